What follows belongs to an exercise in optimizing a design on an open flow for small area; a production flow would make more cautious choices.
At most, simulation tests tie the RTL to the original design; equivalence was not proved.
The runs stand in the order in which they began. Some may have run side by side, so a run need not build on the results above it, and the first need not be the original design.
Some runs may be left out. An edit can pass the tests and still lose a function that they never use.
No functional check of the RTL was part of runs 2, 5 to 12, 14, 16, 17, 22, 25, 28, 30 and 31.

File: design/flow/design.v
module window_mult_pipe #(
  parameter int K   = 3,
  parameter int NI  = 8,
  parameter int NF  = 8,
  parameter int LAT = 2,
  parameter int CW  = 5
) (
  input  logic                            clk,
  input  logic                            rst_n,
  input  logic                            in_valid,
  output logic                            in_ready,
  input  logic                            sgn_i,
  input  logic [K*K*NI-1:0]               i_flat,
  input  logic [K*K*NF-1:0]               f_flat,
  input  logic [CW-1:0]                   row_in,
  input  logic [CW-1:0]                   col_in,
  input  logic                            done_in,
  output logic                            out_valid,
  input  logic                            out_ready,
  output logic [K*K*(NI+NF)-1:0]          d_flat,
  output logic [CW-1:0]                   row_out,
  output logic [CW-1:0]                   col_out,
  output logic                            done_out,
  output logic [NI+NF+$clog2(K*K)-1:0]    sum_o
);
  localparam int N  = K * K;
  localparam int W  = NI + NF;
  localparam int SW = W + $clog2(N);
  logic           w_en;
  logic [N*W-1:0] w_prod;
  logic [LAT-1:0] r_vld;
  logic [N*W-1:0] r_dat [LAT];
  logic [CW-1:0]  r_row [LAT];
  logic [CW-1:0]  r_col [LAT];
  logic [LAT-1:0] r_done;
  assign w_en     = !out_valid || out_ready;
  assign in_ready = w_en;
  for (genvar e = 0; e < N; e++) begin : g_lane
    logic [W-1:0] w_px;
    logic [W-1:0] w_fx;
    assign w_px = sgn_i ? {{NF{i_flat[e*NI+NI-1]}}, i_flat[e*NI +: NI]}
                        : {{NF{1'b0}}, i_flat[e*NI +: NI]};
    assign w_fx = {{NI{f_flat[e*NF+NF-1]}}, f_flat[e*NF +: NF]};
    assign w_prod[e*W +: W] = w_px * w_fx;
  end
  always_ff @(posedge clk or negedge rst_n) begin
    if (!rst_n) begin
      r_vld  <= '0;
      r_done <= '0;
      for (int s = 0; s < LAT; s++) begin
        r_dat[s] <= '0;
        r_row[s] <= '0;
        r_col[s] <= '0;
      end
    end else if (w_en) begin
      r_vld[0] <= in_valid;
      if (in_valid) begin
        r_dat[0]  <= w_prod;
        r_row[0]  <= row_in;
        r_col[0]  <= col_in;
        r_done[0] <= done_in;
      end
      for (int s = 1; s < LAT; s++) begin
        r_vld[s] <= r_vld[s-1];
        if (r_vld[s-1]) begin
          r_dat[s]  <= r_dat[s-1];
          r_row[s]  <= r_row[s-1];
          r_col[s]  <= r_col[s-1];
          r_done[s] <= r_done[s-1];
        end
      end
    end
  end
  logic [SW-1:0]  w_sum;
  logic           r_s_vld;
  logic [N*W-1:0] r_s_dat;
  logic [CW-1:0]  r_s_row;
  logic [CW-1:0]  r_s_col;
  logic           r_s_done;
  logic [SW-1:0]  r_s_sum;
  always_comb begin
    w_sum = '0;
    for (int e = 0; e < N; e++) begin
      w_sum = w_sum + SW'($signed(r_dat[LAT-1][e*W +: W]));
    end
  end
  always_ff @(posedge clk or negedge rst_n) begin
    if (!rst_n) begin
      r_s_vld  <= 1'b0;
      r_s_dat  <= '0;
      r_s_row  <= '0;
      r_s_col  <= '0;
      r_s_done <= 1'b0;
      r_s_sum  <= '0;
    end else if (w_en) begin
      r_s_vld <= r_vld[LAT-1];
      if (r_vld[LAT-1]) begin
        r_s_dat  <= r_dat[LAT-1];
        r_s_row  <= r_row[LAT-1];
        r_s_col  <= r_col[LAT-1];
        r_s_done <= r_done[LAT-1];
        r_s_sum  <= w_sum;
      end
    end
  end
  assign out_valid = r_s_vld;
  assign d_flat    = r_s_dat;
  assign row_out   = r_s_row;
  assign col_out   = r_s_col;
  assign done_out  = r_s_done;
  assign sum_o     = r_s_sum;
endmodule
File: design/flow/run.sh
#!/bin/bash
# synth_recipe.tcl (not shown) runs the flow's synth.tcl, then flattens the netlist and writes it again
# the make line also repeats each setting of config.mk as NAME=value (left out here)
make -C /OpenROAD-flow-scripts/flow DESIGN_CONFIG=/design/flow/config.mk WORK_HOME=/design/flow/orfs CLKGATE_MAP_FILE= SYNTH_SCRIPT=/design/flow/synth_recipe.tcl finish
File: design/flow/config.mk
export PLATFORM = sky130hd
export DESIGN_NAME = window_mult_pipe
export DESIGN_NICKNAME = window_mult_pipe
export VERILOG_FILES = /design/flow/design.v
export SDC_FILE = /design/flow/constraint.sdc
export NUM_CORES = 4
export LEC_CHECK = 0
export CAP_MARGIN = 20
export CORE_MARGIN = 2
export CORE_UTILIZATION = 40
export SLEW_MARGIN = 20
File: design/flow/constraint.sdc
create_clock -name core_clock -period 6.5 [get_ports {clk}]
set_input_delay 1.3000 -clock core_clock [delete_from_list [all_inputs] [get_ports {clk}]]
set_output_delay 1.3000 -clock core_clock [all_outputs]
set_load 0.01 [all_outputs]
==> flow_summary.json, run 1 <==
{
  "ys.flop_type": "dfrtp_1",
  "period_share": 0.841,
  "antenna_found_initial": 2,
  "num_io_pins": 337,
  "ant_nets": 0,
  "post-route-util": 0.465,
  "clk_latency_ns": 0.63,
  "synth_comb_area_leader": "adder cells",
  "synthMuxAreaShare": 0.0788,
  "synthSimpleGateAreaFrac": 0.106,
  "port_buffers": 336,
  "grt_max_degree": 158,
  "setup_viol": 0,
  "crit_slowest_cell": "clkdlybuf4s50_1",
  "synth.avg_cell_area_um2": 10.5,
  "cts_tree": "done",
  "num_vias": 29100,
  "wl_met3_um": 4430,
  "r2r_end": "r_s_sum[18]$_DFFE_PN0P_",
  "crit_type": "primary input to flip-flop",
  "crit_arrival_ns": 5.95,
  "hold_depth": 2,
  "routabilityCongestion": 0.848,
  "dieArea_um2": 114000,
  "min_path_type": "flip-flop to flip-flop",
  "hp-start": "r_dat[0][122]$_DFFE_PN0P_",
  "synth_edf_count": 0,
  "rrSetupSlack_ns": 1.60,
  "die_height_um": 337,
  "synth_most_common_cell": "inv_1",
  "synth_cell_type_count": 44,
  "topRoutingLayerUsed": "met4",
  "grt-ovfl-total": 0,
  "ctsRootBufferMaster": "clkbuf_16",
  "h-tree-depth": 2,
  "seq_area_frac_synth": 0.275,
  "place_hpwl_um": 91900,
  "synth_area_leader_cell": "fa_1",
  "path_cells": "clkdlybuf4s50_1 > and2_0 > nand2_1 > fa_1 > fa_1 > inv_1 > fa_1 > inv_1 > fa_1 > inv_1 > ha_1 > o21a_1 > a31oi_1 > o21bai_1 > a21oi_1 > xor2_1 > o21ai_1",
  "synth_area_um2": 44500,
  "worst_path_largest_cell_delay_ns": 0.71,
  "synthXorXnorAreaFrac": 0.0309,
  "critPathCaptureType": "flip-flop",
  "final-max-slew-violation-count": 0,
  "cts_max_path_buffers": 3,
  "grt_util_all_layers": 0.205,
  "required_ns": 6.98,
  "synth.top_cell.area_share": 0.287,
  "crit_path_frequent_cell": "fa_1",
  "crit_path_max_fanout": 12,
  "clock_skew_ns": 0.0418,
  "grt_pass1_vias": 30900,
  "route.met2.wl_um": 53800,
  "hold_viol": 0,
  "synth_compound_area_frac": 0.0594,
  "synth_area_leaders": "fa_1, dfrtp_1, ha_1, mux2_2, inv_1",
  "outcome": "no timing/DRC/antenna violations",
  "initial_core_util": 0.402,
  "coreArea_um2": 111000,
  "clkTransAtPathRegs_ns": 0.06,
  "rsz0062_at_grt": "no",
  "clock_sinks": 488,
  "wl_per_cell_um": 18.7,
  "vias_per_cell": 4.81,
  "drtIter0Drc": 1283,
  "ys_seq_elements": 488,
  "ys_async_sr_fraction": 1.00,
  "start_kind": "primary input",
  "yosys_warnings": 4,
  "period_minus_slack_ns": 5.46,
  "min_to": "r_dat[0][122]$_DFFE_PN0P_",
  "detail_route.first_pass.iterations": 5,
  "holdWs_ns": 0.470,
  "reg2reg_from": "r_dat[1][114]$_DFFE_PN0P_",
  "area_growth_pct": 15.5,
  "drt_wl_total_um": 113000,
  "nNetsFinal": 5595,
  "cts-resized-gates": 0,
  "reg2reg_depth": 16,
  "drive_gt1_frac": 0.0945,
  "fin_setup_tns_ns": 0,
  "hold_buffers": 0,
  "synth_common_cells": "inv_1, fa_1, dfrtp_1",
  "grt_pass1_wl_um": 180000,
  "tightest_slew_ns": 1.01,
  "post-route-drc-count": 0,
  "die_w_um": 337,
  "synthCells": 4216,
  "relSlewSlack": 0.325,
  "wl_met1_um": 52100,
  "rows": 122,
  "cap_violations": 0,
  "synth_fa_ha_area_frac": 0.366,
  "cts_setup_buffers": 0,
  "cts_made_buffers": 55,
  "timing.fmax_ghz": 0.183
}
## worst max-delay path by stage
stage / start / end / slack, ns / cells after the start
5_1_grt: i_flat[7] / r_dat[0][13]$_DFFE_PN0P_ / 0.75 / 17
6_report: i_flat[7] / r_dat[0][13]$_DFFE_PN0P_ / 1.04 / 17
2_1_floorplan: sgn_i / r_dat[0][93]$_DFFE_PN0P_ / 0.95 / 18
4_1_cts: i_flat[7] / r_dat[0][13]$_DFFE_PN0P_ / 1.04 / 17
3_5_place_dp: i_flat[7] / r_dat[0][13]$_DFFE_PN0P_ / 0.40 / 17
3_3_place_gp: i_flat[63] / r_dat[0][125]$_DFFE_PN0P_ / 0.47 / 17
## layer usage
metal / vias up / track usage
li1: 13700 / -
met4: 0 / 0.0466
met1: 14900 / 0.288
met3: 103 / 0.0276
met2: 447 / 0.340
met5: - / 0
## cell families (layout without fill, tap and decap cells)
logic type,Yosys count,in the layout
buf+inv,982,1326
other cells,0,1
simple gates,934,934
fa+ha+maj,918,918
xor+xnor,157,157
compound gates,426,426
flops,488,488
mux,311,311
## per-stage QoR
stage	instance area, um^2	worst slack, ns	instances
floorplan	44500	0.948	4216
global placement	49500	0.473	5948
detailed placement	49500	0.403	5948
CTS	51400	1.04	6048
global route	51400	0.752	6048
finish	51400	1.04	6049
## state kept, by name, indices dropped and copies added, names as in the netlist
register	cells
r_s_dat	144
r_s_done	1
r_dat	288
r_s_row	5
r_s_col	5
r_vld	2
r_s_vld	1
r_done	2
r_col	10
r_s_sum	20
r_row	10
## final cells by class
cell class,instances,area (um^2)
inverters,869,3260
clock inverters,20,308
well taps,1488,1860
flip-flops and latches,488,12200
clock buffers,80,1590
repair buffers,357,3610
fillers,10400,59200
diodes,1,2.50
multi-input cells,2746,28500
## placed cells by master, fill, tap and decap left out, drive strengths merged, types with 22 or more instances in the layout
cell	Yosys	routed
a211oi	30	30
clkbuf	65	80
and3	34	34
xor2	64	64
o21a	30	30
xnor2	93	93
nand2b	49	49
and2	352	352
a21o	30	30
a31oi	22	22
mux2	311	311
clkdlybuf4s50	0	334
nand2	373	373
o21ai	209	209
fa	637	637
a21oi	38	38
ha	281	281
buf	48	23
nor2	73	73
dfrtp	488	488
inv	869	871
## worst max-delay path, delay by kind of cell
family	cells	cell delay, ns
adder cells (fa/ha/maj)	5	2.29
buffers and inverters	4	0.85
AO/OA/AOI/OAI	5	0.82
AND/OR/NAND/NOR	2	0.52
XOR/XNOR	1	0.16
Power of run 1 is not shown: default switching activity piles up to over one toggle a cycle in this logic, so the estimate is an artifact.
==> run 2: changes to the inputs <==
==> design/flow/design.v (replaced) <==
module window_mult_pipe #(
  parameter int K   = 3,
  parameter int NI  = 8,
  parameter int NF  = 8,
  parameter int LAT = 2,
  parameter int CW  = 5
) (
  input  logic                            clk,
  input  logic                            rst_n,
  input  logic                            in_valid,
  output logic                            in_ready,
  input  logic                            sgn_i,
  input  logic [K*K*NI-1:0]               i_flat,
  input  logic [K*K*NF-1:0]               f_flat,
  input  logic [CW-1:0]                   row_in,
  input  logic [CW-1:0]                   col_in,
  input  logic                            done_in,
  output logic                            out_valid,
  input  logic                            out_ready,
  output logic [K*K*(NI+NF)-1:0]          d_flat,
  output logic [CW-1:0]                   row_out,
  output logic [CW-1:0]                   col_out,
  output logic                            done_out,
  output logic [NI+NF+$clog2(K*K)-1:0]    sum_o
);
  localparam int N  = K * K;
  localparam int W  = NI + NF;
  localparam int SW = W + $clog2(N);
  localparam int SB = 2 * CW + 1;
  logic w_en;
  assign w_en     = !out_valid || out_ready;
  assign in_ready = w_en;
  logic [2:0] r_vld;
  always_ff @(posedge clk or negedge rst_n) begin
    if (!rst_n)    r_vld <= '0;
    else if (w_en) r_vld <= {r_vld[1:0], in_valid};
  end
  assign out_valid = r_vld[2];
  logic [N*NI-1:0] r1_i;
  logic [N*NF-1:0] r1_f;
  logic            r1_s;
  logic [SB-1:0]   r1_sb, r2_sb, r3_sb;
  logic [N*W-1:0]  r2_d, r3_d;
  logic [N*W-1:0]  w_prod;
  for (genvar e = 0; e < N; e++) begin : g_lane
    wm_mul u_mul (.p(r1_i[e*NI +: NI]), .s(r1_s), .f(r1_f[e*NF +: NF]), .y(w_prod[e*W +: W]));
  end
  always_ff @(posedge clk) begin
    if (w_en) begin
      r1_i  <= i_flat;
      r1_f  <= f_flat;
      r1_s  <= sgn_i;
      r1_sb <= {done_in, col_in, row_in};
      r2_d  <= w_prod;
      r2_sb <= r1_sb;
      r3_d  <= r2_d;
      r3_sb <= r2_sb;
    end
  end
  logic [SW-1:0] w_sum;
  wm_sum u_sum (.d(r3_d), .y(w_sum));
  assign d_flat   = r3_d;
  assign row_out  = r3_sb[CW-1:0];
  assign col_out  = r3_sb[2*CW-1:CW];
  assign done_out = r3_sb[2*CW];
  assign sum_o    = w_sum;
endmodule
module wm_fa (input logic a, input logic b, input logic c, output logic s, output logic co);
  assign s  = a ^ b ^ c;
  assign co = (a & b) | (a & c) | (b & c);
endmodule
module wm_ha (input logic a, input logic b, output logic s, output logic co);
  assign s  = a ^ b;
  assign co = a & b;
endmodule
module wm_mul (
  input  logic [7:0]  p,
  input  logic        s,
  input  logic [7:0]  f,
  output logic [15:0] y
);
  wire q = s & p[7];
  wire pp1 = (p[0] & f[0]);
  wire pp2 = (p[0] & f[1]);
  wire pp3 = (p[1] & f[0]);
  wire pp4 = (p[0] & f[2]);
  wire pp5 = (p[1] & f[1]);
  wire pp6 = (p[2] & f[0]);
  wire pp7 = (p[0] & f[3]);
  wire pp8 = (p[1] & f[2]);
  wire pp9 = (p[2] & f[1]);
  wire pp10 = (p[3] & f[0]);
  wire pp11 = (p[0] & f[4]);
  wire pp12 = (p[1] & f[3]);
  wire pp13 = (p[2] & f[2]);
  wire pp14 = (p[3] & f[1]);
  wire pp15 = (p[4] & f[0]);
  wire pp16 = (p[0] & f[5]);
  wire pp17 = (p[1] & f[4]);
  wire pp18 = (p[2] & f[3]);
  wire pp19 = (p[3] & f[2]);
  wire pp20 = (p[4] & f[1]);
  wire pp21 = (p[5] & f[0]);
  wire pp22 = (p[0] & f[6]);
  wire pp23 = (p[1] & f[5]);
  wire pp24 = (p[2] & f[4]);
  wire pp25 = (p[3] & f[3]);
  wire pp26 = (p[4] & f[2]);
  wire pp27 = (p[5] & f[1]);
  wire pp28 = (p[6] & f[0]);
  wire pp29 = (p[1] & f[6]);
  wire pp30 = (p[2] & f[5]);
  wire pp31 = (p[3] & f[4]);
  wire pp32 = (p[4] & f[3]);
  wire pp33 = (p[5] & f[2]);
  wire pp34 = (p[6] & f[1]);
  wire pp35 = (p[7] & f[0]);
  wire pp36 = ~(p[0] & f[7]);
  wire pp37 = (p[2] & f[6]);
  wire pp38 = (p[3] & f[5]);
  wire pp39 = (p[4] & f[4]);
  wire pp40 = (p[5] & f[3]);
  wire pp41 = (p[6] & f[2]);
  wire pp42 = (p[7] & f[1]);
  wire pp43 = ~(p[1] & f[7]);
  wire pp44 = ~(q & f[0]);
  wire pp45 = (p[3] & f[6]);
  wire pp46 = (p[4] & f[5]);
  wire pp47 = (p[5] & f[4]);
  wire pp48 = (p[6] & f[3]);
  wire pp49 = (p[7] & f[2]);
  wire pp50 = ~(p[2] & f[7]);
  wire pp51 = ~(q & f[1]);
  wire pp52 = (p[4] & f[6]);
  wire pp53 = (p[5] & f[5]);
  wire pp54 = (p[6] & f[4]);
  wire pp55 = (p[7] & f[3]);
  wire pp56 = ~(p[3] & f[7]);
  wire pp57 = ~(q & f[2]);
  wire pp58 = (p[5] & f[6]);
  wire pp59 = (p[6] & f[5]);
  wire pp60 = (p[7] & f[4]);
  wire pp61 = ~(p[4] & f[7]);
  wire pp62 = ~(q & f[3]);
  wire pp63 = (p[6] & f[6]);
  wire pp64 = (p[7] & f[5]);
  wire pp65 = ~(p[5] & f[7]);
  wire pp66 = ~(q & f[4]);
  wire pp67 = (p[7] & f[6]);
  wire pp68 = ~(p[6] & f[7]);
  wire pp69 = ~(q & f[5]);
  wire pp70 = ~(p[7] & f[7]);
  wire pp71 = ~(q & f[6]);
  wire pp72 = (q & f[7]);
  wire n73 = ~pp29;
  wire n74 = ~pp37;
  wire s75, c76;
  wm_ha u_ha77 (.a(pp22), .b(pp23), .s(s75), .co(c76));
  wire s78, c79;
  wm_fa u_fa80 (.a(pp30), .b(pp31), .c(pp32), .s(s78), .co(c79));
  wire s81, c82;
  wm_ha u_ha83 (.a(pp33), .b(pp34), .s(s81), .co(c82));
  wire s84, c85;
  wm_fa u_fa86 (.a(pp38), .b(pp39), .c(pp40), .s(s84), .co(c85));
  wire s87, c88;
  wm_fa u_fa89 (.a(pp41), .b(pp42), .c(pp43), .s(s87), .co(c88));
  wire s90, c91;
  wm_ha u_ha92 (.a(pp44), .b(pp29), .s(s90), .co(c91));
  wire s93, c94;
  wm_fa u_fa95 (.a(pp45), .b(pp46), .c(pp47), .s(s93), .co(c94));
  wire s96, c97;
  wm_fa u_fa98 (.a(pp48), .b(pp49), .c(pp50), .s(s96), .co(c97));
  wire s99, c100;
  wm_ha u_ha101 (.a(pp51), .b(pp37), .s(s99), .co(c100));
  wire s102, c103;
  wm_fa u_fa104 (.a(pp52), .b(pp53), .c(pp54), .s(s102), .co(c103));
  wire s105, c106;
  wm_ha u_ha107 (.a(pp55), .b(pp56), .s(s105), .co(c106));
  wire s108, c109;
  wm_ha u_ha110 (.a(pp58), .b(pp59), .s(s108), .co(c109));
  wire s111, c112;
  wm_ha u_ha113 (.a(pp11), .b(pp12), .s(s111), .co(c112));
  wire s114, c115;
  wm_fa u_fa116 (.a(pp16), .b(pp17), .c(pp18), .s(s114), .co(c115));
  wire s117, c118;
  wm_ha u_ha119 (.a(pp19), .b(pp20), .s(s117), .co(c118));
  wire s120, c121;
  wm_fa u_fa122 (.a(pp24), .b(pp25), .c(pp26), .s(s120), .co(c121));
  wire s123, c124;
  wm_fa u_fa125 (.a(pp27), .b(pp28), .c(s75), .s(s123), .co(c124));
  wire s126, c127;
  wm_fa u_fa128 (.a(pp35), .b(pp36), .c(n73), .s(s126), .co(c127));
  wire s129, c130;
  wm_fa u_fa131 (.a(s78), .b(s81), .c(c76), .s(s129), .co(c130));
  wire s132, c133;
  wm_fa u_fa134 (.a(n74), .b(s84), .c(s87), .s(s132), .co(c133));
  wire s135, c136;
  wm_fa u_fa137 (.a(s90), .b(c79), .c(c82), .s(s135), .co(c136));
  wire s138, c139;
  wm_fa u_fa140 (.a(s93), .b(s96), .c(s99), .s(s138), .co(c139));
  wire s141, c142;
  wm_fa u_fa143 (.a(c85), .b(c88), .c(c91), .s(s141), .co(c142));
  wire s144, c145;
  wm_fa u_fa146 (.a(pp57), .b(s102), .c(s105), .s(s144), .co(c145));
  wire s147, c148;
  wm_fa u_fa149 (.a(c94), .b(c97), .c(c100), .s(s147), .co(c148));
  wire s150, c151;
  wm_fa u_fa152 (.a(pp60), .b(pp61), .c(pp62), .s(s150), .co(c151));
  wire s153, c154;
  wm_fa u_fa155 (.a(s108), .b(c103), .c(c106), .s(s153), .co(c154));
  wire s156, c157;
  wm_fa u_fa158 (.a(pp63), .b(pp64), .c(pp65), .s(s156), .co(c157));
  wire s159, c160;
  wm_ha u_ha161 (.a(pp66), .b(c109), .s(s159), .co(c160));
  wire s162, c163;
  wm_ha u_ha164 (.a(pp67), .b(pp68), .s(s162), .co(c163));
  wire s165, c166;
  wm_ha u_ha167 (.a(pp7), .b(pp8), .s(s165), .co(c166));
  wire s168, c169;
  wm_fa u_fa170 (.a(pp13), .b(pp14), .c(pp15), .s(s168), .co(c169));
  wire s171, c172;
  wm_fa u_fa173 (.a(pp21), .b(s114), .c(s117), .s(s171), .co(c172));
  wire s174, c175;
  wm_fa u_fa176 (.a(s120), .b(s123), .c(c115), .s(s174), .co(c175));
  wire s177, c178;
  wm_fa u_fa179 (.a(s126), .b(s129), .c(c121), .s(s177), .co(c178));
  wire s180, c181;
  wm_fa u_fa182 (.a(s132), .b(s135), .c(c127), .s(s180), .co(c181));
  wire s183, c184;
  wm_fa u_fa185 (.a(s138), .b(s141), .c(c133), .s(s183), .co(c184));
  wire s186, c187;
  wm_fa u_fa188 (.a(s144), .b(s147), .c(c139), .s(s186), .co(c187));
  wire s189, c190;
  wm_fa u_fa191 (.a(s150), .b(s153), .c(c145), .s(s189), .co(c190));
  wire s192, c193;
  wm_fa u_fa194 (.a(s156), .b(s159), .c(c151), .s(s192), .co(c193));
  wire s195, c196;
  wm_fa u_fa197 (.a(pp69), .b(s162), .c(c157), .s(s195), .co(c196));
  wire s198, c199;
  wm_ha u_ha200 (.a(pp70), .b(pp71), .s(s198), .co(c199));
  wire s201, c202;
  wm_ha u_ha203 (.a(pp4), .b(pp5), .s(s201), .co(c202));
  wire s204, c205;
  wm_fa u_fa206 (.a(pp9), .b(pp10), .c(s165), .s(s204), .co(c205));
  wire s207, c208;
  wm_fa u_fa209 (.a(s111), .b(s168), .c(c166), .s(s207), .co(c208));
  wire s210, c211;
  wm_fa u_fa212 (.a(c112), .b(s171), .c(c169), .s(s210), .co(c211));
  wire s213, c214;
  wm_fa u_fa215 (.a(c118), .b(s174), .c(c172), .s(s213), .co(c214));
  wire s216, c217;
  wm_fa u_fa218 (.a(c124), .b(s177), .c(c175), .s(s216), .co(c217));
  wire s219, c220;
  wm_fa u_fa221 (.a(c130), .b(s180), .c(c178), .s(s219), .co(c220));
  wire s222, c223;
  wm_fa u_fa224 (.a(c136), .b(s183), .c(c181), .s(s222), .co(c223));
  wire s225, c226;
  wm_fa u_fa227 (.a(c142), .b(s186), .c(c184), .s(s225), .co(c226));
  wire s228, c229;
  wm_fa u_fa230 (.a(c148), .b(s189), .c(c187), .s(s228), .co(c229));
  wire s231, c232;
  wm_fa u_fa233 (.a(c154), .b(s192), .c(c190), .s(s231), .co(c232));
  wire s234, c235;
  wm_fa u_fa236 (.a(c160), .b(s195), .c(c193), .s(s234), .co(c235));
  wire s237, c238;
  wm_fa u_fa239 (.a(c163), .b(s198), .c(c196), .s(s237), .co(c238));
  wire s240, c241;
  wm_ha u_ha242 (.a(pp72), .b(c199), .s(s240), .co(c241));
  wire s243, c244;
  wm_ha u_ha245 (.a(pp2), .b(pp3), .s(s243), .co(c244));
  wire s246, c247;
  wm_fa u_fa248 (.a(pp6), .b(s201), .c(c244), .s(s246), .co(c247));
  wire s249, c250;
  wm_fa u_fa251 (.a(s204), .b(c202), .c(c247), .s(s249), .co(c250));
  wire s252, c253;
  wm_fa u_fa254 (.a(s207), .b(c205), .c(c250), .s(s252), .co(c253));
  wire s255, c256;
  wm_fa u_fa257 (.a(s210), .b(c208), .c(c253), .s(s255), .co(c256));
  wire s258, c259;
  wm_fa u_fa260 (.a(s213), .b(c211), .c(c256), .s(s258), .co(c259));
  wire s261, c262;
  wm_fa u_fa263 (.a(s216), .b(c214), .c(c259), .s(s261), .co(c262));
  wire s264, c265;
  wm_fa u_fa266 (.a(s219), .b(c217), .c(c262), .s(s264), .co(c265));
  wire s267, c268;
  wm_fa u_fa269 (.a(s222), .b(c220), .c(c265), .s(s267), .co(c268));
  wire s270, c271;
  wm_fa u_fa272 (.a(s225), .b(c223), .c(c268), .s(s270), .co(c271));
  wire s273, c274;
  wm_fa u_fa275 (.a(s228), .b(c226), .c(c271), .s(s273), .co(c274));
  wire s276, c277;
  wm_fa u_fa278 (.a(s231), .b(c229), .c(c274), .s(s276), .co(c277));
  wire s279, c280;
  wm_fa u_fa281 (.a(s234), .b(c232), .c(c277), .s(s279), .co(c280));
  wire s282, c283;
  wm_fa u_fa284 (.a(s237), .b(c235), .c(c280), .s(s282), .co(c283));
  wire s285 = s240 ^ c238 ^ c283;
  assign y = {s285, s282, s279, s276, s273, s270, s267, s264, s261, s258, s255, s252, s249, s246, s243, pp1};
endmodule
module wm_sum (
  input  logic [143:0] d,
  output logic [19:0]  y
);
  wire t1 = ~d[15];
  wire t2 = ~d[31];
  wire t3 = ~d[47];
  wire t4 = ~d[63];
  wire t5 = ~d[79];
  wire t6 = ~d[95];
  wire t7 = ~d[111];
  wire t8 = ~d[127];
  wire t9 = ~d[143];
  wire n10 = ~t1;
  wire n11 = ~t1;
  wire n12 = ~t1;
  wire s13, c14;
  wm_fa u_fa15 (.a(d[0]), .b(d[16]), .c(d[32]), .s(s13), .co(c14));
  wire s16, c17;
  wm_ha u_ha18 (.a(d[48]), .b(d[64]), .s(s16), .co(c17));
  wire s19, c20;
  wm_fa u_fa21 (.a(d[1]), .b(d[17]), .c(d[33]), .s(s19), .co(c20));
  wire s22, c23;
  wm_fa u_fa24 (.a(d[49]), .b(d[65]), .c(d[81]), .s(s22), .co(c23));
  wire s25, c26;
  wm_ha u_ha27 (.a(d[97]), .b(d[113]), .s(s25), .co(c26));
  wire s28, c29;
  wm_fa u_fa30 (.a(d[2]), .b(d[18]), .c(d[34]), .s(s28), .co(c29));
  wire s31, c32;
  wm_fa u_fa33 (.a(d[50]), .b(d[66]), .c(d[82]), .s(s31), .co(c32));
  wire s34, c35;
  wm_fa u_fa36 (.a(d[98]), .b(d[114]), .c(d[130]), .s(s34), .co(c35));
  wire s37, c38;
  wm_fa u_fa39 (.a(d[3]), .b(d[19]), .c(d[35]), .s(s37), .co(c38));
  wire s40, c41;
  wm_fa u_fa42 (.a(d[51]), .b(d[67]), .c(d[83]), .s(s40), .co(c41));
  wire s43, c44;
  wm_fa u_fa45 (.a(d[99]), .b(d[115]), .c(d[131]), .s(s43), .co(c44));
  wire s46, c47;
  wm_fa u_fa48 (.a(d[4]), .b(d[20]), .c(d[36]), .s(s46), .co(c47));
  wire s49, c50;
  wm_fa u_fa51 (.a(d[52]), .b(d[68]), .c(d[84]), .s(s49), .co(c50));
  wire s52, c53;
  wm_fa u_fa54 (.a(d[100]), .b(d[116]), .c(d[132]), .s(s52), .co(c53));
  wire s55, c56;
  wm_fa u_fa57 (.a(d[5]), .b(d[21]), .c(d[37]), .s(s55), .co(c56));
  wire s58, c59;
  wm_fa u_fa60 (.a(d[53]), .b(d[69]), .c(d[85]), .s(s58), .co(c59));
  wire s61, c62;
  wm_fa u_fa63 (.a(d[101]), .b(d[117]), .c(d[133]), .s(s61), .co(c62));
  wire s64, c65;
  wm_fa u_fa66 (.a(d[6]), .b(d[22]), .c(d[38]), .s(s64), .co(c65));
  wire s67, c68;
  wm_fa u_fa69 (.a(d[54]), .b(d[70]), .c(d[86]), .s(s67), .co(c68));
  wire s70, c71;
  wm_fa u_fa72 (.a(d[102]), .b(d[118]), .c(d[134]), .s(s70), .co(c71));
  wire s73, c74;
  wm_fa u_fa75 (.a(d[7]), .b(d[23]), .c(d[39]), .s(s73), .co(c74));
  wire s76, c77;
  wm_fa u_fa78 (.a(d[55]), .b(d[71]), .c(d[87]), .s(s76), .co(c77));
  wire s79, c80;
  wm_fa u_fa81 (.a(d[103]), .b(d[119]), .c(d[135]), .s(s79), .co(c80));
  wire s82, c83;
  wm_fa u_fa84 (.a(d[8]), .b(d[24]), .c(d[40]), .s(s82), .co(c83));
  wire s85, c86;
  wm_fa u_fa87 (.a(d[56]), .b(d[72]), .c(d[88]), .s(s85), .co(c86));
  wire s88, c89;
  wm_fa u_fa90 (.a(d[104]), .b(d[120]), .c(d[136]), .s(s88), .co(c89));
  wire s91, c92;
  wm_fa u_fa93 (.a(d[9]), .b(d[25]), .c(d[41]), .s(s91), .co(c92));
  wire s94, c95;
  wm_fa u_fa96 (.a(d[57]), .b(d[73]), .c(d[89]), .s(s94), .co(c95));
  wire s97, c98;
  wm_fa u_fa99 (.a(d[105]), .b(d[121]), .c(d[137]), .s(s97), .co(c98));
  wire s100, c101;
  wm_fa u_fa102 (.a(d[10]), .b(d[26]), .c(d[42]), .s(s100), .co(c101));
  wire s103, c104;
  wm_fa u_fa105 (.a(d[58]), .b(d[74]), .c(d[90]), .s(s103), .co(c104));
  wire s106, c107;
  wm_fa u_fa108 (.a(d[106]), .b(d[122]), .c(d[138]), .s(s106), .co(c107));
  wire s109, c110;
  wm_fa u_fa111 (.a(d[11]), .b(d[27]), .c(d[43]), .s(s109), .co(c110));
  wire s112, c113;
  wm_fa u_fa114 (.a(d[59]), .b(d[75]), .c(d[91]), .s(s112), .co(c113));
  wire s115, c116;
  wm_fa u_fa117 (.a(d[107]), .b(d[123]), .c(d[139]), .s(s115), .co(c116));
  wire s118, c119;
  wm_fa u_fa120 (.a(d[12]), .b(d[28]), .c(d[44]), .s(s118), .co(c119));
  wire s121, c122;
  wm_fa u_fa123 (.a(d[60]), .b(d[76]), .c(d[92]), .s(s121), .co(c122));
  wire s124, c125;
  wm_fa u_fa126 (.a(d[108]), .b(d[124]), .c(d[140]), .s(s124), .co(c125));
  wire s127, c128;
  wm_fa u_fa129 (.a(d[13]), .b(d[29]), .c(d[45]), .s(s127), .co(c128));
  wire s130, c131;
  wm_fa u_fa132 (.a(d[61]), .b(d[77]), .c(d[93]), .s(s130), .co(c131));
  wire s133, c134;
  wm_fa u_fa135 (.a(d[109]), .b(d[125]), .c(d[141]), .s(s133), .co(c134));
  wire s136, c137;
  wm_fa u_fa138 (.a(d[14]), .b(d[30]), .c(d[46]), .s(s136), .co(c137));
  wire s139, c140;
  wm_fa u_fa141 (.a(d[62]), .b(d[78]), .c(d[94]), .s(s139), .co(c140));
  wire s142, c143;
  wm_fa u_fa144 (.a(d[110]), .b(d[126]), .c(d[142]), .s(s142), .co(c143));
  wire s145, c146;
  wm_fa u_fa147 (.a(t2), .b(t3), .c(t4), .s(s145), .co(c146));
  wire s148, c149;
  wm_fa u_fa150 (.a(t5), .b(t6), .c(t7), .s(s148), .co(c149));
  wire s151, c152;
  wm_fa u_fa153 (.a(t8), .b(t9), .c(n10), .s(s151), .co(c152));
  wire s154, c155;
  wm_fa u_fa156 (.a(d[80]), .b(d[96]), .c(d[112]), .s(s154), .co(c155));
  wire s157, c158;
  wm_fa u_fa159 (.a(d[129]), .b(s19), .c(s22), .s(s157), .co(c158));
  wire s160, c161;
  wm_ha u_ha162 (.a(s25), .b(c14), .s(s160), .co(c161));
  wire s163, c164;
  wm_fa u_fa165 (.a(s28), .b(s31), .c(s34), .s(s163), .co(c164));
  wire s166, c167;
  wm_fa u_fa168 (.a(c20), .b(c23), .c(c26), .s(s166), .co(c167));
  wire s169, c170;
  wm_fa u_fa171 (.a(s37), .b(s40), .c(s43), .s(s169), .co(c170));
  wire s172, c173;
  wm_fa u_fa174 (.a(c29), .b(c32), .c(c35), .s(s172), .co(c173));
  wire s175, c176;
  wm_fa u_fa177 (.a(s46), .b(s49), .c(s52), .s(s175), .co(c176));
  wire s178, c179;
  wm_fa u_fa180 (.a(c38), .b(c41), .c(c44), .s(s178), .co(c179));
  wire s181, c182;
  wm_fa u_fa183 (.a(s55), .b(s58), .c(s61), .s(s181), .co(c182));
  wire s184, c185;
  wm_fa u_fa186 (.a(c47), .b(c50), .c(c53), .s(s184), .co(c185));
  wire s187, c188;
  wm_fa u_fa189 (.a(s64), .b(s67), .c(s70), .s(s187), .co(c188));
  wire s190, c191;
  wm_fa u_fa192 (.a(c56), .b(c59), .c(c62), .s(s190), .co(c191));
  wire s193, c194;
  wm_fa u_fa195 (.a(s73), .b(s76), .c(s79), .s(s193), .co(c194));
  wire s196, c197;
  wm_fa u_fa198 (.a(c65), .b(c68), .c(c71), .s(s196), .co(c197));
  wire s199, c200;
  wm_fa u_fa201 (.a(s82), .b(s85), .c(s88), .s(s199), .co(c200));
  wire s202, c203;
  wm_fa u_fa204 (.a(c74), .b(c77), .c(c80), .s(s202), .co(c203));
  wire s205, c206;
  wm_fa u_fa207 (.a(s91), .b(s94), .c(s97), .s(s205), .co(c206));
  wire s208, c209;
  wm_fa u_fa210 (.a(c83), .b(c86), .c(c89), .s(s208), .co(c209));
  wire s211, c212;
  wm_fa u_fa213 (.a(s100), .b(s103), .c(s106), .s(s211), .co(c212));
  wire s214, c215;
  wm_fa u_fa216 (.a(c92), .b(c95), .c(c98), .s(s214), .co(c215));
  wire s217, c218;
  wm_fa u_fa219 (.a(s109), .b(s112), .c(s115), .s(s217), .co(c218));
  wire s220, c221;
  wm_fa u_fa222 (.a(c101), .b(c104), .c(c107), .s(s220), .co(c221));
  wire s223, c224;
  wm_fa u_fa225 (.a(s118), .b(s121), .c(s124), .s(s223), .co(c224));
  wire s226, c227;
  wm_fa u_fa228 (.a(c110), .b(c113), .c(c116), .s(s226), .co(c227));
  wire s229, c230;
  wm_fa u_fa231 (.a(s127), .b(s130), .c(s133), .s(s229), .co(c230));
  wire s232, c233;
  wm_fa u_fa234 (.a(c119), .b(c122), .c(c125), .s(s232), .co(c233));
  wire s235, c236;
  wm_fa u_fa237 (.a(s136), .b(s139), .c(s142), .s(s235), .co(c236));
  wire s238, c239;
  wm_fa u_fa240 (.a(c128), .b(c131), .c(c134), .s(s238), .co(c239));
  wire s241, c242;
  wm_fa u_fa243 (.a(s145), .b(s148), .c(s151), .s(s241), .co(c242));
  wire s244, c245;
  wm_fa u_fa246 (.a(c137), .b(c140), .c(c143), .s(s244), .co(c245));
  wire s247, c248;
  wm_fa u_fa249 (.a(n11), .b(c146), .c(c149), .s(s247), .co(c248));
  wire s250, c251;
  wm_ha u_ha252 (.a(d[128]), .b(s13), .s(s250), .co(c251));
  wire s253, c254;
  wm_fa u_fa255 (.a(c17), .b(s157), .c(s160), .s(s253), .co(c254));
  wire s256, c257;
  wm_fa u_fa258 (.a(s163), .b(s166), .c(c158), .s(s256), .co(c257));
  wire s259, c260;
  wm_fa u_fa261 (.a(s169), .b(s172), .c(c164), .s(s259), .co(c260));
  wire s262, c263;
  wm_fa u_fa264 (.a(s175), .b(s178), .c(c170), .s(s262), .co(c263));
  wire s265, c266;
  wm_fa u_fa267 (.a(s181), .b(s184), .c(c176), .s(s265), .co(c266));
  wire s268, c269;
  wm_fa u_fa270 (.a(s187), .b(s190), .c(c182), .s(s268), .co(c269));
  wire s271, c272;
  wm_fa u_fa273 (.a(s193), .b(s196), .c(c188), .s(s271), .co(c272));
  wire s274, c275;
  wm_fa u_fa276 (.a(s199), .b(s202), .c(c194), .s(s274), .co(c275));
  wire s277, c278;
  wm_fa u_fa279 (.a(s205), .b(s208), .c(c200), .s(s277), .co(c278));
  wire s280, c281;
  wm_fa u_fa282 (.a(s211), .b(s214), .c(c206), .s(s280), .co(c281));
  wire s283, c284;
  wm_fa u_fa285 (.a(s217), .b(s220), .c(c212), .s(s283), .co(c284));
  wire s286, c287;
  wm_fa u_fa288 (.a(s223), .b(s226), .c(c218), .s(s286), .co(c287));
  wire s289, c290;
  wm_fa u_fa291 (.a(s229), .b(s232), .c(c224), .s(s289), .co(c290));
  wire s292, c293;
  wm_fa u_fa294 (.a(s235), .b(s238), .c(c230), .s(s292), .co(c293));
  wire s295, c296;
  wm_fa u_fa297 (.a(s241), .b(s244), .c(c236), .s(s295), .co(c296));
  wire s298, c299;
  wm_fa u_fa300 (.a(c152), .b(s247), .c(c242), .s(s298), .co(c299));
  wire s301, c302;
  wm_ha u_ha303 (.a(s16), .b(s154), .s(s301), .co(c302));
  wire s304, c305;
  wm_fa u_fa306 (.a(c155), .b(s253), .c(c251), .s(s304), .co(c305));
  wire s307, c308;
  wm_fa u_fa309 (.a(c161), .b(s256), .c(c254), .s(s307), .co(c308));
  wire s310, c311;
  wm_fa u_fa312 (.a(c167), .b(s259), .c(c257), .s(s310), .co(c311));
  wire s313, c314;
  wm_fa u_fa315 (.a(c173), .b(s262), .c(c260), .s(s313), .co(c314));
  wire s316, c317;
  wm_fa u_fa318 (.a(c179), .b(s265), .c(c263), .s(s316), .co(c317));
  wire s319, c320;
  wm_fa u_fa321 (.a(c185), .b(s268), .c(c266), .s(s319), .co(c320));
  wire s322, c323;
  wm_fa u_fa324 (.a(c191), .b(s271), .c(c269), .s(s322), .co(c323));
  wire s325, c326;
  wm_fa u_fa327 (.a(c197), .b(s274), .c(c272), .s(s325), .co(c326));
  wire s328, c329;
  wm_fa u_fa330 (.a(c203), .b(s277), .c(c275), .s(s328), .co(c329));
  wire s331, c332;
  wm_fa u_fa333 (.a(c209), .b(s280), .c(c278), .s(s331), .co(c332));
  wire s334, c335;
  wm_fa u_fa336 (.a(c215), .b(s283), .c(c281), .s(s334), .co(c335));
  wire s337, c338;
  wm_fa u_fa339 (.a(c221), .b(s286), .c(c284), .s(s337), .co(c338));
  wire s340, c341;
  wm_fa u_fa342 (.a(c227), .b(s289), .c(c287), .s(s340), .co(c341));
  wire s343, c344;
  wm_fa u_fa345 (.a(c233), .b(s292), .c(c290), .s(s343), .co(c344));
  wire s346, c347;
  wm_fa u_fa348 (.a(c239), .b(s295), .c(c293), .s(s346), .co(c347));
  wire s349, c350;
  wm_fa u_fa351 (.a(c245), .b(s298), .c(c296), .s(s349), .co(c350));
  wire s352, c353;
  wm_fa u_fa354 (.a(n12), .b(c248), .c(c299), .s(s352), .co(c353));
  wire s355, c356;
  wm_ha u_ha357 (.a(s250), .b(s301), .s(s355), .co(c356));
  wire s358, c359;
  wm_fa u_fa360 (.a(s304), .b(c302), .c(c356), .s(s358), .co(c359));
  wire s361, c362;
  wm_fa u_fa363 (.a(s307), .b(c305), .c(c359), .s(s361), .co(c362));
  wire s364, c365;
  wm_fa u_fa366 (.a(s310), .b(c308), .c(c362), .s(s364), .co(c365));
  wire s367, c368;
  wm_fa u_fa369 (.a(s313), .b(c311), .c(c365), .s(s367), .co(c368));
  wire s370, c371;
  wm_fa u_fa372 (.a(s316), .b(c314), .c(c368), .s(s370), .co(c371));
  wire s373, c374;
  wm_fa u_fa375 (.a(s319), .b(c317), .c(c371), .s(s373), .co(c374));
  wire s376, c377;
  wm_fa u_fa378 (.a(s322), .b(c320), .c(c374), .s(s376), .co(c377));
  wire s379, c380;
  wm_fa u_fa381 (.a(s325), .b(c323), .c(c377), .s(s379), .co(c380));
  wire s382, c383;
  wm_fa u_fa384 (.a(s328), .b(c326), .c(c380), .s(s382), .co(c383));
  wire s385, c386;
  wm_fa u_fa387 (.a(s331), .b(c329), .c(c383), .s(s385), .co(c386));
  wire s388, c389;
  wm_fa u_fa390 (.a(s334), .b(c332), .c(c386), .s(s388), .co(c389));
  wire s391, c392;
  wm_fa u_fa393 (.a(s337), .b(c335), .c(c389), .s(s391), .co(c392));
  wire s394, c395;
  wm_fa u_fa396 (.a(s340), .b(c338), .c(c392), .s(s394), .co(c395));
  wire s397, c398;
  wm_fa u_fa399 (.a(s343), .b(c341), .c(c395), .s(s397), .co(c398));
  wire s400, c401;
  wm_fa u_fa402 (.a(s346), .b(c344), .c(c398), .s(s400), .co(c401));
  wire s403, c404;
  wm_fa u_fa405 (.a(s349), .b(c347), .c(c401), .s(s403), .co(c404));
  wire s406, c407;
  wm_fa u_fa408 (.a(s352), .b(c350), .c(c404), .s(s406), .co(c407));
  wire s409, c410;
  wm_fa u_fa411 (.a(t1), .b(c353), .c(c407), .s(s409), .co(c410));
  wire s412 = 1'b1 ^ c410;
  assign y = {s412, s409, s406, s403, s400, s397, s394, s391, s388, s385, s382, s379, s376, s373, s370, s367, s364, s361, s358, s355};
endmodule
--- a/design/flow/config.mk
+++ b/design/flow/config.mk
@@ -9,3 +9,4 @@
 export CORE_MARGIN = 2
 export CORE_UTILIZATION = 40
 export SLEW_MARGIN = 20
+export SYNTH_HIERARCHICAL = 1
==> run 2 against run 1 <==
Compared with the run above:
- the layout now fails its checks (setup timing)
- worst hold slack lost 0.062 ns
- design area is 18% lower
- first-iteration DRC count down 10%
- core utilization increased by 3.6 points
- clock-buffer cell count fell by 14
- cell count fell by 37%
- non-clock buffer count increased by 302
- global-route usage grew 0.37 points
- synthesized cell count is 50% lower
- clock skew down 0.021 ns
- routed wire length is 23% lower
- critical path type is now flip-flop to primary output
- largest cell class unchanged
- highest routed layer is now met5
==> flow_summary.json, run 2 <==
{
  "grt_pass1_vias": 20700,
  "grt_util_met3": 0.0550,
  "post-route-drc-count": 0,
  "vias_per_cell": 4.78,
  "crit_type": "flip-flop to primary output",
  "initial_core_util": 0.405,
  "drive_gt1_frac": 0.205,
  "mostFrequentLayoutCells": "fa_1, and2_1, edfxtp_1",
  "fill_cells": 7156,
  "h-tree-depth": 2,
  "rsz0062_at_grt": "yes",
  "port_buffers": 336,
  "multi_input_area_um2": 18600,
  "synthCells": 2121,
  "drt_wl_total_um": 87400,
  "ys_seq_elements": 469,
  "register_area_um2": 14100,
  "cts_tree": "done",
  "synth_area_um2": 33900,
  "synth.avg_cell_area_um2": 16.0,
  "grt_util_all_layers": 0.209,
  "start_kind": "flip-flop",
  "synth_area_leaders": "edfxtp_1, fa_1, and2_1, ha_1, buf_4",
  "synth_edf_count": 466,
  "final-max-slew-violation-count": 0,
  "detail_route.first_pass.iterations": 5,
  "grt_pass1_wl_um": 132000,
  "synthXorXnorAreaFrac": 0.00631,
  "ant_nets": 0,
  "synthMuxAreaShare": 0.000885,
  "period_share": 1.68,
  "seq_area_frac_synth": 0.415,
  "hold_viol": 0,
  "timing.fmax_ghz": 0.0916,
  "clock_skew_ns": 0.0212,
  "coreArea_um2": 83800,
  "worst_slack_ns": -4.42,
  "crit_arrival_ns": 9.62,
  "tightest_slew_ns": 0.929,
  "outcome": "complete, but fails checks",
  "routabilityCongestion": 0.872,
  "grt-ovfl-total": 0,
  "place_area_um2": 39500,
  "crit_path_max_fanout": 2,
  "required_ns": 5.20,
  "drtIter0Drc": 1150,
  "clkTransAtPathRegs_ns": 0.06,
  "place_hpwl_um": 71800,
  "synthSimpleGateAreaFrac": 0.115,
  "dieArea_um2": 87100,
  "ys_async_sr_fraction": 0.00640,
  "fin_area_um2": 42000,
  "synth_area_leader_cell": "edfxtp_1",
  "num_vias": 18300,
  "gr-usage-met1": 0.283,
  "die_w_um": 295,
  "synth_compound_area_frac": 0,
  "yosys_warnings": 7,
  "antenna_found_initial": 6,
  "grt_util_met2": 0.329,
  "clk_latency_ns": 0.62,
  "synth_most_common_cell": "fa_1",
  "num_io_pins": 337,
  "final_common_cell": "fa_1",
  "path_cells": "fa_1 > fa_1 > fa_1 > fa_1 > fa_2 > fa_2 > fa_2 > fa_2 > fa_2 > fa_2 > fa_2 > fa_2 > fa_2 > fa_2 > fa_2 > fa_2 > fa_2 > fa_2 > fa_2 > fa_2 > fa_2 > fa_1 > buf_2",
  "period_minus_slack_ns": 10.92,
  "min_path_type": "flip-flop to flip-flop",
  "crit_slowest_cell": "fa_1",
  "synth_cell_type_count": 17,
  "cap_violations": 0,
  "violations": "setup timing",
  "area_growth_pct": 23.9,
  "clock_sinks": 469,
  "largest_registers": "r2_d: 144 flops, r3_d: 144 flops",
  "synth_comb_area_leader": "adder cells",
  "critPathCaptureType": "primary output",
  "synth_fa_ha_area_frac": 0.419,
  "cts_made_buffers": 57,
  "worst_path_largest_cell_delay_ns": 0.59,
  "crit_path_frequent_cell": "fa_2",
  "rows": 106,
  "setup_viol": 14,
  "nNetsFinal": 3562,
  "wl_per_cell_um": 22.9,
  "synth.top_cell.area_share": 0.413,
  "top_usage_layer": "met2",
  "ys.flop_type": "edfxtp_1",
  "synth_common_cells": "fa_1, and2_1, edfxtp_1",
  "relSlewSlack": 0.381,
  "ctsRootBufferMaster": "clkbuf_16",
  "cts_max_path_buffers": 3,
  "die_height_um": 295,
  "grt_max_degree": 152
}
## run 2: changes by cell type in the layout (fill, tap and decap cells not counted), moves of 73 or more
cell | previous run | this run
and2_1 | 347 | 490
o21ai_0 | 178 | 0
xnor2_1 | 93 | 0
dfrtp_1 | 488 | 3
inv_1 | 869 | 10
edfxtp_1 | 0 | 466
buf_4 | 14 | 315
nand2_1 | 370 | 90
ha_1 | 281 | 140
mux2_2 | 309 | 0
nor2_1 | 73 | 0
fa_2 | 0 | 101
fa_1 | 637 | 521
## run 2: logic make-up after synthesis
family | Yosys count
AND/OR/NAND/NOR | 668
buffers and inverters | 210
flip-flops | 469
XOR/XNOR | 9
adder cells (fa/ha/maj) | 763
multiplexers | 2
## run 2: per-stage QoR
step / setup WS, ns / hold WS, ns / cells / TNS [ns] / utilization
floorplan: -3.53 / 0.400 / 2121 / -23.99 / -
global placement: -4.18 / 0.402 / 3684 / -34.19 / 0.472
detailed placement: -4.23 / 0.405 / 3684 / -35.47 / 0.472
CTS: -4.53 / 0.404 / 3813 / -36.48 / 0.500
global route: -4.63 / 0.413 / 3818 / -37.85 / 0.501
finish: -4.42 / 0.409 / 3820 / -35.44 / 0.501
## run 2: per-layer routing
layer | vias up | share of wire
met5 | - | 0.00015
met4 | 2 | 0.033
met3 | 120 | 0.074
met2 | 526 | 0.47
met1 | 9661 | 0.42
li1 | 7951 | -
## run 2: modules after synthesis, one instance, submodules excluded
module,area [um^2],cells,flops+latches,copies in the design
wm_ha,12.5,1,0,141
wm_sum,188,30,0,1
wm_fa,20.0,1,0,622
window_mult_pipe,14100,473,469,1
wm_mul,599,95,0,9
## run 2: worst paths after layout
path	from	to	slack, ns	depth (start not counted)
worst max-delay path	r3_d[17]$_DFFE_PP_	sum_o[18]	-4.42	23
worst min register to register	r2_d[117]$_DFFE_PP_	r3_d[117]$_DFFE_PP_	0.41	0
worst max register to register	r1_i[34]$_DFFE_PP_	r2_d[78]$_DFFE_PP_	0.15	14
max in group asynchronous	rst_n	r_vld[0]$_DFFE_PN0P_	5.50	1
worst min-delay path	r2_d[117]$_DFFE_PP_	r3_d[117]$_DFFE_PP_	0.41	0
min in group asynchronous	rst_n	r_vld[2]$_DFFE_PN0P_	0.86	1
## run 2: area by class of cell
cell class / count / area share
Clock buffer: 66 / 0.0358
Multi-Input combinational cell: 1442 / 0.444
Inverter: 10 / 0.000893
Antenna cell: 2 / 0.000119
Clock inverter: 38 / 0.0119
Sequential cell: 469 / 0.335
Tap cell: 1134 / 0.0338
Timing Repair Buffer: 659 / 0.139
## run 2: worst max-delay path, delay by kind of cell, from the launching register on
kind	cells	cell delay, ns
buf+inv	1	0.12
fa+ha+maj	22	8.46
flops	1	0.42
## run 2: repair_timing
item                                    4_1_cts  5_1_grt
gates resized for setup                     131       30
hold buffers                                  0        0
endpoints found under the hold margin         0        0
endpoints found under the setup margin       34       26
setup buffers                                26        5
pin swaps                                    35       29
Power of run 2 is left out for the same reason.
==> run 3: changes to the inputs <==
--- a/design/flow/design.v
+++ b/design/flow/design.v
@@ -541,44 +541,142 @@
   wm_fa u_fa351 (.a(c245), .b(s298), .c(c296), .s(s349), .co(c350));
   wire s352, c353;
   wm_fa u_fa354 (.a(n12), .b(c248), .c(c299), .s(s352), .co(c353));
-  wire s355, c356;
-  wm_ha u_ha357 (.a(s250), .b(s301), .s(s355), .co(c356));
-  wire s358, c359;
-  wm_fa u_fa360 (.a(s304), .b(c302), .c(c356), .s(s358), .co(c359));
-  wire s361, c362;
-  wm_fa u_fa363 (.a(s307), .b(c305), .c(c359), .s(s361), .co(c362));
-  wire s364, c365;
-  wm_fa u_fa366 (.a(s310), .b(c308), .c(c362), .s(s364), .co(c365));
-  wire s367, c368;
-  wm_fa u_fa369 (.a(s313), .b(c311), .c(c365), .s(s367), .co(c368));
-  wire s370, c371;
-  wm_fa u_fa372 (.a(s316), .b(c314), .c(c368), .s(s370), .co(c371));
-  wire s373, c374;
-  wm_fa u_fa375 (.a(s319), .b(c317), .c(c371), .s(s373), .co(c374));
-  wire s376, c377;
-  wm_fa u_fa378 (.a(s322), .b(c320), .c(c374), .s(s376), .co(c377));
-  wire s379, c380;
-  wm_fa u_fa381 (.a(s325), .b(c323), .c(c377), .s(s379), .co(c380));
-  wire s382, c383;
-  wm_fa u_fa384 (.a(s328), .b(c326), .c(c380), .s(s382), .co(c383));
-  wire s385, c386;
-  wm_fa u_fa387 (.a(s331), .b(c329), .c(c383), .s(s385), .co(c386));
-  wire s388, c389;
-  wm_fa u_fa390 (.a(s334), .b(c332), .c(c386), .s(s388), .co(c389));
-  wire s391, c392;
-  wm_fa u_fa393 (.a(s337), .b(c335), .c(c389), .s(s391), .co(c392));
-  wire s394, c395;
-  wm_fa u_fa396 (.a(s340), .b(c338), .c(c392), .s(s394), .co(c395));
-  wire s397, c398;
-  wm_fa u_fa399 (.a(s343), .b(c341), .c(c395), .s(s397), .co(c398));
-  wire s400, c401;
-  wm_fa u_fa402 (.a(s346), .b(c344), .c(c398), .s(s400), .co(c401));
-  wire s403, c404;
-  wm_fa u_fa405 (.a(s349), .b(c347), .c(c401), .s(s403), .co(c404));
-  wire s406, c407;
-  wm_fa u_fa408 (.a(s352), .b(c350), .c(c404), .s(s406), .co(c407));
-  wire s409, c410;
-  wm_fa u_fa411 (.a(t1), .b(c353), .c(c407), .s(s409), .co(c410));
-  wire s412 = 1'b1 ^ c410;
-  assign y = {s412, s409, s406, s403, s400, s397, s394, s391, s388, s385, s382, s379, s376, s373, s370, s367, s364, s361, s358, s355};
+  wire g355 = s250 & s301;
+  wire p356 = s250 ^ s301;
+  wire g357 = s304 & c302;
+  wire p358 = s304 ^ c302;
+  wire g359 = s307 & c305;
+  wire p360 = s307 ^ c305;
+  wire g361 = s310 & c308;
+  wire p362 = s310 ^ c308;
+  wire g363 = s313 & c311;
+  wire p364 = s313 ^ c311;
+  wire g365 = s316 & c314;
+  wire p366 = s316 ^ c314;
+  wire g367 = s319 & c317;
+  wire p368 = s319 ^ c317;
+  wire g369 = s322 & c320;
+  wire p370 = s322 ^ c320;
+  wire g371 = s325 & c323;
+  wire p372 = s325 ^ c323;
+  wire g373 = s328 & c326;
+  wire p374 = s328 ^ c326;
+  wire g375 = s331 & c329;
+  wire p376 = s331 ^ c329;
+  wire g377 = s334 & c332;
+  wire p378 = s334 ^ c332;
+  wire g379 = s337 & c335;
+  wire p380 = s337 ^ c335;
+  wire g381 = s340 & c338;
+  wire p382 = s340 ^ c338;
+  wire g383 = s343 & c341;
+  wire p384 = s343 ^ c341;
+  wire g385 = s346 & c344;
+  wire p386 = s346 ^ c344;
+  wire g387 = s349 & c347;
+  wire p388 = s349 ^ c347;
+  wire g389 = s352 & c350;
+  wire p390 = s352 ^ c350;
+  wire g391 = t1 & c353;
+  wire p392 = t1 ^ c353;
+  wire G393 = g357 | (p358 & g355);
+  wire P394 = p358 & p356;
+  wire G395 = g361 | (p362 & g359);
+  wire P396 = p362 & p360;
+  wire G397 = g365 | (p366 & g363);
+  wire P398 = p366 & p364;
+  wire G399 = g369 | (p370 & g367);
+  wire P400 = p370 & p368;
+  wire G401 = g373 | (p374 & g371);
+  wire P402 = p374 & p372;
+  wire G403 = g377 | (p378 & g375);
+  wire P404 = p378 & p376;
+  wire G405 = g381 | (p382 & g379);
+  wire P406 = p382 & p380;
+  wire G407 = g385 | (p386 & g383);
+  wire P408 = p386 & p384;
+  wire G409 = g389 | (p390 & g387);
+  wire P410 = p390 & p388;
+  wire G411 = 1'b0 | (1'b1 & g391);
+  wire P412 = 1'b1 & p392;
+  wire G413 = g359 | (p360 & G393);
+  wire P414 = p360 & P394;
+  wire G415 = G395 | (P396 & G393);
+  wire P416 = P396 & P394;
+  wire G417 = g367 | (p368 & G397);
+  wire P418 = p368 & P398;
+  wire G419 = G399 | (P400 & G397);
+  wire P420 = P400 & P398;
+  wire G421 = g375 | (p376 & G401);
+  wire P422 = p376 & P402;
+  wire G423 = G403 | (P404 & G401);
+  wire P424 = P404 & P402;
+  wire G425 = g383 | (p384 & G405);
+  wire P426 = p384 & P406;
+  wire G427 = G407 | (P408 & G405);
+  wire P428 = P408 & P406;
+  wire G429 = g391 | (p392 & G409);
+  wire P430 = p392 & P410;
+  wire G431 = G411 | (P412 & G409);
+  wire P432 = P412 & P410;
+  wire G433 = g363 | (p364 & G415);
+  wire P434 = p364 & P416;
+  wire G435 = G397 | (P398 & G415);
+  wire P436 = P398 & P416;
+  wire G437 = G417 | (P418 & G415);
+  wire P438 = P418 & P416;
+  wire G439 = G419 | (P420 & G415);
+  wire P440 = P420 & P416;
+  wire G441 = g379 | (p380 & G423);
+  wire P442 = p380 & P424;
+  wire G443 = G405 | (P406 & G423);
+  wire P444 = P406 & P424;
+  wire G445 = G425 | (P426 & G423);
+  wire P446 = P426 & P424;
+  wire G447 = G427 | (P428 & G423);
+  wire P448 = P428 & P424;
+  wire G449 = g371 | (p372 & G439);
+  wire P450 = p372 & P440;
+  wire G451 = G401 | (P402 & G439);
+  wire P452 = P402 & P440;
+  wire G453 = G421 | (P422 & G439);
+  wire P454 = P422 & P440;
+  wire G455 = G423 | (P424 & G439);
+  wire P456 = P424 & P440;
+  wire G457 = G441 | (P442 & G439);
+  wire P458 = P442 & P440;
+  wire G459 = G443 | (P444 & G439);
+  wire P460 = P444 & P440;
+  wire G461 = G445 | (P446 & G439);
+  wire P462 = P446 & P440;
+  wire G463 = G447 | (P448 & G439);
+  wire P464 = P448 & P440;
+  wire G465 = g387 | (p388 & G463);
+  wire P466 = p388 & P464;
+  wire G467 = G409 | (P410 & G463);
+  wire P468 = P410 & P464;
+  wire G469 = G429 | (P430 & G463);
+  wire P470 = P430 & P464;
+  wire G471 = G431 | (P432 & G463);
+  wire P472 = P432 & P464;
+  wire y473 = p358 ^ g355;
+  wire y474 = p360 ^ G393;
+  wire y475 = p362 ^ G413;
+  wire y476 = p364 ^ G415;
+  wire y477 = p366 ^ G433;
+  wire y478 = p368 ^ G435;
+  wire y479 = p370 ^ G437;
+  wire y480 = p372 ^ G439;
+  wire y481 = p374 ^ G449;
+  wire y482 = p376 ^ G451;
+  wire y483 = p378 ^ G453;
+  wire y484 = p380 ^ G455;
+  wire y485 = p382 ^ G457;
+  wire y486 = p384 ^ G459;
+  wire y487 = p386 ^ G461;
+  wire y488 = p388 ^ G463;
+  wire y489 = p390 ^ G465;
+  wire y490 = p392 ^ G467;
+  wire y491 = 1'b1 ^ G469;
+  assign y = {y491, y490, y489, y488, y487, y486, y485, y484, y483, y482, y481, y480, y479, y478, y477, y476, y475, y474, y473, p356};
 endmodule
==> run 3 against run 2 <==
Compared with the run above:
- now clean on timing, DRC and antenna
- highest routed layer is now met4
- first-iteration DRC count decreased by 10%
- critical path depth decreased by 9
- core utilization decreased by 1.1 points
- non-clock buffer count shrank 90
- synthesized cell count grew 4.1%
- routed wire length up 0.43%
- design area down 0.48%
- critical path type unchanged
==> flow_summary.json, run 3 <==
{
  "outcome": "no timing/DRC/antenna violations",
  "clock_skew_ns": 0.0184,
  "num_io_pins": 337,
  "drt_wl_total_um": 87800,
  "mostFrequentLayoutCells": "fa_1, and2_1, edfxtp_1",
  "antenna_cells": 0,
  "post-route-drc-count": 0,
  "drive_gt1_frac": 0.169,
  "place_hpwl_um": 72000,
  "fin_setup_tns_ns": 0,
  "rsz0062_at_grt": "yes",
  "ant_nets": 0,
  "cts_made_buffers": 55,
  "hold_viol": 0,
  "place_area_um2": 38900,
  "grt-ovfl-total": 0,
  "vias_per_cell": 4.90,
  "drtIter0Drc": 1030,
  "coreArea_um2": 85300,
  "synth_area_leaders": "edfxtp_1, fa_1, and2_1, ha_1, buf_4",
  "initial_core_util": 0.404,
  "min_path_type": "flip-flop to flip-flop",
  "crit_arrival_ns": 5.18,
  "final_common_cell": "fa_1",
  "crit_path_max_fanout": 2,
  "synth_cell_type_count": 45,
  "nNetsFinal": 3561,
  "holdWs_ns": 0.405,
  "synth.top_cell.area_share": 0.407,
  "synth.avg_cell_area_um2": 15.6,
  "grt_pass1_vias": 21500,
  "setup_viol": 0,
  "grt_util_all_layers": 0.204,
  "die_height_um": 297,
  "period_minus_slack_ns": 6.48,
  "synth_area_um2": 34400,
  "start_kind": "flip-flop",
  "period_share": 0.997,
  "largest_registers": "r2_d: 144 flops, r3_d: 144 flops",
  "timing.fmax_ghz": 0.154,
  "dieArea_um2": 88400,
  "clkTransAtPathRegs_ns": 0.06,
  "synth_edf_count": 466,
  "pre_cts_ws_ns": -0.165,
  "final-max-slew-violation-count": 0,
  "worst_slack_ns": 0.0166,
  "wl_per_cell_um": 23.0,
  "yosys_warnings": 7,
  "num_vias": 18700,
  "grt_max_degree": 159,
  "routabilityCongestion": 0.865,
  "rows": 107,
  "cap_violations": 0,
  "hold_buffers": 0,
  "clk_latency_ns": 0.62,
  "grt_pass1_wl_um": 134000,
  "relSlewSlack": 0.397,
  "required_ns": 5.20,
  "tightest_slew_ns": 0.904,
  "clock_sinks": 469,
  "ys_async_sr_fraction": 0.00640,
  "synth_common_cells": "fa_1, and2_1, edfxtp_1",
  "detail_route.first_pass.iterations": 5,
  "ctsRootBufferMaster": "clkbuf_16",
  "seq_area_frac_synth": 0.409,
  "synth_area_leader_cell": "edfxtp_1",
  "die_w_um": 297,
  "synthCells": 2208,
  "antenna_found_initial": 0,
  "h-tree-depth": 2,
  "fin_area_um2": 41800,
  "cts_max_path_buffers": 3,
  "crit_type": "flip-flop to primary output",
  "ys_seq_elements": 469,
  "critPathCaptureType": "primary output",
  "port_buffers": 336,
  "synth_most_common_cell": "fa_1",
  "ys.flop_type": "edfxtp_1",
  "cts_tree": "done",
  "area_growth_pct": 21.5
}
[run 3: changes by cell type in the layout (fill, tap and decap cells not counted), moves of 6 or more]
cell     before  now
buf_4       315  229
buf_6        16    6
fa_1        521  528
inv_1        10   18
xor2_1        0    8
nand2_1      90   96
ha_1        140  151
fa_2        101   81
[run 3: through the flow]
| step | cells | utilization |
|---|---|---|
| 2_1_floorplan | 2208 | - |
| 3_3_place_gp | 3634 | 0.456 |
| 3_5_place_dp | 3634 | 0.456 |
| 4_1_cts | 3800 | 0.486 |
| 5_1_grt | 3823 | 0.490 |
| 6_report | 3823 | 0.490 |
[run 3: path summary, 6_finish.rpt]
kind / from / to / slack, ns / cells past startpoint
max in group asynchronous: rst_n / r_vld[1]$_DFFE_PN0P_ / 5.49 / 1
min reg2reg: r2_d[38]$_DFFE_PP_ / r3_d[38]$_DFFE_PP_ / 0.41 / 0
min: r2_d[38]$_DFFE_PP_ / r3_d[38]$_DFFE_PP_ / 0.41 / 0
min in group asynchronous: rst_n / r_vld[2]$_DFFE_PN0P_ / 0.87 / 1
max reg2reg: r1_i[8]$_DFFE_PP_ / r2_d[31]$_DFFE_PP_ / 0.14 / 16
max: r3_d[11]$_DFFE_PP_ / sum_o[17] / 0.02 / 14
[run 3: what timing repair did]
item,in CTS,in global routing
pin swaps,65,44
endpoints found under the setup margin,30,27
setup buffers,64,24
gates resized for setup,89,67
[run 3: modules after synthesis (local to each module, per instance)]
module,times used,cells inside
window_mult_pipe,1,473
wm_fa,604,1
wm_ha,140,1
wm_mul,9,95
wm_sum,1,136
[run 3: cell families (layout without fill, tap and decap cells)]
group | count (synthesis) | in the layout | share of synthesized area
simple gates | 695 | 695 | 0.117
xor+xnor | 20 | 20 | 0.00902
compound gates | 36 | 36 | 0.00782
fa+ha+maj | 767 | 767 | 0.412
flops | 469 | 469 | 0.409
mux | 2 | 2 | 0.000873
buf+inv | 219 | 690 | 0.0447
[run 3: metal layers]
metal	global-route usage	vias up	part of all wire	routed length [um]
met5	0	-	0	0
met2	0.330	498	0.48	42600
li1	-	8105	-	-
met4	0.0452	0	0.019	1660
met1	0.287	10100	0.44	38500
met3	0.0392	81	0.058	5120
[run 3: layout make-up]
class | count | area [um^2]
well taps | 1144 | 1430
inverters | 19 | 71.3
fillers | 7346 | 43500
flip-flops and latches | 469 | 14100
repair buffers | 569 | 5130
multi-input cells | 1520 | 19200
clock inverters | 35 | 464
clock buffers | 67 | 1460
[run 3: worst max-delay path, stage by stage (launching register included)]
cell and delay (ns):
edfxtp_1 0.53, fa_1 0.55, fa_1 0.57, fa_1 0.43, fa_1 0.47, ha_1 0.35, a21o_2 0.24, a31oi_4 0.17
and3b_2 0.26, nor2_1 0.10, nand2_1 0.08, fa_2 0.36, xor2_1 0.17, buf_4 0.16, buf_6 0.12
Power of run 3 is left out for the same reason.
==> run 4: changes to the inputs <==
==> design/flow/flow/run.sh (new file) <==
#!/bin/bash
# The standard layout, with the port buffers made of the smallest buffer and a clock tree
# without dummy loads. Each tool's output goes to orfs/logs; make's own output to flow_make.log.
set -euo pipefail
bash standard.sh \
  "BUFFER_PORTS_ARGS=-buffer_cell sky130_fd_sc_hd__buf_1" \
  "CTS_ARGS=-sink_clustering_enable -repair_clock_nets -dont_use_dummy_load" \
  finish > flow_make.log 2>&1
==> design/flow/standard.sh (new file) <==
#!/bin/bash
# synth_recipe.tcl (not shown) runs the flow's synth.tcl, then flattens the netlist and writes it again
# the make line also repeats each setting of config.mk as NAME=value (left out here)
make -C /OpenROAD-flow-scripts/flow DESIGN_CONFIG=/design/flow/config.mk WORK_HOME=/design/flow/orfs CLKGATE_MAP_FILE= SYNTH_SCRIPT=/design/flow/synth_recipe.tcl "${@:-finish}"
removed: design/flow/run.sh
==> run 4 against run 3 <==
Compared with the run above:
- synthesized area is the same
- register-to-register slack better by 0.03 ns
- maximum frequency rose by 0.48%
- cell count is 1.8% lower
- via count decreased by 1.1%
- sequential share of layout area grew 2.4 points
- routed wire length fell by 1.9%
- critical path type unchanged
==> flow_summary.json, run 4 <==
{
  "synth_compound_area_frac": 0.00782,
  "ys_async_sr_fraction": 0.00640,
  "vias_per_cell": 4.94,
  "crit_cells": 13,
  "h-tree-depth": 2,
  "ys.flop_type": "edfxtp_1",
  "reg2reg_from": "r1_i[65]$_DFFE_PP_",
  "area_growth_pct": 13.5,
  "antenna_cells": 0,
  "seq_area_frac_synth": 0.409,
  "drtIter0Drc": 1169,
  "final-max-slew-violation-count": 0,
  "rsz0062_at_grt": "yes",
  "antenna_found_initial": 7,
  "num_vias": 18500,
  "hold_buffers": 0,
  "cts_max_path_buffers": 3,
  "wl_per_cell_um": 22.9,
  "reg2reg_depth": 16,
  "rrSetupSlack_ns": 0.17,
  "cts_tree": "done",
  "cap_violations": 0,
  "timing.fmax_ghz": 0.155,
  "worst_path_largest_cell_delay_ns": 0.61,
  "port_buffers": 336,
  "place_area_um2": 36700,
  "ys_seq_elements": 469,
  "r2r_end": "r2_d[143]$_DFFE_PP_",
  "rows": 107,
  "synthMuxAreaShare": 0.000873,
  "die_height_um": 297,
  "grt_max_degree": 154,
  "synth_cell_type_count": 45,
  "crit_path_end": "sum_o[17]",
  "synth_most_common_cell": "fa_1",
  "crit_buf_inv": 1,
  "drt_wl_total_um": 86100,
  "coreArea_um2": 85300,
  "relSlewSlack": 0.389,
  "largest_registers": "r2_d: 144 flops, r3_d: 144 flops",
  "clock_skew_ns": 0.0312,
  "path_delay_family": "adder cells",
  "grt_pass1_vias": 21100,
  "num_io_pins": 337,
  "synthXorXnorAreaFrac": 0.00902,
  "min_path_type": "flip-flop to flip-flop",
  "place_hpwl_um": 70600,
  "synth_edf_count": 466,
  "ctsRootBufferMaster": "clkbuf_16",
  "synth_common_cells": "fa_1, and2_1, edfxtp_1",
  "synth_comb_area_leader": "adder cells",
  "detail_route.first_pass.iterations": 5,
  "synthSimpleGateAreaFrac": 0.117,
  "period_share": 0.993,
  "dieArea_um2": 88400,
  "yosys_warnings": 7,
  "ant_nets": 0,
  "synth_fa_ha_area_frac": 0.412,
  "critPathCaptureType": "primary output",
  "grt-ovfl-total": 0,
  "fin_area_um2": 39100,
  "final_common_cell": "fa_1",
  "routabilityCongestion": 0.886,
  "crit_slowest_cell": "fa_1",
  "path_cells": "fa_1 > fa_1 > fa_1 > fa_1 > ha_1 > a21o_1 > a31oi_2 > and3b_2 > nor2_1 > nand2_1 > fa_2 > xor2_2 > buf_2",
  "period_minus_slack_ns": 6.45,
  "grt_util_all_layers": 0.201,
  "outcome": "no timing/DRC/antenna violations",
  "cts_made_buffers": 56,
  "synth_area_leaders": "edfxtp_1, fa_1, and2_1, ha_1, buf_4",
  "mostFrequentLayoutCells": "fa_1, and2_1, edfxtp_1",
  "crit_arrival_ns": 5.15,
  "post-route-drc-count": 0,
  "crit_path_frequent_cell": "fa_1",
  "drive_gt1_frac": 0.149,
  "synth.top_cell.area_share": 0.407,
  "initial_core_util": 0.404,
  "hp-start": "r2_d[135]$_DFFE_PP_",
  "clkTransAtPathRegs_ns": 0.06,
  "grt_pass1_wl_um": 131000,
  "required_ns": 5.20,
  "hold_viol": 0,
  "nNetsFinal": 3538,
  "startpoint": "r3_d[41]$_DFFE_PP_",
  "tightest_slew_ns": 0.917,
  "synth_area_leader_cell": "edfxtp_1",
  "crit_type": "flip-flop to primary output",
  "synth_area_um2": 34400,
  "start_kind": "flip-flop",
  "setup_viol": 0,
  "clk_latency_ns": 0.62,
  "fill_cells": 7639,
  "die_w_um": 297,
  "clock_sinks": 469,
  "crit_path_max_fanout": 2,
  "synthCells": 2208,
  "synth.avg_cell_area_um2": 15.6
}
## run 4: cell counts after synthesis
Identical to the previous run, type by type.
## run 4: worst reg2reg max path, cell delays in order (launching register included)
cell and delay [ns]:
edfxtp_1 0.48, and2_4 0.22, ha_4 0.27, fa_1 0.46, fa_2 0.40, fa_1 0.39, fa_2 0.35, fa_2 0.35
fa_2 0.35, fa_2 0.35, fa_2 0.35, fa_1 0.39, fa_1 0.38, fa_1 0.39, fa_2 0.35, fa_1 0.38
xor3_1 0.19
## run 4: area by class of cell
class	instances	area [um^2]	area share
well taps	1144	1430	0.0366
repair buffers	545	2900	0.0742
flip-flops and latches	469	14100	0.360
inverters	19	71.3	0.00183
multi-input cells	1520	19200	0.491
clock buffers	56	1400	0.0359
## run 4: worst min path at each step
stage                                endpoint  slack [ns]  cells past startpoint
final                     r3_d[135]$_DFFE_PP_        0.41                      0
after global routing        r3_d[6]$_DFFE_PP_        0.42                      0
after CTS                  r3_d[23]$_DFFE_PP_        0.41                      0
after detailed placement   r3_d[10]$_DFFE_PP_        0.40                      0
after global placement     r3_d[14]$_DFFE_PP_        0.40                      0
after floorplan            r2_sb[0]$_DFFE_PP_        0.40                      0
## run 4: kinds of logic after synthesis
group                    after synthesis
AND/OR/NAND/NOR                      695
adder cells (fa/ha/maj)              767
flip-flops                           469
multiplexers                           2
XOR/XNOR                              20
AO/OA/AOI/OAI                         36
buffers and inverters                219
## run 4: what timing repair did
action	CTS	global route
pin swaps	48	51
setup buffers	54	24
gates resized for setup	62	51
setup endpoints to repair	27	28
## run 4: metal layers
metal / global-route usage / wire (um) / vias to the layer above
li1: - / - / 8015
met1: 0.283 / 38000 / 9868
met2: 0.316 / 40200 / 530
met3: 0.0383 / 5130 / 117
met4: 0.0657 / 2700 / 6
met5: 0 / 41 / -
## run 4: Yosys stat by module, one instance, submodules excluded
module            area, um^2  cells inside  flops+latches
wm_sum                  1060           136              0
wm_fa                   20.0             1              0
window_mult_pipe       14100           473            469
wm_mul                   599            95              0
wm_ha                   12.5             1              0
## run 4: metrics by stage
| step | hold WS [ns] | util | setup slack, ns | instances | TNS, ns |
|---|---|---|---|---|---|
| after detailed placement | 0.405 | 0.430 | -0.237 | 3619 | -1.38 |
| final | 0.408 | 0.458 | 0.0479 | 3753 | 0 |
| after global routing | 0.418 | 0.458 | -0.134 | 3753 | -0.492 |
| after global placement | 0.401 | 0.430 | -0.149 | 3619 | -0.482 |
| after CTS | 0.406 | 0.454 | -0.0358 | 3729 | -0.0879 |
| after floorplan | 0.400 | - | 0.0196 | 2208 | 0 |
Power of run 4 is left out for the same reason.
==> run 5: changes to the inputs <==
--- a/design/flow/design.v
+++ b/design/flow/design.v
@@ -43,7 +43,8 @@
   logic [N*W-1:0]  r2_d, r3_d;
   logic [N*W-1:0]  w_prod;
   for (genvar e = 0; e < N; e++) begin : g_lane
-    wm_mul u_mul (.p(r1_i[e*NI +: NI]), .s(r1_s), .f(r1_f[e*NF +: NF]), .y(w_prod[e*W +: W]));
+    wm_mul u_mul (.p(r1_i[e*NI +: NI]), .pn(~r1_i[e*NI +: NI]), .s(r1_s), .f(r1_f[e*NF +: NF]),
+                  .fn(~r1_f[e*NF +: NF]), .y(w_prod[e*W +: W]));
   end
   always_ff @(posedge clk) begin
     if (w_en) begin
@@ -75,78 +76,80 @@
 endmodule
 module wm_mul (
   input  logic [7:0]  p,
+  input  logic [7:0]  pn,
+  input  logic [7:0]  fn,
   input  logic        s,
   input  logic [7:0]  f,
   output logic [15:0] y
 );
   wire q = s & p[7];
-  wire pp1 = (p[0] & f[0]);
-  wire pp2 = (p[0] & f[1]);
-  wire pp3 = (p[1] & f[0]);
-  wire pp4 = (p[0] & f[2]);
-  wire pp5 = (p[1] & f[1]);
-  wire pp6 = (p[2] & f[0]);
-  wire pp7 = (p[0] & f[3]);
-  wire pp8 = (p[1] & f[2]);
-  wire pp9 = (p[2] & f[1]);
-  wire pp10 = (p[3] & f[0]);
-  wire pp11 = (p[0] & f[4]);
-  wire pp12 = (p[1] & f[3]);
-  wire pp13 = (p[2] & f[2]);
-  wire pp14 = (p[3] & f[1]);
-  wire pp15 = (p[4] & f[0]);
-  wire pp16 = (p[0] & f[5]);
-  wire pp17 = (p[1] & f[4]);
-  wire pp18 = (p[2] & f[3]);
-  wire pp19 = (p[3] & f[2]);
-  wire pp20 = (p[4] & f[1]);
-  wire pp21 = (p[5] & f[0]);
-  wire pp22 = (p[0] & f[6]);
-  wire pp23 = (p[1] & f[5]);
-  wire pp24 = (p[2] & f[4]);
-  wire pp25 = (p[3] & f[3]);
-  wire pp26 = (p[4] & f[2]);
-  wire pp27 = (p[5] & f[1]);
-  wire pp28 = (p[6] & f[0]);
-  wire pp29 = (p[1] & f[6]);
-  wire pp30 = (p[2] & f[5]);
-  wire pp31 = (p[3] & f[4]);
-  wire pp32 = (p[4] & f[3]);
-  wire pp33 = (p[5] & f[2]);
-  wire pp34 = (p[6] & f[1]);
-  wire pp35 = (p[7] & f[0]);
+  wire pp1 = ~(pn[0] | fn[0]);
+  wire pp2 = ~(pn[0] | fn[1]);
+  wire pp3 = ~(pn[1] | fn[0]);
+  wire pp4 = ~(pn[0] | fn[2]);
+  wire pp5 = ~(pn[1] | fn[1]);
+  wire pp6 = ~(pn[2] | fn[0]);
+  wire pp7 = ~(pn[0] | fn[3]);
+  wire pp8 = ~(pn[1] | fn[2]);
+  wire pp9 = ~(pn[2] | fn[1]);
+  wire pp10 = ~(pn[3] | fn[0]);
+  wire pp11 = ~(pn[0] | fn[4]);
+  wire pp12 = ~(pn[1] | fn[3]);
+  wire pp13 = ~(pn[2] | fn[2]);
+  wire pp14 = ~(pn[3] | fn[1]);
+  wire pp15 = ~(pn[4] | fn[0]);
+  wire pp16 = ~(pn[0] | fn[5]);
+  wire pp17 = ~(pn[1] | fn[4]);
+  wire pp18 = ~(pn[2] | fn[3]);
+  wire pp19 = ~(pn[3] | fn[2]);
+  wire pp20 = ~(pn[4] | fn[1]);
+  wire pp21 = ~(pn[5] | fn[0]);
+  wire pp22 = ~(pn[0] | fn[6]);
+  wire pp23 = ~(pn[1] | fn[5]);
+  wire pp24 = ~(pn[2] | fn[4]);
+  wire pp25 = ~(pn[3] | fn[3]);
+  wire pp26 = ~(pn[4] | fn[2]);
+  wire pp27 = ~(pn[5] | fn[1]);
+  wire pp28 = ~(pn[6] | fn[0]);
+  wire pp29 = ~(pn[1] | fn[6]);
+  wire pp30 = ~(pn[2] | fn[5]);
+  wire pp31 = ~(pn[3] | fn[4]);
+  wire pp32 = ~(pn[4] | fn[3]);
+  wire pp33 = ~(pn[5] | fn[2]);
+  wire pp34 = ~(pn[6] | fn[1]);
+  wire pp35 = ~(pn[7] | fn[0]);
   wire pp36 = ~(p[0] & f[7]);
-  wire pp37 = (p[2] & f[6]);
-  wire pp38 = (p[3] & f[5]);
-  wire pp39 = (p[4] & f[4]);
-  wire pp40 = (p[5] & f[3]);
-  wire pp41 = (p[6] & f[2]);
-  wire pp42 = (p[7] & f[1]);
+  wire pp37 = ~(pn[2] | fn[6]);
+  wire pp38 = ~(pn[3] | fn[5]);
+  wire pp39 = ~(pn[4] | fn[4]);
+  wire pp40 = ~(pn[5] | fn[3]);
+  wire pp41 = ~(pn[6] | fn[2]);
+  wire pp42 = ~(pn[7] | fn[1]);
   wire pp43 = ~(p[1] & f[7]);
   wire pp44 = ~(q & f[0]);
-  wire pp45 = (p[3] & f[6]);
-  wire pp46 = (p[4] & f[5]);
-  wire pp47 = (p[5] & f[4]);
-  wire pp48 = (p[6] & f[3]);
-  wire pp49 = (p[7] & f[2]);
+  wire pp45 = ~(pn[3] | fn[6]);
+  wire pp46 = ~(pn[4] | fn[5]);
+  wire pp47 = ~(pn[5] | fn[4]);
+  wire pp48 = ~(pn[6] | fn[3]);
+  wire pp49 = ~(pn[7] | fn[2]);
   wire pp50 = ~(p[2] & f[7]);
   wire pp51 = ~(q & f[1]);
-  wire pp52 = (p[4] & f[6]);
-  wire pp53 = (p[5] & f[5]);
-  wire pp54 = (p[6] & f[4]);
-  wire pp55 = (p[7] & f[3]);
+  wire pp52 = ~(pn[4] | fn[6]);
+  wire pp53 = ~(pn[5] | fn[5]);
+  wire pp54 = ~(pn[6] | fn[4]);
+  wire pp55 = ~(pn[7] | fn[3]);
   wire pp56 = ~(p[3] & f[7]);
   wire pp57 = ~(q & f[2]);
-  wire pp58 = (p[5] & f[6]);
-  wire pp59 = (p[6] & f[5]);
-  wire pp60 = (p[7] & f[4]);
+  wire pp58 = ~(pn[5] | fn[6]);
+  wire pp59 = ~(pn[6] | fn[5]);
+  wire pp60 = ~(pn[7] | fn[4]);
   wire pp61 = ~(p[4] & f[7]);
   wire pp62 = ~(q & f[3]);
-  wire pp63 = (p[6] & f[6]);
-  wire pp64 = (p[7] & f[5]);
+  wire pp63 = ~(pn[6] | fn[6]);
+  wire pp64 = ~(pn[7] | fn[5]);
   wire pp65 = ~(p[5] & f[7]);
   wire pp66 = ~(q & f[4]);
-  wire pp67 = (p[7] & f[6]);
+  wire pp67 = ~(pn[7] | fn[6]);
   wire pp68 = ~(p[6] & f[7]);
   wire pp69 = ~(q & f[5]);
   wire pp70 = ~(p[7] & f[7]);
==> run 5 against run 4 <==
Compared with the run above:
- still clean
- routed wire length grew 2.9%
- synthesized cell count rose by 9.0%
- sequential share of layout area rose by 0.073 points
- cell count increased by 5.5%
- clock-buffer cell count grew 2
- maximum frequency increased by 0.85%
- via count increased by 4.2%
- critical path depth is the same
- largest cell class unchanged
==> flow_summary.json, run 5 <==
{
  "clkTransAtPathRegs_ns": 0.06,
  "wl_per_cell_um": 22.4,
  "relSlewSlack": 0.296,
  "synthCells": 2406,
  "crit_slowest_cell": "fa_2",
  "crit_buf_inv": 1,
  "start_kind": "flip-flop",
  "crit_arrival_ns": 5.10,
  "nNetsFinal": 3755,
  "timing.fmax_ghz": 0.156,
  "grt_max_degree": 176,
  "die_height_um": 295,
  "dieArea_um2": 87300,
  "cts_tree": "done",
  "critPathCaptureType": "primary output",
  "grt_pass1_vias": 21900,
  "synth.avg_cell_area_um2": 14.1,
  "ctsRootBufferMaster": "clkbuf_16",
  "min_path_type": "flip-flop to flip-flop",
  "largest_registers": "r2_d: 144 flops, r3_d: 144 flops",
  "crit_path_frequent_cell": "fa_1",
  "worst_path_largest_cell_delay_ns": 0.67,
  "top_usage_layer": "met2",
  "initial_core_util": 0.405,
  "detail_route.first_pass.iterations": 5,
  "rsz0062_at_grt": "yes",
  "hold_buffers": 0,
  "grt_pass1_wl_um": 134000,
  "final-max-slew-violation-count": 0,
  "drt_wl_total_um": 88600,
  "period_share": 0.984,
  "drive_gt1_frac": 0.179,
  "grt_util_met2": 0.331,
  "tightest_slew_ns": 1.06,
  "h-tree-depth": 2,
  "cap_violations": 0,
  "period_minus_slack_ns": 6.40,
  "crit_path_max_fanout": 6,
  "cts_made_buffers": 58,
  "post-route-drc-count": 0,
  "rows": 106,
  "drtIter0Drc": 1330,
  "die_w_um": 295,
  "grt_util_all_layers": 0.211,
  "ant_nets": 0,
  "required_ns": 5.20,
  "mostFrequentLayoutCells": "fa_1, nor2_1, edfxtp_1",
  "hold_viol": 0,
  "clk_latency_ns": 0.62,
  "cts_max_path_buffers": 3,
  "rrSetupSlack_ns": 0.17,
  "grt-ovfl-total": 0,
  "crit_type": "flip-flop to primary output",
  "vias_per_cell": 4.88,
  "antenna_cells": 0,
  "antenna_found_initial": 7,
  "port_buffers": 336,
  "synth_area_um2": 34000,
  "area_growth_pct": 14.8,
  "clock_skew_ns": 0.0480,
  "coreArea_um2": 83800,
  "outcome": "no timing/DRC/antenna violations",
  "holdWs_ns": 0.407,
  "gr-usage-met1": 0.295,
  "yosys_warnings": 7,
  "final_common_cell": "fa_1",
  "grt_util_met3": 0.0490,
  "path_cells": "fa_2 > fa_1 > fa_1 > fa_1 > ha_4 > a21o_2 > a31oi_4 > and3b_2 > nor2_1 > nand2_1 > fa_2 > xor2_4 > buf_2",
  "num_vias": 19300,
  "path_delay_family": "adder cells",
  "clock_sinks": 469,
  "num_io_pins": 337,
  "setup_viol": 0,
  "place_hpwl_um": 74200,
  "routabilityCongestion": 0.921
}
==> run 5: area by class of cell <==
| type | count | area, um^2 |
|---|---|---|
| fillers | 7557 | 44800 |
| multi-input cells | 1520 | 18000 |
| flip-flops and latches | 469 | 14100 |
| repair buffers | 625 | 3480 |
| clock buffers | 58 | 1450 |
| well taps | 1134 | 1420 |
| inverters | 154 | 581 |
==> run 5: what timing repair did <==
item	in CTS	in global routing
setup endpoints to repair	25	26
setup buffers	56	37
pin swaps	23	54
resized for setup	94	57
gates cloned	0	0
==> run 5: stage by stage <==
stage | util | cell area, um^2 | TNS (ns) | setup WS (ns) | instances
detailed placement | 0.435 | 36500 | -1.58 | -0.233 | 3809
CTS | 0.460 | 38500 | 0 | 0.000183 | 3923
global route | 0.465 | 39000 | -0.156 | -0.0560 | 3960
global placement | 0.435 | 36500 | -0.659 | -0.144 | 3809
floorplan | - | 34100 | 0 | 0.0114 | 2406
finish | 0.465 | 39000 | 0 | 0.102 | 3960
==> run 5: final timing paths <==
kind	start	endpoint	cells past startpoint
max	r3_d[107]$_DFFE_PP_	sum_o[17]	13
max reg2reg	r1_f[27]$_DFFE_PP_	r2_d[63]$_DFFE_PP_	17
min in group asynchronous	rst_n	r_vld[1]$_DFFE_PN0P_	1
min	r2_d[48]$_DFFE_PP_	r3_d[48]$_DFFE_PP_	0
min reg2reg	r2_d[48]$_DFFE_PP_	r3_d[48]$_DFFE_PP_	0
max in group asynchronous	rst_n	r_vld[0]$_DFFE_PN0P_	1
==> run 5: per-layer routing <==
layer | routed length (um) | part of all wire
met4 | 2620 | 0.030
met5 | 54 | 0.00061
met3 | 6620 | 0.075
met2 | 40900 | 0.46
met1 | 38400 | 0.43
Power of run 5 is left out for the same reason.
==> run 6: changes to the inputs <==
--- a/design/flow/flow/run.sh
+++ b/design/flow/flow/run.sh
@@ -4,5 +4,5 @@
 set -euo pipefail
 bash standard.sh \
   "BUFFER_PORTS_ARGS=-buffer_cell sky130_fd_sc_hd__buf_1" \
-  "CTS_ARGS=-sink_clustering_enable -repair_clock_nets -dont_use_dummy_load" \
+  "CTS_ARGS=-sink_clustering_enable -repair_clock_nets -dont_use_dummy_load -buf_list {sky130_fd_sc_hd__clkbuf_4 sky130_fd_sc_hd__clkbuf_8}" \
   finish > flow_make.log 2>&1
==> run 6 against run 5 <==
Compared with the run above:
- routed wire length up 0.24%
- first-iteration DRC count decreased by 7.6%
- cell count up 0.93%
- non-clock buffer count rose by 5
- via count up 0.72%
- clock-buffer cell count is 30 higher
==> flow_summary.json, run 6 <==
{
  "cap_violations": 0,
  "ctsRootBufferMaster": "clkbuf_8",
  "grt_util_all_layers": 0.213,
  "clk_latency_ns": 0.70,
  "hold_viol": 0,
  "rrSetupSlack_ns": 0.14,
  "fill_cells": 7569,
  "synth_area_um2": 34000,
  "post-route-util": 0.463,
  "crit_type": "flip-flop to primary output",
  "setup_viol": 0,
  "dieArea_um2": 87300,
  "h-tree-depth": 3,
  "outcome": "no timing/DRC/antenna violations",
  "reg2reg_depth": 17,
  "crit_slowest_cell": "fa_1",
  "vias_per_cell": 4.87,
  "start_kind": "flip-flop",
  "die_height_um": 295,
  "cts_tree": "done",
  "crit_arrival_ns": 5.14,
  "clock_sinks": 469,
  "post-route-drc-count": 0,
  "synth.avg_cell_area_um2": 14.1,
  "clock_skew_ns": 0.0595,
  "drtIter0Drc": 1229,
  "drt_wl_total_um": 88900,
  "routabilityCongestion": 0.921,
  "worst_path_largest_cell_delay_ns": 0.58,
  "period_share": 0.991,
  "antenna_found_initial": 8,
  "crit_path_max_fanout": 6,
  "ant_nets": 0,
  "register_area_um2": 14100,
  "grt_max_degree": 176,
  "final_common_cell": "fa_1",
  "hold_buffers": 0,
  "initial_core_util": 0.405,
  "die_w_um": 295,
  "critPathCaptureType": "primary output",
  "grt-ovfl-total": 0,
  "crit_path_frequent_cell": "fa_1",
  "coreArea_um2": 83800,
  "area_growth_pct": 14.3,
  "largest_registers": "r2_d: 144 flops, r3_d: 144 flops",
  "num_vias": 19500,
  "nNetsFinal": 3790,
  "grt_pass1_wl_um": 135000,
  "min_path_type": "primary input to asynchronous set/reset pin",
  "rows": 106,
  "grt_pass1_vias": 22200,
  "period_minus_slack_ns": 6.44,
  "rsz0062_at_grt": "yes",
  "drive_gt1_frac": 0.194,
  "synthCells": 2406,
  "timing.fmax_ghz": 0.155,
  "place_hpwl_um": 74200,
  "cts_max_path_buffers": 3,
  "clkTransAtPathRegs_ns": 0.05,
  "yosys_warnings": 7,
  "fin_setup_tns_ns": 0,
  "multi_input_area_um2": 18000,
  "path_cells": "fa_1 > fa_1 > fa_1 > fa_1 > ha_2 > and3_1 > nand3_1 > a21oi_4 > nor2_1 > nand2_1 > fa_2 > buf_6",
  "required_ns": 5.20,
  "num_io_pins": 337,
  "final-max-slew-violation-count": 0,
  "cts_made_buffers": 88,
  "relSlewSlack": 0.334,
  "mostFrequentLayoutCells": "fa_1, nor2_1, edfxtp_1",
  "tightest_slew_ns": 0.999,
  "detail_route.first_pass.iterations": 4,
  "port_buffers": 336,
  "wl_per_cell_um": 22.2
}
run 6: path summary, 6_finish.rpt:
check                              startpoint                    to
setup / recovery           r3_d[13]$_DFFE_PP_             sum_o[16]
max in group asynchronous               rst_n  r_vld[0]$_DFFE_PN0P_
min in group core_clock    r2_d[31]$_DFFE_PP_    r3_d[31]$_DFFE_PP_
hold / removal                          rst_n  r_vld[1]$_DFFE_PN0P_
hold reg to reg            r2_d[31]$_DFFE_PP_    r3_d[31]$_DFFE_PP_
setup reg to reg           r1_f[29]$_DFFE_PP_    r2_d[63]$_DFFE_PP_
run 6: final cells by class:
class / instances / share of cell area
multi-input combinational: 1520 / 0.464
timing repair buffer: 630 / 0.0910
sequential: 469 / 0.362
tap: 1134 / 0.0365
antenna: 2 / 0.000129
inverter: 154 / 0.0150
clock buffer: 88 / 0.0312
run 6: worst max-delay path, delay by kind of cell, from the launching register on:
family          cells  cell delay (ns)
flops               1             0.53
compound gates      1             0.20
fa+ha+maj           6             3.02
simple gates        4             0.52
buf+inv             1             0.15
run 6: metrics by stage:
stage / area (um^2) / std cells / hold WS [ns] / setup WS (ns)
finish: 38800 / 3997 / 0.396 / 0.0583
global route: 38800 / 3997 / 0.344 / -0.152
CTS: 38400 / 3967 / 0.320 / -0.0537
detailed placement: 36500 / 3809 / 0.405 / -0.233
global placement: 36500 / 3809 / 0.400 / -0.144
floorplan: 34100 / 2406 / 0.400 / 0.0114
run 6: timing repair:
| action | CTS | global route |
|---|---|---|
| pin swaps | 46 | 55 |
| gates resized for setup | 107 | 60 |
| setup buffers | 70 | 28 |
| endpoints found under the setup margin | 25 | 25 |
run 6: per-layer routing:
| metal | share of wire | vias to the layer above | wire length (um) | global-route usage |
|---|---|---|---|---|
| met4 | 0.022 | 4 | 2000 | 0.0514 |
| met1 | 0.43 | 10200 | 38600 | 0.297 |
| li1 | - | 8503 | - | - |
| met2 | 0.47 | 630 | 41600 | 0.337 |
| met3 | 0.074 | 108 | 6600 | 0.0540 |
| met5 | 0.00029 | - | 26 | 0 |
Power of run 6 is left out for the same reason.
==> run 7: changes to the inputs <==
==> design/flow/flow/run.sh (replaced) <==
#!/bin/bash
# The standard layout, with the port buffers made of the smallest buffer and a clock tree
# without dummy loads. Each tool's output goes to orfs/logs; make's own output to flow_make.log.
set -euo pipefail
bash standard.sh \
  "BUFFER_PORTS_ARGS=-buffer_cell sky130_fd_sc_hd__buf_1" \
  "CTS_ARGS=-sink_clustering_enable -repair_clock_nets -dont_use_dummy_load" \
  finish > flow_make.log 2>&1
--- a/design/flow/config.mk
+++ b/design/flow/config.mk
@@ -8,5 +8,6 @@
 export CAP_MARGIN = 20
 export CORE_MARGIN = 2
 export CORE_UTILIZATION = 40
+export GPL_TIMING_DRIVEN = 0
 export SLEW_MARGIN = 20
 export SYNTH_HIERARCHICAL = 1
==> run 7 against run 6 <==
Compared with the run above:
- routed wire length shrank 4.9%
- synthesized area is the same
- core utilization grew 1.5 points
- first-iteration DRC count grew 11%
- worst hold slack lost 0.0063 ns
- via count grew 1.7%
- clock-buffer cell count shrank 29
- sequential cell count is the same
- sequential share of layout area shrank 1.1 points
- register-to-register slack lost 0.08 ns
- critical path depth grew 7
==> flow_summary.json, run 7 <==
{
  "num_io_pins": 337,
  "grt_util_all_layers": 0.200,
  "port_buffers": 336,
  "drive_gt1_frac": 0.211,
  "area_growth_pct": 17.9,
  "wl_per_cell_um": 21.0,
  "rsz0062_at_grt": "yes",
  "nNetsFinal": 3828,
  "largest_registers": "r2_d: 144 flops, r3_d: 144 flops",
  "period_share": 0.990,
  "rrSetupSlack_ns": 0.06,
  "outcome": "no timing/DRC/antenna violations",
  "cap_violations": 0,
  "drtIter0Drc": 1363,
  "drt_wl_total_um": 84500,
  "hold_buffers": 0,
  "crit_type": "flip-flop to flip-flop",
  "die_w_um": 295,
  "place_hpwl_um": 69200,
  "synthCells": 2406,
  "synth_area_um2": 34000,
  "place_area_um2": 37100,
  "timing.fmax_ghz": 0.155,
  "crit_slowest_cell": "fa_1",
  "clock_sinks": 469,
  "clock_skew_ns": 0.0442,
  "start_kind": "flip-flop",
  "period_minus_slack_ns": 6.44,
  "tightest_slew_ns": 0.536,
  "antenna_cells": 0,
  "path_delay_family": "adder cells",
  "grt-ovfl-total": 0,
  "detail_route.first_pass.iterations": 6,
  "relSlewSlack": 0.642,
  "fin_setup_tns_ns": 0,
  "grt_pass1_wl_um": 129000,
  "mostFrequentLayoutCells": "fa_1, nor2_1, edfxtp_1",
  "path_cells": "inv_1 > clkbuf_8 > nor2_1 > ha_1 > fa_1 > fa_2 > fa_2 > fa_2 > fa_2 > fa_2 > fa_2 > fa_2 > fa_2 > fa_2 > fa_2 > fa_1 > fa_1 > xor3_1 > buf_4",
  "initial_core_util": 0.405,
  "required_ns": 6.88,
  "grt_max_degree": 59,
  "ctsRootBufferMaster": "clkbuf_16",
  "coreArea_um2": 83800,
  "crit_arrival_ns": 6.82,
  "cts_max_path_buffers": 3,
  "yosys_warnings": 7,
  "hold_viol": 0,
  "h-tree-depth": 2,
  "crit_buf_inv": 3,
  "min_path_type": "flip-flop to flip-flop",
  "crit_path_max_fanout": 8,
  "critPathCaptureType": "flip-flop",
  "rows": 106,
  "final-max-slew-violation-count": 0,
  "fin_area_um2": 40100,
  "fill_cells": 7540,
  "synth.avg_cell_area_um2": 14.1,
  "final_common_cell": "fa_1",
  "cts_made_buffers": 59,
  "antenna_found_initial": 3,
  "cts_tree": "done",
  "die_height_um": 295,
  "setup_viol": 0,
  "post-route-drc-count": 0,
  "routabilityCongestion": 0.891,
  "grt_pass1_vias": 21800,
  "ant_nets": 0,
  "worst_path_largest_cell_delay_ns": 0.50,
  "crit_path_frequent_cell": "fa_2",
  "num_vias": 19800,
  "clkTransAtPathRegs_ns": 0.06,
  "dieArea_um2": 87300,
  "clk_latency_ns": 0.65,
  "vias_per_cell": 4.91
}
## run 7: area by class of cell
class	count	area [um^2]	area share
Multi-Input combinational cell	1520	18200	0.454
Sequential cell	469	14100	0.351
Timing Repair Buffer	438	2310	0.0576
Buffer	259	2040	0.0509
Clock buffer	59	1480	0.0369
Tap cell	1134	1420	0.0354
Inverter	154	578	0.0144
## run 7: metal layers
| metal | track usage | wire (um) | up-vias |
|---|---|---|---|
| li1 | - | - | 8599 |
| met1 | 0.286 | 37200 | 10400 |
| met2 | 0.314 | 39400 | 702 |
| met3 | 0.0398 | 6010 | 117 |
| met4 | 0.0472 | 1930 | 0 |
| met5 | 0 | 0 | - |
## run 7: path summary, 6_finish.rpt
check                                       end                start  cells after the start
max in group asynchronous  r_vld[2]$_DFFE_PN0P_                rst_n                      1
min reg2reg                 r3_d[137]$_DFFE_PP_  r2_d[137]$_DFFE_PP_                      0
max reg2reg                  r2_d[79]$_DFFE_PP_   r1_i[33]$_DFFE_PP_                     19
min in group asynchronous  r_vld[1]$_DFFE_PN0P_                rst_n                      1
max                          r2_d[79]$_DFFE_PP_   r1_i[33]$_DFFE_PP_                     19
min                         r3_d[137]$_DFFE_PP_  r2_d[137]$_DFFE_PP_                      0
## run 7: repair_timing
action	CTS	global route
endpoints found under the setup margin	28	22
pin swaps	93	53
setup buffers	69	21
gates resized for setup	202	69
## run 7: through the flow
step | std cells | setup WS, ns | util | hold slack, ns
detailed placement | 3888 | -0.534 | 0.442 | 0.405
floorplan | 2406 | 0.0114 | - | 0.400
global route | 4033 | -0.157 | 0.478 | 0.388
CTS | 4013 | -0.165 | 0.473 | 0.382
finish | 4033 | 0.0643 | 0.478 | 0.390
global placement | 3876 | -1.60 | 0.439 | 0.401
Power of run 7 is left out for the same reason.
==> run 8: changes to the inputs <==
--- a/design/flow/flow/run.sh
+++ b/design/flow/flow/run.sh
@@ -4,5 +4,5 @@
 set -euo pipefail
 bash standard.sh \
   "BUFFER_PORTS_ARGS=-buffer_cell sky130_fd_sc_hd__buf_1" \
-  "CTS_ARGS=-sink_clustering_enable -repair_clock_nets -dont_use_dummy_load" \
+  "CTS_ARGS=-sink_clustering_enable -repair_clock_nets -dont_use_dummy_load -buf_list {sky130_fd_sc_hd__clkbuf_4 sky130_fd_sc_hd__clkbuf_8}" \
   finish > flow_make.log 2>&1
--- a/design/flow/config.mk
+++ b/design/flow/config.mk
@@ -7,7 +7,7 @@
 export LEC_CHECK = 0
 export CAP_MARGIN = 20
 export CORE_MARGIN = 2
-export CORE_UTILIZATION = 40
-export GPL_TIMING_DRIVEN = 0
+export CORE_UTILIZATION = 60
+export PLACE_DENSITY = 0.72
 export SLEW_MARGIN = 20
 export SYNTH_HIERARCHICAL = 1
==> run 8 against run 7 <==
Compared with the run above:
- design area down 4.6%
- sequential share of layout area up 1.7 points
- non-clock buffer count down 75
- critical path depth down 7
==> flow_summary.json, run 8 <==
{
  "start_kind": "flip-flop",
  "crit_type": "flip-flop to primary output",
  "drtIter0Drc": 1340,
  "hold_buffers": 0,
  "clkTransAtPathRegs_ns": 0.05,
  "die_height_um": 242,
  "required_ns": 5.20,
  "largest_registers": "r2_d: 144 flops, r3_d: 144 flops",
  "port_buffers": 336,
  "ctsRootBufferMaster": "clkbuf_8",
  "place_area_um2": 35900,
  "antenna_found_initial": 2,
  "drive_gt1_frac": 0.186,
  "clock_sinks": 469,
  "path_cells": "fa_2 > fa_1 > fa_1 > fa_1 > ha_1 > o211ai_1 > or3_4 > a21oi_4 > nor2_1 > nand2_1 > fa_2 > buf_6",
  "dieArea_um2": 58500,
  "h-tree-depth": 3,
  "grt_pass1_wl_um": 126000,
  "wl_per_cell_um": 22.6,
  "final_common_cell": "fa_1",
  "area_growth_pct": 12.5,
  "period_share": 0.993,
  "detail_route.first_pass.iterations": 5,
  "grt_util_all_layers": 0.294,
  "grt-ovfl-total": 0,
  "drt_wl_total_um": 81500,
  "timing.fmax_ghz": 0.155,
  "synth_area_um2": 34000,
  "coreArea_um2": 56200,
  "post-route-drc-count": 0,
  "initial_core_util": 0.605,
  "synthCells": 2406,
  "worst_path_largest_cell_delay_ns": 0.66,
  "rows": 87,
  "cts_max_path_buffers": 3,
  "num_io_pins": 337,
  "num_vias": 19700,
  "crit_slowest_cell": "fa_2",
  "period_minus_slack_ns": 6.45,
  "tightest_slew_ns": 0.834,
  "final-max-slew-violation-count": 0,
  "critPathCaptureType": "primary output",
  "fin_setup_tns_ns": 0,
  "multi_input_area_um2": 18000,
  "mostFrequentLayoutCells": "fa_1, nor2_1, edfxtp_1",
  "crit_arrival_ns": 5.15,
  "crit_path_frequent_cell": "fa_1",
  "hold_viol": 0,
  "cts_made_buffers": 85,
  "grt_pass1_vias": 21900,
  "ant_nets": 0,
  "routabilityCongestion": 0.935,
  "outcome": "no timing/DRC/antenna violations",
  "fill_cells": 4090,
  "crit_path_max_fanout": 2,
  "min_path_type": "flip-flop to flip-flop",
  "clk_latency_ns": 0.68,
  "fin_area_um2": 38200,
  "post-route-util": 0.680,
  "register_area_um2": 14100,
  "relSlewSlack": 0.444,
  "cts_tree": "done",
  "place_hpwl_um": 66700,
  "grt_max_degree": 135,
  "rsz0062_at_grt": "yes",
  "clock_skew_ns": 0.0608,
  "cap_violations": 0,
  "die_w_um": 242,
  "nNetsFinal": 3779,
  "synth.avg_cell_area_um2": 14.1,
  "vias_per_cell": 5.46,
  "yosys_warnings": 7,
  "setup_viol": 0
}
==> run 8: cell types whose count changed in the layout (fill, tap and decap cells not counted), sizes merged <==
| cell | before | now |
|---|---|---|
| clkbuf | 79 | 85 |
| buf | 677 | 622 |
| diode | 0 | 1 |
==> run 8: critical path, delay by kind of cell, from the launching register on <==
kind                       cells  cell delay [ns]
adders and majority gates      6             2.88
buffers and inverters          1             0.15
AOI/OAI and AO/OA              2             0.32
DFF                            1             0.53
and+or+nand+nor                3             0.61
==> run 8: final timing paths <==
check	from	to	depth (start not counted)	slack, ns
hold reg to reg	r2_d[10]$_DFFE_PP_	r3_d[10]$_DFFE_PP_	0	0.39
min in group asynchronous	rst_n	r_vld[0]$_DFFE_PN0P_	1	0.43
hold / removal	r2_d[10]$_DFFE_PP_	r3_d[10]$_DFFE_PP_	0	0.39
setup / recovery	r3_d[116]$_DFFE_PP_	sum_o[16]	12	0.05
max in group asynchronous	rst_n	r_vld[1]$_DFFE_PN0P_	1	5.91
setup reg to reg	r1_f[10]$_DFFE_PP_	r2_d[31]$_DFFE_PP_	17	0.15
==> run 8: timing repair <==
action,CTS,global route
setup buffers,68,32
setup endpoints to repair,25,25
pin swaps,35,44
gates resized for setup,91,58
==> run 8: final cells by class <==
cell class	count	area share
multi-input cells	1520	0.470
flip-flops and latches	469	0.368
repair buffers	622	0.0907
clock buffers	85	0.0306
well taps	756	0.0248
inverters	154	0.0151
diodes	1	0.0000655
==> run 8: layer usage <==
layer	vias to the layer above	global-route usage	part of all wire
met5	-	0	0
met4	0	0.128	0.047
met3	165	0.0818	0.088
met2	846	0.453	0.48
met1	10200	0.398	0.39
li1	8490	-	-
==> run 8: through the flow <==
| stage | hold WS (ns) | worst slack (ns) | instances |
|---|---|---|---|
| floorplan | 0.400 | 0.0114 | 2406 |
| global placement | 0.401 | -0.0971 | 3421 |
| detailed placement | 0.405 | -0.226 | 3421 |
| CTS | 0.378 | -0.0219 | 3574 |
| global route | 0.401 | -0.0981 | 3607 |
| finish | 0.392 | 0.0482 | 3607 |
Power of run 8 is left out for the same reason.
==> run 9: changes to the inputs <==
--- a/design/flow/design.v
+++ b/design/flow/design.v
@@ -41,11 +41,14 @@
   logic            r1_s;
   logic [SB-1:0]   r1_sb, r2_sb, r3_sb;
   logic [N*W-1:0]  r2_d, r3_d;
+  logic [SW-1:0]   r3_sum;
+  logic [SW-1:0]   w_sum;
   logic [N*W-1:0]  w_prod;
   for (genvar e = 0; e < N; e++) begin : g_lane
     wm_mul u_mul (.p(r1_i[e*NI +: NI]), .pn(~r1_i[e*NI +: NI]), .s(r1_s), .f(r1_f[e*NF +: NF]),
                   .fn(~r1_f[e*NF +: NF]), .y(w_prod[e*W +: W]));
   end
+  wm_sum u_sum (.d(r2_d), .y(w_sum));
   always_ff @(posedge clk) begin
     if (w_en) begin
       r1_i  <= i_flat;
@@ -56,15 +59,14 @@
       r2_sb <= r1_sb;
       r3_d  <= r2_d;
       r3_sb <= r2_sb;
+      r3_sum <= w_sum;
     end
   end
-  logic [SW-1:0] w_sum;
-  wm_sum u_sum (.d(r3_d), .y(w_sum));
   assign d_flat   = r3_d;
   assign row_out  = r3_sb[CW-1:0];
   assign col_out  = r3_sb[2*CW-1:CW];
   assign done_out = r3_sb[2*CW];
-  assign sum_o    = w_sum;
+  assign sum_o    = r3_sum;
 endmodule
 module wm_fa (input logic a, input logic b, input logic c, output logic s, output logic co);
   assign s  = a ^ b ^ c;
==> run 9 against run 8 <==
Compared with the run above:
- non-clock buffer count is 93 lower
- global-route usage shrank 1.6 points
- setup slack better by 0.11 ns
- critical endpoint is now r2_d[95]$_DFFE_PP_
- highest routed layer is now met5
- cell count shrank 2.0%
- critical path depth is 5 higher
- synthesized area is 1.8% higher
==> flow_summary.json, run 9 <==
{
  "outcome": "no timing/DRC/antenna violations",
  "pre_cts_ws_ns": -0.213,
  "num_io_pins": 337,
  "grt_util_all_layers": 0.278,
  "post-route-drc-count": 0,
  "fin_area_um2": 37900,
  "r2r_end": "r2_d[95]$_DFFE_PP_",
  "largest_registers": "r2_d: 144 flops, r3_d: 144 flops",
  "worst_slack_ns": 0.162,
  "start_kind": "flip-flop",
  "final-max-slew-violation-count": 0,
  "reg2reg_from": "r1_i[41]$_DFFE_PP_",
  "ctsRootBufferMaster": "clkbuf_8",
  "fill_cells": 4127,
  "period_minus_slack_ns": 6.34,
  "critPathCaptureType": "flip-flop",
  "nNetsFinal": 3706,
  "die_w_um": 244,
  "vias_per_cell": 5.45,
  "dp.cells": 3421,
  "dieArea_um2": 59500,
  "synthCells": 2426,
  "place_area_um2": 36400,
  "hold_viol": 0,
  "cts_max_path_buffers": 3,
  "grt_pass1_vias": 21300,
  "ant_nets": 0,
  "min_to": "r2_sb[3]$_DFFE_PP_",
  "clock_skew_ns": 0.0405,
  "setup_viol": 0,
  "tightest_slew_ns": 0.889,
  "drt_wl_total_um": 78700,
  "cts_tree": "done",
  "required_ns": 6.87,
  "coreArea_um2": 56700,
  "fin_setup_tns_ns": 0,
  "cts_made_buffers": 85,
  "cap_violations": 0,
  "crit_arrival_ns": 6.71,
  "yosys_warnings": 7,
  "area_growth_pct": 9.65,
  "routabilityCongestion": 0.915,
  "hold_depth": 0,
  "synth_area_um2": 34600,
  "reg2reg_depth": 17,
  "instances_no_fill": 3535,
  "clock_sinks": 489,
  "grt_max_degree": 167,
  "rrSetupSlack_ns": 0.16,
  "initial_core_util": 0.609,
  "port_buffers": 336,
  "grt-ovfl-total": 0,
  "drive_gt1_frac": 0.145,
  "grt_pass1_wl_um": 122000,
  "timing.fmax_ghz": 0.158,
  "min_path_type": "flip-flop to flip-flop",
  "num_vias": 19300,
  "wl_per_cell_um": 22.2,
  "rows": 87,
  "period_share": 0.975,
  "drtIter0Drc": 1475,
  "clk_latency_ns": 0.67,
  "detail_route.first_pass.iterations": 6,
  "die_height_um": 244,
  "relSlewSlack": 0.407,
  "final_common_cell": "fa_1",
  "synth.avg_cell_area_um2": 14.2,
  "antenna_found_initial": 6,
  "h-tree-depth": 3,
  "mostFrequentLayoutCells": "fa_1, nor2_1, edfxtp_1",
  "clkTransAtPathRegs_ns": 0.05,
  "crit_path_max_fanout": 7,
  "place_hpwl_um": 64000,
  "hp-start": "r1_sb[3]$_DFFE_PP_",
  "crit_type": "flip-flop to flip-flop"
}
## run 9: changes by cell type in the layout (fill, tap and decap cells not counted), moves of 3 or more
cell      before  now
fa_1         539  546
ha_1         148  158
inv_2         52   47
inv_1        102  105
buf_1        332  336
fa_2          70   63
buf_4        284  188
edfxtp_1     466  486
ha_4           8    0
## run 9: final cells by class
cell class              count  area, um^2  area share
diodes                      2        5.00    0.000132
clock buffers              85        1170      0.0309
inverters                 154         583      0.0154
multi-input cells        1520       17800       0.468
flip-flops and latches    489       14700       0.387
well taps                 756         946      0.0250
repair buffers            529        2770      0.0732
## run 9: stage by stage
step,util,hold WS [ns]
detailed placement,0.641,0.405
floorplan,-,0.400
global route,0.668,0.397
CTS,0.665,0.379
global placement,0.641,0.401
finish,0.668,0.423
## run 9: worst max-delay path by stage
stage	depth (start not counted)	slack [ns]	from	endpoint
final	17	0.16	r1_i[41]$_DFFE_PP_	r2_d[95]$_DFFE_PP_
after global routing	16	-0.005	r1_i[49]$_DFFE_PP_	r2_d[111]$_DFFE_PP_
after CTS	17	0.007	r1_f[67]$_DFFE_PP_	r2_d[143]$_DFFE_PP_
after detailed placement	17	-0.21	r1_i[32]$_DFFE_PP_	r2_d[79]$_DFFE_PP_
after global placement	17	-0.08	r1_f[58]$_DFFE_PP_	r2_d[127]$_DFFE_PP_
after floorplan	18	0.01	r1_f[53]$_DFFE_PP_	r2_d[111]$_DFFE_PP_
## run 9: timing repair
action	CTS	global route
gates resized for setup	61	46
endpoints found under the setup margin	15	14
hold buffers	0	0
pin swaps	2	21
setup buffers	19	8
## run 9: critical path, cell delays in order (launching register included)
cell and delay [ns]:
edfxtp_1 0.41, inv_2 0.15, nor2_1 0.07, ha_1 0.30, fa_1 0.47, fa_2 0.40
fa_1 0.40, fa_2 0.36, fa_2 0.34, fa_1 0.38, fa_2 0.36, fa_1 0.39
fa_2 0.36, fa_1 0.39, fa_2 0.36, fa_2 0.35, fa_1 0.38, xor3_1 0.19
## run 9: routing by layer
layer | share of wire | up-vias | global-route usage
li1 | - | 8387 | -
met1 | 0.41 | 10000 | 0.390
met2 | 0.48 | 727 | 0.431
met3 | 0.073 | 147 | 0.0610
met4 | 0.043 | 2 | 0.113
met5 | 0.00023 | - | 0
Power of run 9 is left out for the same reason.
==> run 10: changes to the inputs <==
--- a/design/flow/design.v
+++ b/design/flow/design.v
@@ -41,14 +41,11 @@
   logic            r1_s;
   logic [SB-1:0]   r1_sb, r2_sb, r3_sb;
   logic [N*W-1:0]  r2_d, r3_d;
-  logic [SW-1:0]   r3_sum;
-  logic [SW-1:0]   w_sum;
   logic [N*W-1:0]  w_prod;
   for (genvar e = 0; e < N; e++) begin : g_lane
     wm_mul u_mul (.p(r1_i[e*NI +: NI]), .pn(~r1_i[e*NI +: NI]), .s(r1_s), .f(r1_f[e*NF +: NF]),
                   .fn(~r1_f[e*NF +: NF]), .y(w_prod[e*W +: W]));
   end
-  wm_sum u_sum (.d(r2_d), .y(w_sum));
   always_ff @(posedge clk) begin
     if (w_en) begin
       r1_i  <= i_flat;
@@ -59,14 +56,15 @@
       r2_sb <= r1_sb;
       r3_d  <= r2_d;
       r3_sb <= r2_sb;
-      r3_sum <= w_sum;
     end
   end
+  logic [SW-1:0] w_sum;
+  wm_sum u_sum (.d(r3_d), .y(w_sum));
   assign d_flat   = r3_d;
   assign row_out  = r3_sb[CW-1:0];
   assign col_out  = r3_sb[2*CW-1:CW];
   assign done_out = r3_sb[2*CW];
-  assign sum_o    = r3_sum;
+  assign sum_o    = w_sum;
 endmodule
 module wm_fa (input logic a, input logic b, input logic c, output logic s, output logic co);
   assign s  = a ^ b ^ c;
==> design/flow/flow/run.sh (replaced) <==
#!/bin/bash
# The standard layout, with the port buffers made of the smallest buffer and a clock tree
# without dummy loads. Each tool's output goes to orfs/logs; make's own output to flow_make.log.
set -euo pipefail
bash standard.sh \
  "BUFFER_PORTS_ARGS=-buffer_cell sky130_fd_sc_hd__buf_1" \
  "CTS_ARGS=-sink_clustering_enable -repair_clock_nets -dont_use_dummy_load -sink_clustering_size 24 -sink_clustering_max_diameter 80 -buf_list {sky130_fd_sc_hd__clkbuf_8 sky130_fd_sc_hd__clkbuf_16}" \
  finish > flow_make.log 2>&1
==> run 10 against run 9 <==
Compared with the run above:
- worst hold slack lost 0.039 ns
- synthesized cell count shrank 0.82%
- critical path depth shrank 5
- critical path type is now flip-flop to primary output
- synthesized area shrank 1.7%
- setup slack lost 0.051 ns
- design area shrank 0.27%
- maximum frequency shrank 0.80%
- first-iteration DRC count shrank 13%
- still clean on timing, DRC and antenna
- non-clock buffer count grew 81
- register-to-register slack lost 0.02 ns
==> flow_summary.json, run 10 <==
{
  "final_common_cell": "fa_1",
  "drtIter0Drc": 1282,
  "crit_arrival_ns": 5.09,
  "synthCells": 2406,
  "grt_pass1_wl_um": 125000,
  "drt_wl_total_um": 80900,
  "rrSetupSlack_ns": 0.14,
  "reg2reg_depth": 16,
  "antenna_cells": 0,
  "relSlewSlack": 0.448,
  "period_share": 0.983,
  "num_io_pins": 337,
  "fin_setup_tns_ns": 0,
  "mostFrequentLayoutCells": "fa_1, nor2_1, edfxtp_1",
  "grt_util_all_layers": 0.290,
  "dieArea_um2": 58500,
  "die_w_um": 242,
  "required_ns": 5.20,
  "fill_cells": 4141,
  "hold_depth": 0,
  "rsz0062_at_grt": "yes",
  "cts_max_path_buffers": 3,
  "final-max-slew-violation-count": 0,
  "outcome": "no timing/DRC/antenna violations",
  "synth_area_um2": 34000,
  "grt-ovfl-total": 0,
  "grt_max_degree": 135,
  "instances_no_fill": 3546,
  "wl_per_cell_um": 22.8,
  "yosys_warnings": 7,
  "cap_violations": 0,
  "h-tree-depth": 2,
  "drive_gt1_frac": 0.166,
  "antenna_found_initial": 1,
  "cts_made_buffers": 37,
  "clock_skew_ns": 0.0496,
  "port_buffers": 336,
  "setup_viol": 0,
  "synth.avg_cell_area_um2": 14.1,
  "clk_latency_ns": 0.57,
  "vias_per_cell": 5.46,
  "clkTransAtPathRegs_ns": 0.09,
  "start_kind": "flip-flop",
  "min_path_type": "flip-flop to flip-flop",
  "post-route-drc-count": 0,
  "ant_nets": 0,
  "tightest_slew_ns": 0.829,
  "area_growth_pct": 11.3,
  "routabilityCongestion": 0.935,
  "cts_tree": "done",
  "place_hpwl_um": 66700,
  "clock_sinks": 469,
  "num_vias": 19400,
  "rows": 87,
  "period_minus_slack_ns": 6.39,
  "coreArea_um2": 56200,
  "r2r_end": "r2_d[79]$_DFFE_PP_",
  "hold_viol": 0,
  "reg2reg_from": "r1_i[32]$_DFFE_PP_",
  "ctsRootBufferMaster": "clkbuf_16",
  "detail_route.first_pass.iterations": 5,
  "die_height_um": 242,
  "crit_path_max_fanout": 3,
  "dp.cells": 3421,
  "hp-start": "r2_d[119]$_DFFE_PP_",
  "nNetsFinal": 3719,
  "crit_type": "flip-flop to primary output",
  "hold_buffers": 0,
  "largest_registers": "r2_d: 144 flops, r3_d: 144 flops",
  "timing.fmax_ghz": 0.157,
  "initial_core_util": 0.605,
  "grt_pass1_vias": 21400,
  "min_to": "r3_d[119]$_DFFE_PP_",
  "critPathCaptureType": "primary output"
}
-- run 10: changes by cell type in the layout (fill, tap and decap cells not counted), moves of 3 or more --
cell,before,now
clkbuf_8,85,0
buf_4,188,271
clkbuf_16,0,37
edfxtp_1,486,466
ha_1,158,150
ha_4,0,6
buf_1,336,332
fa_1,546,542
fa_2,63,67
inv_2,47,50
-- run 10: what timing repair did --
item,4_1_cts,5_1_grt
pin swaps,8,40
cloned,0,0
setup buffers,37,51
gates resized for setup,62,74
setup endpoints to repair,23,25
-- run 10: routing by layer --
| metal | track usage | part of all wire | vias up |
|---|---|---|---|
| li1 | - | - | 8372 |
| met1 | 0.398 | 0.40 | 10000 |
| met2 | 0.453 | 0.47 | 802 |
| met3 | 0.0682 | 0.083 | 148 |
| met4 | 0.123 | 0.047 | 0 |
| met5 | 0 | 0 | - |
-- run 10: how the worst max path moves through the flow --
stage                        start                   to  slack [ns]  cells after the start
5_1_grt         r1_i[32]$_DFFE_PP_   r2_d[79]$_DFFE_PP_       -0.10                     17
2_1_floorplan   r1_f[53]$_DFFE_PP_  r2_d[111]$_DFFE_PP_        0.01                     18
4_1_cts         r1_i[56]$_DFFE_PP_  r2_d[127]$_DFFE_PP_      0.0005                     17
3_3_place_gp    r1_f[10]$_DFFE_PP_   r2_d[31]$_DFFE_PP_        -0.1                     17
6_report       r3_d[117]$_DFFE_PP_            sum_o[16]        0.11                     12
3_5_place_dp    r1_i[65]$_DFFE_PP_  r2_d[143]$_DFFE_PP_       -0.23                     17
-- run 10: critical path, cell delays in order (launching register included) --
cell and delay [ns]:
edfxtp_1 0.52, fa_1 0.64, fa_1 0.46, fa_1 0.57
fa_1 0.46, ha_4 0.30, o211ai_1 0.14, or3_4 0.40
a21oi_4 0.19, nor2_1 0.06, nand2_1 0.10, fa_2 0.49
clkbuf_2 0.16
-- run 10: area by class of cell --
class	instances	area, um^2	share of cell area
Timing Repair Buffer	610	3370	0.0891
Multi-Input combinational cell	1520	17900	0.474
Tap cell	756	946	0.0250
Sequential cell	469	14100	0.372
Inverter	154	581	0.0154
Clock buffer	37	926	0.0245
-- run 10: per-stage QoR --
step,hold WS (ns),cell area (um^2),utilization,setup slack (ns)
finish,0.384,37800,0.673,0.110
global route,0.388,37800,0.673,-0.101
CTS,0.386,37200,0.662,0.000478
detailed placement,0.405,35900,0.639,-0.226
global placement,0.401,35900,0.639,-0.0971
floorplan,0.400,34100,-,0.0114
Power of run 10 is left out for the same reason.
==> run 11: changes to the inputs <==
--- a/design/flow/design.v
+++ b/design/flow/design.v
@@ -41,11 +41,14 @@
   logic            r1_s;
   logic [SB-1:0]   r1_sb, r2_sb, r3_sb;
   logic [N*W-1:0]  r2_d, r3_d;
+  logic [SW-1:0]   r3_sum;
+  logic [SW-1:0]   w_sum;
   logic [N*W-1:0]  w_prod;
   for (genvar e = 0; e < N; e++) begin : g_lane
     wm_mul u_mul (.p(r1_i[e*NI +: NI]), .pn(~r1_i[e*NI +: NI]), .s(r1_s), .f(r1_f[e*NF +: NF]),
                   .fn(~r1_f[e*NF +: NF]), .y(w_prod[e*W +: W]));
   end
+  wm_sum u_sum (.d(r2_d), .y(w_sum));
   always_ff @(posedge clk) begin
     if (w_en) begin
       r1_i  <= i_flat;
@@ -56,15 +59,14 @@
       r2_sb <= r1_sb;
       r3_d  <= r2_d;
       r3_sb <= r2_sb;
+      r3_sum <= w_sum;
     end
   end
-  logic [SW-1:0] w_sum;
-  wm_sum u_sum (.d(r3_d), .y(w_sum));
   assign d_flat   = r3_d;
   assign row_out  = r3_sb[CW-1:0];
   assign col_out  = r3_sb[2*CW-1:CW];
   assign done_out = r3_sb[2*CW];
-  assign sum_o    = w_sum;
+  assign sum_o    = r3_sum;
 endmodule
 module wm_fa (input logic a, input logic b, input logic c, output logic s, output logic co);
   assign s  = a ^ b ^ c;
==> design/flow/flow/run.sh (replaced) <==
#!/bin/bash
# The standard layout, with the port buffers made of the smallest buffer and a clock tree
# without dummy loads. Each tool's output goes to orfs/logs; make's own output to flow_make.log.
set -euo pipefail
bash standard.sh \
  "BUFFER_PORTS_ARGS=-buffer_cell sky130_fd_sc_hd__buf_1" \
  "CTS_ARGS=-sink_clustering_enable -repair_clock_nets -dont_use_dummy_load -sink_clustering_size 30 -sink_clustering_max_diameter 80 -buf_list {sky130_fd_sc_hd__clkbuf_8 sky130_fd_sc_hd__clkbuf_16}" \
  finish > flow_make.log 2>&1
==> run 11 against run 10 <==
Compared with the run above:
- still clean on timing, DRC and antenna
- sequential share of layout area up 1.9 points
- worst hold slack improved by 0.021 ns
- setup slack improved by 0.047 ns
- critical path type is now flip-flop to flip-flop
- critical endpoint is now r2_d[79]$_DFFE_PP_
- largest cell class unchanged
==> flow_summary.json, run 11 <==
{
  "initial_core_util": 0.609,
  "die_w_um": 244,
  "num_io_pins": 337,
  "min_path_type": "flip-flop to flip-flop",
  "crit_type": "flip-flop to flip-flop",
  "hp-start": "r1_sb[10]$_DFFE_PP_",
  "crit_cells": 17,
  "dieArea_um2": 59500,
  "port_buffers": 336,
  "yosys_warnings": 7,
  "num_vias": 19000,
  "pre_cts_ws_ns": -0.213,
  "reg2reg_depth": 17,
  "hold_viol": 0,
  "nNetsFinal": 3649,
  "fin_area_um2": 37500,
  "grt_pass1_vias": 20900,
  "crit_path_max_fanout": 6,
  "grt-ovfl-total": 0,
  "mostFrequentLayoutCells": "fa_1, nor2_1, edfxtp_1",
  "clock_sinks": 489,
  "path_cells": "inv_2 > nor2_1 > ha_1 > fa_1 > fa_2 > fa_1 > fa_1 > fa_1 > fa_2 > fa_2 > fa_1 > fa_2 > fa_2 > fa_2 > fa_1 > fa_1 > xor3_1",
  "post-route-drc-count": 0,
  "clkTransAtPathRegs_ns": 0.10,
  "period_minus_slack_ns": 6.34,
  "final_common_cell": "fa_1",
  "rows": 87,
  "hold_buffers": 0,
  "rrSetupSlack_ns": 0.16,
  "start_kind": "flip-flop",
  "grt_pass1_wl_um": 120000,
  "antenna_found_initial": 5,
  "critPathCaptureType": "flip-flop",
  "coreArea_um2": 56700,
  "ctsRootBufferMaster": "clkbuf_16",
  "place_area_um2": 36400,
  "crit_arrival_ns": 6.73,
  "worst_slack_ns": 0.157,
  "r2r_end": "r2_d[79]$_DFFE_PP_",
  "dp.cells": 3421,
  "tightest_slew_ns": 0.913,
  "routabilityCongestion": 0.915,
  "cts_tree": "done",
  "synthCells": 2426,
  "wl_per_cell_um": 22.3,
  "setup_viol": 0,
  "grt_util_all_layers": 0.272,
  "clk_latency_ns": 0.65,
  "period_share": 0.976,
  "startpoint": "r1_i[32]$_DFFE_PP_",
  "final-max-slew-violation-count": 0,
  "synth.avg_cell_area_um2": 14.2,
  "largest_registers": "r2_d: 144 flops, r3_d: 144 flops",
  "required_ns": 6.88,
  "cts_made_buffers": 31,
  "crit_path_frequent_cell": "fa_1",
  "h-tree-depth": 1,
  "outcome": "no timing/DRC/antenna violations",
  "clock_skew_ns": 0.0617,
  "synth_area_um2": 34600,
  "ant_nets": 0,
  "drt_wl_total_um": 77500,
  "grt_max_degree": 167,
  "die_height_um": 244,
  "cap_violations": 0,
  "relSlewSlack": 0.391,
  "drive_gt1_frac": 0.128,
  "place_hpwl_um": 64000,
  "timing.fmax_ghz": 0.158,
  "vias_per_cell": 5.45,
  "worst_path_largest_cell_delay_ns": 0.47,
  "path_delay_family": "adder cells",
  "cts_max_path_buffers": 3,
  "reg2reg_from": "r1_i[32]$_DFFE_PP_",
  "detail_route.first_pass.iterations": 5,
  "crit_path_end": "r2_d[79]$_DFFE_PP_",
  "area_growth_pct": 8.40,
  "crit_slowest_cell": "fa_1",
  "instances_no_fill": 3478,
  "drtIter0Drc": 1477,
  "crit_buf_inv": 1
}
==> run 11: changes by cell type in the layout (fill, tap and decap cells not counted), moves of 4 or more <==
cell / delta
buf_4: -85
edfxtp_1: +20
ha_1: +8
clkbuf_16: -6
ha_4: -6
buf_1: +4
fa_1: +4
fa_2: -4
==> run 11: what timing repair did <==
action / 4_1_cts / 5_1_grt
resized for setup: 65 / 42
cloned: 0 / 0
pin swaps: 2 / 21
endpoints found under the setup margin: 15 / 12
setup buffers: 15 / 9
==> run 11: worst min path at each step <==
stage / to / depth (start not counted)
after global placement: r3_sb[0]$_DFFE_PP_ / 0
after global routing: r3_sb[5]$_DFFE_PP_ / 0
after CTS: r2_sb[10]$_DFFE_PP_ / 0
after floorplan: r2_sb[0]$_DFFE_PP_ / 0
after detailed placement: r2_sb[10]$_DFFE_PP_ / 0
final: r2_sb[10]$_DFFE_PP_ / 0
==> run 11: worst register-to-register path: stages, from the launching register on <==
cell	delay, ns
edfxtp_1	0.42
inv_2	0.13
nor2_1	0.06
ha_1	0.31
fa_1	0.47
fa_2	0.40
fa_1	0.38
fa_1	0.39
fa_1	0.40
fa_2	0.35
fa_2	0.35
fa_1	0.40
fa_2	0.36
fa_2	0.36
fa_2	0.36
fa_1	0.39
fa_1	0.39
xor3_1	0.19
==> run 11: layer usage <==
layer / wire (um) / share of wire / global-route usage / up-vias
met5: 0 / 0 / 0 / -
met3: 5530 / 0.071 / 0.0453 / 116
met4: 3320 / 0.043 / 0.101 / 0
li1: - / - / - / 8275
met1: 31500 / 0.41 / 0.389 / 9858
met2: 37200 / 0.48 / 0.429 / 706
==> run 11: through the flow <==
| stage | hold slack [ns] | util | setup TNS, ns |
|---|---|---|---|
| after floorplan | 0.400 | - | 0 |
| after global placement | 0.401 | 0.641 | -0.375 |
| after detailed placement | 0.405 | 0.641 | -1.53 |
| after CTS | 0.401 | 0.658 | 0 |
| after global routing | 0.412 | 0.661 | -0.00286 |
| final | 0.405 | 0.661 | 0 |
==> run 11: area by class of cell <==
cell class	count	area (um^2)
Sequential cell	489	14700
Antenna cell	2	5.00
Multi-Input combinational cell	1520	17800
Inverter	154	583
Clock buffer	31	776
Fill cell	4130	19200
Tap cell	756	946
Timing Repair Buffer	526	2740
Power of run 11 is left out for the same reason.
==> run 12: changes to the inputs <==
==> design/flow/flow/run.sh (replaced) <==
#!/bin/bash
# The standard layout, with the port buffers made of the smallest buffer and a clock tree
# without dummy loads. Each tool's output goes to orfs/logs; make's own output to flow_make.log.
set -euo pipefail
bash standard.sh \
  "BUFFER_PORTS_ARGS=-buffer_cell sky130_fd_sc_hd__buf_1" \
  "CTS_ARGS=-sink_clustering_enable -repair_clock_nets -dont_use_dummy_load -sink_clustering_size 18 -sink_clustering_max_diameter 60 -buf_list {sky130_fd_sc_hd__clkbuf_8}" \
  finish > flow_make.log 2>&1
==> run 12 against run 11 <==
Compared with the run above:
- setup slack worse by 0.019 ns
- critical endpoint is now r2_d[31]$_DFFE_PP_
- sequential cell count unchanged
- global-route usage up 0.20 points
- maximum frequency down 0.31%
- worst hold slack got worse by 0.0053 ns
- non-clock buffer count is 4 lower
- design area decreased by 0.40%
- still clean
- via count is 0.80% higher
- synthesized cell count did not move
- die area did not move
==> flow_summary.json, run 12 <==
{
  "outcome": "no timing/DRC/antenna violations",
  "final_common_cell": "fa_1",
  "dieArea_um2": 59500,
  "routabilityCongestion": 0.915,
  "clock_sinks": 489,
  "mostFrequentLayoutCells": "fa_1, nor2_1, edfxtp_1",
  "wl_per_cell_um": 22.3,
  "largest_registers": "r2_d: 144 flops, r3_d: 144 flops",
  "clock_skew_ns": 0.0643,
  "hold_viol": 0,
  "num_vias": 19100,
  "hold_depth": 0,
  "rsz0062_at_grt": "no",
  "grt_pass1_vias": 21000,
  "cts_tree": "done",
  "final-max-slew-violation-count": 0,
  "instances_no_fill": 3490,
  "fin_area_um2": 37300,
  "min_path_type": "flip-flop to flip-flop",
  "period_share": 0.979,
  "crit_path_max_fanout": 4,
  "area_growth_pct": 7.97,
  "place_hpwl_um": 64000,
  "clk_latency_ns": 0.65,
  "cts_made_buffers": 47,
  "port_buffers": 336,
  "initial_core_util": 0.609,
  "detail_route.first_pass.iterations": 5,
  "drive_gt1_frac": 0.132,
  "nNetsFinal": 3661,
  "clkTransAtPathRegs_ns": 0.10,
  "dp.cells": 3421,
  "post-route-util": 0.658,
  "ant_nets": 0,
  "synth.avg_cell_area_um2": 14.2,
  "die_w_um": 244,
  "start_kind": "flip-flop",
  "holdWs_ns": 0.400,
  "relSlewSlack": 0.396,
  "drt_wl_total_um": 77900,
  "rows": 87,
  "vias_per_cell": 5.47,
  "grt_util_all_layers": 0.274,
  "grt_pass1_wl_um": 121000,
  "h-tree-depth": 2,
  "post-route-drc-count": 0,
  "yosys_warnings": 7,
  "reg2reg_depth": 17,
  "num_io_pins": 337,
  "synth_area_um2": 34600,
  "die_height_um": 244,
  "crit_type": "flip-flop to flip-flop",
  "cap_violations": 0,
  "antenna_found_initial": 7,
  "place_area_um2": 36400,
  "grt_max_degree": 167,
  "drtIter0Drc": 1458,
  "crit_arrival_ns": 6.74,
  "synthCells": 2426,
  "timing.fmax_ghz": 0.157,
  "coreArea_um2": 56700,
  "critPathCaptureType": "flip-flop",
  "required_ns": 6.87,
  "ctsRootBufferMaster": "clkbuf_8",
  "setup_viol": 0,
  "grt-ovfl-total": 0,
  "cts_max_path_buffers": 3,
  "period_minus_slack_ns": 6.36,
  "tightest_slew_ns": 0.906
}
## run 12: cell count changes in the layout (fill, tap and decap cells not counted), sizes merged
cell	before	now
clkbuf	31	47
buf	526	522
## run 12: path summary, 6_finish.rpt
check                                   start                    to  slack, ns
min                        r2_sb[5]$_DFFE_PP_    r3_sb[5]$_DFFE_PP_       0.40
max                         r1_i[8]$_DFFE_PP_    r2_d[31]$_DFFE_PP_       0.14
min in group asynchronous               rst_n  r_vld[1]$_DFFE_PN0P_       0.48
min reg2reg                r2_sb[5]$_DFFE_PP_    r3_sb[5]$_DFFE_PP_       0.40
max reg2reg                 r1_i[8]$_DFFE_PP_    r2_d[31]$_DFFE_PP_       0.14
max in group asynchronous               rst_n  r_vld[2]$_DFFE_PN0P_       5.88
## run 12: metal layers
metal,up-vias,part of all wire,global-route usage,wire length [um]
li1,8282,-,-,-
met1,9954,0.40,0.386,31400
met2,732,0.48,0.432,37500
met3,135,0.074,0.0517,5790
met4,4,0.041,0.106,3170
met5,-,0.00039,0,30
## run 12: layout make-up
| class | count | area, um^2 |
|---|---|---|
| fillers | 4187 | 19400 |
| multi-input cells | 1520 | 17700 |
| flip-flops and latches | 489 | 14700 |
| repair buffers | 522 | 2720 |
| well taps | 756 | 946 |
| clock buffers | 47 | 647 |
| inverters | 154 | 586 |
| diodes | 2 | 5.00 |
## run 12: worst max-delay path: stages, from the launching register on
cell,delay (ns)
edfxtp_1,0.40
inv_2,0.10
nor2_1,0.05
ha_1,0.32
fa_1,0.49
fa_2,0.42
fa_2,0.36
fa_2,0.41
fa_2,0.35
fa_2,0.35
fa_1,0.38
fa_1,0.40
fa_2,0.36
fa_1,0.39
fa_1,0.39
fa_1,0.38
fa_1,0.39
xor3_1,0.19
## run 12: what timing repair did
action | CTS | global route
hold buffers | 0 | 0
setup buffers | 13 | 7
gates resized for setup | 68 | 41
pin swaps | 2 | 22
endpoints found under the setup margin | 15 | 13
## run 12: through the flow
| step | worst slack [ns] | setup TNS, ns |
|---|---|---|
| floorplan | 0.0110 | 0 |
| global placement | -0.0786 | -0.375 |
| detailed placement | -0.213 | -1.53 |
| CTS | 0.0133 | 0 |
| global route | 0.0000475 | 0 |
| finish | 0.138 | 0 |
Power of run 12 is left out for the same reason.
==> run 13: changes to the inputs <==
==> design/flow/design.v (replaced) <==
module window_mult_pipe #(
  parameter int K   = 3,
  parameter int NI  = 8,
  parameter int NF  = 8,
  parameter int LAT = 2,
  parameter int CW  = 5
) (
  input  logic                            clk,
  input  logic                            rst_n,
  input  logic                            in_valid,
  output logic                            in_ready,
  input  logic                            sgn_i,
  input  logic [K*K*NI-1:0]               i_flat,
  input  logic [K*K*NF-1:0]               f_flat,
  input  logic [CW-1:0]                   row_in,
  input  logic [CW-1:0]                   col_in,
  input  logic                            done_in,
  output logic                            out_valid,
  input  logic                            out_ready,
  output logic [K*K*(NI+NF)-1:0]          d_flat,
  output logic [CW-1:0]                   row_out,
  output logic [CW-1:0]                   col_out,
  output logic                            done_out,
  output logic [NI+NF+$clog2(K*K)-1:0]    sum_o
);
  localparam int N  = K * K;
  localparam int W  = NI + NF;
  localparam int SW = W + $clog2(N);
  localparam int SB = 2 * CW + 1;
  logic w_en;
  assign w_en     = !out_valid || out_ready;
  assign in_ready = w_en;
  logic [2:0] r_vld;
  always_ff @(posedge clk or negedge rst_n) begin
    if (!rst_n)    r_vld <= '0;
    else if (w_en) r_vld <= {r_vld[1:0], in_valid};
  end
  assign out_valid = r_vld[2];
  logic [N*NI-1:0] r1_i;
  logic [N*NF-1:0] r1_f;
  logic            r1_s;
  logic [SB-1:0]   r1_sb, r2_sb, r3_sb;
  logic [N*W-1:0]  r2_d, r3_d;
  logic [SW-1:0]   r3_sum;
  logic [SW-1:0]   w_sum;
  logic [N*W-1:0]  w_prod;
  for (genvar e = 0; e < N; e++) begin : g_lane
    wm_mul u_mul (.p(r1_i[e*NI +: NI]), .pn(~r1_i[e*NI +: NI]), .s(r1_s), .f(r1_f[e*NF +: NF]),
                  .fn(~r1_f[e*NF +: NF]), .y(w_prod[e*W +: W]));
  end
  wm_sum u_sum (.d(r2_d), .y(w_sum));
  always_ff @(posedge clk) begin
    if (w_en) begin
      r1_i  <= i_flat;
      r1_f  <= f_flat;
      r1_s  <= sgn_i;
      r1_sb <= {done_in, col_in, row_in};
      r2_d  <= w_prod;
      r2_sb <= r1_sb;
      r3_d  <= r2_d;
      r3_sb <= r2_sb;
      r3_sum <= w_sum;
    end
  end
  assign d_flat   = r3_d;
  assign row_out  = r3_sb[CW-1:0];
  assign col_out  = r3_sb[2*CW-1:CW];
  assign done_out = r3_sb[2*CW];
  assign sum_o    = r3_sum;
endmodule
module wm_fa (input logic a, input logic b, input logic c, output logic s, output logic co);
  assign s  = a ^ b ^ c;
  assign co = (a & b) | (a & c) | (b & c);
endmodule
module wm_ha (input logic a, input logic b, output logic s, output logic co);
  assign s  = a ^ b;
  assign co = a & b;
endmodule
module wm_mul (
  input  logic [7:0]  p,
  input  logic [7:0]  pn,
  input  logic        s,
  input  logic [7:0]  f,
  input  logic [7:0]  fn,
  output logic [15:0] y
);
  wire q = s & p[7];
  wire pp1 = ~(pn[0] | fn[0]);
  wire pp2 = ~(pn[0] | fn[1]);
  wire pp3 = ~(pn[1] | fn[0]);
  wire pp4 = ~(pn[0] | fn[2]);
  wire pp5 = ~(pn[1] | fn[1]);
  wire pp6 = ~(pn[2] | fn[0]);
  wire pp7 = ~(pn[0] | fn[3]);
  wire pp8 = ~(pn[1] | fn[2]);
  wire pp9 = ~(pn[2] | fn[1]);
  wire pp10 = ~(pn[3] | fn[0]);
  wire pp11 = ~(pn[0] | fn[4]);
  wire pp12 = ~(pn[1] | fn[3]);
  wire pp13 = ~(pn[2] | fn[2]);
  wire pp14 = ~(pn[3] | fn[1]);
  wire pp15 = ~(pn[4] | fn[0]);
  wire pp16 = ~(pn[0] | fn[5]);
  wire pp17 = ~(pn[1] | fn[4]);
  wire pp18 = ~(pn[2] | fn[3]);
  wire pp19 = ~(pn[3] | fn[2]);
  wire pp20 = ~(pn[4] | fn[1]);
  wire pp21 = ~(pn[5] | fn[0]);
  wire pp22 = ~(pn[0] | fn[6]);
  wire pp23 = ~(pn[1] | fn[5]);
  wire pp24 = ~(pn[2] | fn[4]);
  wire pp25 = ~(pn[3] | fn[3]);
  wire pp26 = ~(pn[4] | fn[2]);
  wire pp27 = ~(pn[5] | fn[1]);
  wire pp28 = ~(pn[6] | fn[0]);
  wire pp29 = ~(pn[1] | fn[6]);
  wire pp30 = ~(pn[2] | fn[5]);
  wire pp31 = ~(pn[3] | fn[4]);
  wire pp32 = ~(pn[4] | fn[3]);
  wire pp33 = ~(pn[5] | fn[2]);
  wire pp34 = ~(pn[6] | fn[1]);
  wire pp35 = ~(pn[7] | fn[0]);
  wire pp36 = ~(p[0] & f[7]);
  wire pp37 = ~(pn[2] | fn[6]);
  wire pp38 = ~(pn[3] | fn[5]);
  wire pp39 = ~(pn[4] | fn[4]);
  wire pp40 = ~(pn[5] | fn[3]);
  wire pp41 = ~(pn[6] | fn[2]);
  wire pp42 = ~(pn[7] | fn[1]);
  wire pp43 = ~(p[1] & f[7]);
  wire pp44 = ~(q & f[0]);
  wire pp45 = ~(pn[3] | fn[6]);
  wire pp46 = ~(pn[4] | fn[5]);
  wire pp47 = ~(pn[5] | fn[4]);
  wire pp48 = ~(pn[6] | fn[3]);
  wire pp49 = ~(pn[7] | fn[2]);
  wire pp50 = ~(p[2] & f[7]);
  wire pp51 = ~(q & f[1]);
  wire pp52 = ~(pn[4] | fn[6]);
  wire pp53 = ~(pn[5] | fn[5]);
  wire pp54 = ~(pn[6] | fn[4]);
  wire pp55 = ~(pn[7] | fn[3]);
  wire pp56 = ~(p[3] & f[7]);
  wire pp57 = ~(q & f[2]);
  wire pp58 = ~(pn[5] | fn[6]);
  wire pp59 = ~(pn[6] | fn[5]);
  wire pp60 = ~(pn[7] | fn[4]);
  wire pp61 = ~(p[4] & f[7]);
  wire pp62 = ~(q & f[3]);
  wire pp63 = ~(pn[6] | fn[6]);
  wire pp64 = ~(pn[7] | fn[5]);
  wire pp65 = ~(p[5] & f[7]);
  wire pp66 = ~(q & f[4]);
  wire pp67 = ~(pn[7] | fn[6]);
  wire pp68 = ~(p[6] & f[7]);
  wire pp69 = ~(q & f[5]);
  wire pp70 = ~(p[7] & f[7]);
  wire pp71 = ~(q & f[6]);
  wire pp72 = (q & f[7]);
  wire n73 = ~pp29;
  wire n74 = ~pp37;
  wire s75, c76;
  wm_ha u_ha77 (.a(pp4), .b(pp5), .s(s75), .co(c76));
  wire s78, c79;
  wm_fa u_fa80 (.a(pp7), .b(pp8), .c(pp9), .s(s78), .co(c79));
  wire s81, c82;
  wm_ha u_ha83 (.a(pp10), .b(c76), .s(s81), .co(c82));
  wire s84, c85;
  wm_fa u_fa86 (.a(pp11), .b(pp12), .c(pp13), .s(s84), .co(c85));
  wire s87, c88;
  wm_fa u_fa89 (.a(pp14), .b(pp15), .c(c79), .s(s87), .co(c88));
  wire s90, c91;
  wm_ha u_ha92 (.a(c82), .b(s84), .s(s90), .co(c91));
  wire s93, c94;
  wm_fa u_fa95 (.a(pp16), .b(pp17), .c(pp18), .s(s93), .co(c94));
  wire s96, c97;
  wm_fa u_fa98 (.a(pp19), .b(pp20), .c(pp21), .s(s96), .co(c97));
  wire s99, c100;
  wm_fa u_fa101 (.a(c85), .b(s93), .c(s96), .s(s99), .co(c100));
  wire s102, c103;
  wm_ha u_ha104 (.a(c91), .b(c88), .s(s102), .co(c103));
  wire s105, c106;
  wm_fa u_fa107 (.a(pp22), .b(pp23), .c(pp24), .s(s105), .co(c106));
  wire s108, c109;
  wm_fa u_fa110 (.a(pp25), .b(pp26), .c(pp27), .s(s108), .co(c109));
  wire s111, c112;
  wm_fa u_fa113 (.a(pp28), .b(c94), .c(c97), .s(s111), .co(c112));
  wire s114, c115;
  wm_fa u_fa116 (.a(s105), .b(s108), .c(s111), .s(s114), .co(c115));
  wire s117, c118;
  wm_ha u_ha119 (.a(c100), .b(c103), .s(s117), .co(c118));
  wire s120, c121;
  wm_fa u_fa122 (.a(pp30), .b(pp31), .c(pp32), .s(s120), .co(c121));
  wire s123, c124;
  wm_fa u_fa125 (.a(pp33), .b(pp34), .c(pp35), .s(s123), .co(c124));
  wire s126, c127;
  wm_fa u_fa128 (.a(pp36), .b(n73), .c(c106), .s(s126), .co(c127));
  wire s129, c130;
  wm_fa u_fa131 (.a(c109), .b(s120), .c(s123), .s(s129), .co(c130));
  wire s132, c133;
  wm_fa u_fa134 (.a(c112), .b(s126), .c(s129), .s(s132), .co(c133));
  wire s135, c136;
  wm_ha u_ha137 (.a(c118), .b(c115), .s(s135), .co(c136));
  wire s138, c139;
  wm_fa u_fa140 (.a(pp38), .b(pp39), .c(pp40), .s(s138), .co(c139));
  wire s141, c142;
  wm_fa u_fa143 (.a(pp41), .b(pp42), .c(pp43), .s(s141), .co(c142));
  wire s144, c145;
  wm_fa u_fa146 (.a(pp44), .b(pp29), .c(n74), .s(s144), .co(c145));
  wire s147, c148;
  wm_fa u_fa149 (.a(c121), .b(c124), .c(s138), .s(s147), .co(c148));
  wire s150, c151;
  wm_fa u_fa152 (.a(s141), .b(s144), .c(c127), .s(s150), .co(c151));
  wire s153, c154;
  wm_fa u_fa155 (.a(c130), .b(s147), .c(s150), .s(s153), .co(c154));
  wire s156, c157;
  wm_ha u_ha158 (.a(c133), .b(c136), .s(s156), .co(c157));
  wire s159, c160;
  wm_fa u_fa161 (.a(pp45), .b(pp46), .c(pp47), .s(s159), .co(c160));
  wire s162, c163;
  wm_fa u_fa164 (.a(pp48), .b(pp49), .c(pp50), .s(s162), .co(c163));
  wire s165, c166;
  wm_fa u_fa167 (.a(pp51), .b(pp37), .c(c139), .s(s165), .co(c166));
  wire s168, c169;
  wm_fa u_fa170 (.a(c142), .b(c145), .c(s159), .s(s168), .co(c169));
  wire s171, c172;
  wm_fa u_fa173 (.a(s162), .b(c148), .c(s165), .s(s171), .co(c172));
  wire s174, c175;
  wm_fa u_fa176 (.a(s168), .b(c151), .c(s171), .s(s174), .co(c175));
  wire s177, c178;
  wm_ha u_ha179 (.a(c154), .b(c157), .s(s177), .co(c178));
  wire s180, c181;
  wm_fa u_fa182 (.a(pp52), .b(pp53), .c(pp54), .s(s180), .co(c181));
  wire s183, c184;
  wm_fa u_fa185 (.a(pp55), .b(pp56), .c(pp57), .s(s183), .co(c184));
  wire s186, c187;
  wm_fa u_fa188 (.a(c160), .b(c163), .c(s180), .s(s186), .co(c187));
  wire s189, c190;
  wm_fa u_fa191 (.a(s183), .b(c166), .c(c169), .s(s189), .co(c190));
  wire s192, c193;
  wm_fa u_fa194 (.a(s186), .b(c172), .c(s189), .s(s192), .co(c193));
  wire s195, c196;
  wm_ha u_ha197 (.a(c175), .b(s192), .s(s195), .co(c196));
  wire s198, c199;
  wm_fa u_fa200 (.a(pp58), .b(pp59), .c(pp60), .s(s198), .co(c199));
  wire s201, c202;
  wm_fa u_fa203 (.a(pp61), .b(pp62), .c(c181), .s(s201), .co(c202));
  wire s204, c205;
  wm_fa u_fa206 (.a(c184), .b(s198), .c(c187), .s(s204), .co(c205));
  wire s207, c208;
  wm_fa u_fa209 (.a(s201), .b(c190), .c(s204), .s(s207), .co(c208));
  wire s210, c211;
  wm_ha u_ha212 (.a(c193), .b(s207), .s(s210), .co(c211));
  wire s213, c214;
  wm_fa u_fa215 (.a(pp63), .b(pp64), .c(pp65), .s(s213), .co(c214));
  wire s216, c217;
  wm_fa u_fa218 (.a(pp66), .b(c199), .c(s213), .s(s216), .co(c217));
  wire s219, c220;
  wm_fa u_fa221 (.a(c202), .b(s216), .c(c205), .s(s219), .co(c220));
  wire s222, c223;
  wm_ha u_ha224 (.a(c208), .b(s219), .s(s222), .co(c223));
  wire s225, c226;
  wm_fa u_fa227 (.a(pp67), .b(pp68), .c(pp69), .s(s225), .co(c226));
  wire s228, c229;
  wm_fa u_fa230 (.a(c214), .b(s225), .c(c217), .s(s228), .co(c229));
  wire s231, c232;
  wm_ha u_ha233 (.a(s228), .b(c220), .s(s231), .co(c232));
  wire s234, c235;
  wm_fa u_fa236 (.a(pp70), .b(pp71), .c(c226), .s(s234), .co(c235));
  wire s237, c238;
  wm_ha u_ha239 (.a(s234), .b(c229), .s(s237), .co(c238));
  wire x240 = pp72 ^ c235;
  wire s241, c242;
  wm_ha u_ha243 (.a(pp2), .b(pp3), .s(s241), .co(c242));
  wire s244, c245;
  wm_fa u_fa246 (.a(pp6), .b(s75), .c(c242), .s(s244), .co(c245));
  wire s247, c248;
  wm_fa u_fa249 (.a(s78), .b(s81), .c(c245), .s(s247), .co(c248));
  wire s250, c251;
  wm_fa u_fa252 (.a(s90), .b(s87), .c(c248), .s(s250), .co(c251));
  wire s253, c254;
  wm_fa u_fa255 (.a(s99), .b(s102), .c(c251), .s(s253), .co(c254));
  wire s256, c257;
  wm_fa u_fa258 (.a(s117), .b(s114), .c(c254), .s(s256), .co(c257));
  wire s259, c260;
  wm_fa u_fa261 (.a(s132), .b(s135), .c(c257), .s(s259), .co(c260));
  wire s262, c263;
  wm_fa u_fa264 (.a(s153), .b(s156), .c(c260), .s(s262), .co(c263));
  wire s265, c266;
  wm_fa u_fa267 (.a(s174), .b(s177), .c(c263), .s(s265), .co(c266));
  wire s268, c269;
  wm_ha u_ha270 (.a(c178), .b(s195), .s(s268), .co(c269));
  wire s271, c272;
  wm_fa u_fa273 (.a(c196), .b(s210), .c(c269), .s(s271), .co(c272));
  wire s274, c275;
  wm_fa u_fa276 (.a(s222), .b(c211), .c(c272), .s(s274), .co(c275));
  wire s277, c278;
  wm_fa u_fa279 (.a(s231), .b(c223), .c(c275), .s(s277), .co(c278));
  wire s280, c281;
  wm_fa u_fa282 (.a(s237), .b(c232), .c(c278), .s(s280), .co(c281));
  wire x283 = x240 ^ c238 ^ c281;
  wire y284 = s268 ^ c266;
  wire k285 = c266 & s268;
  wire y286 = s271 ^ k285;
  wire k287 = k285 & s271;
  wire y288 = s274 ^ k287;
  wire k289 = k287 & s274;
  wire y290 = s277 ^ k289;
  wire k291 = k289 & s277;
  wire y292 = s280 ^ k291;
  wire k293 = k291 & s280;
  wire y294 = x283 ^ k293;
  assign y = {y294, y292, y290, y288, y286, y284, s265, s262, s259, s256, s253, s250, s247, s244, s241, pp1};
endmodule
module wm_sum (
  input  logic [143:0] d,
  output logic [19:0]  y
);
  wire t1 = ~d[15];
  wire t2 = ~d[31];
  wire t3 = ~d[47];
  wire t4 = ~d[63];
  wire t5 = ~d[79];
  wire t6 = ~d[95];
  wire t7 = ~d[111];
  wire t8 = ~d[127];
  wire t9 = ~d[143];
  wire n10 = ~t1;
  wire n11 = ~t1;
  wire n12 = ~t1;
  wire s13, c14;
  wm_fa u_fa15 (.a(d[0]), .b(d[16]), .c(d[32]), .s(s13), .co(c14));
  wire s16, c17;
  wm_fa u_fa18 (.a(d[48]), .b(d[64]), .c(d[80]), .s(s16), .co(c17));
  wire s19, c20;
  wm_fa u_fa21 (.a(d[96]), .b(d[112]), .c(d[128]), .s(s19), .co(c20));
  wire s22, c23;
  wm_ha u_ha24 (.a(s13), .b(s16), .s(s22), .co(c23));
  wire s25, c26;
  wm_fa u_fa27 (.a(d[1]), .b(d[17]), .c(d[33]), .s(s25), .co(c26));
  wire s28, c29;
  wm_fa u_fa30 (.a(d[49]), .b(d[65]), .c(d[81]), .s(s28), .co(c29));
  wire s31, c32;
  wm_fa u_fa33 (.a(d[97]), .b(d[113]), .c(d[129]), .s(s31), .co(c32));
  wire s34, c35;
  wm_fa u_fa36 (.a(c14), .b(c17), .c(c20), .s(s34), .co(c35));
  wire s37, c38;
  wm_fa u_fa39 (.a(s25), .b(s28), .c(s31), .s(s37), .co(c38));
  wire s40, c41;
  wm_ha u_ha42 (.a(c23), .b(s34), .s(s40), .co(c41));
  wire s43, c44;
  wm_fa u_fa45 (.a(d[2]), .b(d[18]), .c(d[34]), .s(s43), .co(c44));
  wire s46, c47;
  wm_fa u_fa48 (.a(d[50]), .b(d[66]), .c(d[82]), .s(s46), .co(c47));
  wire s49, c50;
  wm_fa u_fa51 (.a(d[98]), .b(d[114]), .c(d[130]), .s(s49), .co(c50));
  wire s52, c53;
  wm_fa u_fa54 (.a(c26), .b(c29), .c(c32), .s(s52), .co(c53));
  wire s55, c56;
  wm_fa u_fa57 (.a(s43), .b(s46), .c(s49), .s(s55), .co(c56));
  wire s58, c59;
  wm_fa u_fa60 (.a(c35), .b(c38), .c(s52), .s(s58), .co(c59));
  wire s61, c62;
  wm_ha u_ha63 (.a(s55), .b(c41), .s(s61), .co(c62));
  wire s64, c65;
  wm_fa u_fa66 (.a(d[3]), .b(d[19]), .c(d[35]), .s(s64), .co(c65));
  wire s67, c68;
  wm_fa u_fa69 (.a(d[51]), .b(d[67]), .c(d[83]), .s(s67), .co(c68));
  wire s70, c71;
  wm_fa u_fa72 (.a(d[99]), .b(d[115]), .c(d[131]), .s(s70), .co(c71));
  wire s73, c74;
  wm_fa u_fa75 (.a(c44), .b(c47), .c(c50), .s(s73), .co(c74));
  wire s76, c77;
  wm_fa u_fa78 (.a(s64), .b(s67), .c(s70), .s(s76), .co(c77));
  wire s79, c80;
  wm_fa u_fa81 (.a(c53), .b(c56), .c(s73), .s(s79), .co(c80));
  wire s82, c83;
  wm_fa u_fa84 (.a(s76), .b(c59), .c(c62), .s(s82), .co(c83));
  wire s85, c86;
  wm_fa u_fa87 (.a(d[4]), .b(d[20]), .c(d[36]), .s(s85), .co(c86));
  wire s88, c89;
  wm_fa u_fa90 (.a(d[52]), .b(d[68]), .c(d[84]), .s(s88), .co(c89));
  wire s91, c92;
  wm_fa u_fa93 (.a(d[100]), .b(d[116]), .c(d[132]), .s(s91), .co(c92));
  wire s94, c95;
  wm_fa u_fa96 (.a(c65), .b(c68), .c(c71), .s(s94), .co(c95));
  wire s97, c98;
  wm_fa u_fa99 (.a(s85), .b(s88), .c(s91), .s(s97), .co(c98));
  wire s100, c101;
  wm_fa u_fa102 (.a(c74), .b(c77), .c(s94), .s(s100), .co(c101));
  wire s103, c104;
  wm_fa u_fa105 (.a(s97), .b(c80), .c(s100), .s(s103), .co(c104));
  wire s106, c107;
  wm_fa u_fa108 (.a(d[5]), .b(d[21]), .c(d[37]), .s(s106), .co(c107));
  wire s109, c110;
  wm_fa u_fa111 (.a(d[53]), .b(d[69]), .c(d[85]), .s(s109), .co(c110));
  wire s112, c113;
  wm_fa u_fa114 (.a(d[101]), .b(d[117]), .c(d[133]), .s(s112), .co(c113));
  wire s115, c116;
  wm_fa u_fa117 (.a(c86), .b(c89), .c(c92), .s(s115), .co(c116));
  wire s118, c119;
  wm_fa u_fa120 (.a(s106), .b(s109), .c(s112), .s(s118), .co(c119));
  wire s121, c122;
  wm_fa u_fa123 (.a(c95), .b(c98), .c(s115), .s(s121), .co(c122));
  wire s124, c125;
  wm_fa u_fa126 (.a(s118), .b(c101), .c(s121), .s(s124), .co(c125));
  wire s127, c128;
  wm_fa u_fa129 (.a(d[6]), .b(d[22]), .c(d[38]), .s(s127), .co(c128));
  wire s130, c131;
  wm_fa u_fa132 (.a(d[54]), .b(d[70]), .c(d[86]), .s(s130), .co(c131));
  wire s133, c134;
  wm_fa u_fa135 (.a(d[102]), .b(d[118]), .c(d[134]), .s(s133), .co(c134));
  wire s136, c137;
  wm_fa u_fa138 (.a(c107), .b(c110), .c(c113), .s(s136), .co(c137));
  wire s139, c140;
  wm_fa u_fa141 (.a(s127), .b(s130), .c(s133), .s(s139), .co(c140));
  wire s142, c143;
  wm_fa u_fa144 (.a(c116), .b(c119), .c(s136), .s(s142), .co(c143));
  wire s145, c146;
  wm_fa u_fa147 (.a(s139), .b(c122), .c(s142), .s(s145), .co(c146));
  wire s148, c149;
  wm_fa u_fa150 (.a(d[7]), .b(d[23]), .c(d[39]), .s(s148), .co(c149));
  wire s151, c152;
  wm_fa u_fa153 (.a(d[55]), .b(d[71]), .c(d[87]), .s(s151), .co(c152));
  wire s154, c155;
  wm_fa u_fa156 (.a(d[103]), .b(d[119]), .c(d[135]), .s(s154), .co(c155));
  wire s157, c158;
  wm_fa u_fa159 (.a(c128), .b(c131), .c(c134), .s(s157), .co(c158));
  wire s160, c161;
  wm_fa u_fa162 (.a(s148), .b(s151), .c(s154), .s(s160), .co(c161));
  wire s163, c164;
  wm_fa u_fa165 (.a(c137), .b(c140), .c(s157), .s(s163), .co(c164));
  wire s166, c167;
  wm_fa u_fa168 (.a(s160), .b(c143), .c(s163), .s(s166), .co(c167));
  wire s169, c170;
  wm_fa u_fa171 (.a(d[8]), .b(d[24]), .c(d[40]), .s(s169), .co(c170));
  wire s172, c173;
  wm_fa u_fa174 (.a(d[56]), .b(d[72]), .c(d[88]), .s(s172), .co(c173));
  wire s175, c176;
  wm_fa u_fa177 (.a(d[104]), .b(d[120]), .c(d[136]), .s(s175), .co(c176));
  wire s178, c179;
  wm_fa u_fa180 (.a(c149), .b(c152), .c(c155), .s(s178), .co(c179));
  wire s181, c182;
  wm_fa u_fa183 (.a(s169), .b(s172), .c(s175), .s(s181), .co(c182));
  wire s184, c185;
  wm_fa u_fa186 (.a(c158), .b(c161), .c(s178), .s(s184), .co(c185));
  wire s187, c188;
  wm_fa u_fa189 (.a(s181), .b(c164), .c(s184), .s(s187), .co(c188));
  wire s190, c191;
  wm_fa u_fa192 (.a(d[9]), .b(d[25]), .c(d[41]), .s(s190), .co(c191));
  wire s193, c194;
  wm_fa u_fa195 (.a(d[57]), .b(d[73]), .c(d[89]), .s(s193), .co(c194));
  wire s196, c197;
  wm_fa u_fa198 (.a(d[105]), .b(d[121]), .c(d[137]), .s(s196), .co(c197));
  wire s199, c200;
  wm_fa u_fa201 (.a(c170), .b(c173), .c(c176), .s(s199), .co(c200));
  wire s202, c203;
  wm_fa u_fa204 (.a(s190), .b(s193), .c(s196), .s(s202), .co(c203));
  wire s205, c206;
  wm_fa u_fa207 (.a(c179), .b(c182), .c(s199), .s(s205), .co(c206));
  wire s208, c209;
  wm_fa u_fa210 (.a(s202), .b(c185), .c(s205), .s(s208), .co(c209));
  wire s211, c212;
  wm_fa u_fa213 (.a(d[10]), .b(d[26]), .c(d[42]), .s(s211), .co(c212));
  wire s214, c215;
  wm_fa u_fa216 (.a(d[58]), .b(d[74]), .c(d[90]), .s(s214), .co(c215));
  wire s217, c218;
  wm_fa u_fa219 (.a(d[106]), .b(d[122]), .c(d[138]), .s(s217), .co(c218));
  wire s220, c221;
  wm_fa u_fa222 (.a(c191), .b(c194), .c(c197), .s(s220), .co(c221));
  wire s223, c224;
  wm_fa u_fa225 (.a(s211), .b(s214), .c(s217), .s(s223), .co(c224));
  wire s226, c227;
  wm_fa u_fa228 (.a(c200), .b(c203), .c(s220), .s(s226), .co(c227));
  wire s229, c230;
  wm_fa u_fa231 (.a(s223), .b(c206), .c(s226), .s(s229), .co(c230));
  wire s232, c233;
  wm_fa u_fa234 (.a(d[11]), .b(d[27]), .c(d[43]), .s(s232), .co(c233));
  wire s235, c236;
  wm_fa u_fa237 (.a(d[59]), .b(d[75]), .c(d[91]), .s(s235), .co(c236));
  wire s238, c239;
  wm_fa u_fa240 (.a(d[107]), .b(d[123]), .c(d[139]), .s(s238), .co(c239));
  wire s241, c242;
  wm_fa u_fa243 (.a(c212), .b(c215), .c(c218), .s(s241), .co(c242));
  wire s244, c245;
  wm_fa u_fa246 (.a(s232), .b(s235), .c(s238), .s(s244), .co(c245));
  wire s247, c248;
  wm_fa u_fa249 (.a(c221), .b(c224), .c(s241), .s(s247), .co(c248));
  wire s250, c251;
  wm_fa u_fa252 (.a(s244), .b(c227), .c(s247), .s(s250), .co(c251));
  wire s253, c254;
  wm_fa u_fa255 (.a(d[12]), .b(d[28]), .c(d[44]), .s(s253), .co(c254));
  wire s256, c257;
  wm_fa u_fa258 (.a(d[60]), .b(d[76]), .c(d[92]), .s(s256), .co(c257));
  wire s259, c260;
  wm_fa u_fa261 (.a(d[108]), .b(d[124]), .c(d[140]), .s(s259), .co(c260));
  wire s262, c263;
  wm_fa u_fa264 (.a(c233), .b(c236), .c(c239), .s(s262), .co(c263));
  wire s265, c266;
  wm_fa u_fa267 (.a(s253), .b(s256), .c(s259), .s(s265), .co(c266));
  wire s268, c269;
  wm_fa u_fa270 (.a(c242), .b(c245), .c(s262), .s(s268), .co(c269));
  wire s271, c272;
  wm_fa u_fa273 (.a(s265), .b(c248), .c(s268), .s(s271), .co(c272));
  wire s274, c275;
  wm_fa u_fa276 (.a(d[13]), .b(d[29]), .c(d[45]), .s(s274), .co(c275));
  wire s277, c278;
  wm_fa u_fa279 (.a(d[61]), .b(d[77]), .c(d[93]), .s(s277), .co(c278));
  wire s280, c281;
  wm_fa u_fa282 (.a(d[109]), .b(d[125]), .c(d[141]), .s(s280), .co(c281));
  wire s283, c284;
  wm_fa u_fa285 (.a(c254), .b(c257), .c(c260), .s(s283), .co(c284));
  wire s286, c287;
  wm_fa u_fa288 (.a(s274), .b(s277), .c(s280), .s(s286), .co(c287));
  wire s289, c290;
  wm_fa u_fa291 (.a(c263), .b(c266), .c(s283), .s(s289), .co(c290));
  wire s292, c293;
  wm_fa u_fa294 (.a(s286), .b(c269), .c(s289), .s(s292), .co(c293));
  wire s295, c296;
  wm_fa u_fa297 (.a(d[14]), .b(d[30]), .c(d[46]), .s(s295), .co(c296));
  wire s298, c299;
  wm_fa u_fa300 (.a(d[62]), .b(d[78]), .c(d[94]), .s(s298), .co(c299));
  wire s301, c302;
  wm_fa u_fa303 (.a(d[110]), .b(d[126]), .c(d[142]), .s(s301), .co(c302));
  wire s304, c305;
  wm_fa u_fa306 (.a(c275), .b(c278), .c(c281), .s(s304), .co(c305));
  wire s307, c308;
  wm_fa u_fa309 (.a(s295), .b(s298), .c(s301), .s(s307), .co(c308));
  wire s310, c311;
  wm_fa u_fa312 (.a(c284), .b(c287), .c(s304), .s(s310), .co(c311));
  wire s313, c314;
  wm_fa u_fa315 (.a(s307), .b(c290), .c(s310), .s(s313), .co(c314));
  wire s316, c317;
  wm_fa u_fa318 (.a(t2), .b(t3), .c(t4), .s(s316), .co(c317));
  wire s319, c320;
  wm_fa u_fa321 (.a(t5), .b(t6), .c(t7), .s(s319), .co(c320));
  wire s322, c323;
  wm_fa u_fa324 (.a(t8), .b(t9), .c(n10), .s(s322), .co(c323));
  wire s325, c326;
  wm_fa u_fa327 (.a(c296), .b(c299), .c(c302), .s(s325), .co(c326));
  wire s328, c329;
  wm_fa u_fa330 (.a(s316), .b(s319), .c(s322), .s(s328), .co(c329));
  wire s331, c332;
  wm_fa u_fa333 (.a(c305), .b(c308), .c(s325), .s(s331), .co(c332));
  wire s334, c335;
  wm_fa u_fa336 (.a(s328), .b(c311), .c(s331), .s(s334), .co(c335));
  wire s337, c338;
  wm_fa u_fa339 (.a(n11), .b(c317), .c(c320), .s(s337), .co(c338));
  wire s340, c341;
  wm_fa u_fa342 (.a(c323), .b(c326), .c(s337), .s(s340), .co(c341));
  wire s343, c344;
  wm_fa u_fa345 (.a(c329), .b(c332), .c(s340), .s(s343), .co(c344));
  wire s346, c347;
  wm_fa u_fa348 (.a(n12), .b(c338), .c(c341), .s(s346), .co(c347));
  wire g349 = s19 & s22;
  wire p350 = s19 ^ s22;
  wire g351 = s37 & s40;
  wire p352 = s37 ^ s40;
  wire g353 = s58 & s61;
  wire p354 = s58 ^ s61;
  wire g355 = s79 & s82;
  wire p356 = s79 ^ s82;
  wire g357 = c83 & s103;
  wire p358 = c83 ^ s103;
  wire g359 = c104 & s124;
  wire p360 = c104 ^ s124;
  wire g361 = c125 & s145;
  wire p362 = c125 ^ s145;
  wire g363 = c146 & s166;
  wire p364 = c146 ^ s166;
  wire g365 = c167 & s187;
  wire p366 = c167 ^ s187;
  wire g367 = c188 & s208;
  wire p368 = c188 ^ s208;
  wire g369 = c209 & s229;
  wire p370 = c209 ^ s229;
  wire g371 = c230 & s250;
  wire p372 = c230 ^ s250;
  wire g373 = c251 & s271;
  wire p374 = c251 ^ s271;
  wire g375 = c272 & s292;
  wire p376 = c272 ^ s292;
  wire g377 = c293 & s313;
  wire p378 = c293 ^ s313;
  wire g379 = c314 & s334;
  wire p380 = c314 ^ s334;
  wire g381 = c335 & s343;
  wire p382 = c335 ^ s343;
  wire g383 = c344 & s346;
  wire p384 = c344 ^ s346;
  wire g385 = t1 & c347;
  wire p386 = t1 ^ c347;
  wire G387 = g351 | (p352 & g349);
  wire P388 = p352 & p350;
  wire G389 = g355 | (p356 & g353);
  wire P390 = p356 & p354;
  wire G391 = g359 | (p360 & g357);
  wire P392 = p360 & p358;
  wire G393 = g363 | (p364 & g361);
  wire P394 = p364 & p362;
  wire G395 = g367 | (p368 & g365);
  wire P396 = p368 & p366;
  wire G397 = g371 | (p372 & g369);
  wire P398 = p372 & p370;
  wire G399 = g375 | (p376 & g373);
  wire P400 = p376 & p374;
  wire G401 = g379 | (p380 & g377);
  wire P402 = p380 & p378;
  wire G403 = g383 | (p384 & g381);
  wire P404 = p384 & p382;
  wire G405 = 1'b0 | (1'b1 & g385);
  wire P406 = 1'b1 & p386;
  wire G407 = g353 | (p354 & G387);
  wire P408 = p354 & P388;
  wire G409 = G389 | (P390 & G387);
  wire P410 = P390 & P388;
  wire G411 = g361 | (p362 & G391);
  wire P412 = p362 & P392;
  wire G413 = G393 | (P394 & G391);
  wire P414 = P394 & P392;
  wire G415 = g369 | (p370 & G395);
  wire P416 = p370 & P396;
  wire G417 = G397 | (P398 & G395);
  wire P418 = P398 & P396;
  wire G419 = g377 | (p378 & G399);
  wire P420 = p378 & P400;
  wire G421 = G401 | (P402 & G399);
  wire P422 = P402 & P400;
  wire G423 = g385 | (p386 & G403);
  wire P424 = p386 & P404;
  wire G425 = G405 | (P406 & G403);
  wire P426 = P406 & P404;
  wire G427 = g357 | (p358 & G409);
  wire P428 = p358 & P410;
  wire G429 = G391 | (P392 & G409);
  wire P430 = P392 & P410;
  wire G431 = G411 | (P412 & G409);
  wire P432 = P412 & P410;
  wire G433 = G413 | (P414 & G409);
  wire P434 = P414 & P410;
  wire G435 = g373 | (p374 & G417);
  wire P436 = p374 & P418;
  wire G437 = G399 | (P400 & G417);
  wire P438 = P400 & P418;
  wire G439 = G419 | (P420 & G417);
  wire P440 = P420 & P418;
  wire G441 = G421 | (P422 & G417);
  wire P442 = P422 & P418;
  wire G443 = g365 | (p366 & G433);
  wire P444 = p366 & P434;
  wire G445 = G395 | (P396 & G433);
  wire P446 = P396 & P434;
  wire G447 = G415 | (P416 & G433);
  wire P448 = P416 & P434;
  wire G449 = G417 | (P418 & G433);
  wire P450 = P418 & P434;
  wire G451 = G435 | (P436 & G433);
  wire P452 = P436 & P434;
  wire G453 = G437 | (P438 & G433);
  wire P454 = P438 & P434;
  wire G455 = G439 | (P440 & G433);
  wire P456 = P440 & P434;
  wire G457 = G441 | (P442 & G433);
  wire P458 = P442 & P434;
  wire G459 = g381 | (p382 & G457);
  wire P460 = p382 & P458;
  wire G461 = G403 | (P404 & G457);
  wire P462 = P404 & P458;
  wire G463 = G423 | (P424 & G457);
  wire P464 = P424 & P458;
  wire G465 = G425 | (P426 & G457);
  wire P466 = P426 & P458;
  wire y467 = p352 ^ g349;
  wire y468 = p354 ^ G387;
  wire y469 = p356 ^ G407;
  wire y470 = p358 ^ G409;
  wire y471 = p360 ^ G427;
  wire y472 = p362 ^ G429;
  wire y473 = p364 ^ G431;
  wire y474 = p366 ^ G433;
  wire y475 = p368 ^ G443;
  wire y476 = p370 ^ G445;
  wire y477 = p372 ^ G447;
  wire y478 = p374 ^ G449;
  wire y479 = p376 ^ G451;
  wire y480 = p378 ^ G453;
  wire y481 = p380 ^ G455;
  wire y482 = p382 ^ G457;
  wire y483 = p384 ^ G459;
  wire y484 = p386 ^ G461;
  wire y485 = 1'b1 ^ G463;
  assign y = {y485, y484, y483, y482, y481, y480, y479, y478, y477, y476, y475, y474, y473, y472, y471, y470, y469, y468, y467, p350};
endmodule
==> run 13 against run 12 <==
Compared with the run above:
- still clean on timing, DRC and antenna
- setup slack improved by 0.24 ns
- clock-buffer cell count stayed put
- synthesized cell count grew 1.4%
- critical endpoint is now r2_d[47]$_DFFE_PP_
==> flow_summary.json, run 13 <==
{
  "relSlewSlack": 0.337,
  "clk_latency_ns": 0.67,
  "crit_path_end": "r2_d[47]$_DFFE_PP_",
  "place_area_um2": 35600,
  "timing.fmax_ghz": 0.163,
  "cap_violations": 0,
  "crit_arrival_ns": 6.49,
  "grt_pass1_vias": 20700,
  "num_vias": 18800,
  "routabilityCongestion": 0.908,
  "detail_route.first_pass.iterations": 5,
  "final_common_cell": "fa_1",
  "clock_sinks": 489,
  "cts_setup_buffers": 0,
  "drt_wl_total_um": 75300,
  "hold_buffers": 0,
  "dieArea_um2": 60000,
  "startpoint": "r1_s$_DFFE_PP_",
  "crit_cells": 16,
  "fin_area_um2": 36300,
  "clock_skew_ns": 0.0778,
  "crit_path_max_fanout": 17,
  "min_path_type": "flip-flop to flip-flop",
  "tightest_slew_ns": 0.995,
  "wl_per_cell_um": 22.2,
  "worst_slack_ns": 0.376,
  "hold_viol": 0,
  "grt-ovfl-total": 0,
  "period_share": 0.942,
  "required_ns": 6.86,
  "grt_pass1_wl_um": 118000,
  "start_kind": "flip-flop",
  "num_io_pins": 337,
  "mostFrequentLayoutCells": "fa_1, nor2_1, edfxtp_1",
  "vias_per_cell": 5.55,
  "drtIter0Drc": 1230,
  "rows": 88,
  "antenna_found_initial": 1,
  "place_hpwl_um": 61600,
  "grt_max_degree": 187,
  "rrSetupSlack_ns": 0.38,
  "r2r_end": "r2_d[47]$_DFFE_PP_",
  "crit_path_frequent_cell": "fa_1",
  "path_delay_family": "adder cells",
  "rsz0062_at_grt": "no",
  "cts-resized-gates": 0,
  "holdWs_ns": 0.426,
  "outcome": "no timing/DRC/antenna violations",
  "cts_max_path_buffers": 3,
  "crit_buf_inv": 1,
  "clkTransAtPathRegs_ns": 0.07,
  "synthCells": 2460,
  "crit_type": "flip-flop to flip-flop",
  "fin_setup_tns_ns": 0,
  "crit_slowest_cell": "fa_1",
  "area_growth_pct": 4.13,
  "cts_made_buffers": 47,
  "coreArea_um2": 57600,
  "drive_gt1_frac": 0.0329,
  "die_height_um": 245,
  "critPathCaptureType": "flip-flop",
  "die_w_um": 245,
  "post-route-drc-count": 0,
  "initial_core_util": 0.605,
  "ctsRootBufferMaster": "clkbuf_8",
  "pre_cts_ws_ns": 0.364,
  "ant_nets": 0,
  "hp-start": "r2_sb[9]$_DFFE_PP_",
  "final-max-slew-violation-count": 0,
  "synth_area_um2": 34800,
  "synth.avg_cell_area_um2": 14.2,
  "worst_path_largest_cell_delay_ns": 0.53,
  "reg2reg_depth": 16,
  "reg2reg_from": "r1_s$_DFFE_PP_",
  "yosys_warnings": 7,
  "port_buffers": 336,
  "grt_util_all_layers": 0.265,
  "nNetsFinal": 3579,
  "setup_viol": 0,
  "path_cells": "buf_4 > and2_1 > nand2_1 > fa_1 > fa_1 > fa_1 > fa_1 > ha_1 > ha_1 > fa_1 > fa_1 > fa_1 > fa_1 > ha_1 > xor2_1 > xnor3_1",
  "largest_registers": "r2_d: 144 flops, r3_d: 144 flops",
  "cts_tree": "done",
  "h-tree-depth": 2,
  "period_minus_slack_ns": 6.12
}
==> run 13: layer usage <==
layer	part of all wire	GRT usage	vias to the layer above
met5	0	0	-
met4	0.033	0.0829	0
met3	0.068	0.0423	105
met2	0.49	0.429	738
met1	0.41	0.377	9860
li1	-	-	8088
==> run 13: worst min path at each step <==
| stage | end | slack [ns] | cells past startpoint |
|---|---|---|---|
| after CTS | r_vld[2]$_DFFE_PN0P_ | 0.39 | 1 |
| after detailed placement | r3_sb[4]$_DFFE_PP_ | 0.41 | 0 |
| after floorplan | r2_sb[0]$_DFFE_PP_ | 0.40 | 0 |
| final | r3_sb[9]$_DFFE_PP_ | 0.43 | 0 |
| after global placement | r3_sb[2]$_DFFE_PP_ | 0.40 | 0 |
| after global routing | r_vld[0]$_DFFE_PN0P_ | 0.41 | 1 |
==> run 13: cell type report <==
| cell class | instances | area (um^2) |
|---|---|---|
| inverters | 172 | 646 |
| flip-flops and latches | 489 | 14700 |
| repair buffers | 345 | 1340 |
| clock buffers | 47 | 647 |
| multi-input cells | 1563 | 18000 |
| diodes | 2 | 5.00 |
| well taps | 765 | 957 |
| fillers | 4360 | 21300 |
==> run 13: per-stage QoR <==
step	cells	utilization
6_report	3383	0.630
5_1_grt	3383	0.630
4_1_cts	3381	0.630
3_5_place_dp	3334	0.618
3_3_place_gp	3334	0.618
2_1_floorplan	2460	-
Power of run 13 is left out for the same reason.
==> run 14: changes to the inputs <==
--- a/design/flow/design.v
+++ b/design/flow/design.v
@@ -41,14 +41,11 @@
   logic            r1_s;
   logic [SB-1:0]   r1_sb, r2_sb, r3_sb;
   logic [N*W-1:0]  r2_d, r3_d;
-  logic [SW-1:0]   r3_sum;
-  logic [SW-1:0]   w_sum;
   logic [N*W-1:0]  w_prod;
   for (genvar e = 0; e < N; e++) begin : g_lane
     wm_mul u_mul (.p(r1_i[e*NI +: NI]), .pn(~r1_i[e*NI +: NI]), .s(r1_s), .f(r1_f[e*NF +: NF]),
                   .fn(~r1_f[e*NF +: NF]), .y(w_prod[e*W +: W]));
   end
-  wm_sum u_sum (.d(r2_d), .y(w_sum));
   always_ff @(posedge clk) begin
     if (w_en) begin
       r1_i  <= i_flat;
@@ -59,14 +56,18 @@
       r2_sb <= r1_sb;
       r3_d  <= r2_d;
       r3_sb <= r2_sb;
-      r3_sum <= w_sum;
     end
   end
+  logic [SW-1:0] w_sum;
+  wm_sum u_sum (.d(r3_d), .y(w_sum));
   assign d_flat   = r3_d;
   assign row_out  = r3_sb[CW-1:0];
   assign col_out  = r3_sb[2*CW-1:CW];
   assign done_out = r3_sb[2*CW];
-  assign sum_o    = r3_sum;
+  assign sum_o    = w_sum;
+endmodule
+module wm_cpa20 (input logic [19:0] a, input logic [19:0] b, output logic [19:0] y);
+  assign y = a + b;
 endmodule
 module wm_fa (input logic a, input logic b, input logic c, output logic s, output logic co);
   assign s  = a ^ b ^ c;
==> run 14 against run 13 <==
Compared with the run above:
- critical endpoint is now sum_o[17]
- global-route usage increased by 0.36 points
- synthesized cell count decreased by 0.81%
- still clean on timing, DRC and antenna
- design area decreased by 0.77%
- register-to-register slack about the same
- non-clock buffer count increased by 34
- sequential share of layout area decreased by 1.4 points
==> flow_summary.json, run 14 <==
{
  "area_growth_pct": 5.14,
  "cts_made_buffers": 44,
  "crit_type": "flip-flop to primary output",
  "port_buffers": 336,
  "synth_area_um2": 34200,
  "setup_viol": 0,
  "clkTransAtPathRegs_ns": 0.11,
  "ctsRootBufferMaster": "clkbuf_8",
  "hold_buffers": 0,
  "num_io_pins": 337,
  "mostFrequentLayoutCells": "fa_1, nor2_1, edfxtp_1",
  "grt_max_degree": 154,
  "final-max-slew-violation-count": 0,
  "instances_no_fill": 3384,
  "clk_latency_ns": 0.66,
  "die_height_um": 243,
  "drt_wl_total_um": 75900,
  "grt_util_all_layers": 0.269,
  "num_vias": 18600,
  "relSlewSlack": 0.364,
  "timing.fmax_ghz": 0.158,
  "wl_per_cell_um": 22.4,
  "nNetsFinal": 3590,
  "start_kind": "flip-flop",
  "cts_tree": "done",
  "synth.avg_cell_area_um2": 14.0,
  "h-tree-depth": 2,
  "multi_input_area_um2": 18100,
  "dp.cells": 3316,
  "fin_area_um2": 36000,
  "clock_skew_ns": 0.0504,
  "vias_per_cell": 5.50,
  "register_area_um2": 14100,
  "place_hpwl_um": 62400,
  "grt_pass1_wl_um": 118000,
  "drtIter0Drc": 1119,
  "antenna_found_initial": 1,
  "hold_viol": 0,
  "final_common_cell": "fa_1",
  "drive_gt1_frac": 0.0552,
  "routabilityCongestion": 0.938,
  "outcome": "no timing/DRC/antenna violations",
  "detail_route.first_pass.iterations": 7,
  "ant_nets": 0,
  "crit_slowest_cell": "fa_1",
  "rows": 87,
  "coreArea_um2": 56400,
  "crit_arrival_ns": 5.04,
  "period_minus_slack_ns": 6.34,
  "cts_max_path_buffers": 3,
  "cap_violations": 0,
  "worst_path_largest_cell_delay_ns": 0.57,
  "grt_pass1_vias": 20300,
  "critPathCaptureType": "primary output",
  "dieArea_um2": 59000,
  "fill_cells": 4309,
  "place_area_um2": 35100,
  "die_w_um": 243,
  "tightest_slew_ns": 0.954,
  "crit_buf_inv": 1,
  "min_path_type": "flip-flop to flip-flop",
  "path_cells": "fa_1 > fa_1 > fa_1 > fa_1 > ha_1 > o211ai_1 > or3_4 > a21oi_4 > nor2_1 > nand2_1 > fa_2 > xor2_2 > buf_2",
  "post-route-util": 0.638,
  "crit_path_frequent_cell": "fa_1",
  "yosys_warnings": 7,
  "synthCells": 2440,
  "path_delay_family": "adder cells",
  "holdWs_ns": 0.376,
  "clock_sinks": 469,
  "required_ns": 5.20,
  "crit_path_max_fanout": 3,
  "post-route-drc-count": 0,
  "grt-ovfl-total": 0,
  "initial_core_util": 0.607,
  "largest_registers": "r2_d: 144 flops, r3_d: 144 flops",
  "period_share": 0.975
}
-- run 14: path summary, 6_finish.rpt --
path                       slack, ns  depth (start not counted)                from              endpoint
max                             0.16                         13  r3_d[19]$_DFFE_PP_             sum_o[17]
min                             0.38                          0  r2_d[81]$_DFFE_PP_    r3_d[81]$_DFFE_PP_
max reg2reg                     0.38                         16      r1_s$_DFFE_PP_    r2_d[95]$_DFFE_PP_
min reg2reg                     0.38                          0  r2_d[81]$_DFFE_PP_    r3_d[81]$_DFFE_PP_
max in group asynchronous       5.89                          1               rst_n  r_vld[1]$_DFFE_PN0P_
min in group asynchronous       0.45                          1               rst_n  r_vld[0]$_DFFE_PN0P_
-- run 14: repair_timing --
item,in CTS,in global routing
pin swaps,3,8
gates resized for setup,6,24
setup endpoints to repair,4,7
setup buffers,6,17
-- run 14: stage by stage --
stage               setup TNS (ns)  setup WS (ns)
global route              -0.00138       -0.00138
global placement                 0          0.615
CTS                              0       0.000299
detailed placement               0          0.420
finish                           0          0.162
floorplan                        0          0.620
-- run 14: area by class of cell --
cell class                 instances  share of cell area
inverter                         172              0.0179
sequential                       469               0.391
antenna                            1           0.0000695
timing repair buffer             379              0.0451
clock buffer                      44              0.0168
tap                              756              0.0263
multi-input combinational       1563               0.503
-- run 14: layer usage --
metal	vias to the layer above	global-route usage	part of all wire
met5	-	0	0
met4	0	0.0776	0.029
met3	100	0.0543	0.075
met2	626	0.433	0.49
met1	9818	0.378	0.41
li1	8067	-	-
Power of run 14 is left out for the same reason.
==> run 15: changes to the inputs <==
--- a/design/flow/design.v
+++ b/design/flow/design.v
@@ -41,11 +41,14 @@
   logic            r1_s;
   logic [SB-1:0]   r1_sb, r2_sb, r3_sb;
   logic [N*W-1:0]  r2_d, r3_d;
+  logic [SW-1:0]   r3_sum;
+  logic [SW-1:0]   w_sum;
   logic [N*W-1:0]  w_prod;
   for (genvar e = 0; e < N; e++) begin : g_lane
     wm_mul u_mul (.p(r1_i[e*NI +: NI]), .pn(~r1_i[e*NI +: NI]), .s(r1_s), .f(r1_f[e*NF +: NF]),
                   .fn(~r1_f[e*NF +: NF]), .y(w_prod[e*W +: W]));
   end
+  wm_sum u_sum (.d(r2_d), .y(w_sum));
   always_ff @(posedge clk) begin
     if (w_en) begin
       r1_i  <= i_flat;
@@ -56,18 +59,14 @@
       r2_sb <= r1_sb;
       r3_d  <= r2_d;
       r3_sb <= r2_sb;
+      r3_sum <= w_sum;
     end
   end
-  logic [SW-1:0] w_sum;
-  wm_sum u_sum (.d(r3_d), .y(w_sum));
   assign d_flat   = r3_d;
   assign row_out  = r3_sb[CW-1:0];
   assign col_out  = r3_sb[2*CW-1:CW];
   assign done_out = r3_sb[2*CW];
-  assign sum_o    = w_sum;
-endmodule
-module wm_cpa20 (input logic [19:0] a, input logic [19:0] b, output logic [19:0] y);
-  assign y = a + b;
+  assign sum_o    = r3_sum;
 endmodule
 module wm_fa (input logic a, input logic b, input logic c, output logic s, output logic co);
   assign s  = a ^ b ^ c;
--- a/design/flow/config.mk
+++ b/design/flow/config.mk
@@ -5,6 +5,7 @@
 export SDC_FILE = /design/flow/constraint.sdc
 export NUM_CORES = 4
 export LEC_CHECK = 0
+export ABC_AREA = 1
 export CAP_MARGIN = 20
 export CORE_MARGIN = 2
 export CORE_UTILIZATION = 60
==> run 15 against run 14 <==
Compared with the run above:
- design area is 2.2% higher
- synthesized cell count rose by 9.9%
- routed wire length grew 2.6%
- clock skew rose by 0.018 ns
- maximum frequency up 8.4%
- critical path type is now flip-flop to flip-flop
==> flow_summary.json, run 15 <==
{
  "synth_area_um2": 35400,
  "route.met2.wl_um": 37800,
  "routabilityCongestion": 0.894,
  "fin_setup_tns_ns": 0,
  "cts_setup_buffers": 0,
  "worst_path_largest_cell_delay_ns": 0.50,
  "crit_slowest_cell": "fa_1",
  "min_to": "r2_sb[6]$_DFFE_PP_",
  "reg2reg_depth": 21,
  "grt_max_degree": 173,
  "clkTransAtPathRegs_ns": 0.10,
  "final_common_cell": "fa_1",
  "initial_core_util": 0.603,
  "clock_skew_ns": 0.0682,
  "grt_util_all_layers": 0.269,
  "grt-ovfl-total": 0,
  "largest_registers": "r2_d: 144 flops, r3_d: 144 flops",
  "setup_viol": 0,
  "synthCells": 2682,
  "multi_input_area_um2": 18200,
  "path_delay_family": "adder cells",
  "drtIter0Drc": 1307,
  "ant_nets": 0,
  "timing.fmax_ghz": 0.171,
  "rsz0062_at_grt": "no",
  "clk_latency_ns": 0.68,
  "start_kind": "flip-flop",
  "wl_met3_um": 5570,
  "rrSetupSlack_ns": 0.66,
  "hold_buffers": 0,
  "required_ns": 6.91,
  "crit_buf_inv": 4,
  "post-route-drc-count": 0,
  "detail_route.first_pass.iterations": 6,
  "wl_met1_um": 31600,
  "fill_cells": 4481,
  "clock_sinks": 489,
  "wl_per_cell_um": 21.6,
  "coreArea_um2": 58700,
  "crit_arrival_ns": 6.26,
  "crit_path_frequent_cell": "fa_1",
  "cts-resized-gates": 0,
  "die_height_um": 247,
  "drt_wl_total_um": 77900,
  "h-tree-depth": 2,
  "rows": 89,
  "crit_type": "flip-flop to flip-flop",
  "dieArea_um2": 60900,
  "hold_depth": 0,
  "period_share": 0.899,
  "yosys_warnings": 7,
  "synth.avg_cell_area_um2": 13.2,
  "die_w_um": 247,
  "outcome": "no timing/DRC/antenna violations",
  "register_area_um2": 14700,
  "relSlewSlack": 0.388,
  "tightest_slew_ns": 0.918,
  "cts_tree": "done",
  "final-max-slew-violation-count": 0,
  "reg2reg_from": "r1_s$_DFFE_PP_",
  "path_cells": "buf_12 > nand2_1 > inv_1 > nand2_1 > fa_1 > fa_1 > fa_1 > fa_1 > ha_1 > ha_1 > fa_1 > fa_1 > fa_1 > fa_1 > ha_1 > inv_1 > nand4_1 > nand2_1 > nand2_1 > nand2_1 > inv_1",
  "num_vias": 19800,
  "cts_made_buffers": 47,
  "port_buffers": 336,
  "antenna_found_initial": 1,
  "topRoutingLayerUsed": "met4",
  "place_hpwl_um": 63600,
  "cap_violations": 0,
  "period_minus_slack_ns": 5.84,
  "dp.cells": 3560,
  "min_path_type": "flip-flop to flip-flop",
  "r2r_end": "r2_d[47]$_DFFE_PP_",
  "hold_viol": 0,
  "crit_path_max_fanout": 27,
  "mostFrequentLayoutCells": "fa_1, nor2_1, edfxtp_1",
  "cts_max_path_buffers": 3,
  "critPathCaptureType": "flip-flop",
  "area_growth_pct": 3.92,
  "hp-start": "r1_sb[6]$_DFFE_PP_",
  "place_area_um2": 36100,
  "startpoint": "r1_s$_DFFE_PP_",
  "grt_pass1_wl_um": 122000,
  "fin_area_um2": 36800,
  "instances_no_fill": 3608,
  "ctsRootBufferMaster": "clkbuf_8",
  "drive_gt1_frac": 0.0286,
  "post-route-util": 0.627,
  "grt_pass1_vias": 21300,
  "num_io_pins": 337,
  "nNetsFinal": 3797,
  "vias_per_cell": 5.48
}
[run 15: final cells by class]
class / instances / share of cell area
Antenna cell: 1 / 0.0000680
Multi-Input combinational cell: 1708 / 0.495
Timing Repair Buffer: 341 / 0.0363
Tap cell: 773 / 0.0263
Sequential cell: 489 / 0.399
Inverter: 249 / 0.0254
Clock buffer: 47 / 0.0176
[run 15: how the worst max path moves through the flow]
stage | cells past startpoint | to
floorplan | 2 | in_ready
global placement | 21 | r2_d[143]$_DFFE_PP_
detailed placement | 21 | r2_d[47]$_DFFE_PP_
CTS | 22 | r2_d[47]$_DFFE_PP_
global route | 22 | r2_d[47]$_DFFE_PP_
finish | 21 | r2_d[47]$_DFFE_PP_
[run 15: worst register-to-register path: stages (launching register included)]
cell and delay [ns]:
edfxtp_1 0.37, buf_12 0.24, nand2_1 0.12, inv_1 0.21, nand2_1 0.12, fa_1 0.46
fa_1 0.42, fa_1 0.50, fa_1 0.41, ha_1 0.29, ha_1 0.19, fa_1 0.37
fa_1 0.39, fa_1 0.39, fa_1 0.45, ha_1 0.23, inv_1 0.06, nand4_1 0.09
nand2_1 0.12, nand2_1 0.08, nand2_1 0.09, inv_1 0.05
[run 15: routing by layer]
metal / vias to the layer above / GRT usage
met2: 728 / 0.434
met3: 117 / 0.0436
li1: 8644 / -
met5: - / 0
met1: 10300 / 0.377
met4: 0 / 0.0939
[run 15: metrics by stage]
step	worst slack (ns)	hold slack, ns
finish	0.656	0.408
global route	0.330	0.419
CTS	0.641	0.404
detailed placement	0.627	0.405
global placement	0.758	0.401
floorplan	0.547	0.400
Power of run 15 is left out for the same reason.
==> run 16: changes to the inputs <==
--- a/design/flow/design.v
+++ b/design/flow/design.v
@@ -41,14 +41,11 @@
   logic            r1_s;
   logic [SB-1:0]   r1_sb, r2_sb, r3_sb;
   logic [N*W-1:0]  r2_d, r3_d;
-  logic [SW-1:0]   r3_sum;
-  logic [SW-1:0]   w_sum;
   logic [N*W-1:0]  w_prod;
   for (genvar e = 0; e < N; e++) begin : g_lane
     wm_mul u_mul (.p(r1_i[e*NI +: NI]), .pn(~r1_i[e*NI +: NI]), .s(r1_s), .f(r1_f[e*NF +: NF]),
                   .fn(~r1_f[e*NF +: NF]), .y(w_prod[e*W +: W]));
   end
-  wm_sum u_sum (.d(r2_d), .y(w_sum));
   always_ff @(posedge clk) begin
     if (w_en) begin
       r1_i  <= i_flat;
@@ -59,14 +56,18 @@
       r2_sb <= r1_sb;
       r3_d  <= r2_d;
       r3_sb <= r2_sb;
-      r3_sum <= w_sum;
     end
   end
+  logic [SW-1:0] w_sum;
+  wm_sum u_sum (.d(r3_d), .y(w_sum));
   assign d_flat   = r3_d;
   assign row_out  = r3_sb[CW-1:0];
   assign col_out  = r3_sb[2*CW-1:CW];
   assign done_out = r3_sb[2*CW];
-  assign sum_o    = r3_sum;
+  assign sum_o    = w_sum;
+endmodule
+module wm_cpa20 (input logic [19:0] a, input logic [19:0] b, output logic [19:0] y);
+  assign y = a + b;
 endmodule
 module wm_fa (input logic a, input logic b, input logic c, output logic s, output logic co);
   assign s  = a ^ b ^ c;
@@ -552,142 +553,132 @@
   wm_fa u_fa345 (.a(c329), .b(c332), .c(s340), .s(s343), .co(c344));
   wire s346, c347;
   wm_fa u_fa348 (.a(n12), .b(c338), .c(c341), .s(s346), .co(c347));
-  wire g349 = s19 & s22;
-  wire p350 = s19 ^ s22;
-  wire g351 = s37 & s40;
-  wire p352 = s37 ^ s40;
-  wire g353 = s58 & s61;
-  wire p354 = s58 ^ s61;
-  wire g355 = s79 & s82;
-  wire p356 = s79 ^ s82;
-  wire g357 = c83 & s103;
-  wire p358 = c83 ^ s103;
-  wire g359 = c104 & s124;
-  wire p360 = c104 ^ s124;
-  wire g361 = c125 & s145;
-  wire p362 = c125 ^ s145;
-  wire g363 = c146 & s166;
-  wire p364 = c146 ^ s166;
-  wire g365 = c167 & s187;
-  wire p366 = c167 ^ s187;
-  wire g367 = c188 & s208;
-  wire p368 = c188 ^ s208;
-  wire g369 = c209 & s229;
-  wire p370 = c209 ^ s229;
-  wire g371 = c230 & s250;
-  wire p372 = c230 ^ s250;
-  wire g373 = c251 & s271;
-  wire p374 = c251 ^ s271;
-  wire g375 = c272 & s292;
-  wire p376 = c272 ^ s292;
-  wire g377 = c293 & s313;
-  wire p378 = c293 ^ s313;
-  wire g379 = c314 & s334;
-  wire p380 = c314 ^ s334;
-  wire g381 = c335 & s343;
-  wire p382 = c335 ^ s343;
-  wire g383 = c344 & s346;
-  wire p384 = c344 ^ s346;
-  wire g385 = t1 & c347;
-  wire p386 = t1 ^ c347;
-  wire G387 = g351 | (p352 & g349);
-  wire P388 = p352 & p350;
-  wire G389 = g355 | (p356 & g353);
-  wire P390 = p356 & p354;
-  wire G391 = g359 | (p360 & g357);
-  wire P392 = p360 & p358;
-  wire G393 = g363 | (p364 & g361);
-  wire P394 = p364 & p362;
-  wire G395 = g367 | (p368 & g365);
-  wire P396 = p368 & p366;
-  wire G397 = g371 | (p372 & g369);
-  wire P398 = p372 & p370;
-  wire G399 = g375 | (p376 & g373);
-  wire P400 = p376 & p374;
-  wire G401 = g379 | (p380 & g377);
-  wire P402 = p380 & p378;
-  wire G403 = g383 | (p384 & g381);
-  wire P404 = p384 & p382;
-  wire G405 = 1'b0 | (1'b1 & g385);
-  wire P406 = 1'b1 & p386;
-  wire G407 = g353 | (p354 & G387);
-  wire P408 = p354 & P388;
-  wire G409 = G389 | (P390 & G387);
-  wire P410 = P390 & P388;
-  wire G411 = g361 | (p362 & G391);
-  wire P412 = p362 & P392;
-  wire G413 = G393 | (P394 & G391);
-  wire P414 = P394 & P392;
-  wire G415 = g369 | (p370 & G395);
-  wire P416 = p370 & P396;
-  wire G417 = G397 | (P398 & G395);
-  wire P418 = P398 & P396;
-  wire G419 = g377 | (p378 & G399);
-  wire P420 = p378 & P400;
-  wire G421 = G401 | (P402 & G399);
-  wire P422 = P402 & P400;
-  wire G423 = g385 | (p386 & G403);
-  wire P424 = p386 & P404;
-  wire G425 = G405 | (P406 & G403);
-  wire P426 = P406 & P404;
-  wire G427 = g357 | (p358 & G409);
-  wire P428 = p358 & P410;
-  wire G429 = G391 | (P392 & G409);
-  wire P430 = P392 & P410;
-  wire G431 = G411 | (P412 & G409);
-  wire P432 = P412 & P410;
-  wire G433 = G413 | (P414 & G409);
-  wire P434 = P414 & P410;
-  wire G435 = g373 | (p374 & G417);
-  wire P436 = p374 & P418;
-  wire G437 = G399 | (P400 & G417);
-  wire P438 = P400 & P418;
-  wire G439 = G419 | (P420 & G417);
-  wire P440 = P420 & P418;
-  wire G441 = G421 | (P422 & G417);
-  wire P442 = P422 & P418;
-  wire G443 = g365 | (p366 & G433);
-  wire P444 = p366 & P434;
-  wire G445 = G395 | (P396 & G433);
-  wire P446 = P396 & P434;
-  wire G447 = G415 | (P416 & G433);
-  wire P448 = P416 & P434;
-  wire G449 = G417 | (P418 & G433);
-  wire P450 = P418 & P434;
-  wire G451 = G435 | (P436 & G433);
-  wire P452 = P436 & P434;
-  wire G453 = G437 | (P438 & G433);
-  wire P454 = P438 & P434;
-  wire G455 = G439 | (P440 & G433);
-  wire P456 = P440 & P434;
-  wire G457 = G441 | (P442 & G433);
-  wire P458 = P442 & P434;
-  wire G459 = g381 | (p382 & G457);
-  wire P460 = p382 & P458;
-  wire G461 = G403 | (P404 & G457);
-  wire P462 = P404 & P458;
-  wire G463 = G423 | (P424 & G457);
-  wire P464 = P424 & P458;
-  wire G465 = G425 | (P426 & G457);
-  wire P466 = P426 & P458;
-  wire y467 = p352 ^ g349;
-  wire y468 = p354 ^ G387;
-  wire y469 = p356 ^ G407;
-  wire y470 = p358 ^ G409;
-  wire y471 = p360 ^ G427;
-  wire y472 = p362 ^ G429;
-  wire y473 = p364 ^ G431;
-  wire y474 = p366 ^ G433;
-  wire y475 = p368 ^ G443;
-  wire y476 = p370 ^ G445;
-  wire y477 = p372 ^ G447;
-  wire y478 = p374 ^ G449;
-  wire y479 = p376 ^ G451;
-  wire y480 = p378 ^ G453;
-  wire y481 = p380 ^ G455;
-  wire y482 = p382 ^ G457;
-  wire y483 = p384 ^ G459;
-  wire y484 = p386 ^ G461;
-  wire y485 = 1'b1 ^ G463;
-  assign y = {y485, y484, y483, y482, y481, y480, y479, y478, y477, y476, y475, y474, y473, y472, y471, y470, y469, y468, y467, p350};
+  wire s349, c350;
+  wm_ha u_ha351 (.a(s19), .b(s22), .s(s349), .co(c350));
+  wire s352, c353;
+  wm_ha u_ha354 (.a(s37), .b(s40), .s(s352), .co(c353));
+  wire s355, c356;
+  wm_ha u_ha357 (.a(s58), .b(s61), .s(s355), .co(c356));
+  wire s358, c359;
+  wm_ha u_ha360 (.a(s79), .b(s82), .s(s358), .co(c359));
+  wire s361, c362;
+  wm_ha u_ha363 (.a(c83), .b(s103), .s(s361), .co(c362));
+  wire s364, c365;
+  wm_ha u_ha366 (.a(c104), .b(s124), .s(s364), .co(c365));
+  wire s367, c368;
+  wm_ha u_ha369 (.a(c125), .b(s145), .s(s367), .co(c368));
+  wire s370, c371;
+  wm_ha u_ha372 (.a(c146), .b(s166), .s(s370), .co(c371));
+  wire s373, c374;
+  wm_ha u_ha375 (.a(c167), .b(s187), .s(s373), .co(c374));
+  wire s376, c377;
+  wm_ha u_ha378 (.a(c188), .b(s208), .s(s376), .co(c377));
+  wire s379, c380;
+  wm_ha u_ha381 (.a(c209), .b(s229), .s(s379), .co(c380));
+  wire s382, c383;
+  wm_ha u_ha384 (.a(c230), .b(s250), .s(s382), .co(c383));
+  wire s385, c386;
+  wm_ha u_ha387 (.a(c251), .b(s271), .s(s385), .co(c386));
+  wire s388, c389;
+  wm_ha u_ha390 (.a(c272), .b(s292), .s(s388), .co(c389));
+  wire s391, c392;
+  wm_ha u_ha393 (.a(c293), .b(s313), .s(s391), .co(c392));
+  wire s394, c395;
+  wm_ha u_ha396 (.a(c314), .b(s334), .s(s394), .co(c395));
+  wire s397, c398;
+  wm_ha u_ha399 (.a(c335), .b(s343), .s(s397), .co(c398));
+  wire s400, c401;
+  wm_ha u_ha402 (.a(c344), .b(s346), .s(s400), .co(c401));
+  wire s403, c404;
+  wm_ha u_ha405 (.a(t1), .b(c347), .s(s403), .co(c404));
+  wire [19:0] pfx406;
+  wm_pfx20 u_pfx406 (.g({1'b0, c404, c401, c398, c395, c392, c389, c386, c383, c380, c377, c374, c371, c368, c365, c362, c359, c356, c353, c350}), .p({1'b1, s403, s400, s397, s394, s391, s388, s385, s382, s379, s376, s373, s370, s367, s364, s361, s358, s355, s352, s349}), .y(pfx406));
+  assign y = {pfx406[19], pfx406[18], pfx406[17], pfx406[16], pfx406[15], pfx406[14], pfx406[13], pfx406[12], pfx406[11], pfx406[10], pfx406[9], pfx406[8], pfx406[7], pfx406[6], pfx406[5], pfx406[4], pfx406[3], pfx406[2], pfx406[1], pfx406[0]};
+endmodule
+module wm_pfx20 (
+  input  logic [19:0] g,
+  input  logic [19:0] p,
+  output logic [19:0] y
+);
+  wire G1 = g[1] | (p[1] & g[0]);
+  wire P2 = p[1] & p[0];
+  wire G3 = g[3] | (p[3] & g[2]);
+  wire P4 = p[3] & p[2];
+  wire G5 = g[5] | (p[5] & g[4]);
+  wire P6 = p[5] & p[4];
+  wire G7 = g[7] | (p[7] & g[6]);
+  wire P8 = p[7] & p[6];
+  wire G9 = g[9] | (p[9] & g[8]);
+  wire P10 = p[9] & p[8];
+  wire G11 = g[11] | (p[11] & g[10]);
+  wire P12 = p[11] & p[10];
+  wire G13 = g[13] | (p[13] & g[12]);
+  wire P14 = p[13] & p[12];
+  wire G15 = g[15] | (p[15] & g[14]);
+  wire P16 = p[15] & p[14];
+  wire G17 = g[17] | (p[17] & g[16]);
+  wire P18 = p[17] & p[16];
+  wire G19 = g[19] | (p[19] & g[18]);
+  wire P20 = p[19] & p[18];
+  wire G21 = g[2] | (p[2] & G1);
+  wire P22 = p[2] & P2;
+  wire G23 = G3 | (P4 & G1);
+  wire P24 = P4 & P2;
+  wire G25 = g[6] | (p[6] & G5);
+  wire P26 = p[6] & P6;
+  wire G27 = G7 | (P8 & G5);
+  wire P28 = P8 & P6;
+  wire G29 = g[10] | (p[10] & G9);
+  wire P30 = p[10] & P10;
+  wire G31 = G11 | (P12 & G9);
+  wire P32 = P12 & P10;
+  wire G33 = g[14] | (p[14] & G13);
+  wire P34 = p[14] & P14;
+  wire G35 = G15 | (P16 & G13);
+  wire P36 = P16 & P14;
+  wire G37 = g[18] | (p[18] & G17);
+  wire P38 = p[18] & P18;
+  wire G39 = G19 | (P20 & G17);
+  wire P40 = P20 & P18;
+  wire G41 = g[4] | (p[4] & G23);
+  wire P42 = p[4] & P24;
+  wire G43 = G5 | (P6 & G23);
+  wire P44 = P6 & P24;
+  wire G45 = G25 | (P26 & G23);
+  wire P46 = P26 & P24;
+  wire G47 = G27 | (P28 & G23);
+  wire P48 = P28 & P24;
+  wire G49 = g[12] | (p[12] & G31);
+  wire P50 = p[12] & P32;
+  wire G51 = G13 | (P14 & G31);
+  wire P52 = P14 & P32;
+  wire G53 = G33 | (P34 & G31);
+  wire P54 = P34 & P32;
+  wire G55 = G35 | (P36 & G31);
+  wire P56 = P36 & P32;
+  wire G57 = g[8] | (p[8] & G47);
+  wire P58 = p[8] & P48;
+  wire G59 = G9 | (P10 & G47);
+  wire P60 = P10 & P48;
+  wire G61 = G29 | (P30 & G47);
+  wire P62 = P30 & P48;
+  wire G63 = G31 | (P32 & G47);
+  wire P64 = P32 & P48;
+  wire G65 = G49 | (P50 & G47);
+  wire P66 = P50 & P48;
+  wire G67 = G51 | (P52 & G47);
+  wire P68 = P52 & P48;
+  wire G69 = G53 | (P54 & G47);
+  wire P70 = P54 & P48;
+  wire G71 = G55 | (P56 & G47);
+  wire P72 = P56 & P48;
+  wire G73 = g[16] | (p[16] & G71);
+  wire P74 = p[16] & P72;
+  wire G75 = G17 | (P18 & G71);
+  wire P76 = P18 & P72;
+  wire G77 = G37 | (P38 & G71);
+  wire P78 = P38 & P72;
+  wire G79 = G39 | (P40 & G71);
+  wire P80 = P40 & P72;
+  assign y = {p[19] ^ G77, p[18] ^ G75, p[17] ^ G73, p[16] ^ G71, p[15] ^ G69, p[14] ^ G67, p[13] ^ G65, p[12] ^ G63, p[11] ^ G61, p[10] ^ G59, p[9] ^ G57, p[8] ^ G47, p[7] ^ G45, p[6] ^ G43, p[5] ^ G41, p[4] ^ G23, p[3] ^ G21, p[2] ^ G1, p[1] ^ g[0], p[0]};
 endmodule
--- a/design/flow/config.mk
+++ b/design/flow/config.mk
@@ -5,7 +5,6 @@
 export SDC_FILE = /design/flow/constraint.sdc
 export NUM_CORES = 4
 export LEC_CHECK = 0
-export ABC_AREA = 1
 export CAP_MARGIN = 20
 export CORE_MARGIN = 2
 export CORE_UTILIZATION = 60
==> run 16 against run 15 <==
Compared with the run above:
- still clean on timing, DRC and antenna
- synthesized area fell by 4.1%
- sequential cell count down 20
- critical path depth fell by 8
==> flow_summary.json, run 16 <==
{
  "crit_arrival_ns": 5.06,
  "grt-ovfl-total": 0,
  "hold_buffers": 0,
  "rows": 87,
  "grt_max_degree": 185,
  "cts_made_buffers": 48,
  "reg2reg_depth": 18,
  "hold_viol": 0,
  "tightest_slew_ns": 1.05,
  "area_growth_pct": 6.16,
  "mostFrequentLayoutCells": "fa_1, nor2_1, edfxtp_1",
  "wl_per_cell_um": 22.7,
  "num_io_pins": 337,
  "cts_max_path_buffers": 3,
  "r2r_end": "r2_d[95]$_DFFE_PP_",
  "drive_gt1_frac": 0.0642,
  "die_w_um": 242,
  "place_area_um2": 35000,
  "reg2reg_from": "r1_f[42]$_DFFE_PP_",
  "period_minus_slack_ns": 6.36,
  "worst_slack_ns": 0.142,
  "largest_registers": "r2_d: 144 flops, r3_d: 144 flops",
  "outcome": "no timing/DRC/antenna violations",
  "vias_per_cell": 5.49,
  "yosys_warnings": 7,
  "fin_area_um2": 36000,
  "cap_violations": 0,
  "ctsRootBufferMaster": "clkbuf_8",
  "die_height_um": 242,
  "port_buffers": 336,
  "drtIter0Drc": 1295,
  "rrSetupSlack_ns": 0.50,
  "grt_util_all_layers": 0.275,
  "clkTransAtPathRegs_ns": 0.11,
  "hold_depth": 0,
  "h-tree-depth": 2,
  "final-max-slew-violation-count": 0,
  "pre_cts_ws_ns": 0.458,
  "clk_latency_ns": 0.68,
  "coreArea_um2": 56200,
  "period_share": 0.978,
  "crit_path_max_fanout": 3,
  "drt_wl_total_um": 76500,
  "start_kind": "flip-flop",
  "ant_nets": 0,
  "synthCells": 2404,
  "holdWs_ns": 0.363,
  "cts_tree": "done",
  "relSlewSlack": 0.300,
  "grt_pass1_wl_um": 119000,
  "dieArea_um2": 58500,
  "hp-start": "r2_d[107]$_DFFE_PP_",
  "min_path_type": "flip-flop to flip-flop",
  "nNetsFinal": 3582,
  "routabilityCongestion": 0.917,
  "setup_viol": 0,
  "fill_cells": 4312,
  "critPathCaptureType": "primary output",
  "synth.avg_cell_area_um2": 14.1,
  "detail_route.first_pass.iterations": 5,
  "clock_sinks": 469,
  "num_vias": 18500,
  "post-route-drc-count": 0,
  "grt_pass1_vias": 20600,
  "place_hpwl_um": 62700,
  "min_to": "r3_d[107]$_DFFE_PP_",
  "crit_type": "flip-flop to primary output",
  "timing.fmax_ghz": 0.157,
  "synth_area_um2": 33900,
  "antenna_found_initial": 3,
  "clock_skew_ns": 0.0772,
  "required_ns": 5.20,
  "post-route-util": 0.642,
  "final_common_cell": "fa_1",
  "initial_core_util": 0.604
}
## run 16: area by class of cell
type / instances / area (um^2) / share of cell area
antenna: 1 / 2.50 / 0.0000694
clock buffer: 48 / 661 / 0.0183
inverter: 166 / 623 / 0.0173
multi-input combinational: 1552 / 18100 / 0.502
sequential: 469 / 14100 / 0.390
tap: 756 / 946 / 0.0262
timing repair buffer: 383 / 1660 / 0.0459
## run 16: routing by layer
metal	vias to the layer above	part of all wire	track usage
met5	-	0.0014	0.0131
met3	92	0.084	0.0727
met2	671	0.49	0.444
li1	8005	-	-
met1	9759	0.39	0.374
met4	2	0.025	0.0723
## run 16: worst max-delay path by stage
stage | start | to | slack (ns) | depth (start not counted)
6_report | r3_d[98]$_DFFE_PP_ | sum_o[17] | 0.14 | 13
5_1_grt | r3_d[1]$_DFFE_PP_ | sum_o[17] | -0.01 | 13
4_1_cts | r3_d[71]$_DFFE_PP_ | sum_o[17] | -0.006 | 13
3_5_place_dp | r1_s$_DFFE_PP_ | r2_d[15]$_DFFE_PP_ | 0.46 | 16
3_3_place_gp | r1_s$_DFFE_PP_ | r2_d[15]$_DFFE_PP_ | 0.56 | 16
2_1_floorplan | r1_s$_DFFE_PP_ | r2_d[111]$_DFFE_PP_ | 0.62 | 17
## run 16: critical path, cell delays in order (launching register included)
cell      delay (ns)
edfxtp_1        0.45
fa_1            0.55
fa_1            0.45
fa_1            0.58
fa_1            0.46
ha_4            0.30
nand3_1         0.14
a211oi_4        0.26
o311ai_4        0.15
o31ai_4         0.38
ha_2            0.23
nor2_2          0.05
xnor2_2         0.22
buf_2           0.18
## run 16: per-stage QoR
stage,TNS [ns],cells
2_1_floorplan,0,2404
3_3_place_gp,0,3299
3_5_place_dp,0,3299
4_1_cts,-0.00601,3353
5_1_grt,-0.0149,3375
6_report,0,3375
## run 16: what timing repair did
item	CTS	global route
setup buffers	6	20
pin swaps	6	17
gates resized for setup	7	40
endpoints found under the setup margin	3	6
Power of run 16 is left out for the same reason.
==> run 17: changes to the inputs <==
==> design/flow/flow/run.sh (replaced) <==
#!/bin/bash
# The standard layout, with the port buffers made of the smallest buffer and a clock tree
# without dummy loads. Each tool's output goes to orfs/logs; make's own output to flow_make.log.
set -euo pipefail
bash standard.sh \
  "BUFFER_PORTS_ARGS=-buffer_cell sky130_fd_sc_hd__buf_1" \
  "CTS_ARGS=-sink_clustering_enable -repair_clock_nets -dont_use_dummy_load -sink_clustering_size 10 -sink_clustering_max_diameter 45 -buf_list {sky130_fd_sc_hd__clkbuf_4}" \
  finish > flow_make.log 2>&1
==> run 17 against run 16 <==
Compared with the run above:
- global-route usage grew 0.36 points
- design area rose by 0.56%
- routed wire length up 0.68%
- cell count rose by 1.4%
- clock-buffer cell count up 26
- core utilization is 0.36 points higher
- via count increased by 0.99%
- sequential share of layout area fell by 0.22 points
==> flow_summary.json, run 17 <==
{
  "outcome": "no timing/DRC/antenna violations",
  "clock_sinks": 469,
  "drive_gt1_frac": 0.0913,
  "critPathCaptureType": "primary output",
  "final-max-slew-violation-count": 0,
  "area_growth_pct": 6.76,
  "tightest_slew_ns": 1.02,
  "min_path_type": "primary input to asynchronous set/reset pin",
  "rsz0062_at_grt": "yes",
  "post-route-drc-count": 0,
  "wl_per_cell_um": 22.5,
  "grt_pass1_vias": 21000,
  "vias_per_cell": 5.47,
  "cap_violations": 0,
  "final_common_cell": "fa_1",
  "start_kind": "flip-flop",
  "drt_wl_total_um": 77000,
  "cts_max_path_buffers": 3,
  "mostFrequentLayoutCells": "fa_1, nor2_1, edfxtp_1",
  "grt-ovfl-total": 0,
  "required_ns": 5.20,
  "period_share": 0.995,
  "num_io_pins": 337,
  "clkTransAtPathRegs_ns": 0.10,
  "nNetsFinal": 3626,
  "multi_input_area_um2": 18200,
  "synth_area_um2": 33900,
  "cts_tree": "done",
  "grt_max_degree": 185,
  "synth.avg_cell_area_um2": 14.1,
  "die_height_um": 242,
  "die_w_um": 242,
  "hold_viol": 0,
  "relSlewSlack": 0.322,
  "ctsRootBufferMaster": "clkbuf_4",
  "crit_path_max_fanout": 3,
  "h-tree-depth": 3,
  "timing.fmax_ghz": 0.155,
  "setup_viol": 0,
  "clk_latency_ns": 0.83,
  "grt_pass1_wl_um": 120000,
  "fin_area_um2": 36200,
  "register_area_um2": 14100,
  "num_vias": 18700,
  "detail_route.first_pass.iterations": 5,
  "dieArea_um2": 58500,
  "crit_type": "flip-flop to primary output",
  "clock_skew_ns": 0.0946,
  "cts_made_buffers": 74,
  "coreArea_um2": 56200,
  "drtIter0Drc": 1255,
  "hold_buffers": 0,
  "rows": 87,
  "place_area_um2": 35000,
  "port_buffers": 336,
  "crit_arrival_ns": 5.17,
  "yosys_warnings": 7,
  "ant_nets": 0,
  "initial_core_util": 0.604,
  "synthCells": 2404,
  "grt_util_all_layers": 0.278,
  "routabilityCongestion": 0.917,
  "place_hpwl_um": 62700,
  "period_minus_slack_ns": 6.47,
  "largest_registers": "r2_d: 144 flops, r3_d: 144 flops",
  "antenna_found_initial": 4,
  "fill_cells": 4282
}
## run 17: path summary, 6_finish.rpt
check,from,endpoint,slack (ns),depth (start not counted)
worst max-delay path,r3_d[6]$_DFFE_PP_,sum_o[18],0.03,13
worst min-delay path,rst_n,r_vld[1]$_DFFE_PN0P_,0.25,1
worst max register to register,r1_s$_DFFE_PP_,r2_d[15]$_DFFE_PP_,0.45,16
worst min register to register,r2_d[115]$_DFFE_PP_,r3_d[115]$_DFFE_PP_,0.36,0
max in group asynchronous,rst_n,r_vld[0]$_DFFE_PN0P_,6.10,1
min in group core_clock,r2_d[115]$_DFFE_PP_,r3_d[115]$_DFFE_PP_,0.36,0
## run 17: layout make-up
type                    count  area share
multi-input cells        1552       0.503
flip-flops and latches    469       0.388
diodes                      5    0.000345
clock buffers              74      0.0153
repair buffers            401      0.0500
inverters                 166      0.0172
well taps                 756      0.0261
## run 17: critical path, cell delays in order (launching register included)
cell	delay, ns
edfxtp_1	0.50
fa_2	0.46
fa_1	0.57
fa_1	0.43
fa_1	0.49
ha_4	0.32
nand3_4	0.09
a211oi_4	0.29
o311ai_4	0.14
o31ai_4	0.39
buf_4	0.19
a31oi_4	0.09
xnor2_1	0.17
buf_4	0.17
## run 17: through the flow
stage          setup TNS (ns)   util  instances  worst slack [ns]  hold slack, ns
2_1_floorplan               0      -       2404             0.620           0.400
6_report                    0  0.645       3423            0.0336           0.253
3_3_place_gp                0  0.622       3299             0.557           0.401
3_5_place_dp                0  0.622       3299             0.458           0.405
4_1_cts               -0.0492  0.640       3404           -0.0360           0.167
5_1_grt                -0.709  0.645       3422            -0.178           0.184
## run 17: metal layers
layer	track usage	share of wire	wire, um
met3	0.0856	0.093	7200
met1	0.373	0.39	29800
met4	0.0692	0.024	1850
met5	0	0	0
met2	0.451	0.50	38200
## run 17: repair_timing
item / in CTS / in global routing
setup endpoints to repair: 9 / 9
endpoints found under the hold margin: 0 / 0
setup buffers: 31 / 13
gates resized for setup: 54 / 34
pin swaps: 34 / 20
Power of run 17 is left out for the same reason.
==> run 18: changes to the inputs <==
--- a/design/flow/design.v
+++ b/design/flow/design.v
@@ -66,6 +66,10 @@
   assign done_out = r3_sb[2*CW];
   assign sum_o    = w_sum;
 endmodule
+module wm_fa1 (input logic a, input logic b, output logic s, output logic co);
+  assign s  = ~(a ^ b);
+  assign co = a | b;
+endmodule
 module wm_cpa20 (input logic [19:0] a, input logic [19:0] b, output logic [19:0] y);
   assign y = a + b;
 endmodule
@@ -158,160 +162,145 @@
   wire pp70 = ~(p[7] & f[7]);
   wire pp71 = ~(q & f[6]);
   wire pp72 = (q & f[7]);
-  wire n73 = ~pp29;
-  wire n74 = ~pp37;
-  wire s75, c76;
-  wm_ha u_ha77 (.a(pp4), .b(pp5), .s(s75), .co(c76));
-  wire s78, c79;
-  wm_fa u_fa80 (.a(pp7), .b(pp8), .c(pp9), .s(s78), .co(c79));
-  wire s81, c82;
-  wm_ha u_ha83 (.a(pp10), .b(c76), .s(s81), .co(c82));
-  wire s84, c85;
-  wm_fa u_fa86 (.a(pp11), .b(pp12), .c(pp13), .s(s84), .co(c85));
-  wire s87, c88;
-  wm_fa u_fa89 (.a(pp14), .b(pp15), .c(c79), .s(s87), .co(c88));
-  wire s90, c91;
-  wm_ha u_ha92 (.a(c82), .b(s84), .s(s90), .co(c91));
-  wire s93, c94;
-  wm_fa u_fa95 (.a(pp16), .b(pp17), .c(pp18), .s(s93), .co(c94));
-  wire s96, c97;
-  wm_fa u_fa98 (.a(pp19), .b(pp20), .c(pp21), .s(s96), .co(c97));
-  wire s99, c100;
-  wm_fa u_fa101 (.a(c85), .b(s93), .c(s96), .s(s99), .co(c100));
-  wire s102, c103;
-  wm_ha u_ha104 (.a(c91), .b(c88), .s(s102), .co(c103));
-  wire s105, c106;
-  wm_fa u_fa107 (.a(pp22), .b(pp23), .c(pp24), .s(s105), .co(c106));
-  wire s108, c109;
-  wm_fa u_fa110 (.a(pp25), .b(pp26), .c(pp27), .s(s108), .co(c109));
-  wire s111, c112;
-  wm_fa u_fa113 (.a(pp28), .b(c94), .c(c97), .s(s111), .co(c112));
-  wire s114, c115;
-  wm_fa u_fa116 (.a(s105), .b(s108), .c(s111), .s(s114), .co(c115));
-  wire s117, c118;
-  wm_ha u_ha119 (.a(c100), .b(c103), .s(s117), .co(c118));
-  wire s120, c121;
-  wm_fa u_fa122 (.a(pp30), .b(pp31), .c(pp32), .s(s120), .co(c121));
-  wire s123, c124;
-  wm_fa u_fa125 (.a(pp33), .b(pp34), .c(pp35), .s(s123), .co(c124));
-  wire s126, c127;
-  wm_fa u_fa128 (.a(pp36), .b(n73), .c(c106), .s(s126), .co(c127));
-  wire s129, c130;
-  wm_fa u_fa131 (.a(c109), .b(s120), .c(s123), .s(s129), .co(c130));
-  wire s132, c133;
-  wm_fa u_fa134 (.a(c112), .b(s126), .c(s129), .s(s132), .co(c133));
-  wire s135, c136;
-  wm_ha u_ha137 (.a(c118), .b(c115), .s(s135), .co(c136));
-  wire s138, c139;
-  wm_fa u_fa140 (.a(pp38), .b(pp39), .c(pp40), .s(s138), .co(c139));
-  wire s141, c142;
-  wm_fa u_fa143 (.a(pp41), .b(pp42), .c(pp43), .s(s141), .co(c142));
-  wire s144, c145;
-  wm_fa u_fa146 (.a(pp44), .b(pp29), .c(n74), .s(s144), .co(c145));
-  wire s147, c148;
-  wm_fa u_fa149 (.a(c121), .b(c124), .c(s138), .s(s147), .co(c148));
-  wire s150, c151;
-  wm_fa u_fa152 (.a(s141), .b(s144), .c(c127), .s(s150), .co(c151));
-  wire s153, c154;
-  wm_fa u_fa155 (.a(c130), .b(s147), .c(s150), .s(s153), .co(c154));
-  wire s156, c157;
-  wm_ha u_ha158 (.a(c133), .b(c136), .s(s156), .co(c157));
-  wire s159, c160;
-  wm_fa u_fa161 (.a(pp45), .b(pp46), .c(pp47), .s(s159), .co(c160));
-  wire s162, c163;
-  wm_fa u_fa164 (.a(pp48), .b(pp49), .c(pp50), .s(s162), .co(c163));
-  wire s165, c166;
-  wm_fa u_fa167 (.a(pp51), .b(pp37), .c(c139), .s(s165), .co(c166));
-  wire s168, c169;
-  wm_fa u_fa170 (.a(c142), .b(c145), .c(s159), .s(s168), .co(c169));
-  wire s171, c172;
-  wm_fa u_fa173 (.a(s162), .b(c148), .c(s165), .s(s171), .co(c172));
-  wire s174, c175;
-  wm_fa u_fa176 (.a(s168), .b(c151), .c(s171), .s(s174), .co(c175));
-  wire s177, c178;
-  wm_ha u_ha179 (.a(c154), .b(c157), .s(s177), .co(c178));
-  wire s180, c181;
-  wm_fa u_fa182 (.a(pp52), .b(pp53), .c(pp54), .s(s180), .co(c181));
-  wire s183, c184;
-  wm_fa u_fa185 (.a(pp55), .b(pp56), .c(pp57), .s(s183), .co(c184));
-  wire s186, c187;
-  wm_fa u_fa188 (.a(c160), .b(c163), .c(s180), .s(s186), .co(c187));
-  wire s189, c190;
-  wm_fa u_fa191 (.a(s183), .b(c166), .c(c169), .s(s189), .co(c190));
-  wire s192, c193;
-  wm_fa u_fa194 (.a(s186), .b(c172), .c(s189), .s(s192), .co(c193));
-  wire s195, c196;
-  wm_ha u_ha197 (.a(c175), .b(s192), .s(s195), .co(c196));
-  wire s198, c199;
-  wm_fa u_fa200 (.a(pp58), .b(pp59), .c(pp60), .s(s198), .co(c199));
-  wire s201, c202;
-  wm_fa u_fa203 (.a(pp61), .b(pp62), .c(c181), .s(s201), .co(c202));
-  wire s204, c205;
-  wm_fa u_fa206 (.a(c184), .b(s198), .c(c187), .s(s204), .co(c205));
-  wire s207, c208;
-  wm_fa u_fa209 (.a(s201), .b(c190), .c(s204), .s(s207), .co(c208));
-  wire s210, c211;
-  wm_ha u_ha212 (.a(c193), .b(s207), .s(s210), .co(c211));
-  wire s213, c214;
-  wm_fa u_fa215 (.a(pp63), .b(pp64), .c(pp65), .s(s213), .co(c214));
-  wire s216, c217;
-  wm_fa u_fa218 (.a(pp66), .b(c199), .c(s213), .s(s216), .co(c217));
-  wire s219, c220;
-  wm_fa u_fa221 (.a(c202), .b(s216), .c(c205), .s(s219), .co(c220));
-  wire s222, c223;
-  wm_ha u_ha224 (.a(c208), .b(s219), .s(s222), .co(c223));
-  wire s225, c226;
-  wm_fa u_fa227 (.a(pp67), .b(pp68), .c(pp69), .s(s225), .co(c226));
-  wire s228, c229;
-  wm_fa u_fa230 (.a(c214), .b(s225), .c(c217), .s(s228), .co(c229));
-  wire s231, c232;
-  wm_ha u_ha233 (.a(s228), .b(c220), .s(s231), .co(c232));
-  wire s234, c235;
-  wm_fa u_fa236 (.a(pp70), .b(pp71), .c(c226), .s(s234), .co(c235));
-  wire s237, c238;
-  wm_ha u_ha239 (.a(s234), .b(c229), .s(s237), .co(c238));
-  wire x240 = pp72 ^ c235;
+  wire s73, c74;
+  wm_ha u_ha75 (.a(pp4), .b(pp5), .s(s73), .co(c74));
+  wire s76, c77;
+  wm_fa u_fa78 (.a(pp7), .b(pp8), .c(pp9), .s(s76), .co(c77));
+  wire s79, c80;
+  wm_ha u_ha81 (.a(pp10), .b(c74), .s(s79), .co(c80));
+  wire s82, c83;
+  wm_fa u_fa84 (.a(pp11), .b(pp12), .c(pp13), .s(s82), .co(c83));
+  wire s85, c86;
+  wm_fa u_fa87 (.a(pp14), .b(pp15), .c(c77), .s(s85), .co(c86));
+  wire s88, c89;
+  wm_ha u_ha90 (.a(c80), .b(s82), .s(s88), .co(c89));
+  wire s91, c92;
+  wm_fa u_fa93 (.a(pp16), .b(pp17), .c(pp18), .s(s91), .co(c92));
+  wire s94, c95;
+  wm_fa u_fa96 (.a(pp19), .b(pp20), .c(pp21), .s(s94), .co(c95));
+  wire s97, c98;
+  wm_fa u_fa99 (.a(c83), .b(s91), .c(s94), .s(s97), .co(c98));
+  wire s100, c101;
+  wm_ha u_ha102 (.a(c89), .b(c86), .s(s100), .co(c101));
+  wire s103, c104;
+  wm_fa u_fa105 (.a(pp22), .b(pp23), .c(pp24), .s(s103), .co(c104));
+  wire s106, c107;
+  wm_fa u_fa108 (.a(pp25), .b(pp26), .c(pp27), .s(s106), .co(c107));
+  wire s109, c110;
+  wm_fa u_fa111 (.a(pp28), .b(c92), .c(c95), .s(s109), .co(c110));
+  wire s112, c113;
+  wm_fa u_fa114 (.a(s103), .b(s106), .c(s109), .s(s112), .co(c113));
+  wire s115, c116;
+  wm_ha u_ha117 (.a(c98), .b(c101), .s(s115), .co(c116));
+  wire s118, c119;
+  wm_fa1 u_fk120 (.a(pp29), .b(pp30), .s(s118), .co(c119));
+  wire s121, c122;
+  wm_fa u_fa123 (.a(pp31), .b(pp32), .c(pp33), .s(s121), .co(c122));
+  wire s124, c125;
+  wm_fa u_fa126 (.a(pp34), .b(pp35), .c(pp36), .s(s124), .co(c125));
+  wire s127, c128;
+  wm_fa u_fa129 (.a(s118), .b(c104), .c(c107), .s(s127), .co(c128));
+  wire s130, c131;
+  wm_fa u_fa132 (.a(s121), .b(s124), .c(c110), .s(s130), .co(c131));
+  wire s133, c134;
+  wm_fa u_fa135 (.a(s127), .b(c116), .c(c113), .s(s133), .co(c134));
+  wire s136, c137;
+  wm_fa1 u_fk138 (.a(pp37), .b(pp38), .s(s136), .co(c137));
+  wire s139, c140;
+  wm_fa u_fa141 (.a(pp39), .b(pp40), .c(pp41), .s(s139), .co(c140));
+  wire s142, c143;
+  wm_fa u_fa144 (.a(pp42), .b(pp43), .c(pp44), .s(s142), .co(c143));
+  wire s145, c146;
+  wm_fa u_fa147 (.a(c119), .b(s136), .c(c122), .s(s145), .co(c146));
+  wire s148, c149;
+  wm_fa u_fa150 (.a(c125), .b(s139), .c(s142), .s(s148), .co(c149));
+  wire s151, c152;
+  wm_fa u_fa153 (.a(c128), .b(s145), .c(s148), .s(s151), .co(c152));
+  wire s154, c155;
+  wm_ha u_ha156 (.a(c131), .b(s151), .s(s154), .co(c155));
+  wire s157, c158;
+  wm_fa u_fa159 (.a(pp45), .b(pp46), .c(pp47), .s(s157), .co(c158));
+  wire s160, c161;
+  wm_fa u_fa162 (.a(pp48), .b(pp49), .c(pp50), .s(s160), .co(c161));
+  wire s163, c164;
+  wm_fa u_fa165 (.a(pp51), .b(c137), .c(c140), .s(s163), .co(c164));
+  wire s166, c167;
+  wm_fa u_fa168 (.a(c143), .b(s157), .c(s160), .s(s166), .co(c167));
+  wire s169, c170;
+  wm_fa u_fa171 (.a(c146), .b(s163), .c(c149), .s(s169), .co(c170));
+  wire s172, c173;
+  wm_fa u_fa174 (.a(s166), .b(c152), .c(s169), .s(s172), .co(c173));
+  wire s175, c176;
+  wm_fa u_fa177 (.a(pp52), .b(pp53), .c(pp54), .s(s175), .co(c176));
+  wire s178, c179;
+  wm_fa u_fa180 (.a(pp55), .b(pp56), .c(pp57), .s(s178), .co(c179));
+  wire s181, c182;
+  wm_fa u_fa183 (.a(c158), .b(c161), .c(s175), .s(s181), .co(c182));
+  wire s184, c185;
+  wm_fa u_fa186 (.a(s178), .b(c164), .c(c167), .s(s184), .co(c185));
+  wire s187, c188;
+  wm_fa u_fa189 (.a(s181), .b(c170), .c(s184), .s(s187), .co(c188));
+  wire s190, c191;
+  wm_fa u_fa192 (.a(pp58), .b(pp59), .c(pp60), .s(s190), .co(c191));
+  wire s193, c194;
+  wm_fa u_fa195 (.a(pp61), .b(pp62), .c(c176), .s(s193), .co(c194));
+  wire s196, c197;
+  wm_fa u_fa198 (.a(c179), .b(s190), .c(c182), .s(s196), .co(c197));
+  wire s199, c200;
+  wm_fa u_fa201 (.a(s193), .b(c185), .c(s196), .s(s199), .co(c200));
+  wire s202, c203;
+  wm_fa u_fa204 (.a(pp63), .b(pp64), .c(pp65), .s(s202), .co(c203));
+  wire s205, c206;
+  wm_fa u_fa207 (.a(pp66), .b(c191), .c(s202), .s(s205), .co(c206));
+  wire s208, c209;
+  wm_fa u_fa210 (.a(c194), .b(s205), .c(c197), .s(s208), .co(c209));
+  wire s211, c212;
+  wm_fa u_fa213 (.a(pp67), .b(pp68), .c(pp69), .s(s211), .co(c212));
+  wire s214, c215;
+  wm_fa u_fa216 (.a(c203), .b(s211), .c(c206), .s(s214), .co(c215));
+  wire s217, c218;
+  wm_fa u_fa219 (.a(pp70), .b(pp71), .c(c212), .s(s217), .co(c218));
+  wire s220, c221;
+  wm_ha u_ha222 (.a(pp2), .b(pp3), .s(s220), .co(c221));
+  wire s223, c224;
+  wm_fa u_fa225 (.a(pp6), .b(s73), .c(c221), .s(s223), .co(c224));
+  wire s226, c227;
+  wm_fa u_fa228 (.a(s76), .b(s79), .c(c224), .s(s226), .co(c227));
+  wire s229, c230;
+  wm_fa u_fa231 (.a(s88), .b(s85), .c(c227), .s(s229), .co(c230));
+  wire s232, c233;
+  wm_fa u_fa234 (.a(s97), .b(s100), .c(c230), .s(s232), .co(c233));
+  wire s235, c236;
+  wm_fa u_fa237 (.a(s115), .b(s112), .c(c233), .s(s235), .co(c236));
+  wire s238, c239;
+  wm_fa u_fa240 (.a(s130), .b(s133), .c(c236), .s(s238), .co(c239));
   wire s241, c242;
-  wm_ha u_ha243 (.a(pp2), .b(pp3), .s(s241), .co(c242));
+  wm_fa u_fa243 (.a(c134), .b(s154), .c(c239), .s(s241), .co(c242));
   wire s244, c245;
-  wm_fa u_fa246 (.a(pp6), .b(s75), .c(c242), .s(s244), .co(c245));
+  wm_fa u_fa246 (.a(c155), .b(s172), .c(c242), .s(s244), .co(c245));
   wire s247, c248;
-  wm_fa u_fa249 (.a(s78), .b(s81), .c(c245), .s(s247), .co(c248));
+  wm_ha u_ha249 (.a(c173), .b(s187), .s(s247), .co(c248));
   wire s250, c251;
-  wm_fa u_fa252 (.a(s90), .b(s87), .c(c248), .s(s250), .co(c251));
+  wm_fa u_fa252 (.a(c188), .b(s199), .c(c248), .s(s250), .co(c251));
   wire s253, c254;
-  wm_fa u_fa255 (.a(s99), .b(s102), .c(c251), .s(s253), .co(c254));
+  wm_fa u_fa255 (.a(c200), .b(s208), .c(c251), .s(s253), .co(c254));
   wire s256, c257;
-  wm_fa u_fa258 (.a(s117), .b(s114), .c(c254), .s(s256), .co(c257));
+  wm_fa u_fa258 (.a(s214), .b(c209), .c(c254), .s(s256), .co(c257));
   wire s259, c260;
-  wm_fa u_fa261 (.a(s132), .b(s135), .c(c257), .s(s259), .co(c260));
-  wire s262, c263;
-  wm_fa u_fa264 (.a(s153), .b(s156), .c(c260), .s(s262), .co(c263));
-  wire s265, c266;
-  wm_fa u_fa267 (.a(s174), .b(s177), .c(c263), .s(s265), .co(c266));
-  wire s268, c269;
-  wm_ha u_ha270 (.a(c178), .b(s195), .s(s268), .co(c269));
-  wire s271, c272;
-  wm_fa u_fa273 (.a(c196), .b(s210), .c(c269), .s(s271), .co(c272));
-  wire s274, c275;
-  wm_fa u_fa276 (.a(s222), .b(c211), .c(c272), .s(s274), .co(c275));
-  wire s277, c278;
-  wm_fa u_fa279 (.a(s231), .b(c223), .c(c275), .s(s277), .co(c278));
-  wire s280, c281;
-  wm_fa u_fa282 (.a(s237), .b(c232), .c(c278), .s(s280), .co(c281));
-  wire x283 = x240 ^ c238 ^ c281;
-  wire y284 = s268 ^ c266;
-  wire k285 = c266 & s268;
-  wire y286 = s271 ^ k285;
-  wire k287 = k285 & s271;
-  wire y288 = s274 ^ k287;
-  wire k289 = k287 & s274;
-  wire y290 = s277 ^ k289;
-  wire k291 = k289 & s277;
-  wire y292 = s280 ^ k291;
-  wire k293 = k291 & s280;
-  wire y294 = x283 ^ k293;
-  assign y = {y294, y292, y290, y288, y286, y284, s265, s262, s259, s256, s253, s250, s247, s244, s241, pp1};
+  wm_fa u_fa261 (.a(s217), .b(c215), .c(c257), .s(s259), .co(c260));
+  wire x262 = pp72 ^ c218 ^ c260;
+  wire y263 = s247 ^ c245;
+  wire k264 = c245 & s247;
+  wire y265 = s250 ^ k264;
+  wire k266 = k264 & s250;
+  wire y267 = s253 ^ k266;
+  wire k268 = k266 & s253;
+  wire y269 = s256 ^ k268;
+  wire k270 = k268 & s256;
+  wire y271 = s259 ^ k270;
+  wire k272 = k270 & s259;
+  wire y273 = x262 ^ k272;
+  assign y = {y273, y271, y269, y267, y265, y263, s244, s241, s238, s235, s232, s229, s226, s223, s220, pp1};
 endmodule
 module wm_sum (
   input  logic [143:0] d,
==> design/flow/flow/run.sh (replaced) <==
#!/bin/bash
# The standard layout, with the port buffers made of the smallest buffer and a clock tree
# without dummy loads. Each tool's output goes to orfs/logs; make's own output to flow_make.log.
set -euo pipefail
bash standard.sh \
  "BUFFER_PORTS_ARGS=-buffer_cell sky130_fd_sc_hd__buf_1" \
  "CTS_ARGS=-sink_clustering_enable -repair_clock_nets -dont_use_dummy_load -sink_clustering_size 18 -sink_clustering_max_diameter 60 -buf_list {sky130_fd_sc_hd__clkbuf_8}" \
  finish > flow_make.log 2>&1
--- a/design/flow/config.mk
+++ b/design/flow/config.mk
@@ -7,7 +7,7 @@
 export LEC_CHECK = 0
 export CAP_MARGIN = 20
 export CORE_MARGIN = 2
-export CORE_UTILIZATION = 60
-export PLACE_DENSITY = 0.72
+export CORE_UTILIZATION = 70
+export PLACE_DENSITY = 0.8
 export SLEW_MARGIN = 20
 export SYNTH_HIERARCHICAL = 1
==> run 18 against run 17 <==
Compared with the run above:
- still clean on timing, DRC and antenna
- core utilization is 9.9 points higher
- first-iteration DRC count is 47% higher
- via count is 1.3% lower
- non-clock buffer count is 50 lower
- highest routed layer unchanged
==> flow_summary.json, run 18 <==
{
  "tightest_slew_ns": 1.04,
  "topRoutingLayerUsed": "met4",
  "period_share": 0.982,
  "setup_viol": 0,
  "num_vias": 18500,
  "grt_max_degree": 185,
  "crit_arrival_ns": 5.08,
  "place_hpwl_um": 59800,
  "hold_buffers": 0,
  "routabilityCongestion": 0.924,
  "antenna_cells": 0,
  "clk_latency_ns": 0.65,
  "hp-start": "r2_d[42]$_DFFE_PP_",
  "reg2reg_from": "r1_f[2]$_DFFE_PP_",
  "cts_tree": "done",
  "initial_core_util": 0.713,
  "cap_violations": 0,
  "dp.cells": 3128,
  "grt_pass1_wl_um": 115000,
  "hold_depth": 0,
  "reg2reg_depth": 18,
  "rows": 79,
  "h-tree-depth": 2,
  "wl_met3_um": 6850,
  "place_area_um2": 34000,
  "hold_viol": 0,
  "drt_wl_total_um": 73800,
  "critPathCaptureType": "primary output",
  "rrSetupSlack_ns": 0.67,
  "pre_cts_ws_ns": 0.690,
  "r2r_end": "r2_d[15]$_DFFE_PP_",
  "num_io_pins": 337,
  "start_kind": "flip-flop",
  "ctsRootBufferMaster": "clkbuf_8",
  "crit_type": "flip-flop to primary output",
  "period_minus_slack_ns": 6.38,
  "post-route-drc-count": 0,
  "min_to": "r3_d[42]$_DFFE_PP_",
  "synth.avg_cell_area_um2": 13.9,
  "yosys_warnings": 7,
  "wl_per_cell_um": 23.2,
  "wl_met1_um": 27800,
  "timing.fmax_ghz": 0.157,
  "vias_per_cell": 5.81,
  "final_common_cell": "fa_1",
  "post-route-util": 0.744,
  "fin_area_um2": 34800,
  "crit_path_max_fanout": 4,
  "die_height_um": 222,
  "outcome": "no timing/DRC/antenna violations",
  "clock_skew_ns": 0.0552,
  "coreArea_um2": 46800,
  "grt_util_all_layers": 0.316,
  "port_buffers": 336,
  "final-max-slew-violation-count": 0,
  "grt-ovfl-total": 0,
  "largest_registers": "r2_d: 144 flops, r3_d: 144 flops",
  "detail_route.first_pass.iterations": 6,
  "nNetsFinal": 3480,
  "synth_area_um2": 33300,
  "mostFrequentLayoutCells": "fa_1, nor2_1, edfxtp_1",
  "ant_nets": 0,
  "grt_pass1_vias": 20300,
  "dieArea_um2": 49400,
  "clock_sinks": 469,
  "cts_max_path_buffers": 3,
  "die_w_um": 222,
  "route.met2.wl_um": 36100,
  "clkTransAtPathRegs_ns": 0.10,
  "instances_no_fill": 3177,
  "cts_made_buffers": 41,
  "relSlewSlack": 0.307,
  "worst_slack_ns": 0.117,
  "antenna_found_initial": 0,
  "required_ns": 5.20,
  "synthCells": 2404,
  "min_path_type": "flip-flop to flip-flop",
  "drtIter0Drc": 1845,
  "area_growth_pct": 4.46,
  "drive_gt1_frac": 0.0354
}
[run 18: final cells by class]
cell class | count | area [um^2]
repair buffers | 351 | 1410
well taps | 607 | 759
multi-input cells | 1489 | 17200
fillers | 2980 | 12000
clock buffers | 41 | 564
inverters | 220 | 826
flip-flops and latches | 469 | 14100
[run 18: metal layers]
layer / vias to the layer above / GRT usage
met5: - / 0
met4: 0 / 0.122
met3: 133 / 0.0738
met2: 869 / 0.502
met1: 9665 / 0.433
li1: 7799 / -
[run 18: repair_timing]
| action | in CTS | in global routing |
|---|---|---|
| resized for setup | 1 | 31 |
| setup buffers | 0 | 8 |
| pin swaps | 2 | 13 |
| setup endpoints to repair | 2 | 5 |
[run 18: worst max-delay path by stage]
stage                                   start            endpoint  slack (ns)  cells after the start
final                     r3_d[100]$_DFFE_PP_           sum_o[17]        0.12                     13
after global routing        r3_d[2]$_DFFE_PP_           sum_o[17]       -0.04                     13
after CTS                 r3_d[100]$_DFFE_PP_           sum_o[17]        0.03                     13
after detailed placement    r1_f[2]$_DFFE_PP_  r2_d[15]$_DFFE_PP_        0.69                     18
after global placement    r3_d[100]$_DFFE_PP_           sum_o[19]        0.77                     12
after floorplan                     out_ready            in_ready        0.66                      1
[run 18: critical path, cell delays in order (launching register included)]
cell and delay, ns:
edfxtp_1 0.46, fa_1 0.54, fa_1 0.54, fa_1 0.43, fa_1 0.49, ha_4 0.32
a21o_1 0.17, nor3b_4 0.25, o311ai_4 0.18, o31ai_4 0.33, ha_2 0.23, nor2_1 0.06
xnor2_1 0.26, buf_2 0.19
[run 18: per-stage QoR]
stage / setup TNS (ns) / hold slack (ns)
2_1_floorplan: 0 / 0.400
3_3_place_gp: 0 / 0.401
3_5_place_dp: 0 / 0.405
4_1_cts: 0 / 0.366
5_1_grt: -0.0645 / 0.377
6_report: 0 / 0.374
Power of run 18 is left out for the same reason.
==> run 19: changes to the inputs <==
--- a/design/flow/config.mk
+++ b/design/flow/config.mk
@@ -7,7 +7,7 @@
 export LEC_CHECK = 0
 export CAP_MARGIN = 20
 export CORE_MARGIN = 2
-export CORE_UTILIZATION = 70
-export PLACE_DENSITY = 0.8
+export CORE_UTILIZATION = 60
+export PLACE_DENSITY = 0.72
 export SLEW_MARGIN = 20
 export SYNTH_HIERARCHICAL = 1
==> run 19 against run 18 <==
Compared with the run above:
- still clean
- die area up 16%
- global-route usage down 4.2 points
- clock-buffer cell count up 7
- clock skew up 0.057 ns
- non-clock buffer count up 11
- maximum frequency up 0.11%
- core utilization down 11 points
- routed wire length up 0.60%
- critical path depth unchanged
- largest cell class unchanged
- highest routed layer unchanged
==> flow_summary.json, run 19 <==
{
  "min_to": "r3_d[133]$_DFFE_PP_",
  "num_vias": 18200,
  "worst_path_largest_cell_delay_ns": 0.54,
  "clock_skew_ns": 0.112,
  "hold_buffers": 0,
  "rrSetupSlack_ns": 0.74,
  "ant_nets": 0,
  "dieArea_um2": 57400,
  "drtIter0Drc": 1410,
  "crit_path_max_fanout": 3,
  "instances_no_fill": 3336,
  "clk_latency_ns": 0.70,
  "cts_made_buffers": 48,
  "required_ns": 5.20,
  "h-tree-depth": 2,
  "synthCells": 2404,
  "rsz0062_at_grt": "yes",
  "clock_sinks": 469,
  "largest_registers": "r2_d: 144 flops, r3_d: 144 flops",
  "crit_buf_inv": 1,
  "grt-ovfl-total": 0,
  "clkTransAtPathRegs_ns": 0.09,
  "period_minus_slack_ns": 6.38,
  "port_buffers": 336,
  "synth_area_um2": 33300,
  "path_cells": "fa_1 > fa_1 > fa_1 > fa_1 > ha_4 > o211ai_1 > a211oi_4 > o311ai_4 > o31ai_4 > ha_2 > nor2_1 > xnor2_1 > clkbuf_2",
  "hold_depth": 0,
  "critPathCaptureType": "primary output",
  "grt_max_degree": 173,
  "area_growth_pct": 5.45,
  "drive_gt1_frac": 0.0398,
  "synth.avg_cell_area_um2": 13.9,
  "crit_arrival_ns": 5.08,
  "post-route-drc-count": 0,
  "worst_slack_ns": 0.124,
  "final_common_cell": "fa_1",
  "rows": 86,
  "fill_cells": 4084,
  "hp-start": "r2_d[133]$_DFFE_PP_",
  "r2r_end": "r2_d[95]$_DFFE_PP_",
  "vias_per_cell": 5.45,
  "final-max-slew-violation-count": 0,
  "timing.fmax_ghz": 0.157,
  "antenna_cells": 0,
  "wl_per_cell_um": 22.3,
  "cts_tree": "done",
  "dp.cells": 3273,
  "num_io_pins": 337,
  "reg2reg_depth": 18,
  "antenna_found_initial": 2,
  "crit_type": "flip-flop to primary output",
  "start_kind": "flip-flop",
  "outcome": "no timing/DRC/antenna violations",
  "detail_route.first_pass.iterations": 7,
  "pre_cts_ws_ns": 0.666,
  "ctsRootBufferMaster": "clkbuf_8",
  "setup_viol": 0,
  "die_height_um": 240,
  "nNetsFinal": 3498,
  "grt_util_all_layers": 0.273,
  "cts_max_path_buffers": 3,
  "hold_viol": 0,
  "crit_path_frequent_cell": "fa_1",
  "period_share": 0.981,
  "min_path_type": "flip-flop to flip-flop",
  "relSlewSlack": 0.376,
  "cap_violations": 0,
  "tightest_slew_ns": 0.935,
  "initial_core_util": 0.606,
  "die_w_um": 240,
  "reg2reg_from": "r1_i[40]$_DFFE_PP_",
  "mostFrequentLayoutCells": "fa_1, nor2_1, edfxtp_1",
  "path_delay_family": "adder cells",
  "grt_pass1_vias": 20100,
  "routabilityCongestion": 0.894,
  "yosys_warnings": 7,
  "drt_wl_total_um": 74300,
  "crit_slowest_cell": "fa_1",
  "coreArea_um2": 55000,
  "grt_pass1_wl_um": 115000,
  "place_hpwl_um": 60100
}
run 19: how the worst max path moves through the flow:
stage | end | depth (start not counted) | slack (ns) | start
2_1_floorplan | in_ready | 1 | 0.66 | out_ready
3_3_place_gp | sum_o[15] | 12 | 0.71 | r3_d[20]$_DFFE_PP_
3_5_place_dp | sum_o[15] | 12 | 0.67 | r3_d[20]$_DFFE_PP_
4_1_cts | sum_o[15] | 12 | 0.02 | r3_d[4]$_DFFE_PP_
5_1_grt | sum_o[9] | 15 | -0.12 | r3_d[97]$_DFFE_PP_
6_report | sum_o[17] | 13 | 0.12 | r3_d[1]$_DFFE_PP_
run 19: area by class of cell:
| cell class | count | area, um^2 | area share |
|---|---|---|---|
| Multi-Input combinational cell | 1489 | 17200 | 0.488 |
| Sequential cell | 469 | 14100 | 0.400 |
| Timing Repair Buffer | 362 | 1480 | 0.0422 |
| Tap cell | 748 | 936 | 0.0266 |
| Inverter | 220 | 826 | 0.0235 |
| Clock buffer | 48 | 661 | 0.0188 |
run 19: stage by stage:
step	instance area [um^2]	hold WS, ns	util	TNS (ns)
2_1_floorplan	33300	0.400	-	0
3_3_place_gp	34200	0.400	0.622	0
6_report	35100	0.345	0.639	0
5_1_grt	35100	0.347	0.639	-0.151
3_5_place_dp	34200	0.405	0.622	0
4_1_cts	34900	0.349	0.635	0
run 19: timing repair:
| action | 4_1_cts | 5_1_grt |
|---|---|---|
| setup endpoints to repair | 2 | 8 |
| endpoints found under the hold margin | 0 | 0 |
| pin swaps | 1 | 12 |
| setup buffers | 1 | 14 |
| cloned | 0 | 0 |
| resized for setup | 1 | 20 |
run 19: per-layer routing:
| layer | routed length (um) | share of wire | GRT usage | up-vias |
|---|---|---|---|---|
| met1 | 29600 | 0.40 | 0.377 | 9547 |
| met2 | 35500 | 0.48 | 0.434 | 716 |
| met3 | 6700 | 0.090 | 0.0667 | 103 |
| li1 | - | - | - | 7830 |
| met4 | 2460 | 0.033 | 0.0888 | 0 |
| met5 | 0 | 0 | 0 | - |
Power of run 19 is left out for the same reason.
==> run 20: changes to the inputs <==
--- a/design/flow/design.v
+++ b/design/flow/design.v
@@ -66,10 +66,6 @@
   assign done_out = r3_sb[2*CW];
   assign sum_o    = w_sum;
 endmodule
-module wm_fa1 (input logic a, input logic b, output logic s, output logic co);
-  assign s  = ~(a ^ b);
-  assign co = a | b;
-endmodule
 module wm_cpa20 (input logic [19:0] a, input logic [19:0] b, output logic [19:0] y);
   assign y = a + b;
 endmodule
@@ -193,27 +189,27 @@
   wire s115, c116;
   wm_ha u_ha117 (.a(c98), .b(c101), .s(s115), .co(c116));
   wire s118, c119;
-  wm_fa1 u_fk120 (.a(pp29), .b(pp30), .s(s118), .co(c119));
+  wm_fa u_fk120 (.a(1'b1), .b(pp29), .c(pp30), .s(s118), .co(c119));
   wire s121, c122;
   wm_fa u_fa123 (.a(pp31), .b(pp32), .c(pp33), .s(s121), .co(c122));
   wire s124, c125;
   wm_fa u_fa126 (.a(pp34), .b(pp35), .c(pp36), .s(s124), .co(c125));
   wire s127, c128;
-  wm_fa u_fa129 (.a(s118), .b(c104), .c(c107), .s(s127), .co(c128));
+  wm_fa u_fa129 (.a(c104), .b(c107), .c(s118), .s(s127), .co(c128));
   wire s130, c131;
   wm_fa u_fa132 (.a(s121), .b(s124), .c(c110), .s(s130), .co(c131));
   wire s133, c134;
   wm_fa u_fa135 (.a(s127), .b(c116), .c(c113), .s(s133), .co(c134));
   wire s136, c137;
-  wm_fa1 u_fk138 (.a(pp37), .b(pp38), .s(s136), .co(c137));
+  wm_fa u_fk138 (.a(1'b1), .b(pp37), .c(pp38), .s(s136), .co(c137));
   wire s139, c140;
   wm_fa u_fa141 (.a(pp39), .b(pp40), .c(pp41), .s(s139), .co(c140));
   wire s142, c143;
   wm_fa u_fa144 (.a(pp42), .b(pp43), .c(pp44), .s(s142), .co(c143));
   wire s145, c146;
-  wm_fa u_fa147 (.a(c119), .b(s136), .c(c122), .s(s145), .co(c146));
+  wm_fa u_fa147 (.a(c119), .b(c122), .c(c125), .s(s145), .co(c146));
   wire s148, c149;
-  wm_fa u_fa150 (.a(c125), .b(s139), .c(s142), .s(s148), .co(c149));
+  wm_fa u_fa150 (.a(s136), .b(s139), .c(s142), .s(s148), .co(c149));
   wire s151, c152;
   wm_fa u_fa153 (.a(c128), .b(s145), .c(s148), .s(s151), .co(c152));
   wire s154, c155;
==> design/flow/config.mk (replaced) <==
export PLATFORM = sky130hd
export DESIGN_NAME = window_mult_pipe
export DESIGN_NICKNAME = window_mult_pipe
export VERILOG_FILES = /design/flow/design.v
export SDC_FILE = /design/flow/constraint.sdc
export NUM_CORES = 4
export LEC_CHECK = 0
export CAP_MARGIN = 0
export CORE_MARGIN = 2
export CORE_UTILIZATION = 76
export PLACE_DENSITY = 0.86
export SLEW_MARGIN = 0
export SYNTH_HIERARCHICAL = 1
==> run 20 against run 19 <==
Compared with the run above:
- still clean on timing, DRC and antenna
- clock-buffer cell count is 10 lower
- maximum frequency is 0.31% higher
- setup slack better by 0.020 ns
- global-route usage is 7.1 points higher
- first-iteration DRC count is 52% higher
- cell count is 6.9% lower
- die area is 21% lower
- core utilization is 17 points higher
- synthesized area is 0.30% lower
- via count is 2.4% higher
- sequential share of layout area is 0.53 points higher
- sequential cell count stayed put
==> flow_summary.json, run 20 <==
{
  "period_share": 0.978,
  "largest_registers": "r2_d: 144 flops, r3_d: 144 flops",
  "antenna_cells": 0,
  "crit_path_max_fanout": 4,
  "initial_core_util": 0.771,
  "drt_wl_total_um": 73900,
  "grt-ovfl-total": 0,
  "path_cells": "fa_1 > fa_1 > fa_1 > fa_1 > ha_2 > nand3_2 > nor3b_4 > o311ai_4 > o31ai_4 > ha_2 > nor2_1 > xnor2_1 > clkbuf_2",
  "die_w_um": 213,
  "timing.fmax_ghz": 0.157,
  "num_vias": 18600,
  "synth.avg_cell_area_um2": 14.2,
  "clock_skew_ns": 0.0820,
  "setup_viol": 0,
  "antenna_found_initial": 1,
  "holdWs_ns": 0.368,
  "vias_per_cell": 6.00,
  "h-tree-depth": 2,
  "crit_buf_inv": 1,
  "worst_path_largest_cell_delay_ns": 0.57,
  "min_path_type": "flip-flop to flip-flop",
  "post-route-drc-count": 0,
  "num_io_pins": 337,
  "cts_max_path_buffers": 3,
  "cts_tree": "done",
  "final-max-slew-violation-count": 0,
  "grt_max_degree": 174,
  "crit_path_frequent_cell": "fa_1",
  "mostFrequentLayoutCells": "fa_1, nor2_1, edfxtp_1",
  "hold_viol": 0,
  "clock_sinks": 469,
  "grt_pass1_vias": 20000,
  "path_delay_family": "adder cells",
  "place_hpwl_um": 59400,
  "synth_area_um2": 33200,
  "grt_util_all_layers": 0.345,
  "clk_latency_ns": 0.65,
  "wl_per_cell_um": 23.8,
  "area_growth_pct": 4.38,
  "ctsRootBufferMaster": "clkbuf_8",
  "required_ns": 5.20,
  "clkTransAtPathRegs_ns": 0.10,
  "tightest_slew_ns": 1.07,
  "ant_nets": 0,
  "port_buffers": 336,
  "crit_arrival_ns": 5.06,
  "detail_route.first_pass.iterations": 6,
  "grt_pass1_wl_um": 113000,
  "hold_depth": 0,
  "instances_no_fill": 3105,
  "rows": 76,
  "cap_violations": 0,
  "coreArea_um2": 43100,
  "period_minus_slack_ns": 6.36,
  "crit_slowest_cell": "fa_1",
  "relSlewSlack": 0.289,
  "nNetsFinal": 3430,
  "start_kind": "flip-flop",
  "yosys_warnings": 7,
  "dieArea_um2": 45400,
  "die_height_um": 213,
  "crit_cells": 13,
  "outcome": "no timing/DRC/antenna violations",
  "synthCells": 2341,
  "reg2reg_depth": 18,
  "drtIter0Drc": 2145,
  "routabilityCongestion": 0.913,
  "dp.cells": 3054,
  "drive_gt1_frac": 0.0349,
  "cts_made_buffers": 38,
  "critPathCaptureType": "primary output",
  "final_common_cell": "fa_1",
  "crit_type": "flip-flop to primary output"
}
run 20: metal layers:
metal / vias up / track usage / part of all wire
met5: - / 0 / 0
met4: 0 / 0.130 / 0.042
met3: 146 / 0.0747 / 0.096
met2: 1046 / 0.552 / 0.49
met1: 9777 / 0.477 / 0.37
li1: 7663 / - / -
run 20: what timing repair did:
item,4_1_cts,5_1_grt
pin swaps,0,12
gates resized for setup,0,22
setup buffers,1,12
endpoints found under the setup margin,2,4
hold buffers,0,0
run 20: final timing paths:
kind	slack [ns]	from	to
max	0.14	r3_d[71]$_DFFE_PP_	sum_o[17]
min	0.37	r2_d[100]$_DFFE_PP_	r3_d[100]$_DFFE_PP_
max reg2reg	0.60	r1_f[34]$_DFFE_PP_	r2_d[79]$_DFFE_PP_
min reg2reg	0.37	r2_d[100]$_DFFE_PP_	r3_d[100]$_DFFE_PP_
max in group asynchronous	5.87	rst_n	r_vld[2]$_DFFE_PN0P_
min in group asynchronous	0.47	rst_n	r_vld[1]$_DFFE_PN0P_
run 20: final cells by class:
class | instances | area, um^2
multi-input combinational | 1507 | 17300
clock buffer | 38 | 523
sequential | 469 | 14100
inverter | 148 | 556
tap | 585 | 732
timing repair buffer | 358 | 1470
fill | 2451 | 8400
run 20: worst reg2reg max path, stage by stage, from the launching register on:
cell and delay (ns):
edfxtp_1 0.41, inv_1 0.24, nor2_1 0.12, ha_1 0.37
fa_1 0.45, fa_1 0.39, fa_1 0.42, fa_1 0.42
fa_1 0.39, fa_1 0.38, fa_1 0.39, fa_1 0.39
ha_1 0.21, ha_1 0.18, ha_1 0.19, ha_1 0.18
ha_1 0.19, xnor3_1 0.19, xor2_1 0.15
run 20: stage by stage:
step / setup slack, ns / TNS, ns / utilization / cell area, um^2
3_5_place_dp: 0.674 / 0 / 0.788 / 33900
6_report: 0.143 / 0 / 0.805 / 34700
3_3_place_gp: 0.765 / 0 / 0.788 / 33900
2_1_floorplan: 0.661 / 0 / - / 33200
5_1_grt: -0.0380 / -0.0514 / 0.805 / 34700
4_1_cts: 0.0268 / 0 / 0.800 / 34500
Power of run 20 is left out for the same reason.
==> run 21: changes to the inputs <==
--- a/design/flow/config.mk
+++ b/design/flow/config.mk
@@ -5,9 +5,9 @@
 export SDC_FILE = /design/flow/constraint.sdc
 export NUM_CORES = 4
 export LEC_CHECK = 0
-export CAP_MARGIN = 0
+export CAP_MARGIN = 20
 export CORE_MARGIN = 2
 export CORE_UTILIZATION = 76
 export PLACE_DENSITY = 0.86
-export SLEW_MARGIN = 0
+export SLEW_MARGIN = 20
 export SYNTH_HIERARCHICAL = 1
==> run 21 against run 20 <==
Compared with the run above:
- still clean on timing, DRC and antenna
- maximum frequency unchanged
- core utilization unchanged
- sequential share of layout area unchanged
- cell count unchanged
- routed wire length unchanged
- synthesized area unchanged
==> flow_summary.json, run 21 <==
{
  "outcome": "no timing/DRC/antenna violations",
  "post-route-drc-count": 0,
  "crit_path_max_fanout": 4,
  "synth.avg_cell_area_um2": 14.2,
  "tightest_slew_ns": 1.07,
  "period_share": 0.978,
  "pre_cts_ws_ns": 0.674,
  "clock_skew_ns": 0.0820,
  "worst_path_largest_cell_delay_ns": 0.57,
  "antenna_cells": 0,
  "place_hpwl_um": 59400,
  "rows": 76,
  "grt_pass1_wl_um": 113000,
  "crit_path_frequent_cell": "fa_1",
  "critPathCaptureType": "primary output",
  "relSlewSlack": 0.289,
  "required_ns": 5.20,
  "synthCells": 2341,
  "die_height_um": 213,
  "cap_violations": 0,
  "num_io_pins": 337,
  "num_vias": 18600,
  "ctsRootBufferMaster": "clkbuf_8",
  "min_path_type": "flip-flop to flip-flop",
  "synth_area_um2": 33200,
  "mostFrequentLayoutCells": "fa_1, nor2_1, edfxtp_1",
  "worst_slack_ns": 0.143,
  "final-max-slew-violation-count": 0,
  "die_w_um": 213,
  "antenna_found_initial": 1,
  "cts_max_path_buffers": 3,
  "hold_viol": 0,
  "crit_arrival_ns": 5.06,
  "drive_gt1_frac": 0.0349,
  "fin_setup_tns_ns": 0,
  "routabilityCongestion": 0.913,
  "path_cells": "fa_1 > fa_1 > fa_1 > fa_1 > ha_2 > nand3_2 > nor3b_4 > o311ai_4 > o31ai_4 > ha_2 > nor2_1 > xnor2_1 > clkbuf_2",
  "ant_nets": 0,
  "clk_latency_ns": 0.65,
  "fin_area_um2": 34700,
  "crit_buf_inv": 1,
  "timing.fmax_ghz": 0.157,
  "grt_pass1_vias": 20000,
  "nNetsFinal": 3430,
  "hold_buffers": 0,
  "clock_sinks": 469,
  "vias_per_cell": 6.00,
  "initial_core_util": 0.771,
  "h-tree-depth": 2,
  "clkTransAtPathRegs_ns": 0.10,
  "dieArea_um2": 45400,
  "path_delay_family": "adder cells",
  "place_area_um2": 33900,
  "cts_made_buffers": 38,
  "period_minus_slack_ns": 6.36,
  "drtIter0Drc": 2145,
  "yosys_warnings": 7,
  "drt_wl_total_um": 73900,
  "port_buffers": 336,
  "instances_no_fill": 3105,
  "coreArea_um2": 43100,
  "detail_route.first_pass.iterations": 6,
  "wl_per_cell_um": 23.8,
  "crit_slowest_cell": "fa_1",
  "grt_util_all_layers": 0.345,
  "final_common_cell": "fa_1",
  "crit_type": "flip-flop to primary output",
  "setup_viol": 0,
  "start_kind": "flip-flop",
  "grt_max_degree": 174,
  "grt-ovfl-total": 0,
  "dp.cells": 3054,
  "largest_registers": "r2_d: 144 flops, r3_d: 144 flops",
  "cts_tree": "done",
  "area_growth_pct": 4.38
}
run 21: cell type report:
type                    instances  area, um^2
inverters                     148         556
flip-flops and latches        469       14100
multi-input cells            1507       17300
fillers                      2451        8400
clock buffers                  38         523
repair buffers                358        1470
well taps                     585         732
run 21: worst paths after layout:
kind	start	endpoint	slack, ns	depth (start not counted)
max	r3_d[71]$_DFFE_PP_	sum_o[17]	0.14	13
min	r2_d[100]$_DFFE_PP_	r3_d[100]$_DFFE_PP_	0.37	0
max reg2reg	r1_f[34]$_DFFE_PP_	r2_d[79]$_DFFE_PP_	0.60	18
min reg2reg	r2_d[100]$_DFFE_PP_	r3_d[100]$_DFFE_PP_	0.37	0
max in group asynchronous	rst_n	r_vld[2]$_DFFE_PN0P_	5.87	1
min in group asynchronous	rst_n	r_vld[1]$_DFFE_PN0P_	0.47	1
run 21: worst reg2reg max path: cells and delay by family (launching register included):
kind,cells,cell delay [ns]
buf+inv,1,0.24
xor+xnor,2,0.34
flops,1,0.41
simple gates,1,0.12
fa+ha+maj,14,4.55
run 21: stage by stage:
stage | hold slack (ns) | utilization
after global routing | 0.377 | 0.805
after detailed placement | 0.405 | 0.788
after floorplan | 0.400 | -
after CTS | 0.375 | 0.800
after global placement | 0.400 | 0.788
final | 0.368 | 0.805
run 21: layer usage:
metal / wire [um] / global-route usage
met4: 3140 / 0.130
met5: 0 / 0
met3: 7130 / 0.0747
met2: 36400 / 0.552
met1: 27200 / 0.477
run 21: repair_timing:
action / in CTS / in global routing
setup buffers: 1 / 12
endpoints found under the setup margin: 2 / 4
pin swaps: 0 / 12
resized for setup: 0 / 22
Power of run 21 is left out for the same reason.
==> run 22: changes to the inputs <==
--- a/design/flow/design.v
+++ b/design/flow/design.v
@@ -275,28 +275,24 @@
   wire s244, c245;
   wm_fa u_fa246 (.a(c155), .b(s172), .c(c242), .s(s244), .co(c245));
   wire s247, c248;
-  wm_ha u_ha249 (.a(c173), .b(s187), .s(s247), .co(c248));
+  wm_fa u_fa249 (.a(c173), .b(s187), .c(c245), .s(s247), .co(c248));
   wire s250, c251;
   wm_fa u_fa252 (.a(c188), .b(s199), .c(c248), .s(s250), .co(c251));
   wire s253, c254;
-  wm_fa u_fa255 (.a(c200), .b(s208), .c(c251), .s(s253), .co(c254));
+  wm_ha u_ha255 (.a(c200), .b(s208), .s(s253), .co(c254));
   wire s256, c257;
   wm_fa u_fa258 (.a(s214), .b(c209), .c(c254), .s(s256), .co(c257));
   wire s259, c260;
   wm_fa u_fa261 (.a(s217), .b(c215), .c(c257), .s(s259), .co(c260));
   wire x262 = pp72 ^ c218 ^ c260;
-  wire y263 = s247 ^ c245;
-  wire k264 = c245 & s247;
-  wire y265 = s250 ^ k264;
-  wire k266 = k264 & s250;
-  wire y267 = s253 ^ k266;
-  wire k268 = k266 & s253;
-  wire y269 = s256 ^ k268;
-  wire k270 = k268 & s256;
-  wire y271 = s259 ^ k270;
-  wire k272 = k270 & s259;
-  wire y273 = x262 ^ k272;
-  assign y = {y273, y271, y269, y267, y265, y263, s244, s241, s238, s235, s232, s229, s226, s223, s220, pp1};
+  wire y263 = s253 ^ c251;
+  wire k264 = c251 & s253;
+  wire y265 = s256 ^ k264;
+  wire k266 = k264 & s256;
+  wire y267 = s259 ^ k266;
+  wire k268 = k266 & s259;
+  wire y269 = x262 ^ k268;
+  assign y = {y269, y267, y265, y263, s250, s247, s244, s241, s238, s235, s232, s229, s226, s223, s220, pp1};
 endmodule
 module wm_sum (
   input  logic [143:0] d,
==> run 22 against run 21 <==
Compared with the run above:
- still clean on timing, DRC and antenna
- die area shrank 0.67%
- first-iteration DRC count decreased by 22%
- clock skew up 0.0051 ns
- critical path depth is the same
- design area grew 0.25%
- register-to-register slack got worse by 0.33 ns
- sequential cell count is the same
- via count down 1.1%
- core utilization is 0.38 points higher
- critical path type unchanged
- critical endpoint unchanged
==> flow_summary.json, run 22 <==
{
  "area_growth_pct": 5.36,
  "crit_buf_inv": 1,
  "synthCells": 2323,
  "num_vias": 18400,
  "clkTransAtPathRegs_ns": 0.10,
  "clock_skew_ns": 0.0871,
  "crit_path_frequent_cell": "fa_1",
  "port_buffers": 336,
  "cts_made_buffers": 40,
  "post-route-util": 0.809,
  "timing.fmax_ghz": 0.154,
  "wl_met1_um": 27200,
  "post-route-drc-count": 0,
  "required_ns": 5.20,
  "yosys_warnings": 7,
  "synth_area_um2": 33000,
  "worst_path_largest_cell_delay_ns": 0.56,
  "mostFrequentLayoutCells": "fa_1, nor2_1, edfxtp_1",
  "grt_pass1_wl_um": 113000,
  "critPathCaptureType": "primary output",
  "routabilityCongestion": 0.927,
  "cap_violations": 0,
  "num_io_pins": 337,
  "grt_util_all_layers": 0.350,
  "drtIter0Drc": 1680,
  "hold_viol": 0,
  "tightest_slew_ns": 0.905,
  "min_path_type": "flip-flop to flip-flop",
  "ant_nets": 0,
  "rows": 76,
  "period_share": 0.999,
  "period_minus_slack_ns": 6.49,
  "topRoutingLayerUsed": "met4",
  "initial_core_util": 0.768,
  "cts_max_path_buffers": 3,
  "detail_route.first_pass.iterations": 6,
  "crit_type": "flip-flop to primary output",
  "vias_per_cell": 5.91,
  "ctsRootBufferMaster": "clkbuf_8",
  "final-max-slew-violation-count": 0,
  "crit_path_max_fanout": 4,
  "die_w_um": 212,
  "antenna_found_initial": 1,
  "h-tree-depth": 2,
  "coreArea_um2": 43000,
  "rsz0062_at_grt": "yes",
  "largest_registers": "r2_d: 144 flops, r3_d: 144 flops",
  "wl_per_cell_um": 23.6,
  "hold_buffers": 0,
  "route.met2.wl_um": 35600,
  "clock_sinks": 469,
  "grt-ovfl-total": 0,
  "clk_latency_ns": 0.68,
  "crit_arrival_ns": 5.19,
  "path_cells": "fa_1 > fa_1 > fa_1 > fa_1 > ha_4 > a21o_1 > nor3b_4 > o311ai_4 > o31ai_4 > ha_2 > nor2_2 > xnor2_2 > buf_2",
  "relSlewSlack": 0.397,
  "start_kind": "flip-flop",
  "path_delay_family": "adder cells",
  "grt_pass1_vias": 20100,
  "outcome": "no timing/DRC/antenna violations",
  "synth.avg_cell_area_um2": 14.2,
  "crit_slowest_cell": "fa_1",
  "dieArea_um2": 45100,
  "die_height_um": 212,
  "final_common_cell": "fa_1",
  "place_hpwl_um": 59700,
  "grt_max_degree": 147,
  "setup_viol": 0,
  "drt_wl_total_um": 73700,
  "nNetsFinal": 3425,
  "drive_gt1_frac": 0.0525,
  "wl_met3_um": 7380,
  "holdWs_ns": 0.367,
  "cts_tree": "done"
}
-- run 22: area by class of cell --
| type | count | area (um^2) |
|---|---|---|
| clock buffer | 40 | 551 |
| tap | 585 | 732 |
| inverter | 148 | 556 |
| fill | 2397 | 8220 |
| sequential | 469 | 14100 |
| multi-input combinational | 1489 | 17200 |
| antenna | 1 | 2.50 |
| timing repair buffer | 387 | 1670 |
-- run 22: path summary, 6_finish.rpt --
check	start	end	slack, ns	depth (start not counted)
max	r3_d[99]$_DFFE_PP_	sum_o[17]	0.008	13
min	r2_d[53]$_DFFE_PP_	r3_d[53]$_DFFE_PP_	0.37	0
max reg2reg	r1_f[42]$_DFFE_PP_	r2_d[95]$_DFFE_PP_	0.27	18
min reg2reg	r2_d[53]$_DFFE_PP_	r3_d[53]$_DFFE_PP_	0.37	0
max in group asynchronous	rst_n	r_vld[2]$_DFFE_PN0P_	5.88	1
min in group asynchronous	rst_n	r_vld[0]$_DFFE_PN0P_	0.46	1
-- run 22: repair_timing --
item                       CTS  global route
setup endpoints to repair    2             6
pin swaps                    5            20
setup buffers                7            21
gates resized for setup      7            30
-- run 22: layer usage --
metal  track usage  vias to the layer above
li1              -                     7660
met1         0.487                     9576
met2         0.547                     1014
met3        0.0804                      176
met4         0.149                        0
met5             0                        -
-- run 22: through the flow --
| step | TNS (ns) | cell area, um^2 | setup slack (ns) | cells |
|---|---|---|---|---|
| floorplan | 0 | 33000 | 0.439 | 2332 |
| global placement | 0 | 33800 | 0.462 | 3050 |
| detailed placement | 0 | 33800 | 0.292 | 3050 |
| CTS | 0 | 34500 | 0.00232 | 3097 |
| global route | -0.248 | 34800 | -0.105 | 3118 |
| finish | 0 | 34800 | 0.00796 | 3119 |
Power of run 22 is left out for the same reason.
==> run 23: changes to the inputs <==
--- a/design/flow/design.v
+++ b/design/flow/design.v
@@ -275,24 +275,28 @@
   wire s244, c245;
   wm_fa u_fa246 (.a(c155), .b(s172), .c(c242), .s(s244), .co(c245));
   wire s247, c248;
-  wm_fa u_fa249 (.a(c173), .b(s187), .c(c245), .s(s247), .co(c248));
+  wm_ha u_ha249 (.a(c173), .b(s187), .s(s247), .co(c248));
   wire s250, c251;
   wm_fa u_fa252 (.a(c188), .b(s199), .c(c248), .s(s250), .co(c251));
   wire s253, c254;
-  wm_ha u_ha255 (.a(c200), .b(s208), .s(s253), .co(c254));
+  wm_fa u_fa255 (.a(c200), .b(s208), .c(c251), .s(s253), .co(c254));
   wire s256, c257;
   wm_fa u_fa258 (.a(s214), .b(c209), .c(c254), .s(s256), .co(c257));
   wire s259, c260;
   wm_fa u_fa261 (.a(s217), .b(c215), .c(c257), .s(s259), .co(c260));
   wire x262 = pp72 ^ c218 ^ c260;
-  wire y263 = s253 ^ c251;
-  wire k264 = c251 & s253;
-  wire y265 = s256 ^ k264;
-  wire k266 = k264 & s256;
-  wire y267 = s259 ^ k266;
-  wire k268 = k266 & s259;
-  wire y269 = x262 ^ k268;
-  assign y = {y269, y267, y265, y263, s250, s247, s244, s241, s238, s235, s232, s229, s226, s223, s220, pp1};
+  wire y263 = s247 ^ c245;
+  wire k264 = c245 & s247;
+  wire y265 = s250 ^ k264;
+  wire k266 = k264 & s250;
+  wire y267 = s253 ^ k266;
+  wire k268 = k266 & s253;
+  wire y269 = s256 ^ k268;
+  wire k270 = k268 & s256;
+  wire y271 = s259 ^ k270;
+  wire k272 = k270 & s259;
+  wire y273 = x262 ^ k272;
+  assign y = {y273, y271, y269, y267, y265, y263, s244, s241, s238, s235, s232, s229, s226, s223, s220, pp1};
 endmodule
 module wm_sum (
   input  logic [143:0] d,
--- a/design/flow/config.mk
+++ b/design/flow/config.mk
@@ -5,6 +5,7 @@
 export SDC_FILE = /design/flow/constraint.sdc
 export NUM_CORES = 4
 export LEC_CHECK = 0
+export ABC_CLOCK_PERIOD_IN_PS = 3500
 export CAP_MARGIN = 20
 export CORE_MARGIN = 2
 export CORE_UTILIZATION = 76
==> run 23 against run 22 <==
Compared with the run above:
- still clean on timing, DRC and antenna
- via count up 1.1%
- register-to-register slack better by 0.33 ns
- critical path depth unchanged
- die area up 0.67%
- design area down 0.25%
- critical path type unchanged
- largest cell class unchanged
==> flow_summary.json, run 23 <==
{
  "register_area_um2": 14100,
  "fin_setup_tns_ns": 0,
  "required_ns": 5.20,
  "grt_util_all_layers": 0.345,
  "drt_wl_total_um": 73900,
  "hold_viol": 0,
  "rows": 76,
  "nNetsFinal": 3430,
  "synth_area_um2": 33200,
  "fin_area_um2": 34700,
  "setup_viol": 0,
  "coreArea_um2": 43100,
  "synthCells": 2341,
  "area_growth_pct": 4.38,
  "die_height_um": 213,
  "clock_sinks": 469,
  "outcome": "no timing/DRC/antenna violations",
  "grt-ovfl-total": 0,
  "grt_pass1_vias": 20000,
  "final-max-slew-violation-count": 0,
  "antenna_found_initial": 1,
  "dieArea_um2": 45400,
  "grt_pass1_wl_um": 113000,
  "critPathCaptureType": "primary output",
  "ant_nets": 0,
  "crit_type": "flip-flop to primary output",
  "cts_made_buffers": 38,
  "grt_max_degree": 174,
  "h-tree-depth": 2,
  "multi_input_area_um2": 17300,
  "fill_cells": 2451,
  "hold_buffers": 0,
  "initial_core_util": 0.771,
  "crit_arrival_ns": 5.06,
  "dp.cells": 3054,
  "final_common_cell": "fa_1",
  "vias_per_cell": 6.00,
  "routabilityCongestion": 0.913,
  "detail_route.first_pass.iterations": 6,
  "port_buffers": 336,
  "pre_cts_ws_ns": 0.674,
  "relSlewSlack": 0.289,
  "place_area_um2": 33900,
  "clock_skew_ns": 0.0820,
  "clkTransAtPathRegs_ns": 0.10,
  "die_w_um": 213,
  "cts_max_path_buffers": 3,
  "worst_slack_ns": 0.143,
  "drtIter0Drc": 2145,
  "timing.fmax_ghz": 0.157,
  "place_hpwl_um": 59400,
  "drive_gt1_frac": 0.0349,
  "min_path_type": "flip-flop to flip-flop",
  "yosys_warnings": 7,
  "start_kind": "flip-flop",
  "crit_path_max_fanout": 4,
  "cts_tree": "done",
  "period_minus_slack_ns": 6.36,
  "post-route-drc-count": 0,
  "largest_registers": "r2_d: 144 flops, r3_d: 144 flops",
  "synth.avg_cell_area_um2": 14.2,
  "ctsRootBufferMaster": "clkbuf_8",
  "wl_per_cell_um": 23.8,
  "num_io_pins": 337,
  "clk_latency_ns": 0.65,
  "cap_violations": 0,
  "instances_no_fill": 3105,
  "period_share": 0.978,
  "mostFrequentLayoutCells": "fa_1, nor2_1, edfxtp_1",
  "antenna_cells": 0,
  "num_vias": 18600,
  "tightest_slew_ns": 1.07
}
-- run 23: stage by stage --
stage | hold slack [ns] | utilization
after floorplan | 0.400 | -
after global placement | 0.400 | 0.788
after detailed placement | 0.405 | 0.788
after CTS | 0.375 | 0.800
after global routing | 0.377 | 0.805
final | 0.368 | 0.805
-- run 23: path summary, 6_finish.rpt --
check / slack [ns] / end / depth (start not counted) / startpoint
max reg2reg: 0.60 / r2_d[79]$_DFFE_PP_ / 18 / r1_f[34]$_DFFE_PP_
min: 0.37 / r3_d[100]$_DFFE_PP_ / 0 / r2_d[100]$_DFFE_PP_
max: 0.14 / sum_o[17] / 13 / r3_d[71]$_DFFE_PP_
min reg2reg: 0.37 / r3_d[100]$_DFFE_PP_ / 0 / r2_d[100]$_DFFE_PP_
max in group asynchronous: 5.87 / r_vld[2]$_DFFE_PN0P_ / 1 / rst_n
min in group asynchronous: 0.47 / r_vld[1]$_DFFE_PN0P_ / 1 / rst_n
-- run 23: routing by layer --
layer | vias up | GRT usage | part of all wire | routed length [um]
met4 | 0 | 0.130 | 0.042 | 3140
met3 | 146 | 0.0747 | 0.096 | 7130
met1 | 9777 | 0.477 | 0.37 | 27200
met2 | 1046 | 0.552 | 0.49 | 36400
li1 | 7663 | - | - | -
met5 | - | 0 | 0 | 0
-- run 23: area by class of cell --
type	instances	share of cell area
Clock buffer	38	0.0151
Sequential cell	469	0.406
Timing Repair Buffer	358	0.0423
Inverter	148	0.0160
Multi-Input combinational cell	1507	0.500
Tap cell	585	0.0211
-- run 23: what timing repair did --
item                       CTS  global route
pin swaps                    0            12
setup buffers                1            12
gates resized for setup      0            22
setup endpoints to repair    2             4
-- run 23: worst max-delay path, cell delays in order, from the launching register on --
cell	delay, ns
edfxtp_1	0.50
fa_1	0.48
fa_1	0.45
fa_1	0.57
fa_1	0.43
ha_2	0.42
nand3_2	0.16
nor3b_4	0.30
o311ai_4	0.15
o31ai_4	0.37
ha_2	0.24
nor2_1	0.05
xnor2_1	0.13
clkbuf_2	0.15
Power of run 23 is left out for the same reason.
==> run 24: changes to the inputs <==
--- a/design/flow/config.mk
+++ b/design/flow/config.mk
@@ -5,7 +5,7 @@
 export SDC_FILE = /design/flow/constraint.sdc
 export NUM_CORES = 4
 export LEC_CHECK = 0
-export ABC_CLOCK_PERIOD_IN_PS = 3500
+export ABC_CLOCK_PERIOD_IN_PS = 2000
 export CAP_MARGIN = 20
 export CORE_MARGIN = 2
 export CORE_UTILIZATION = 76
==> run 24 against run 23 <==
Compared with the run above:
- sequential share of layout area stayed put
- still clean
- sequential cell count stayed put
- die area stayed put
- global-route usage stayed put
- synthesized cell count stayed put
- routed wire length stayed put
- clock skew stayed put
- cell count stayed put
- clock-buffer cell count stayed put
==> flow_summary.json, run 24 <==
{
  "grt-ovfl-total": 0,
  "drive_gt1_frac": 0.0349,
  "ant_nets": 0,
  "hp-start": "r2_d[100]$_DFFE_PP_",
  "critPathCaptureType": "primary output",
  "num_vias": 18600,
  "wl_per_cell_um": 23.8,
  "vias_per_cell": 6.00,
  "reg2reg_from": "r1_f[34]$_DFFE_PP_",
  "routabilityCongestion": 0.913,
  "ctsRootBufferMaster": "clkbuf_8",
  "area_growth_pct": 4.38,
  "pre_cts_ws_ns": 0.674,
  "period_minus_slack_ns": 6.36,
  "relSlewSlack": 0.289,
  "final-max-slew-violation-count": 0,
  "grt_pass1_vias": 20000,
  "period_share": 0.978,
  "synth_area_um2": 33200,
  "setup_viol": 0,
  "crit_path_max_fanout": 4,
  "startpoint": "r3_d[71]$_DFFE_PP_",
  "clock_skew_ns": 0.0820,
  "num_io_pins": 337,
  "coreArea_um2": 43100,
  "antenna_found_initial": 1,
  "final_common_cell": "fa_1",
  "dieArea_um2": 45400,
  "place_hpwl_um": 59400,
  "cts_max_path_buffers": 3,
  "port_buffers": 336,
  "post-route-drc-count": 0,
  "nNetsFinal": 3430,
  "timing.fmax_ghz": 0.157,
  "synthCells": 2341,
  "outcome": "no timing/DRC/antenna violations",
  "clk_latency_ns": 0.65,
  "grt_max_degree": 174,
  "h-tree-depth": 2,
  "instances_no_fill": 3105,
  "drtIter0Drc": 2145,
  "crit_type": "flip-flop to primary output",
  "tightest_slew_ns": 1.07,
  "clock_sinks": 469,
  "yosys_warnings": 7,
  "fin_setup_tns_ns": 0,
  "initial_core_util": 0.771,
  "synth.avg_cell_area_um2": 14.2,
  "start_kind": "flip-flop",
  "cap_violations": 0,
  "die_height_um": 213,
  "antenna_cells": 0,
  "dp.cells": 3054,
  "place_area_um2": 33900,
  "grt_util_all_layers": 0.345,
  "fin_area_um2": 34700,
  "required_ns": 5.20,
  "rows": 76,
  "clkTransAtPathRegs_ns": 0.10,
  "worst_slack_ns": 0.143,
  "min_path_type": "flip-flop to flip-flop",
  "grt_pass1_wl_um": 113000,
  "hold_viol": 0,
  "crit_arrival_ns": 5.06,
  "mostFrequentLayoutCells": "fa_1, nor2_1, edfxtp_1",
  "cts_tree": "done",
  "largest_registers": "r2_d: 144 flops, r3_d: 144 flops",
  "cts_made_buffers": 38,
  "detail_route.first_pass.iterations": 6,
  "drt_wl_total_um": 73900,
  "die_w_um": 213
}
==> run 24: per-layer routing <==
layer  vias to the layer above  share of wire  GRT usage  routed length, um
li1                       7663              -          -                  -
met2                      1046           0.49      0.552              36400
met5                         -              0          0                  0
met3                       146          0.096     0.0747               7130
met1                      9777           0.37      0.477              27200
met4                         0          0.042      0.130               3140
==> run 24: critical path, cell delays in order, from the launching register on <==
cell and delay (ns):
edfxtp_1 0.50, fa_1 0.48, fa_1 0.45, fa_1 0.57, fa_1 0.43, ha_2 0.42, nand3_2 0.16, nor3b_4 0.30
o311ai_4 0.15, o31ai_4 0.37, ha_2 0.24, nor2_1 0.05, xnor2_1 0.13, clkbuf_2 0.15
==> run 24: final cells by class <==
cell class | instances | area, um^2
timing repair buffer | 358 | 1470
tap | 585 | 732
fill | 2451 | 8400
inverter | 148 | 556
clock buffer | 38 | 523
sequential | 469 | 14100
multi-input combinational | 1507 | 17300
==> run 24: final timing paths <==
path                                        end  slack [ns]  depth (start not counted)
min reg2reg                 r3_d[100]$_DFFE_PP_        0.37                          0
min in group asynchronous  r_vld[1]$_DFFE_PN0P_        0.47                          1
max reg2reg                  r2_d[79]$_DFFE_PP_        0.60                         18
max                                   sum_o[17]        0.14                         13
min                         r3_d[100]$_DFFE_PP_        0.37                          0
max in group asynchronous  r_vld[2]$_DFFE_PN0P_        5.87                          1
==> run 24: what timing repair did <==
action | CTS | global route
setup buffers | 1 | 12
resized for setup | 0 | 22
endpoints found under the setup margin | 2 | 4
pin swaps | 0 | 12
hold buffers | 0 | 0
hold endpoints to repair | 0 | 0
==> run 24: metrics by stage <==
stage           util  hold slack [ns]
6_report       0.805            0.368
5_1_grt        0.805            0.377
4_1_cts        0.800            0.375
3_5_place_dp   0.788            0.405
3_3_place_gp   0.788            0.400
2_1_floorplan      -            0.400
Power of run 24 is left out for the same reason.
==> run 25: changes to the inputs <==
--- a/design/flow/design.v
+++ b/design/flow/design.v
@@ -114,189 +114,172 @@
   wire pp26 = ~(pn[4] | fn[2]);
   wire pp27 = ~(pn[5] | fn[1]);
   wire pp28 = ~(pn[6] | fn[0]);
-  wire pp29 = ~(pn[1] | fn[6]);
-  wire pp30 = ~(pn[2] | fn[5]);
-  wire pp31 = ~(pn[3] | fn[4]);
-  wire pp32 = ~(pn[4] | fn[3]);
-  wire pp33 = ~(pn[5] | fn[2]);
-  wire pp34 = ~(pn[6] | fn[1]);
-  wire pp35 = ~(pn[7] | fn[0]);
-  wire pp36 = ~(p[0] & f[7]);
-  wire pp37 = ~(pn[2] | fn[6]);
-  wire pp38 = ~(pn[3] | fn[5]);
-  wire pp39 = ~(pn[4] | fn[4]);
-  wire pp40 = ~(pn[5] | fn[3]);
-  wire pp41 = ~(pn[6] | fn[2]);
-  wire pp42 = ~(pn[7] | fn[1]);
-  wire pp43 = ~(p[1] & f[7]);
-  wire pp44 = ~(q & f[0]);
+  wire pp29 = ~(p[0] & f[7]);
+  wire pp30 = ~(pn[1] | fn[6]);
+  wire pp31 = ~(pn[2] | fn[5]);
+  wire pp32 = ~(pn[3] | fn[4]);
+  wire pp33 = ~(pn[4] | fn[3]);
+  wire pp34 = ~(pn[5] | fn[2]);
+  wire pp35 = ~(pn[6] | fn[1]);
+  wire pp36 = ~(pn[7] | fn[0]) ^ s;
+  wire pp37 = ~(p[1] & f[7]);
+  wire pp38 = ~(pn[2] | fn[6]);
+  wire pp39 = ~(pn[3] | fn[5]);
+  wire pp40 = ~(pn[4] | fn[4]);
+  wire pp41 = ~(pn[5] | fn[3]);
+  wire pp42 = ~(pn[6] | fn[2]);
+  wire pp43 = ~(pn[7] | fn[1]) ^ s;
+  wire pp44 = ~(p[2] & f[7]);
   wire pp45 = ~(pn[3] | fn[6]);
   wire pp46 = ~(pn[4] | fn[5]);
   wire pp47 = ~(pn[5] | fn[4]);
   wire pp48 = ~(pn[6] | fn[3]);
-  wire pp49 = ~(pn[7] | fn[2]);
-  wire pp50 = ~(p[2] & f[7]);
-  wire pp51 = ~(q & f[1]);
-  wire pp52 = ~(pn[4] | fn[6]);
-  wire pp53 = ~(pn[5] | fn[5]);
-  wire pp54 = ~(pn[6] | fn[4]);
-  wire pp55 = ~(pn[7] | fn[3]);
-  wire pp56 = ~(p[3] & f[7]);
-  wire pp57 = ~(q & f[2]);
-  wire pp58 = ~(pn[5] | fn[6]);
-  wire pp59 = ~(pn[6] | fn[5]);
-  wire pp60 = ~(pn[7] | fn[4]);
-  wire pp61 = ~(p[4] & f[7]);
-  wire pp62 = ~(q & f[3]);
-  wire pp63 = ~(pn[6] | fn[6]);
-  wire pp64 = ~(pn[7] | fn[5]);
-  wire pp65 = ~(p[5] & f[7]);
-  wire pp66 = ~(q & f[4]);
-  wire pp67 = ~(pn[7] | fn[6]);
-  wire pp68 = ~(p[6] & f[7]);
-  wire pp69 = ~(q & f[5]);
-  wire pp70 = ~(p[7] & f[7]);
-  wire pp71 = ~(q & f[6]);
-  wire pp72 = (q & f[7]);
-  wire s73, c74;
-  wm_ha u_ha75 (.a(pp4), .b(pp5), .s(s73), .co(c74));
-  wire s76, c77;
-  wm_fa u_fa78 (.a(pp7), .b(pp8), .c(pp9), .s(s76), .co(c77));
-  wire s79, c80;
-  wm_ha u_ha81 (.a(pp10), .b(c74), .s(s79), .co(c80));
-  wire s82, c83;
-  wm_fa u_fa84 (.a(pp11), .b(pp12), .c(pp13), .s(s82), .co(c83));
-  wire s85, c86;
-  wm_fa u_fa87 (.a(pp14), .b(pp15), .c(c77), .s(s85), .co(c86));
-  wire s88, c89;
-  wm_ha u_ha90 (.a(c80), .b(s82), .s(s88), .co(c89));
-  wire s91, c92;
-  wm_fa u_fa93 (.a(pp16), .b(pp17), .c(pp18), .s(s91), .co(c92));
-  wire s94, c95;
-  wm_fa u_fa96 (.a(pp19), .b(pp20), .c(pp21), .s(s94), .co(c95));
-  wire s97, c98;
-  wm_fa u_fa99 (.a(c83), .b(s91), .c(s94), .s(s97), .co(c98));
-  wire s100, c101;
-  wm_ha u_ha102 (.a(c89), .b(c86), .s(s100), .co(c101));
-  wire s103, c104;
-  wm_fa u_fa105 (.a(pp22), .b(pp23), .c(pp24), .s(s103), .co(c104));
-  wire s106, c107;
-  wm_fa u_fa108 (.a(pp25), .b(pp26), .c(pp27), .s(s106), .co(c107));
-  wire s109, c110;
-  wm_fa u_fa111 (.a(pp28), .b(c92), .c(c95), .s(s109), .co(c110));
-  wire s112, c113;
-  wm_fa u_fa114 (.a(s103), .b(s106), .c(s109), .s(s112), .co(c113));
-  wire s115, c116;
-  wm_ha u_ha117 (.a(c98), .b(c101), .s(s115), .co(c116));
-  wire s118, c119;
-  wm_fa u_fk120 (.a(1'b1), .b(pp29), .c(pp30), .s(s118), .co(c119));
-  wire s121, c122;
-  wm_fa u_fa123 (.a(pp31), .b(pp32), .c(pp33), .s(s121), .co(c122));
-  wire s124, c125;
-  wm_fa u_fa126 (.a(pp34), .b(pp35), .c(pp36), .s(s124), .co(c125));
-  wire s127, c128;
-  wm_fa u_fa129 (.a(c104), .b(c107), .c(s118), .s(s127), .co(c128));
-  wire s130, c131;
-  wm_fa u_fa132 (.a(s121), .b(s124), .c(c110), .s(s130), .co(c131));
-  wire s133, c134;
-  wm_fa u_fa135 (.a(s127), .b(c116), .c(c113), .s(s133), .co(c134));
-  wire s136, c137;
-  wm_fa u_fk138 (.a(1'b1), .b(pp37), .c(pp38), .s(s136), .co(c137));
-  wire s139, c140;
-  wm_fa u_fa141 (.a(pp39), .b(pp40), .c(pp41), .s(s139), .co(c140));
-  wire s142, c143;
-  wm_fa u_fa144 (.a(pp42), .b(pp43), .c(pp44), .s(s142), .co(c143));
-  wire s145, c146;
-  wm_fa u_fa147 (.a(c119), .b(c122), .c(c125), .s(s145), .co(c146));
-  wire s148, c149;
-  wm_fa u_fa150 (.a(s136), .b(s139), .c(s142), .s(s148), .co(c149));
-  wire s151, c152;
-  wm_fa u_fa153 (.a(c128), .b(s145), .c(s148), .s(s151), .co(c152));
-  wire s154, c155;
-  wm_ha u_ha156 (.a(c131), .b(s151), .s(s154), .co(c155));
-  wire s157, c158;
-  wm_fa u_fa159 (.a(pp45), .b(pp46), .c(pp47), .s(s157), .co(c158));
-  wire s160, c161;
-  wm_fa u_fa162 (.a(pp48), .b(pp49), .c(pp50), .s(s160), .co(c161));
-  wire s163, c164;
-  wm_fa u_fa165 (.a(pp51), .b(c137), .c(c140), .s(s163), .co(c164));
-  wire s166, c167;
-  wm_fa u_fa168 (.a(c143), .b(s157), .c(s160), .s(s166), .co(c167));
-  wire s169, c170;
-  wm_fa u_fa171 (.a(c146), .b(s163), .c(c149), .s(s169), .co(c170));
-  wire s172, c173;
-  wm_fa u_fa174 (.a(s166), .b(c152), .c(s169), .s(s172), .co(c173));
-  wire s175, c176;
-  wm_fa u_fa177 (.a(pp52), .b(pp53), .c(pp54), .s(s175), .co(c176));
-  wire s178, c179;
-  wm_fa u_fa180 (.a(pp55), .b(pp56), .c(pp57), .s(s178), .co(c179));
-  wire s181, c182;
-  wm_fa u_fa183 (.a(c158), .b(c161), .c(s175), .s(s181), .co(c182));
-  wire s184, c185;
-  wm_fa u_fa186 (.a(s178), .b(c164), .c(c167), .s(s184), .co(c185));
-  wire s187, c188;
-  wm_fa u_fa189 (.a(s181), .b(c170), .c(s184), .s(s187), .co(c188));
-  wire s190, c191;
-  wm_fa u_fa192 (.a(pp58), .b(pp59), .c(pp60), .s(s190), .co(c191));
-  wire s193, c194;
-  wm_fa u_fa195 (.a(pp61), .b(pp62), .c(c176), .s(s193), .co(c194));
-  wire s196, c197;
-  wm_fa u_fa198 (.a(c179), .b(s190), .c(c182), .s(s196), .co(c197));
-  wire s199, c200;
-  wm_fa u_fa201 (.a(s193), .b(c185), .c(s196), .s(s199), .co(c200));
-  wire s202, c203;
-  wm_fa u_fa204 (.a(pp63), .b(pp64), .c(pp65), .s(s202), .co(c203));
-  wire s205, c206;
-  wm_fa u_fa207 (.a(pp66), .b(c191), .c(s202), .s(s205), .co(c206));
-  wire s208, c209;
-  wm_fa u_fa210 (.a(c194), .b(s205), .c(c197), .s(s208), .co(c209));
-  wire s211, c212;
-  wm_fa u_fa213 (.a(pp67), .b(pp68), .c(pp69), .s(s211), .co(c212));
-  wire s214, c215;
-  wm_fa u_fa216 (.a(c203), .b(s211), .c(c206), .s(s214), .co(c215));
-  wire s217, c218;
-  wm_fa u_fa219 (.a(pp70), .b(pp71), .c(c212), .s(s217), .co(c218));
-  wire s220, c221;
-  wm_ha u_ha222 (.a(pp2), .b(pp3), .s(s220), .co(c221));
-  wire s223, c224;
-  wm_fa u_fa225 (.a(pp6), .b(s73), .c(c221), .s(s223), .co(c224));
-  wire s226, c227;
-  wm_fa u_fa228 (.a(s76), .b(s79), .c(c224), .s(s226), .co(c227));
-  wire s229, c230;
-  wm_fa u_fa231 (.a(s88), .b(s85), .c(c227), .s(s229), .co(c230));
-  wire s232, c233;
-  wm_fa u_fa234 (.a(s97), .b(s100), .c(c230), .s(s232), .co(c233));
-  wire s235, c236;
-  wm_fa u_fa237 (.a(s115), .b(s112), .c(c233), .s(s235), .co(c236));
-  wire s238, c239;
-  wm_fa u_fa240 (.a(s130), .b(s133), .c(c236), .s(s238), .co(c239));
-  wire s241, c242;
-  wm_fa u_fa243 (.a(c134), .b(s154), .c(c239), .s(s241), .co(c242));
-  wire s244, c245;
-  wm_fa u_fa246 (.a(c155), .b(s172), .c(c242), .s(s244), .co(c245));
-  wire s247, c248;
-  wm_ha u_ha249 (.a(c173), .b(s187), .s(s247), .co(c248));
-  wire s250, c251;
-  wm_fa u_fa252 (.a(c188), .b(s199), .c(c248), .s(s250), .co(c251));
-  wire s253, c254;
-  wm_fa u_fa255 (.a(c200), .b(s208), .c(c251), .s(s253), .co(c254));
-  wire s256, c257;
-  wm_fa u_fa258 (.a(s214), .b(c209), .c(c254), .s(s256), .co(c257));
-  wire s259, c260;
-  wm_fa u_fa261 (.a(s217), .b(c215), .c(c257), .s(s259), .co(c260));
-  wire x262 = pp72 ^ c218 ^ c260;
-  wire y263 = s247 ^ c245;
-  wire k264 = c245 & s247;
-  wire y265 = s250 ^ k264;
-  wire k266 = k264 & s250;
-  wire y267 = s253 ^ k266;
-  wire k268 = k266 & s253;
-  wire y269 = s256 ^ k268;
-  wire k270 = k268 & s256;
-  wire y271 = s259 ^ k270;
-  wire k272 = k270 & s259;
-  wire y273 = x262 ^ k272;
-  assign y = {y273, y271, y269, y267, y265, y263, s244, s241, s238, s235, s232, s229, s226, s223, s220, pp1};
+  wire pp49 = ~(pn[7] | fn[2]) ^ s;
+  wire pp50 = ~(p[3] & f[7]);
+  wire pp51 = ~(pn[4] | fn[6]);
+  wire pp52 = ~(pn[5] | fn[5]);
+  wire pp53 = ~(pn[6] | fn[4]);
+  wire pp54 = ~(pn[7] | fn[3]) ^ s;
+  wire pp55 = ~(p[4] & f[7]);
+  wire pp56 = ~(pn[5] | fn[6]);
+  wire pp57 = ~(pn[6] | fn[5]);
+  wire pp58 = ~(pn[7] | fn[4]) ^ s;
+  wire pp59 = ~(p[5] & f[7]);
+  wire pp60 = ~(pn[6] | fn[6]);
+  wire pp61 = ~(pn[7] | fn[5]) ^ s;
+  wire pp62 = ~(p[6] & f[7]);
+  wire pp63 = ~(pn[7] | fn[6]) ^ s;
+  wire pp64 = ~(pn[7] | fn[7]) ^ s;
+  wire pp65 = ~(pn[7] | fn[7]) ^ s;
+  wire s66, c67;
+  wm_ha u_ha68 (.a(pp4), .b(pp5), .s(s66), .co(c67));
+  wire s69, c70;
+  wm_fa u_fa71 (.a(pp7), .b(pp8), .c(pp9), .s(s69), .co(c70));
+  wire s72, c73;
+  wm_ha u_ha74 (.a(pp10), .b(c67), .s(s72), .co(c73));
+  wire s75, c76;
+  wm_fa u_fa77 (.a(pp11), .b(pp12), .c(pp13), .s(s75), .co(c76));
+  wire s78, c79;
+  wm_fa u_fa80 (.a(pp14), .b(pp15), .c(c70), .s(s78), .co(c79));
+  wire s81, c82;
+  wm_ha u_ha83 (.a(c73), .b(s75), .s(s81), .co(c82));
+  wire s84, c85;
+  wm_fa u_fa86 (.a(pp16), .b(pp17), .c(pp18), .s(s84), .co(c85));
+  wire s87, c88;
+  wm_fa u_fa89 (.a(pp19), .b(pp20), .c(pp21), .s(s87), .co(c88));
+  wire s90, c91;
+  wm_fa u_fa92 (.a(c76), .b(s84), .c(s87), .s(s90), .co(c91));
+  wire s93, c94;
+  wm_ha u_ha95 (.a(c82), .b(c79), .s(s93), .co(c94));
+  wire s96, c97;
+  wm_fa u_fa98 (.a(pp22), .b(pp23), .c(pp24), .s(s96), .co(c97));
+  wire s99, c100;
+  wm_fa u_fa101 (.a(pp25), .b(pp26), .c(pp27), .s(s99), .co(c100));
+  wire s102, c103;
+  wm_fa u_fa104 (.a(pp28), .b(c85), .c(c88), .s(s102), .co(c103));
+  wire s105, c106;
+  wm_fa u_fa107 (.a(s96), .b(s99), .c(s102), .s(s105), .co(c106));
+  wire s108, c109;
+  wm_ha u_ha110 (.a(c91), .b(c94), .s(s108), .co(c109));
+  wire s111, c112;
+  wm_fa u_fk113 (.a(1'b1), .b(s), .c(pp29), .s(s111), .co(c112));
+  wire s114, c115;
+  wm_fa u_fa116 (.a(pp30), .b(pp31), .c(pp32), .s(s114), .co(c115));
+  wire s117, c118;
+  wm_fa u_fa119 (.a(pp33), .b(pp34), .c(pp35), .s(s117), .co(c118));
+  wire s120, c121;
+  wm_fa u_fa122 (.a(pp36), .b(c97), .c(c100), .s(s120), .co(c121));
+  wire s123, c124;
+  wm_fa u_fa125 (.a(s111), .b(s114), .c(s117), .s(s123), .co(c124));
+  wire s126, c127;
+  wm_fa u_fa128 (.a(c103), .b(s120), .c(s123), .s(s126), .co(c127));
+  wire s129, c130;
+  wm_ha u_ha131 (.a(c109), .b(c106), .s(s129), .co(c130));
+  wire s132, c133;
+  wm_fa u_fa134 (.a(pp37), .b(pp38), .c(pp39), .s(s132), .co(c133));
+  wire s135, c136;
+  wm_fa u_fa137 (.a(pp40), .b(pp41), .c(pp42), .s(s135), .co(c136));
+  wire s138, c139;
+  wm_fa u_fa140 (.a(pp43), .b(c112), .c(c115), .s(s138), .co(c139));
+  wire s141, c142;
+  wm_fa u_fa143 (.a(c118), .b(s132), .c(s135), .s(s141), .co(c142));
+  wire s144, c145;
+  wm_fa u_fa146 (.a(c121), .b(s138), .c(c124), .s(s144), .co(c145));
+  wire s147, c148;
+  wm_fa u_fa149 (.a(s141), .b(c127), .c(s144), .s(s147), .co(c148));
+  wire s150, c151;
+  wm_fa u_fa152 (.a(pp44), .b(pp45), .c(pp46), .s(s150), .co(c151));
+  wire s153, c154;
+  wm_fa u_fa155 (.a(pp47), .b(pp48), .c(pp49), .s(s153), .co(c154));
+  wire s156, c157;
+  wm_fa u_fa158 (.a(c133), .b(c136), .c(s150), .s(s156), .co(c157));
+  wire s159, c160;
+  wm_fa u_fa161 (.a(s153), .b(c139), .c(c142), .s(s159), .co(c160));
+  wire s162, c163;
+  wm_fa u_fa164 (.a(s156), .b(c145), .c(s159), .s(s162), .co(c163));
+  wire s165, c166;
+  wm_fa u_fa167 (.a(pp50), .b(pp51), .c(pp52), .s(s165), .co(c166));
+  wire s168, c169;
+  wm_fa u_fa170 (.a(pp53), .b(pp54), .c(c151), .s(s168), .co(c169));
+  wire s171, c172;
+  wm_fa u_fa173 (.a(s165), .b(c154), .c(c157), .s(s171), .co(c172));
+  wire s174, c175;
+  wm_fa u_fa176 (.a(s168), .b(c160), .c(s171), .s(s174), .co(c175));
+  wire s177, c178;
+  wm_fa u_fa179 (.a(pp55), .b(pp56), .c(pp57), .s(s177), .co(c178));
+  wire s180, c181;
+  wm_fa u_fa182 (.a(pp58), .b(c166), .c(s177), .s(s180), .co(c181));
+  wire s183, c184;
+  wm_fa u_fa185 (.a(c169), .b(s180), .c(c172), .s(s183), .co(c184));
+  wire s186, c187;
+  wm_fa u_fa188 (.a(pp59), .b(pp60), .c(pp61), .s(s186), .co(c187));
+  wire s189, c190;
+  wm_fa u_fa191 (.a(c178), .b(s186), .c(c181), .s(s189), .co(c190));
+  wire s192, c193;
+  wm_fa u_fa194 (.a(pp62), .b(pp63), .c(c187), .s(s192), .co(c193));
+  wire n195 = ~pp64;
+  wire x196 = 1'b1 ^ pp65;
+  wire s197, c198;
+  wm_ha u_ha199 (.a(pp2), .b(pp3), .s(s197), .co(c198));
+  wire s200, c201;
+  wm_fa u_fa202 (.a(pp6), .b(s66), .c(c198), .s(s200), .co(c201));
+  wire s203, c204;
+  wm_fa u_fa205 (.a(s69), .b(s72), .c(c201), .s(s203), .co(c204));
+  wire s206, c207;
+  wm_fa u_fa208 (.a(s81), .b(s78), .c(c204), .s(s206), .co(c207));
+  wire s209, c210;
+  wm_fa u_fa211 (.a(s90), .b(s93), .c(c207), .s(s209), .co(c210));
+  wire s212, c213;
+  wm_fa u_fa214 (.a(s108), .b(s105), .c(c210), .s(s212), .co(c213));
+  wire s215, c216;
+  wm_fa u_fa217 (.a(s126), .b(s129), .c(c213), .s(s215), .co(c216));
+  wire s218, c219;
+  wm_fa u_fa220 (.a(c130), .b(s147), .c(c216), .s(s218), .co(c219));
+  wire s221, c222;
+  wm_fa u_fa223 (.a(c148), .b(s162), .c(c219), .s(s221), .co(c222));
+  wire s224, c225;
+  wm_ha u_ha226 (.a(c163), .b(s174), .s(s224), .co(c225));
+  wire s227, c228;
+  wm_fa u_fa229 (.a(c175), .b(s183), .c(c225), .s(s227), .co(c228));
+  wire s230, c231;
+  wm_fa u_fa232 (.a(s189), .b(c184), .c(c228), .s(s230), .co(c231));
+  wire s233, c234;
+  wm_fa u_fa235 (.a(s192), .b(c190), .c(c231), .s(s233), .co(c234));
+  wire s236, c237;
+  wm_fa u_fa238 (.a(n195), .b(c193), .c(c234), .s(s236), .co(c237));
+  wire x239 = pp64 ^ x196 ^ c237;
+  wire y240 = s224 ^ c222;
+  wire k241 = c222 & s224;
+  wire y242 = s227 ^ k241;
+  wire k243 = k241 & s227;
+  wire y244 = s230 ^ k243;
+  wire k245 = k243 & s230;
+  wire y246 = s233 ^ k245;
+  wire k247 = k245 & s233;
+  wire y248 = s236 ^ k247;
+  wire k249 = k247 & s236;
+  wire y250 = x239 ^ k249;
+  assign y = {y250, y248, y246, y244, y242, y240, s221, s218, s215, s212, s209, s206, s203, s200, s197, pp1};
 endmodule
 module wm_sum (
   input  logic [143:0] d,
--- a/design/flow/config.mk
+++ b/design/flow/config.mk
@@ -5,7 +5,6 @@
 export SDC_FILE = /design/flow/constraint.sdc
 export NUM_CORES = 4
 export LEC_CHECK = 0
-export ABC_CLOCK_PERIOD_IN_PS = 2000
 export CAP_MARGIN = 20
 export CORE_MARGIN = 2
 export CORE_UTILIZATION = 76
==> run 25 against run 24 <==
Compared with the run above:
- the layout now fails its checks (setup timing)
- die area hardly changed
- sequential cell count stayed put
- design area is 1.5% lower
- setup slack worse by 0.22 ns
- via count is 3.9% lower
- global-route usage is 0.67 points lower
- non-clock buffer count is 3 higher
- cell count is 2.2% lower
- critical path depth stayed put
==> flow_summary.json, run 25 <==
{
  "grt_util_all_layers": 0.338,
  "place_hpwl_um": 58700,
  "initial_core_util": 0.770,
  "clock_sinks": 469,
  "worst_slack_ns": -0.0812,
  "die_w_um": 213,
  "reg2reg_depth": 17,
  "min_to": "r3_sb[9]$_DFFE_PP_",
  "clkTransAtPathRegs_ns": 0.10,
  "crit_type": "flip-flop to primary output",
  "largest_registers": "r2_d: 144 flops, r3_d: 144 flops",
  "rrSetupSlack_ns": 0.77,
  "drtIter0Drc": 1943,
  "crit_path_frequent_cell": "fa_1",
  "cts_made_buffers": 38,
  "antenna_found_initial": 4,
  "crit_buf_inv": 1,
  "synth_area_um2": 33200,
  "num_vias": 17900,
  "coreArea_um2": 43100,
  "cts_tree": "done",
  "clock_skew_ns": 0.0557,
  "crit_path_max_fanout": 3,
  "path_cells": "fa_1 > fa_1 > fa_1 > fa_1 > ha_1 > nand3_1 > a211oi_4 > o311ai_4 > o31ai_4 > ha_1 > nor2_1 > xnor2_2 > clkbuf_2",
  "ant_nets": 0,
  "hold_depth": 0,
  "port_buffers": 336,
  "area_growth_pct": 2.88,
  "detail_route.first_pass.iterations": 6,
  "path_delay_family": "adder cells",
  "drt_wl_total_um": 72800,
  "hold_viol": 0,
  "violations": "setup timing",
  "post-route-drc-count": 0,
  "crit_arrival_ns": 5.28,
  "outcome": "complete, but fails checks",
  "relSlewSlack": 0.261,
  "r2r_end": "r2_d[47]$_DFFE_PP_",
  "worst_path_largest_cell_delay_ns": 0.62,
  "yosys_warnings": 7,
  "timing.fmax_ghz": 0.152,
  "wl_met3_um": 7970,
  "synth.avg_cell_area_um2": 14.6,
  "required_ns": 5.20,
  "clk_latency_ns": 0.64,
  "min_path_type": "flip-flop to flip-flop",
  "wl_per_cell_um": 24.0,
  "grt_pass1_vias": 19200,
  "start_kind": "flip-flop",
  "period_share": 1.01,
  "synthCells": 2278,
  "wl_met1_um": 26500,
  "hold_buffers": 0,
  "mostFrequentLayoutCells": "fa_1, edfxtp_1, nor2_1",
  "rows": 76,
  "dieArea_um2": 45300,
  "nNetsFinal": 3307,
  "setup_viol": 2,
  "routabilityCongestion": 0.946,
  "hp-start": "r2_sb[9]$_DFFE_PP_",
  "final-max-slew-violation-count": 0,
  "grt_pass1_wl_um": 110000,
  "topRoutingLayerUsed": "met5",
  "h-tree-depth": 2,
  "final_common_cell": "fa_1",
  "drive_gt1_frac": 0.0694,
  "ctsRootBufferMaster": "clkbuf_8",
  "num_io_pins": 337,
  "reg2reg_from": "r1_f[17]$_DFFE_PP_",
  "tightest_slew_ns": 1.11,
  "critPathCaptureType": "primary output",
  "cap_violations": 0,
  "route.met2.wl_um": 35000,
  "fin_setup_tns_ns": -0.158,
  "grt-ovfl-total": 0,
  "vias_per_cell": 5.89,
  "cts_max_path_buffers": 3,
  "fill_cells": 2430,
  "period_minus_slack_ns": 6.58,
  "grt_max_degree": 186,
  "crit_slowest_cell": "fa_1",
  "die_height_um": 213,
  "post-route-util": 0.793
}
==> run 25: changes by cell type in the layout (fill, tap and decap cells not counted), sizes merged <==
cell and change:
nand2 -72, nor2 +9, nand3 -9, xor2 +54, diode +2, xnor2 +18, clkbuf +1, buf +2
inv +9, xnor3 -9, conb -9, and2 -9, fa -54
==> run 25: stage by stage <==
stage	area (um^2)	setup slack, ns	cells	hold slack [ns]
6_report	34100	-0.0812	3038	0.392
4_1_cts	33900	-0.0106	3026	0.394
2_1_floorplan	33200	0.661	2278	0.400
3_3_place_gp	33400	0.765	2987	0.401
5_1_grt	34100	-0.141	3037	0.397
3_5_place_dp	33400	0.670	2987	0.405
==> run 25: layout make-up <==
class,instances,area (um^2),share of cell area
clock buffers,38,523,0.0153
repair buffers,361,1510,0.0442
diodes,2,5.00,0.000147
multi-input cells,1426,16700,0.489
flip-flops and latches,469,14100,0.412
well taps,585,732,0.0214
inverters,157,589,0.0173
==> run 25: worst max-delay path by stage <==
stage | from | endpoint | slack (ns) | cells past startpoint
floorplan | out_ready | in_ready | 0.66 | 1
global placement | r3_d[8]$_DFFE_PP_ | sum_o[17] | 0.76 | 13
detailed placement | r3_d[7]$_DFFE_PP_ | sum_o[17] | 0.67 | 13
CTS | r3_d[99]$_DFFE_PP_ | sum_o[19] | -0.01 | 12
global route | r3_d[98]$_DFFE_PP_ | sum_o[18] | -0.14 | 12
finish | r3_d[98]$_DFFE_PP_ | sum_o[17] | -0.08 | 13
==> run 25: metal layers <==
metal	up-vias	track usage
li1	7460	-
met1	9279	0.467
met2	982	0.529
met3	178	0.0884
met4	2	0.127
met5	-	0
==> run 25: repair_timing <==
| item | CTS | global route |
|---|---|---|
| pin swaps | 1 | 10 |
| endpoints found under the hold margin | 0 | 0 |
| setup buffers | 1 | 9 |
| endpoints found under the setup margin | 3 | 6 |
| gates resized for setup | 1 | 32 |
Power of run 25 is left out for the same reason.
==> run 26: changes to the inputs <==
--- a/design/flow/design.v
+++ b/design/flow/design.v
@@ -77,6 +77,15 @@
   assign s  = a ^ b;
   assign co = a & b;
 endmodule
+module wm_go (input logic gh, input logic ph, input logic gl, output logic y);
+  assign y = gh | (ph & gl);
+endmodule
+module wm_and (input logic a, input logic b, output logic y);
+  assign y = a & b;
+endmodule
+module wm_xor (input logic a, input logic b, output logic y);
+  assign y = a ^ b;
+endmodule
 module wm_mul (
   input  logic [7:0]  p,
   input  logic [7:0]  pn,
@@ -568,85 +577,165 @@
   input  logic [19:0] p,
   output logic [19:0] y
 );
-  wire G1 = g[1] | (p[1] & g[0]);
-  wire P2 = p[1] & p[0];
-  wire G3 = g[3] | (p[3] & g[2]);
-  wire P4 = p[3] & p[2];
-  wire G5 = g[5] | (p[5] & g[4]);
-  wire P6 = p[5] & p[4];
-  wire G7 = g[7] | (p[7] & g[6]);
-  wire P8 = p[7] & p[6];
-  wire G9 = g[9] | (p[9] & g[8]);
-  wire P10 = p[9] & p[8];
-  wire G11 = g[11] | (p[11] & g[10]);
-  wire P12 = p[11] & p[10];
-  wire G13 = g[13] | (p[13] & g[12]);
-  wire P14 = p[13] & p[12];
-  wire G15 = g[15] | (p[15] & g[14]);
-  wire P16 = p[15] & p[14];
-  wire G17 = g[17] | (p[17] & g[16]);
-  wire P18 = p[17] & p[16];
-  wire G19 = g[19] | (p[19] & g[18]);
-  wire P20 = p[19] & p[18];
-  wire G21 = g[2] | (p[2] & G1);
-  wire P22 = p[2] & P2;
-  wire G23 = G3 | (P4 & G1);
-  wire P24 = P4 & P2;
-  wire G25 = g[6] | (p[6] & G5);
-  wire P26 = p[6] & P6;
-  wire G27 = G7 | (P8 & G5);
-  wire P28 = P8 & P6;
-  wire G29 = g[10] | (p[10] & G9);
-  wire P30 = p[10] & P10;
-  wire G31 = G11 | (P12 & G9);
-  wire P32 = P12 & P10;
-  wire G33 = g[14] | (p[14] & G13);
-  wire P34 = p[14] & P14;
-  wire G35 = G15 | (P16 & G13);
-  wire P36 = P16 & P14;
-  wire G37 = g[18] | (p[18] & G17);
-  wire P38 = p[18] & P18;
-  wire G39 = G19 | (P20 & G17);
-  wire P40 = P20 & P18;
-  wire G41 = g[4] | (p[4] & G23);
-  wire P42 = p[4] & P24;
-  wire G43 = G5 | (P6 & G23);
-  wire P44 = P6 & P24;
-  wire G45 = G25 | (P26 & G23);
-  wire P46 = P26 & P24;
-  wire G47 = G27 | (P28 & G23);
-  wire P48 = P28 & P24;
-  wire G49 = g[12] | (p[12] & G31);
-  wire P50 = p[12] & P32;
-  wire G51 = G13 | (P14 & G31);
-  wire P52 = P14 & P32;
-  wire G53 = G33 | (P34 & G31);
-  wire P54 = P34 & P32;
-  wire G55 = G35 | (P36 & G31);
-  wire P56 = P36 & P32;
-  wire G57 = g[8] | (p[8] & G47);
-  wire P58 = p[8] & P48;
-  wire G59 = G9 | (P10 & G47);
-  wire P60 = P10 & P48;
-  wire G61 = G29 | (P30 & G47);
-  wire P62 = P30 & P48;
-  wire G63 = G31 | (P32 & G47);
-  wire P64 = P32 & P48;
-  wire G65 = G49 | (P50 & G47);
-  wire P66 = P50 & P48;
-  wire G67 = G51 | (P52 & G47);
-  wire P68 = P52 & P48;
-  wire G69 = G53 | (P54 & G47);
-  wire P70 = P54 & P48;
-  wire G71 = G55 | (P56 & G47);
-  wire P72 = P56 & P48;
-  wire G73 = g[16] | (p[16] & G71);
-  wire P74 = p[16] & P72;
-  wire G75 = G17 | (P18 & G71);
-  wire P76 = P18 & P72;
-  wire G77 = G37 | (P38 & G71);
-  wire P78 = P38 & P72;
-  wire G79 = G39 | (P40 & G71);
-  wire P80 = P40 & P72;
-  assign y = {p[19] ^ G77, p[18] ^ G75, p[17] ^ G73, p[16] ^ G71, p[15] ^ G69, p[14] ^ G67, p[13] ^ G65, p[12] ^ G63, p[11] ^ G61, p[10] ^ G59, p[9] ^ G57, p[8] ^ G47, p[7] ^ G45, p[6] ^ G43, p[5] ^ G41, p[4] ^ G23, p[3] ^ G21, p[2] ^ G1, p[1] ^ g[0], p[0]};
+  wire G1;
+  wm_go u_go2 (.gh(g[1]), .ph(p[1]), .gl(g[0]), .y(G1));
+  wire G5;
+  wm_go u_go6 (.gh(g[3]), .ph(p[3]), .gl(g[2]), .y(G5));
+  wire P7;
+  wm_and u_pa8 (.a(p[3]), .b(p[2]), .y(P7));
+  wire G9;
+  wm_go u_go10 (.gh(g[5]), .ph(p[5]), .gl(g[4]), .y(G9));
+  wire P11;
+  wm_and u_pa12 (.a(p[5]), .b(p[4]), .y(P11));
+  wire G13;
+  wm_go u_go14 (.gh(g[7]), .ph(p[7]), .gl(g[6]), .y(G13));
+  wire P15;
+  wm_and u_pa16 (.a(p[7]), .b(p[6]), .y(P15));
+  wire G17;
+  wm_go u_go18 (.gh(g[9]), .ph(p[9]), .gl(g[8]), .y(G17));
+  wire P19;
+  wm_and u_pa20 (.a(p[9]), .b(p[8]), .y(P19));
+  wire G21;
+  wm_go u_go22 (.gh(g[11]), .ph(p[11]), .gl(g[10]), .y(G21));
+  wire P23;
+  wm_and u_pa24 (.a(p[11]), .b(p[10]), .y(P23));
+  wire G25;
+  wm_go u_go26 (.gh(g[13]), .ph(p[13]), .gl(g[12]), .y(G25));
+  wire P27;
+  wm_and u_pa28 (.a(p[13]), .b(p[12]), .y(P27));
+  wire G29;
+  wm_go u_go30 (.gh(g[15]), .ph(p[15]), .gl(g[14]), .y(G29));
+  wire P31;
+  wm_and u_pa32 (.a(p[15]), .b(p[14]), .y(P31));
+  wire G33;
+  wm_go u_go34 (.gh(g[17]), .ph(p[17]), .gl(g[16]), .y(G33));
+  wire P35;
+  wm_and u_pa36 (.a(p[17]), .b(p[16]), .y(P35));
+  wire G37;
+  wm_go u_go38 (.gh(g[19]), .ph(p[19]), .gl(g[18]), .y(G37));
+  wire P39;
+  wm_and u_pa40 (.a(p[19]), .b(p[18]), .y(P39));
+  wire G41;
+  wm_go u_go42 (.gh(g[2]), .ph(p[2]), .gl(G1), .y(G41));
+  wire G45;
+  wm_go u_go46 (.gh(G5), .ph(P7), .gl(G1), .y(G45));
+  wire G49;
+  wm_go u_go50 (.gh(g[6]), .ph(p[6]), .gl(G9), .y(G49));
+  wire P51;
+  wm_and u_pa52 (.a(p[6]), .b(P11), .y(P51));
+  wire G53;
+  wm_go u_go54 (.gh(G13), .ph(P15), .gl(G9), .y(G53));
+  wire P55;
+  wm_and u_pa56 (.a(P15), .b(P11), .y(P55));
+  wire G57;
+  wm_go u_go58 (.gh(g[10]), .ph(p[10]), .gl(G17), .y(G57));
+  wire P59;
+  wm_and u_pa60 (.a(p[10]), .b(P19), .y(P59));
+  wire G61;
+  wm_go u_go62 (.gh(G21), .ph(P23), .gl(G17), .y(G61));
+  wire P63;
+  wm_and u_pa64 (.a(P23), .b(P19), .y(P63));
+  wire G65;
+  wm_go u_go66 (.gh(g[14]), .ph(p[14]), .gl(G25), .y(G65));
+  wire P67;
+  wm_and u_pa68 (.a(p[14]), .b(P27), .y(P67));
+  wire G69;
+  wm_go u_go70 (.gh(G29), .ph(P31), .gl(G25), .y(G69));
+  wire P71;
+  wm_and u_pa72 (.a(P31), .b(P27), .y(P71));
+  wire G73;
+  wm_go u_go74 (.gh(g[18]), .ph(p[18]), .gl(G33), .y(G73));
+  wire P75;
+  wm_and u_pa76 (.a(p[18]), .b(P35), .y(P75));
+  wire G77;
+  wm_go u_go78 (.gh(G37), .ph(P39), .gl(G33), .y(G77));
+  wire P79;
+  wm_and u_pa80 (.a(P39), .b(P35), .y(P79));
+  wire G81;
+  wm_go u_go82 (.gh(g[4]), .ph(p[4]), .gl(G45), .y(G81));
+  wire G85;
+  wm_go u_go86 (.gh(G9), .ph(P11), .gl(G45), .y(G85));
+  wire G89;
+  wm_go u_go90 (.gh(G49), .ph(P51), .gl(G45), .y(G89));
+  wire G93;
+  wm_go u_go94 (.gh(G53), .ph(P55), .gl(G45), .y(G93));
+  wire G97;
+  wm_go u_go98 (.gh(g[12]), .ph(p[12]), .gl(G61), .y(G97));
+  wire P99;
+  wm_and u_pa100 (.a(p[12]), .b(P63), .y(P99));
+  wire G101;
+  wm_go u_go102 (.gh(G25), .ph(P27), .gl(G61), .y(G101));
+  wire P103;
+  wm_and u_pa104 (.a(P27), .b(P63), .y(P103));
+  wire G105;
+  wm_go u_go106 (.gh(G65), .ph(P67), .gl(G61), .y(G105));
+  wire P107;
+  wm_and u_pa108 (.a(P67), .b(P63), .y(P107));
+  wire G109;
+  wm_go u_go110 (.gh(G69), .ph(P71), .gl(G61), .y(G109));
+  wire P111;
+  wm_and u_pa112 (.a(P71), .b(P63), .y(P111));
+  wire G113;
+  wm_go u_go114 (.gh(g[8]), .ph(p[8]), .gl(G93), .y(G113));
+  wire G117;
+  wm_go u_go118 (.gh(G17), .ph(P19), .gl(G93), .y(G117));
+  wire G121;
+  wm_go u_go122 (.gh(G57), .ph(P59), .gl(G93), .y(G121));
+  wire G125;
+  wm_go u_go126 (.gh(G61), .ph(P63), .gl(G93), .y(G125));
+  wire G129;
+  wm_go u_go130 (.gh(G97), .ph(P99), .gl(G93), .y(G129));
+  wire G133;
+  wm_go u_go134 (.gh(G101), .ph(P103), .gl(G93), .y(G133));
+  wire G137;
+  wm_go u_go138 (.gh(G105), .ph(P107), .gl(G93), .y(G137));
+  wire G141;
+  wm_go u_go142 (.gh(G109), .ph(P111), .gl(G93), .y(G141));
+  wire G145;
+  wm_go u_go146 (.gh(g[16]), .ph(p[16]), .gl(G141), .y(G145));
+  wire G147;
+  wm_go u_go148 (.gh(G33), .ph(P35), .gl(G141), .y(G147));
+  wire G149;
+  wm_go u_go150 (.gh(G73), .ph(P75), .gl(G141), .y(G149));
+  wire G151;
+  wm_go u_go152 (.gh(G77), .ph(P79), .gl(G141), .y(G151));
+  wire Y153;
+  wm_xor u_x154 (.a(p[1]), .b(g[0]), .y(Y153));
+  wire Y155;
+  wm_xor u_x156 (.a(p[2]), .b(G1), .y(Y155));
+  wire Y157;
+  wm_xor u_x158 (.a(p[3]), .b(G41), .y(Y157));
+  wire Y159;
+  wm_xor u_x160 (.a(p[4]), .b(G45), .y(Y159));
+  wire Y161;
+  wm_xor u_x162 (.a(p[5]), .b(G81), .y(Y161));
+  wire Y163;
+  wm_xor u_x164 (.a(p[6]), .b(G85), .y(Y163));
+  wire Y165;
+  wm_xor u_x166 (.a(p[7]), .b(G89), .y(Y165));
+  wire Y167;
+  wm_xor u_x168 (.a(p[8]), .b(G93), .y(Y167));
+  wire Y169;
+  wm_xor u_x170 (.a(p[9]), .b(G113), .y(Y169));
+  wire Y171;
+  wm_xor u_x172 (.a(p[10]), .b(G117), .y(Y171));
+  wire Y173;
+  wm_xor u_x174 (.a(p[11]), .b(G121), .y(Y173));
+  wire Y175;
+  wm_xor u_x176 (.a(p[12]), .b(G125), .y(Y175));
+  wire Y177;
+  wm_xor u_x178 (.a(p[13]), .b(G129), .y(Y177));
+  wire Y179;
+  wm_xor u_x180 (.a(p[14]), .b(G133), .y(Y179));
+  wire Y181;
+  wm_xor u_x182 (.a(p[15]), .b(G137), .y(Y181));
+  wire Y183;
+  wm_xor u_x184 (.a(p[16]), .b(G141), .y(Y183));
+  wire Y185;
+  wm_xor u_x186 (.a(p[17]), .b(G145), .y(Y185));
+  wire Y187;
+  wm_xor u_x188 (.a(p[18]), .b(G147), .y(Y187));
+  wire Y189;
+  wm_xor u_x190 (.a(p[19]), .b(G149), .y(Y189));
+  assign y = {Y189, Y187, Y185, Y183, Y181, Y179, Y177, Y175, Y173, Y171, Y169, Y167, Y165, Y163, Y161, Y159, Y157, Y155, Y153, p[0]};
 endmodule
==> run 26 against run 25 <==
Compared with the run above:
- the run now finishes clean
- first-iteration DRC count shrank 9.3%
- clock skew shrank 0.0096 ns
- design area shrank 0.57%
- register-to-register slack gained 0.15 ns
- critical endpoint unchanged
- largest cell class unchanged
- highest routed layer is now met4
==> flow_summary.json, run 26 <==
{
  "outcome": "no timing/DRC/antenna violations",
  "cts_tree": "done",
  "routabilityCongestion": 0.893,
  "antenna_found_initial": 0,
  "hold_buffers": 0,
  "grt_pass1_wl_um": 109000,
  "setup_viol": 0,
  "area_growth_pct": 1.68,
  "post-route-drc-count": 0,
  "fill_cells": 2564,
  "num_io_pins": 337,
  "relSlewSlack": 0.297,
  "antenna_cells": 0,
  "die_w_um": 214,
  "drive_gt1_frac": 0.0512,
  "grt_util_all_layers": 0.330,
  "coreArea_um2": 43200,
  "ant_nets": 0,
  "detail_route.first_pass.iterations": 6,
  "rows": 76,
  "clock_skew_ns": 0.0462,
  "clk_latency_ns": 0.63,
  "drt_wl_total_um": 70300,
  "final_common_cell": "fa_1",
  "grt_max_degree": 178,
  "cts_made_buffers": 41,
  "min_path_type": "flip-flop to flip-flop",
  "crit_type": "flip-flop to primary output",
  "ctsRootBufferMaster": "clkbuf_8",
  "synth.avg_cell_area_um2": 14.5,
  "num_vias": 17800,
  "cts_max_path_buffers": 3,
  "final-max-slew-violation-count": 0,
  "largest_registers": "r2_d: 144 flops, r3_d: 144 flops",
  "crit_path_max_fanout": 9,
  "tightest_slew_ns": 1.05,
  "place_hpwl_um": 56600,
  "wl_per_cell_um": 23.2,
  "start_kind": "flip-flop",
  "die_height_um": 214,
  "grt-ovfl-total": 0,
  "h-tree-depth": 2,
  "clock_sinks": 469,
  "drtIter0Drc": 1763,
  "mostFrequentLayoutCells": "fa_1, edfxtp_1, nor2_1",
  "rsz0062_at_grt": "no",
  "timing.fmax_ghz": 0.158,
  "period_share": 0.971,
  "yosys_warnings": 7,
  "cts_setup_buffers": 0,
  "crit_arrival_ns": 5.01,
  "grt_pass1_vias": 19400,
  "initial_core_util": 0.773,
  "vias_per_cell": 5.89,
  "port_buffers": 336,
  "synthCells": 2302,
  "hold_viol": 0,
  "synth_area_um2": 33400,
  "fin_setup_tns_ns": 0,
  "clkTransAtPathRegs_ns": 0.11,
  "required_ns": 5.20,
  "nNetsFinal": 3293,
  "cap_violations": 0,
  "critPathCaptureType": "primary output",
  "dieArea_um2": 45600,
  "period_minus_slack_ns": 6.31
}
## run 26: metrics by stage
stage,hold slack (ns),setup WS (ns),utilization,std cells,cell area (um^2)
3_3_place_gp,0.400,0.922,0.773,2986,33400
6_report,0.389,0.186,0.786,3027,33900
3_5_place_dp,0.405,0.836,0.773,2986,33400
5_1_grt,0.388,0.0291,0.786,3027,33900
4_1_cts,0.379,0.115,0.786,3027,33900
2_1_floorplan,0.400,0.661,-,2302,33400
## run 26: final cells by class
class | count | area (um^2) | area share
Clock buffer | 41 | 564 | 0.0166
Sequential cell | 469 | 14100 | 0.414
Tap cell | 585 | 732 | 0.0216
Inverter | 153 | 574 | 0.0169
Timing Repair Buffer | 344 | 1370 | 0.0404
Multi-Input combinational cell | 1435 | 16600 | 0.490
## run 26: metal layers
layer	track usage	up-vias	part of all wire
met4	0.150	0	0.054
li1	-	7427	-
met1	0.448	9302	0.36
met3	0.0713	185	0.097
met2	0.526	924	0.49
met5	0	-	0
## run 26: critical path, stage by stage (launching register included)
cell,delay [ns]
edfxtp_1,0.45
fa_1,0.62
fa_1,0.43
fa_1,0.44
fa_1,0.48
ha_1,0.34
a21o_1,0.20
a21o_1,0.22
a21o_2,0.30
a21o_1,0.24
a21o_1,0.18
xor2_1,0.29
buf_1,0.19
## run 26: what timing repair did
| item | CTS | global route |
|---|---|---|
| endpoints found under the hold margin | 0 | 0 |
| setup endpoints to repair | 0 | 2 |
| resized for setup | 0 | 1 |
## run 26: path summary, 6_finish.rpt
path | from | endpoint | slack [ns] | cells past startpoint
max | r3_d[97]$_DFFE_PP_ | sum_o[17] | 0.19 | 12
max reg2reg | r1_f[41]$_DFFE_PP_ | r2_d[95]$_DFFE_PP_ | 0.92 | 17
min in group asynchronous | rst_n | r_vld[1]$_DFFE_PN0P_ | 0.46 | 1
min reg2reg | r2_d[72]$_DFFE_PP_ | r3_d[72]$_DFFE_PP_ | 0.39 | 0
min | r2_d[72]$_DFFE_PP_ | r3_d[72]$_DFFE_PP_ | 0.39 | 0
max in group asynchronous | rst_n | r_vld[0]$_DFFE_PN0P_ | 5.83 | 1
Power of run 26 is left out for the same reason.
==> run 27: changes to the inputs <==
--- a/design/flow/design.v
+++ b/design/flow/design.v
@@ -44,7 +44,8 @@
   logic [N*W-1:0]  w_prod;
   for (genvar e = 0; e < N; e++) begin : g_lane
     wm_mul u_mul (.p(r1_i[e*NI +: NI]), .pn(~r1_i[e*NI +: NI]), .s(r1_s), .f(r1_f[e*NF +: NF]),
-                  .fn(~r1_f[e*NF +: NF]), .y(w_prod[e*W +: W]));
+                  .fn(~r1_f[e*NF +: NF]), .u(~(r1_f[e*NF +: NF] ^ {NF{r1_s}})),
+                  .y(w_prod[e*W +: W]));
   end
   always_ff @(posedge clk) begin
     if (w_en) begin
@@ -92,6 +93,7 @@
   input  logic        s,
   input  logic [7:0]  f,
   input  logic [7:0]  fn,
+  input  logic [7:0]  u,
   output logic [15:0] y
 );
   wire q = s & p[7];
@@ -130,165 +132,164 @@
   wire pp33 = ~(pn[4] | fn[3]);
   wire pp34 = ~(pn[5] | fn[2]);
   wire pp35 = ~(pn[6] | fn[1]);
-  wire pp36 = ~(pn[7] | fn[0]) ^ s;
+  wire pp36 = ~(pn[7] | u[0]);
   wire pp37 = ~(p[1] & f[7]);
   wire pp38 = ~(pn[2] | fn[6]);
   wire pp39 = ~(pn[3] | fn[5]);
   wire pp40 = ~(pn[4] | fn[4]);
   wire pp41 = ~(pn[5] | fn[3]);
   wire pp42 = ~(pn[6] | fn[2]);
-  wire pp43 = ~(pn[7] | fn[1]) ^ s;
+  wire pp43 = ~(pn[7] | u[1]);
   wire pp44 = ~(p[2] & f[7]);
   wire pp45 = ~(pn[3] | fn[6]);
   wire pp46 = ~(pn[4] | fn[5]);
   wire pp47 = ~(pn[5] | fn[4]);
   wire pp48 = ~(pn[6] | fn[3]);
-  wire pp49 = ~(pn[7] | fn[2]) ^ s;
+  wire pp49 = ~(pn[7] | u[2]);
   wire pp50 = ~(p[3] & f[7]);
   wire pp51 = ~(pn[4] | fn[6]);
   wire pp52 = ~(pn[5] | fn[5]);
   wire pp53 = ~(pn[6] | fn[4]);
-  wire pp54 = ~(pn[7] | fn[3]) ^ s;
+  wire pp54 = ~(pn[7] | u[3]);
   wire pp55 = ~(p[4] & f[7]);
   wire pp56 = ~(pn[5] | fn[6]);
   wire pp57 = ~(pn[6] | fn[5]);
-  wire pp58 = ~(pn[7] | fn[4]) ^ s;
+  wire pp58 = ~(pn[7] | u[4]);
   wire pp59 = ~(p[5] & f[7]);
   wire pp60 = ~(pn[6] | fn[6]);
-  wire pp61 = ~(pn[7] | fn[5]) ^ s;
+  wire pp61 = ~(pn[7] | u[5]);
   wire pp62 = ~(p[6] & f[7]);
-  wire pp63 = ~(pn[7] | fn[6]) ^ s;
-  wire pp64 = ~(pn[7] | fn[7]) ^ s;
-  wire pp65 = ~(pn[7] | fn[7]) ^ s;
-  wire s66, c67;
-  wm_ha u_ha68 (.a(pp4), .b(pp5), .s(s66), .co(c67));
-  wire s69, c70;
-  wm_fa u_fa71 (.a(pp7), .b(pp8), .c(pp9), .s(s69), .co(c70));
-  wire s72, c73;
-  wm_ha u_ha74 (.a(pp10), .b(c67), .s(s72), .co(c73));
-  wire s75, c76;
-  wm_fa u_fa77 (.a(pp11), .b(pp12), .c(pp13), .s(s75), .co(c76));
-  wire s78, c79;
-  wm_fa u_fa80 (.a(pp14), .b(pp15), .c(c70), .s(s78), .co(c79));
-  wire s81, c82;
-  wm_ha u_ha83 (.a(c73), .b(s75), .s(s81), .co(c82));
-  wire s84, c85;
-  wm_fa u_fa86 (.a(pp16), .b(pp17), .c(pp18), .s(s84), .co(c85));
-  wire s87, c88;
-  wm_fa u_fa89 (.a(pp19), .b(pp20), .c(pp21), .s(s87), .co(c88));
-  wire s90, c91;
-  wm_fa u_fa92 (.a(c76), .b(s84), .c(s87), .s(s90), .co(c91));
-  wire s93, c94;
-  wm_ha u_ha95 (.a(c82), .b(c79), .s(s93), .co(c94));
-  wire s96, c97;
-  wm_fa u_fa98 (.a(pp22), .b(pp23), .c(pp24), .s(s96), .co(c97));
-  wire s99, c100;
-  wm_fa u_fa101 (.a(pp25), .b(pp26), .c(pp27), .s(s99), .co(c100));
-  wire s102, c103;
-  wm_fa u_fa104 (.a(pp28), .b(c85), .c(c88), .s(s102), .co(c103));
-  wire s105, c106;
-  wm_fa u_fa107 (.a(s96), .b(s99), .c(s102), .s(s105), .co(c106));
-  wire s108, c109;
-  wm_ha u_ha110 (.a(c91), .b(c94), .s(s108), .co(c109));
-  wire s111, c112;
-  wm_fa u_fk113 (.a(1'b1), .b(s), .c(pp29), .s(s111), .co(c112));
-  wire s114, c115;
-  wm_fa u_fa116 (.a(pp30), .b(pp31), .c(pp32), .s(s114), .co(c115));
-  wire s117, c118;
-  wm_fa u_fa119 (.a(pp33), .b(pp34), .c(pp35), .s(s117), .co(c118));
-  wire s120, c121;
-  wm_fa u_fa122 (.a(pp36), .b(c97), .c(c100), .s(s120), .co(c121));
-  wire s123, c124;
-  wm_fa u_fa125 (.a(s111), .b(s114), .c(s117), .s(s123), .co(c124));
-  wire s126, c127;
-  wm_fa u_fa128 (.a(c103), .b(s120), .c(s123), .s(s126), .co(c127));
-  wire s129, c130;
-  wm_ha u_ha131 (.a(c109), .b(c106), .s(s129), .co(c130));
-  wire s132, c133;
-  wm_fa u_fa134 (.a(pp37), .b(pp38), .c(pp39), .s(s132), .co(c133));
-  wire s135, c136;
-  wm_fa u_fa137 (.a(pp40), .b(pp41), .c(pp42), .s(s135), .co(c136));
-  wire s138, c139;
-  wm_fa u_fa140 (.a(pp43), .b(c112), .c(c115), .s(s138), .co(c139));
-  wire s141, c142;
-  wm_fa u_fa143 (.a(c118), .b(s132), .c(s135), .s(s141), .co(c142));
-  wire s144, c145;
-  wm_fa u_fa146 (.a(c121), .b(s138), .c(c124), .s(s144), .co(c145));
-  wire s147, c148;
-  wm_fa u_fa149 (.a(s141), .b(c127), .c(s144), .s(s147), .co(c148));
-  wire s150, c151;
-  wm_fa u_fa152 (.a(pp44), .b(pp45), .c(pp46), .s(s150), .co(c151));
-  wire s153, c154;
-  wm_fa u_fa155 (.a(pp47), .b(pp48), .c(pp49), .s(s153), .co(c154));
-  wire s156, c157;
-  wm_fa u_fa158 (.a(c133), .b(c136), .c(s150), .s(s156), .co(c157));
-  wire s159, c160;
-  wm_fa u_fa161 (.a(s153), .b(c139), .c(c142), .s(s159), .co(c160));
-  wire s162, c163;
-  wm_fa u_fa164 (.a(s156), .b(c145), .c(s159), .s(s162), .co(c163));
-  wire s165, c166;
-  wm_fa u_fa167 (.a(pp50), .b(pp51), .c(pp52), .s(s165), .co(c166));
-  wire s168, c169;
-  wm_fa u_fa170 (.a(pp53), .b(pp54), .c(c151), .s(s168), .co(c169));
-  wire s171, c172;
-  wm_fa u_fa173 (.a(s165), .b(c154), .c(c157), .s(s171), .co(c172));
-  wire s174, c175;
-  wm_fa u_fa176 (.a(s168), .b(c160), .c(s171), .s(s174), .co(c175));
-  wire s177, c178;
-  wm_fa u_fa179 (.a(pp55), .b(pp56), .c(pp57), .s(s177), .co(c178));
-  wire s180, c181;
-  wm_fa u_fa182 (.a(pp58), .b(c166), .c(s177), .s(s180), .co(c181));
-  wire s183, c184;
-  wm_fa u_fa185 (.a(c169), .b(s180), .c(c172), .s(s183), .co(c184));
-  wire s186, c187;
-  wm_fa u_fa188 (.a(pp59), .b(pp60), .c(pp61), .s(s186), .co(c187));
-  wire s189, c190;
-  wm_fa u_fa191 (.a(c178), .b(s186), .c(c181), .s(s189), .co(c190));
-  wire s192, c193;
-  wm_fa u_fa194 (.a(pp62), .b(pp63), .c(c187), .s(s192), .co(c193));
-  wire n195 = ~pp64;
-  wire x196 = 1'b1 ^ pp65;
-  wire s197, c198;
-  wm_ha u_ha199 (.a(pp2), .b(pp3), .s(s197), .co(c198));
-  wire s200, c201;
-  wm_fa u_fa202 (.a(pp6), .b(s66), .c(c198), .s(s200), .co(c201));
-  wire s203, c204;
-  wm_fa u_fa205 (.a(s69), .b(s72), .c(c201), .s(s203), .co(c204));
-  wire s206, c207;
-  wm_fa u_fa208 (.a(s81), .b(s78), .c(c204), .s(s206), .co(c207));
-  wire s209, c210;
-  wm_fa u_fa211 (.a(s90), .b(s93), .c(c207), .s(s209), .co(c210));
-  wire s212, c213;
-  wm_fa u_fa214 (.a(s108), .b(s105), .c(c210), .s(s212), .co(c213));
-  wire s215, c216;
-  wm_fa u_fa217 (.a(s126), .b(s129), .c(c213), .s(s215), .co(c216));
-  wire s218, c219;
-  wm_fa u_fa220 (.a(c130), .b(s147), .c(c216), .s(s218), .co(c219));
-  wire s221, c222;
-  wm_fa u_fa223 (.a(c148), .b(s162), .c(c219), .s(s221), .co(c222));
-  wire s224, c225;
-  wm_ha u_ha226 (.a(c163), .b(s174), .s(s224), .co(c225));
-  wire s227, c228;
-  wm_fa u_fa229 (.a(c175), .b(s183), .c(c225), .s(s227), .co(c228));
-  wire s230, c231;
-  wm_fa u_fa232 (.a(s189), .b(c184), .c(c228), .s(s230), .co(c231));
-  wire s233, c234;
-  wm_fa u_fa235 (.a(s192), .b(c190), .c(c231), .s(s233), .co(c234));
-  wire s236, c237;
-  wm_fa u_fa238 (.a(n195), .b(c193), .c(c234), .s(s236), .co(c237));
-  wire x239 = pp64 ^ x196 ^ c237;
-  wire y240 = s224 ^ c222;
-  wire k241 = c222 & s224;
-  wire y242 = s227 ^ k241;
-  wire k243 = k241 & s227;
-  wire y244 = s230 ^ k243;
-  wire k245 = k243 & s230;
-  wire y246 = s233 ^ k245;
-  wire k247 = k245 & s233;
-  wire y248 = s236 ^ k247;
-  wire k249 = k247 & s236;
-  wire y250 = x239 ^ k249;
-  assign y = {y250, y248, y246, y244, y242, y240, s221, s218, s215, s212, s209, s206, s203, s200, s197, pp1};
+  wire pp63 = ~(pn[7] | u[6]);
+  wire pp64 = ~(pn[7] | u[7]);
+  wire s65, c66;
+  wm_ha u_ha67 (.a(pp4), .b(pp5), .s(s65), .co(c66));
+  wire s68, c69;
+  wm_fa u_fa70 (.a(pp7), .b(pp8), .c(pp9), .s(s68), .co(c69));
+  wire s71, c72;
+  wm_ha u_ha73 (.a(pp10), .b(c66), .s(s71), .co(c72));
+  wire s74, c75;
+  wm_fa u_fa76 (.a(pp11), .b(pp12), .c(pp13), .s(s74), .co(c75));
+  wire s77, c78;
+  wm_fa u_fa79 (.a(pp14), .b(pp15), .c(c69), .s(s77), .co(c78));
+  wire s80, c81;
+  wm_ha u_ha82 (.a(c72), .b(s74), .s(s80), .co(c81));
+  wire s83, c84;
+  wm_fa u_fa85 (.a(pp16), .b(pp17), .c(pp18), .s(s83), .co(c84));
+  wire s86, c87;
+  wm_fa u_fa88 (.a(pp19), .b(pp20), .c(pp21), .s(s86), .co(c87));
+  wire s89, c90;
+  wm_fa u_fa91 (.a(c75), .b(s83), .c(s86), .s(s89), .co(c90));
+  wire s92, c93;
+  wm_ha u_ha94 (.a(c81), .b(c78), .s(s92), .co(c93));
+  wire s95, c96;
+  wm_fa u_fa97 (.a(pp22), .b(pp23), .c(pp24), .s(s95), .co(c96));
+  wire s98, c99;
+  wm_fa u_fa100 (.a(pp25), .b(pp26), .c(pp27), .s(s98), .co(c99));
+  wire s101, c102;
+  wm_fa u_fa103 (.a(pp28), .b(c84), .c(c87), .s(s101), .co(c102));
+  wire s104, c105;
+  wm_fa u_fa106 (.a(s95), .b(s98), .c(s101), .s(s104), .co(c105));
+  wire s107, c108;
+  wm_ha u_ha109 (.a(c90), .b(c93), .s(s107), .co(c108));
+  wire s110, c111;
+  wm_fa u_fk112 (.a(1'b1), .b(q), .c(pp29), .s(s110), .co(c111));
+  wire s113, c114;
+  wm_fa u_fa115 (.a(pp30), .b(pp31), .c(pp32), .s(s113), .co(c114));
+  wire s116, c117;
+  wm_fa u_fa118 (.a(pp33), .b(pp34), .c(pp35), .s(s116), .co(c117));
+  wire s119, c120;
+  wm_fa u_fa121 (.a(pp36), .b(c96), .c(c99), .s(s119), .co(c120));
+  wire s122, c123;
+  wm_fa u_fa124 (.a(s110), .b(s113), .c(s116), .s(s122), .co(c123));
+  wire s125, c126;
+  wm_fa u_fa127 (.a(c102), .b(s119), .c(s122), .s(s125), .co(c126));
+  wire s128, c129;
+  wm_ha u_ha130 (.a(c108), .b(c105), .s(s128), .co(c129));
+  wire s131, c132;
+  wm_fa u_fa133 (.a(pp37), .b(pp38), .c(pp39), .s(s131), .co(c132));
+  wire s134, c135;
+  wm_fa u_fa136 (.a(pp40), .b(pp41), .c(pp42), .s(s134), .co(c135));
+  wire s137, c138;
+  wm_fa u_fa139 (.a(pp43), .b(c111), .c(c114), .s(s137), .co(c138));
+  wire s140, c141;
+  wm_fa u_fa142 (.a(c117), .b(s131), .c(s134), .s(s140), .co(c141));
+  wire s143, c144;
+  wm_fa u_fa145 (.a(c120), .b(s137), .c(c123), .s(s143), .co(c144));
+  wire s146, c147;
+  wm_fa u_fa148 (.a(s140), .b(c126), .c(s143), .s(s146), .co(c147));
+  wire s149, c150;
+  wm_fa u_fa151 (.a(pp44), .b(pp45), .c(pp46), .s(s149), .co(c150));
+  wire s152, c153;
+  wm_fa u_fa154 (.a(pp47), .b(pp48), .c(pp49), .s(s152), .co(c153));
+  wire s155, c156;
+  wm_fa u_fa157 (.a(c132), .b(c135), .c(s149), .s(s155), .co(c156));
+  wire s158, c159;
+  wm_fa u_fa160 (.a(s152), .b(c138), .c(c141), .s(s158), .co(c159));
+  wire s161, c162;
+  wm_fa u_fa163 (.a(s155), .b(c144), .c(s158), .s(s161), .co(c162));
+  wire s164, c165;
+  wm_fa u_fa166 (.a(pp50), .b(pp51), .c(pp52), .s(s164), .co(c165));
+  wire s167, c168;
+  wm_fa u_fa169 (.a(pp53), .b(pp54), .c(c150), .s(s167), .co(c168));
+  wire s170, c171;
+  wm_fa u_fa172 (.a(s164), .b(c153), .c(c156), .s(s170), .co(c171));
+  wire s173, c174;
+  wm_fa u_fa175 (.a(s167), .b(c159), .c(s170), .s(s173), .co(c174));
+  wire s176, c177;
+  wm_fa u_fa178 (.a(pp55), .b(pp56), .c(pp57), .s(s176), .co(c177));
+  wire s179, c180;
+  wm_fa u_fa181 (.a(pp58), .b(c165), .c(s176), .s(s179), .co(c180));
+  wire s182, c183;
+  wm_fa u_fa184 (.a(c168), .b(s179), .c(c171), .s(s182), .co(c183));
+  wire s185, c186;
+  wm_fa u_fa187 (.a(pp59), .b(pp60), .c(pp61), .s(s185), .co(c186));
+  wire s188, c189;
+  wm_fa u_fa190 (.a(c177), .b(s185), .c(c180), .s(s188), .co(c189));
+  wire s191, c192;
+  wm_fa u_fa193 (.a(pp62), .b(pp63), .c(c186), .s(s191), .co(c192));
+  wire n194 = ~pp64;
+  wire x195 = 1'b1 ^ pp64;
+  wire s196, c197;
+  wm_ha u_ha198 (.a(pp2), .b(pp3), .s(s196), .co(c197));
+  wire s199, c200;
+  wm_fa u_fa201 (.a(pp6), .b(s65), .c(c197), .s(s199), .co(c200));
+  wire s202, c203;
+  wm_fa u_fa204 (.a(s68), .b(s71), .c(c200), .s(s202), .co(c203));
+  wire s205, c206;
+  wm_fa u_fa207 (.a(s80), .b(s77), .c(c203), .s(s205), .co(c206));
+  wire s208, c209;
+  wm_fa u_fa210 (.a(s89), .b(s92), .c(c206), .s(s208), .co(c209));
+  wire s211, c212;
+  wm_fa u_fa213 (.a(s107), .b(s104), .c(c209), .s(s211), .co(c212));
+  wire s214, c215;
+  wm_fa u_fa216 (.a(s125), .b(s128), .c(c212), .s(s214), .co(c215));
+  wire s217, c218;
+  wm_fa u_fa219 (.a(c129), .b(s146), .c(c215), .s(s217), .co(c218));
+  wire s220, c221;
+  wm_fa u_fa222 (.a(c147), .b(s161), .c(c218), .s(s220), .co(c221));
+  wire s223, c224;
+  wm_ha u_ha225 (.a(c162), .b(s173), .s(s223), .co(c224));
+  wire s226, c227;
+  wm_fa u_fa228 (.a(c174), .b(s182), .c(c224), .s(s226), .co(c227));
+  wire s229, c230;
+  wm_fa u_fa231 (.a(s188), .b(c183), .c(c227), .s(s229), .co(c230));
+  wire s232, c233;
+  wm_fa u_fa234 (.a(s191), .b(c189), .c(c230), .s(s232), .co(c233));
+  wire s235, c236;
+  wm_fa u_fa237 (.a(n194), .b(c192), .c(c233), .s(s235), .co(c236));
+  wire x238 = pp64 ^ x195 ^ c236;
+  wire y239 = s223 ^ c221;
+  wire k240 = c221 & s223;
+  wire y241 = s226 ^ k240;
+  wire k242 = k240 & s226;
+  wire y243 = s229 ^ k242;
+  wire k244 = k242 & s229;
+  wire y245 = s232 ^ k244;
+  wire k246 = k244 & s232;
+  wire y247 = s235 ^ k246;
+  wire k248 = k246 & s235;
+  wire y249 = x238 ^ k248;
+  assign y = {y249, y247, y245, y243, y241, y239, s220, s217, s214, s211, s208, s205, s202, s199, s196, pp1};
 endmodule
 module wm_sum (
   input  logic [143:0] d,
==> run 27 against run 26 <==
Compared with the run above:
- sequential cell count is the same
- routed wire length up 0.50%
- sequential share of layout area is 0.46 points higher
- clock-buffer cell count shrank 1
- cell count fell by 1.5%
- worst hold slack worse by 0.0030 ns
- maximum frequency fell by 0.45%
- synthesized cell count shrank 2.8%
- largest cell class unchanged
==> flow_summary.json, run 27 <==
{
  "outcome": "no timing/DRC/antenna violations",
  "cts_max_path_buffers": 3,
  "place_hpwl_um": 57300,
  "reg2reg_depth": 17,
  "die_height_um": 210,
  "setup_viol": 0,
  "drive_gt1_frac": 0.0233,
  "hold_depth": 0,
  "worst_path_largest_cell_delay_ns": 0.58,
  "fin_setup_tns_ns": 0,
  "cts_setup_buffers": 0,
  "detail_route.first_pass.iterations": 6,
  "post-route-drc-count": 0,
  "clock_sinks": 469,
  "grt_util_all_layers": 0.342,
  "synth.avg_cell_area_um2": 14.5,
  "crit_slowest_cell": "fa_2",
  "pre_cts_ws_ns": 0.695,
  "worst_slack_ns": 0.158,
  "grt_pass1_vias": 19600,
  "num_io_pins": 337,
  "nNetsFinal": 3294,
  "wl_met1_um": 26300,
  "place_area_um2": 33000,
  "hold_viol": 0,
  "period_minus_slack_ns": 6.34,
  "critPathCaptureType": "primary output",
  "area_growth_pct": 3.79,
  "relSlewSlack": 0.357,
  "final-max-slew-violation-count": 0,
  "period_share": 0.976,
  "initial_core_util": 0.771,
  "grt-ovfl-total": 0,
  "clock_skew_ns": 0.0652,
  "route.met2.wl_um": 34900,
  "wl_per_cell_um": 23.7,
  "fin_area_um2": 33600,
  "antenna_found_initial": 1,
  "clk_latency_ns": 0.67,
  "final_common_cell": "fa_1",
  "vias_per_cell": 5.97,
  "routabilityCongestion": 0.920,
  "fill_cells": 2351,
  "topRoutingLayerUsed": "met4",
  "port_buffers": 336,
  "synth_area_um2": 32300,
  "cts_tree": "done",
  "cap_violations": 0,
  "cts_made_buffers": 40,
  "tightest_slew_ns": 0.965,
  "antenna_cells": 0,
  "num_vias": 17800,
  "min_path_type": "flip-flop to flip-flop",
  "clkTransAtPathRegs_ns": 0.10,
  "timing.fmax_ghz": 0.158,
  "drtIter0Drc": 1717,
  "wl_met3_um": 7030,
  "yosys_warnings": 7,
  "holdWs_ns": 0.386,
  "coreArea_um2": 41900,
  "crit_type": "flip-flop to primary output",
  "ctsRootBufferMaster": "clkbuf_8",
  "synthCells": 2238,
  "rows": 75,
  "rsz0062_at_grt": "no",
  "die_w_um": 210,
  "grt_pass1_wl_um": 111000,
  "largest_registers": "r2_d: 144 flops, r3_d: 144 flops",
  "start_kind": "flip-flop",
  "crit_arrival_ns": 5.04,
  "crit_path_max_fanout": 9,
  "dieArea_um2": 44200,
  "ant_nets": 0,
  "path_cells": "fa_2 > fa_1 > fa_1 > fa_1 > ha_1 > and2_1 > a21o_1 > a21o_2 > a21o_1 > a21o_1 > xor2_2 > buf_1",
  "required_ns": 5.20,
  "grt_max_degree": 160,
  "mostFrequentLayoutCells": "fa_1, nor2_1, edfxtp_1",
  "drt_wl_total_um": 70700,
  "h-tree-depth": 2
}
==> run 27: cell type report <==
| cell class | instances | area [um^2] | share of cell area |
|---|---|---|---|
| Tap cell | 539 | 674 | 0.0201 |
| Timing Repair Buffer | 346 | 1370 | 0.0409 |
| Clock buffer | 40 | 551 | 0.0164 |
| Multi-Input combinational cell | 1444 | 16400 | 0.487 |
| Sequential cell | 469 | 14100 | 0.419 |
| Inverter | 144 | 541 | 0.0161 |
==> run 27: path summary, 6_finish.rpt <==
path,from,endpoint,slack (ns)
worst min register to register,r2_d[41]$_DFFE_PP_,r3_d[41]$_DFFE_PP_,0.39
min in group asynchronous,rst_n,r_vld[1]$_DFFE_PN0P_,0.44
max in group asynchronous,rst_n,r_vld[2]$_DFFE_PN0P_,5.91
worst max-delay path,r3_d[97]$_DFFE_PP_,sum_o[18],0.16
worst min-delay path,r2_d[41]$_DFFE_PP_,r3_d[41]$_DFFE_PP_,0.39
worst max register to register,r1_f[26]$_DFFE_PP_,r2_d[63]$_DFFE_PP_,0.64
==> run 27: what timing repair did <==
item | 4_1_cts | 5_1_grt
setup endpoints to repair | 0 | 2
hold buffers | 0 | 0
gates resized for setup | 0 | 4
==> run 27: routing by layer <==
metal	track usage	vias up
met4	0.114	0
met5	0	-
met1	0.482	9300
met3	0.0733	125
met2	0.549	956
li1	-	7433
==> run 27: worst max-delay path: cells and delay by family, from the launching register on <==
kind / cells / cell delay (ns)
buf+inv: 1 / 0.19
xor+xnor: 1 / 0.26
fa+ha+maj: 5 / 2.24
flops: 1 / 0.51
compound gates: 4 / 1.02
simple gates: 1 / 0.19
==> run 27: per-stage QoR <==
| stage | cells | utilization |
|---|---|---|
| floorplan | 2238 | - |
| CTS | 2982 | 0.800 |
| detailed placement | 2942 | 0.787 |
| finish | 2982 | 0.800 |
| global placement | 2942 | 0.787 |
| global route | 2982 | 0.800 |
Power of run 27 is left out for the same reason.
==> run 28: changes to the inputs <==
--- a/design/flow/design.v
+++ b/design/flow/design.v
@@ -268,9 +268,9 @@
   wire s220, c221;
   wm_fa u_fa222 (.a(c147), .b(s161), .c(c218), .s(s220), .co(c221));
   wire s223, c224;
-  wm_ha u_ha225 (.a(c162), .b(s173), .s(s223), .co(c224));
+  wm_fa u_fa225 (.a(c162), .b(s173), .c(c221), .s(s223), .co(c224));
   wire s226, c227;
-  wm_fa u_fa228 (.a(c174), .b(s182), .c(c224), .s(s226), .co(c227));
+  wm_ha u_ha228 (.a(c174), .b(s182), .s(s226), .co(c227));
   wire s229, c230;
   wm_fa u_fa231 (.a(s188), .b(c183), .c(c227), .s(s229), .co(c230));
   wire s232, c233;
@@ -278,18 +278,16 @@
   wire s235, c236;
   wm_fa u_fa237 (.a(n194), .b(c192), .c(c233), .s(s235), .co(c236));
   wire x238 = pp64 ^ x195 ^ c236;
-  wire y239 = s223 ^ c221;
-  wire k240 = c221 & s223;
-  wire y241 = s226 ^ k240;
-  wire k242 = k240 & s226;
-  wire y243 = s229 ^ k242;
-  wire k244 = k242 & s229;
-  wire y245 = s232 ^ k244;
-  wire k246 = k244 & s232;
-  wire y247 = s235 ^ k246;
-  wire k248 = k246 & s235;
-  wire y249 = x238 ^ k248;
-  assign y = {y249, y247, y245, y243, y241, y239, s220, s217, s214, s211, s208, s205, s202, s199, s196, pp1};
+  wire y239 = s226 ^ c224;
+  wire k240 = c224 & s226;
+  wire y241 = s229 ^ k240;
+  wire k242 = k240 & s229;
+  wire y243 = s232 ^ k242;
+  wire k244 = k242 & s232;
+  wire y245 = s235 ^ k244;
+  wire k246 = k244 & s235;
+  wire y247 = x238 ^ k246;
+  assign y = {y247, y245, y243, y241, y239, s223, s220, s217, s214, s211, s208, s205, s202, s199, s196, pp1};
 endmodule
 module wm_sum (
   input  logic [143:0] d,
==> run 28 against run 27 <==
Compared with the run above:
- maximum frequency about the same
- first-iteration DRC count decreased by 5.1%
- sequential share of layout area increased by 0.099 points
- clock skew increased by 0.020 ns
- synthesized cell count decreased by 0.40%
- worst hold slack got worse by 0.024 ns
- die area decreased by 0.34%
- routed wire length decreased by 1.9%
- clock-buffer cell count unchanged
- via count decreased by 0.65%
- global-route usage decreased by 0.62 points
- largest cell class unchanged
==> flow_summary.json, run 28 <==
{
  "area_growth_pct": 3.91,
  "nNetsFinal": 3279,
  "critPathCaptureType": "primary output",
  "grt_max_degree": 170,
  "period_share": 0.975,
  "rows": 75,
  "wl_met1_um": 25600,
  "routabilityCongestion": 0.911,
  "fin_setup_tns_ns": 0,
  "place_hpwl_um": 56800,
  "tightest_slew_ns": 1.10,
  "drive_gt1_frac": 0.0246,
  "detail_route.first_pass.iterations": 5,
  "port_buffers": 336,
  "cap_violations": 0,
  "path_cells": "fa_1 > fa_1 > fa_1 > fa_1 > ha_1 > and2_1 > a21o_1 > a21o_1 > a21o_4 > a21o_1 > xor2_2 > buf_1",
  "mostFrequentLayoutCells": "fa_1, nor2_1, edfxtp_1",
  "clock_skew_ns": 0.0851,
  "wl_per_cell_um": 23.3,
  "instances_no_fill": 2977,
  "coreArea_um2": 41900,
  "crit_path_max_fanout": 9,
  "crit_type": "flip-flop to primary output",
  "pre_cts_ws_ns": 0.644,
  "fin_area_um2": 33500,
  "crit_buf_inv": 1,
  "min_path_type": "flip-flop to flip-flop",
  "antenna_found_initial": 4,
  "yosys_warnings": 7,
  "vias_per_cell": 5.94,
  "grt_pass1_wl_um": 108000,
  "setup_viol": 0,
  "wl_met3_um": 6640,
  "drtIter0Drc": 1630,
  "drt_wl_total_um": 69300,
  "grt_util_all_layers": 0.336,
  "num_io_pins": 337,
  "post-route-drc-count": 0,
  "dp.cells": 2935,
  "relSlewSlack": 0.264,
  "route.met2.wl_um": 33900,
  "ctsRootBufferMaster": "clkbuf_8",
  "ant_nets": 0,
  "worst_slack_ns": 0.162,
  "topRoutingLayerUsed": "met5",
  "h-tree-depth": 2,
  "final-max-slew-violation-count": 0,
  "clkTransAtPathRegs_ns": 0.10,
  "cts_max_path_buffers": 3,
  "dieArea_um2": 44100,
  "crit_slowest_cell": "fa_1",
  "rsz0062_at_grt": "no",
  "start_kind": "flip-flop",
  "place_area_um2": 32900,
  "required_ns": 5.20,
  "synth_area_um2": 32200,
  "die_w_um": 210,
  "clock_sinks": 469,
  "cts_made_buffers": 40,
  "crit_arrival_ns": 5.04,
  "clk_latency_ns": 0.67,
  "hold_viol": 0,
  "worst_path_largest_cell_delay_ns": 0.54,
  "largest_registers": "r2_d: 144 flops, r3_d: 144 flops",
  "crit_path_frequent_cell": "fa_1",
  "fill_cells": 2371,
  "grt-ovfl-total": 0,
  "final_common_cell": "fa_1",
  "synth.avg_cell_area_um2": 14.5,
  "die_height_um": 210,
  "path_delay_family": "adder cells",
  "period_minus_slack_ns": 6.34,
  "outcome": "no timing/DRC/antenna violations",
  "cts_tree": "done",
  "synthCells": 2229,
  "timing.fmax_ghz": 0.158,
  "initial_core_util": 0.768,
  "grt_pass1_vias": 19400,
  "hold_buffers": 0,
  "num_vias": 17700
}
run 28: worst paths after layout:
| path | from | endpoint | slack (ns) | depth (start not counted) |
|---|---|---|---|---|
| worst max-delay path | r3_d[96]$_DFFE_PP_ | sum_o[19] | 0.16 | 12 |
| worst min-delay path | r2_d[111]$_DFFE_PP_ | r3_d[111]$_DFFE_PP_ | 0.36 | 0 |
| worst max register to register | r1_f[10]$_DFFE_PP_ | r2_d[31]$_DFFE_PP_ | 0.64 | 17 |
| worst min register to register | r2_d[111]$_DFFE_PP_ | r3_d[111]$_DFFE_PP_ | 0.36 | 0 |
| max in group asynchronous | rst_n | r_vld[0]$_DFFE_PN0P_ | 5.90 | 1 |
| min in group asynchronous | rst_n | r_vld[1]$_DFFE_PN0P_ | 0.44 | 1 |
run 28: routing by layer:
metal | up-vias | GRT usage
met2 | 875 | 0.534
met4 | 4 | 0.131
met5 | - | 0
li1 | 7405 | -
met1 | 9256 | 0.461
met3 | 158 | 0.0855
run 28: final cells by class:
| type | count | area, um^2 | share of cell area |
|---|---|---|---|
| diodes | 1 | 2.50 | 0.0000747 |
| multi-input cells | 1435 | 16300 | 0.485 |
| well taps | 539 | 674 | 0.0201 |
| inverters | 144 | 541 | 0.0161 |
| clock buffers | 40 | 551 | 0.0164 |
| repair buffers | 349 | 1400 | 0.0418 |
| flip-flops and latches | 469 | 14100 | 0.420 |
run 28: per-stage QoR:
step	hold WS, ns	utilization
global placement	0.400	0.784
global route	0.369	0.798
CTS	0.361	0.798
floorplan	0.400	-
finish	0.363	0.798
detailed placement	0.405	0.784
run 28: timing repair:
item,in CTS,in global routing
setup endpoints to repair,0,3
setup buffers,0,1
resized for setup,0,4
Power of run 28 is left out for the same reason.
==> run 29: changes to the inputs <==
--- a/design/flow/design.v
+++ b/design/flow/design.v
@@ -270,24 +270,22 @@
   wire s223, c224;
   wm_fa u_fa225 (.a(c162), .b(s173), .c(c221), .s(s223), .co(c224));
   wire s226, c227;
-  wm_ha u_ha228 (.a(c174), .b(s182), .s(s226), .co(c227));
+  wm_fa u_fa228 (.a(c174), .b(s182), .c(c224), .s(s226), .co(c227));
   wire s229, c230;
-  wm_fa u_fa231 (.a(s188), .b(c183), .c(c227), .s(s229), .co(c230));
+  wm_ha u_ha231 (.a(s188), .b(c183), .s(s229), .co(c230));
   wire s232, c233;
   wm_fa u_fa234 (.a(s191), .b(c189), .c(c230), .s(s232), .co(c233));
   wire s235, c236;
   wm_fa u_fa237 (.a(n194), .b(c192), .c(c233), .s(s235), .co(c236));
   wire x238 = pp64 ^ x195 ^ c236;
-  wire y239 = s226 ^ c224;
-  wire k240 = c224 & s226;
-  wire y241 = s229 ^ k240;
-  wire k242 = k240 & s229;
-  wire y243 = s232 ^ k242;
-  wire k244 = k242 & s232;
-  wire y245 = s235 ^ k244;
-  wire k246 = k244 & s235;
-  wire y247 = x238 ^ k246;
-  assign y = {y247, y245, y243, y241, y239, s223, s220, s217, s214, s211, s208, s205, s202, s199, s196, pp1};
+  wire y239 = s229 ^ c227;
+  wire k240 = c227 & s229;
+  wire y241 = s232 ^ k240;
+  wire k242 = k240 & s232;
+  wire y243 = s235 ^ k242;
+  wire k244 = k242 & s235;
+  wire y245 = x238 ^ k244;
+  assign y = {y245, y243, y241, y239, s226, s223, s220, s217, s214, s211, s208, s205, s202, s199, s196, pp1};
 endmodule
 module wm_sum (
   input  logic [143:0] d,
==> run 29 against run 28 <==
Compared with the run above:
- critical path depth stayed put
- via count is 1.2% lower
- worst hold slack better by 0.021 ns
- critical endpoint is now sum_o[17]
- cell count is 0.54% lower
- synthesized area is 0.35% lower
- maximum frequency is 1.2% lower
- core utilization is 0.25 points lower
- non-clock buffer count is 5 lower
==> flow_summary.json, run 29 <==
{
  "routabilityCongestion": 0.924,
  "die_w_um": 210,
  "start_kind": "flip-flop",
  "place_area_um2": 32800,
  "num_vias": 17500,
  "grt_util_all_layers": 0.335,
  "yosys_warnings": 7,
  "holdWs_ns": 0.383,
  "crit_type": "flip-flop to primary output",
  "ant_nets": 0,
  "path_delay_family": "adder cells",
  "period_minus_slack_ns": 6.42,
  "num_io_pins": 337,
  "clock_sinks": 469,
  "worst_path_largest_cell_delay_ns": 0.61,
  "place_hpwl_um": 56300,
  "hold_depth": 0,
  "clock_skew_ns": 0.0539,
  "synth.avg_cell_area_um2": 14.5,
  "mostFrequentLayoutCells": "fa_1, nor2_1, edfxtp_1",
  "h-tree-depth": 2,
  "period_share": 0.987,
  "area_growth_pct": 3.70,
  "required_ns": 5.20,
  "crit_path_max_fanout": 9,
  "cts-resized-gates": 0,
  "setup_viol": 0,
  "cts_setup_buffers": 0,
  "instances_no_fill": 2961,
  "final_common_cell": "fa_1",
  "outcome": "no timing/DRC/antenna violations",
  "ctsRootBufferMaster": "clkbuf_8",
  "reg2reg_depth": 17,
  "grt-ovfl-total": 0,
  "synthCells": 2220,
  "reg2reg_from": "r1_f[66]$_DFFE_PP_",
  "wl_per_cell_um": 23.2,
  "clkTransAtPathRegs_ns": 0.10,
  "crit_slowest_cell": "fa_1",
  "timing.fmax_ghz": 0.156,
  "grt_max_degree": 166,
  "grt_pass1_wl_um": 107000,
  "hp-start": "r2_d[11]$_DFFE_PP_",
  "drtIter0Drc": 1611,
  "antenna_cells": 0,
  "antenna_found_initial": 0,
  "synth_area_um2": 32100,
  "clk_latency_ns": 0.65,
  "final-max-slew-violation-count": 0,
  "cts_made_buffers": 39,
  "dp.cells": 2922,
  "tightest_slew_ns": 0.971,
  "coreArea_um2": 41900,
  "critPathCaptureType": "primary output",
  "cap_violations": 0,
  "path_cells": "fa_1 > fa_1 > fa_1 > fa_1 > ha_1 > a21o_1 > a21o_1 > a21o_2 > a21o_1 > a21o_1 > xor2_1 > buf_1",
  "drive_gt1_frac": 0.0223,
  "cts_max_path_buffers": 3,
  "fill_cells": 2386,
  "crit_buf_inv": 1,
  "fin_setup_tns_ns": 0,
  "fin_area_um2": 33300,
  "rsz0062_at_grt": "no",
  "cts_tree": "done",
  "detail_route.first_pass.iterations": 5,
  "die_height_um": 210,
  "relSlewSlack": 0.353,
  "r2r_end": "r2_d[143]$_DFFE_PP_",
  "startpoint": "r3_d[100]$_DFFE_PP_",
  "crit_arrival_ns": 5.12,
  "initial_core_util": 0.767,
  "rows": 75,
  "hold_viol": 0,
  "hold_buffers": 0,
  "min_path_type": "flip-flop to flip-flop",
  "dieArea_um2": 43900,
  "port_buffers": 336,
  "rrSetupSlack_ns": 0.46,
  "grt_pass1_vias": 19100,
  "drt_wl_total_um": 68800,
  "nNetsFinal": 3255,
  "min_to": "r3_d[11]$_DFFE_PP_",
  "post-route-drc-count": 0,
  "largest_registers": "r2_d: 144 flops, r3_d: 144 flops",
  "vias_per_cell": 5.90
}
-- run 29: area by class of cell --
class / count / area, um^2 / area share
Multi-Input combinational cell: 1426 / 16100 / 0.484
Timing Repair Buffer: 344 / 1360 / 0.0408
Sequential cell: 469 / 14100 / 0.422
Clock buffer: 39 / 537 / 0.0161
Tap cell: 539 / 674 / 0.0202
Inverter: 144 / 541 / 0.0162
-- run 29: per-layer routing --
layer	part of all wire	global-route usage
met1	0.37	0.465
met2	0.49	0.530
met3	0.099	0.0830
met4	0.044	0.127
met5	0	0
-- run 29: how the worst max path moves through the flow --
stage	cells past startpoint	slack, ns	to
after floorplan	1	0.67	in_ready
after global placement	17	0.65	r2_d[47]$_DFFE_PP_
after detailed placement	17	0.46	r2_d[15]$_DFFE_PP_
after CTS	12	0.06	sum_o[17]
after global routing	12	0.02	sum_o[17]
final	12	0.08	sum_o[17]
-- run 29: per-stage QoR --
stage | utilization | setup WS (ns)
after floorplan | - | 0.667
after global placement | 0.783 | 0.646
after detailed placement | 0.783 | 0.459
after CTS | 0.796 | 0.0554
after global routing | 0.796 | 0.0154
final | 0.796 | 0.0820
Power of run 29 is left out for the same reason.
==> run 30: changes to the inputs <==
--- a/design/flow/design.v
+++ b/design/flow/design.v
@@ -44,7 +44,7 @@
   logic [N*W-1:0]  w_prod;
   for (genvar e = 0; e < N; e++) begin : g_lane
     wm_mul u_mul (.p(r1_i[e*NI +: NI]), .pn(~r1_i[e*NI +: NI]), .s(r1_s), .f(r1_f[e*NF +: NF]),
-                  .fn(~r1_f[e*NF +: NF]), .u(~(r1_f[e*NF +: NF] ^ {NF{r1_s}})),
+                  .fn(~r1_f[e*NF +: NF-1]), .u(~(r1_f[e*NF +: NF] ^ {NF{r1_s}})),
                   .y(w_prod[e*W +: W]));
   end
   always_ff @(posedge clk) begin
@@ -92,7 +92,7 @@
   input  logic [7:0]  pn,
   input  logic        s,
   input  logic [7:0]  f,
-  input  logic [7:0]  fn,
+  input  logic [6:0]  fn,
   input  logic [7:0]  u,
   output logic [15:0] y
 );
@@ -527,47 +527,66 @@
   wm_fa u_fa345 (.a(c329), .b(c332), .c(s340), .s(s343), .co(c344));
   wire s346, c347;
   wm_fa u_fa348 (.a(n12), .b(c338), .c(c341), .s(s346), .co(c347));
-  wire s349, c350;
-  wm_ha u_ha351 (.a(s19), .b(s22), .s(s349), .co(c350));
-  wire s352, c353;
-  wm_ha u_ha354 (.a(s37), .b(s40), .s(s352), .co(c353));
-  wire s355, c356;
-  wm_ha u_ha357 (.a(s58), .b(s61), .s(s355), .co(c356));
-  wire s358, c359;
-  wm_ha u_ha360 (.a(s79), .b(s82), .s(s358), .co(c359));
-  wire s361, c362;
-  wm_ha u_ha363 (.a(c83), .b(s103), .s(s361), .co(c362));
-  wire s364, c365;
-  wm_ha u_ha366 (.a(c104), .b(s124), .s(s364), .co(c365));
-  wire s367, c368;
-  wm_ha u_ha369 (.a(c125), .b(s145), .s(s367), .co(c368));
-  wire s370, c371;
-  wm_ha u_ha372 (.a(c146), .b(s166), .s(s370), .co(c371));
-  wire s373, c374;
-  wm_ha u_ha375 (.a(c167), .b(s187), .s(s373), .co(c374));
-  wire s376, c377;
-  wm_ha u_ha378 (.a(c188), .b(s208), .s(s376), .co(c377));
-  wire s379, c380;
-  wm_ha u_ha381 (.a(c209), .b(s229), .s(s379), .co(c380));
-  wire s382, c383;
-  wm_ha u_ha384 (.a(c230), .b(s250), .s(s382), .co(c383));
-  wire s385, c386;
-  wm_ha u_ha387 (.a(c251), .b(s271), .s(s385), .co(c386));
-  wire s388, c389;
-  wm_ha u_ha390 (.a(c272), .b(s292), .s(s388), .co(c389));
-  wire s391, c392;
-  wm_ha u_ha393 (.a(c293), .b(s313), .s(s391), .co(c392));
-  wire s394, c395;
-  wm_ha u_ha396 (.a(c314), .b(s334), .s(s394), .co(c395));
-  wire s397, c398;
-  wm_ha u_ha399 (.a(c335), .b(s343), .s(s397), .co(c398));
-  wire s400, c401;
-  wm_ha u_ha402 (.a(c344), .b(s346), .s(s400), .co(c401));
-  wire s403, c404;
-  wm_ha u_ha405 (.a(t1), .b(c347), .s(s403), .co(c404));
-  wire [19:0] pfx406;
-  wm_pfx20 u_pfx406 (.g({1'b0, c404, c401, c398, c395, c392, c389, c386, c383, c380, c377, c374, c371, c368, c365, c362, c359, c356, c353, c350}), .p({1'b1, s403, s400, s397, s394, s391, s388, s385, s382, s379, s376, s373, s370, s367, s364, s361, s358, s355, s352, s349}), .y(pfx406));
-  assign y = {pfx406[19], pfx406[18], pfx406[17], pfx406[16], pfx406[15], pfx406[14], pfx406[13], pfx406[12], pfx406[11], pfx406[10], pfx406[9], pfx406[8], pfx406[7], pfx406[6], pfx406[5], pfx406[4], pfx406[3], pfx406[2], pfx406[1], pfx406[0]};
+  wire g349, p350;
+  wm_and u_ga351 (.a(s19), .b(s22), .y(g349));
+  wm_xor u_px352 (.a(s19), .b(s22), .y(p350));
+  wire g353, p354;
+  wm_and u_ga355 (.a(s37), .b(s40), .y(g353));
+  wm_xor u_px356 (.a(s37), .b(s40), .y(p354));
+  wire g357, p358;
+  wm_and u_ga359 (.a(s58), .b(s61), .y(g357));
+  wm_xor u_px360 (.a(s58), .b(s61), .y(p358));
+  wire g361, p362;
+  wm_and u_ga363 (.a(s79), .b(s82), .y(g361));
+  wm_xor u_px364 (.a(s79), .b(s82), .y(p362));
+  wire g365, p366;
+  wm_and u_ga367 (.a(c83), .b(s103), .y(g365));
+  wm_xor u_px368 (.a(c83), .b(s103), .y(p366));
+  wire g369, p370;
+  wm_and u_ga371 (.a(c104), .b(s124), .y(g369));
+  wm_xor u_px372 (.a(c104), .b(s124), .y(p370));
+  wire g373, p374;
+  wm_and u_ga375 (.a(c125), .b(s145), .y(g373));
+  wm_xor u_px376 (.a(c125), .b(s145), .y(p374));
+  wire g377, p378;
+  wm_and u_ga379 (.a(c146), .b(s166), .y(g377));
+  wm_xor u_px380 (.a(c146), .b(s166), .y(p378));
+  wire g381, p382;
+  wm_and u_ga383 (.a(c167), .b(s187), .y(g381));
+  wm_xor u_px384 (.a(c167), .b(s187), .y(p382));
+  wire g385, p386;
+  wm_and u_ga387 (.a(c188), .b(s208), .y(g385));
+  wm_xor u_px388 (.a(c188), .b(s208), .y(p386));
+  wire g389, p390;
+  wm_and u_ga391 (.a(c209), .b(s229), .y(g389));
+  wm_xor u_px392 (.a(c209), .b(s229), .y(p390));
+  wire g393, p394;
+  wm_and u_ga395 (.a(c230), .b(s250), .y(g393));
+  wm_xor u_px396 (.a(c230), .b(s250), .y(p394));
+  wire g397, p398;
+  wm_and u_ga399 (.a(c251), .b(s271), .y(g397));
+  wm_xor u_px400 (.a(c251), .b(s271), .y(p398));
+  wire g401, p402;
+  wm_and u_ga403 (.a(c272), .b(s292), .y(g401));
+  wm_xor u_px404 (.a(c272), .b(s292), .y(p402));
+  wire g405, p406;
+  wm_and u_ga407 (.a(c293), .b(s313), .y(g405));
+  wm_xor u_px408 (.a(c293), .b(s313), .y(p406));
+  wire g409, p410;
+  wm_and u_ga411 (.a(c314), .b(s334), .y(g409));
+  wm_xor u_px412 (.a(c314), .b(s334), .y(p410));
+  wire g413, p414;
+  wm_and u_ga415 (.a(c335), .b(s343), .y(g413));
+  wm_xor u_px416 (.a(c335), .b(s343), .y(p414));
+  wire g417, p418;
+  wm_and u_ga419 (.a(c344), .b(s346), .y(g417));
+  wm_xor u_px420 (.a(c344), .b(s346), .y(p418));
+  wire g421, p422;
+  wm_and u_ga423 (.a(t1), .b(c347), .y(g421));
+  wm_xor u_px424 (.a(t1), .b(c347), .y(p422));
+  wire [19:0] pfx425;
+  wm_pfx20 u_pfx425 (.g({1'b0, g421, g417, g413, g409, g405, g401, g397, g393, g389, g385, g381, g377, g373, g369, g365, g361, g357, g353, g349}), .p({1'b1, p422, p418, p414, p410, p406, p402, p398, p394, p390, p386, p382, p378, p374, p370, p366, p362, p358, p354, p350}), .y(pfx425));
+  assign y = {pfx425[19], pfx425[18], pfx425[17], pfx425[16], pfx425[15], pfx425[14], pfx425[13], pfx425[12], pfx425[11], pfx425[10], pfx425[9], pfx425[8], pfx425[7], pfx425[6], pfx425[5], pfx425[4], pfx425[3], pfx425[2], pfx425[1], pfx425[0]};
 endmodule
 module wm_pfx20 (
   input  logic [19:0] g,
==> run 30 against run 29 <==
Compared with the run above:
- synthesized cell count is 0.86% higher
- maximum frequency increased by 0.42%
- register-to-register slack better by 0.03 ns
- non-clock buffer count is 1 higher
- core utilization up 0.17 points
- synthesized area is 0.15% higher
- design area up 0.22%
- clock skew rose by 0.011 ns
==> flow_summary.json, run 30 <==
{
  "hp-start": "r2_d[23]$_DFFE_PP_",
  "num_vias": 17600,
  "setup_viol": 0,
  "grt_pass1_vias": 19100,
  "clk_latency_ns": 0.63,
  "hold_viol": 0,
  "nNetsFinal": 3256,
  "place_area_um2": 32800,
  "dieArea_um2": 44000,
  "synthCells": 2239,
  "post-route-util": 0.798,
  "period_minus_slack_ns": 6.39,
  "clkTransAtPathRegs_ns": 0.10,
  "cts_tree": "done",
  "grt-ovfl-total": 0,
  "tightest_slew_ns": 1.02,
  "cts_made_buffers": 39,
  "critPathCaptureType": "primary output",
  "crit_arrival_ns": 5.09,
  "die_w_um": 210,
  "cap_violations": 0,
  "cts-resized-gates": 0,
  "period_share": 0.983,
  "rrSetupSlack_ns": 0.49,
  "detail_route.first_pass.iterations": 6,
  "min_to": "r3_d[23]$_DFFE_PP_",
  "required_ns": 5.20,
  "min_path_type": "flip-flop to flip-flop",
  "drtIter0Drc": 1527,
  "grt_max_degree": 178,
  "num_io_pins": 337,
  "hold_buffers": 0,
  "start_kind": "flip-flop",
  "outcome": "no timing/DRC/antenna violations",
  "cts_setup_buffers": 0,
  "clock_skew_ns": 0.0648,
  "antenna_found_initial": 2,
  "area_growth_pct": 3.78,
  "rows": 75,
  "h-tree-depth": 2,
  "reg2reg_depth": 17,
  "post-route-drc-count": 0,
  "crit_type": "flip-flop to primary output",
  "relSlewSlack": 0.321,
  "final_common_cell": "fa_1",
  "r2r_end": "r2_d[95]$_DFFE_PP_",
  "clock_sinks": 469,
  "fin_area_um2": 33400,
  "coreArea_um2": 41900,
  "mostFrequentLayoutCells": "fa_1, nor2_1, edfxtp_1",
  "cts_max_path_buffers": 3,
  "drt_wl_total_um": 69100,
  "grt_util_all_layers": 0.334,
  "ctsRootBufferMaster": "clkbuf_8",
  "ant_nets": 0,
  "port_buffers": 336,
  "initial_core_util": 0.769,
  "synth_area_um2": 32200,
  "final-max-slew-violation-count": 0,
  "timing.fmax_ghz": 0.156,
  "reg2reg_from": "r1_f[42]$_DFFE_PP_",
  "routabilityCongestion": 0.921,
  "drive_gt1_frac": 0.0221,
  "yosys_warnings": 7,
  "vias_per_cell": 5.90,
  "wl_per_cell_um": 23.2,
  "synth.avg_cell_area_um2": 14.4,
  "place_hpwl_um": 56600,
  "hold_depth": 0,
  "largest_registers": "r2_d: 144 flops, r3_d: 144 flops",
  "antenna_cells": 0,
  "die_height_um": 210,
  "holdWs_ns": 0.385,
  "startpoint": "r3_d[97]$_DFFE_PP_",
  "crit_path_max_fanout": 8,
  "grt_pass1_wl_um": 107000
}
## run 30: layer usage
metal  wire length, um  track usage
met5                13            0
met4              3740        0.153
met3              6870       0.0935
met2             33300        0.515
met1             25200        0.455
## run 30: worst max-delay path, cell delays in order (launching register included)
cell      delay, ns
edfxtp_1       0.52
fa_1           0.62
fa_1           0.43
fa_1           0.42
fa_1           0.54
xor2_2         0.23
a21o_1         0.21
a21o_1         0.23
a21o_1         0.21
buf_4          0.18
a21o_1         0.23
a21o_1         0.18
xor2_1         0.27
buf_1          0.19
## run 30: worst max path at each step
stage | end | slack, ns | depth (start not counted)
after floorplan | in_ready | 0.67 | 1
after global placement | r2_d[95]$_DFFE_PP_ | 0.65 | 17
after detailed placement | r2_d[63]$_DFFE_PP_ | 0.50 | 17
after CTS | sum_o[18] | 0.08 | 13
after global routing | sum_o[18] | -0.01 | 13
final | sum_o[18] | 0.11 | 13
## run 30: through the flow
stage / cells / setup WS, ns / setup TNS, ns
global placement: 2942 / 0.645 / 0
global route: 2981 / -0.0121 / -0.0121
detailed placement: 2942 / 0.497 / 0
CTS: 2981 / 0.0764 / 0
finish: 2981 / 0.109 / 0
floorplan: 2239 / 0.667 / 0
## run 30: layout make-up
| cell class | instances | area, um^2 |
|---|---|---|
| clock buffer | 39 | 537 |
| fill | 2385 | 8470 |
| inverter | 144 | 541 |
| multi-input combinational | 1445 | 16200 |
| sequential | 469 | 14100 |
| tap | 539 | 674 |
| timing repair buffer | 345 | 1380 |
Power of run 30 is left out for the same reason.
==> run 31: changes to the inputs <==
--- a/design/flow/design.v
+++ b/design/flow/design.v
@@ -527,66 +527,47 @@
   wm_fa u_fa345 (.a(c329), .b(c332), .c(s340), .s(s343), .co(c344));
   wire s346, c347;
   wm_fa u_fa348 (.a(n12), .b(c338), .c(c341), .s(s346), .co(c347));
-  wire g349, p350;
-  wm_and u_ga351 (.a(s19), .b(s22), .y(g349));
-  wm_xor u_px352 (.a(s19), .b(s22), .y(p350));
-  wire g353, p354;
-  wm_and u_ga355 (.a(s37), .b(s40), .y(g353));
-  wm_xor u_px356 (.a(s37), .b(s40), .y(p354));
-  wire g357, p358;
-  wm_and u_ga359 (.a(s58), .b(s61), .y(g357));
-  wm_xor u_px360 (.a(s58), .b(s61), .y(p358));
-  wire g361, p362;
-  wm_and u_ga363 (.a(s79), .b(s82), .y(g361));
-  wm_xor u_px364 (.a(s79), .b(s82), .y(p362));
-  wire g365, p366;
-  wm_and u_ga367 (.a(c83), .b(s103), .y(g365));
-  wm_xor u_px368 (.a(c83), .b(s103), .y(p366));
-  wire g369, p370;
-  wm_and u_ga371 (.a(c104), .b(s124), .y(g369));
-  wm_xor u_px372 (.a(c104), .b(s124), .y(p370));
-  wire g373, p374;
-  wm_and u_ga375 (.a(c125), .b(s145), .y(g373));
-  wm_xor u_px376 (.a(c125), .b(s145), .y(p374));
-  wire g377, p378;
-  wm_and u_ga379 (.a(c146), .b(s166), .y(g377));
-  wm_xor u_px380 (.a(c146), .b(s166), .y(p378));
-  wire g381, p382;
-  wm_and u_ga383 (.a(c167), .b(s187), .y(g381));
-  wm_xor u_px384 (.a(c167), .b(s187), .y(p382));
-  wire g385, p386;
-  wm_and u_ga387 (.a(c188), .b(s208), .y(g385));
-  wm_xor u_px388 (.a(c188), .b(s208), .y(p386));
-  wire g389, p390;
-  wm_and u_ga391 (.a(c209), .b(s229), .y(g389));
-  wm_xor u_px392 (.a(c209), .b(s229), .y(p390));
-  wire g393, p394;
-  wm_and u_ga395 (.a(c230), .b(s250), .y(g393));
-  wm_xor u_px396 (.a(c230), .b(s250), .y(p394));
-  wire g397, p398;
-  wm_and u_ga399 (.a(c251), .b(s271), .y(g397));
-  wm_xor u_px400 (.a(c251), .b(s271), .y(p398));
-  wire g401, p402;
-  wm_and u_ga403 (.a(c272), .b(s292), .y(g401));
-  wm_xor u_px404 (.a(c272), .b(s292), .y(p402));
-  wire g405, p406;
-  wm_and u_ga407 (.a(c293), .b(s313), .y(g405));
-  wm_xor u_px408 (.a(c293), .b(s313), .y(p406));
-  wire g409, p410;
-  wm_and u_ga411 (.a(c314), .b(s334), .y(g409));
-  wm_xor u_px412 (.a(c314), .b(s334), .y(p410));
-  wire g413, p414;
-  wm_and u_ga415 (.a(c335), .b(s343), .y(g413));
-  wm_xor u_px416 (.a(c335), .b(s343), .y(p414));
-  wire g417, p418;
-  wm_and u_ga419 (.a(c344), .b(s346), .y(g417));
-  wm_xor u_px420 (.a(c344), .b(s346), .y(p418));
-  wire g421, p422;
-  wm_and u_ga423 (.a(t1), .b(c347), .y(g421));
-  wm_xor u_px424 (.a(t1), .b(c347), .y(p422));
-  wire [19:0] pfx425;
-  wm_pfx20 u_pfx425 (.g({1'b0, g421, g417, g413, g409, g405, g401, g397, g393, g389, g385, g381, g377, g373, g369, g365, g361, g357, g353, g349}), .p({1'b1, p422, p418, p414, p410, p406, p402, p398, p394, p390, p386, p382, p378, p374, p370, p366, p362, p358, p354, p350}), .y(pfx425));
-  assign y = {pfx425[19], pfx425[18], pfx425[17], pfx425[16], pfx425[15], pfx425[14], pfx425[13], pfx425[12], pfx425[11], pfx425[10], pfx425[9], pfx425[8], pfx425[7], pfx425[6], pfx425[5], pfx425[4], pfx425[3], pfx425[2], pfx425[1], pfx425[0]};
+  wire s349, c350;
+  wm_ha u_ha351 (.a(s19), .b(s22), .s(s349), .co(c350));
+  wire s352, c353;
+  wm_ha u_ha354 (.a(s37), .b(s40), .s(s352), .co(c353));
+  wire s355, c356;
+  wm_ha u_ha357 (.a(s58), .b(s61), .s(s355), .co(c356));
+  wire s358, c359;
+  wm_ha u_ha360 (.a(s79), .b(s82), .s(s358), .co(c359));
+  wire s361, c362;
+  wm_ha u_ha363 (.a(c83), .b(s103), .s(s361), .co(c362));
+  wire s364, c365;
+  wm_ha u_ha366 (.a(c104), .b(s124), .s(s364), .co(c365));
+  wire s367, c368;
+  wm_ha u_ha369 (.a(c125), .b(s145), .s(s367), .co(c368));
+  wire s370, c371;
+  wm_ha u_ha372 (.a(c146), .b(s166), .s(s370), .co(c371));
+  wire s373, c374;
+  wm_ha u_ha375 (.a(c167), .b(s187), .s(s373), .co(c374));
+  wire s376, c377;
+  wm_ha u_ha378 (.a(c188), .b(s208), .s(s376), .co(c377));
+  wire s379, c380;
+  wm_ha u_ha381 (.a(c209), .b(s229), .s(s379), .co(c380));
+  wire s382, c383;
+  wm_ha u_ha384 (.a(c230), .b(s250), .s(s382), .co(c383));
+  wire s385, c386;
+  wm_ha u_ha387 (.a(c251), .b(s271), .s(s385), .co(c386));
+  wire s388, c389;
+  wm_ha u_ha390 (.a(c272), .b(s292), .s(s388), .co(c389));
+  wire s391, c392;
+  wm_ha u_ha393 (.a(c293), .b(s313), .s(s391), .co(c392));
+  wire s394, c395;
+  wm_ha u_ha396 (.a(c314), .b(s334), .s(s394), .co(c395));
+  wire s397, c398;
+  wm_ha u_ha399 (.a(c335), .b(s343), .s(s397), .co(c398));
+  wire s400, c401;
+  wm_ha u_ha402 (.a(c344), .b(s346), .s(s400), .co(c401));
+  wire s403, c404;
+  wm_ha u_ha405 (.a(t1), .b(c347), .s(s403), .co(c404));
+  wire [19:0] pfx406;
+  wm_pfx20 u_pfx406 (.g({1'b0, c404, c401, c398, c395, c392, c389, c386, c383, c380, c377, c374, c371, c368, c365, c362, c359, c356, c353, c350}), .p({1'b1, s403, s400, s397, s394, s391, s388, s385, s382, s379, s376, s373, s370, s367, s364, s361, s358, s355, s352, s349}), .y(pfx406));
+  assign y = {pfx406[19], pfx406[18], pfx406[17], pfx406[16], pfx406[15], pfx406[14], pfx406[13], pfx406[12], pfx406[11], pfx406[10], pfx406[9], pfx406[8], pfx406[7], pfx406[6], pfx406[5], pfx406[4], pfx406[3], pfx406[2], pfx406[1], pfx406[0]};
 endmodule
 module wm_pfx20 (
   input  logic [19:0] g,
==> run 31 against run 30 <==
Compared with the run above:
- still clean on timing, DRC and antenna
- maximum frequency fell by 0.26%
- core utilization fell by 0.084 points
- via count decreased by 0.69%
- synthesized cell count decreased by 0.85%
==> flow_summary.json, run 31 <==
{
  "period_minus_slack_ns": 6.41,
  "fin_setup_tns_ns": 0,
  "setup_viol": 0,
  "period_share": 0.986,
  "post-route-drc-count": 0,
  "relSlewSlack": 0.383,
  "clock_skew_ns": 0.0514,
  "critPathCaptureType": "primary output",
  "worst_slack_ns": 0.0918,
  "nNetsFinal": 3259,
  "num_io_pins": 337,
  "pre_cts_ws_ns": 0.451,
  "detail_route.first_pass.iterations": 7,
  "initial_core_util": 0.767,
  "mostFrequentLayoutCells": "fa_1, nor2_1, edfxtp_1",
  "final_common_cell": "fa_1",
  "largest_registers": "r2_d: 144 flops, r3_d: 144 flops",
  "grt-ovfl-total": 0,
  "grt_util_all_layers": 0.341,
  "timing.fmax_ghz": 0.156,
  "synthCells": 2220,
  "h-tree-depth": 2,
  "crit_arrival_ns": 5.11,
  "cap_violations": 0,
  "min_path_type": "flip-flop to flip-flop",
  "ant_nets": 0,
  "ctsRootBufferMaster": "clkbuf_8",
  "outcome": "no timing/DRC/antenna violations",
  "synth_area_um2": 32100,
  "cts_setup_buffers": 0,
  "die_w_um": 210,
  "drt_wl_total_um": 69700,
  "wl_per_cell_um": 23.5,
  "routabilityCongestion": 0.921,
  "grt_pass1_wl_um": 109000,
  "antenna_cells": 0,
  "port_buffers": 336,
  "cts_max_path_buffers": 3,
  "required_ns": 5.20,
  "place_hpwl_um": 57100,
  "crit_type": "flip-flop to primary output",
  "cts_made_buffers": 40,
  "clkTransAtPathRegs_ns": 0.10,
  "hold_buffers": 0,
  "hold_viol": 0,
  "antenna_found_initial": 0,
  "dieArea_um2": 43900,
  "synth.avg_cell_area_um2": 14.5,
  "grt_max_degree": 178,
  "final-max-slew-violation-count": 0,
  "drtIter0Drc": 1675,
  "tightest_slew_ns": 0.925,
  "dp.cells": 2925,
  "drive_gt1_frac": 0.0239,
  "cts_tree": "done",
  "grt_pass1_vias": 19400,
  "yosys_warnings": 7,
  "crit_path_max_fanout": 9,
  "rows": 75,
  "vias_per_cell": 5.89,
  "coreArea_um2": 41900,
  "clock_sinks": 469,
  "multi_input_area_um2": 16100,
  "register_area_um2": 14100,
  "fill_cells": 2425,
  "rsz0062_at_grt": "no",
  "die_height_um": 210,
  "num_vias": 17500,
  "area_growth_pct": 3.82,
  "clk_latency_ns": 0.63,
  "start_kind": "flip-flop",
  "instances_no_fill": 2965
}
[run 31: layout make-up]
class	count	share of cell area
inverter	144	0.0162
multi-input combinational	1426	0.484
timing repair buffer	347	0.0414
clock buffer	40	0.0165
tap	539	0.0202
sequential	469	0.422
[run 31: path summary, 6_finish.rpt]
kind / depth (start not counted) / slack, ns / end / startpoint
setup / recovery: 12 / 0.09 / sum_o[18] / r3_d[112]$_DFFE_PP_
hold / removal: 0 / 0.37 / r3_d[44]$_DFFE_PP_ / r2_d[44]$_DFFE_PP_
setup reg to reg: 17 / 0.38 / r2_d[31]$_DFFE_PP_ / r1_f[10]$_DFFE_PP_
hold reg to reg: 0 / 0.37 / r3_d[44]$_DFFE_PP_ / r2_d[44]$_DFFE_PP_
max in group asynchronous: 1 / 5.88 / r_vld[2]$_DFFE_PN0P_ / rst_n
min in group asynchronous: 1 / 0.46 / r_vld[0]$_DFFE_PN0P_ / rst_n
[run 31: per-layer routing]
metal / GRT usage / vias to the layer above / wire [um]
met5: 0 / - / 0
met4: 0.167 / 0 / 3890
met3: 0.0824 / 161 / 6980
met2: 0.530 / 911 / 33500
met1: 0.466 / 9029 / 25400
li1: - / 7366 / -
[run 31: worst max-delay path, stage by stage, from the launching register on]
cell and delay [ns]:
edfxtp_1 0.50, fa_1 0.55, fa_1 0.44, fa_1 0.46
fa_1 0.48, ha_1 0.35, a21o_1 0.22, a21o_1 0.23
a21o_2 0.30, a21o_1 0.24, a21o_1 0.19, xor2_1 0.31
buf_1 0.19
[run 31: repair_timing]
action / in CTS / in global routing
setup endpoints to repair: 0 / 3
resized for setup: 0 / 4
hold endpoints to repair: 0 / 0
[run 31: per-stage QoR]
step	cell area [um^2]	utilization	hold slack (ns)
after floorplan	32100	-	0.400
after global placement	32800	0.783	0.401
after detailed placement	32800	0.783	0.405
after CTS	33300	0.796	0.368
after global routing	33300	0.797	0.374
final	33300	0.797	0.375
Power of run 31 is left out for the same reason.
==> run 32: changes to the inputs <==
--- a/design/flow/design.v
+++ b/design/flow/design.v
@@ -44,7 +44,7 @@
   logic [N*W-1:0]  w_prod;
   for (genvar e = 0; e < N; e++) begin : g_lane
     wm_mul u_mul (.p(r1_i[e*NI +: NI]), .pn(~r1_i[e*NI +: NI]), .s(r1_s), .f(r1_f[e*NF +: NF]),
-                  .fn(~r1_f[e*NF +: NF-1]), .u(~(r1_f[e*NF +: NF] ^ {NF{r1_s}})),
+                  .fn(~r1_f[e*NF +: NF]), .u(~(r1_f[e*NF +: NF] ^ {NF{r1_s}})),
                   .y(w_prod[e*W +: W]));
   end
   always_ff @(posedge clk) begin
@@ -92,7 +92,7 @@
   input  logic [7:0]  pn,
   input  logic        s,
   input  logic [7:0]  f,
-  input  logic [6:0]  fn,
+  input  logic [7:0]  fn,
   input  logic [7:0]  u,
   output logic [15:0] y
 );
==> design/flow/flow/run.sh (replaced) <==
#!/bin/bash
# The standard layout, with the port buffers made of the smallest buffer and a clock tree
# without dummy loads. Each tool's output goes to orfs/logs; make's own output to flow_make.log.
set -euo pipefail
bash standard.sh \
  "BUFFER_PORTS_ARGS=-buffer_cell sky130_fd_sc_hd__buf_1" \
  "CTS_ARGS=-sink_clustering_enable -repair_clock_nets -dont_use_dummy_load -sink_clustering_size 30 -sink_clustering_max_diameter 50 -buf_list {sky130_fd_sc_hd__clkbuf_16}" \
  finish > flow_make.log 2>&1
==> run 32 against run 31 <==
Compared with the run above:
- cell count about the same
- synthesized area unchanged
- largest cell class unchanged
- critical endpoint is now sum_o[19]
- routed wire length up 0.36%
- die area unchanged
- clock skew up 0.029 ns
- first-iteration DRC count down 1.3%
- design area up 1.5%
- core utilization up 1.2 points
- maximum frequency up 0.97%
- worst hold slack better by 0.015 ns
- global-route usage down 0.066 points
==> flow_summary.json, run 32 <==
{
  "outcome": "no timing/DRC/antenna violations",
  "die_height_um": 210,
  "rrSetupSlack_ns": 0.47,
  "rows": 75,
  "min_to": "r3_d[11]$_DFFE_PP_",
  "drtIter0Drc": 1653,
  "synth_area_um2": 32100,
  "final_common_cell": "fa_1",
  "antenna_cells": 0,
  "rsz0062_at_grt": "no",
  "final-max-slew-violation-count": 0,
  "clkTransAtPathRegs_ns": 0.07,
  "num_io_pins": 337,
  "fill_cells": 2280,
  "critPathCaptureType": "primary output",
  "nNetsFinal": 3260,
  "detail_route.first_pass.iterations": 6,
  "area_growth_pct": 5.43,
  "fin_setup_tns_ns": 0,
  "clock_skew_ns": 0.0809,
  "drive_gt1_frac": 0.0231,
  "clock_sinks": 469,
  "post-route-util": 0.809,
  "yosys_warnings": 7,
  "cts_made_buffers": 44,
  "synth.avg_cell_area_um2": 14.5,
  "largest_registers": "r2_d: 144 flops, r3_d: 144 flops",
  "ant_nets": 0,
  "mostFrequentLayoutCells": "fa_1, nor2_1, edfxtp_1",
  "relSlewSlack": 0.379,
  "timing.fmax_ghz": 0.158,
  "period_share": 0.976,
  "antenna_found_initial": 0,
  "reg2reg_from": "r1_f[26]$_DFFE_PP_",
  "routabilityCongestion": 0.924,
  "hold_viol": 0,
  "cts_setup_buffers": 0,
  "crit_path_max_fanout": 9,
  "vias_per_cell": 5.95,
  "hold_depth": 0,
  "crit_type": "flip-flop to primary output",
  "cts_max_path_buffers": 3,
  "setup_viol": 0,
  "num_vias": 17700,
  "dieArea_um2": 43900,
  "cts-resized-gates": 0,
  "cts_tree": "done",
  "grt_pass1_vias": 19400,
  "wl_per_cell_um": 23.6,
  "grt_util_all_layers": 0.340,
  "grt_max_degree": 166,
  "h-tree-depth": 2,
  "cap_violations": 0,
  "grt-ovfl-total": 0,
  "initial_core_util": 0.767,
  "hold_buffers": 0,
  "post-route-drc-count": 0,
  "reg2reg_depth": 17,
  "tightest_slew_ns": 0.931,
  "coreArea_um2": 41900,
  "grt_pass1_wl_um": 109000,
  "hp-start": "r2_d[11]$_DFFE_PP_",
  "synthCells": 2220,
  "start_kind": "flip-flop",
  "clk_latency_ns": 0.60,
  "place_hpwl_um": 56300,
  "min_path_type": "flip-flop to flip-flop",
  "period_minus_slack_ns": 6.35,
  "required_ns": 5.20,
  "crit_arrival_ns": 5.05,
  "port_buffers": 336,
  "ctsRootBufferMaster": "clkbuf_16",
  "drt_wl_total_um": 70000,
  "r2r_end": "r2_d[63]$_DFFE_PP_",
  "die_w_um": 210
}
run 32: worst max path at each step:
stage,startpoint,end,cells past startpoint
floorplan,out_ready,in_ready,1
global placement,r1_f[18]$_DFFE_PP_,r2_d[47]$_DFFE_PP_,17
detailed placement,r1_f[2]$_DFFE_PP_,r2_d[15]$_DFFE_PP_,17
CTS,r3_d[113]$_DFFE_PP_,sum_o[19],12
global route,r3_d[113]$_DFFE_PP_,sum_o[18],12
finish,r3_d[113]$_DFFE_PP_,sum_o[19],12
run 32: layout make-up:
cell class	count	area [um^2]	area share
Sequential cell	469	14100	0.415
Tap cell	539	674	0.0199
Multi-Input combinational cell	1426	16100	0.476
Inverter	144	541	0.0160
Clock buffer	44	1100	0.0325
Timing Repair Buffer	344	1360	0.0401
run 32: per-layer routing:
| layer | global-route usage | up-vias | part of all wire | wire, um |
|---|---|---|---|---|
| met4 | 0.145 | 0 | 0.048 | 3380 |
| met1 | 0.473 | 9153 | 0.36 | 25500 |
| li1 | - | 7385 | - | - |
| met2 | 0.537 | 971 | 0.49 | 34100 |
| met5 | 0 | - | 0 | 0 |
| met3 | 0.0742 | 149 | 0.10 | 7010 |
run 32: through the flow:
stage | hold WS, ns | cells | setup WS, ns | instance area (um^2)
after floorplan | 0.400 | 2220 | 0.667 | 32100
after global placement | 0.401 | 2922 | 0.646 | 32800
after detailed placement | 0.405 | 2922 | 0.459 | 32800
after CTS | 0.391 | 2966 | 0.109 | 33900
after global routing | 0.403 | 2966 | 0.0380 | 33900
final | 0.390 | 2966 | 0.154 | 33900
run 32: worst max-delay path, cell delays in order (launching register included):
cell and delay [ns]:
edfxtp_1 0.49, fa_1 0.62, fa_1 0.43, fa_1 0.43, fa_1 0.48, ha_1 0.33
and2_1 0.17, a21o_1 0.25, a21o_2 0.31, a21o_1 0.25, a21o_1 0.19, xor2_1 0.30
buf_1 0.19
Power of run 32 is left out for the same reason.
==> run 33: changes to the inputs <==
==> design/flow/flow/run.sh (replaced) <==
#!/bin/bash
# The standard layout, with the port buffers made of the smallest buffer and a clock tree
# without dummy loads. Each tool's output goes to orfs/logs; make's own output to flow_make.log.
set -euo pipefail
bash standard.sh \
  "BUFFER_PORTS_ARGS=-buffer_cell sky130_fd_sc_hd__buf_1" \
  "CTS_ARGS=-sink_clustering_enable -repair_clock_nets -dont_use_dummy_load -sink_clustering_size 14 -sink_clustering_max_diameter 45 -buf_list {sky130_fd_sc_hd__clkbuf_4 sky130_fd_sc_hd__clkbuf_8}" \
  finish > flow_make.log 2>&1
==> run 33 against run 32 <==
Compared with the run above:
- still clean on timing, DRC and antenna
- routed wire length is 0.55% lower
- design area decreased by 1.1%
- clock-buffer cell count grew 8
- critical path depth stayed put
- clock skew shrank 0.013 ns
- synthesized cell count unchanged
- first-iteration DRC count grew 5.2%
- global-route usage down 0.15 points
- core utilization decreased by 0.87 points
- sequential cell count unchanged
- worst hold slack worse by 0.015 ns
- register-to-register slack got worse by 0.03 ns
- critical path type unchanged
- highest routed layer unchanged
==> flow_summary.json, run 33 <==
{
  "detail_route.first_pass.iterations": 7,
  "relSlewSlack": 0.392,
  "grt_pass1_wl_um": 109000,
  "mostFrequentLayoutCells": "fa_1, nor2_1, edfxtp_1",
  "timing.fmax_ghz": 0.157,
  "cts_made_buffers": 52,
  "vias_per_cell": 5.94,
  "area_growth_pct": 4.29,
  "coreArea_um2": 41900,
  "cts_tree": "done",
  "reg2reg_depth": 17,
  "largest_registers": "r2_d: 144 flops, r3_d: 144 flops",
  "hold_viol": 0,
  "yosys_warnings": 7,
  "synth.avg_cell_area_um2": 14.5,
  "place_hpwl_um": 56300,
  "grt_max_degree": 166,
  "cts_max_path_buffers": 3,
  "final-max-slew-violation-count": 0,
  "rows": 75,
  "dieArea_um2": 43900,
  "grt-ovfl-total": 0,
  "crit_type": "flip-flop to primary output",
  "setup_viol": 0,
  "routabilityCongestion": 0.924,
  "nNetsFinal": 3269,
  "min_path_type": "flip-flop to flip-flop",
  "start_kind": "flip-flop",
  "initial_core_util": 0.767,
  "drive_gt1_frac": 0.0275,
  "clock_skew_ns": 0.0680,
  "worst_slack_ns": 0.115,
  "place_area_um2": 32800,
  "drtIter0Drc": 1739,
  "hold_depth": 0,
  "required_ns": 5.20,
  "post-route-drc-count": 0,
  "final_common_cell": "fa_1",
  "port_buffers": 336,
  "hold_buffers": 0,
  "cap_violations": 0,
  "antenna_found_initial": 0,
  "die_height_um": 210,
  "period_share": 0.982,
  "synthCells": 2220,
  "ant_nets": 0,
  "synth_area_um2": 32100,
  "outcome": "no timing/DRC/antenna violations",
  "crit_arrival_ns": 5.08,
  "num_vias": 17700,
  "ctsRootBufferMaster": "clkbuf_8",
  "wl_per_cell_um": 23.4,
  "clk_latency_ns": 0.67,
  "fin_area_um2": 33500,
  "h-tree-depth": 2,
  "grt_util_all_layers": 0.339,
  "num_io_pins": 337,
  "crit_path_max_fanout": 9,
  "period_minus_slack_ns": 6.38,
  "clkTransAtPathRegs_ns": 0.09,
  "grt_pass1_vias": 19200,
  "critPathCaptureType": "primary output",
  "tightest_slew_ns": 0.912,
  "die_w_um": 210,
  "drt_wl_total_um": 69600,
  "clock_sinks": 469,
  "pre_cts_ws_ns": 0.459
}
-- run 33: cell count changes in the layout (fill, tap and decap cells not counted), sizes merged --
cell	previous run	this run
diode	0	2
clkbuf	44	53
-- run 33: final timing paths --
path                                      from                   end  slack, ns
max reg2reg                 r1_f[50]$_DFFE_PP_   r2_d[111]$_DFFE_PP_       0.44
min reg2reg                 r2_d[56]$_DFFE_PP_    r3_d[56]$_DFFE_PP_       0.38
min in group asynchronous                rst_n  r_vld[0]$_DFFE_PN0P_       0.46
min                         r2_d[56]$_DFFE_PP_    r3_d[56]$_DFFE_PP_       0.38
max                        r3_d[101]$_DFFE_PP_             sum_o[17]       0.12
max in group asynchronous                rst_n  r_vld[1]$_DFFE_PN0P_       5.87
-- run 33: per-layer routing --
metal / GRT usage / part of all wire
met1: 0.477 / 0.37
met2: 0.533 / 0.49
met3: 0.0724 / 0.10
met4: 0.137 / 0.045
met5: 0 / 0
-- run 33: worst max-delay path, cell delays in order, from the launching register on --
cell,delay (ns)
edfxtp_1,0.52
fa_1,0.56
fa_1,0.43
fa_1,0.57
fa_1,0.43
ha_1,0.34
and2_1,0.19
a21o_1,0.18
a21o_2,0.28
a21o_1,0.24
a21o_1,0.19
xor2_1,0.29
buf_1,0.19
-- run 33: area by class of cell --
type,count,area (um^2)
sequential,469,14100
antenna,2,5.00
clock buffer,52,716
tap,539,674
fill,2355,8350
multi-input combinational,1426,16100
timing repair buffer,345,1370
inverter,144,541
-- run 33: what timing repair did --
| item | in CTS | in global routing |
|---|---|---|
| gates resized for setup | 0 | 3 |
| endpoints found under the setup margin | 0 | 3 |
| setup buffers | 0 | 1 |
-- run 33: through the flow --
step,setup TNS [ns],hold WS (ns),std cells,utilization
after floorplan,0,0.400,2220,-
after global placement,0,0.401,2922,0.783
after detailed placement,0,0.405,2922,0.783
after CTS,0,0.367,2974,0.800
after global routing,-0.00148,0.372,2975,0.800
final,0,0.375,2977,0.800
Power of run 33 is left out for the same reason.
==> run 34: changes to the inputs <==
--- a/design/flow/design.v
+++ b/design/flow/design.v
@@ -67,9 +67,6 @@
   assign done_out = r3_sb[2*CW];
   assign sum_o    = w_sum;
 endmodule
-module wm_cpa20 (input logic [19:0] a, input logic [19:0] b, output logic [19:0] y);
-  assign y = a + b;
-endmodule
 module wm_fa (input logic a, input logic b, input logic c, output logic s, output logic co);
   assign s  = a ^ b ^ c;
   assign co = (a & b) | (a & c) | (b & c);
==> design/flow/flow/run.sh (replaced) <==
#!/bin/bash
# The standard layout, with two changes: the port buffers are the smallest buffer, and the
# clock tree has no dummy loads and clusters at most 18 flip-flops (within 60 um) under each
# clkbuf_8. ORFS writes each tool's log under orfs/logs; make's own output goes to
# flow_make.log.
set -euo pipefail
bash standard.sh \
  "BUFFER_PORTS_ARGS=-buffer_cell sky130_fd_sc_hd__buf_1" \
  "CTS_ARGS=-sink_clustering_enable -repair_clock_nets -dont_use_dummy_load -sink_clustering_size 18 -sink_clustering_max_diameter 60 -buf_list {sky130_fd_sc_hd__clkbuf_8}" \
  finish > flow_make.log 2>&1
==> run 34 against run 33 <==
Compared with the run above:
- design area shrank 0.45%
- die area is the same
- via count shrank 0.67%
- sequential share of layout area grew 0.19 points
- critical path type unchanged
- largest cell class unchanged
==> flow_summary.json, run 34 <==
{
  "outcome": "no timing/DRC/antenna violations",
  "h-tree-depth": 2,
  "num_io_pins": 337,
  "antenna_found_initial": 3,
  "place_hpwl_um": 55800,
  "rows": 75,
  "period_share": 0.981,
  "drt_wl_total_um": 68300,
  "yosys_warnings": 7,
  "routabilityCongestion": 0.913,
  "crit_path_max_fanout": 9,
  "port_buffers": 336,
  "grt_util_all_layers": 0.329,
  "clock_skew_ns": 0.0759,
  "post-route-drc-count": 0,
  "crit_type": "flip-flop to primary output",
  "clk_latency_ns": 0.66,
  "setup_viol": 0,
  "cap_violations": 0,
  "grt_pass1_vias": 18900,
  "wl_per_cell_um": 23.0,
  "ant_nets": 0,
  "path_delay_family": "adder cells",
  "path_cells": "fa_1 > fa_1 > fa_1 > fa_1 > ha_1 > and2_1 > a21o_1 > a21o_1 > a21o_1 > a21o_1 > xor2_2 > buf_1",
  "relSlewSlack": 0.291,
  "timing.fmax_ghz": 0.157,
  "drive_gt1_frac": 0.0227,
  "cts_max_path_buffers": 3,
  "detail_route.first_pass.iterations": 6,
  "grt-ovfl-total": 0,
  "start_kind": "flip-flop",
  "tightest_slew_ns": 1.06,
  "cts_made_buffers": 41,
  "final-max-slew-violation-count": 0,
  "drtIter0Drc": 1641,
  "area_growth_pct": 3.82,
  "die_w_um": 210,
  "clock_sinks": 469,
  "post-route-util": 0.797,
  "num_vias": 17600,
  "cts_tree": "done",
  "initial_core_util": 0.767,
  "clkTransAtPathRegs_ns": 0.11,
  "min_path_type": "flip-flop to flip-flop",
  "crit_slowest_cell": "fa_1",
  "final_common_cell": "fa_1",
  "period_minus_slack_ns": 6.38,
  "nNetsFinal": 3258,
  "fin_setup_tns_ns": 0,
  "fin_area_um2": 33300,
  "dieArea_um2": 43900,
  "grt_max_degree": 184,
  "ctsRootBufferMaster": "clkbuf_8",
  "coreArea_um2": 41900,
  "synthCells": 2220,
  "worst_path_largest_cell_delay_ns": 0.56,
  "mostFrequentLayoutCells": "fa_1, nor2_1, edfxtp_1",
  "grt_pass1_wl_um": 105000,
  "largest_registers": "r2_d: 144 flops, r3_d: 144 flops",
  "crit_buf_inv": 1,
  "hold_viol": 0,
  "synth_area_um2": 32100,
  "hold_buffers": 0,
  "required_ns": 5.20,
  "crit_arrival_ns": 5.08,
  "critPathCaptureType": "primary output",
  "synth.avg_cell_area_um2": 14.5,
  "place_area_um2": 32800,
  "vias_per_cell": 5.92,
  "fill_cells": 2394,
  "die_height_um": 210
}
==> run 34: cell types whose count changed in the layout (fill, tap and decap cells not counted), sizes merged <==
| cell | previous run | this run |
|---|---|---|
| clkbuf | 53 | 41 |
| buf | 344 | 345 |
==> run 34: area by class of cell <==
type,instances,area [um^2],share of cell area
Tap cell,539,674,0.0202
Multi-Input combinational cell,1426,16100,0.484
Antenna cell,2,5.00,0.000150
Sequential cell,469,14100,0.422
Inverter,144,541,0.0162
Timing Repair Buffer,345,1370,0.0410
Clock buffer,41,564,0.0169
==> run 34: layer usage <==
layer	wire length [um]	GRT usage	vias to the layer above
li1	-	-	7366
met1	25200	0.454	9130
met2	33600	0.526	912
met3	6620	0.0810	156
met4	2920	0.117	0
met5	0	0	-
==> run 34: worst paths after layout <==
check	from	to	slack (ns)	depth (start not counted)
worst max-delay path	r3_d[112]$_DFFE_PP_	sum_o[19]	0.12	12
worst min-delay path	r2_d[73]$_DFFE_PP_	r3_d[73]$_DFFE_PP_	0.37	0
worst max register to register	r1_f[17]$_DFFE_PP_	r2_d[47]$_DFFE_PP_	0.49	17
worst min register to register	r2_d[73]$_DFFE_PP_	r3_d[73]$_DFFE_PP_	0.37	0
max in group asynchronous	rst_n	r_vld[1]$_DFFE_PN0P_	5.90	1
min in group asynchronous	rst_n	r_vld[0]$_DFFE_PN0P_	0.46	1
==> run 34: repair_timing <==
action	CTS	global route
resized for setup	0	2
setup endpoints to repair	0	2
setup buffers	0	1
==> run 34: metrics by stage <==
stage	hold slack, ns	setup WS (ns)	std cells
floorplan	0.400	0.667	2220
global placement	0.400	0.677	2922
detailed placement	0.405	0.487	2922
CTS	0.362	0.104	2963
global route	0.374	-0.0246	2965
finish	0.366	0.123	2966
Power of run 34 is left out for the same reason.
==> run 35: changes to the inputs <==
--- a/design/flow/design.v
+++ b/design/flow/design.v
@@ -269,20 +269,18 @@
   wire s226, c227;
   wm_fa u_fa228 (.a(c174), .b(s182), .c(c224), .s(s226), .co(c227));
   wire s229, c230;
-  wm_ha u_ha231 (.a(s188), .b(c183), .s(s229), .co(c230));
+  wm_fa u_fa231 (.a(s188), .b(c183), .c(c227), .s(s229), .co(c230));
   wire s232, c233;
-  wm_fa u_fa234 (.a(s191), .b(c189), .c(c230), .s(s232), .co(c233));
+  wm_ha u_ha234 (.a(s191), .b(c189), .s(s232), .co(c233));
   wire s235, c236;
   wm_fa u_fa237 (.a(n194), .b(c192), .c(c233), .s(s235), .co(c236));
   wire x238 = pp64 ^ x195 ^ c236;
-  wire y239 = s229 ^ c227;
-  wire k240 = c227 & s229;
-  wire y241 = s232 ^ k240;
-  wire k242 = k240 & s232;
-  wire y243 = s235 ^ k242;
-  wire k244 = k242 & s235;
-  wire y245 = x238 ^ k244;
-  assign y = {y245, y243, y241, y239, s226, s223, s220, s217, s214, s211, s208, s205, s202, s199, s196, pp1};
+  wire y239 = s232 ^ c230;
+  wire k240 = c230 & s232;
+  wire y241 = s235 ^ k240;
+  wire k242 = k240 & s235;
+  wire y243 = x238 ^ k242;
+  assign y = {y243, y241, y239, s229, s226, s223, s220, s217, s214, s211, s208, s205, s202, s199, s196, pp1};
 endmodule
 module wm_sum (
   input  logic [143:0] d,
==> run 35 against run 34 <==
Compared with the run above:
- still clean on timing, DRC and antenna
- synthesized cell count fell by 0.41%
- non-clock buffer count is 3 higher
- cell count is 0.27% lower
- maximum frequency rose by 0.48%
- critical path type unchanged
- highest routed layer is now met5
==> flow_summary.json, run 35 <==
{
  "coreArea_um2": 41800,
  "ant_nets": 0,
  "relSlewSlack": 0.304,
  "initial_core_util": 0.766,
  "critPathCaptureType": "primary output",
  "largest_registers": "r2_d: 144 flops, r3_d: 144 flops",
  "drt_wl_total_um": 68300,
  "final_common_cell": "fa_1",
  "clkTransAtPathRegs_ns": 0.11,
  "cts-resized-gates": 0,
  "tightest_slew_ns": 1.04,
  "fin_setup_tns_ns": 0,
  "grt_pass1_vias": 18800,
  "final-max-slew-violation-count": 0,
  "period_share": 0.976,
  "required_ns": 5.20,
  "num_io_pins": 337,
  "outcome": "no timing/DRC/antenna violations",
  "timing.fmax_ghz": 0.158,
  "pre_cts_ws_ns": 0.228,
  "hold_viol": 0,
  "grt_util_all_layers": 0.331,
  "routabilityCongestion": 0.933,
  "area_growth_pct": 3.80,
  "antenna_found_initial": 2,
  "dieArea_um2": 43800,
  "mostFrequentLayoutCells": "fa_1, nor2_1, edfxtp_1",
  "grt_pass1_wl_um": 106000,
  "ctsRootBufferMaster": "clkbuf_8",
  "drive_gt1_frac": 0.0240,
  "clk_latency_ns": 0.63,
  "h-tree-depth": 2,
  "crit_path_max_fanout": 9,
  "synth_area_um2": 32000,
  "num_vias": 17500,
  "cts_tree": "done",
  "nNetsFinal": 3242,
  "cts_setup_buffers": 0,
  "vias_per_cell": 5.91,
  "period_minus_slack_ns": 6.35,
  "hold_buffers": 0,
  "crit_arrival_ns": 5.05,
  "rsz0062_at_grt": "no",
  "drtIter0Drc": 1675,
  "synthCells": 2211,
  "place_area_um2": 32700,
  "cts_max_path_buffers": 3,
  "crit_type": "flip-flop to primary output",
  "yosys_warnings": 7,
  "setup_viol": 0,
  "post-route-drc-count": 0,
  "min_path_type": "flip-flop to flip-flop",
  "port_buffers": 336,
  "start_kind": "flip-flop",
  "reg2reg_depth": 17,
  "worst_slack_ns": 0.154,
  "cts_made_buffers": 40,
  "wl_per_cell_um": 23.1,
  "synth.avg_cell_area_um2": 14.5,
  "hold_depth": 0,
  "die_w_um": 209,
  "clock_skew_ns": 0.0591,
  "grt-ovfl-total": 0,
  "rows": 75,
  "detail_route.first_pass.iterations": 5,
  "cap_violations": 0,
  "grt_max_degree": 183,
  "die_height_um": 209,
  "place_hpwl_um": 55900,
  "fin_area_um2": 33200,
  "clock_sinks": 469
}
[run 35: critical path: stages, from the launching register on]
cell      delay, ns
edfxtp_1       0.54
fa_1           0.58
fa_1           0.43
fa_1           0.55
fa_1           0.42
ha_1           0.33
a21o_1         0.23
a21o_1         0.16
a21o_2         0.27
a21o_1         0.24
a21o_1         0.19
xor2_1         0.31
buf_1          0.19
[run 35: through the flow]
| stage | std cells | hold WS [ns] | util |
|---|---|---|---|
| 4_1_cts | 2957 | 0.387 | 0.795 |
| 2_1_floorplan | 2211 | 0.400 | - |
| 6_report | 2958 | 0.383 | 0.796 |
| 3_5_place_dp | 2917 | 0.405 | 0.782 |
| 3_3_place_gp | 2917 | 0.401 | 0.782 |
| 5_1_grt | 2958 | 0.395 | 0.796 |
[run 35: layout make-up]
class,count,area [um^2]
inverters,144,541
flip-flops and latches,469,14100
well taps,539,674
multi-input cells,1417,16000
repair buffers,348,1380
fillers,2372,8540
clock buffers,40,551
diodes,1,2.50
[run 35: path summary, 6_finish.rpt]
check	slack (ns)	end	startpoint
worst min-delay path	0.38	r3_d[58]$_DFFE_PP_	r2_d[58]$_DFFE_PP_
worst min register to register	0.38	r3_d[58]$_DFFE_PP_	r2_d[58]$_DFFE_PP_
worst max-delay path	0.15	sum_o[18]	r3_d[116]$_DFFE_PP_
min in group asynchronous	0.45	r_vld[2]$_DFFE_PN0P_	rst_n
worst max register to register	0.27	r2_d[79]$_DFFE_PP_	r1_i[32]$_DFFE_PP_
max in group asynchronous	5.89	r_vld[0]$_DFFE_PN0P_	rst_n
[run 35: metal layers]
metal  vias up  GRT usage  part of all wire
met5         -          0           0.00019
met4         2      0.127             0.045
met3       139     0.0900              0.10
met2       934      0.519              0.49
met1      9071      0.458              0.37
li1       7329          -                 -
Power of run 35 is left out for the same reason.

## afterwards: timing with drivers on the ports
Ports are ideal in the flow. The routed layouts listed here were re-timed in OpenROAD. Step 1: set_driving_cell puts a clkbuf_16 on clk and a buf_2 on each other input, an assumption about the parent block. Step 2 moves the port delays by t, midway between the first and last clock arrival at a register: inputs arrive t later, outputs are due t later. That takes back most of the time a late clock gives input paths. a / b / c = ideal ports / drivers / drivers and shift; a / b = the first two.
| run | t (ns) | slack for setup (ns) | pins driven straight from the clock port |
|---|---|---|---|
| run 1 | 0.668 | 1.035 / 1.052 / 0.384 | 1 |
| run 2 | 0.678 | -4.421 / -4.483 / -3.805 | 1 |
| run 3 | 0.676 | 0.017 / -0.050 / 0.139 | 1 |
| run 4 | 0.675 | 0.048 / -0.020 / 0.175 | 1 |
| run 5 | 0.657 | 0.102 / 0.041 / 0.173 | 1 |
| run 6 | 0.736 | 0.058 / -0.006 / 0.143 | 1 |
| run 7 | 0.692 | 0.064 / 0.004 / 0.064 | 1 |
| run 8 | 0.711 | 0.048 / -0.013 / 0.153 | 1 |
| run 9 | 0.710 | 0.162 / 0.162 / 0.162 | 1 |
| run 10 | 0.613 | 0.110 / 0.049 / 0.144 | 1 |
| run 11 | 0.678 | 0.157 / 0.157 / 0.157 | 1 |
| run 12 | 0.686 | 0.138 / 0.138 / 0.138 | 1 |
| run 13 | 0.696 | 0.376 / 0.376 / 0.376 | 1 |
| run 14 | 0.691 | 0.162 / 0.104 / 0.380 | 1 |
| run 15 | 0.699 | 0.656 / 0.656 / 0.656 | 1 |
| run 16 | 0.704 | 0.142 / 0.086 / 0.495 | 1 |
| run 17 | 0.852 | 0.034 / -0.022 / 0.448 | 1 |
| run 18 | 0.680 | 0.117 / 0.061 / 0.667 | 1 |
| run 19 | 0.697 | 0.124 / 0.070 / 0.744 | 1 |
| run 20 | 0.667 | 0.143 / 0.088 / 0.600 | 1 |
| run 21 | 0.667 | 0.143 / 0.088 / 0.600 | 1 |
| run 22 | 0.694 | 0.008 / -0.047 / 0.269 | 1 |
| run 23 | 0.667 | 0.143 / 0.088 / 0.600 | 1 |
| run 24 | 0.667 | 0.143 / 0.088 / 0.600 | 1 |
| run 25 | 0.670 | -0.081 / -0.140 / 0.530 | 1 |
| run 26 | 0.671 | 0.186 / 0.129 / 0.800 | 1 |
| run 27 | 0.679 | 0.158 / 0.103 / 0.644 | 1 |
| run 28 | 0.686 | 0.162 / 0.101 / 0.641 | 1 |
| run 29 | 0.666 | 0.082 / 0.032 / 0.464 | 1 |
| run 30 | 0.665 | 0.109 / 0.054 / 0.486 | 1 |
| run 31 | 0.665 | 0.092 / 0.039 / 0.379 | 1 |
| run 32 | 0.621 | 0.154 / 0.095 / 0.471 | 1 |
| run 33 | 0.686 | 0.115 / 0.062 / 0.443 | 1 |
| run 34 | 0.672 | 0.123 / 0.065 / 0.488 | 1 |
| run 35 | 0.671 | 0.154 / 0.097 / 0.270 | 1 |
The setup slack of run 1, which loses most, moves by +0.017 ns with the drivers and by -0.651 ns with both steps.
